Background: an optimization exercise with open tools, aiming at small area. Do not read the settings as production practice.
Only simulation tests tie the RTL to the original design; equivalence was not proved.
Order is by start time. A run may have started before the one above it ended, and the first run may already hold edits.
The series may have gaps, and a smaller design here may also do less where the tests do not look.

==> flow/design.v <==
module poly_voice_engine #(
  parameter int NUM_VOICES   = 8,
  parameter int PHASE_W      = 32,
  parameter int ENV_W        = 16,
  parameter int VEL_W        = 7,
  parameter int OUT_W        = 24,
  parameter int SAMPLE_DIV   = 1024,
  parameter int ATTACK_STEP  = 64,
  parameter int RELEASE_STEP = 16
) (
  input  logic                          i_clk,
  input  logic                          i_reset_n,
  input  logic                          i_cmd_valid,
  output logic                          o_cmd_ready,
  input  logic                          i_cmd_note_on,
  input  logic [$clog2(NUM_VOICES)-1:0] i_cmd_voice,
  input  logic [PHASE_W-1:0]            i_cmd_tuning,
  input  logic [VEL_W-1:0]              i_cmd_velocity,
  input  logic [1:0]                    i_wave_sel,
  output logic signed [OUT_W-1:0]       o_sample,
  output logic                          o_sample_valid,
  output logic [NUM_VOICES-1:0]         o_active_voices
);
  localparam int VW = $clog2(NUM_VOICES);
  localparam int TW = $clog2(SAMPLE_DIV);
  localparam int AW = 16 + VEL_W + VW;
  localparam int SW = (AW > OUT_W ? AW : OUT_W) + 1;
  localparam logic [TW-1:0] T_SCAN = TW'(NUM_VOICES);
  localparam logic [TW-1:0] T_OUT  = TW'(NUM_VOICES + 2);
  localparam logic [TW-1:0] T_RDY  = TW'(NUM_VOICES + 3);
  localparam logic [TW-1:0] T_LAST = TW'(SAMPLE_DIV - 1);
  localparam logic [ENV_W-1:0] ENV_MAX = '1;
  localparam logic [ENV_W-1:0] REL = ENV_W'(RELEASE_STEP);
  typedef enum logic [1:0] {IDLE, ATTACK, SUSTAIN, RELEASE} state_t;
  logic [TW-1:0]           r_tick;
  logic [PHASE_W-1:0]      r_phase  [NUM_VOICES];
  logic [PHASE_W-1:0]      r_tuning [NUM_VOICES];
  logic [VEL_W-1:0]        r_vel    [NUM_VOICES];
  logic [ENV_W-1:0]        r_env    [NUM_VOICES];
  state_t                  r_state  [NUM_VOICES];
  logic [NUM_VOICES-1:0]   r_active;
  logic                    r_s1_valid, r_s2_valid;
  logic signed [15:0]      r_s1_wave, r_s2_a;
  logic [ENV_W-1:0]        r_s1_env;
  logic [VEL_W-1:0]        r_s1_vel, r_s2_vel;
  logic signed [AW-1:0]    r_acc;
  logic signed [OUT_W-1:0] r_sample;
  logic                    r_sample_valid;
  logic                    w_scan, w_cmd, w_off, w_att_full;
  logic [VW-1:0]           w_v;
  logic [15:0]             w_p;
  logic signed [15:0]      w_wave, w_a;
  logic [ENV_W:0]          w_att;
  logic [ENV_W-1:0]        w_nxt_env;
  state_t                  w_nxt_state;
  logic [PHASE_W-1:0]      w_nxt_phase;
  logic signed [ENV_W+16:0] w_prod;
  logic signed [VEL_W+16:0] w_b;
  logic signed [SW-1:0]    w_ext, w_max, w_min;
  logic signed [OUT_W-1:0] w_sat;
  logic [NUM_VOICES-1:0]   w_active;
  assign w_scan = r_tick < T_SCAN;
  assign w_v    = r_tick[VW-1:0];
  assign w_p    = r_phase[w_v][PHASE_W-1 -: 16];
  assign w_cmd  = i_cmd_valid && o_cmd_ready;
  assign w_off  = !i_cmd_note_on || i_cmd_velocity == '0;
  always_comb begin
    w_wave = r_state[w_v] == IDLE || i_wave_sel == 2'b11 ? 16'sd0 :
             i_wave_sel == 2'b00 ? {~w_p[15], w_p[14:0]} :
             i_wave_sel == 2'b01 ? (w_p[15] ? 16'sh8001 : 16'sh7fff) :
             w_p[15] ? 16'h7fff - {w_p[14:0], 1'b0} : {~w_p[14], w_p[13:0], 1'b0};
    w_att       = {1'b0, r_env[w_v]} + (ENV_W+1)'(ATTACK_STEP);
    w_att_full  = w_att >= {1'b0, ENV_MAX};
    w_nxt_phase = r_state[w_v] == IDLE ? r_phase[w_v] : r_phase[w_v] + r_tuning[w_v];
    w_nxt_env   = r_state[w_v] == ATTACK ? (w_att_full ? ENV_MAX : w_att[ENV_W-1:0]) :
                  r_state[w_v] == RELEASE ? (r_env[w_v] <= REL ? '0 : r_env[w_v] - REL) : r_env[w_v];
    w_nxt_state = r_state[w_v] == ATTACK && w_att_full ? SUSTAIN :
                  r_state[w_v] == RELEASE && r_env[w_v] <= REL ? IDLE : r_state[w_v];
    w_prod = r_s1_wave * $signed({1'b0, r_s1_env});
    w_a    = 16'(w_prod >>> ENV_W);
    w_b    = r_s2_a * $signed({1'b0, r_s2_vel});
    w_ext  = SW'(r_acc);
    w_max  = SW'({(OUT_W-1){1'b1}});
    w_min  = ~w_max;
    w_sat  = w_ext > w_max ? w_max[OUT_W-1:0] : w_ext < w_min ? w_min[OUT_W-1:0] : w_ext[OUT_W-1:0];
    w_active = '0;
    for (int i = 0; i < NUM_VOICES; i++) w_active[i] = r_state[i] != IDLE;
  end
  always_ff @(posedge i_clk or negedge i_reset_n) begin
    if (!i_reset_n) begin
      r_tick         <= '0;
      r_active       <= '0;
      r_s1_valid     <= 1'b0;
      r_s2_valid     <= 1'b0;
      r_s1_wave      <= '0;
      r_s2_a         <= '0;
      r_s1_env       <= '0;
      r_s1_vel       <= '0;
      r_s2_vel       <= '0;
      r_acc          <= '0;
      r_sample       <= '0;
      r_sample_valid <= 1'b0;
      for (int i = 0; i < NUM_VOICES; i++) begin
        r_phase[i]  <= '0;
        r_tuning[i] <= '0;
        r_vel[i]    <= '0;
        r_env[i]    <= '0;
        r_state[i]  <= IDLE;
      end
    end else begin
      r_tick         <= r_tick == T_LAST ? '0 : r_tick + TW'(1);
      r_active       <= w_active;
      r_s1_valid     <= w_scan;
      r_s1_wave      <= w_wave;
      r_s1_env       <= r_env[w_v];
      r_s1_vel       <= r_vel[w_v];
      r_s2_valid     <= r_s1_valid;
      r_s2_a         <= w_a;
      r_s2_vel       <= r_s1_vel;
      r_acc          <= r_tick == T_OUT ? '0 : r_s2_valid ? r_acc + AW'(w_b) : r_acc;
      r_sample_valid <= r_tick == T_OUT;
      if (r_tick == T_OUT) r_sample <= w_sat;
      if (w_scan) begin
        r_phase[w_v] <= w_nxt_phase;
        r_env[w_v]   <= w_nxt_env;
        r_state[w_v] <= w_nxt_state;
      end
      if (w_cmd && w_off && (r_state[i_cmd_voice] == ATTACK || r_state[i_cmd_voice] == SUSTAIN))
        r_state[i_cmd_voice] <= RELEASE;
      if (w_cmd && !w_off) begin
        r_tuning[i_cmd_voice] <= i_cmd_tuning;
        r_vel[i_cmd_voice]    <= i_cmd_velocity;
        r_phase[i_cmd_voice]  <= '0;
        r_state[i_cmd_voice]  <= ATTACK;
      end
    end
  end
  assign o_cmd_ready     = r_tick >= T_RDY;
  assign o_sample        = r_sample;
  assign o_sample_valid  = r_sample_valid;
  assign o_active_voices = r_active;
endmodule
==> flow/run.sh <==
#!/bin/bash
# synth_recipe.tcl (not shown) runs the flow's synth.tcl, then flattens the netlist and writes it again
# the make line also repeats each setting of config.mk as NAME=value (left out here)
make -C /OpenROAD-flow-scripts/flow DESIGN_CONFIG=/design/flow/config.mk WORK_HOME=/design/flow/orfs CLKGATE_MAP_FILE= SYNTH_SCRIPT=/design/flow/synth_recipe.tcl finish
==> flow/config.mk <==
export PLATFORM = sky130hd
export DESIGN_NAME = poly_voice_engine
export DESIGN_NICKNAME = poly_voice_engine
export VERILOG_FILES = /design/flow/design.v
export SDC_FILE = /design/flow/constraint.sdc
export NUM_CORES = 4
export LEC_CHECK = 0
export CAP_MARGIN = 20
export CORE_MARGIN = 2
export CORE_UTILIZATION = 40
export SLEW_MARGIN = 20
==> flow/constraint.sdc <==
create_clock -name core_clock -period 10.0 [get_ports {i_clk}]
set_input_delay 2.0000 -clock core_clock [delete_from_list [all_inputs] [get_ports {i_clk}]]
set_output_delay 2.0000 -clock core_clock [all_outputs]
set_load 0.01 [all_outputs]
==> impl_summary.txt, run 1 <==
----------------------------------------------------
[Run status]
  Status ... complete, no violations

[Clock network]
  TritonCTS clock tree ... built
  Buffer depth of the longest clock path ... 3
  Root cell of the clock tree ... clkbuf_16
  Total number of clock tree sinks ... 845
  Clock latency reported for the late side of the worst-skew pair ... 740 ps
  Inserted Clock Buffers ... 96
  Number of levels the H-tree was split into ... 3
  Hold_buf cts ... 0
  Count of instances resized after the clock tree is built ... 0
  Clock transition at the register clock pins on the worst setup and hold paths after CTS ... 60 ps
  Number of buffers added for setup after CTS ... 0

[Cells and area]
  Post-layout nets ... 6,146
  Synthesis-to-finish area growth ... 11.0%
  Commonest cells after routing, fill and taps aside ... 1,428 x nand2_1, 844 x dfrtp_1, 401 x inv_1, 369 x nor2_1, 281 x fa_1
  Commonest non-fill, non-tap cell in the layout ... nand2_1
  Layout cell share with drive strength beyond 1 ... 9.71%

[Min path]
  Worst Min Path Start ... r_s1_valid
  Sink of the worst hold path ... r_s2_valid
  Class of the tightest hold or removal check ... reg -> reg
  Depth of the worst hold-timing path ... 0

[Timing]
  Fraction of the cycle the final worst path needs ... 75.1%
  Actual slew at the worst max-slew pin ... 1120 ps
  Slew Limit Headroom ... 25.4%
  Max Transition Viols Final ... 0
  Post-route minimum period ... 7510 ps
  Setup Skew ... 59.0 ps
  Total negative slack ... 0 ps
  Achievable clock frequency ... 133 MHz
  RSZ-0062 raised after global routing ... false
  Number of failing hold endpoints at the final stage ... 0
  Number of failing setup endpoints in the final timing report ... 0

[Flow run]
  # Max-Cap Violations ... 0

[Global routing]
  Grt ovf ... 0
  Vias in the first global route ... 41,624
  Overall Global Routing Usage ... 23.3%
  Maximum number of pins on one net before global-route repair ... 179
  Number of antenna violations at the first check in global routing ... 7
  First-pass GRT wire length ... 248,000 microns

[Setup path]
  Reg-to-Reg Start ... r_tick[2]
  Sort of element at the start of the critical path ... flip-flop
  Data arrival at the endpoint of the critical path ... 8060 ps
  Depth of the worst register-to-register path ... 19
  Crit path capture type ... flip-flop
  Setup slack, reg-to-reg ... 2490 ps
  Crit Reg-Reg Endpoint ... r_phase[5][28]
  Biggest cell delay along the critical path ... 810 ps
  Cell-by-cell listing of the critical path ... inv_1, ha_4, or4_1, or2_4, buf_4, nor2_1, a41oi_1, ha_1, fa_1, a21o_1, a21oi_1, o21ai_0, and4_1, o21a_1, o311ai_0, a21boi_0, or3_1, a31oi_1, a21oi_1
  Cell occurring most often along the worst timing path ... a21oi_1
  Critical-path cell with the highest stage delay ... or4_1
  Max Fanout on Critical Path ... 52
  Required time of the critical path ... 10,540 ps
  Critical Setup Path Class ... reg -> reg

[Synth]
  Synth Register Bits ... 845
  Synthesized cell area ... 0.0529 sq mm
  Post-Syn Area per Cell ... 9.23 sq um
  Cell accounting for the most synthesized area ... dfrtp_1
  Synth warnings ... 6
  Gate count after technology mapping ... 5,727
  Primary flip-flop cell chosen by synthesis mapping ... dfrtp_1
  Top cell type's share of synthesized area ... 40.0%
  Synth top area cells ... dfrtp_1 40%, fa_1 11%, nand2_1 10%
  Asr flop ratio synth ... 100%
  Post-synth cell types ... 95
  Number of enable flip-flop cells after synthesis ... 0
  Share of the yosys chip area belonging to registers ... 40.0%

[Placed design]
  Estimated wirelength of the detail-placed design ... 96,700 microns
  Count of input and output buffers ... 81
  Routability-driven placement congestion ratio ... 0.888

[Floorplanning]
  Number of placement rows ... 133
  Horizontal die dimension ... 368 microns
  Effective utilization at floorplan ... 40.3%
  I/O pin count ... 82
  Height of the die ... 368 microns
  Die area ... 0.135 sq mm
  Core area ... 0.131 sq mm

[Route]
  DRT antenna net count ... 0
  # DRC ... 0
  Vias after detailed routing ... 41,114
  Length of the first detailed-routing pass in iterations ... 9
  Detailed Route WL ... 157,000 microns
  Vias per inst ... 5.54
  WL/cell ... 21.2 microns
  Drt initial violations ... 3,775

----------------------------------------------------
## cells by family after synthesis
logic type	share of synthesized area [%]
AO/OA/AOI/OAI	13.6
XOR/XNOR	1.82
adder cells (fa/ha/maj)	16.2
buffers and inverters	5.79
flip-flops	40.0
multiplexers	5.40
AND/OR/NAND/NOR	17.2
## cell type report
class,instances,area [sq um]
well taps,1755,2200
clock buffers,136,2790
multi-input cells,4086,28800
flip-flops and latches,845,21100
diodes,5,12.5
repair buffers,151,1420
clock inverters,43,741
fillers,12632,72600
inverters,404,1520
## per-stage QoR
stage	setup WS (ps)	instance area [sq um]	util, %	hold slack, ps	cells
finish	2490	58700	44.7	347	7425
global placement	2630	55100	41.9	333	7239
global route	2190	58700	44.7	363	7420
detailed placement	2580	55100	42.0	337	7240
floorplan	3500	52900	-	331	5727
CTS	2540	58600	44.6	345	7419
## cells in the mapped netlist (17+ instances only)
| cell | number |
|---|---|
| and3_1 | 20 |
| buf_1 | 25 |
| nand2_1 | 1436 |
| a41oi_1 | 72 |
| mux2_2 | 222 |
| mux2i_1 | 32 |
| fa_1 | 281 |
| and2_1 | 174 |
| o21ai_0 | 228 |
| ha_1 | 233 |
| xnor2_1 | 81 |
| o21ai_1 | 44 |
| nor3_1 | 35 |
| clkbuf_1 | 327 |
| nand2b_1 | 22 |
| a31oi_1 | 19 |
| xor2_1 | 29 |
| a211oi_1 | 188 |
| nor2_1 | 372 |
| nand3_1 | 33 |
| buf_2 | 34 |
| inv_1 | 401 |
| a211o_1 | 17 |
| a21o_1 | 42 |
| a21oi_1 | 181 |
| a222oi_1 | 89 |
| dfrtp_1 | 845 |
## critical path, delay by kind of cell, from the launching register on
kind | cells | cell delay (ps)
buffers and inverters | 2 | 680
flip-flops | 1 | 670
adder cells (fa/ha/maj) | 3 | 1130
AND/OR/NAND/NOR | 5 | 2140
AO/OA/AOI/OAI | 9 | 2680
## state kept, by name, indices dropped and copies added, names as in the netlist
| name | count |
|---|---|
| r_phase | 256 |
| r_tuning | 256 |
| r_env | 128 |
| r_vel | 56 |
| r_acc | 26 |
| r_sample | 24 |
| r_s1_env | 16 |
| r_s1_wave | 16 |
| r_s2_a | 16 |
| r_state | 16 |
| r_tick | 10 |
| r_active | 8 |
| r_s1_vel | 7 |
| r_s2_vel | 7 |
| r_s1_valid | 1 |
| r_s2_valid | 1 |
| r_sample_valid | 1 |
## metal layers
| metal | vias up | routed length [microns] | track usage [%] |
|---|---|---|---|
| met5 | - | 19 | 0 |
| met2 | 1418 | 73300 | 37.7 |
| met1 | 20615 | 68600 | 32.0 |
| met3 | 255 | 10000 | 3.28 |
| met4 | 4 | 5020 | 8.07 |
| li1 | 18822 | - | - |
## worst max path at each step
| stage | start | to | slack (ps) | cells after the start |
|---|---|---|---|---|
| after floorplan | r_tick[2] | r_phase[3][30] | 3500 | 29 |
| after global placement | r_tick[2] | r_phase[3][28] | 2630 | 19 |
| after detailed placement | r_tick[2] | r_phase[3][28] | 2580 | 19 |
| after CTS | r_tick[2] | r_phase[5][28] | 2540 | 19 |
| after global routing | r_tick[2] | r_phase[0][28] | 2190 | 19 |
| final | r_tick[2] | r_phase[5][28] | 2490 | 19 |
Power of run 1 is not shown: the default activity estimate is doubtful for this run.
==> run 2, diff against run 1 <==
==> flow/design.v (replaced) <==
module poly_voice_engine #(
  parameter int NUM_VOICES   = 8,
  parameter int PHASE_W      = 32,
  parameter int ENV_W        = 16,
  parameter int VEL_W        = 7,
  parameter int OUT_W        = 24,
  parameter int SAMPLE_DIV   = 1024,
  parameter int ATTACK_STEP  = 64,
  parameter int RELEASE_STEP = 16
) (
  input  logic                          i_clk,
  input  logic                          i_reset_n,
  input  logic                          i_cmd_valid,
  output logic                          o_cmd_ready,
  input  logic                          i_cmd_note_on,
  input  logic [$clog2(NUM_VOICES)-1:0] i_cmd_voice,
  input  logic [PHASE_W-1:0]            i_cmd_tuning,
  input  logic [VEL_W-1:0]              i_cmd_velocity,
  input  logic [1:0]                    i_wave_sel,
  output logic signed [OUT_W-1:0]       o_sample,
  output logic                          o_sample_valid,
  output logic [NUM_VOICES-1:0]         o_active_voices
);
  localparam int VW = $clog2(NUM_VOICES);
  localparam int TW = $clog2(SAMPLE_DIV);
  localparam int AW = 16 + VEL_W + VW;
  localparam int SW = (AW > OUT_W ? AW : OUT_W) + 1;
  localparam int EH = ENV_W - 4;
  localparam logic [TW-1:0] T_SCAN = TW'(NUM_VOICES);
  localparam logic [TW-1:0] T_OUT  = TW'(NUM_VOICES + 2);
  localparam logic [TW-1:0] T_RDY  = TW'(NUM_VOICES + 3);
  localparam logic [TW-1:0] T_LAST = TW'(SAMPLE_DIV - 1);
  localparam logic [ENV_W-1:0] ENV_MAX = '1;
  localparam logic [ENV_W-1:0] REL = ENV_W'(RELEASE_STEP);
  typedef enum logic [1:0] {IDLE, ATTACK, SUSTAIN, RELEASE} state_t;
  logic [TW-1:0]           r_tick;
  logic [PHASE_W-1:0]      c_phase  [NUM_VOICES];
  logic [PHASE_W-1:0]      c_tuning [NUM_VOICES];
  logic [VEL_W-1:0]        c_vel    [NUM_VOICES];
  logic [EH-1:0]           c_envh   [NUM_VOICES];
  logic                    c_envl   [NUM_VOICES];
  state_t                  r_state  [NUM_VOICES];
  logic [NUM_VOICES-1:0]   r_fresh;
  logic [NUM_VOICES-1:0]   r_active;
  logic signed [15:0]      r_a;
  logic signed [AW-1:0]    r_acc;
  logic signed [OUT_W-1:0] r_sample;
  logic                    r_sample_valid;
  logic                    w_scan, w_cmd, w_off, w_on, w_att_full, w_fresh;
  logic [VW-1:0]           w_v, w_wslot;
  state_t                  w_st;
  logic [15:0]             w_p;
  logic [ENV_W-1:0]        w_env;
  logic signed [15:0]      w_wave;
  logic [ENV_W:0]          w_att;
  logic [ENV_W-1:0]        w_nxt_env;
  state_t                  w_nxt_state;
  logic [PHASE_W-1:0]      w_nxt_phase;
  logic signed [ENV_W+16:0] w_prod;
  logic signed [VEL_W+16:0] w_b;
  logic signed [SW-1:0]    w_ext, w_max, w_min;
  logic signed [OUT_W-1:0] w_sat;
  logic [NUM_VOICES-1:0]   w_active;
  assign w_scan  = r_tick < T_SCAN;
  assign w_v     = r_tick[VW-1:0];
  assign w_cmd   = i_cmd_valid && o_cmd_ready;
  assign w_off   = !i_cmd_note_on || i_cmd_velocity == '0;
  assign w_on    = w_cmd && !w_off;
  assign w_wslot = r_tick[VW-1:0] - i_cmd_voice + VW'(1);
  assign w_st    = r_state[w_v];
  assign w_fresh = r_fresh[w_v];
  assign w_env   = {c_envh[0], {4{c_envl[0]}}};
  assign w_p     = w_fresh ? 16'd0 : c_phase[0][PHASE_W-1 -: 16];
  always_comb begin
    w_wave = !w_scan || w_st == IDLE || i_wave_sel == 2'b11 ? 16'sd0 :
             i_wave_sel == 2'b00 ? {~w_p[15], w_p[14:0]} :
             i_wave_sel == 2'b01 ? (w_p[15] ? 16'sh8001 : 16'sh7fff) :
             w_p[15] ? 16'h7fff - {w_p[14:0], 1'b0} : {~w_p[14], w_p[13:0], 1'b0};
    w_att       = {1'b0, w_env} + (ENV_W+1)'(ATTACK_STEP);
    w_att_full  = w_att >= {1'b0, ENV_MAX};
    w_nxt_phase = (w_fresh ? '0 : c_phase[0]) + c_tuning[0];
    w_nxt_env   = w_st == ATTACK ? (w_att_full ? ENV_MAX : w_att[ENV_W-1:0]) :
                  w_st == RELEASE ? (w_env <= REL ? '0 : w_env - REL) :
                  w_st == SUSTAIN ? w_env : '0;
    w_nxt_state = w_st == ATTACK && w_att_full ? SUSTAIN :
                  w_st == RELEASE && w_env <= REL ? IDLE : w_st;
    w_prod = w_wave * $signed({1'b0, w_env});
    w_b    = r_a * $signed({1'b0, c_vel[1]});
    w_ext  = SW'(r_acc);
    w_max  = SW'({(OUT_W-1){1'b1}});
    w_min  = ~w_max;
    w_sat  = w_ext > w_max ? w_max[OUT_W-1:0] : w_ext < w_min ? w_min[OUT_W-1:0] : w_ext[OUT_W-1:0];
    w_active = '0;
    for (int i = 0; i < NUM_VOICES; i++) w_active[i] = r_state[i] != IDLE;
  end
  for (genvar k = 0; k < NUM_VOICES; k++) begin : g_slot
    localparam int J = (k + NUM_VOICES - 1) % NUM_VOICES;
    always_ff @(posedge i_clk) begin
      if (w_on && w_wslot == VW'(k)) begin
        c_tuning[k] <= i_cmd_tuning;
        c_vel[k]    <= i_cmd_velocity;
      end else begin
        c_tuning[k] <= c_tuning[J];
        c_vel[k]    <= c_vel[J];
      end
      if (k == 1) begin
        c_phase[k] <= w_scan ? w_nxt_phase : c_phase[J];
        c_envh[k]  <= w_scan ? w_nxt_env[ENV_W-1:4] : c_envh[J];
        c_envl[k]  <= w_scan ? w_nxt_env[0] : c_envl[J];
      end else begin
        c_phase[k] <= c_phase[J];
        c_envh[k]  <= c_envh[J];
        c_envl[k]  <= c_envl[J];
      end
    end
  end
  always_ff @(posedge i_clk) begin
    r_a   <= 16'(w_prod >>> ENV_W);
    r_acc <= (r_tick == TW'(1) ? '0 : r_acc) + AW'(w_b);
    if (w_scan) r_fresh[w_v] <= 1'b0;
    if (w_on) r_fresh[i_cmd_voice] <= 1'b1;
  end
  always_ff @(posedge i_clk or negedge i_reset_n) begin
    if (!i_reset_n) begin
      r_tick         <= '0;
      r_active       <= '0;
      r_sample       <= '0;
      r_sample_valid <= 1'b0;
      for (int i = 0; i < NUM_VOICES; i++) r_state[i] <= IDLE;
    end else begin
      r_tick         <= r_tick == T_LAST ? '0 : r_tick + TW'(1);
      r_active       <= w_active;
      r_sample_valid <= r_tick == T_OUT;
      if (r_tick == T_OUT) r_sample <= w_sat;
      if (w_scan) r_state[w_v] <= w_nxt_state;
      if (w_cmd && w_off && (r_state[i_cmd_voice] == ATTACK || r_state[i_cmd_voice] == SUSTAIN))
        r_state[i_cmd_voice] <= RELEASE;
      if (w_on) r_state[i_cmd_voice] <= ATTACK;
    end
  end
  assign o_cmd_ready     = r_tick >= T_RDY;
  assign o_sample        = r_sample;
  assign o_sample_valid  = r_sample_valid;
  assign o_active_voices = r_active;
endmodule
==> impl_summary.txt, run 2 <==
----------------------------------------------------
[Global routing]
  Overall Global Routing Usage ... 16.6% (-6.7 points)
  Number of antenna violations at the first check in global routing ... 5 (-2)
  First-pass GRT wire length ... 131,000 microns (-47%)
  Vias in the first global route ... 24,420 (-41%)
  Grt ovf ... 0 (unchanged)
  Maximum number of pins on one net before global-route repair ... 64 (-64%)

[Min path]
  Depth of the worst hold-timing path ... 0 (unchanged)
  Worst Min Path Start ... c_phase[1][28]
  Sink of the worst hold path ... c_phase[2][28]
  Class of the tightest hold or removal check ... reg -> reg

[Cells and area]
  Count of placed standard cells in the final layout, fillers left out ... 4,952 (-33%)
  Commonest non-fill, non-tap cell in the layout ... dfxtp_1
  Largest regs ... c_phase: 256 flops, c_tuning: 256 flops, c_envh: 96 flops
  Post-layout nets ... 4,184 (-32%)
  Layout cell share with drive strength beyond 1 ... 15.2% (+5.5 points)
  Commonest cells after routing, fill and taps aside ... 722 x dfxtp_1, 374 x inv_1, 313 x mux2_2, 284 x nand2_1, 264 x fa_1
  Number of fill cells ... 8,794 (-30%)
  Multi-input gate area in the final layout ... 0.0202 sq mm (-30%)
  Post-layout utilization of the core ... 45.7% (+1.0 points)
  Reg area ... 0.0159 sq mm (-25%)
  Synthesis-to-finish area growth ... 13.6%

[Clock network]
  Buffer depth of the longest clock path ... 3 (unchanged)
  TritonCTS clock tree ... built
  Number of levels the H-tree was split into ... 3 (unchanged)
  Count of instances resized after the clock tree is built ... 0 (unchanged)
  Total number of clock tree sinks ... 781 (-7.6%)
  Root cell of the clock tree ... clkbuf_16
  Inserted Clock Buffers ... 78 (-19%)
  Clock transition at the register clock pins on the worst setup and hold paths after CTS ... 70 ps (about the same)
  Number of buffers added for setup after CTS ... 0 (unchanged)
  Hold_buf cts ... 0 (unchanged)
  Clock latency reported for the late side of the worst-skew pair ... 660 ps (-80 ps)

[Setup path]
  Reg-to-Reg Start ... r_tick[0]
  Depth of the worst register-to-register path ... 29 (+10)
  Setup slack, reg-to-reg ... 630 ps (-1850 ps)
  Critical-path cell with the highest stage delay ... or4_1
  Crit Reg-Reg Endpoint ... r_a[13]
  Cell occurring most often along the worst timing path ... fa_1
  Crit path capture type ... flip-flop
  Biggest cell delay along the critical path ... 600 ps (-210 ps)
  Sort of element at the start of the critical path ... flip-flop
  Critical Setup Path Class ... reg -> reg
  Max Fanout on Critical Path ... 16 (-69%)
  Required time of the critical path ... 10,540 ps (about the same)
  Data arrival at the endpoint of the critical path ... 9910 ps (+1850 ps)

[Timing]
  Number of failing setup endpoints in the final timing report ... 0 (unchanged)
  Total negative slack ... 0 ps (unchanged)
  Post-route worst setup slack ... 633 ps (-1850 ps)
  Achievable clock frequency ... 107 MHz (-20%)
  Number of failing hold endpoints at the final stage ... 0 (unchanged)
  Slew Limit Headroom ... 23.7% (-1.7 points)
  Fraction of the cycle the final worst path needs ... 93.7% (+19 points)
  Setup Skew ... 62.6 ps (+3.60 ps)
  RSZ-0062 raised after global routing ... false
  Actual slew at the worst max-slew pin ... 1140 ps (+24.1 ps)
  Max Transition Viols Final ... 0 (unchanged)
  Post-route minimum period ... 9370 ps (+1850 ps)

[Route]
  Vias per inst ... 4.88 (-12%)
  # DRC ... 0 (unchanged)
  Drt initial violations ... 1,329 (-65%)
  DRT antenna net count ... 0 (unchanged)
  Vias after detailed routing ... 24,150 (-41%)
  Detailed Route WL ... 79,900 microns (-49%)
  WL/cell ... 16.1 microns (-24%)
  Length of the first detailed-routing pass in iterations ... 5 (-4)

[Synth]
  Asr flop ratio synth ... 7.55% (-92 points)
  Top cell type's share of synthesized area ... 38.0% (-2.0 points)
  Post-Syn Area per Cell ... 10.8 sq um (+17%)
  Cell types with the highest counts after synthesis ... 722 x dfxtp_1, 374 x inv_1, 313 x mux2_2
  Library cell with the highest instance count after synthesis ... dfxtp_1
  Synth Register Bits ... 781 (-7.6%)
  Primary flip-flop cell chosen by synthesis mapping ... dfxtp_1
  Synth top area cells ... dfxtp_1 38%, fa_1 14%, mux2_2 9.3%
  Synth warnings ... 7 (+1)
  Gate count after technology mapping ... 3,531 (-38%)
  Post-synth cell types ... 80 (-16%)
  Number of enable flip-flop cells after synthesis ... 0 (unchanged)
  Share of the yosys chip area belonging to registers ... 41.9% (+1.9 points)
  Cell accounting for the most synthesized area ... dfxtp_1
  Synthesized cell area ... 0.0380 sq mm (-28%)

[Run status]
  Status ... complete, no violations

[Flow run]
  # Max-Cap Violations ... 0 (unchanged)

[Floorplanning]
  Core area ... 0.0946 sq mm (-28%)
  Die area ... 0.0976 sq mm (-28%)
  I/O pin count ... 82 (unchanged)
  Effective utilization at floorplan ... 40.2% (-0.047 points)
  Number of placement rows ... 113 (-15%)
  Height of the die ... 312 microns (-15%)
  Horizontal die dimension ... 312 microns (-15%)

[Placed design]
  Count of input and output buffers ... 81 (unchanged)
  Placed cell count ... 4,807 (-34%)
  Estimated wirelength of the detail-placed design ... 58,000 microns (-40%)
  Routability-driven placement congestion ratio ... 0.855 (-3.7%)
  Setup Slack @ Placement ... -32.4 ps (-2620 ps)

----------------------------------------------------
==> run 2: worst max path at each step <==
stage                   from       to  slack (ps)  cells past startpoint
2_1_floorplan  i_wave_sel[1]  r_a[13]         720                     30
3_3_place_gp   i_wave_sel[0]  r_a[13]          70                     28
3_5_place_dp   i_wave_sel[0]  r_a[13]         -30                     28
4_1_cts            r_tick[0]  r_a[13]         550                     29
5_1_grt            r_tick[1]  r_a[13]         170                     31
6_report           r_tick[0]  r_a[13]         630                     29
==> run 2: final cells by class <==
type | count | area share (%)
Multi-Input combinational cell | 2234 | 46.8
Sequential cell | 781 | 36.9
Clock buffer | 102 | 5.03
Tap cell | 1265 | 3.66
Inverter | 377 | 3.28
Timing Repair Buffer | 150 | 3.06
Clock inverter | 42 | 1.33
Antenna cell | 1 | 0.00579
==> run 2: metal layers <==
metal	up-vias	GRT usage (%)	wire length (microns)
li1	11873	-	-
met4	6	5.50	2150
met1	11675	22.4	37200
met5	-	0	32
met3	137	3.11	4170
met2	459	26.9	36300
==> run 2: cells by family (layout without fill, tap and decap cells) <==
logic type                 Yosys count  count (layout)  share of synthesized area (%)
other                                0               1                              0
and+or+nand+nor                    806             806                           10.4
buffers and inverters              516             671                           5.14
adders and majority gates          514             514                           22.1
DFF                                781             781                           41.9
AOI/OAI and AO/OA                  473             473                           8.05
muxes                              322             322                           9.60
xor gates and xnor gates           119             119                           2.78
==> run 2: critical path: cells and delay by family (launching register included) <==
| family | cells | cell delay, ps |
|---|---|---|
| adder cells (fa/ha/maj) | 9 | 3820 |
| AO/OA/AOI/OAI | 9 | 2600 |
| AND/OR/NAND/NOR | 7 | 1700 |
| buffers and inverters | 4 | 570 |
| flip-flops | 1 | 550 |
==> run 2: stage by stage <==
| step | instance area, sq um | hold slack (ps) |
|---|---|---|
| global placement | 40500 | 309 |
| detailed placement | 40500 | 312 |
| floorplan | 38000 | 310 |
| global route | 43200 | 315 |
| finish | 43200 | 306 |
| CTS | 43200 | 311 |
Power of run 2 is not shown: the default activity estimate is doubtful for this run.
--- run 3: outline of the changes from run 2 ---
flow/design.v: 145 -> 1386 lines; modules unchanged: 0
  poly_voice_engine: edited, 145 -> 1386 lines, shown in part
==> module poly_voice_engine, changes in run 3, first 43 of 1338 lines <==
@@ -27,4 +27,5 @@
   localparam int SW = (AW > OUT_W ? AW : OUT_W) + 1;
   localparam int EH = ENV_W - 4;
+  localparam int PH = PHASE_W / 2;
   localparam logic [TW-1:0] T_SCAN = TW'(NUM_VOICES);
   localparam logic [TW-1:0] T_OUT  = TW'(NUM_VOICES + 2);
@@ -43,24 +44,27 @@
   logic [NUM_VOICES-1:0]   r_fresh;
   logic [NUM_VOICES-1:0]   r_active;
+  logic [1:0]              r_sel;
+  state_t                  r_st;
+  logic                    r_fr, r_pc;
   logic signed [15:0]      r_a;
   logic signed [AW-1:0]    r_acc;
   logic signed [OUT_W-1:0] r_sample;
   logic                    r_sample_valid;
-  logic                    w_scan, w_cmd, w_off, w_on, w_att_full, w_fresh;
+  logic                    w_scan, w_scan1, w_cmd, w_off, w_on, w_att_full, w_fresh;
   logic [VW-1:0]           w_v, w_wslot;
   state_t                  w_st;
   logic [15:0]             w_p;
-  logic [ENV_W-1:0]        w_env;
+  logic [ENV_W-1:0]        w_env0, w_env1;
   logic signed [15:0]      w_wave;
   logic [ENV_W:0]          w_att;
   logic [ENV_W-1:0]        w_nxt_env;
   state_t                  w_nxt_state;
-  logic [PHASE_W-1:0]      w_nxt_phase;
-  logic signed [ENV_W+16:0] w_prod;
-  logic signed [VEL_W+16:0] w_b;
+  logic [PH-1:0]           w_pa_lo, w_pb_lo, w_pa_hi, w_pb_hi;
+  logic [AW-1:0]           w_accg;
   logic signed [SW-1:0]    w_ext, w_max, w_min;
   logic signed [OUT_W-1:0] w_sat;
   logic [NUM_VOICES-1:0]   w_active;
   assign w_scan  = r_tick < T_SCAN;
+  assign w_scan1 = r_tick != '0 && r_tick <= T_SCAN;
   assign w_v     = r_tick[VW-1:0];
   assign w_cmd   = i_cmd_valid && o_cmd_ready;
@@ -70,21 +74,24 @@
   assign w_st    = r_state[w_v];
   assign w_fresh = r_fresh[w_v];
-  assign w_env   = {c_envh[0], {4{c_envl[0]}}};
--- a/flow/config.mk
+++ b/flow/config.mk
@@ -6,4 +6,5 @@
 export NUM_CORES = 4
 export LEC_CHECK = 0
+export ABC_AREA = 1
 export CAP_MARGIN = 20
 export CORE_MARGIN = 2
==> impl_summary.txt, run 3 <==
----------------------------------------------------
[Route]
  Drt initial violations ... 1,354 (+1.9%)
  Vias per inst ... 4.85 (-0.62%)
  DRT antenna net count ... 0 (unchanged)
  Detailed Route WL ... 71,300 microns (-11%)
  Length of the first detailed-routing pass in iterations ... 5 (unchanged)
  WL/cell ... 15.4 microns (-4.8%)
  # DRC ... 0 (unchanged)
  Vias after detailed routing ... 22,494 (-6.9%)

[Setup path]
  Crit path capture type ... flip-flop
  Reg-to-Reg Start ... r_tick[0]
  Max Fanout on Critical Path ... 22 (+6)
  Worst setup path startpoint ... r_tick[0]
  Data arrival at the endpoint of the critical path ... 9180 ps (-730 ps)
  Critical Setup Path Class ... reg -> reg
  Required time of the critical path ... 10,550 ps (about the same)
  Sort of element at the start of the critical path ... flip-flop

[Cells and area]
  Multi-input gate area in the final layout ... 0.0145 sq mm (-28%)
  Commonest non-fill, non-tap cell in the layout ... dfxtp_1
  Layout cell share with drive strength beyond 1 ... 5.46% (-9.8 points)
  Largest regs ... c_phase: 256 flops, c_tuning: 256 flops, c_envh: 96 flops
  Count of placed standard cells in the final layout, fillers left out ... 4,641 (-6.3%)
  Reg area ... 0.0161 sq mm (+0.75%)
  Post-layout nets ... 3,874 (-7.4%)
  Synthesis-to-finish area growth ... 13.1%
  Number of fill cells ... 7,924 (-9.9%)
  Total inserted antenna cells ... 0 (-1)
  Commonest cells after routing, fill and taps aside ... 728 x dfxtp_1, 571 x nand2_1, 442 x inv_1, 333 x o21ai_0, 179 x fa_1

[Placed design]
  Placed cell count ... 4,498 (-6.4%)
  Estimated wirelength of the detail-placed design ... 48,800 microns (-16%)
  Routability-driven placement congestion ratio ... 0.884 (+3.3%)
  Count of input and output buffers ... 81 (unchanged)

[Timing]
  Fraction of the cycle the final worst path needs ... 86.2% (-7.5 points)
  Total negative slack ... 0 ps (unchanged)
  Max Transition Viols Final ... 0 (unchanged)
  Post-route minimum period ... 8620 ps (-745 ps)
  Setup Skew ... 35.4 ps (-27.2 ps)
  Number of failing hold endpoints at the final stage ... 0 (unchanged)
  Achievable clock frequency ... 116 MHz (+8.6%)
  RSZ-0062 raised after global routing ... false
  Number of failing setup endpoints in the final timing report ... 0 (unchanged)
  Actual slew at the worst max-slew pin ... 1040 ps (-106 ps)
  Slew Limit Headroom ... 30.4% (+6.7 points)

[Clock network]
  Count of instances resized after the clock tree is built ... 0 (unchanged)
  Number of levels the H-tree was split into ... 3 (unchanged)
  Clock latency reported for the late side of the worst-skew pair ... 660 ps (about the same)
  Root cell of the clock tree ... clkbuf_16
  Total number of clock tree sinks ... 787 (+0.77%)
  TritonCTS clock tree ... built
  Buffer depth of the longest clock path ... 3 (unchanged)
  Number of buffers added for setup after CTS ... 0 (unchanged)
  Inserted Clock Buffers ... 79 (+1.3%)
  Hold_buf cts ... 0 (unchanged)
  Clock transition at the register clock pins on the worst setup and hold paths after CTS ... 60 ps (about the same)

[Floorplanning]
  Core area ... 0.0820 sq mm (-13%)
  Number of placement rows ... 105 (-7.1%)
  Height of the die ... 292 microns (-6.7%)
  I/O pin count ... 82 (unchanged)
  Die area ... 0.0850 sq mm (-13%)
  Horizontal die dimension ... 292 microns (-6.7%)
  Effective utilization at floorplan ... 40.3% (+0.12 points)

[Synth]
  Number of enable flip-flop cells after synthesis ... 0 (unchanged)
  Synth top area cells ... dfxtp_1 44%, fa_1 11%, nand2_1 6.5%
  Library cell with the highest instance count after synthesis ... dfxtp_1
  Post-Syn Area per Cell ... 9.50 sq um (-12%)
  Post-synth cell types ... 52 (-35%)
  Primary flip-flop cell chosen by synthesis mapping ... dfxtp_1
  Cell types with the highest counts after synthesis ... 728 x dfxtp_1, 571 x nand2_1, 442 x inv_1
  Asr flop ratio synth ... 7.50% (-0.058 points)
  Synth Register Bits ... 787 (+0.77%)
  Share of the yosys chip area belonging to registers ... 48.5% (+6.7 points)
  Top cell type's share of synthesized area ... 44.1% (+6.1 points)
  Synthesized cell area ... 0.0331 sq mm (-13%)
  Gate count after technology mapping ... 3,480 (-1.4%)
  Synth warnings ... 7 (unchanged)
  Cell accounting for the most synthesized area ... dfxtp_1

[Run status]
  Status ... complete, no violations

[Global routing]
  Number of antenna violations at the first check in global routing ... 0 (-5)
  First-pass GRT wire length ... 119,000 microns (-9.1%)
  Grt ovf ... 0 (unchanged)
  Overall Global Routing Usage ... 17.1% (+0.48 points)
  Vias in the first global route ... 22,244 (-8.9%)
  Maximum number of pins on one net before global-route repair ... 79 (+23%)

[Flow run]
  # Max-Cap Violations ... 0 (unchanged)

[Min path]
  Class of the tightest hold or removal check ... reg -> reg
  Worst Min Path Start ... c_phase[2][10]

----------------------------------------------------
[run 3: final cells by class]
class,count,area share (%)
Sequential cell,787,42.9
Multi-Input combinational cell,2078,38.9
Clock buffer,101,5.88
Inverter,460,4.62
Tap cell,1070,3.58
Timing Repair Buffer,103,2.60
Clock inverter,42,1.50
[run 3: stage by stage]
stage	hold WS (ps)	worst slack [ps]	util (%)	cell area, sq um
2_1_floorplan	310	2350	-	33100
3_3_place_gp	310	1580	42.2	34600
3_5_place_dp	312	1470	42.2	34600
4_1_cts	314	1430	45.6	37400
5_1_grt	315	856	45.6	37400
6_report	313	1380	45.6	37400
[run 3: routing by layer]
metal	vias to the layer above	GRT usage (%)	routed length [microns]
met4	0	4.94	1710
met3	120	3.27	3720
met2	581	27.0	31500
met1	10545	23.9	34300
li1	11248	-	-
met5	-	0	0
[run 3: critical path: stages (launching register included)]
cell and delay (ps):
dfrtp_1 530, clkinv_1 320, ha_1 340, nand3_1 100
nand2_1 80, nand2_1 80, buf_4 280, inv_1 380
nand2_1 190, fa_1 190, inv_1 50, fa_1 380
fa_1 390, fa_1 400, fa_1 390, fa_1 390
fa_1 390, fa_1 400, fa_1 410, fa_1 420
fa_1 430, fa_1 400, fa_1 390, fa_1 390
fa_1 380, xor2_1 180, xnor2_1 240
[run 3: kinds of logic (layout without fill, tap and decap cells)]
logic type | after synthesis | after routing | synth area share, %
muxes | 2 | 2 | 0.0605
DFF | 787 | 787 | 48.5
buffers and inverters | 615 | 706 | 7.70
AOI/OAI and AO/OA | 714 | 714 | 12.0
adders and majority gates | 317 | 317 | 16.1
xor gates and xnor gates | 192 | 192 | 5.11
and+or+nand+nor | 853 | 853 | 10.5
[run 3: path summary, 6_finish.rpt]
path / to / slack (ps) / cells after the start
max in group asynchronous: r_sample[7] / 7930 / 2
setup reg to reg: c_phase[2][31] / 1380 / 26
hold reg to reg: c_phase[3][10] / 310 / 0
min in group asynchronous: r_state[0][1] / 1530 / 2
hold / removal: c_phase[3][10] / 310 / 0
setup / recovery: c_phase[2][31] / 1380 / 26
Power of run 3 is not shown: the default activity estimate is doubtful for this run.
==> run 4, diff against run 3 <==
--- a/flow/config.mk
+++ b/flow/config.mk
@@ -10,3 +10,4 @@
 export CORE_MARGIN = 2
 export CORE_UTILIZATION = 40
+export CTS_BUF_LIST = sky130_fd_sc_hd__clkbuf_2 sky130_fd_sc_hd__clkbuf_4
 export SLEW_MARGIN = 20
==> impl_summary.txt, run 4 <==
----------------------------------------------------
[Synth]
  Post-synth cell types ... 52 (unchanged)
  Synthesized cell area ... 0.0331 sq mm (unchanged)
  Gate count after technology mapping ... 3,480 (unchanged)
  Synth Register Bits ... 787 (unchanged)
  Share of the yosys chip area belonging to registers ... 48.5% (unchanged)
  Synth warnings ... 7 (unchanged)
  Number of enable flip-flop cells after synthesis ... 0 (unchanged)
  Synth top area cells ... dfxtp_1 44%, fa_1 11%, nand2_1 6.5%
  Primary flip-flop cell chosen by synthesis mapping ... dfxtp_1
  Post-Syn Area per Cell ... 9.50 sq um (unchanged)
  Top cell type's share of synthesized area ... 44.1% (unchanged)
  Library cell with the highest instance count after synthesis ... dfxtp_1
  Asr flop ratio synth ... 7.50% (unchanged)
  Cell types with the highest counts after synthesis ... 728 x dfxtp_1, 571 x nand2_1, 442 x inv_1
  Cell accounting for the most synthesized area ... dfxtp_1

[Global routing]
  First-pass GRT wire length ... 120,000 microns (+1.4%)
  Overall Global Routing Usage ... 17.5% (+0.37 points)
  Vias in the first global route ... 23,176 (+4.2%)
  Grt ovf ... 0 (unchanged)
  Number of antenna violations at the first check in global routing ... 3 (+3)
  Maximum number of pins on one net before global-route repair ... 79 (unchanged)

[Clock network]
  Buffer depth of the longest clock path ... 3 (unchanged)
  Number of buffers added for setup after CTS ... 0 (unchanged)
  Clock transition at the register clock pins on the worst setup and hold paths after CTS ... 70 ps (about the same)
  Total number of clock tree sinks ... 787 (unchanged)
  Hold_buf cts ... 0 (unchanged)
  TritonCTS clock tree ... built
  Clock latency reported for the late side of the worst-skew pair ... 1070 ps (+410 ps)
  Number of levels the H-tree was split into ... 4 (+1)
  Inserted Clock Buffers ... 189 (+140%)
  Count of instances resized after the clock tree is built ... 0 (unchanged)
  Root cell of the clock tree ... clkbuf_4

[Setup path]
  Reg-to-Reg Start ... r_tick[0]
  Cell occurring most often along the worst timing path ... fa_1
  Data arrival at the endpoint of the critical path ... 9490 ps (+310 ps)
  Crit Reg-Reg Endpoint ... c_phase[2][31]
  Setup slack, reg-to-reg ... 1440 ps (+60 ps)
  Sort of element at the start of the critical path ... flip-flop
  Required time of the critical path ... 10,920 ps (+370 ps)
  Critical Setup Path Class ... reg -> reg
  Max Fanout on Critical Path ... 22 (unchanged)
  Depth of the worst register-to-register path ... 26 (unchanged)
  Critical-path cell with the highest stage delay ... dfrtp_1
  Biggest cell delay along the critical path ... 520 ps (about the same)
  Worst setup path startpoint ... r_tick[0]
  Crit path capture type ... flip-flop

[Route]
  Length of the first detailed-routing pass in iterations ... 5 (unchanged)
  DRT antenna net count ... 0 (unchanged)
  # DRC ... 0 (unchanged)
  Vias after detailed routing ... 23,081 (+2.6%)
  Detailed Route WL ... 71,900 microns (+0.95%)
  Drt initial violations ... 1,560 (+15%)
  WL/cell ... 14.8 microns (-3.5%)
  Vias per inst ... 4.76 (-1.9%)

[Floorplanning]
  Die area ... 0.0850 sq mm (unchanged)
  Core area ... 0.0820 sq mm (unchanged)
  I/O pin count ... 82 (unchanged)
  Height of the die ... 292 microns (unchanged)
  Number of placement rows ... 105 (unchanged)
  Horizontal die dimension ... 292 microns (unchanged)
  Effective utilization at floorplan ... 40.3% (unchanged)

[Timing]
  Slew Limit Headroom ... 30.6% (+0.19 points)
  Setup Skew ... 61.2 ps (+25.8 ps)
  Achievable clock frequency ... 117 MHz (+0.69%)
  Actual slew at the worst max-slew pin ... 1030 ps (-2.87 ps)
  Post-route minimum period ... 8560 ps (-59.2 ps)
  Fraction of the cycle the final worst path needs ... 85.6% (-0.59 points)
  Max Transition Viols Final ... 0 (unchanged)
  Number of failing hold endpoints at the final stage ... 0 (unchanged)
  RSZ-0062 raised after global routing ... false
  Total negative slack ... 0 ps (unchanged)
  Number of failing setup endpoints in the final timing report ... 0 (unchanged)

[Cells and area]
  Post-layout nets ... 3,984 (+2.8%)
  Number of fill cells ... 8,108 (+2.3%)
  Multi-input gate area in the final layout ... 0.0145 sq mm (unchanged)
  Synthesis-to-finish area growth ... 12.4%
  Final non-filler cell area ... 0.0372 sq mm (-0.59%)
  Largest regs ... c_phase: 256 flops, c_tuning: 256 flops, c_envh: 96 flops
  Layout cell share with drive strength beyond 1 ... 9.59% (+4.1 points)
  Commonest cells after routing, fill and taps aside ... 728 x dfxtp_1, 571 x nand2_1, 442 x inv_1, 333 x o21ai_0, 281 x clkbuf_4
  Reg area ... 0.0161 sq mm (unchanged)
  Post-layout utilization of the core ... 45.3% (-0.27 points)
  Commonest non-fill, non-tap cell in the layout ... dfxtp_1

[Placed design]
  Estimated wirelength of the detail-placed design ... 48,800 microns (unchanged)
  Post-detailed-placement cell area ... 0.0346 sq mm (unchanged)
  Count of input and output buffers ... 81 (unchanged)
  Routability-driven placement congestion ratio ... 0.884 (unchanged)

[Flow run]
  # Max-Cap Violations ... 0 (unchanged)

[Min path]
  Depth of the worst hold-timing path ... 0 (unchanged)
  Sink of the worst hold path ... c_envl[0]
  Worst Min Path Start ... c_envl[7]
  Class of the tightest hold or removal check ... reg -> reg

[Run status]
  Status ... complete, no violations

----------------------------------------------------
run 4: cell counts after synthesis:
Identical to the previous run, type by type.
run 4: critical path: cells and delay by family (launching register included):
| kind | cells | cell delay (ps) |
|---|---|---|
| adders and majority gates | 16 | 6080 |
| buffers and inverters | 4 | 1020 |
| DFF | 1 | 520 |
| and+or+nand+nor | 4 | 440 |
| xor gates and xnor gates | 2 | 350 |
run 4: per-layer routing:
layer,wire [microns],part of all wire (%),GRT usage [%],vias to the layer above
met4,1640,2.3,6.98,0
met2,31900,44,27.0,566
met3,3810,5.3,3.93,123
li1,-,-,-,11622
met5,0,0,0,-
met1,34600,48,23.7,10770
run 4: worst max-delay path by stage:
| stage | end |
|---|---|
| detailed placement | c_phase[2][31] |
| CTS | c_phase[2][31] |
| global placement | c_phase[2][31] |
| finish | c_phase[2][31] |
| floorplan | c_phase[2][31] |
| global route | c_phase[2][31] |
run 4: layout make-up:
cell class | instances | area share [%]
multi-input cells | 2078 | 39.1
inverters | 460 | 4.64
flip-flops and latches | 787 | 43.2
repair buffers | 103 | 2.61
clock inverters | 67 | 1.12
diodes | 7 | 0.0471
well taps | 1070 | 3.60
clock buffers | 281 | 5.67
run 4: cells by family (layout without fill, tap and decap cells):
kind of cell / Yosys count / after routing / synth area share (%)
adder cells (fa/ha/maj): 317 / 317 / 16.1
AND/OR/NAND/NOR: 853 / 853 / 10.5
AO/OA/AOI/OAI: 714 / 714 / 12.0
other: 0 / 7 / 0
flip-flops: 787 / 787 / 48.5
multiplexers: 2 / 2 / 0.0605
XOR/XNOR: 192 / 192 / 5.11
buffers and inverters: 615 / 911 / 7.70
run 4: metrics by stage:
stage                     worst slack (ps)  instances  hold WS, ps
after floorplan                       2350       3480          310
after global placement                1580       4498          310
after detailed placement              1470       4498          312
after CTS                             1430       4846          266
after global routing                   874       4853          291
final                                 1440       4853          275
Power of run 4 is not shown: the default activity estimate is doubtful for this run.
==> run 5, diff against run 4 <==
==> flow/flow/run.sh (new file) <==
#!/bin/bash
set -euo pipefail
here=$(cd "$(dirname "$0")" && pwd)
export CTS_ARGS="-sink_clustering_enable -repair_clock_nets -dont_use_dummy_load -buf_list {sky130_fd_sc_hd__clkbuf_4 sky130_fd_sc_hd__clkbuf_8}"
export BUFFER_PORTS_ARGS="-buffer_cell sky130_fd_sc_hd__buf_1"
if [[ -s "$here/synth_args.txt" ]]; then export SYNTH_ARGS="$(cat "$here/synth_args.txt")"; fi
bash standard.sh > flow_standard.log 2>&1
==> flow/standard.sh (new file) <==
#!/bin/bash
# synth_recipe.tcl (not shown) runs the flow's synth.tcl, then flattens the netlist and writes it again
# the make line also repeats each setting of config.mk as NAME=value (left out here)
make -C /OpenROAD-flow-scripts/flow DESIGN_CONFIG=/design/flow/config.mk WORK_HOME=/design/flow/orfs CLKGATE_MAP_FILE= SYNTH_SCRIPT=/design/flow/synth_recipe.tcl "${@:-finish}"
--- a/flow/config.mk
+++ b/flow/config.mk
@@ -10,4 +10,3 @@
 export CORE_MARGIN = 2
 export CORE_UTILIZATION = 40
-export CTS_BUF_LIST = sky130_fd_sc_hd__clkbuf_2 sky130_fd_sc_hd__clkbuf_4
 export SLEW_MARGIN = 20
removed: flow/run.sh
==> impl_summary.txt, run 5 <==
----------------------------------------------------
[Run status]
  Status ... complete, no violations

[Cells and area]
  Commonest cells after routing, fill and taps aside ... 728 x dfxtp_1, 571 x nand2_1, 442 x inv_1, 333 x o21ai_0, 179 x fa_1
  Layout cell share with drive strength beyond 1 ... 4.94% (-4.6 points)
  Largest regs ... c_phase: 256 flops, c_tuning: 256 flops, c_envh: 96 flops
  Post-layout utilization of the core ... 43.6% (-1.8 points)
  Total inserted antenna cells ... 0 (-7)
  Count of placed standard cells in the final layout, fillers left out ... 4,614 (-4.9%)
  Post-layout nets ... 3,911 (-1.8%)
  Synthesis-to-finish area growth ... 8.03%
  Commonest non-fill, non-tap cell in the layout ... dfxtp_1

[Placed design]
  Estimated wirelength of the detail-placed design ... 48,900 microns (+0.34%)
  Placed cell count ... 4,499 (+0.022%)
  Routability-driven placement congestion ratio ... 0.884 (about the same)
  Count of input and output buffers ... 81 (unchanged)

[Setup path]
  Setup slack, reg-to-reg ... 1390 ps (-50 ps)
  Required time of the critical path ... 10,540 ps (-380 ps)
  Max Fanout on Critical Path ... 22 (unchanged)
  Reg-to-Reg Start ... r_tick[0]
  Crit Reg-Reg Endpoint ... c_phase[2][31]
  Critical Setup Path Class ... reg -> reg
  Data arrival at the endpoint of the critical path ... 9150 ps (-340 ps)
  Crit path capture type ... flip-flop
  Depth of the worst register-to-register path ... 26 (unchanged)
  Sort of element at the start of the critical path ... flip-flop

[Global routing]
  Vias in the first global route ... 22,297 (-3.8%)
  Number of antenna violations at the first check in global routing ... 1 (-2)
  Maximum number of pins on one net before global-route repair ... 79 (unchanged)
  First-pass GRT wire length ... 118,000 microns (-1.9%)
  Grt ovf ... 0 (unchanged)
  Overall Global Routing Usage ... 17.1% (-0.40 points)

[Route]
  Vias after detailed routing ... 22,451 (-2.7%)
  # DRC ... 0 (unchanged)
  WL/cell ... 15.4 microns (+4.1%)
  Drt initial violations ... 1,456 (-6.7%)
  Length of the first detailed-routing pass in iterations ... 5 (unchanged)
  DRT antenna net count ... 0 (unchanged)
  Detailed Route WL ... 71,200 microns (-1.0%)
  Vias per inst ... 4.87 (+2.3%)

[Clock network]
  Number of levels the H-tree was split into ... 3 (-1)
  Clock transition at the register clock pins on the worst setup and hold paths after CTS ... 60 ps (about the same)
  Clock latency reported for the late side of the worst-skew pair ... 790 ps (-280 ps)
  Root cell of the clock tree ... clkbuf_8
  Hold_buf cts ... 0 (unchanged)
  Total number of clock tree sinks ... 787 (unchanged)
  TritonCTS clock tree ... built
  Inserted Clock Buffers ... 115 (-39%)
  Number of buffers added for setup after CTS ... 0 (unchanged)
  Buffer depth of the longest clock path ... 3 (unchanged)
  Count of instances resized after the clock tree is built ... 0 (unchanged)

[Synth]
  Synth Register Bits ... 787 (unchanged)
  Post-Syn Area per Cell ... 9.50 sq um (unchanged)
  Synth warnings ... 7 (unchanged)
  Gate count after technology mapping ... 3,480 (unchanged)
  Share of the yosys chip area belonging to registers ... 48.5% (unchanged)
  Library cell with the highest instance count after synthesis ... dfxtp_1
  Cell accounting for the most synthesized area ... dfxtp_1
  Number of enable flip-flop cells after synthesis ... 0 (unchanged)
  Top cell type's share of synthesized area ... 44.1% (unchanged)
  Asr flop ratio synth ... 7.50% (unchanged)
  Synthesized cell area ... 0.0331 sq mm (unchanged)
  Primary flip-flop cell chosen by synthesis mapping ... dfxtp_1
  Cell types with the highest counts after synthesis ... 728 x dfxtp_1, 571 x nand2_1, 442 x inv_1
  Synth top area cells ... dfxtp_1 44%, fa_1 11%, nand2_1 6.5%
  Post-synth cell types ... 52 (unchanged)

[Timing]
  Fraction of the cycle the final worst path needs ... 86.1% (+0.47 points)
  Max Transition Viols Final ... 0 (unchanged)
  Number of failing setup endpoints in the final timing report ... 0 (unchanged)
  Post-route minimum period ... 8610 ps (+46.8 ps)
  Worst-case hold slack ... 226 ps (-49.8 ps)
  Actual slew at the worst max-slew pin ... 1020 ps (-19.1 ps)
  Achievable clock frequency ... 116 MHz (-0.54%)
  RSZ-0062 raised after global routing ... false
  Total negative slack ... 0 ps (unchanged)
  Number of failing hold endpoints at the final stage ... 0 (unchanged)
  Setup Skew ... 140 ps (+78.4 ps)
  Slew Limit Headroom ... 32.0% (+1.4 points)

[Min path]
  Class of the tightest hold or removal check ... reg -> reg
  Worst Min Path Start ... c_phase[1][9]
  Depth of the worst hold-timing path ... 0 (unchanged)
  Sink of the worst hold path ... c_phase[2][9]

[Floorplanning]
  I/O pin count ... 82 (unchanged)
  Horizontal die dimension ... 292 microns (unchanged)
  Die area ... 0.0850 sq mm (unchanged)
  Effective utilization at floorplan ... 40.3% (unchanged)
  Core area ... 0.0820 sq mm (unchanged)
  Height of the die ... 292 microns (unchanged)
  Number of placement rows ... 105 (unchanged)

[Flow run]
  # Max-Cap Violations ... 0 (unchanged)

----------------------------------------------------
## run 5: cell counts after synthesis
Identical to the previous run, type by type.
## run 5: cell families (layout without fill, tap and decap cells)
group	after synthesis	after routing	synth area share [%]
AO/OA/AOI/OAI	714	714	12.0
adder cells (fa/ha/maj)	317	317	16.1
flip-flops	787	787	48.5
AND/OR/NAND/NOR	853	853	10.5
multiplexers	2	2	0.0605
XOR/XNOR	192	192	5.11
buffers and inverters	615	679	7.70
## run 5: critical path, cell delays in order (launching register included)
cell	delay [ps]
dfrtp_1	530
clkinv_1	330
ha_1	340
nand3_1	90
nand2_1	90
nand2_1	90
buf_4	280
inv_1	370
nand2_1	180
fa_1	170
inv_1	50
fa_1	370
fa_1	400
fa_1	390
fa_1	390
fa_1	400
fa_1	400
fa_1	400
fa_1	400
fa_1	400
fa_1	420
fa_1	390
fa_1	410
fa_1	410
fa_1	390
xor2_1	180
xnor2_1	160
## run 5: area by class of cell
cell class | count | area (sq um)
repair buffers | 104 | 478
well taps | 1070 | 1340
clock buffers | 115 | 1580
fillers | 8082 | 46300
inverters | 460 | 1730
multi-input cells | 2078 | 14500
flip-flops and latches | 787 | 16100
## run 5: through the flow
| step | setup slack [ps] | instance area (sq um) |
|---|---|---|
| 5_1_grt | 973 | 35700 |
| 3_5_place_dp | 1430 | 34100 |
| 2_1_floorplan | 2350 | 33100 |
| 6_report | 1390 | 35700 |
| 4_1_cts | 1360 | 35700 |
| 3_3_place_gp | 1650 | 34100 |
## run 5: per-layer routing
| metal | vias up | wire length (microns) | part of all wire (%) | track usage, % |
|---|---|---|---|---|
| li1 | 11240 | - | - | - |
| met1 | 10600 | 35200 | 49 | 24.2 |
| met2 | 492 | 31400 | 44 | 26.7 |
| met3 | 119 | 3050 | 4.3 | 2.94 |
| met4 | 0 | 1640 | 2.3 | 4.97 |
| met5 | - | 0 | 0 | 0 |
## run 5: worst max path at each step
stage / startpoint / to / slack (ps) / cells past startpoint
floorplan: r_tick[0] / c_phase[2][31] / 2350 / 24
global placement: r_tick[0] / c_phase[2][31] / 1650 / 26
detailed placement: r_tick[0] / c_phase[2][31] / 1430 / 26
CTS: r_tick[0] / c_phase[2][31] / 1360 / 26
global route: r_tick[0] / c_phase[2][31] / 970 / 26
finish: r_tick[0] / c_phase[2][31] / 1390 / 26
Power of run 5 is not shown: the default activity estimate is doubtful for this run.
==> run 6, diff against run 5 <==
==> flow/flow/synth_args.txt (new file) <==
-noabc
==> impl_summary.txt, run 6 <==
----------------------------------------------------
[Timing]
  Achievable clock frequency ... 122 MHz (+5.4%)
  Fraction of the cycle the final worst path needs ... 81.7% (-4.4 points)
  Total negative slack ... 0 ps (unchanged)
  RSZ-0062 raised after global routing ... false
  Actual slew at the worst max-slew pin ... 967 ps (-48.5 ps)
  Setup Skew ... 133 ps (-7.12 ps)
  Max Transition Viols Final ... 0 (unchanged)
  Slew Limit Headroom ... 35.1% (+3.1 points)
  Number of failing hold endpoints at the final stage ... 0 (unchanged)
  Number of failing setup endpoints in the final timing report ... 0 (unchanged)
  Post-route minimum period ... 8170 ps (-440 ps)

[Cells and area]
  Synthesis-to-finish area growth ... 8.39%
  Commonest cells after routing, fill and taps aside ... 728 x dfxtp_1, 569 x nand2_1, 341 x inv_1, 305 x o21ai_0, 210 x nor2_1
  Largest regs ... c_phase: 256 flops, c_tuning: 256 flops, c_envh: 96 flops
  Post-layout nets ... 3,864 (-1.2%)
  Commonest non-fill, non-tap cell in the layout ... dfxtp_1
  Layout cell share with drive strength beyond 1 ... 5.25% (+0.31 points)

[Flow run]
  # Max-Cap Violations ... 0 (unchanged)

[Placed design]
  Estimated wirelength of the detail-placed design ... 47,100 microns (-3.7%)
  Count of input and output buffers ... 81 (unchanged)
  Routability-driven placement congestion ratio ... 0.881 (-0.35%)

[Setup path]
  Required time of the critical path ... 10,530 ps (about the same)
  Depth of the worst register-to-register path ... 24 (-7.7%)
  Timing endpoint of the critical path ... r_pc
  Critical Setup Path Class ... reg -> reg
  Reg-to-Reg Start ... r_tick[0]
  Crit Reg-Reg Endpoint ... r_pc
  Sort of element at the start of the critical path ... flip-flop
  Worst setup path startpoint ... r_tick[0]
  Data arrival at the endpoint of the critical path ... 8700 ps (-450 ps)
  Setup slack, reg-to-reg ... 1830 ps (+440 ps)
  Crit path capture type ... flip-flop
  Max Fanout on Critical Path ... 17 (-23%)

[Floorplanning]
  Height of the die ... 291 microns (-0.33%)
  Effective utilization at floorplan ... 40.2% (-0.14 points)
  Die area ... 0.0844 sq mm (-0.66%)
  I/O pin count ... 82 (unchanged)
  Horizontal die dimension ... 291 microns (-0.33%)
  Core area ... 0.0817 sq mm (-0.32%)
  Number of placement rows ... 105 (unchanged)

[Route]
  Drt initial violations ... 1,473 (+1.2%)
  Vias after detailed routing ... 22,087 (-1.6%)
  # DRC ... 0 (unchanged)
  Vias per inst ... 4.85 (-0.39%)
  DRT antenna net count ... 0 (unchanged)
  WL/cell ... 14.9 microns (-3.2%)
  Length of the first detailed-routing pass in iterations ... 5 (unchanged)
  Detailed Route WL ... 68,100 microns (-4.4%)

[Global routing]
  Vias in the first global route ... 22,429 (+0.59%)
  Overall Global Routing Usage ... 16.5% (-0.59 points)
  Grt ovf ... 0 (unchanged)
  Number of antenna violations at the first check in global routing ... 3 (+2)
  First-pass GRT wire length ... 115,000 microns (-2.5%)
  Maximum number of pins on one net before global-route repair ... 79 (unchanged)

[Clock network]
  TritonCTS clock tree ... built
  Inserted Clock Buffers ... 121 (+5.2%)
  Number of buffers added for setup after CTS ... 0 (unchanged)
  Hold_buf cts ... 0 (unchanged)
  Total number of clock tree sinks ... 787 (unchanged)
  Count of instances resized after the clock tree is built ... 0 (unchanged)
  Number of levels the H-tree was split into ... 3 (unchanged)
  Buffer depth of the longest clock path ... 3 (unchanged)
  Clock latency reported for the late side of the worst-skew pair ... 760 ps (-30 ps)
  Root cell of the clock tree ... clkbuf_8
  Clock transition at the register clock pins on the worst setup and hold paths after CTS ... 60 ps (about the same)

[Synth]
  Synth top area cells ... dfxtp_1 44%, fa_1 11%, nand2_1 6.5%
  Synth Register Bits ... 787 (unchanged)
  Cell types with the highest counts after synthesis ... 728 x dfxtp_1, 572 x nand2_1, 341 x inv_1
  Library cell with the highest instance count after synthesis ... dfxtp_1
  Synth warnings ... 7 (unchanged)
  Primary flip-flop cell chosen by synthesis mapping ... dfxtp_1
  Synthesized cell area ... 0.0328 sq mm (-0.67%)
  Gate count after technology mapping ... 3,413 (-1.9%)
  Post-synth cell types ... 51 (-1.9%)
  Post-Syn Area per Cell ... 9.62 sq um (+1.3%)
  Asr flop ratio synth ... 7.50% (unchanged)
  Top cell type's share of synthesized area ... 44.4% (+0.30 points)
  Number of enable flip-flop cells after synthesis ... 0 (unchanged)
  Cell accounting for the most synthesized area ... dfxtp_1
  Share of the yosys chip area belonging to registers ... 48.9% (+0.33 points)

[Min path]
  Class of the tightest hold or removal check ... reg -> reg

[Run status]
  Status ... complete, no violations

----------------------------------------------------
-- run 6: cell count changes in the layout (fill, tap and decap cells not counted), moves of 6 or more --
cell / previous run / this run
ha_1: 138 / 144
o21ai_0: 333 / 305
o21ai_1: 108 / 118
nand2_2: 1 / 13
inv_1: 442 / 341
a22oi_1: 11 / 2
nand3_1: 66 / 53
xor2_1: 178 / 185
xnor2_1: 13 / 5
inv_2: 14 / 6
a21oi_1: 51 / 62
a32o_1: 6 / 0
nor2_1: 159 / 210
clkbuf_8: 115 / 121
-- run 6: layer usage --
metal	part of all wire (%)	up-vias	track usage (%)
li1	-	11117	-
met1	48	10369	22.4
met2	46	492	27.0
met3	4.7	109	2.81
met4	2.1	0	4.92
met5	0	-	0
-- run 6: worst min path at each step --
stage | depth (start not counted) | startpoint | to
after detailed placement | 0 | c_phase[1][13] | c_phase[2][13]
final | 0 | c_phase[2][21] | c_phase[3][21]
after floorplan | 0 | c_envh[7][0] | c_envh[0][0]
after global placement | 0 | c_phase[4][1] | c_phase[5][1]
after global routing | 0 | c_phase[2][21] | c_phase[3][21]
after CTS | 0 | c_phase[2][21] | c_phase[3][21]
-- run 6: logic make-up (layout without fill, tap and decap cells) --
family | Yosys count | count (layout) | synth area share [%]
other | 0 | 1 | 0
adders and majority gates | 328 | 328 | 16.7
AOI/OAI and AO/OA | 695 | 695 | 11.6
xor gates and xnor gates | 191 | 191 | 5.12
buffers and inverters | 504 | 577 | 6.43
and+or+nand+nor | 908 | 908 | 11.2
DFF | 787 | 787 | 48.9
-- run 6: metrics by stage --
stage          util, %  instances  instance area [sq um]  worst slack (ps)  hold slack [ps]
2_1_floorplan        -       3413                  32800              2240              310
3_3_place_gp      41.5       4434                  33900              1820              310
3_5_place_dp      41.5       4434                  33900              1730              312
4_1_cts           43.5       4555                  35600              1790              228
5_1_grt           43.6       4557                  35600              1330              230
6_report          43.6       4557                  35600              1830              236
-- run 6: final cells by class --
cell class | count | area, sq um
fillers | 8023 | 46100
flip-flops and latches | 787 | 16100
multi-input cells | 2122 | 14700
clock buffers | 121 | 1670
well taps | 1070 | 1340
inverters | 349 | 1310
repair buffers | 107 | 504
diodes | 1 | 2.50
-- run 6: worst max-delay path: stages, from the launching register on --
cell and delay [ps]:
dfrtp_1 530, clkinv_1 240, o21ai_0 110, o22ai_1 140, nor2_1 70, a31oi_2 730
nor2_1 100, ha_1 250, fa_1 380, fa_1 390, fa_1 390, fa_1 390
fa_1 380, fa_1 400, fa_1 390, fa_1 390, fa_1 380, fa_1 390
fa_1 390, fa_1 380, fa_1 380, fa_1 390, fa_1 370, inv_1 60
nor2_1 40
Power of run 6 is not shown: the default activity estimate is doubtful for this run.
==> run 7, diff against run 6 <==
==> flow/flow/run.sh (replaced) <==
#!/bin/bash
set -euo pipefail
here=$(cd "$(dirname "$0")" && pwd)
export CTS_ARGS="-sink_clustering_enable -repair_clock_nets -dont_use_dummy_load -buf_list sky130_fd_sc_hd__clkbuf_4"
export BUFFER_PORTS_ARGS="-buffer_cell sky130_fd_sc_hd__buf_1"
if [[ -s "$here/synth_args.txt" ]]; then export SYNTH_ARGS="$(cat "$here/synth_args.txt")"; fi
bash standard.sh > flow_standard.log 2>&1
removed: flow/flow/synth_args.txt
==> impl_summary.txt, run 7 <==
----------------------------------------------------
[Global routing]
  First-pass GRT wire length ... 119,000 microns (+2.9%)
  Vias in the first global route ... 22,872 (+2.0%)
  Grt ovf ... 0 (unchanged)
  Number of antenna violations at the first check in global routing ... 3 (unchanged)
  Overall Global Routing Usage ... 17.3% (+0.78 points)
  Maximum number of pins on one net before global-route repair ... 79 (unchanged)

[Cells and area]
  Post-layout utilization of the core ... 43.4% (-0.21 points)
  Post-layout nets ... 3,980 (+3.0%)
  Layout cell share with drive strength beyond 1 ... 6.75% (+1.5 points)
  Largest regs ... c_phase: 256 flops, c_tuning: 256 flops, c_envh: 96 flops
  Number of fill cells ... 8,148 (+1.6%)
  Synthesis-to-finish area growth ... 7.48%
  Commonest cells after routing, fill and taps aside ... 728 x dfxtp_1, 571 x nand2_1, 442 x inv_1, 333 x o21ai_0, 184 x clkbuf_4
  Commonest non-fill, non-tap cell in the layout ... dfxtp_1

[Floorplanning]
  Number of placement rows ... 105 (unchanged)
  Core area ... 0.0820 sq mm (+0.32%)
  Height of the die ... 292 microns (+0.33%)
  Horizontal die dimension ... 292 microns (+0.33%)
  Effective utilization at floorplan ... 40.3% (+0.14 points)
  I/O pin count ... 82 (unchanged)
  Die area ... 0.0850 sq mm (+0.67%)

[Setup path]
  Biggest cell delay along the critical path ... 530 ps (-200 ps)
  Sort of element at the start of the critical path ... flip-flop
  Stages on worst setup path ... 26 (+8.3%)
  Crit path capture type ... flip-flop
  Required time of the critical path ... 10,880 ps (+350 ps)
  Critical-path cell with the highest stage delay ... dfrtp_1
  Family of cells with the greatest summed delay on the critical path ... adder cells
  Cell occurring most often along the worst timing path ... fa_1
  Depth of the worst register-to-register path ... 26 (+8.3%)
  Data arrival at the endpoint of the critical path ... 9420 ps (+720 ps)
  Max Fanout on Critical Path ... 22 (+5)
  Buffer and inverter count on the worst path ... 4 (+2)
  Critical Setup Path Class ... reg -> reg

[Route]
  DRT antenna net count ... 0 (unchanged)
  Length of the first detailed-routing pass in iterations ... 5 (unchanged)
  Drt initial violations ... 1,466 (-0.48%)
  Detailed Route WL ... 71,600 microns (+5.1%)
  # DRC ... 0 (unchanged)
  WL/cell ... 15.3 microns (+2.1%)
  Vias after detailed routing ... 22,927 (+3.8%)
  Vias per inst ... 4.89 (+0.84%)

[Synth]
  Number of enable flip-flop cells after synthesis ... 0 (unchanged)
  Post-Syn Area per Cell ... 9.50 sq um (-1.3%)
  Share of the yosys chip area belonging to registers ... 48.5% (-0.33 points)
  Top cell type's share of synthesized area ... 44.1% (-0.30 points)
  Cell accounting for the most synthesized area ... dfxtp_1
  Primary flip-flop cell chosen by synthesis mapping ... dfxtp_1
  Synth Register Bits ... 787 (unchanged)
  Asr flop ratio synth ... 7.50% (unchanged)
  Cell types with the highest counts after synthesis ... 728 x dfxtp_1, 571 x nand2_1, 442 x inv_1
  Synth top area cells ... dfxtp_1 44%, fa_1 11%, nand2_1 6.5%
  Gate count after technology mapping ... 3,480 (+2.0%)
  Library cell with the highest instance count after synthesis ... dfxtp_1
  Synth warnings ... 7 (unchanged)
  Synthesized cell area ... 0.0331 sq mm (+0.68%)
  Post-synth cell types ... 52 (+2.0%)

[Clock network]
  Root cell of the clock tree ... clkbuf_4
  Hold_buf cts ... 0 (unchanged)
  Buffer depth of the longest clock path ... 3 (unchanged)
  TritonCTS clock tree ... built
  Clock latency reported for the late side of the worst-skew pair ... 1050 ps (+290 ps)
  Number of buffers added for setup after CTS ... 0 (unchanged)
  Clock transition at the register clock pins on the worst setup and hold paths after CTS ... 60 ps (about the same)
  Count of instances resized after the clock tree is built ... 0 (unchanged)
  Number of levels the H-tree was split into ... 4 (+1)
  Inserted Clock Buffers ... 184 (+52%)
  Total number of clock tree sinks ... 787 (unchanged)

[Timing]
  Achievable clock frequency ... 117 MHz (-4.3%)
  Number of failing hold endpoints at the final stage ... 0 (unchanged)
  Post-route minimum period ... 8540 ps (+368 ps)
  Max Transition Viols Final ... 0 (unchanged)
  Number of failing setup endpoints in the final timing report ... 0 (unchanged)
  Setup Skew ... 127 ps (-5.74 ps)
  Fraction of the cycle the final worst path needs ... 85.4% (+3.7 points)
  Worst-case hold slack ... 251 ps (+15.3 ps)
  Total negative slack ... 0 ps (unchanged)
  Slew Limit Headroom ... 30.9% (-4.2 points)
  Actual slew at the worst max-slew pin ... 1030 ps (+65.1 ps)
  RSZ-0062 raised after global routing ... false

[Min path]
  Depth of the worst hold-timing path ... 0 (unchanged)
  Class of the tightest hold or removal check ... reg -> reg

[Flow run]
  # Max-Cap Violations ... 0 (unchanged)

[Run status]
  Status ... complete, no violations

[Placed design]
  Count of input and output buffers ... 81 (unchanged)
  Routability-driven placement congestion ratio ... 0.884 (+0.35%)
  Estimated wirelength of the detail-placed design ... 48,900 microns (+3.9%)

----------------------------------------------------
## run 7: cell types whose count changed after synthesis, sizes merged, moves of 7 or more
cell,change
nand2,-10
a22oi,+9
o21ai,+20
clkbuf,-9
buf,+9
a21oi,-11
nor2,-50
inv,+109
nand3,+14
xnor2,+7
## run 7: routing by layer
layer  vias to the layer above  track usage (%)  part of all wire [%]
met4                         0             6.50                   2.5
met2                       556             26.5                    44
met1                     10785             23.7                    48
met3                       133             3.98                   5.2
met5                         -                0                     0
li1                      11453                -                     -
## run 7: cell type report
class                   count  area (sq um)  area share, %
flip-flops and latches    787         16100           45.2
multi-input cells        2078         14500           40.9
inverters                 460          1730           4.86
clock buffers             184          1380           3.89
well taps                1070          1340           3.77
repair buffers            104           478           1.34
diodes                      8          20.0         0.0563
## run 7: through the flow
stage	area, sq um	setup slack (ps)	instances
3_5_place_dp	34100	1430	4499
4_1_cts	35500	1430	4683
5_1_grt	35500	1050	4691
6_report	35500	1460	4691
3_3_place_gp	34100	1650	4499
2_1_floorplan	33100	2350	3480
## run 7: kinds of logic after synthesis
| family | after synthesis | share of synthesized area, % |
|---|---|---|
| AO/OA/AOI/OAI | 714 | 12.0 |
| AND/OR/NAND/NOR | 853 | 10.5 |
| buffers and inverters | 615 | 7.70 |
| XOR/XNOR | 192 | 5.11 |
| multiplexers | 2 | 0.0605 |
| adder cells (fa/ha/maj) | 317 | 16.1 |
| flip-flops | 787 | 48.5 |
## run 7: path summary, 6_finish.rpt
| check | start | slack, ps | to |
|---|---|---|---|
| hold reg to reg | c_phase[4][4] | 250 | c_phase[5][4] |
| setup reg to reg | r_tick[0] | 1460 | c_phase[2][31] |
| max in group asynchronous | i_reset_n | 8200 | r_sample[4] |
| min in group asynchronous | i_reset_n | 1200 | r_state[0][1] |
| hold / removal | c_phase[4][4] | 250 | c_phase[5][4] |
| setup / recovery | r_tick[0] | 1460 | c_phase[2][31] |
Power of run 7 is not shown: the default activity estimate is doubtful for this run.
==> run 8, diff against run 7 <==
==> flow/flow/run.sh (replaced) <==
#!/bin/bash
set -euo pipefail
here=$(cd "$(dirname "$0")" && pwd)
export CTS_ARGS="-sink_clustering_enable -repair_clock_nets -dont_use_dummy_load -buf_list sky130_fd_sc_hd__clkbuf_4 -sink_clustering_size 10 -sink_clustering_max_diameter 60"
export BUFFER_PORTS_ARGS="-buffer_cell sky130_fd_sc_hd__buf_1"
if [[ -s "$here/synth_args.txt" ]]; then export SYNTH_ARGS="$(cat "$here/synth_args.txt")"; fi
bash standard.sh > flow_standard.log 2>&1
==> impl_summary.txt, run 8 <==
----------------------------------------------------
[Setup path]
  Depth of the worst register-to-register path ... 26 (unchanged)
  Required time of the critical path ... 10,800 ps (-80 ps)
  Biggest cell delay along the critical path ... 550 ps (+20 ps)
  Cell occurring most often along the worst timing path ... fa_1
  Crit path capture type ... flip-flop
  Crit Reg-Reg Endpoint ... c_phase[2][31]
  Critical-path cell with the highest stage delay ... dfrtp_1
  Critical Setup Path Class ... reg -> reg
  Setup slack, reg-to-reg ... 1450 ps (about the same)
  Reg-to-Reg Start ... r_tick[0]
  Data arrival at the endpoint of the critical path ... 9350 ps (-70 ps)
  Max Fanout on Critical Path ... 22 (unchanged)
  Worst setup path startpoint ... r_tick[0]
  Sort of element at the start of the critical path ... flip-flop

[Synth]
  Gate count after technology mapping ... 3,480 (unchanged)
  Post-synth cell types ... 52 (unchanged)
  Library cell with the highest instance count after synthesis ... dfxtp_1
  Synth warnings ... 7 (unchanged)
  Number of enable flip-flop cells after synthesis ... 0 (unchanged)
  Synth Register Bits ... 787 (unchanged)
  Synth top area cells ... dfxtp_1 44%, fa_1 11%, nand2_1 6.5%
  Cell accounting for the most synthesized area ... dfxtp_1
  Synthesized cell area ... 0.0331 sq mm (unchanged)
  Top cell type's share of synthesized area ... 44.1% (unchanged)
  Asr flop ratio synth ... 7.50% (unchanged)
  Primary flip-flop cell chosen by synthesis mapping ... dfxtp_1
  Share of the yosys chip area belonging to registers ... 48.5% (unchanged)
  Cell types with the highest counts after synthesis ... 728 x dfxtp_1, 571 x nand2_1, 442 x inv_1
  Post-Syn Area per Cell ... 9.50 sq um (unchanged)

[Route]
  Vias per inst ... 4.87 (-0.35%)
  Top layer in use ... met4
  WL/cell ... 15.4 microns (+0.62%)
  Detailed Route WL ... 70,600 microns (-1.4%)
  DR WL met3 ... 3110 microns (-16%)
  Length of the first detailed-routing pass in iterations ... 5 (unchanged)
  Drt initial violations ... 1,496 (+2.0%)
  DRT antenna net count ... 0 (unchanged)
  Sum of routed wire segments on met1 ... 34,500 microns (-0.23%)
  # DRC ... 0 (unchanged)
  Metal2 WL ... 31,000 microns (-1.5%)
  Vias after detailed routing ... 22,383 (-2.4%)

[Min path]
  Class of the tightest hold or removal check ... reg -> reg
  Sink of the worst hold path ... c_phase[7][28]
  Depth of the worst hold-timing path ... 0 (unchanged)
  Worst Min Path Start ... c_phase[6][28]

[Cells and area]
  Commonest cells after routing, fill and taps aside ... 728 x dfxtp_1, 571 x nand2_1, 442 x inv_1, 333 x o21ai_0, 179 x fa_1
  Commonest non-fill, non-tap cell in the layout ... dfxtp_1
  Synthesis-to-finish area growth ... 5.37%
  Number of fill cells ... 8,205 (+0.70%)
  Reg area ... 0.0161 sq mm (unchanged)
  Largest regs ... c_phase: 256 flops, c_tuning: 256 flops, c_envh: 96 flops
  Count of placed standard cells in the final layout, fillers left out ... 4,596 (-2.0%)
  Post-layout nets ... 3,888 (-2.3%)
  Layout cell share with drive strength beyond 1 ... 4.32% (-2.4 points)
  Multi-input gate area in the final layout ... 0.0145 sq mm (unchanged)

[Floorplanning]
  Die area ... 0.0850 sq mm (unchanged)
  Effective utilization at floorplan ... 40.3% (unchanged)
  Height of the die ... 292 microns (unchanged)
  Horizontal die dimension ... 292 microns (unchanged)
  Number of placement rows ... 105 (unchanged)
  I/O pin count ... 82 (unchanged)
  Core area ... 0.0820 sq mm (unchanged)

[Timing]
  Slew Limit Headroom ... 31.5% (+0.61 points)
  Achievable clock frequency ... 117 MHz (about the same)
  Fraction of the cycle the final worst path needs ... 85.5% (about the same)
  Number of failing setup endpoints in the final timing report ... 0 (unchanged)
  Max Transition Viols Final ... 0 (unchanged)
  Total negative slack ... 0 ps (unchanged)
  Setup Skew ... 142 ps (+15.6 ps)
  RSZ-0062 raised after global routing ... false
  Post-route minimum period ... 8550 ps (+7.91 ps)
  Actual slew at the worst max-slew pin ... 1020 ps (-9.11 ps)
  Number of failing hold endpoints at the final stage ... 0 (unchanged)

[Clock network]
  Inserted Clock Buffers ... 92 (-50%)
  Buffer depth of the longest clock path ... 3 (unchanged)
  Clock latency reported for the late side of the worst-skew pair ... 910 ps (-140 ps)
  Total number of clock tree sinks ... 787 (unchanged)
  Root cell of the clock tree ... clkbuf_4
  Number of buffers added for setup after CTS ... 0 (unchanged)
  Clock transition at the register clock pins on the worst setup and hold paths after CTS ... 110 ps (+50 ps)
  TritonCTS clock tree ... built
  Number of levels the H-tree was split into ... 3 (-1)
  Count of instances resized after the clock tree is built ... 0 (unchanged)
  Hold_buf cts ... 0 (unchanged)

[Placed design]
  Routability-driven placement congestion ratio ... 0.884 (unchanged)
  Placed cell count ... 4,499 (unchanged)
  Estimated wirelength of the detail-placed design ... 48,900 microns (unchanged)
  Count of input and output buffers ... 81 (unchanged)

[Flow run]
  # Max-Cap Violations ... 0 (unchanged)

[Global routing]
  Number of antenna violations at the first check in global routing ... 4 (+1)
  Maximum number of pins on one net before global-route repair ... 79 (unchanged)
  Overall Global Routing Usage ... 16.9% (-0.37 points)
  Vias in the first global route ... 22,064 (-3.5%)
  First-pass GRT wire length ... 117,000 microns (-1.4%)
  Grt ovf ... 0 (unchanged)

[Run status]
  Status ... complete, no violations

----------------------------------------------------
==> run 8: cell counts after synthesis <==
Identical to the previous run, type by type.
==> run 8: metal layers <==
metal / global-route usage [%] / vias to the layer above
met1: 24.0 / 10527
met2: 26.5 / 492
met3: 2.70 / 132
met5: 0 / -
met4: 5.09 / 0
li1: - / 11232
==> run 8: per-stage QoR <==
step	setup WS, ps	utilization (%)	hold WS [ps]	cell area (sq um)
after floorplan	2350	-	310	33100
after global placement	1650	41.6	310	34100
after detailed placement	1430	41.6	312	34100
after CTS	1430	42.5	193	34800
after global routing	1020	42.5	184	34800
final	1450	42.5	201	34800
==> run 8: kinds of logic after synthesis <==
kind of cell	share of synthesized area, %
compound gates	12.0
simple gates	10.5
fa+ha+maj	16.1
mux	0.0605
buf+inv	7.70
xor+xnor	5.11
flops	48.5
==> run 8: critical path, delay by kind of cell, from the launching register on <==
family / cells / cell delay (ps)
adders and majority gates: 16 / 6070
buffers and inverters: 4 / 1030
xor gates and xnor gates: 2 / 340
DFF: 1 / 550
and+or+nand+nor: 4 / 450
==> run 8: layout make-up <==
cell class	instances	share of cell area [%]
inverters	460	4.96
diodes	5	0.0359
flip-flops and latches	787	46.1
repair buffers	104	1.37
clock buffers	92	1.98
well taps	1070	3.84
multi-input cells	2078	41.7
==> run 8: worst max-delay path by stage <==
stage / to / cells after the start
2_1_floorplan: c_phase[2][31] / 24
3_3_place_gp: c_phase[2][31] / 26
3_5_place_dp: c_phase[2][31] / 26
4_1_cts: c_phase[2][31] / 26
5_1_grt: c_phase[2][31] / 26
6_report: c_phase[2][31] / 26
Power of run 8 is not shown: the default activity estimate is doubtful for this run.
==> run 9, diff against run 8 <==
==> flow/flow/run.sh (replaced) <==
#!/bin/bash
set -euo pipefail
here=$(cd "$(dirname "$0")" && pwd)
export CTS_ARGS="-sink_clustering_enable -repair_clock_nets -dont_use_dummy_load -buf_list sky130_fd_sc_hd__clkbuf_8 -sink_clustering_size 14 -sink_clustering_max_diameter 80"
export BUFFER_PORTS_ARGS="-buffer_cell sky130_fd_sc_hd__buf_1"
if [[ -s "$here/synth_args.txt" ]]; then export SYNTH_ARGS="$(cat "$here/synth_args.txt")"; fi
bash standard.sh > flow_standard.log 2>&1
==> impl_summary.txt, run 9 <==
----------------------------------------------------
[Setup path]
  Sort of element at the start of the critical path ... flip-flop
  Biggest cell delay along the critical path ... 540 ps (about the same)
  Buffer and inverter count on the worst path ... 4 (unchanged)
  Cell occurring most often along the worst timing path ... fa_1
  Required time of the critical path ... 10,530 ps (-270 ps)
  Crit path capture type ... flip-flop
  Critical Setup Path Class ... reg -> reg
  Data arrival at the endpoint of the critical path ... 9130 ps (-220 ps)
  Critical-path cell with the highest stage delay ... dfrtp_1
  Max Fanout on Critical Path ... 22 (unchanged)
  Depth of the worst register-to-register path ... 26 (unchanged)
  Stages on worst setup path ... 26 (unchanged)
  Family of cells with the greatest summed delay on the critical path ... adder cells

[Timing]
  Max Transition Viols Final ... 0 (unchanged)
  Slew Limit Headroom ... 31.5% (about the same)
  Fraction of the cycle the final worst path needs ... 86.0% (+0.52 points)
  Number of failing hold endpoints at the final stage ... 0 (unchanged)
  Achievable clock frequency ... 116 MHz (-0.61%)
  Total negative slack ... 0 ps (unchanged)
  Setup Skew ... 61.0 ps (-81.3 ps)
  Actual slew at the worst max-slew pin ... 1020 ps (+0.138 ps)
  Number of failing setup endpoints in the final timing report ... 0 (unchanged)
  Post-route minimum period ... 8600 ps (+52.0 ps)
  RSZ-0062 raised after global routing ... false

[Cells and area]
  Largest regs ... c_phase: 256 flops, c_tuning: 256 flops, c_envh: 96 flops
  Post-layout nets ... 3,863 (-0.64%)
  Commonest cells after routing, fill and taps aside ... 728 x dfxtp_1, 571 x nand2_1, 442 x inv_1, 333 x o21ai_0, 179 x fa_1
  Number of fill cells ... 8,148 (-0.69%)
  Total inserted antenna cells ... 0 (-5)
  Synthesis-to-finish area growth ... 6.03%
  Commonest non-fill, non-tap cell in the layout ... dfxtp_1
  Post-layout utilization of the core ... 42.8% (+0.27 points)
  Layout cell share with drive strength beyond 1 ... 3.63% (-0.68 points)

[Global routing]
  Grt ovf ... 0 (unchanged)
  First-pass GRT wire length ... 117,000 microns (-0.11%)
  Maximum number of pins on one net before global-route repair ... 79 (unchanged)
  Vias in the first global route ... 21,813 (-1.1%)
  Number of antenna violations at the first check in global routing ... 1 (-3)
  Overall Global Routing Usage ... 16.9% (-0.051 points)

[Synth]
  Library cell with the highest instance count after synthesis ... dfxtp_1
  Top cell type's share of synthesized area ... 44.1% (unchanged)
  Cell accounting for the most synthesized area ... dfxtp_1
  Gate count after technology mapping ... 3,480 (unchanged)
  Cell types with the highest counts after synthesis ... 728 x dfxtp_1, 571 x nand2_1, 442 x inv_1
  Post-synth cell types ... 52 (unchanged)
  Number of enable flip-flop cells after synthesis ... 0 (unchanged)
  Asr flop ratio synth ... 7.50% (unchanged)
  Primary flip-flop cell chosen by synthesis mapping ... dfxtp_1
  Synth top area cells ... dfxtp_1 44%, fa_1 11%, nand2_1 6.5%
  Post-Syn Area per Cell ... 9.50 sq um (unchanged)
  Share of the yosys chip area belonging to registers ... 48.5% (unchanged)
  Synth warnings ... 7 (unchanged)
  Synthesized cell area ... 0.0331 sq mm (unchanged)
  Synth Register Bits ... 787 (unchanged)

[Floorplanning]
  Height of the die ... 292 microns (unchanged)
  I/O pin count ... 82 (unchanged)
  Core area ... 0.0820 sq mm (unchanged)
  Horizontal die dimension ... 292 microns (unchanged)
  Die area ... 0.0850 sq mm (unchanged)
  Effective utilization at floorplan ... 40.3% (unchanged)
  Number of placement rows ... 105 (unchanged)

[Placed design]
  Estimated wirelength of the detail-placed design ... 48,900 microns (unchanged)
  Routability-driven placement congestion ratio ... 0.884 (unchanged)
  Count of input and output buffers ... 81 (unchanged)

[Route]
  Vias after detailed routing ... 22,230 (-0.68%)
  WL/cell ... 15.5 microns (+0.84%)
  # DRC ... 0 (unchanged)
  Vias per inst ... 4.87 (about the same)
  Drt initial violations ... 1,502 (+0.40%)
  DRT antenna net count ... 0 (unchanged)
  Detailed Route WL ... 70,700 microns (+0.18%)
  Length of the first detailed-routing pass in iterations ... 8 (+3)

[Clock network]
  Clock latency reported for the late side of the worst-skew pair ... 680 ps (-230 ps)
  Clock transition at the register clock pins on the worst setup and hold paths after CTS ... 90 ps (-20 ps)
  Buffer depth of the longest clock path ... 3 (unchanged)
  Total number of clock tree sinks ... 787 (unchanged)
  Number of buffers added for setup after CTS ... 0 (unchanged)
  Root cell of the clock tree ... clkbuf_8
  TritonCTS clock tree ... built
  Number of levels the H-tree was split into ... 3 (unchanged)
  Hold_buf cts ... 0 (unchanged)
  Inserted Clock Buffers ... 67 (-27%)
  Count of instances resized after the clock tree is built ... 0 (unchanged)

[Flow run]
  # Max-Cap Violations ... 0 (unchanged)

[Min path]
  Class of the tightest hold or removal check ... reg -> reg
  Depth of the worst hold-timing path ... 0 (unchanged)

[Run status]
  Status ... complete, no violations

----------------------------------------------------
==> run 9: cell counts after synthesis <==
Identical to the previous run, type by type.
==> run 9: worst paths after layout <==
| check | from | slack [ps] | end |
|---|---|---|---|
| setup / recovery | r_tick[0] | 1400 | c_phase[2][31] |
| hold / removal | c_envh[6][5] | 290 | c_envh[7][5] |
| setup reg to reg | r_tick[0] | 1400 | c_phase[2][31] |
| hold reg to reg | c_envh[6][5] | 290 | c_envh[7][5] |
| max in group asynchronous | i_reset_n | 7930 | r_sample[5] |
| min in group asynchronous | i_reset_n | 1490 | r_active[4] |
==> run 9: worst reg2reg max path, stage by stage (launching register included) <==
cell      delay (ps)
dfrtp_1          540
clkinv_1         330
ha_1             340
nand3_1           90
nand2_1           90
nand2_1           90
buf_4            280
inv_1            380
nand2_1          190
fa_1             180
inv_1             50
fa_1             370
fa_1             390
fa_1             390
fa_1             400
fa_1             400
fa_1             400
fa_1             390
fa_1             400
fa_1             400
fa_1             420
fa_1             390
fa_1             410
fa_1             410
fa_1             390
xor2_1           180
xnor2_1          160
==> run 9: cell families (layout without fill, tap and decap cells) <==
kind of cell	count (synthesis)	count (layout)	synth area share [%]
XOR/XNOR	192	192	5.11
buffers and inverters	615	631	7.70
AND/OR/NAND/NOR	853	853	10.5
AO/OA/AOI/OAI	714	714	12.0
flip-flops	787	787	48.5
multiplexers	2	2	0.0605
adder cells (fa/ha/maj)	317	317	16.1
==> run 9: layout make-up <==
| cell class | count | area [sq um] | share of cell area, % |
|---|---|---|---|
| multi-input cells | 2078 | 14500 | 41.5 |
| repair buffers | 104 | 478 | 1.36 |
| inverters | 460 | 1730 | 4.93 |
| flip-flops and latches | 787 | 16100 | 45.8 |
| well taps | 1070 | 1340 | 3.82 |
| clock buffers | 67 | 922 | 2.63 |
==> run 9: through the flow <==
| stage | instances | hold slack [ps] | setup WS [ps] | area (sq um) |
|---|---|---|---|---|
| CTS | 4566 | 290 | 1380 | 35100 |
| detailed placement | 4499 | 312 | 1430 | 34100 |
| finish | 4566 | 286 | 1400 | 35100 |
| floorplan | 3480 | 310 | 2350 | 33100 |
| global route | 4566 | 291 | 968 | 35100 |
| global placement | 4499 | 310 | 1650 | 34100 |
==> run 9: metal layers <==
metal	wire, microns	GRT usage [%]
met3	3200	2.90
met1	34800	23.9
met4	1640	4.39
met2	31100	26.6
met5	0	0
Power of run 9 is not shown: the default activity estimate is doubtful for this run.
==> run 10, diff against run 9 <==
==> flow/flow/run.sh (replaced) <==
#!/bin/bash
set -euo pipefail
here=$(cd "$(dirname "$0")" && pwd)
export CTS_ARGS="-sink_clustering_enable -repair_clock_nets -dont_use_dummy_load -buf_list sky130_fd_sc_hd__clkbuf_4 -sink_clustering_size 8 -sink_clustering_max_diameter 50"
export BUFFER_PORTS_ARGS="-buffer_cell sky130_fd_sc_hd__buf_1"
if [[ -s "$here/synth_args.txt" ]]; then export SYNTH_ARGS="$(cat "$here/synth_args.txt")"; fi
bash standard.sh > flow_standard.log 2>&1
==> impl_summary.txt, run 10 <==
----------------------------------------------------
[Run status]
  Status ... complete, no violations

[Setup path]
  Critical Setup Path Class ... reg -> reg
  Critical-path cell with the highest stage delay ... dfrtp_1
  Buffer and inverter count on the worst path ... 4 (unchanged)
  Family of cells with the greatest summed delay on the critical path ... adder cells
  Sort of element at the start of the critical path ... flip-flop
  Data arrival at the endpoint of the critical path ... 9300 ps (+170 ps)
  Stages on worst setup path ... 26 (unchanged)
  Crit Reg-Reg Endpoint ... c_phase[2][31]
  Reg-to-Reg Start ... r_tick[0]
  Required time of the critical path ... 10,740 ps (+210 ps)
  Timing endpoint of the critical path ... c_phase[2][31]
  Crit path capture type ... flip-flop
  Worst setup path startpoint ... r_tick[0]
  Depth of the worst register-to-register path ... 26 (unchanged)
  Setup slack, reg-to-reg ... 1430 ps (+30 ps)
  Biggest cell delay along the critical path ... 540 ps (about the same)
  Cell occurring most often along the worst timing path ... fa_1
  Max Fanout on Critical Path ... 22 (unchanged)

[Placed design]
  Estimated wirelength of the detail-placed design ... 48,900 microns (unchanged)
  Count of input and output buffers ... 81 (unchanged)
  Routability-driven placement congestion ratio ... 0.884 (unchanged)
  Setup Slack @ Placement ... 1430 ps (unchanged)

[Timing]
  Fraction of the cycle the final worst path needs ... 85.7% (-0.30 points)
  Slew Limit Headroom ... 29.6% (-1.9 points)
  Number of failing hold endpoints at the final stage ... 0 (unchanged)
  RSZ-0062 raised after global routing ... false
  Setup Skew ... 145 ps (+84.0 ps)
  Achievable clock frequency ... 117 MHz (+0.35%)
  Number of failing setup endpoints in the final timing report ... 0 (unchanged)
  Actual slew at the worst max-slew pin ... 1050 ps (+28.5 ps)
  Max Transition Viols Final ... 0 (unchanged)
  Total negative slack ... 0 ps (unchanged)
  Post-route worst setup slack ... 1430 ps (+29.9 ps)
  Post-route minimum period ... 8570 ps (-29.9 ps)

[Synth]
  Synthesized cell area ... 0.0331 sq mm (unchanged)
  Synth warnings ... 7 (unchanged)
  Synth top area cells ... dfxtp_1 44%, fa_1 11%, nand2_1 6.5%
  Share of the yosys chip area belonging to registers ... 48.5% (unchanged)
  Cell types with the highest counts after synthesis ... 728 x dfxtp_1, 571 x nand2_1, 442 x inv_1
  Asr flop ratio synth ... 7.50% (unchanged)
  Gate count after technology mapping ... 3,480 (unchanged)
  Top cell type's share of synthesized area ... 44.1% (unchanged)
  Synth Register Bits ... 787 (unchanged)
  Post-synth cell types ... 52 (unchanged)
  Number of enable flip-flop cells after synthesis ... 0 (unchanged)
  Library cell with the highest instance count after synthesis ... dfxtp_1
  Primary flip-flop cell chosen by synthesis mapping ... dfxtp_1
  Cell accounting for the most synthesized area ... dfxtp_1
  Post-Syn Area per Cell ... 9.50 sq um (unchanged)

[Clock network]
  Buffer depth of the longest clock path ... 3 (unchanged)
  Clock transition at the register clock pins on the worst setup and hold paths after CTS ... 90 ps (about the same)
  Total number of clock tree sinks ... 787 (unchanged)
  Inserted Clock Buffers ... 111 (+66%)
  TritonCTS clock tree ... built
  Number of levels the H-tree was split into ... 3 (unchanged)
  Count of instances resized after the clock tree is built ... 0 (unchanged)
  Hold_buf cts ... 0 (unchanged)
  Number of buffers added for setup after CTS ... 0 (unchanged)
  Root cell of the clock tree ... clkbuf_4
  Clock latency reported for the late side of the worst-skew pair ... 960 ps (+280 ps)

[Route]
  DR WL met3 ... 3270 microns (+2.1%)
  Sum of routed wire segments on met1 ... 34,600 microns (-0.47%)
  Top layer in use ... met4
  # DRC ... 0 (unchanged)
  Vias per inst ... 4.89 (+0.51%)
  Vias after detailed routing ... 22,564 (+1.5%)
  Drt initial violations ... 1,416 (-5.7%)
  Detailed Route WL ... 71,000 microns (+0.47%)
  DRT antenna net count ... 0 (unchanged)
  WL/cell ... 15.4 microns (-0.51%)
  Length of the first detailed-routing pass in iterations ... 5 (-3)
  Metal2 WL ... 31,100 microns (+0.14%)

[Min path]
  Class of the tightest hold or removal check ... reg -> reg

[Floorplanning]
  Number of placement rows ... 105 (unchanged)
  Die area ... 0.0850 sq mm (unchanged)
  Height of the die ... 292 microns (unchanged)
  Effective utilization at floorplan ... 40.3% (unchanged)
  I/O pin count ... 82 (unchanged)
  Horizontal die dimension ... 292 microns (unchanged)
  Core area ... 0.0820 sq mm (unchanged)

[Global routing]
  Grt ovf ... 0 (unchanged)
  Overall Global Routing Usage ... 17.0% (+0.16 points)
  Maximum number of pins on one net before global-route repair ... 79 (unchanged)
  Number of antenna violations at the first check in global routing ... 2 (+1)
  Vias in the first global route ... 22,267 (+2.1%)
  First-pass GRT wire length ... 118,000 microns (+0.76%)

[Flow run]
  # Max-Cap Violations ... 0 (unchanged)

[Cells and area]
  Commonest cells after routing, fill and taps aside ... 728 x dfxtp_1, 571 x nand2_1, 442 x inv_1, 333 x o21ai_0, 179 x fa_1
  Commonest non-fill, non-tap cell in the layout ... dfxtp_1
  Layout cell share with drive strength beyond 1 ... 4.83% (+1.2 points)
  Largest regs ... c_phase: 256 flops, c_tuning: 256 flops, c_envh: 96 flops
  Post-layout nets ... 3,907 (+1.1%)
  Synthesis-to-finish area growth ... 5.77%

----------------------------------------------------
-- run 10: cell types whose count changed in the layout (fill, tap and decap cells not counted) --
cell      before  now
clkbuf_8      67    0
diode_2        0    1
clkbuf_4       0  111
-- run 10: how the worst min path moves through the flow --
stage	from	to	slack, ps	cells after the start
floorplan	c_envh[7][0]	c_envh[0][0]	310	0
global placement	c_phase[3][13]	c_phase[4][13]	310	0
detailed placement	c_phase[3][30]	c_phase[4][30]	310	0
CTS	c_phase[2][18]	c_phase[3][18]	200	0
global route	c_phase[2][13]	c_phase[3][13]	190	0
finish	c_phase[2][18]	c_phase[3][18]	220	0
-- run 10: area by class of cell --
type / count / area, sq um
Fill cell: 8185 / 47000
Sequential cell: 787 / 16100
Multi-Input combinational cell: 2078 / 14500
Inverter: 460 / 1730
Tap cell: 1070 / 1340
Clock buffer: 111 / 833
Timing Repair Buffer: 104 / 478
Antenna cell: 1 / 2.50
-- run 10: routing by layer --
metal / track usage, % / vias to the layer above
li1: - / 11285
met1: 24.0 / 10607
met2: 26.4 / 537
met3: 2.72 / 135
met4: 5.92 / 0
met5: 0 / -
-- run 10: kinds of logic (layout without fill, tap and decap cells) --
logic type | Yosys count | after routing | synth area share (%)
buffers and inverters | 615 | 675 | 7.70
multiplexers | 2 | 2 | 0.0605
adder cells (fa/ha/maj) | 317 | 317 | 16.1
other | 0 | 1 | 0
flip-flops | 787 | 787 | 48.5
AND/OR/NAND/NOR | 853 | 853 | 10.5
AO/OA/AOI/OAI | 714 | 714 | 12.0
XOR/XNOR | 192 | 192 | 5.11
-- run 10: worst reg2reg max path: cells and delay by family (launching register included) --
family	cells	cell delay, ps
adder cells (fa/ha/maj)	16	6080
buffers and inverters	4	1040
flip-flops	1	540
AND/OR/NAND/NOR	4	450
XOR/XNOR	2	340
-- run 10: metrics by stage --
stage          utilization [%]  std cells  hold WS [ps]  instance area (sq um)
4_1_cts                   42.7       4610           198                  35000
2_1_floorplan                -       3480           310                  33100
6_report                  42.7       4611           215                  35000
3_3_place_gp              41.6       4499           310                  34100
3_5_place_dp              41.6       4499           312                  34100
5_1_grt                   42.7       4611           193                  35000
Power of run 10 is not shown: the default activity estimate is doubtful for this run.
==> run 11, diff against run 10 <==
--- a/flow/design.v
+++ b/flow/design.v
@@ -31,5 +31,4 @@
   localparam logic [TW-1:0] T_OUT  = TW'(NUM_VOICES + 2);
   localparam logic [TW-1:0] T_RDY  = TW'(NUM_VOICES + 3);
-  localparam logic [TW-1:0] T_LAST = TW'(SAMPLE_DIV - 1);
   localparam logic [ENV_W-1:0] ENV_MAX = '1;
   localparam logic [ENV_W-1:0] REL = ENV_W'(RELEASE_STEP);
@@ -55,12 +54,14 @@
   state_t                  w_st;
   logic [15:0]             w_p;
-  logic [ENV_W-1:0]        w_env0, w_env1;
   logic signed [15:0]      w_wave;
-  logic [ENV_W:0]          w_att;
-  logic [ENV_W-1:0]        w_nxt_env;
+  logic                    w_rel_done, w_full1, w_done1;
+  logic [EH-1:0]           w_inc, w_dec, w_nxt_envh;
+  logic                    w_nxt_envl;
+  logic [EH:0]             w_ic, w_dc;
+  logic [TW:0]             w_tc;
+  logic [TW-1:0]           w_tick_inc;
   state_t                  w_nxt_state;
   logic [PH-1:0]           w_pa_lo, w_pb_lo, w_pa_hi, w_pb_hi;
   logic [AW-1:0]           w_accg;
-  logic signed [SW-1:0]    w_ext, w_max, w_min;
   logic signed [OUT_W-1:0] w_sat;
   logic [NUM_VOICES-1:0]   w_active;
@@ -74,28 +75,44 @@
   assign w_st    = r_state[w_v];
   assign w_fresh = r_fresh[w_v];
-  assign w_env0  = {c_envh[0], {4{c_envl[0]}}};
-  assign w_env1  = {c_envh[1], {4{c_envl[1]}}};
   assign w_p     = r_fr ? 16'd0 : c_phase[1][PHASE_W-1 -: 16];
   always_comb begin
-    w_att_full  = {1'b0, w_env0} + (ENV_W+1)'(ATTACK_STEP) >= {1'b0, ENV_MAX};
+    w_att_full  = &c_envh[0][EH-1:2] || (c_envl[0] && c_envh[0] == EH'(4091));
+    w_rel_done  = c_envh[0] == '0 || (c_envh[0] == EH'(1) && !c_envl[0]);
     w_nxt_state = w_st == ATTACK && w_att_full ? SUSTAIN :
-                  w_st == RELEASE && w_env0 <= REL ? IDLE : w_st;
+                  w_st == RELEASE && w_rel_done ? IDLE : w_st;
     w_wave = !w_scan1 || r_st == IDLE || r_sel == 2'b11 ? 16'sd0 :
              r_sel == 2'b00 ? {~w_p[15], w_p[14:0]} :
              r_sel == 2'b01 ? (w_p[15] ? 16'sh8001 : 16'sh7fff) :
              w_p[15] ? 16'h7fff - {w_p[14:0], 1'b0} : {~w_p[14], w_p[13:0], 1'b0};
-    w_att       = {1'b0, w_env1} + (ENV_W+1)'(ATTACK_STEP);
-    w_nxt_env   = r_st == ATTACK ? (w_att >= {1'b0, ENV_MAX} ? ENV_MAX : w_att[ENV_W-1:0]) :
-                  r_st == RELEASE ? (w_env1 <= REL ? '0 : w_env1 - REL) :
-                  r_st == SUSTAIN ? w_env1 : '0;
+    w_full1 = &c_envh[1][EH-1:2] || (c_envl[1] && c_envh[1] == EH'(4091));
+    w_done1 = c_envh[1] == '0 || (c_envh[1] == EH'(1) && !c_envl[1]);
+    w_ic[2] = 1'b1;
+    w_dc[0] = 1'b1;
+    for (int i = 0; i < EH; i++) begin
+      if (i < 2) w_inc[i] = c_envh[1][i];
+      else begin
+        w_inc[i]  = c_envh[1][i] ^ w_ic[i];
+        w_ic[i+1] = c_envh[1][i] & w_ic[i];
+      end
+      w_dec[i]  = c_envh[1][i] ^ w_dc[i];
+      w_dc[i+1] = !c_envh[1][i] & w_dc[i];
+    end
+    w_nxt_envh = r_st == ATTACK ? (w_full1 ? '1 : w_inc) :
+                 r_st == RELEASE ? (w_done1 ? '0 : w_dec) :
+                 r_st == SUSTAIN ? c_envh[1] : '0;
+    w_nxt_envl = r_st == ATTACK ? (w_full1 || c_envl[1]) :
+                 r_st == RELEASE || r_st == SUSTAIN ? c_envl[1] && !(r_st == RELEASE && w_done1) : 1'b0;
+    w_tc[0] = 1'b1;
+    for (int i = 0; i < TW; i++) begin
+      w_tick_inc[i] = r_tick[i] ^ w_tc[i];
+      w_tc[i+1]     = r_tick[i] & w_tc[i];
+    end
     w_pa_lo = w_fresh ? '0 : c_phase[0][PH-1:0];
     w_pb_lo = w_scan ? c_tuning[0][PH-1:0] : '0;
     w_pa_hi = r_fr ? '0 : c_phase[1][PHASE_W-1:PH];
-    w_pb_hi = w_scan1 ? c_tuning[1][PHASE_W-1:PH] : '0;
+    w_pb_hi = w_scan1 ? ~c_tuning[1][PHASE_W-1:PH] : '0;
     w_accg = r_tick == TW'(2) ? '0 : r_acc;
-    w_ext  = SW'(r_acc);
-    w_max  = SW'({(OUT_W-1){1'b1}});
-    w_min  = ~w_max;
-    w_sat  = w_ext > w_max ? w_max[OUT_W-1:0] : w_ext < w_min ? w_min[OUT_W-1:0] : w_ext[OUT_W-1:0];
+    w_sat  = r_acc[AW-1:OUT_W-1] == '0 || r_acc[AW-1:OUT_W-1] == '1 ? r_acc[OUT_W-1:0] :
+             {r_acc[AW-1], {(OUT_W-1){!r_acc[AW-1]}}};
     w_active = '0;
     for (int i = 0; i < NUM_VOICES; i++) w_active[i] = r_state[i] != IDLE;
@@ -1331,9 +1348,9 @@
     always_ff @(posedge i_clk) begin
       if (w_on && w_wslot == VW'(k)) begin
-        c_tuning[k] <= i_cmd_tuning;
-        c_vel[k]    <= i_cmd_velocity;
+        c_tuning[k] <= k % 2 == 1 ? ~i_cmd_tuning : i_cmd_tuning;
+        c_vel[k]    <= k % 2 == 1 ? ~i_cmd_velocity : i_cmd_velocity;
       end else begin
-        c_tuning[k] <= c_tuning[J];
-        c_vel[k]    <= c_vel[J];
+        c_tuning[k] <= ~c_tuning[J];
+        c_vel[k]    <= ~c_vel[J];
       end
       if (k == 1) begin
@@ -1343,6 +1360,6 @@
       end else if (k == 2) begin
         c_phase[k] <= {g_ph_hi, c_phase[J][PH-1:0]};
-        c_envh[k]  <= w_scan1 ? w_nxt_env[ENV_W-1:4] : c_envh[J];
-        c_envl[k]  <= w_scan1 ? w_nxt_env[0] : c_envl[J];
+        c_envh[k]  <= w_scan1 ? w_nxt_envh : c_envh[J];
+        c_envl[k]  <= w_scan1 ? w_nxt_envl : c_envl[J];
       end else begin
         c_phase[k] <= c_phase[J];
@@ -1370,5 +1387,5 @@
       for (int i = 0; i < NUM_VOICES; i++) r_state[i] <= IDLE;
     end else begin
-      r_tick         <= r_tick == T_LAST ? '0 : r_tick + TW'(1);
+      r_tick         <= w_tick_inc;
       r_active       <= w_active;
       r_sample_valid <= r_tick == T_OUT;
==> impl_summary.txt, run 11 <==
----------------------------------------------------
[Timing]
  Number of failing setup endpoints in the final timing report ... 0 (unchanged)
  Max Transition Viols Final ... 0 (unchanged)
  Number of failing hold endpoints at the final stage ... 0 (unchanged)
  Fraction of the cycle the final worst path needs ... 85.9% (+0.18 points)
  Slew Limit Headroom ... 32.0% (+2.4 points)
  Post-route minimum period ... 8590 ps (+18.0 ps)
  Setup Skew ... 139 ps (-5.74 ps)
  Achievable clock frequency ... 116 MHz (-0.21%)
  Actual slew at the worst max-slew pin ... 1020 ps (-32.5 ps)
  RSZ-0062 raised after global routing ... false
  Total negative slack ... 0 ps (unchanged)

[Synth]
  Post-synth cell types ... 58 (+12%)
  Synth top area cells ... dfxtp_1 44%, fa_1 11%, nor2_1 5.6%
  Asr flop ratio synth ... 7.50% (unchanged)
  Number of enable flip-flop cells after synthesis ... 0 (unchanged)
  Synthesized cell area ... 0.0328 sq mm (-0.86%)
  Primary flip-flop cell chosen by synthesis mapping ... dfxtp_1
  Synth warnings ... 7 (unchanged)
  Post-Syn Area per Cell ... 9.84 sq um (+3.6%)
  Share of the yosys chip area belonging to registers ... 49.0% (+0.42 points)
  Library cell with the highest instance count after synthesis ... dfxtp_1
  Top cell type's share of synthesized area ... 44.5% (+0.38 points)
  Cell types with the highest counts after synthesis ... 728 x dfxtp_1, 487 x nor2_1, 393 x inv_1
  Cell accounting for the most synthesized area ... dfxtp_1
  Gate count after technology mapping ... 3,330 (-4.3%)
  Synth Register Bits ... 787 (unchanged)

[Run status]
  Status ... complete, no violations

[Route]
  # DRC ... 0 (unchanged)
  WL/cell ... 15.3 microns (-0.94%)
  Metal2 WL ... 30,600 microns (-1.8%)
  DRT antenna net count ... 0 (unchanged)
  Length of the first detailed-routing pass in iterations ... 5 (unchanged)
  Vias per inst ... 4.82 (-1.4%)
  Drt initial violations ... 1,205 (-15%)
  Vias after detailed routing ... 21,514 (-4.7%)
  DR WL met3 ... 2850 microns (-13%)
  Top layer in use ... met5
  Detailed Route WL ... 68,100 microns (-4.2%)
  Sum of routed wire segments on met1 ... 33,100 microns (-4.4%)

[Setup path]
  Buffer and inverter count on the worst path ... 3 (-1)
  Critical-path cell with the highest stage delay ... dfrtp_1
  Critical Setup Path Class ... reg -> reg
  Crit path capture type ... flip-flop
  Data arrival at the endpoint of the critical path ... 9360 ps (+60 ps)
  Reg-to-Reg Start ... r_tick[0]
  Family of cells with the greatest summed delay on the critical path ... adder cells
  Crit Reg-Reg Endpoint ... c_phase[2][31]
  Required time of the critical path ... 10,770 ps (+30 ps)
  Sort of element at the start of the critical path ... flip-flop
  Cell-by-cell listing of the critical path ... inv_1, ha_1, nand3_1, nand3_1, inv_1, nand2_1, fa_1, inv_1, fa_1, fa_1, fa_1, fa_1, fa_1, fa_1, fa_1, fa_1, fa_1, fa_1, fa_1, fa_1, fa_1, fa_1, xor2_1, xor2_1
  Setup slack, reg-to-reg ... 1410 ps (-20 ps)
  Depth of the worst register-to-register path ... 24 (-7.7%)
  Biggest cell delay along the critical path ... 520 ps (-20 ps)
  Max Fanout on Critical Path ... 11 (-50%)
  Stages on worst setup path ... 24 (-7.7%)
  Cell occurring most often along the worst timing path ... fa_1

[Floorplanning]
  Number of placement rows ... 104 (-0.95%)
  Core area ... 0.0808 sq mm (-1.4%)
  Effective utilization at floorplan ... 40.6% (+0.23 points)
  I/O pin count ... 82 (unchanged)
  Die area ... 0.0843 sq mm (-0.85%)
  Height of the die ... 290 microns (-0.42%)
  Horizontal die dimension ... 290 microns (-0.42%)

[Global routing]
  Maximum number of pins on one net before global-route repair ... 73 (-7.6%)
  Grt ovf ... 0 (unchanged)
  Number of antenna violations at the first check in global routing ... 3 (+1)
  Vias in the first global route ... 20,802 (-6.6%)
  First-pass GRT wire length ... 111,000 microns (-5.2%)
  Overall Global Routing Usage ... 16.2% (-0.86 points)

[Clock network]
  Count of instances resized after the clock tree is built ... 0 (unchanged)
  Clock latency reported for the late side of the worst-skew pair ... 890 ps (-70 ps)
  Total number of clock tree sinks ... 787 (unchanged)
  Number of buffers added for setup after CTS ... 0 (unchanged)
  Number of levels the H-tree was split into ... 3 (unchanged)
  Buffer depth of the longest clock path ... 3 (unchanged)
  TritonCTS clock tree ... built
  Hold_buf cts ... 0 (unchanged)
  Inserted Clock Buffers ... 112 (+0.90%)
  Clock transition at the register clock pins on the worst setup and hold paths after CTS ... 120 ps (+30 ps)
  Root cell of the clock tree ... clkbuf_4

[Flow run]
  # Max-Cap Violations ... 0 (unchanged)

[Min path]
  Worst Min Path Start ... c_envh[7][3]
  Sink of the worst hold path ... c_envh[0][3]
  Class of the tightest hold or removal check ... reg -> reg
  Depth of the worst hold-timing path ... 0 (unchanged)

[Placed design]
  Routability-driven placement congestion ratio ... 0.863 (-2.4%)
  Count of input and output buffers ... 81 (unchanged)
  Estimated wirelength of the detail-placed design ... 48,200 microns (-1.6%)

[Cells and area]
  Largest regs ... c_phase: 256 flops, c_tuning: 256 flops, c_envh: 96 flops
  Synthesis-to-finish area growth ... 5.83% (about the same)
  Layout cell share with drive strength beyond 1 ... 7.94% (+3.1 points)
  Commonest cells after routing, fill and taps aside ... 728 x dfxtp_1, 487 x nor2_1, 393 x inv_1, 293 x a21oi_1, 222 x nand2_1
  Post-layout nets ... 3,771 (-3.5%)
  Commonest non-fill, non-tap cell in the layout ... dfxtp_1

----------------------------------------------------
## run 11: cell count changes after synthesis, sizes merged, moves of 12 or more
cell / change
nor2: +331
o21ai: -350
clkbuf: -12
nand3: -26
nand2: -344
xor2: -15
a21oi: +322
inv: -53
## run 11: how the worst max path moves through the flow
| stage | slack [ps] | start | end |
|---|---|---|---|
| floorplan | 1650 | r_tick[0] | c_phase[2][31] |
| global placement | 1380 | r_tick[0] | c_phase[2][31] |
| detailed placement | 1240 | r_tick[0] | c_phase[2][31] |
| CTS | 1390 | r_tick[0] | c_phase[2][31] |
| global route | 970 | r_tick[0] | c_phase[2][31] |
| finish | 1410 | r_tick[0] | c_phase[2][31] |
## run 11: logic make-up (layout without fill, tap and decap cells)
kind of cell	Yosys count	after routing	share of synthesized area, %
multiplexers	3	3	0.0916
AO/OA/AOI/OAI	686	686	12.6
flip-flops	787	787	49.0
AND/OR/NAND/NOR	801	801	10.1
XOR/XNOR	177	177	4.83
adder cells (fa/ha/maj)	321	321	16.4
other	0	1	0
buffers and inverters	555	625	7.11
## run 11: area by class of cell
cell class	instances	area, sq um
diodes	1	2.50
well taps	1060	1330
clock buffers	112	841
multi-input cells	1988	14400
flip-flops and latches	787	16100
inverters	406	1520
fillers	7904	46100
repair buffers	107	500
## run 11: worst register-to-register path, cell delays in order (launching register included)
cell	delay, ps
dfrtp_1	520
inv_1	240
ha_1	240
nand3_1	130
nand3_1	180
inv_1	160
nand2_1	110
fa_1	170
inv_1	60
fa_1	440
fa_1	460
fa_1	470
fa_1	460
fa_1	450
fa_1	470
fa_1	460
fa_1	460
fa_1	460
fa_1	460
fa_1	460
fa_1	460
fa_1	460
fa_1	440
xor2_1	180
xor2_1	170
## run 11: metal layers
layer / vias to the layer above / track usage (%)
met5: - / 0
met1: 10120 / 22.5
met3: 113 / 2.55
li1: 10827 / -
met4: 2 / 4.69
met2: 452 / 26.0
## run 11: stage by stage
| step | utilization (%) | setup WS, ps | cells | area [sq um] | hold slack, ps |
|---|---|---|---|---|---|
| 3_5_place_dp | 41.9 | 1240 | 4348 | 33800 | 312 |
| 6_report | 42.9 | 1410 | 4461 | 34700 | 258 |
| 5_1_grt | 42.9 | 969 | 4461 | 34700 | 259 |
| 2_1_floorplan | - | 1650 | 3330 | 32800 | 310 |
| 3_3_place_gp | 41.9 | 1380 | 4348 | 33800 | 310 |
| 4_1_cts | 42.9 | 1390 | 4460 | 34700 | 236 |
Power of run 11 is not shown: the default activity estimate is doubtful for this run.
==> run 12, diff against run 11 <==
--- a/flow/design.v
+++ b/flow/design.v
@@ -45,9 +45,8 @@
   logic [1:0]              r_sel;
   state_t                  r_st;
-  logic                    r_fr, r_pc;
+  logic                    r_pc;
   logic signed [15:0]      r_a;
   logic signed [AW-1:0]    r_acc;
   logic signed [OUT_W-1:0] r_sample;
-  logic                    r_sample_valid;
   logic                    w_scan, w_scan1, w_cmd, w_off, w_on, w_att_full, w_fresh;
   logic [VW-1:0]           w_v, w_wslot;
@@ -64,4 +63,6 @@
   logic [PH-1:0]           w_pa_lo, w_pb_lo, w_pa_hi, w_pb_hi;
   logic [AW-1:0]           w_accg;
+  logic                    w_acc_cin, r_acc_c;
+  logic [AW-14:0]          w_acc_hi;
   logic signed [OUT_W-1:0] w_sat;
   logic [NUM_VOICES-1:0]   w_active;
@@ -75,5 +76,5 @@
   assign w_st    = r_state[w_v];
   assign w_fresh = r_fresh[w_v];
-  assign w_p     = r_fr ? 16'd0 : c_phase[1][PHASE_W-1 -: 16];
+  assign w_p     = c_phase[1][PHASE_W-1 -: 16];
   always_comb begin
     w_att_full  = &c_envh[0][EH-1:2] || (c_envl[0] && c_envh[0] == EH'(4091));
@@ -110,9 +111,11 @@
     w_pa_lo = w_fresh ? '0 : c_phase[0][PH-1:0];
     w_pb_lo = w_scan ? c_tuning[0][PH-1:0] : '0;
-    w_pa_hi = r_fr ? '0 : c_phase[1][PHASE_W-1:PH];
+    w_pa_hi = c_phase[1][PHASE_W-1:PH];
     w_pb_hi = w_scan1 ? ~c_tuning[1][PHASE_W-1:PH] : '0;
     w_accg = r_tick == TW'(2) ? '0 : r_acc;
-    w_sat  = r_acc[AW-1:OUT_W-1] == '0 || r_acc[AW-1:OUT_W-1] == '1 ? r_acc[OUT_W-1:0] :
-             {r_acc[AW-1], {(OUT_W-1){!r_acc[AW-1]}}};
+    w_acc_cin = r_tick != TW'(2) && r_acc_c;
+    w_acc_hi = r_acc[AW-1:13] + (AW-13)'(r_acc_c);
+    w_sat  = w_acc_hi[AW-14:OUT_W-14] == '0 || w_acc_hi[AW-14:OUT_W-14] == '1 ?
+             {w_acc_hi[OUT_W-14:0], r_acc[12:0]} : {w_acc_hi[AW-14], {(OUT_W-1){!w_acc_hi[AW-14]}}};
     w_active = '0;
     for (int i = 0; i < NUM_VOICES; i++) w_active[i] = r_state[i] != IDLE;
@@ -689,19 +692,19 @@
   wire gm1_n471 = gm1_n155 & 1'b1;
   wire gm1_n472 = gm1_n2 & c_envl[1];
-  wire gm1_n473 = gm1_n3 & 1'b0;
-  wire gm1_n474 = gm1_n4 & 1'b0;
-  wire gm1_n475 = gm1_n5 & 1'b0;
-  wire gm1_n476 = c_envh[1][1] & gm1_n391;
-  wire gm1_n477 = gm1_n393 & gm1_n392;
-  wire gm1_n478 = gm1_n396 & gm1_n394;
-  wire gm1_n479 = gm1_n399 & gm1_n397;
-  wire gm1_n480 = gm1_n402 & gm1_n400;
-  wire gm1_n481 = gm1_n405 & gm1_n403;
-  wire gm1_n482 = gm1_n408 & gm1_n406;
-  wire gm1_n483 = gm1_n411 & gm1_n409;
-  wire gm1_n484 = gm1_n414 & gm1_n412;
-  wire gm1_n485 = gm1_n417 & gm1_n415;
-  wire gm1_n486 = gm1_n420 & gm1_n418;
-  wire gm1_n487 = gm1_n423 & gm1_n421;
+  wire gm1_n473 = (gm1_n3 & 1'b0) | (gm1_n472 & (gm1_n3 ^ 1'b0));
+  wire gm1_n474 = (gm1_n4 & 1'b0) | (gm1_n473 & (gm1_n4 ^ 1'b0));
+  wire gm1_n475 = (gm1_n5 & 1'b0) | (gm1_n474 & (gm1_n5 ^ 1'b0));
+  wire gm1_n476 = (c_envh[1][1] & gm1_n391) | (gm1_n475 & (c_envh[1][1] ^ gm1_n391));
+  wire gm1_n477 = (gm1_n393 & gm1_n392) | (gm1_n476 & (gm1_n393 ^ gm1_n392));
+  wire gm1_n478 = (gm1_n396 & gm1_n394) | (gm1_n477 & (gm1_n396 ^ gm1_n394));
+  wire gm1_n479 = (gm1_n399 & gm1_n397) | (gm1_n478 & (gm1_n399 ^ gm1_n397));
+  wire gm1_n480 = (gm1_n402 & gm1_n400) | (gm1_n479 & (gm1_n402 ^ gm1_n400));
+  wire gm1_n481 = (gm1_n405 & gm1_n403) | (gm1_n480 & (gm1_n405 ^ gm1_n403));
+  wire gm1_n482 = (gm1_n408 & gm1_n406) | (gm1_n481 & (gm1_n408 ^ gm1_n406));
+  wire gm1_n483 = (gm1_n411 & gm1_n409) | (gm1_n482 & (gm1_n411 ^ gm1_n409));
+  wire gm1_n484 = (gm1_n414 & gm1_n412) | (gm1_n483 & (gm1_n414 ^ gm1_n412));
+  wire gm1_n485 = (gm1_n417 & gm1_n415) | (gm1_n484 & (gm1_n417 ^ gm1_n415));
+  wire gm1_n486 = (gm1_n420 & gm1_n418) | (gm1_n485 & (gm1_n420 ^ gm1_n418));
+  wire gm1_n487 = (gm1_n423 & gm1_n421) | (gm1_n486 & (gm1_n423 ^ gm1_n421));
   wire gm1_n488 = gm1_n426 & gm1_n424;
   wire gm1_n489 = gm1_n429 & gm1_n427;
@@ -720,182 +723,89 @@
   wire gm1_n502 = gm1_n468 & gm1_n466;
   wire gm1_n503 = gm1_n470 & gm1_n469;
-  wire gm1_n504 = gm1_n2 ^ c_envl[1];
-  wire gm1_n505 = gm1_n3 ^ 1'b0;
-  wire gm1_n506 = gm1_n4 ^ 1'b0;
-  wire gm1_n507 = gm1_n5 ^ 1'b0;
-  wire gm1_n508 = c_envh[1][1] ^ gm1_n391;
-  wire gm1_n509 = gm1_n393 ^ gm1_n392;
-  wire gm1_n510 = gm1_n396 ^ gm1_n394;
-  wire gm1_n511 = gm1_n399 ^ gm1_n397;
-  wire gm1_n512 = gm1_n402 ^ gm1_n400;
-  wire gm1_n513 = gm1_n405 ^ gm1_n403;
-  wire gm1_n514 = gm1_n408 ^ gm1_n406;
-  wire gm1_n515 = gm1_n411 ^ gm1_n409;
-  wire gm1_n516 = gm1_n414 ^ gm1_n412;
-  wire gm1_n517 = gm1_n417 ^ gm1_n415;
-  wire gm1_n518 = gm1_n420 ^ gm1_n418;
-  wire gm1_n519 = gm1_n423 ^ gm1_n421;
-  wire gm1_n520 = gm1_n426 ^ gm1_n424;
-  wire gm1_n521 = gm1_n429 ^ gm1_n427;
-  wire gm1_n522 = gm1_n432 ^ gm1_n430;
-  wire gm1_n523 = gm1_n435 ^ gm1_n433;
-  wire gm1_n524 = gm1_n438 ^ gm1_n436;
-  wire gm1_n525 = gm1_n441 ^ gm1_n439;
-  wire gm1_n526 = gm1_n444 ^ gm1_n442;
-  wire gm1_n527 = gm1_n447 ^ gm1_n445;
-  wire gm1_n528 = gm1_n450 ^ gm1_n448;
-  wire gm1_n529 = gm1_n453 ^ gm1_n451;
-  wire gm1_n530 = gm1_n456 ^ gm1_n454;
-  wire gm1_n531 = gm1_n459 ^ gm1_n457;
-  wire gm1_n532 = gm1_n462 ^ gm1_n460;
-  wire gm1_n533 = gm1_n465 ^ gm1_n463;
-  wire gm1_n534 = gm1_n468 ^ gm1_n466;
-  wire gm1_n535 = gm1_n470 ^ gm1_n469;
-  wire gm1_n536 = gm1_n473 | (gm1_n505 & gm1_n472);
-  wire gm1_n537 = gm1_n505 & gm1_n504;
-  wire gm1_n538 = gm1_n475 | (gm1_n507 & gm1_n474);
-  wire gm1_n539 = gm1_n507 & gm1_n506;
-  wire gm1_n540 = gm1_n477 | (gm1_n509 & gm1_n476);
-  wire gm1_n541 = gm1_n509 & gm1_n508;
-  wire gm1_n542 = gm1_n479 | (gm1_n511 & gm1_n478);
-  wire gm1_n543 = gm1_n511 & gm1_n510;
-  wire gm1_n544 = gm1_n481 | (gm1_n513 & gm1_n480);
-  wire gm1_n545 = gm1_n513 & gm1_n512;
-  wire gm1_n546 = gm1_n483 | (gm1_n515 & gm1_n482);
-  wire gm1_n547 = gm1_n515 & gm1_n514;
-  wire gm1_n548 = gm1_n485 | (gm1_n517 & gm1_n484);
-  wire gm1_n549 = gm1_n517 & gm1_n516;
-  wire gm1_n550 = gm1_n487 | (gm1_n519 & gm1_n486);
-  wire gm1_n551 = gm1_n519 & gm1_n518;
-  wire gm1_n552 = gm1_n489 | (gm1_n521 & gm1_n488);
-  wire gm1_n553 = gm1_n521 & gm1_n520;
-  wire gm1_n554 = gm1_n491 | (gm1_n523 & gm1_n490);
-  wire gm1_n555 = gm1_n523 & gm1_n522;
-  wire gm1_n556 = gm1_n493 | (gm1_n525 & gm1_n492);
-  wire gm1_n557 = gm1_n525 & gm1_n524;
-  wire gm1_n558 = gm1_n495 | (gm1_n527 & gm1_n494);
-  wire gm1_n559 = gm1_n527 & gm1_n526;
-  wire gm1_n560 = gm1_n497 | (gm1_n529 & gm1_n496);
-  wire gm1_n561 = gm1_n529 & gm1_n528;
-  wire gm1_n562 = gm1_n499 | (gm1_n531 & gm1_n498);
-  wire gm1_n563 = gm1_n531 & gm1_n530;
-  wire gm1_n564 = gm1_n501 | (gm1_n533 & gm1_n500);
-  wire gm1_n565 = gm1_n533 & gm1_n532;
-  wire gm1_n566 = gm1_n503 | (gm1_n535 & gm1_n502);
-  wire gm1_n567 = gm1_n535 & gm1_n534;
-  wire gm1_n568 = gm1_n538 | (gm1_n539 & gm1_n536);
-  wire gm1_n569 = gm1_n539 & gm1_n537;
-  wire gm1_n570 = gm1_n542 | (gm1_n543 & gm1_n540);
-  wire gm1_n571 = gm1_n543 & gm1_n541;
-  wire gm1_n572 = gm1_n546 | (gm1_n547 & gm1_n544);
-  wire gm1_n573 = gm1_n547 & gm1_n545;
-  wire gm1_n574 = gm1_n550 | (gm1_n551 & gm1_n548);
-  wire gm1_n575 = gm1_n551 & gm1_n549;
-  wire gm1_n576 = gm1_n554 | (gm1_n555 & gm1_n552);
-  wire gm1_n577 = gm1_n555 & gm1_n553;
-  wire gm1_n578 = gm1_n558 | (gm1_n559 & gm1_n556);
-  wire gm1_n579 = gm1_n559 & gm1_n557;
-  wire gm1_n580 = gm1_n562 | (gm1_n563 & gm1_n560);
-  wire gm1_n581 = gm1_n563 & gm1_n561;
-  wire gm1_n582 = gm1_n566 | (gm1_n567 & gm1_n564);
-  wire gm1_n583 = gm1_n567 & gm1_n565;
-  wire gm1_n584 = gm1_n570 | (gm1_n571 & gm1_n568);
-  wire gm1_n585 = gm1_n571 & gm1_n569;
-  wire gm1_n586 = gm1_n574 | (gm1_n575 & gm1_n572);
-  wire gm1_n587 = gm1_n575 & gm1_n573;
-  wire gm1_n588 = gm1_n578 | (gm1_n579 & gm1_n576);
-  wire gm1_n589 = gm1_n579 & gm1_n577;
-  wire gm1_n590 = gm1_n582 | (gm1_n583 & gm1_n580);
-  wire gm1_n591 = gm1_n583 & gm1_n581;
-  wire gm1_n592 = gm1_n586 | (gm1_n587 & gm1_n584);
-  wire gm1_n593 = gm1_n587 & gm1_n585;
-  wire gm1_n594 = gm1_n590 | (gm1_n591 & gm1_n588);
-  wire gm1_n595 = gm1_n591 & gm1_n589;
-  wire gm1_n596 = gm1_n594 | (gm1_n595 & gm1_n592);
-  wire gm1_n597 = gm1_n595 & gm1_n593;
-  wire gm1_n598 = gm1_n588 | (gm1_n589 & gm1_n592);
-  wire gm1_n599 = gm1_n589 & gm1_n593;
-  wire gm1_n600 = gm1_n572 | (gm1_n573 & gm1_n584);
-  wire gm1_n601 = gm1_n573 & gm1_n585;
-  wire gm1_n602 = gm1_n576 | (gm1_n577 & gm1_n592);
-  wire gm1_n603 = gm1_n577 & gm1_n593;
-  wire gm1_n604 = gm1_n580 | (gm1_n581 & gm1_n598);
-  wire gm1_n605 = gm1_n581 & gm1_n599;
-  wire gm1_n606 = gm1_n540 | (gm1_n541 & gm1_n568);
-  wire gm1_n607 = gm1_n541 & gm1_n569;
-  wire gm1_n608 = gm1_n544 | (gm1_n545 & gm1_n584);
-  wire gm1_n609 = gm1_n545 & gm1_n585;
-  wire gm1_n610 = gm1_n548 | (gm1_n549 & gm1_n600);
-  wire gm1_n611 = gm1_n549 & gm1_n601;
-  wire gm1_n612 = gm1_n552 | (gm1_n553 & gm1_n592);
-  wire gm1_n613 = gm1_n553 & gm1_n593;
-  wire gm1_n614 = gm1_n556 | (gm1_n557 & gm1_n602);
-  wire gm1_n615 = gm1_n557 & gm1_n603;
-  wire gm1_n616 = gm1_n560 | (gm1_n561 & gm1_n598);
-  wire gm1_n617 = gm1_n561 & gm1_n599;
-  wire gm1_n618 = gm1_n564 | (gm1_n565 & gm1_n604);
-  wire gm1_n619 = gm1_n565 & gm1_n605;
-  wire gm1_n620 = gm1_n474 | (gm1_n506 & gm1_n536);
-  wire gm1_n621 = gm1_n506 & gm1_n537;
-  wire gm1_n622 = gm1_n476 | (gm1_n508 & gm1_n568);
-  wire gm1_n623 = gm1_n508 & gm1_n569;
-  wire gm1_n624 = gm1_n478 | (gm1_n510 & gm1_n606);
-  wire gm1_n625 = gm1_n510 & gm1_n607;
-  wire gm1_n626 = gm1_n480 | (gm1_n512 & gm1_n584);
-  wire gm1_n627 = gm1_n512 & gm1_n585;
-  wire gm1_n628 = gm1_n482 | (gm1_n514 & gm1_n608);
-  wire gm1_n629 = gm1_n514 & gm1_n609;
-  wire gm1_n630 = gm1_n484 | (gm1_n516 & gm1_n600);
-  wire gm1_n631 = gm1_n516 & gm1_n601;
-  wire gm1_n632 = gm1_n486 | (gm1_n518 & gm1_n610);
-  wire gm1_n633 = gm1_n518 & gm1_n611;
-  wire gm1_n634 = gm1_n488 | (gm1_n520 & gm1_n592);
-  wire gm1_n635 = gm1_n520 & gm1_n593;
-  wire gm1_n636 = gm1_n490 | (gm1_n522 & gm1_n612);
-  wire gm1_n637 = gm1_n522 & gm1_n613;
-  wire gm1_n638 = gm1_n492 | (gm1_n524 & gm1_n602);
-  wire gm1_n639 = gm1_n524 & gm1_n603;
-  wire gm1_n640 = gm1_n494 | (gm1_n526 & gm1_n614);
-  wire gm1_n641 = gm1_n526 & gm1_n615;
-  wire gm1_n642 = gm1_n496 | (gm1_n528 & gm1_n598);
-  wire gm1_n643 = gm1_n528 & gm1_n599;
-  wire gm1_n644 = gm1_n498 | (gm1_n530 & gm1_n616);
-  wire gm1_n645 = gm1_n530 & gm1_n617;
-  wire gm1_n646 = gm1_n500 | (gm1_n532 & gm1_n604);
-  wire gm1_n647 = gm1_n532 & gm1_n605;
-  wire gm1_n648 = gm1_n502 | (gm1_n534 & gm1_n618);
-  wire gm1_n649 = gm1_n534 & gm1_n619;
-  wire gm1_n650 = gm1_n505 ^ gm1_n472;
-  wire gm1_n651 = gm1_n506 ^ gm1_n536;
-  wire gm1_n652 = gm1_n507 ^ gm1_n620;
-  wire gm1_n653 = gm1_n508 ^ gm1_n568;
-  wire gm1_n654 = gm1_n509 ^ gm1_n622;
-  wire gm1_n655 = gm1_n510 ^ gm1_n606;
-  wire gm1_n656 = gm1_n511 ^ gm1_n624;
-  wire gm1_n657 = gm1_n512 ^ gm1_n584;
-  wire gm1_n658 = gm1_n513 ^ gm1_n626;
-  wire gm1_n659 = gm1_n514 ^ gm1_n608;
-  wire gm1_n660 = gm1_n515 ^ gm1_n628;
-  wire gm1_n661 = gm1_n516 ^ gm1_n600;
-  wire gm1_n662 = gm1_n517 ^ gm1_n630;
-  wire gm1_n663 = gm1_n518 ^ gm1_n610;
-  wire gm1_n664 = gm1_n519 ^ gm1_n632;
-  wire gm1_n665 = gm1_n520 ^ gm1_n592;
-  wire gm1_n666 = gm1_n521 ^ gm1_n634;
-  wire gm1_n667 = gm1_n522 ^ gm1_n612;
-  wire gm1_n668 = gm1_n523 ^ gm1_n636;
-  wire gm1_n669 = gm1_n524 ^ gm1_n602;
-  wire gm1_n670 = gm1_n525 ^ gm1_n638;
-  wire gm1_n671 = gm1_n526 ^ gm1_n614;
-  wire gm1_n672 = gm1_n527 ^ gm1_n640;
-  wire gm1_n673 = gm1_n528 ^ gm1_n598;
-  wire gm1_n674 = gm1_n529 ^ gm1_n642;
-  wire gm1_n675 = gm1_n530 ^ gm1_n616;
-  wire gm1_n676 = gm1_n531 ^ gm1_n644;
-  wire gm1_n677 = gm1_n532 ^ gm1_n604;
-  wire gm1_n678 = gm1_n533 ^ gm1_n646;
-  wire gm1_n679 = gm1_n534 ^ gm1_n618;
-  wire gm1_n680 = gm1_n535 ^ gm1_n648;
-  wire [15:0] g_m1 = {gm1_n680, gm1_n679, gm1_n678, gm1_n677, gm1_n676, gm1_n675, gm1_n674, gm1_n673, gm1_n672, gm1_n671, gm1_n670, gm1_n669, gm1_n668, gm1_n667, gm1_n666, gm1_n665};
+  wire gm1_n504 = gm1_n426 ^ gm1_n424;
+  wire gm1_n505 = gm1_n429 ^ gm1_n427;
+  wire gm1_n506 = gm1_n432 ^ gm1_n430;
+  wire gm1_n507 = gm1_n435 ^ gm1_n433;
+  wire gm1_n508 = gm1_n438 ^ gm1_n436;
+  wire gm1_n509 = gm1_n441 ^ gm1_n439;
+  wire gm1_n510 = gm1_n444 ^ gm1_n442;
+  wire gm1_n511 = gm1_n447 ^ gm1_n445;
+  wire gm1_n512 = gm1_n450 ^ gm1_n448;
+  wire gm1_n513 = gm1_n453 ^ gm1_n451;
+  wire gm1_n514 = gm1_n456 ^ gm1_n454;
+  wire gm1_n515 = gm1_n459 ^ gm1_n457;
+  wire gm1_n516 = gm1_n462 ^ gm1_n460;
+  wire gm1_n517 = gm1_n465 ^ gm1_n463;
+  wire gm1_n518 = gm1_n468 ^ gm1_n466;
+  wire gm1_n519 = gm1_n470 ^ gm1_n469;
+  wire gm1_n520 = gm1_n489 | (gm1_n505 & gm1_n488);
+  wire gm1_n521 = gm1_n505 & gm1_n504;
+  wire gm1_n522 = gm1_n491 | (gm1_n507 & gm1_n490);
+  wire gm1_n523 = gm1_n507 & gm1_n506;
+  wire gm1_n524 = gm1_n493 | (gm1_n509 & gm1_n492);
+  wire gm1_n525 = gm1_n509 & gm1_n508;
+  wire gm1_n526 = gm1_n495 | (gm1_n511 & gm1_n494);
+  wire gm1_n527 = gm1_n511 & gm1_n510;
+  wire gm1_n528 = gm1_n497 | (gm1_n513 & gm1_n496);
+  wire gm1_n529 = gm1_n513 & gm1_n512;
+  wire gm1_n530 = gm1_n499 | (gm1_n515 & gm1_n498);
+  wire gm1_n531 = gm1_n515 & gm1_n514;
+  wire gm1_n532 = gm1_n501 | (gm1_n517 & gm1_n500);
+  wire gm1_n533 = gm1_n517 & gm1_n516;
+  wire gm1_n534 = gm1_n503 | (gm1_n519 & gm1_n502);
+  wire gm1_n535 = gm1_n519 & gm1_n518;
+  wire gm1_n536 = gm1_n522 | (gm1_n523 & gm1_n520);
+  wire gm1_n537 = gm1_n523 & gm1_n521;
+  wire gm1_n538 = gm1_n526 | (gm1_n527 & gm1_n524);
+  wire gm1_n539 = gm1_n527 & gm1_n525;
+  wire gm1_n540 = gm1_n530 | (gm1_n531 & gm1_n528);
+  wire gm1_n541 = gm1_n531 & gm1_n529;
+  wire gm1_n542 = gm1_n534 | (gm1_n535 & gm1_n532);
+  wire gm1_n543 = gm1_n535 & gm1_n533;
+  wire gm1_n544 = gm1_n538 | (gm1_n539 & gm1_n536);
+  wire gm1_n545 = gm1_n539 & gm1_n537;
+  wire gm1_n546 = gm1_n542 | (gm1_n543 & gm1_n540);
+  wire gm1_n547 = gm1_n543 & gm1_n541;
+  wire gm1_n548 = gm1_n546 | (gm1_n547 & gm1_n544);
+  wire gm1_n549 = gm1_n547 & gm1_n545;
+  wire gm1_n550 = gm1_n540 | (gm1_n541 & gm1_n544);
+  wire gm1_n551 = gm1_n541 & gm1_n545;
+  wire gm1_n552 = gm1_n524 | (gm1_n525 & gm1_n536);
+  wire gm1_n553 = gm1_n525 & gm1_n537;
+  wire gm1_n554 = gm1_n528 | (gm1_n529 & gm1_n544);
+  wire gm1_n555 = gm1_n529 & gm1_n545;
+  wire gm1_n556 = gm1_n532 | (gm1_n533 & gm1_n550);
+  wire gm1_n557 = gm1_n533 & gm1_n551;
+  wire gm1_n558 = gm1_n490 | (gm1_n506 & gm1_n520);
+  wire gm1_n559 = gm1_n506 & gm1_n521;
+  wire gm1_n560 = gm1_n492 | (gm1_n508 & gm1_n536);
+  wire gm1_n561 = gm1_n508 & gm1_n537;
+  wire gm1_n562 = gm1_n494 | (gm1_n510 & gm1_n552);
+  wire gm1_n563 = gm1_n510 & gm1_n553;
+  wire gm1_n564 = gm1_n496 | (gm1_n512 & gm1_n544);
+  wire gm1_n565 = gm1_n512 & gm1_n545;
+  wire gm1_n566 = gm1_n498 | (gm1_n514 & gm1_n554);
+  wire gm1_n567 = gm1_n514 & gm1_n555;
+  wire gm1_n568 = gm1_n500 | (gm1_n516 & gm1_n550);
+  wire gm1_n569 = gm1_n516 & gm1_n551;
+  wire gm1_n570 = gm1_n502 | (gm1_n518 & gm1_n556);
+  wire gm1_n571 = gm1_n518 & gm1_n557;
+  wire gm1_n572 = gm1_n504 ^ gm1_n487;
+  wire gm1_n573 = gm1_n505 ^ (gm1_n488 | (gm1_n504 & gm1_n487));
+  wire gm1_n574 = gm1_n506 ^ (gm1_n520 | (gm1_n521 & gm1_n487));
+  wire gm1_n575 = gm1_n507 ^ (gm1_n558 | (gm1_n559 & gm1_n487));
+  wire gm1_n576 = gm1_n508 ^ (gm1_n536 | (gm1_n537 & gm1_n487));
+  wire gm1_n577 = gm1_n509 ^ (gm1_n560 | (gm1_n561 & gm1_n487));
+  wire gm1_n578 = gm1_n510 ^ (gm1_n552 | (gm1_n553 & gm1_n487));
+  wire gm1_n579 = gm1_n511 ^ (gm1_n562 | (gm1_n563 & gm1_n487));
+  wire gm1_n580 = gm1_n512 ^ (gm1_n544 | (gm1_n545 & gm1_n487));
+  wire gm1_n581 = gm1_n513 ^ (gm1_n564 | (gm1_n565 & gm1_n487));
+  wire gm1_n582 = gm1_n514 ^ (gm1_n554 | (gm1_n555 & gm1_n487));
+  wire gm1_n583 = gm1_n515 ^ (gm1_n566 | (gm1_n567 & gm1_n487));
+  wire gm1_n584 = gm1_n516 ^ (gm1_n550 | (gm1_n551 & gm1_n487));
+  wire gm1_n585 = gm1_n517 ^ (gm1_n568 | (gm1_n569 & gm1_n487));
+  wire gm1_n586 = gm1_n518 ^ (gm1_n556 | (gm1_n557 & gm1_n487));
+  wire gm1_n587 = gm1_n519 ^ (gm1_n570 | (gm1_n571 & gm1_n487));
+  wire [15:0] g_m1 = {gm1_n587, gm1_n586, gm1_n585, gm1_n584, gm1_n583, gm1_n582, gm1_n581, gm1_n580, gm1_n579, gm1_n578, gm1_n577, gm1_n576, gm1_n575, gm1_n574, gm1_n573, gm1_n572};
   wire gm2_n0 = c_vel[2][0] ^ 1'b0;
   wire gm2_n1 = (c_vel[2][1] & ~c_vel[2][0] & ~1'b0) | (~c_vel[2][1] & c_vel[2][0] & 1'b0);
@@ -1178,170 +1088,83 @@
   wire gm2_n278 = w_accg[25] ^ 1'b1;
   wire gm2_n279 = w_accg[25] & 1'b1;
-  wire gm2_n280 = w_accg[0] & gm2_n207;
-  wire gm2_n281 = gm2_n209 & gm2_n208;
-  wire gm2_n282 = gm2_n212 & gm2_n210;
-  wire gm2_n283 = gm2_n215 & gm2_n213;
-  wire gm2_n284 = gm2_n218 & gm2_n216;
-  wire gm2_n285 = gm2_n221 & gm2_n219;
-  wire gm2_n286 = gm2_n224 & gm2_n222;
-  wire gm2_n287 = gm2_n227 & gm2_n225;
-  wire gm2_n288 = gm2_n230 & gm2_n228;
-  wire gm2_n289 = gm2_n233 & gm2_n231;
-  wire gm2_n290 = gm2_n236 & gm2_n234;
-  wire gm2_n291 = gm2_n239 & gm2_n237;
-  wire gm2_n292 = gm2_n242 & gm2_n240;
-  wire gm2_n293 = gm2_n245 & gm2_n243;
-  wire gm2_n294 = gm2_n248 & gm2_n246;
-  wire gm2_n295 = gm2_n251 & gm2_n249;
-  wire gm2_n296 = gm2_n254 & gm2_n252;
-  wire gm2_n297 = gm2_n257 & gm2_n255;
-  wire gm2_n298 = gm2_n260 & gm2_n258;
-  wire gm2_n299 = gm2_n263 & gm2_n261;
-  wire gm2_n300 = gm2_n266 & gm2_n264;
-  wire gm2_n301 = gm2_n269 & gm2_n267;
-  wire gm2_n302 = gm2_n272 & gm2_n270;
-  wire gm2_n303 = gm2_n274 & gm2_n273;
-  wire gm2_n304 = gm2_n276 & gm2_n275;
-  wire gm2_n305 = gm2_n278 & gm2_n277;
-  wire gm2_n306 = w_accg[0] ^ gm2_n207;
-  wire gm2_n307 = gm2_n209 ^ gm2_n208;
-  wire gm2_n308 = gm2_n212 ^ gm2_n210;
-  wire gm2_n309 = gm2_n215 ^ gm2_n213;
-  wire gm2_n310 = gm2_n218 ^ gm2_n216;
-  wire gm2_n311 = gm2_n221 ^ gm2_n219;
-  wire gm2_n312 = gm2_n224 ^ gm2_n222;
-  wire gm2_n313 = gm2_n227 ^ gm2_n225;
-  wire gm2_n314 = gm2_n230 ^ gm2_n228;
-  wire gm2_n315 = gm2_n233 ^ gm2_n231;
-  wire gm2_n316 = gm2_n236 ^ gm2_n234;
-  wire gm2_n317 = gm2_n239 ^ gm2_n237;
-  wire gm2_n318 = gm2_n242 ^ gm2_n240;
-  wire gm2_n319 = gm2_n245 ^ gm2_n243;
-  wire gm2_n320 = gm2_n248 ^ gm2_n246;
-  wire gm2_n321 = gm2_n251 ^ gm2_n249;
-  wire gm2_n322 = gm2_n254 ^ gm2_n252;
-  wire gm2_n323 = gm2_n257 ^ gm2_n255;
-  wire gm2_n324 = gm2_n260 ^ gm2_n258;
-  wire gm2_n325 = gm2_n263 ^ gm2_n261;
-  wire gm2_n326 = gm2_n266 ^ gm2_n264;
-  wire gm2_n327 = gm2_n269 ^ gm2_n267;
-  wire gm2_n328 = gm2_n272 ^ gm2_n270;
-  wire gm2_n329 = gm2_n274 ^ gm2_n273;
-  wire gm2_n330 = gm2_n276 ^ gm2_n275;
-  wire gm2_n331 = gm2_n278 ^ gm2_n277;
-  wire gm2_n332 = gm2_n281 | (gm2_n307 & gm2_n280);
-  wire gm2_n333 = gm2_n307 & gm2_n306;
-  wire gm2_n334 = gm2_n283 | (gm2_n309 & gm2_n282);
-  wire gm2_n335 = gm2_n309 & gm2_n308;
-  wire gm2_n336 = gm2_n285 | (gm2_n311 & gm2_n284);
-  wire gm2_n337 = gm2_n311 & gm2_n310;
-  wire gm2_n338 = gm2_n287 | (gm2_n313 & gm2_n286);
-  wire gm2_n339 = gm2_n313 & gm2_n312;
-  wire gm2_n340 = gm2_n289 | (gm2_n315 & gm2_n288);
-  wire gm2_n341 = gm2_n315 & gm2_n314;
-  wire gm2_n342 = gm2_n291 | (gm2_n317 & gm2_n290);
-  wire gm2_n343 = gm2_n317 & gm2_n316;
-  wire gm2_n344 = gm2_n293 | (gm2_n319 & gm2_n292);
-  wire gm2_n345 = gm2_n319 & gm2_n318;
-  wire gm2_n346 = gm2_n295 | (gm2_n321 & gm2_n294);
-  wire gm2_n347 = gm2_n321 & gm2_n320;
-  wire gm2_n348 = gm2_n297 | (gm2_n323 & gm2_n296);
-  wire gm2_n349 = gm2_n323 & gm2_n322;
-  wire gm2_n350 = gm2_n299 | (gm2_n325 & gm2_n298);
-  wire gm2_n351 = gm2_n325 & gm2_n324;
-  wire gm2_n352 = gm2_n301 | (gm2_n327 & gm2_n300);
-  wire gm2_n353 = gm2_n327 & gm2_n326;
-  wire gm2_n354 = gm2_n303 | (gm2_n329 & gm2_n302);
-  wire gm2_n355 = gm2_n329 & gm2_n328;
-  wire gm2_n356 = gm2_n305 | (gm2_n331 & gm2_n304);
-  wire gm2_n357 = gm2_n331 & gm2_n330;
-  wire gm2_n358 = gm2_n334 | (gm2_n335 & gm2_n332);
-  wire gm2_n359 = gm2_n335 & gm2_n333;
-  wire gm2_n360 = gm2_n338 | (gm2_n339 & gm2_n336);
-  wire gm2_n361 = gm2_n339 & gm2_n337;
-  wire gm2_n362 = gm2_n342 | (gm2_n343 & gm2_n340);
-  wire gm2_n363 = gm2_n343 & gm2_n341;
-  wire gm2_n364 = gm2_n346 | (gm2_n347 & gm2_n344);
-  wire gm2_n365 = gm2_n347 & gm2_n345;
-  wire gm2_n366 = gm2_n350 | (gm2_n351 & gm2_n348);
-  wire gm2_n367 = gm2_n351 & gm2_n349;
-  wire gm2_n368 = gm2_n354 | (gm2_n355 & gm2_n352);
-  wire gm2_n369 = gm2_n355 & gm2_n353;
-  wire gm2_n370 = gm2_n360 | (gm2_n361 & gm2_n358);
-  wire gm2_n371 = gm2_n361 & gm2_n359;
-  wire gm2_n372 = gm2_n364 | (gm2_n365 & gm2_n362);
-  wire gm2_n373 = gm2_n365 & gm2_n363;
-  wire gm2_n374 = gm2_n368 | (gm2_n369 & gm2_n366);
-  wire gm2_n375 = gm2_n369 & gm2_n367;
-  wire gm2_n376 = gm2_n372 | (gm2_n373 & gm2_n370);
-  wire gm2_n377 = gm2_n373 & gm2_n371;
-  wire gm2_n378 = gm2_n374 | (gm2_n375 & gm2_n376);
-  wire gm2_n379 = gm2_n375 & gm2_n377;
-  wire gm2_n380 = gm2_n362 | (gm2_n363 & gm2_n370);
-  wire gm2_n381 = gm2_n363 & gm2_n371;
-  wire gm2_n382 = gm2_n366 | (gm2_n367 & gm2_n376);
-  wire gm2_n383 = gm2_n367 & gm2_n377;
-  wire gm2_n384 = gm2_n336 | (gm2_n337 & gm2_n358);
-  wire gm2_n385 = gm2_n337 & gm2_n359;
-  wire gm2_n386 = gm2_n340 | (gm2_n341 & gm2_n370);
-  wire gm2_n387 = gm2_n341 & gm2_n371;
-  wire gm2_n388 = gm2_n344 | (gm2_n345 & gm2_n380);
-  wire gm2_n389 = gm2_n345 & gm2_n381;
-  wire gm2_n390 = gm2_n348 | (gm2_n349 & gm2_n376);
-  wire gm2_n391 = gm2_n349 & gm2_n377;
-  wire gm2_n392 = gm2_n352 | (gm2_n353 & gm2_n382);
-  wire gm2_n393 = gm2_n353 & gm2_n383;
-  wire gm2_n394 = gm2_n356 | (gm2_n357 & gm2_n378);
-  wire gm2_n395 = gm2_n357 & gm2_n379;
-  wire gm2_n396 = gm2_n282 | (gm2_n308 & gm2_n332);
-  wire gm2_n397 = gm2_n308 & gm2_n333;
-  wire gm2_n398 = gm2_n284 | (gm2_n310 & gm2_n358);
-  wire gm2_n399 = gm2_n310 & gm2_n359;
-  wire gm2_n400 = gm2_n286 | (gm2_n312 & gm2_n384);
-  wire gm2_n401 = gm2_n312 & gm2_n385;
-  wire gm2_n402 = gm2_n288 | (gm2_n314 & gm2_n370);
-  wire gm2_n403 = gm2_n314 & gm2_n371;
-  wire gm2_n404 = gm2_n290 | (gm2_n316 & gm2_n386);
-  wire gm2_n405 = gm2_n316 & gm2_n387;
-  wire gm2_n406 = gm2_n292 | (gm2_n318 & gm2_n380);
-  wire gm2_n407 = gm2_n318 & gm2_n381;
-  wire gm2_n408 = gm2_n294 | (gm2_n320 & gm2_n388);
-  wire gm2_n409 = gm2_n320 & gm2_n389;
-  wire gm2_n410 = gm2_n296 | (gm2_n322 & gm2_n376);
-  wire gm2_n411 = gm2_n322 & gm2_n377;
-  wire gm2_n412 = gm2_n298 | (gm2_n324 & gm2_n390);
-  wire gm2_n413 = gm2_n324 & gm2_n391;
-  wire gm2_n414 = gm2_n300 | (gm2_n326 & gm2_n382);
-  wire gm2_n415 = gm2_n326 & gm2_n383;
-  wire gm2_n416 = gm2_n302 | (gm2_n328 & gm2_n392);
-  wire gm2_n417 = gm2_n328 & gm2_n393;
-  wire gm2_n418 = gm2_n304 | (gm2_n330 & gm2_n378);
-  wire gm2_n419 = gm2_n330 & gm2_n379;
-  wire gm2_n420 = gm2_n307 ^ gm2_n280;
-  wire gm2_n421 = gm2_n308 ^ gm2_n332;
-  wire gm2_n422 = gm2_n309 ^ gm2_n396;
-  wire gm2_n423 = gm2_n310 ^ gm2_n358;
-  wire gm2_n424 = gm2_n311 ^ gm2_n398;
-  wire gm2_n425 = gm2_n312 ^ gm2_n384;
-  wire gm2_n426 = gm2_n313 ^ gm2_n400;
-  wire gm2_n427 = gm2_n314 ^ gm2_n370;
-  wire gm2_n428 = gm2_n315 ^ gm2_n402;
-  wire gm2_n429 = gm2_n316 ^ gm2_n386;
-  wire gm2_n430 = gm2_n317 ^ gm2_n404;
-  wire gm2_n431 = gm2_n318 ^ gm2_n380;
-  wire gm2_n432 = gm2_n319 ^ gm2_n406;
-  wire gm2_n433 = gm2_n320 ^ gm2_n388;
-  wire gm2_n434 = gm2_n321 ^ gm2_n408;
-  wire gm2_n435 = gm2_n322 ^ gm2_n376;
-  wire gm2_n436 = gm2_n323 ^ gm2_n410;
-  wire gm2_n437 = gm2_n324 ^ gm2_n390;
-  wire gm2_n438 = gm2_n325 ^ gm2_n412;
-  wire gm2_n439 = gm2_n326 ^ gm2_n382;
-  wire gm2_n440 = gm2_n327 ^ gm2_n414;
-  wire gm2_n441 = gm2_n328 ^ gm2_n392;
-  wire gm2_n442 = gm2_n329 ^ gm2_n416;
-  wire gm2_n443 = gm2_n330 ^ gm2_n378;
-  wire gm2_n444 = gm2_n331 ^ gm2_n418;
-  wire [25:0] g_m2 = {gm2_n444, gm2_n443, gm2_n442, gm2_n441, gm2_n440, gm2_n439, gm2_n438, gm2_n437, gm2_n436, gm2_n435, gm2_n434, gm2_n433, gm2_n432, gm2_n431, gm2_n430, gm2_n429, gm2_n428, gm2_n427, gm2_n426, gm2_n425, gm2_n424, gm2_n423, gm2_n422, gm2_n421, gm2_n420, gm2_n306};
+  wire gm2_n280 = w_accg[0] ^ gm2_n207;
+  wire gm2_n281 = w_accg[0] & gm2_n207;
+  wire gm2_n282 = gm2_n209 ^ gm2_n208;
+  wire gm2_n283 = gm2_n282 ^ gm2_n281;
+  wire gm2_n284 = (gm2_n209 & gm2_n208) | (gm2_n281 & gm2_n282);
+  wire gm2_n285 = gm2_n212 ^ gm2_n210;
+  wire gm2_n286 = gm2_n285 ^ gm2_n284;
+  wire gm2_n287 = (gm2_n212 & gm2_n210) | (gm2_n284 & gm2_n285);
+  wire gm2_n288 = gm2_n215 ^ gm2_n213;
+  wire gm2_n289 = gm2_n288 ^ gm2_n287;
+  wire gm2_n290 = (gm2_n215 & gm2_n213) | (gm2_n287 & gm2_n288);
+  wire gm2_n291 = gm2_n218 ^ gm2_n216;
+  wire gm2_n292 = gm2_n291 ^ gm2_n290;
+  wire gm2_n293 = (gm2_n218 & gm2_n216) | (gm2_n290 & gm2_n291);
+  wire gm2_n294 = gm2_n221 ^ gm2_n219;
+  wire gm2_n295 = gm2_n294 ^ gm2_n293;
+  wire gm2_n296 = (gm2_n221 & gm2_n219) | (gm2_n293 & gm2_n294);
+  wire gm2_n297 = gm2_n224 ^ gm2_n222;
+  wire gm2_n298 = gm2_n297 ^ gm2_n296;
+  wire gm2_n299 = (gm2_n224 & gm2_n222) | (gm2_n296 & gm2_n297);
+  wire gm2_n300 = gm2_n227 ^ gm2_n225;
+  wire gm2_n301 = gm2_n300 ^ gm2_n299;
+  wire gm2_n302 = (gm2_n227 & gm2_n225) | (gm2_n299 & gm2_n300);
+  wire gm2_n303 = gm2_n230 ^ gm2_n228;
+  wire gm2_n304 = gm2_n303 ^ gm2_n302;
+  wire gm2_n305 = (gm2_n230 & gm2_n228) | (gm2_n302 & gm2_n303);
+  wire gm2_n306 = gm2_n233 ^ gm2_n231;
+  wire gm2_n307 = gm2_n306 ^ gm2_n305;
+  wire gm2_n308 = (gm2_n233 & gm2_n231) | (gm2_n305 & gm2_n306);
+  wire gm2_n309 = gm2_n236 ^ gm2_n234;
+  wire gm2_n310 = gm2_n309 ^ gm2_n308;
+  wire gm2_n311 = (gm2_n236 & gm2_n234) | (gm2_n308 & gm2_n309);
+  wire gm2_n312 = gm2_n239 ^ gm2_n237;
+  wire gm2_n313 = gm2_n312 ^ gm2_n311;
+  wire gm2_n314 = (gm2_n239 & gm2_n237) | (gm2_n311 & gm2_n312);
+  wire gm2_n315 = gm2_n242 ^ gm2_n240;
+  wire gm2_n316 = gm2_n315 ^ gm2_n314;
+  wire gm2_n317 = (gm2_n242 & gm2_n240) | (gm2_n314 & gm2_n315);
+  wire gm2_n318 = gm2_n245 ^ gm2_n243;
+  wire gm2_n319 = gm2_n318 ^ w_acc_cin;
+  wire gm2_n320 = (gm2_n245 & gm2_n243) | (w_acc_cin & gm2_n318);
+  wire gm2_n321 = gm2_n248 ^ gm2_n246;
+  wire gm2_n322 = gm2_n321 ^ gm2_n320;
+  wire gm2_n323 = (gm2_n248 & gm2_n246) | (gm2_n320 & gm2_n321);
+  wire gm2_n324 = gm2_n251 ^ gm2_n249;
+  wire gm2_n325 = gm2_n324 ^ gm2_n323;
+  wire gm2_n326 = (gm2_n251 & gm2_n249) | (gm2_n323 & gm2_n324);
+  wire gm2_n327 = gm2_n254 ^ gm2_n252;
+  wire gm2_n328 = gm2_n327 ^ gm2_n326;
+  wire gm2_n329 = (gm2_n254 & gm2_n252) | (gm2_n326 & gm2_n327);
+  wire gm2_n330 = gm2_n257 ^ gm2_n255;
+  wire gm2_n331 = gm2_n330 ^ gm2_n329;
+  wire gm2_n332 = (gm2_n257 & gm2_n255) | (gm2_n329 & gm2_n330);
+  wire gm2_n333 = gm2_n260 ^ gm2_n258;
+  wire gm2_n334 = gm2_n333 ^ gm2_n332;
+  wire gm2_n335 = (gm2_n260 & gm2_n258) | (gm2_n332 & gm2_n333);
+  wire gm2_n336 = gm2_n263 ^ gm2_n261;
+  wire gm2_n337 = gm2_n336 ^ gm2_n335;
+  wire gm2_n338 = (gm2_n263 & gm2_n261) | (gm2_n335 & gm2_n336);
+  wire gm2_n339 = gm2_n266 ^ gm2_n264;
+  wire gm2_n340 = gm2_n339 ^ gm2_n338;
+  wire gm2_n341 = (gm2_n266 & gm2_n264) | (gm2_n338 & gm2_n339);
+  wire gm2_n342 = gm2_n269 ^ gm2_n267;
+  wire gm2_n343 = gm2_n342 ^ gm2_n341;
+  wire gm2_n344 = (gm2_n269 & gm2_n267) | (gm2_n341 & gm2_n342);
+  wire gm2_n345 = gm2_n272 ^ gm2_n270;
+  wire gm2_n346 = gm2_n345 ^ gm2_n344;
+  wire gm2_n347 = (gm2_n272 & gm2_n270) | (gm2_n344 & gm2_n345);
+  wire gm2_n348 = gm2_n274 ^ gm2_n273;
+  wire gm2_n349 = gm2_n348 ^ gm2_n347;
+  wire gm2_n350 = (gm2_n274 & gm2_n273) | (gm2_n347 & gm2_n348);
+  wire gm2_n351 = gm2_n276 ^ gm2_n275;
+  wire gm2_n352 = gm2_n351 ^ gm2_n350;
+  wire gm2_n353 = (gm2_n276 & gm2_n275) | (gm2_n350 & gm2_n351);
+  wire gm2_n354 = gm2_n278 ^ gm2_n277;
+  wire gm2_n355 = gm2_n354 ^ gm2_n353;
+  wire gm2_n356 = (gm2_n278 & gm2_n277) | (gm2_n353 & gm2_n354);
+  wire [25:0] g_m2 = {gm2_n355, gm2_n352, gm2_n349, gm2_n346, gm2_n343, gm2_n340, gm2_n337, gm2_n334, gm2_n331, gm2_n328, gm2_n325, gm2_n322, gm2_n319, gm2_n316, gm2_n313, gm2_n310, gm2_n307, gm2_n304, gm2_n301, gm2_n298, gm2_n295, gm2_n292, gm2_n289, gm2_n286, gm2_n283, gm2_n280};
+  wire g_m2_c = gm2_n317;
   for (genvar k = 0; k < NUM_VOICES; k++) begin : g_slot
     localparam int J = (k + NUM_VOICES - 1) % NUM_VOICES;
@@ -1355,5 +1178,5 @@
       end
       if (k == 1) begin
-        c_phase[k] <= {c_phase[J][PHASE_W-1:PH], g_ph_lo};
+        c_phase[k] <= {c_phase[J][PHASE_W-1:PH] & {PH{!w_fresh}}, g_ph_lo};
         c_envh[k]  <= c_envh[J];
         c_envl[k]  <= c_envl[J];
@@ -1372,8 +1195,8 @@
     r_sel <= i_wave_sel;
     r_st  <= w_st;
-    r_fr  <= w_fresh;
     r_pc  <= g_ph_lo_c;
     r_a   <= g_m1;
     r_acc <= g_m2;
+    r_acc_c <= g_m2_c;
     if (w_scan) r_fresh[w_v] <= 1'b0;
     if (w_on) r_fresh[i_cmd_voice] <= 1'b1;
@@ -1384,10 +1207,8 @@
       r_active       <= '0;
       r_sample       <= '0;
-      r_sample_valid <= 1'b0;
       for (int i = 0; i < NUM_VOICES; i++) r_state[i] <= IDLE;
     end else begin
       r_tick         <= w_tick_inc;
       r_active       <= w_active;
-      r_sample_valid <= r_tick == T_OUT;
       if (r_tick == T_OUT) r_sample <= w_sat;
       if (w_scan) r_state[w_v] <= w_nxt_state;
@@ -1399,5 +1220,5 @@
   assign o_cmd_ready     = r_tick >= T_RDY;
   assign o_sample        = r_sample;
-  assign o_sample_valid  = r_sample_valid;
+  assign o_sample_valid  = r_tick == T_RDY;
   assign o_active_voices = r_active;
 endmodule
==> impl_summary.txt, run 12 <==
----------------------------------------------------
[Timing]
  Achievable clock frequency ... 115 MHz (-1.2%)
  RSZ-0062 raised after global routing ... false
  Post-route minimum period ... 8690 ps (+102 ps)
  Number of failing setup endpoints in the final timing report ... 0 (unchanged)
  Total negative slack ... 0 ps (unchanged)
  Setup Skew ... 157 ps (+17.8 ps)
  Number of failing hold endpoints at the final stage ... 0 (unchanged)
  Actual slew at the worst max-slew pin ... 946 ps (-73.5 ps)
  Fraction of the cycle the final worst path needs ... 86.9% (+1.0 points)
  Max Transition Viols Final ... 0 (unchanged)
  Slew Limit Headroom ... 36.9% (+4.9 points)

[Setup path]
  Max Fanout on Critical Path ... 15 (+4)
  Reg-to-Reg Start ... c_vel[2][5]
  Biggest cell delay along the critical path ... 610 ps (+90 ps)
  Worst setup path startpoint ... c_vel[2][5]
  Cell occurring most often along the worst timing path ... fa_1
  Critical Setup Path Class ... reg -> reg
  Timing endpoint of the critical path ... r_acc[24]
  Crit path capture type ... flip-flop
  Critical-path cell with the highest stage delay ... o21ai_2
  Required time of the critical path ... 10,780 ps (about the same)
  Cell-by-cell listing of the critical path ... buf_4, inv_1, o21ai_2, o22ai_1, xor2_1, fa_1, fa_1, fa_1, fa_1, inv_1, fa_1, fa_1, fa_1, fa_1, fa_1, fa_1, fa_1, fa_1, fa_1, fa_1, inv_1, fa_1, inv_1
  Crit Reg-Reg Endpoint ... r_acc[24]
  Data arrival at the endpoint of the critical path ... 9470 ps (+110 ps)
  Setup slack, reg-to-reg ... 1310 ps (-100 ps)
  Depth of the worst register-to-register path ... 23 (-4.2%)
  Sort of element at the start of the critical path ... flip-flop

[Global routing]
  Overall Global Routing Usage ... 17.0% (+0.80 points)
  First-pass GRT wire length ... 113,000 microns (+1.7%)
  Grt ovf ... 0 (unchanged)
  Vias in the first global route ... 21,716 (+4.4%)
  Number of antenna violations at the first check in global routing ... 10 (+7)
  Maximum number of pins on one net before global-route repair ... 79 (+8.2%)

[Synth]
  Arithmetic-cell share of the synthesized area counting full adders, half adders and majority gates ... 16.0% (-0.32 points)
  Share of the synthesized area in compound gates (AO/OA/AOI/OAI) ... 11.1% (-1.5 points)
  Top cell type's share of synthesized area ... 44.9% (+0.44 points)
  Synthesized cell area ... 0.0325 sq mm (-0.97%)
  Post-Syn Area per Cell ... 9.37 sq um (-4.9%)
  Fraction of synthesized area in multiplexers ... 0.131% (+0.039 points)
  Share of the yosys chip area belonging to registers ... 49.4% (+0.40 points)
  Gate count after technology mapping ... 3,466 (+4.1%)
  Cell accounting for the most synthesized area ... dfxtp_1
  Post-synth cell types ... 53 (-8.6%)
  Synth top area cells ... dfxtp_1 45%, fa_1 11%, nor2_1 6.2%
  Largest family of logic cells by synthesized area ... adder cells
  Cell types with the highest counts after synthesis ... 728 x dfxtp_1, 536 x nor2_1, 496 x inv_1
  Post-synthesis share of cell area spent on and, or, nand and nor gates ... 11.1% (+1.0 points)
  Number of enable flip-flop cells after synthesis ... 0 (unchanged)
  Primary flip-flop cell chosen by synthesis mapping ... dfxtp_1
  XOR/XNOR share of the synthesized area ... 4.53% (-0.30 points)
  Synth warnings ... 7 (unchanged)
  Library cell with the highest instance count after synthesis ... dfxtp_1
  Synth Register Bits ... 786 (-0.13%)
  Asr flop ratio synth ... 7.38% (-0.12 points)

[Cells and area]
  Layout cell share with drive strength beyond 1 ... 5.32% (-2.6 points)
  Commonest cells after routing, fill and taps aside ... 728 x dfxtp_1, 536 x nor2_1, 496 x inv_1, 347 x a21oi_1, 247 x nand2_1
  Commonest non-fill, non-tap cell in the layout ... dfxtp_1
  Number of fill cells ... 7,963 (+0.75%)
  Synthesis-to-finish area growth ... 6.50%
  Multi-input gate area in the final layout ... 0.0139 sq mm (-3.5%)
  Reg area ... 0.0160 sq mm (-0.16%)
  Post-layout utilization of the core ... 43.0% (+0.059 points)
  Post-layout nets ... 3,890 (+3.2%)
  Largest regs ... c_phase: 256 flops, c_tuning: 256 flops, c_envh: 96 flops

[Clock network]
  Inserted Clock Buffers ... 112 (unchanged)
  Number of buffers added for setup after CTS ... 0 (unchanged)
  Number of levels the H-tree was split into ... 3 (unchanged)
  TritonCTS clock tree ... built
  Total number of clock tree sinks ... 786 (-0.13%)
  Clock latency reported for the late side of the worst-skew pair ... 910 ps (+20 ps)
  Hold_buf cts ... 0 (unchanged)
  Root cell of the clock tree ... clkbuf_4
  Count of instances resized after the clock tree is built ... 0 (unchanged)
  Buffer depth of the longest clock path ... 3 (unchanged)
  Clock transition at the register clock pins on the worst setup and hold paths after CTS ... 90 ps (-30 ps)

[Route]
  Metal2 WL ... 30,700 microns (+0.39%)
  Sum of routed wire segments on met1 ... 33,200 microns (+0.42%)
  Vias after detailed routing ... 22,097 (+2.7%)
  # DRC ... 0 (unchanged)
  DRT antenna net count ... 0 (unchanged)
  Detailed Route WL ... 69,100 microns (+1.5%)
  WL/cell ... 15.0 microns (-1.5%)
  DR WL met3 ... 3830 microns (+35%)
  Vias per inst ... 4.81 (-0.35%)
  Length of the first detailed-routing pass in iterations ... 7 (+2)
  Drt initial violations ... 1,198 (-0.58%)
  Top layer in use ... met5

[Floorplanning]
  Core area ... 0.0804 sq mm (-0.48%)
  I/O pin count ... 82 (unchanged)
  Effective utilization at floorplan ... 40.4% (-0.20 points)
  Number of placement rows ... 104 (unchanged)
  Height of the die ... 289 microns (-0.48%)
  Horizontal die dimension ... 289 microns (-0.48%)
  Die area ... 0.0835 sq mm (-0.96%)

[Placed design]
  Routability-driven placement congestion ratio ... 0.875 (+1.4%)
  Count of input and output buffers ... 81 (unchanged)
  Estimated wirelength of the detail-placed design ... 47,600 microns (-1.2%)

[Run status]
  Status ... complete, no violations

[Flow run]
  # Max-Cap Violations ... 0 (unchanged)

[Min path]
  Class of the tightest hold or removal check ... reg -> reg

----------------------------------------------------
[run 12: cell types whose count changed in the layout (fill, tap and decap cells not counted), sizes merged, moves of 7 or more]
| cell | previous run | this run |
|---|---|---|
| nor2 | 492 | 544 |
| ha | 142 | 123 |
| nand3 | 41 | 48 |
| nand2 | 228 | 261 |
| o21ai | 93 | 84 |
| a21oi | 373 | 350 |
| inv | 403 | 502 |
[run 12: cell families (layout without fill, tap and decap cells)]
logic type,after synthesis,count (layout)
AOI/OAI and AO/OA,648,648
xor gates and xnor gates,168,168
adders and majority gates,306,306
buffers and inverters,659,727
DFF,786,786
muxes,4,4
other,0,4
and+or+nand+nor,895,895
[run 12: metrics by stage]
stage	hold slack (ps)	cells	instance area [sq um]	setup WS [ps]
2_1_floorplan	310	3466	32500	1630
3_3_place_gp	310	4482	33700	1200
3_5_place_dp	312	4482	33700	1060
4_1_cts	227	4594	34600	993
5_1_grt	265	4598	34600	803
6_report	248	4598	34600	1310
[run 12: worst min-delay path by stage]
stage                                end      startpoint  slack, ps  cells past startpoint
final                     c_phase[6][12]  c_phase[5][12]        250                      0
after global routing      c_phase[6][16]  c_phase[5][16]        270                      0
after CTS                 c_phase[6][12]  c_phase[5][12]        230                      0
after detailed placement    c_envh[0][3]    c_envh[7][3]        310                      0
after global placement     c_phase[0][9]   c_phase[7][9]        310                      0
after floorplan             c_envh[0][0]    c_envh[7][0]        310                      0
[run 12: area by class of cell]
| type | instances | share of cell area (%) |
|---|---|---|
| multi-input combinational | 2021 | 40.3 |
| inverter | 503 | 5.47 |
| tap | 1060 | 3.84 |
| antenna | 4 | 0.0290 |
| sequential | 786 | 46.4 |
| clock buffer | 112 | 2.43 |
| timing repair buffer | 112 | 1.56 |
[run 12: metal layers]
metal | vias to the layer above | global-route usage, %
li1 | 11083 | -
met1 | 10396 | 23.7
met2 | 497 | 26.6
met3 | 111 | 3.46
met4 | 10 | 4.90
met5 | - | 0
[run 12: critical path: cells and delay by family, from the launching register on]
family,cells,cell delay (ps)
fa+ha+maj,15,6620
compound gates,2,790
buf+inv,5,670
flops,1,320
xor+xnor,1,200
Power of run 12 is not shown: the default activity estimate is doubtful for this run.
==> run 13, diff against run 12 <==
==> flow/design.v: back to that of run 11 <==
==> flow/flow/synth_args.txt (new file) <==
-noabc
==> impl_summary.txt, run 13 <==
----------------------------------------------------
[Run status]
  Status ... complete, no violations

[Placed design]
  Count of input and output buffers ... 81 (unchanged)
  Routability-driven placement congestion ratio ... 0.854 (-2.4%)
  Estimated wirelength of the detail-placed design ... 46,600 microns (-2.1%)

[Synth]
  Post-synth cell types ... 51 (-3.8%)
  Primary flip-flop cell chosen by synthesis mapping ... dfxtp_1
  Library cell with the highest instance count after synthesis ... dfxtp_1
  Number of enable flip-flop cells after synthesis ... 0 (unchanged)
  Gate count after technology mapping ... 3,312 (-4.4%)
  Share of the yosys chip area belonging to registers ... 49.6% (+0.24 points)
  Synth warnings ... 7 (unchanged)
  Top cell type's share of synthesized area ... 45.0% (+0.15 points)
  Cell types with the highest counts after synthesis ... 728 x dfxtp_1, 474 x nor2_1, 371 x inv_1
  Cell accounting for the most synthesized area ... dfxtp_1
  Synth Register Bits ... 787 (+0.13%)
  Synthesized cell area ... 0.0324 sq mm (-0.33%)
  Synth top area cells ... dfxtp_1 45%, fa_1 11%, ha_1 5.7%
  Post-Syn Area per Cell ... 9.77 sq um (+4.3%)
  Asr flop ratio synth ... 7.50% (+0.12 points)

[Route]
  Length of the first detailed-routing pass in iterations ... 5 (-2)
  DRT antenna net count ... 0 (unchanged)
  Drt initial violations ... 1,252 (+4.5%)
  WL/cell ... 15.1 microns (+0.46%)
  Detailed Route WL ... 67,100 microns (-2.9%)
  Vias after detailed routing ... 21,509 (-2.7%)
  Vias per inst ... 4.84 (+0.73%)
  # DRC ... 0 (unchanged)

[Global routing]
  First-pass GRT wire length ... 110,000 microns (-2.8%)
  Grt ovf ... 0 (unchanged)
  Vias in the first global route ... 21,083 (-2.9%)
  Maximum number of pins on one net before global-route repair ... 79 (unchanged)
  Overall Global Routing Usage ... 16.5% (-0.46 points)
  Number of antenna violations at the first check in global routing ... 6 (-4)

[Cells and area]
  Synthesis-to-finish area growth ... 6.31%
  Commonest non-fill, non-tap cell in the layout ... dfxtp_1
  Largest regs ... c_phase: 256 flops, c_tuning: 256 flops, c_envh: 96 flops
  Post-layout nets ... 3,763 (-3.3%)
  Commonest cells after routing, fill and taps aside ... 728 x dfxtp_1, 474 x nor2_1, 371 x inv_1, 365 x a21oi_1, 240 x nand2_1
  Layout cell share with drive strength beyond 1 ... 5.59% (+0.27 points)

[Setup path]
  Max Fanout on Critical Path ... 26 (+11)
  Family of cells with the greatest summed delay on the critical path ... adder cells
  Buffer and inverter count on the worst path ... 1 (-4)
  Biggest cell delay along the critical path ... 520 ps (-90 ps)
  Required time of the critical path ... 10,680 ps (-100 ps)
  Critical Setup Path Class ... reg -> reg
  Critical-path cell with the highest stage delay ... dfrtp_1
  Cell-by-cell listing of the critical path ... inv_2, ha_1, nand3_1, nand3_4, nor2_1, fa_1, fa_1, fa_1, fa_1, fa_1, fa_1, fa_1, fa_1, fa_1, fa_1, fa_1, fa_1, fa_1, fa_1, fa_1, xnor2_1, xor2_1
  Cell occurring most often along the worst timing path ... fa_1
  Crit path capture type ... flip-flop
  Data arrival at the endpoint of the critical path ... 8740 ps (-730 ps)
  Sort of element at the start of the critical path ... flip-flop

[Clock network]
  Total number of clock tree sinks ... 787 (+0.13%)
  TritonCTS clock tree ... built
  Buffer depth of the longest clock path ... 3 (unchanged)
  Root cell of the clock tree ... clkbuf_4
  Clock latency reported for the late side of the worst-skew pair ... 960 ps (+50 ps)
  Number of levels the H-tree was split into ... 3 (unchanged)
  Count of instances resized after the clock tree is built ... 0 (unchanged)
  Clock transition at the register clock pins on the worst setup and hold paths after CTS ... 90 ps (about the same)
  Number of buffers added for setup after CTS ... 0 (unchanged)
  Inserted Clock Buffers ... 113 (+0.89%)
  Hold_buf cts ... 0 (unchanged)

[Timing]
  Fraction of the cycle the final worst path needs ... 80.6% (-6.3 points)
  Number of failing hold endpoints at the final stage ... 0 (unchanged)
  Slew Limit Headroom ... 25.7% (-11 points)
  RSZ-0062 raised after global routing ... false
  Max Transition Viols Final ... 0 (unchanged)
  Post-route minimum period ... 8060 ps (-630 ps)
  Actual slew at the worst max-slew pin ... 1110 ps (+167 ps)
  Number of failing setup endpoints in the final timing report ... 0 (unchanged)
  Achievable clock frequency ... 124 MHz (+7.8%)
  Setup Skew ... 168 ps (+10.5 ps)
  Total negative slack ... 0 ps (unchanged)

[Floorplanning]
  Number of placement rows ... 104 (unchanged)
  I/O pin count ... 82 (unchanged)
  Height of the die ... 288 microns (-0.16%)
  Effective utilization at floorplan ... 40.3% (-0.069 points)
  Die area ... 0.0832 sq mm (-0.33%)
  Core area ... 0.0803 sq mm (-0.16%)
  Horizontal die dimension ... 288 microns (-0.16%)

[Min path]
  Class of the tightest hold or removal check ... reg -> reg

[Flow run]
  # Max-Cap Violations ... 0 (unchanged)

----------------------------------------------------
## run 13: through the flow
step	std cells	worst slack, ps	hold slack (ps)	instance area (sq um)	utilization (%)
after floorplan	3312	2430	310	32400	-
after global placement	4328	2220	310	33500	41.8
after detailed placement	4328	2030	312	33500	41.8
after CTS	4441	1960	225	34400	42.8
after global routing	4442	1590	222	34400	42.8
final	4443	1940	219	34400	42.8
## run 13: path summary, 6_finish.rpt
path	startpoint	endpoint	slack [ps]	depth (start not counted)
worst max-delay path	r_tick[0]	c_phase[2][31]	1940	22
worst min-delay path	c_phase[6][9]	c_phase[7][9]	220	0
worst max register to register	r_tick[0]	c_phase[2][31]	1940	22
worst min register to register	c_phase[6][9]	c_phase[7][9]	220	0
max in group asynchronous	i_reset_n	r_sample[9]	8150	2
min in group asynchronous	i_reset_n	r_active[2]	1260	2
## run 13: cell families after synthesis
logic type                 count (synthesis)  synth area share [%]
xor gates and xnor gates                 175                  4.76
DFF                                      787                  49.6
buffers and inverters                    530                  6.59
AOI/OAI and AO/OA                        679                  11.7
and+or+nand+nor                          807                  10.2
adders and majority gates                332                  17.1
muxes                                      2                0.0619
## run 13: per-layer routing
layer,GRT usage [%],wire [microns],part of all wire [%]
met2,27.2,31100,46
met3,3.17,3080,4.6
met4,4.95,1340,2.0
met5,0,46,0.069
met1,22.0,31500,47
## run 13: final cells by class
| type | instances | area (sq um) |
|---|---|---|
| inverters | 381 | 1430 |
| flip-flops and latches | 787 | 16100 |
| fillers | 7881 | 45900 |
| well taps | 1060 | 1330 |
| diodes | 2 | 5.00 |
| clock buffers | 113 | 848 |
| repair buffers | 105 | 485 |
| multi-input cells | 1995 | 14300 |
Power of run 13 is not shown: the default activity estimate is doubtful for this run.
==> run 14, diff against run 13 <==
--- a/flow/config.mk
+++ b/flow/config.mk
@@ -7,6 +7,6 @@
 export LEC_CHECK = 0
 export ABC_AREA = 1
-export CAP_MARGIN = 20
+export CAP_MARGIN = 0
 export CORE_MARGIN = 2
-export CORE_UTILIZATION = 40
-export SLEW_MARGIN = 20
+export CORE_UTILIZATION = 55
+export SLEW_MARGIN = 0
removed: flow/flow/synth_args.txt
==> impl_summary.txt, run 14 <==
----------------------------------------------------
[Placed design]
  Routability-driven placement congestion ratio ... 0.919 (+7.7%)
  Post-detailed-placement cell area ... 0.0335 sq mm (-0.15%)
  Count of input and output buffers ... 81 (unchanged)
  Setup Slack @ Placement ... 1190 ps (-844 ps)
  Estimated wirelength of the detail-placed design ... 49,200 microns (+5.6%)

[Clock network]
  Count of instances resized after the clock tree is built ... 0 (unchanged)
  Number of levels the H-tree was split into ... 3 (unchanged)
  Hold_buf cts ... 0 (unchanged)
  Root cell of the clock tree ... clkbuf_4
  Number of buffers added for setup after CTS ... 0 (unchanged)
  Buffer depth of the longest clock path ... 3 (unchanged)
  TritonCTS clock tree ... built
  Total number of clock tree sinks ... 787 (unchanged)
  Clock transition at the register clock pins on the worst setup and hold paths after CTS ... 80 ps (about the same)
  Clock latency reported for the late side of the worst-skew pair ... 880 ps (-80 ps)
  Inserted Clock Buffers ... 110 (-2.7%)

[Setup path]
  Biggest cell delay along the critical path ... 520 ps (about the same)
  Required time of the critical path ... 10,770 ps (+90 ps)
  Max Fanout on Critical Path ... 11 (-58%)
  Crit path capture type ... flip-flop
  Sort of element at the start of the critical path ... flip-flop
  Data arrival at the endpoint of the critical path ... 9470 ps (+730 ps)
  Cell-by-cell listing of the critical path ... inv_1, ha_1, nand3_1, nand3_1, inv_1, nand2_1, fa_1, inv_1, fa_1, fa_1, fa_1, fa_1, fa_1, fa_1, fa_1, fa_1, fa_1, fa_1, fa_1, fa_1, fa_1, fa_1, xor2_1, xor2_1
  Critical-path cell with the highest stage delay ... dfrtp_1
  Critical Setup Path Class ... reg -> reg
  Cell occurring most often along the worst timing path ... fa_1

[Synth]
  Gate count after technology mapping ... 3,330 (+0.54%)
  Post-Syn Area per Cell ... 9.84 sq um (+0.77%)
  Post-synth cell types ... 58 (+14%)
  Cell accounting for the most synthesized area ... dfxtp_1
  Asr flop ratio synth ... 7.50% (unchanged)
  Share of the yosys chip area belonging to registers ... 49.0% (-0.65 points)
  Library cell with the highest instance count after synthesis ... dfxtp_1
  Primary flip-flop cell chosen by synthesis mapping ... dfxtp_1
  Synth Register Bits ... 787 (unchanged)
  Cell types with the highest counts after synthesis ... 728 x dfxtp_1, 487 x nor2_1, 393 x inv_1
  Top cell type's share of synthesized area ... 44.5% (-0.59 points)
  Synth top area cells ... dfxtp_1 44%, fa_1 11%, nor2_1 5.6%
  Synthesized cell area ... 0.0328 sq mm (+1.3%)
  Synth warnings ... 7 (unchanged)
  Number of enable flip-flop cells after synthesis ... 0 (unchanged)

[Global routing]
  First-pass GRT wire length ... 114,000 microns (+3.6%)
  Overall Global Routing Usage ... 23.3% (+6.8 points)
  Vias in the first global route ... 22,625 (+7.3%)
  Number of antenna violations at the first check in global routing ... 8 (+2)
  Grt ovf ... 0 (unchanged)
  Maximum number of pins on one net before global-route repair ... 79 (unchanged)

[Route]
  Length of the first detailed-routing pass in iterations ... 6 (+1)
  Vias after detailed routing ... 22,003 (+2.3%)
  Detailed Route WL ... 70,000 microns (+4.3%)
  Drt initial violations ... 1,207 (-3.6%)
  Vias per inst ... 5.27 (+8.9%)
  WL/cell ... 16.8 microns (+11%)
  # DRC ... 0 (unchanged)
  DRT antenna net count ... 0 (unchanged)

[Flow run]
  # Max-Cap Violations ... 0 (unchanged)

[Floorplanning]
  Horizontal die dimension ... 248 microns (-14%)
  Effective utilization at floorplan ... 55.5% (+15 points)
  Die area ... 0.0616 sq mm (-26%)
  Core area ... 0.0590 sq mm (-26%)
  Number of placement rows ... 89 (-14%)
  Height of the die ... 248 microns (-14%)
  I/O pin count ... 82 (unchanged)

[Timing]
  Number of failing hold endpoints at the final stage ... 0 (unchanged)
  Achievable clock frequency ... 115 MHz (-7.4%)
  Fraction of the cycle the final worst path needs ... 87.1% (+6.5 points)
  RSZ-0062 raised after global routing ... false
  Post-route worst setup slack ... 1290 ps (-648 ps)
  Number of failing setup endpoints in the final timing report ... 0 (unchanged)
  Total negative slack ... 0 ps (unchanged)
  Max Transition Viols Final ... 0 (unchanged)
  Slew Limit Headroom ... 26.9% (+1.2 points)
  Setup Skew ... 121 ps (-46.8 ps)
  Post-route minimum period ... 8710 ps (+648 ps)
  Worst-case hold slack ... 219 ps (+0.147 ps)
  Actual slew at the worst max-slew pin ... 1100 ps (-16.4 ps)

[Cells and area]
  Largest regs ... c_phase: 256 flops, c_tuning: 256 flops, c_envh: 96 flops
  Number of fill cells ... 5,317 (-33%)
  Final non-filler cell area ... 0.0343 sq mm (-0.21%)
  Synthesis-to-finish area growth ... 4.70%
  Commonest non-fill, non-tap cell in the layout ... dfxtp_1
  Layout cell share with drive strength beyond 1 ... 7.88% (+2.3 points)
  Commonest cells after routing, fill and taps aside ... 728 x dfxtp_1, 487 x nor2_1, 393 x inv_1, 293 x a21oi_1, 222 x nand2_1
  Post-layout nets ... 3,770 (+0.19%)

[Min path]
  Class of the tightest hold or removal check ... reg -> reg

[Run status]
  Status ... complete, no violations

----------------------------------------------------
==> run 14: changes by cell type in the layout (fill, tap and decap cells not counted), sizes merged, moves of 6 or more <==
cell | before | now
inv | 381 | 403
nand2 | 246 | 228
o21ai | 107 | 93
nor2 | 479 | 492
a21oi | 365 | 373
a221oi | 2 | 8
ha | 148 | 142
==> run 14: cell type report <==
cell class,instances,area [sq um],area share (%)
flip-flops and latches,787,16100,46.8
inverters,406,1520,4.44
diodes,1,2.50,0.00729
well taps,773,967,2.82
clock buffers,110,826,2.41
multi-input cells,1988,14400,42.1
repair buffers,108,508,1.48
==> run 14: cells by family after synthesis <==
| group | count (synthesis) | synth area share, % |
|---|---|---|
| compound gates | 686 | 12.6 |
| xor+xnor | 177 | 4.83 |
| fa+ha+maj | 321 | 16.4 |
| buf+inv | 555 | 7.11 |
| flops | 787 | 49.0 |
| mux | 3 | 0.0916 |
| simple gates | 801 | 10.1 |
==> run 14: metal layers <==
layer  track usage [%]  vias up  part of all wire [%]
met1              29.3    10573                    44
li1                  -    10816                     -
met2              40.2      465                    48
met4              8.46       12                   2.8
met5                 0        -                  0.11
met3              4.10      137                   4.7
==> run 14: through the flow <==
step	cells	utilization, %
6_report	4173	58.2
5_1_grt	4173	58.2
4_1_cts	4172	58.2
3_5_place_dp	4062	56.8
3_3_place_gp	4062	56.8
2_1_floorplan	3330	-
==> run 14: worst paths after layout <==
| path | cells past startpoint | to | from | slack, ps |
|---|---|---|---|---|
| min | 0 | c_phase[0][20] | c_phase[7][20] | 220 |
| max in group asynchronous | 2 | r_tick[8] | i_reset_n | 7970 |
| max | 24 | c_phase[2][31] | r_tick[0] | 1290 |
| min reg2reg | 0 | c_phase[0][20] | c_phase[7][20] | 220 |
| min in group asynchronous | 1 | r_sample[10] | i_reset_n | 1070 |
| max reg2reg | 24 | c_phase[2][31] | r_tick[0] | 1290 |
==> run 14: worst max-delay path, delay by kind of cell, from the launching register on <==
family	cells	cell delay [ps]
buf+inv	3	490
simple gates	3	430
xor+xnor	2	360
flops	1	520
fa+ha+maj	16	6830
Power of run 14 is not shown: the default activity estimate is doubtful for this run.
==> run 15, diff against run 14 <==
==> flow/design.v: back to that of run 12 <==
==> flow/flow/synth_args.txt (new file) <==
-noabc
--- a/flow/config.mk
+++ b/flow/config.mk
@@ -7,6 +7,6 @@
 export LEC_CHECK = 0
 export ABC_AREA = 1
-export CAP_MARGIN = 0
+export CAP_MARGIN = 20
 export CORE_MARGIN = 2
-export CORE_UTILIZATION = 55
-export SLEW_MARGIN = 0
+export CORE_UTILIZATION = 40
+export SLEW_MARGIN = 20
==> impl_summary.txt, run 15 <==
----------------------------------------------------
[Run status]
  Status ... complete, no violations

[Route]
  Detailed Route WL ... 65,700 microns (-6.1%)
  Drt initial violations ... 1,049 (-13%)
  Length of the first detailed-routing pass in iterations ... 7 (+1)
  Vias per inst ... 4.78 (-9.3%)
  WL/cell ... 14.5 microns (-13%)
  # DRC ... 0 (unchanged)
  Vias after detailed routing ... 21,631 (-1.7%)
  DRT antenna net count ... 0 (unchanged)

[Min path]
  Class of the tightest hold or removal check ... reg -> reg
  Depth of the worst hold-timing path ... 0 (unchanged)

[Setup path]
  Depth of the worst register-to-register path ... 24 (unchanged)
  Data arrival at the endpoint of the critical path ... 9280 ps (-190 ps)
  Crit path capture type ... flip-flop
  Max Fanout on Critical Path ... 20 (+9)
  Required time of the critical path ... 10,770 ps (about the same)
  Sort of element at the start of the critical path ... flip-flop
  Critical Setup Path Class ... reg -> reg

[Global routing]
  Vias in the first global route ... 21,063 (-6.9%)
  Number of antenna violations at the first check in global routing ... 4 (-4)
  First-pass GRT wire length ... 109,000 microns (-4.7%)
  Overall Global Routing Usage ... 16.2% (-7.1 points)
  Grt ovf ... 0 (unchanged)
  Maximum number of pins on one net before global-route repair ... 69 (-13%)

[Clock network]
  Count of instances resized after the clock tree is built ... 0 (unchanged)
  Number of levels the H-tree was split into ... 3 (unchanged)
  Clock transition at the register clock pins on the worst setup and hold paths after CTS ... 90 ps (about the same)
  Buffer depth of the longest clock path ... 3 (unchanged)
  Clock latency reported for the late side of the worst-skew pair ... 890 ps (about the same)
  Number of buffers added for setup after CTS ... 0 (unchanged)
  Hold_buf cts ... 0 (unchanged)
  Total number of clock tree sinks ... 786 (-0.13%)
  TritonCTS clock tree ... built
  Inserted Clock Buffers ... 113 (+2.7%)
  Root cell of the clock tree ... clkbuf_4

[Floorplanning]
  Effective utilization at floorplan ... 40.3% (-15 points)
  Height of the die ... 288 microns (+16%)
  Core area ... 0.0802 sq mm (+36%)
  I/O pin count ... 82 (unchanged)
  Die area ... 0.0829 sq mm (+35%)
  Number of placement rows ... 104 (+17%)
  Horizontal die dimension ... 288 microns (+16%)

[Cells and area]
  Post-layout nets ... 3,826 (+1.5%)
  Commonest cells after routing, fill and taps aside ... 728 x dfxtp_1, 532 x nor2_1, 433 x inv_1, 344 x a21oi_1, 239 x nand2_1
  Largest regs ... c_phase: 256 flops, c_tuning: 256 flops, c_envh: 96 flops
  Layout cell share with drive strength beyond 1 ... 5.06% (-2.8 points)
  Synthesis-to-finish area growth ... 6.60%
  Commonest non-fill, non-tap cell in the layout ... dfxtp_1

[Timing]
  Number of failing setup endpoints in the final timing report ... 0 (unchanged)
  RSZ-0062 raised after global routing ... false
  Actual slew at the worst max-slew pin ... 1070 ps (-25.9 ps)
  Total negative slack ... 0 ps (unchanged)
  Fraction of the cycle the final worst path needs ... 85.1% (-2.0 points)
  Max Transition Viols Final ... 0 (unchanged)
  Number of failing hold endpoints at the final stage ... 0 (unchanged)
  Achievable clock frequency ... 118 MHz (+2.4%)
  Post-route minimum period ... 8510 ps (-200 ps)
  Setup Skew ... 118 ps (-2.45 ps)
  Slew Limit Headroom ... 28.2% (+1.2 points)

[Flow run]
  # Max-Cap Violations ... 0 (unchanged)

[Placed design]
  Estimated wirelength of the detail-placed design ... 45,900 microns (-6.8%)
  Count of input and output buffers ... 81 (unchanged)
  Routability-driven placement congestion ratio ... 0.846 (-8.0%)

[Synth]
  Number of enable flip-flop cells after synthesis ... 0 (unchanged)
  Post-Syn Area per Cell ... 9.52 sq um (-3.3%)
  Library cell with the highest instance count after synthesis ... dfxtp_1
  Synth Register Bits ... 786 (-0.13%)
  Top cell type's share of synthesized area ... 45.2% (+0.71 points)
  Cell accounting for the most synthesized area ... dfxtp_1
  Asr flop ratio synth ... 7.38% (-0.12 points)
  Synth top area cells ... dfxtp_1 45%, fa_1 12%, nor2_1 6.2%
  Share of the yosys chip area belonging to registers ... 49.7% (+0.71 points)
  Synthesized cell area ... 0.0323 sq mm (-1.6%)
  Post-synth cell types ... 49 (-16%)
  Primary flip-flop cell chosen by synthesis mapping ... dfxtp_1
  Synth warnings ... 7 (unchanged)
  Gate count after technology mapping ... 3,388 (+1.7%)
  Cell types with the highest counts after synthesis ... 728 x dfxtp_1, 533 x nor2_1, 433 x inv_1

----------------------------------------------------
-- run 15: cell count changes in the layout (fill, tap and decap cells not counted), sizes merged, moves of 8 or more --
cell / before / now
ha: 142 / 129
nand2: 228 / 251
a221oi: 8 / 0
a21oi: 373 / 346
nor3: 7 / 19
fa: 179 / 188
xnor2: 13 / 5
a221o: 0 / 8
inv: 403 / 443
o22ai: 167 / 176
nor2: 492 / 537
o21ai: 93 / 82
-- run 15: worst max-delay path: stages (launching register included) --
cell	delay, ps
dfrtp_1	520
inv_4	200
ha_1	200
inv_1	50
nor2_1	90
nand3_1	200
nand2_4	330
nor2_1	110
fa_1	420
fa_1	430
fa_1	420
fa_1	420
fa_1	430
fa_1	420
fa_1	440
fa_1	450
fa_1	430
fa_1	420
fa_1	420
fa_1	440
fa_1	430
fa_1	420
fa_1	420
xor2_1	160
xor2_1	180
-- run 15: metrics by stage --
| stage | utilization, % | worst slack [ps] | cells | hold WS [ps] | cell area [sq um] |
|---|---|---|---|---|---|
| 6_report | 42.9 | 1490 | 4521 | 268 | 34400 |
| 3_5_place_dp | 41.8 | 1350 | 4406 | 312 | 33500 |
| 3_3_place_gp | 41.8 | 1440 | 4406 | 310 | 33500 |
| 4_1_cts | 42.9 | 1420 | 4519 | 257 | 34400 |
| 2_1_floorplan | - | 1720 | 3388 | 310 | 32300 |
| 5_1_grt | 42.9 | 1070 | 4521 | 270 | 34400 |
-- run 15: cell type report --
type	count	area (sq um)
Antenna cell	2	5.00
Clock buffer	113	848
Fill cell	7992	45800
Inverter	447	1680
Multi-Input combinational cell	2007	14000
Sequential cell	786	16000
Tap cell	1060	1330
Timing Repair Buffer	106	493
-- run 15: routing by layer --
metal | wire length [microns] | global-route usage [%] | vias up
met5 | 0 | 0 | -
met4 | 1490 | 5.05 | 0
met3 | 2840 | 3.03 | 115
met2 | 29500 | 25.9 | 419
met1 | 31900 | 22.2 | 10165
li1 | - | - | 10932
-- run 15: cells by family (layout without fill, tap and decap cells) --
kind of cell	Yosys count	count (layout)	synth area share, %
adders and majority gates	317	317	16.7
DFF	786	786	49.7
buffers and inverters	595	666	6.96
and+or+nand+nor	870	870	10.8
other	0	2	0
xor gates and xnor gates	162	162	4.40
muxes	2	2	0.0620
AOI/OAI and AO/OA	656	656	11.4
-- run 15: path summary, 6_finish.rpt --
path	startpoint	endpoint	slack (ps)
min in group asynchronous	i_reset_n	r_sample[21]	1270
setup / recovery	r_tick[0]	c_phase[2][31]	1490
max in group asynchronous	i_reset_n	r_tick[1]	8140
hold reg to reg	c_envh[7][0]	c_envh[0][0]	270
hold / removal	c_envh[7][0]	c_envh[0][0]	270
setup reg to reg	r_tick[0]	c_phase[2][31]	1490
Power of run 15 is not shown: the default activity estimate is doubtful for this run.
==> run 16, diff against run 15 <==
--- a/flow/design.v
+++ b/flow/design.v
@@ -63,6 +63,4 @@
   logic [PH-1:0]           w_pa_lo, w_pb_lo, w_pa_hi, w_pb_hi;
   logic [AW-1:0]           w_accg;
-  logic                    w_acc_cin, r_acc_c;
-  logic [AW-14:0]          w_acc_hi;
   logic signed [OUT_W-1:0] w_sat;
   logic [NUM_VOICES-1:0]   w_active;
@@ -114,8 +112,6 @@
     w_pb_hi = w_scan1 ? ~c_tuning[1][PHASE_W-1:PH] : '0;
     w_accg = r_tick == TW'(2) ? '0 : r_acc;
-    w_acc_cin = r_tick != TW'(2) && r_acc_c;
-    w_acc_hi = r_acc[AW-1:13] + (AW-13)'(r_acc_c);
-    w_sat  = w_acc_hi[AW-14:OUT_W-14] == '0 || w_acc_hi[AW-14:OUT_W-14] == '1 ?
-             {w_acc_hi[OUT_W-14:0], r_acc[12:0]} : {w_acc_hi[AW-14], {(OUT_W-1){!w_acc_hi[AW-14]}}};
+    w_sat  = r_acc[AW-1:OUT_W-1] == '0 || r_acc[AW-1:OUT_W-1] == '1 ? r_acc[OUT_W-1:0] :
+             {r_acc[AW-1], {(OUT_W-1){!r_acc[AW-1]}}};
     w_active = '0;
     for (int i = 0; i < NUM_VOICES; i++) w_active[i] = r_state[i] != IDLE;
@@ -692,19 +688,19 @@
   wire gm1_n471 = gm1_n155 & 1'b1;
   wire gm1_n472 = gm1_n2 & c_envl[1];
-  wire gm1_n473 = (gm1_n3 & 1'b0) | (gm1_n472 & (gm1_n3 ^ 1'b0));
-  wire gm1_n474 = (gm1_n4 & 1'b0) | (gm1_n473 & (gm1_n4 ^ 1'b0));
-  wire gm1_n475 = (gm1_n5 & 1'b0) | (gm1_n474 & (gm1_n5 ^ 1'b0));
-  wire gm1_n476 = (c_envh[1][1] & gm1_n391) | (gm1_n475 & (c_envh[1][1] ^ gm1_n391));
-  wire gm1_n477 = (gm1_n393 & gm1_n392) | (gm1_n476 & (gm1_n393 ^ gm1_n392));
-  wire gm1_n478 = (gm1_n396 & gm1_n394) | (gm1_n477 & (gm1_n396 ^ gm1_n394));
-  wire gm1_n479 = (gm1_n399 & gm1_n397) | (gm1_n478 & (gm1_n399 ^ gm1_n397));
-  wire gm1_n480 = (gm1_n402 & gm1_n400) | (gm1_n479 & (gm1_n402 ^ gm1_n400));
-  wire gm1_n481 = (gm1_n405 & gm1_n403) | (gm1_n480 & (gm1_n405 ^ gm1_n403));
-  wire gm1_n482 = (gm1_n408 & gm1_n406) | (gm1_n481 & (gm1_n408 ^ gm1_n406));
-  wire gm1_n483 = (gm1_n411 & gm1_n409) | (gm1_n482 & (gm1_n411 ^ gm1_n409));
-  wire gm1_n484 = (gm1_n414 & gm1_n412) | (gm1_n483 & (gm1_n414 ^ gm1_n412));
-  wire gm1_n485 = (gm1_n417 & gm1_n415) | (gm1_n484 & (gm1_n417 ^ gm1_n415));
-  wire gm1_n486 = (gm1_n420 & gm1_n418) | (gm1_n485 & (gm1_n420 ^ gm1_n418));
-  wire gm1_n487 = (gm1_n423 & gm1_n421) | (gm1_n486 & (gm1_n423 ^ gm1_n421));
+  wire gm1_n473 = gm1_n3 & 1'b0;
+  wire gm1_n474 = gm1_n4 & 1'b0;
+  wire gm1_n475 = gm1_n5 & 1'b0;
+  wire gm1_n476 = c_envh[1][1] & gm1_n391;
+  wire gm1_n477 = gm1_n393 & gm1_n392;
+  wire gm1_n478 = gm1_n396 & gm1_n394;
+  wire gm1_n479 = gm1_n399 & gm1_n397;
+  wire gm1_n480 = gm1_n402 & gm1_n400;
+  wire gm1_n481 = gm1_n405 & gm1_n403;
+  wire gm1_n482 = gm1_n408 & gm1_n406;
+  wire gm1_n483 = gm1_n411 & gm1_n409;
+  wire gm1_n484 = gm1_n414 & gm1_n412;
+  wire gm1_n485 = gm1_n417 & gm1_n415;
+  wire gm1_n486 = gm1_n420 & gm1_n418;
+  wire gm1_n487 = gm1_n423 & gm1_n421;
   wire gm1_n488 = gm1_n426 & gm1_n424;
   wire gm1_n489 = gm1_n429 & gm1_n427;
@@ -723,89 +719,182 @@
   wire gm1_n502 = gm1_n468 & gm1_n466;
   wire gm1_n503 = gm1_n470 & gm1_n469;
-  wire gm1_n504 = gm1_n426 ^ gm1_n424;
-  wire gm1_n505 = gm1_n429 ^ gm1_n427;
-  wire gm1_n506 = gm1_n432 ^ gm1_n430;
-  wire gm1_n507 = gm1_n435 ^ gm1_n433;
-  wire gm1_n508 = gm1_n438 ^ gm1_n436;
-  wire gm1_n509 = gm1_n441 ^ gm1_n439;
-  wire gm1_n510 = gm1_n444 ^ gm1_n442;
-  wire gm1_n511 = gm1_n447 ^ gm1_n445;
-  wire gm1_n512 = gm1_n450 ^ gm1_n448;
-  wire gm1_n513 = gm1_n453 ^ gm1_n451;
-  wire gm1_n514 = gm1_n456 ^ gm1_n454;
-  wire gm1_n515 = gm1_n459 ^ gm1_n457;
-  wire gm1_n516 = gm1_n462 ^ gm1_n460;
-  wire gm1_n517 = gm1_n465 ^ gm1_n463;
-  wire gm1_n518 = gm1_n468 ^ gm1_n466;
-  wire gm1_n519 = gm1_n470 ^ gm1_n469;
-  wire gm1_n520 = gm1_n489 | (gm1_n505 & gm1_n488);
-  wire gm1_n521 = gm1_n505 & gm1_n504;
-  wire gm1_n522 = gm1_n491 | (gm1_n507 & gm1_n490);
-  wire gm1_n523 = gm1_n507 & gm1_n506;
-  wire gm1_n524 = gm1_n493 | (gm1_n509 & gm1_n492);
-  wire gm1_n525 = gm1_n509 & gm1_n508;
-  wire gm1_n526 = gm1_n495 | (gm1_n511 & gm1_n494);
-  wire gm1_n527 = gm1_n511 & gm1_n510;
-  wire gm1_n528 = gm1_n497 | (gm1_n513 & gm1_n496);
-  wire gm1_n529 = gm1_n513 & gm1_n512;
-  wire gm1_n530 = gm1_n499 | (gm1_n515 & gm1_n498);
-  wire gm1_n531 = gm1_n515 & gm1_n514;
-  wire gm1_n532 = gm1_n501 | (gm1_n517 & gm1_n500);
-  wire gm1_n533 = gm1_n517 & gm1_n516;
-  wire gm1_n534 = gm1_n503 | (gm1_n519 & gm1_n502);
-  wire gm1_n535 = gm1_n519 & gm1_n518;
-  wire gm1_n536 = gm1_n522 | (gm1_n523 & gm1_n520);
-  wire gm1_n537 = gm1_n523 & gm1_n521;
-  wire gm1_n538 = gm1_n526 | (gm1_n527 & gm1_n524);
-  wire gm1_n539 = gm1_n527 & gm1_n525;
-  wire gm1_n540 = gm1_n530 | (gm1_n531 & gm1_n528);
-  wire gm1_n541 = gm1_n531 & gm1_n529;
-  wire gm1_n542 = gm1_n534 | (gm1_n535 & gm1_n532);
-  wire gm1_n543 = gm1_n535 & gm1_n533;
-  wire gm1_n544 = gm1_n538 | (gm1_n539 & gm1_n536);
-  wire gm1_n545 = gm1_n539 & gm1_n537;
-  wire gm1_n546 = gm1_n542 | (gm1_n543 & gm1_n540);
-  wire gm1_n547 = gm1_n543 & gm1_n541;
-  wire gm1_n548 = gm1_n546 | (gm1_n547 & gm1_n544);
-  wire gm1_n549 = gm1_n547 & gm1_n545;
-  wire gm1_n550 = gm1_n540 | (gm1_n541 & gm1_n544);
-  wire gm1_n551 = gm1_n541 & gm1_n545;
-  wire gm1_n552 = gm1_n524 | (gm1_n525 & gm1_n536);
-  wire gm1_n553 = gm1_n525 & gm1_n537;
-  wire gm1_n554 = gm1_n528 | (gm1_n529 & gm1_n544);
-  wire gm1_n555 = gm1_n529 & gm1_n545;
-  wire gm1_n556 = gm1_n532 | (gm1_n533 & gm1_n550);
-  wire gm1_n557 = gm1_n533 & gm1_n551;
-  wire gm1_n558 = gm1_n490 | (gm1_n506 & gm1_n520);
-  wire gm1_n559 = gm1_n506 & gm1_n521;
-  wire gm1_n560 = gm1_n492 | (gm1_n508 & gm1_n536);
-  wire gm1_n561 = gm1_n508 & gm1_n537;
-  wire gm1_n562 = gm1_n494 | (gm1_n510 & gm1_n552);
-  wire gm1_n563 = gm1_n510 & gm1_n553;
-  wire gm1_n564 = gm1_n496 | (gm1_n512 & gm1_n544);
-  wire gm1_n565 = gm1_n512 & gm1_n545;
-  wire gm1_n566 = gm1_n498 | (gm1_n514 & gm1_n554);
-  wire gm1_n567 = gm1_n514 & gm1_n555;
-  wire gm1_n568 = gm1_n500 | (gm1_n516 & gm1_n550);
-  wire gm1_n569 = gm1_n516 & gm1_n551;
-  wire gm1_n570 = gm1_n502 | (gm1_n518 & gm1_n556);
-  wire gm1_n571 = gm1_n518 & gm1_n557;
-  wire gm1_n572 = gm1_n504 ^ gm1_n487;
-  wire gm1_n573 = gm1_n505 ^ (gm1_n488 | (gm1_n504 & gm1_n487));
-  wire gm1_n574 = gm1_n506 ^ (gm1_n520 | (gm1_n521 & gm1_n487));
-  wire gm1_n575 = gm1_n507 ^ (gm1_n558 | (gm1_n559 & gm1_n487));
-  wire gm1_n576 = gm1_n508 ^ (gm1_n536 | (gm1_n537 & gm1_n487));
-  wire gm1_n577 = gm1_n509 ^ (gm1_n560 | (gm1_n561 & gm1_n487));
-  wire gm1_n578 = gm1_n510 ^ (gm1_n552 | (gm1_n553 & gm1_n487));
-  wire gm1_n579 = gm1_n511 ^ (gm1_n562 | (gm1_n563 & gm1_n487));
-  wire gm1_n580 = gm1_n512 ^ (gm1_n544 | (gm1_n545 & gm1_n487));
-  wire gm1_n581 = gm1_n513 ^ (gm1_n564 | (gm1_n565 & gm1_n487));
-  wire gm1_n582 = gm1_n514 ^ (gm1_n554 | (gm1_n555 & gm1_n487));
-  wire gm1_n583 = gm1_n515 ^ (gm1_n566 | (gm1_n567 & gm1_n487));
-  wire gm1_n584 = gm1_n516 ^ (gm1_n550 | (gm1_n551 & gm1_n487));
-  wire gm1_n585 = gm1_n517 ^ (gm1_n568 | (gm1_n569 & gm1_n487));
-  wire gm1_n586 = gm1_n518 ^ (gm1_n556 | (gm1_n557 & gm1_n487));
-  wire gm1_n587 = gm1_n519 ^ (gm1_n570 | (gm1_n571 & gm1_n487));
-  wire [15:0] g_m1 = {gm1_n587, gm1_n586, gm1_n585, gm1_n584, gm1_n583, gm1_n582, gm1_n581, gm1_n580, gm1_n579, gm1_n578, gm1_n577, gm1_n576, gm1_n575, gm1_n574, gm1_n573, gm1_n572};
+  wire gm1_n504 = gm1_n2 ^ c_envl[1];
+  wire gm1_n505 = gm1_n3 ^ 1'b0;
+  wire gm1_n506 = gm1_n4 ^ 1'b0;
+  wire gm1_n507 = gm1_n5 ^ 1'b0;
+  wire gm1_n508 = c_envh[1][1] ^ gm1_n391;
+  wire gm1_n509 = gm1_n393 ^ gm1_n392;
+  wire gm1_n510 = gm1_n396 ^ gm1_n394;
+  wire gm1_n511 = gm1_n399 ^ gm1_n397;
+  wire gm1_n512 = gm1_n402 ^ gm1_n400;
+  wire gm1_n513 = gm1_n405 ^ gm1_n403;
+  wire gm1_n514 = gm1_n408 ^ gm1_n406;
+  wire gm1_n515 = gm1_n411 ^ gm1_n409;
+  wire gm1_n516 = gm1_n414 ^ gm1_n412;
+  wire gm1_n517 = gm1_n417 ^ gm1_n415;
+  wire gm1_n518 = gm1_n420 ^ gm1_n418;
+  wire gm1_n519 = gm1_n423 ^ gm1_n421;
+  wire gm1_n520 = gm1_n426 ^ gm1_n424;
+  wire gm1_n521 = gm1_n429 ^ gm1_n427;
+  wire gm1_n522 = gm1_n432 ^ gm1_n430;
+  wire gm1_n523 = gm1_n435 ^ gm1_n433;
+  wire gm1_n524 = gm1_n438 ^ gm1_n436;
+  wire gm1_n525 = gm1_n441 ^ gm1_n439;
+  wire gm1_n526 = gm1_n444 ^ gm1_n442;
+  wire gm1_n527 = gm1_n447 ^ gm1_n445;
+  wire gm1_n528 = gm1_n450 ^ gm1_n448;
+  wire gm1_n529 = gm1_n453 ^ gm1_n451;
+  wire gm1_n530 = gm1_n456 ^ gm1_n454;
+  wire gm1_n531 = gm1_n459 ^ gm1_n457;
+  wire gm1_n532 = gm1_n462 ^ gm1_n460;
+  wire gm1_n533 = gm1_n465 ^ gm1_n463;
+  wire gm1_n534 = gm1_n468 ^ gm1_n466;
+  wire gm1_n535 = gm1_n470 ^ gm1_n469;
+  wire gm1_n536 = gm1_n473 | (gm1_n505 & gm1_n472);
+  wire gm1_n537 = gm1_n505 & gm1_n504;
+  wire gm1_n538 = gm1_n475 | (gm1_n507 & gm1_n474);
+  wire gm1_n539 = gm1_n507 & gm1_n506;
+  wire gm1_n540 = gm1_n477 | (gm1_n509 & gm1_n476);
+  wire gm1_n541 = gm1_n509 & gm1_n508;
+  wire gm1_n542 = gm1_n479 | (gm1_n511 & gm1_n478);
+  wire gm1_n543 = gm1_n511 & gm1_n510;
+  wire gm1_n544 = gm1_n481 | (gm1_n513 & gm1_n480);
+  wire gm1_n545 = gm1_n513 & gm1_n512;
+  wire gm1_n546 = gm1_n483 | (gm1_n515 & gm1_n482);
+  wire gm1_n547 = gm1_n515 & gm1_n514;
+  wire gm1_n548 = gm1_n485 | (gm1_n517 & gm1_n484);
+  wire gm1_n549 = gm1_n517 & gm1_n516;
+  wire gm1_n550 = gm1_n487 | (gm1_n519 & gm1_n486);
+  wire gm1_n551 = gm1_n519 & gm1_n518;
+  wire gm1_n552 = gm1_n489 | (gm1_n521 & gm1_n488);
+  wire gm1_n553 = gm1_n521 & gm1_n520;
+  wire gm1_n554 = gm1_n491 | (gm1_n523 & gm1_n490);
+  wire gm1_n555 = gm1_n523 & gm1_n522;
+  wire gm1_n556 = gm1_n493 | (gm1_n525 & gm1_n492);
+  wire gm1_n557 = gm1_n525 & gm1_n524;
+  wire gm1_n558 = gm1_n495 | (gm1_n527 & gm1_n494);
+  wire gm1_n559 = gm1_n527 & gm1_n526;
+  wire gm1_n560 = gm1_n497 | (gm1_n529 & gm1_n496);
+  wire gm1_n561 = gm1_n529 & gm1_n528;
+  wire gm1_n562 = gm1_n499 | (gm1_n531 & gm1_n498);
+  wire gm1_n563 = gm1_n531 & gm1_n530;
+  wire gm1_n564 = gm1_n501 | (gm1_n533 & gm1_n500);
+  wire gm1_n565 = gm1_n533 & gm1_n532;
+  wire gm1_n566 = gm1_n503 | (gm1_n535 & gm1_n502);
+  wire gm1_n567 = gm1_n535 & gm1_n534;
+  wire gm1_n568 = gm1_n538 | (gm1_n539 & gm1_n536);
+  wire gm1_n569 = gm1_n539 & gm1_n537;
+  wire gm1_n570 = gm1_n542 | (gm1_n543 & gm1_n540);
+  wire gm1_n571 = gm1_n543 & gm1_n541;
+  wire gm1_n572 = gm1_n546 | (gm1_n547 & gm1_n544);
+  wire gm1_n573 = gm1_n547 & gm1_n545;
+  wire gm1_n574 = gm1_n550 | (gm1_n551 & gm1_n548);
+  wire gm1_n575 = gm1_n551 & gm1_n549;
+  wire gm1_n576 = gm1_n554 | (gm1_n555 & gm1_n552);
+  wire gm1_n577 = gm1_n555 & gm1_n553;
+  wire gm1_n578 = gm1_n558 | (gm1_n559 & gm1_n556);
+  wire gm1_n579 = gm1_n559 & gm1_n557;
+  wire gm1_n580 = gm1_n562 | (gm1_n563 & gm1_n560);
+  wire gm1_n581 = gm1_n563 & gm1_n561;
+  wire gm1_n582 = gm1_n566 | (gm1_n567 & gm1_n564);
+  wire gm1_n583 = gm1_n567 & gm1_n565;
+  wire gm1_n584 = gm1_n570 | (gm1_n571 & gm1_n568);
+  wire gm1_n585 = gm1_n571 & gm1_n569;
+  wire gm1_n586 = gm1_n574 | (gm1_n575 & gm1_n572);
+  wire gm1_n587 = gm1_n575 & gm1_n573;
+  wire gm1_n588 = gm1_n578 | (gm1_n579 & gm1_n576);
+  wire gm1_n589 = gm1_n579 & gm1_n577;
+  wire gm1_n590 = gm1_n582 | (gm1_n583 & gm1_n580);
+  wire gm1_n591 = gm1_n583 & gm1_n581;
+  wire gm1_n592 = gm1_n586 | (gm1_n587 & gm1_n584);
+  wire gm1_n593 = gm1_n587 & gm1_n585;
+  wire gm1_n594 = gm1_n590 | (gm1_n591 & gm1_n588);
+  wire gm1_n595 = gm1_n591 & gm1_n589;
+  wire gm1_n596 = gm1_n594 | (gm1_n595 & gm1_n592);
+  wire gm1_n597 = gm1_n595 & gm1_n593;
+  wire gm1_n598 = gm1_n588 | (gm1_n589 & gm1_n592);
+  wire gm1_n599 = gm1_n589 & gm1_n593;
+  wire gm1_n600 = gm1_n572 | (gm1_n573 & gm1_n584);
+  wire gm1_n601 = gm1_n573 & gm1_n585;
+  wire gm1_n602 = gm1_n576 | (gm1_n577 & gm1_n592);
+  wire gm1_n603 = gm1_n577 & gm1_n593;
+  wire gm1_n604 = gm1_n580 | (gm1_n581 & gm1_n598);
+  wire gm1_n605 = gm1_n581 & gm1_n599;
+  wire gm1_n606 = gm1_n540 | (gm1_n541 & gm1_n568);
+  wire gm1_n607 = gm1_n541 & gm1_n569;
+  wire gm1_n608 = gm1_n544 | (gm1_n545 & gm1_n584);
+  wire gm1_n609 = gm1_n545 & gm1_n585;
+  wire gm1_n610 = gm1_n548 | (gm1_n549 & gm1_n600);
+  wire gm1_n611 = gm1_n549 & gm1_n601;
+  wire gm1_n612 = gm1_n552 | (gm1_n553 & gm1_n592);
+  wire gm1_n613 = gm1_n553 & gm1_n593;
+  wire gm1_n614 = gm1_n556 | (gm1_n557 & gm1_n602);
+  wire gm1_n615 = gm1_n557 & gm1_n603;
+  wire gm1_n616 = gm1_n560 | (gm1_n561 & gm1_n598);
+  wire gm1_n617 = gm1_n561 & gm1_n599;
+  wire gm1_n618 = gm1_n564 | (gm1_n565 & gm1_n604);
+  wire gm1_n619 = gm1_n565 & gm1_n605;
+  wire gm1_n620 = gm1_n474 | (gm1_n506 & gm1_n536);
+  wire gm1_n621 = gm1_n506 & gm1_n537;
+  wire gm1_n622 = gm1_n476 | (gm1_n508 & gm1_n568);
+  wire gm1_n623 = gm1_n508 & gm1_n569;
+  wire gm1_n624 = gm1_n478 | (gm1_n510 & gm1_n606);
+  wire gm1_n625 = gm1_n510 & gm1_n607;
+  wire gm1_n626 = gm1_n480 | (gm1_n512 & gm1_n584);
+  wire gm1_n627 = gm1_n512 & gm1_n585;
+  wire gm1_n628 = gm1_n482 | (gm1_n514 & gm1_n608);
+  wire gm1_n629 = gm1_n514 & gm1_n609;
+  wire gm1_n630 = gm1_n484 | (gm1_n516 & gm1_n600);
+  wire gm1_n631 = gm1_n516 & gm1_n601;
+  wire gm1_n632 = gm1_n486 | (gm1_n518 & gm1_n610);
+  wire gm1_n633 = gm1_n518 & gm1_n611;
+  wire gm1_n634 = gm1_n488 | (gm1_n520 & gm1_n592);
+  wire gm1_n635 = gm1_n520 & gm1_n593;
+  wire gm1_n636 = gm1_n490 | (gm1_n522 & gm1_n612);
+  wire gm1_n637 = gm1_n522 & gm1_n613;
+  wire gm1_n638 = gm1_n492 | (gm1_n524 & gm1_n602);
+  wire gm1_n639 = gm1_n524 & gm1_n603;
+  wire gm1_n640 = gm1_n494 | (gm1_n526 & gm1_n614);
+  wire gm1_n641 = gm1_n526 & gm1_n615;
+  wire gm1_n642 = gm1_n496 | (gm1_n528 & gm1_n598);
+  wire gm1_n643 = gm1_n528 & gm1_n599;
+  wire gm1_n644 = gm1_n498 | (gm1_n530 & gm1_n616);
+  wire gm1_n645 = gm1_n530 & gm1_n617;
+  wire gm1_n646 = gm1_n500 | (gm1_n532 & gm1_n604);
+  wire gm1_n647 = gm1_n532 & gm1_n605;
+  wire gm1_n648 = gm1_n502 | (gm1_n534 & gm1_n618);
+  wire gm1_n649 = gm1_n534 & gm1_n619;
+  wire gm1_n650 = gm1_n505 ^ gm1_n472;
+  wire gm1_n651 = gm1_n506 ^ gm1_n536;
+  wire gm1_n652 = gm1_n507 ^ gm1_n620;
+  wire gm1_n653 = gm1_n508 ^ gm1_n568;
+  wire gm1_n654 = gm1_n509 ^ gm1_n622;
+  wire gm1_n655 = gm1_n510 ^ gm1_n606;
+  wire gm1_n656 = gm1_n511 ^ gm1_n624;
+  wire gm1_n657 = gm1_n512 ^ gm1_n584;
+  wire gm1_n658 = gm1_n513 ^ gm1_n626;
+  wire gm1_n659 = gm1_n514 ^ gm1_n608;
+  wire gm1_n660 = gm1_n515 ^ gm1_n628;
+  wire gm1_n661 = gm1_n516 ^ gm1_n600;
+  wire gm1_n662 = gm1_n517 ^ gm1_n630;
+  wire gm1_n663 = gm1_n518 ^ gm1_n610;
+  wire gm1_n664 = gm1_n519 ^ gm1_n632;
+  wire gm1_n665 = gm1_n520 ^ gm1_n592;
+  wire gm1_n666 = gm1_n521 ^ gm1_n634;
+  wire gm1_n667 = gm1_n522 ^ gm1_n612;
+  wire gm1_n668 = gm1_n523 ^ gm1_n636;
+  wire gm1_n669 = gm1_n524 ^ gm1_n602;
+  wire gm1_n670 = gm1_n525 ^ gm1_n638;
+  wire gm1_n671 = gm1_n526 ^ gm1_n614;
+  wire gm1_n672 = gm1_n527 ^ gm1_n640;
+  wire gm1_n673 = gm1_n528 ^ gm1_n598;
+  wire gm1_n674 = gm1_n529 ^ gm1_n642;
+  wire gm1_n675 = gm1_n530 ^ gm1_n616;
+  wire gm1_n676 = gm1_n531 ^ gm1_n644;
+  wire gm1_n677 = gm1_n532 ^ gm1_n604;
+  wire gm1_n678 = gm1_n533 ^ gm1_n646;
+  wire gm1_n679 = gm1_n534 ^ gm1_n618;
+  wire gm1_n680 = gm1_n535 ^ gm1_n648;
+  wire [15:0] g_m1 = {gm1_n680, gm1_n679, gm1_n678, gm1_n677, gm1_n676, gm1_n675, gm1_n674, gm1_n673, gm1_n672, gm1_n671, gm1_n670, gm1_n669, gm1_n668, gm1_n667, gm1_n666, gm1_n665};
   wire gm2_n0 = c_vel[2][0] ^ 1'b0;
   wire gm2_n1 = (c_vel[2][1] & ~c_vel[2][0] & ~1'b0) | (~c_vel[2][1] & c_vel[2][0] & 1'b0);
@@ -1088,83 +1177,170 @@
   wire gm2_n278 = w_accg[25] ^ 1'b1;
   wire gm2_n279 = w_accg[25] & 1'b1;
-  wire gm2_n280 = w_accg[0] ^ gm2_n207;
-  wire gm2_n281 = w_accg[0] & gm2_n207;
-  wire gm2_n282 = gm2_n209 ^ gm2_n208;
-  wire gm2_n283 = gm2_n282 ^ gm2_n281;
-  wire gm2_n284 = (gm2_n209 & gm2_n208) | (gm2_n281 & gm2_n282);
-  wire gm2_n285 = gm2_n212 ^ gm2_n210;
-  wire gm2_n286 = gm2_n285 ^ gm2_n284;
-  wire gm2_n287 = (gm2_n212 & gm2_n210) | (gm2_n284 & gm2_n285);
-  wire gm2_n288 = gm2_n215 ^ gm2_n213;
-  wire gm2_n289 = gm2_n288 ^ gm2_n287;
-  wire gm2_n290 = (gm2_n215 & gm2_n213) | (gm2_n287 & gm2_n288);
-  wire gm2_n291 = gm2_n218 ^ gm2_n216;
-  wire gm2_n292 = gm2_n291 ^ gm2_n290;
-  wire gm2_n293 = (gm2_n218 & gm2_n216) | (gm2_n290 & gm2_n291);
-  wire gm2_n294 = gm2_n221 ^ gm2_n219;
-  wire gm2_n295 = gm2_n294 ^ gm2_n293;
-  wire gm2_n296 = (gm2_n221 & gm2_n219) | (gm2_n293 & gm2_n294);
-  wire gm2_n297 = gm2_n224 ^ gm2_n222;
-  wire gm2_n298 = gm2_n297 ^ gm2_n296;
-  wire gm2_n299 = (gm2_n224 & gm2_n222) | (gm2_n296 & gm2_n297);
-  wire gm2_n300 = gm2_n227 ^ gm2_n225;
-  wire gm2_n301 = gm2_n300 ^ gm2_n299;
-  wire gm2_n302 = (gm2_n227 & gm2_n225) | (gm2_n299 & gm2_n300);
-  wire gm2_n303 = gm2_n230 ^ gm2_n228;
-  wire gm2_n304 = gm2_n303 ^ gm2_n302;
-  wire gm2_n305 = (gm2_n230 & gm2_n228) | (gm2_n302 & gm2_n303);
-  wire gm2_n306 = gm2_n233 ^ gm2_n231;
-  wire gm2_n307 = gm2_n306 ^ gm2_n305;
-  wire gm2_n308 = (gm2_n233 & gm2_n231) | (gm2_n305 & gm2_n306);
-  wire gm2_n309 = gm2_n236 ^ gm2_n234;
-  wire gm2_n310 = gm2_n309 ^ gm2_n308;
-  wire gm2_n311 = (gm2_n236 & gm2_n234) | (gm2_n308 & gm2_n309);
-  wire gm2_n312 = gm2_n239 ^ gm2_n237;
-  wire gm2_n313 = gm2_n312 ^ gm2_n311;
-  wire gm2_n314 = (gm2_n239 & gm2_n237) | (gm2_n311 & gm2_n312);
-  wire gm2_n315 = gm2_n242 ^ gm2_n240;
-  wire gm2_n316 = gm2_n315 ^ gm2_n314;
-  wire gm2_n317 = (gm2_n242 & gm2_n240) | (gm2_n314 & gm2_n315);
-  wire gm2_n318 = gm2_n245 ^ gm2_n243;
-  wire gm2_n319 = gm2_n318 ^ w_acc_cin;
-  wire gm2_n320 = (gm2_n245 & gm2_n243) | (w_acc_cin & gm2_n318);
-  wire gm2_n321 = gm2_n248 ^ gm2_n246;
-  wire gm2_n322 = gm2_n321 ^ gm2_n320;
-  wire gm2_n323 = (gm2_n248 & gm2_n246) | (gm2_n320 & gm2_n321);
-  wire gm2_n324 = gm2_n251 ^ gm2_n249;
-  wire gm2_n325 = gm2_n324 ^ gm2_n323;
-  wire gm2_n326 = (gm2_n251 & gm2_n249) | (gm2_n323 & gm2_n324);
-  wire gm2_n327 = gm2_n254 ^ gm2_n252;
-  wire gm2_n328 = gm2_n327 ^ gm2_n326;
-  wire gm2_n329 = (gm2_n254 & gm2_n252) | (gm2_n326 & gm2_n327);
-  wire gm2_n330 = gm2_n257 ^ gm2_n255;
-  wire gm2_n331 = gm2_n330 ^ gm2_n329;
-  wire gm2_n332 = (gm2_n257 & gm2_n255) | (gm2_n329 & gm2_n330);
-  wire gm2_n333 = gm2_n260 ^ gm2_n258;
-  wire gm2_n334 = gm2_n333 ^ gm2_n332;
-  wire gm2_n335 = (gm2_n260 & gm2_n258) | (gm2_n332 & gm2_n333);
-  wire gm2_n336 = gm2_n263 ^ gm2_n261;
-  wire gm2_n337 = gm2_n336 ^ gm2_n335;
-  wire gm2_n338 = (gm2_n263 & gm2_n261) | (gm2_n335 & gm2_n336);
-  wire gm2_n339 = gm2_n266 ^ gm2_n264;
-  wire gm2_n340 = gm2_n339 ^ gm2_n338;
-  wire gm2_n341 = (gm2_n266 & gm2_n264) | (gm2_n338 & gm2_n339);
-  wire gm2_n342 = gm2_n269 ^ gm2_n267;
-  wire gm2_n343 = gm2_n342 ^ gm2_n341;
-  wire gm2_n344 = (gm2_n269 & gm2_n267) | (gm2_n341 & gm2_n342);
-  wire gm2_n345 = gm2_n272 ^ gm2_n270;
-  wire gm2_n346 = gm2_n345 ^ gm2_n344;
-  wire gm2_n347 = (gm2_n272 & gm2_n270) | (gm2_n344 & gm2_n345);
-  wire gm2_n348 = gm2_n274 ^ gm2_n273;
-  wire gm2_n349 = gm2_n348 ^ gm2_n347;
-  wire gm2_n350 = (gm2_n274 & gm2_n273) | (gm2_n347 & gm2_n348);
-  wire gm2_n351 = gm2_n276 ^ gm2_n275;
-  wire gm2_n352 = gm2_n351 ^ gm2_n350;
-  wire gm2_n353 = (gm2_n276 & gm2_n275) | (gm2_n350 & gm2_n351);
-  wire gm2_n354 = gm2_n278 ^ gm2_n277;
-  wire gm2_n355 = gm2_n354 ^ gm2_n353;
-  wire gm2_n356 = (gm2_n278 & gm2_n277) | (gm2_n353 & gm2_n354);
-  wire [25:0] g_m2 = {gm2_n355, gm2_n352, gm2_n349, gm2_n346, gm2_n343, gm2_n340, gm2_n337, gm2_n334, gm2_n331, gm2_n328, gm2_n325, gm2_n322, gm2_n319, gm2_n316, gm2_n313, gm2_n310, gm2_n307, gm2_n304, gm2_n301, gm2_n298, gm2_n295, gm2_n292, gm2_n289, gm2_n286, gm2_n283, gm2_n280};
-  wire g_m2_c = gm2_n317;
+  wire gm2_n280 = w_accg[0] & gm2_n207;
+  wire gm2_n281 = gm2_n209 & gm2_n208;
+  wire gm2_n282 = gm2_n212 & gm2_n210;
+  wire gm2_n283 = gm2_n215 & gm2_n213;
+  wire gm2_n284 = gm2_n218 & gm2_n216;
+  wire gm2_n285 = gm2_n221 & gm2_n219;
+  wire gm2_n286 = gm2_n224 & gm2_n222;
+  wire gm2_n287 = gm2_n227 & gm2_n225;
+  wire gm2_n288 = gm2_n230 & gm2_n228;
+  wire gm2_n289 = gm2_n233 & gm2_n231;
+  wire gm2_n290 = gm2_n236 & gm2_n234;
+  wire gm2_n291 = gm2_n239 & gm2_n237;
+  wire gm2_n292 = gm2_n242 & gm2_n240;
+  wire gm2_n293 = gm2_n245 & gm2_n243;
+  wire gm2_n294 = gm2_n248 & gm2_n246;
+  wire gm2_n295 = gm2_n251 & gm2_n249;
+  wire gm2_n296 = gm2_n254 & gm2_n252;
+  wire gm2_n297 = gm2_n257 & gm2_n255;
+  wire gm2_n298 = gm2_n260 & gm2_n258;
+  wire gm2_n299 = gm2_n263 & gm2_n261;
+  wire gm2_n300 = gm2_n266 & gm2_n264;
+  wire gm2_n301 = gm2_n269 & gm2_n267;
+  wire gm2_n302 = gm2_n272 & gm2_n270;
+  wire gm2_n303 = gm2_n274 & gm2_n273;
+  wire gm2_n304 = gm2_n276 & gm2_n275;
+  wire gm2_n305 = gm2_n278 & gm2_n277;
+  wire gm2_n306 = w_accg[0] ^ gm2_n207;
+  wire gm2_n307 = gm2_n209 ^ gm2_n208;
+  wire gm2_n308 = gm2_n212 ^ gm2_n210;
+  wire gm2_n309 = gm2_n215 ^ gm2_n213;
+  wire gm2_n310 = gm2_n218 ^ gm2_n216;
+  wire gm2_n311 = gm2_n221 ^ gm2_n219;
+  wire gm2_n312 = gm2_n224 ^ gm2_n222;
+  wire gm2_n313 = gm2_n227 ^ gm2_n225;
+  wire gm2_n314 = gm2_n230 ^ gm2_n228;
+  wire gm2_n315 = gm2_n233 ^ gm2_n231;
+  wire gm2_n316 = gm2_n236 ^ gm2_n234;
+  wire gm2_n317 = gm2_n239 ^ gm2_n237;
+  wire gm2_n318 = gm2_n242 ^ gm2_n240;
+  wire gm2_n319 = gm2_n245 ^ gm2_n243;
+  wire gm2_n320 = gm2_n248 ^ gm2_n246;
+  wire gm2_n321 = gm2_n251 ^ gm2_n249;
+  wire gm2_n322 = gm2_n254 ^ gm2_n252;
+  wire gm2_n323 = gm2_n257 ^ gm2_n255;
+  wire gm2_n324 = gm2_n260 ^ gm2_n258;
+  wire gm2_n325 = gm2_n263 ^ gm2_n261;
+  wire gm2_n326 = gm2_n266 ^ gm2_n264;
+  wire gm2_n327 = gm2_n269 ^ gm2_n267;
+  wire gm2_n328 = gm2_n272 ^ gm2_n270;
+  wire gm2_n329 = gm2_n274 ^ gm2_n273;
+  wire gm2_n330 = gm2_n276 ^ gm2_n275;
+  wire gm2_n331 = gm2_n278 ^ gm2_n277;
+  wire gm2_n332 = gm2_n281 | (gm2_n307 & gm2_n280);
+  wire gm2_n333 = gm2_n307 & gm2_n306;
+  wire gm2_n334 = gm2_n283 | (gm2_n309 & gm2_n282);
+  wire gm2_n335 = gm2_n309 & gm2_n308;
+  wire gm2_n336 = gm2_n285 | (gm2_n311 & gm2_n284);
+  wire gm2_n337 = gm2_n311 & gm2_n310;
+  wire gm2_n338 = gm2_n287 | (gm2_n313 & gm2_n286);
+  wire gm2_n339 = gm2_n313 & gm2_n312;
+  wire gm2_n340 = gm2_n289 | (gm2_n315 & gm2_n288);
+  wire gm2_n341 = gm2_n315 & gm2_n314;
+  wire gm2_n342 = gm2_n291 | (gm2_n317 & gm2_n290);
+  wire gm2_n343 = gm2_n317 & gm2_n316;
+  wire gm2_n344 = gm2_n293 | (gm2_n319 & gm2_n292);
+  wire gm2_n345 = gm2_n319 & gm2_n318;
+  wire gm2_n346 = gm2_n295 | (gm2_n321 & gm2_n294);
+  wire gm2_n347 = gm2_n321 & gm2_n320;
+  wire gm2_n348 = gm2_n297 | (gm2_n323 & gm2_n296);
+  wire gm2_n349 = gm2_n323 & gm2_n322;
+  wire gm2_n350 = gm2_n299 | (gm2_n325 & gm2_n298);
+  wire gm2_n351 = gm2_n325 & gm2_n324;
+  wire gm2_n352 = gm2_n301 | (gm2_n327 & gm2_n300);
+  wire gm2_n353 = gm2_n327 & gm2_n326;
+  wire gm2_n354 = gm2_n303 | (gm2_n329 & gm2_n302);
+  wire gm2_n355 = gm2_n329 & gm2_n328;
+  wire gm2_n356 = gm2_n305 | (gm2_n331 & gm2_n304);
+  wire gm2_n357 = gm2_n331 & gm2_n330;
+  wire gm2_n358 = gm2_n334 | (gm2_n335 & gm2_n332);
+  wire gm2_n359 = gm2_n335 & gm2_n333;
+  wire gm2_n360 = gm2_n338 | (gm2_n339 & gm2_n336);
+  wire gm2_n361 = gm2_n339 & gm2_n337;
+  wire gm2_n362 = gm2_n342 | (gm2_n343 & gm2_n340);
+  wire gm2_n363 = gm2_n343 & gm2_n341;
+  wire gm2_n364 = gm2_n346 | (gm2_n347 & gm2_n344);
+  wire gm2_n365 = gm2_n347 & gm2_n345;
+  wire gm2_n366 = gm2_n350 | (gm2_n351 & gm2_n348);
+  wire gm2_n367 = gm2_n351 & gm2_n349;
+  wire gm2_n368 = gm2_n354 | (gm2_n355 & gm2_n352);
+  wire gm2_n369 = gm2_n355 & gm2_n353;
+  wire gm2_n370 = gm2_n360 | (gm2_n361 & gm2_n358);
+  wire gm2_n371 = gm2_n361 & gm2_n359;
+  wire gm2_n372 = gm2_n364 | (gm2_n365 & gm2_n362);
+  wire gm2_n373 = gm2_n365 & gm2_n363;
+  wire gm2_n374 = gm2_n368 | (gm2_n369 & gm2_n366);
+  wire gm2_n375 = gm2_n369 & gm2_n367;
+  wire gm2_n376 = gm2_n372 | (gm2_n373 & gm2_n370);
+  wire gm2_n377 = gm2_n373 & gm2_n371;
+  wire gm2_n378 = gm2_n374 | (gm2_n375 & gm2_n376);
+  wire gm2_n379 = gm2_n375 & gm2_n377;
+  wire gm2_n380 = gm2_n362 | (gm2_n363 & gm2_n370);
+  wire gm2_n381 = gm2_n363 & gm2_n371;
+  wire gm2_n382 = gm2_n366 | (gm2_n367 & gm2_n376);
+  wire gm2_n383 = gm2_n367 & gm2_n377;
+  wire gm2_n384 = gm2_n336 | (gm2_n337 & gm2_n358);
+  wire gm2_n385 = gm2_n337 & gm2_n359;
+  wire gm2_n386 = gm2_n340 | (gm2_n341 & gm2_n370);
+  wire gm2_n387 = gm2_n341 & gm2_n371;
+  wire gm2_n388 = gm2_n344 | (gm2_n345 & gm2_n380);
+  wire gm2_n389 = gm2_n345 & gm2_n381;
+  wire gm2_n390 = gm2_n348 | (gm2_n349 & gm2_n376);
+  wire gm2_n391 = gm2_n349 & gm2_n377;
+  wire gm2_n392 = gm2_n352 | (gm2_n353 & gm2_n382);
+  wire gm2_n393 = gm2_n353 & gm2_n383;
+  wire gm2_n394 = gm2_n356 | (gm2_n357 & gm2_n378);
+  wire gm2_n395 = gm2_n357 & gm2_n379;
+  wire gm2_n396 = gm2_n282 | (gm2_n308 & gm2_n332);
+  wire gm2_n397 = gm2_n308 & gm2_n333;
+  wire gm2_n398 = gm2_n284 | (gm2_n310 & gm2_n358);
+  wire gm2_n399 = gm2_n310 & gm2_n359;
+  wire gm2_n400 = gm2_n286 | (gm2_n312 & gm2_n384);
+  wire gm2_n401 = gm2_n312 & gm2_n385;
+  wire gm2_n402 = gm2_n288 | (gm2_n314 & gm2_n370);
+  wire gm2_n403 = gm2_n314 & gm2_n371;
+  wire gm2_n404 = gm2_n290 | (gm2_n316 & gm2_n386);
+  wire gm2_n405 = gm2_n316 & gm2_n387;
+  wire gm2_n406 = gm2_n292 | (gm2_n318 & gm2_n380);
+  wire gm2_n407 = gm2_n318 & gm2_n381;
+  wire gm2_n408 = gm2_n294 | (gm2_n320 & gm2_n388);
+  wire gm2_n409 = gm2_n320 & gm2_n389;
+  wire gm2_n410 = gm2_n296 | (gm2_n322 & gm2_n376);
+  wire gm2_n411 = gm2_n322 & gm2_n377;
+  wire gm2_n412 = gm2_n298 | (gm2_n324 & gm2_n390);
+  wire gm2_n413 = gm2_n324 & gm2_n391;
+  wire gm2_n414 = gm2_n300 | (gm2_n326 & gm2_n382);
+  wire gm2_n415 = gm2_n326 & gm2_n383;
+  wire gm2_n416 = gm2_n302 | (gm2_n328 & gm2_n392);
+  wire gm2_n417 = gm2_n328 & gm2_n393;
+  wire gm2_n418 = gm2_n304 | (gm2_n330 & gm2_n378);
+  wire gm2_n419 = gm2_n330 & gm2_n379;
+  wire gm2_n420 = gm2_n307 ^ gm2_n280;
+  wire gm2_n421 = gm2_n308 ^ gm2_n332;
+  wire gm2_n422 = gm2_n309 ^ gm2_n396;
+  wire gm2_n423 = gm2_n310 ^ gm2_n358;
+  wire gm2_n424 = gm2_n311 ^ gm2_n398;
+  wire gm2_n425 = gm2_n312 ^ gm2_n384;
+  wire gm2_n426 = gm2_n313 ^ gm2_n400;
+  wire gm2_n427 = gm2_n314 ^ gm2_n370;
+  wire gm2_n428 = gm2_n315 ^ gm2_n402;
+  wire gm2_n429 = gm2_n316 ^ gm2_n386;
+  wire gm2_n430 = gm2_n317 ^ gm2_n404;
+  wire gm2_n431 = gm2_n318 ^ gm2_n380;
+  wire gm2_n432 = gm2_n319 ^ gm2_n406;
+  wire gm2_n433 = gm2_n320 ^ gm2_n388;
+  wire gm2_n434 = gm2_n321 ^ gm2_n408;
+  wire gm2_n435 = gm2_n322 ^ gm2_n376;
+  wire gm2_n436 = gm2_n323 ^ gm2_n410;
+  wire gm2_n437 = gm2_n324 ^ gm2_n390;
+  wire gm2_n438 = gm2_n325 ^ gm2_n412;
+  wire gm2_n439 = gm2_n326 ^ gm2_n382;
+  wire gm2_n440 = gm2_n327 ^ gm2_n414;
+  wire gm2_n441 = gm2_n328 ^ gm2_n392;
+  wire gm2_n442 = gm2_n329 ^ gm2_n416;
+  wire gm2_n443 = gm2_n330 ^ gm2_n378;
+  wire gm2_n444 = gm2_n331 ^ gm2_n418;
+  wire [25:0] g_m2 = {gm2_n444, gm2_n443, gm2_n442, gm2_n441, gm2_n440, gm2_n439, gm2_n438, gm2_n437, gm2_n436, gm2_n435, gm2_n434, gm2_n433, gm2_n432, gm2_n431, gm2_n430, gm2_n429, gm2_n428, gm2_n427, gm2_n426, gm2_n425, gm2_n424, gm2_n423, gm2_n422, gm2_n421, gm2_n420, gm2_n306};
   for (genvar k = 0; k < NUM_VOICES; k++) begin : g_slot
     localparam int J = (k + NUM_VOICES - 1) % NUM_VOICES;
@@ -1198,5 +1374,4 @@
     r_a   <= g_m1;
     r_acc <= g_m2;
-    r_acc_c <= g_m2_c;
     if (w_scan) r_fresh[w_v] <= 1'b0;
     if (w_on) r_fresh[i_cmd_voice] <= 1'b1;
==> impl_summary.txt, run 16 <==
----------------------------------------------------
[Timing]
  Actual slew at the worst max-slew pin ... 1040 ps (-29.9 ps)
  Setup Skew ... 128 ps (+9.33 ps)
  Total negative slack ... 0 ps (unchanged)
  Slew Limit Headroom ... 30.5% (+2.4 points)
  Achievable clock frequency ... 115 MHz (-2.1%)
  Number of failing setup endpoints in the final timing report ... 0 (unchanged)
  Post-route worst setup slack ... 1310 ps (-183 ps)
  RSZ-0062 raised after global routing ... false
  Fraction of the cycle the final worst path needs ... 86.9% (+1.8 points)
  Max Transition Viols Final ... 0 (unchanged)
  Number of failing hold endpoints at the final stage ... 0 (unchanged)
  Post-route minimum period ... 8690 ps (+183 ps)

[Min path]
  Depth of the worst hold-timing path ... 0 (unchanged)
  Class of the tightest hold or removal check ... reg -> reg

[Global routing]
  Vias in the first global route ... 20,860 (-0.96%)
  Maximum number of pins on one net before global-route repair ... 79 (+14%)
  Overall Global Routing Usage ... 16.6% (+0.44 points)
  First-pass GRT wire length ... 110,000 microns (+1.4%)
  Grt ovf ... 0 (unchanged)
  Number of antenna violations at the first check in global routing ... 7 (+3)

[Cells and area]
  Number of fill cells ... 7,958 (-0.43%)
  Multi-input gate area in the final layout ... 0.0141 sq mm (+0.85%)
  Layout cell share with drive strength beyond 1 ... 4.83% (-0.23 points)
  Commonest non-fill, non-tap cell in the layout ... dfxtp_1
  Synthesis-to-finish area growth ... 6.53% (about the same)
  Post-layout nets ... 3,798 (-0.73%)
  Final non-filler cell area ... 0.0343 sq mm (-0.20%)
  Post-layout utilization of the core ... 42.8% (-0.084 points)
  Commonest cells after routing, fill and taps aside ... 727 x dfxtp_1, 515 x nor2_1, 382 x inv_1, 354 x a21oi_1, 236 x nand2_1
  Reg area ... 0.0160 sq mm (-0.12%)
  Largest regs ... c_phase: 256 flops, c_tuning: 256 flops, c_envh: 96 flops

[Synth]
  Share of the yosys chip area belonging to registers ... 49.7% (about the same)
  Synth warnings ... 7 (unchanged)
  Synth Register Bits ... 785 (-0.13%)
  Primary flip-flop cell chosen by synthesis mapping ... dfxtp_1
  Top cell type's share of synthesized area ... 45.2% (about the same)
  Post-synth cell types ... 51 (+4.1%)
  Synthesized cell area ... 0.0322 sq mm (-0.13%)
  Post-Syn Area per Cell ... 9.64 sq um (+1.2%)
  Library cell with the highest instance count after synthesis ... dfxtp_1
  Asr flop ratio synth ... 7.39% (+0.0094 points)
  Cell accounting for the most synthesized area ... dfxtp_1
  Synth top area cells ... dfxtp_1 45%, fa_1 11%, nor2_1 6.0%
  Gate count after technology mapping ... 3,342 (-1.4%)
  Number of enable flip-flop cells after synthesis ... 0 (unchanged)
  Cell types with the highest counts after synthesis ... 727 x dfxtp_1, 515 x nor2_1, 382 x inv_1

[Route]
  Drt initial violations ... 1,370 (+31%)
  Detailed Route WL ... 68,600 microns (+4.3%)
  # DRC ... 0 (unchanged)
  WL/cell ... 15.3 microns (+5.2%)
  Length of the first detailed-routing pass in iterations ... 5 (-2)
  Vias per inst ... 4.85 (+1.5%)
  Vias after detailed routing ... 21,761 (+0.60%)
  DRT antenna net count ... 0 (unchanged)

[Setup path]
  Sort of element at the start of the critical path ... flip-flop
  Max Fanout on Critical Path ... 23 (+15%)
  Depth of the worst register-to-register path ... 24 (unchanged)
  Required time of the critical path ... 10,750 ps (-20 ps)
  Crit path capture type ... flip-flop
  Data arrival at the endpoint of the critical path ... 9440 ps (+160 ps)
  Critical Setup Path Class ... reg -> reg

[Clock network]
  Number of levels the H-tree was split into ... 3 (unchanged)
  Root cell of the clock tree ... clkbuf_4
  TritonCTS clock tree ... built
  Hold_buf cts ... 0 (unchanged)
  Buffer depth of the longest clock path ... 3 (unchanged)
  Inserted Clock Buffers ... 113 (unchanged)
  Number of buffers added for setup after CTS ... 0 (unchanged)
  Clock transition at the register clock pins on the worst setup and hold paths after CTS ... 80 ps (about the same)
  Count of instances resized after the clock tree is built ... 0 (unchanged)
  Clock latency reported for the late side of the worst-skew pair ... 940 ps (+50 ps)
  Total number of clock tree sinks ... 785 (-0.13%)

[Placed design]
  Estimated wirelength of the detail-placed design ... 47,500 microns (+3.7%)
  Count of input and output buffers ... 81 (unchanged)
  Setup Slack @ Placement ... 1270 ps (-81.1 ps)
  Post-detailed-placement cell area ... 0.0334 sq mm (-0.26%)
  Routability-driven placement congestion ratio ... 0.885 (+4.7%)

[Floorplanning]
  Die area ... 0.0828 sq mm (-0.13%)
  Horizontal die dimension ... 288 microns (about the same)
  Core area ... 0.0802 sq mm (unchanged)
  I/O pin count ... 82 (unchanged)
  Number of placement rows ... 104 (unchanged)
  Effective utilization at floorplan ... 40.2% (-0.052 points)
  Height of the die ... 288 microns (about the same)

[Run status]
  Status ... complete, no violations

[Flow run]
  # Max-Cap Violations ... 0 (unchanged)

----------------------------------------------------
## run 16: kinds of logic after synthesis
family | Yosys count | share of synthesized area, %
multiplexers | 2 | 0.0621
buffers and inverters | 541 | 6.52
AO/OA/AOI/OAI | 670 | 11.5
flip-flops | 785 | 49.7
AND/OR/NAND/NOR | 837 | 10.3
XOR/XNOR | 175 | 4.76
adder cells (fa/ha/maj) | 332 | 17.2
## run 16: layout make-up
type / count / share of cell area [%]
Sequential cell: 785 / 46.6
Multi-Input combinational cell: 2016 / 41.2
Inverter: 393 / 4.30
Tap cell: 1060 / 3.86
Clock buffer: 113 / 2.47
Timing Repair Buffer: 109 / 1.51
Antenna cell: 7 / 0.0510
## run 16: final timing paths
path                               start        endpoint  slack, ps
setup / recovery               r_tick[0]  c_phase[2][31]       1310
hold / removal             c_phase[1][8]   c_phase[2][8]        250
setup reg to reg               r_tick[0]  c_phase[2][31]       1310
hold reg to reg            c_phase[1][8]   c_phase[2][8]        250
max in group asynchronous      i_reset_n   r_state[5][0]       8110
min in group asynchronous      i_reset_n   r_state[7][1]       1320
## run 16: critical path, cell delays in order, from the launching register on
cell	delay, ps
dfrtp_1	520
inv_2	230
ha_1	200
inv_1	60
nor2_1	90
nand3_1	150
nand2_2	450
nor2_1	120
fa_1	430
fa_1	420
fa_1	430
fa_1	430
fa_1	420
fa_1	430
fa_1	430
fa_1	430
fa_1	430
fa_1	430
fa_1	420
fa_1	420
fa_1	420
fa_1	430
fa_1	410
xor2_1	160
xor2_1	180
## run 16: metrics by stage
step                      hold slack (ps)  cells
final                                 245   4483
after global routing                  240   4481
after CTS                             249   4475
after detailed placement              312   4362
after global placement                310   4362
after floorplan                       310   3342
## run 16: layer usage
metal / GRT usage (%) / vias up / part of all wire, %
li1: - / 10890 / -
met1: 23.3 / 10265 / 49
met2: 25.7 / 467 / 44
met3: 3.43 / 133 / 5.0
met4: 5.32 / 6 / 2.7
met5: 0 / - / 0.061
Power of run 16 is not shown: the default activity estimate is doubtful for this run.
==> run 17, diff against run 16 <==
==> flow/flow/run.sh (replaced) <==
#!/bin/bash
set -euo pipefail
here=$(cd "$(dirname "$0")" && pwd)
export CTS_ARGS="-sink_clustering_enable -repair_clock_nets -dont_use_dummy_load -buf_list sky130_fd_sc_hd__clkbuf_2 -sink_clustering_size 6 -sink_clustering_max_diameter 40"
export BUFFER_PORTS_ARGS="-buffer_cell sky130_fd_sc_hd__buf_1"
if [[ -s "$here/synth_args.txt" ]]; then export SYNTH_ARGS="$(cat "$here/synth_args.txt")"; fi
bash standard.sh > flow_standard.log 2>&1
==> impl_summary.txt, run 17 <==
----------------------------------------------------
[Synth]
  Primary flip-flop cell chosen by synthesis mapping ... dfxtp_1
  Synth top area cells ... dfxtp_1 45%, fa_1 11%, nor2_1 6.0%
  Top cell type's share of synthesized area ... 45.2% (unchanged)
  Share of the yosys chip area belonging to registers ... 49.7% (unchanged)
  Synth warnings ... 7 (unchanged)
  Asr flop ratio synth ... 7.39% (unchanged)
  Number of enable flip-flop cells after synthesis ... 0 (unchanged)
  Synth Register Bits ... 785 (unchanged)
  Library cell with the highest instance count after synthesis ... dfxtp_1
  Gate count after technology mapping ... 3,342 (unchanged)
  Post-Syn Area per Cell ... 9.64 sq um (unchanged)
  Post-synth cell types ... 51 (unchanged)
  Synthesized cell area ... 0.0322 sq mm (unchanged)
  Cell types with the highest counts after synthesis ... 727 x dfxtp_1, 515 x nor2_1, 382 x inv_1
  Cell accounting for the most synthesized area ... dfxtp_1

[Clock network]
  Count of instances resized after the clock tree is built ... 0 (unchanged)
  Hold_buf cts ... 0 (unchanged)
  Clock latency reported for the late side of the worst-skew pair ... 1300 ps (+360 ps)
  Inserted Clock Buffers ... 154 (+36%)
  TritonCTS clock tree ... built
  Root cell of the clock tree ... clkbuf_2
  Clock transition at the register clock pins on the worst setup and hold paths after CTS ... 100 ps (+20 ps)
  Buffer depth of the longest clock path ... 3 (unchanged)
  Total number of clock tree sinks ... 785 (unchanged)
  Number of buffers added for setup after CTS ... 0 (unchanged)
  Number of levels the H-tree was split into ... 4 (+1)

[Setup path]
  Critical-path cell with the highest stage delay ... dfrtp_1
  Cell occurring most often along the worst timing path ... fa_1
  Crit Reg-Reg Endpoint ... c_phase[2][31]
  Crit path capture type ... flip-flop
  Buffer and inverter count on the worst path ... 2 (unchanged)
  Biggest cell delay along the critical path ... 530 ps (about the same)
  Reg-to-Reg Start ... r_tick[0]
  Depth of the worst register-to-register path ... 24 (unchanged)
  Critical Setup Path Class ... reg -> reg
  Sort of element at the start of the critical path ... flip-flop
  Data arrival at the endpoint of the critical path ... 9850 ps (+410 ps)
  Required time of the critical path ... 11,110 ps (+360 ps)
  Family of cells with the greatest summed delay on the critical path ... adder cells
  Setup slack, reg-to-reg ... 1260 ps (-50 ps)
  Stages on worst setup path ... 24 (unchanged)
  Cell-by-cell listing of the critical path ... inv_2, ha_1, inv_1, nor2_1, nand3_1, nand2_2, nor2_1, fa_1, fa_1, fa_1, fa_1, fa_1, fa_1, fa_1, fa_1, fa_1, fa_1, fa_1, fa_1, fa_1, fa_1, fa_1, xor2_1, xor2_1
  Max Fanout on Critical Path ... 23 (unchanged)

[Timing]
  RSZ-0062 raised after global routing ... false
  Number of failing setup endpoints in the final timing report ... 0 (unchanged)
  Max Transition Viols Final ... 0 (unchanged)
  Slew Limit Headroom ... 29.9% (-0.66 points)
  Post-route worst setup slack ... 1260 ps (-53.3 ps)
  Number of failing hold endpoints at the final stage ... 0 (unchanged)
  Setup Skew ... 198 ps (+70.2 ps)
  Actual slew at the worst max-slew pin ... 1050 ps (+9.86 ps)
  Post-route minimum period ... 8740 ps (+53.3 ps)
  Worst-case hold slack ... 162 ps (-83.2 ps)
  Total negative slack ... 0 ps (unchanged)
  Achievable clock frequency ... 114 MHz (-0.61%)
  Fraction of the cycle the final worst path needs ... 87.4% (+0.53 points)

[Cells and area]
  Layout cell share with drive strength beyond 1 ... 5.96% (+1.1 points)
  Post-layout nets ... 3,839 (+1.1%)
  Number of fill cells ... 7,984 (+0.33%)
  Multi-input gate area in the final layout ... 0.0141 sq mm (unchanged)
  Synthesis-to-finish area growth ... 6.28%
  Commonest cells after routing, fill and taps aside ... 727 x dfxtp_1, 515 x nor2_1, 382 x inv_1, 354 x a21oi_1, 236 x nand2_1
  Commonest non-fill, non-tap cell in the layout ... dfxtp_1
  Largest regs ... c_phase: 256 flops, c_tuning: 256 flops, c_envh: 96 flops
  Reg area ... 0.0160 sq mm (unchanged)

[Global routing]
  First-pass GRT wire length ... 111,000 microns (+0.52%)
  Overall Global Routing Usage ... 16.8% (+0.22 points)
  Maximum number of pins on one net before global-route repair ... 79 (unchanged)
  Grt ovf ... 0 (unchanged)
  Number of antenna violations at the first check in global routing ... 7 (unchanged)
  Vias in the first global route ... 21,215 (+1.7%)

[Route]
  Sum of routed wire segments on met1 ... 33,300 microns (-0.34%)
  DR WL met3 ... 3740 microns (+9.7%)
  WL/cell ... 15.3 microns (about the same)
  DRT antenna net count ... 0 (unchanged)
  Drt initial violations ... 1,280 (-6.6%)
  Length of the first detailed-routing pass in iterations ... 5 (unchanged)
  Metal2 WL ... 30,300 microns (+1.3%)
  Vias per inst ... 4.85 (about the same)
  # DRC ... 0 (unchanged)
  Detailed Route WL ... 69,200 microns (+0.95%)
  Top layer in use ... met5
  Vias after detailed routing ... 21,948 (+0.86%)

[Floorplanning]
  Height of the die ... 288 microns (unchanged)
  Number of placement rows ... 104 (unchanged)
  Core area ... 0.0802 sq mm (unchanged)
  Effective utilization at floorplan ... 40.2% (unchanged)
  Horizontal die dimension ... 288 microns (unchanged)
  Die area ... 0.0828 sq mm (unchanged)
  I/O pin count ... 82 (unchanged)

[Placed design]
  Setup Slack @ Placement ... 1270 ps (unchanged)
  Routability-driven placement congestion ratio ... 0.885 (unchanged)
  Estimated wirelength of the detail-placed design ... 47,500 microns (unchanged)
  Count of input and output buffers ... 81 (unchanged)

[Min path]
  Sink of the worst hold path ... c_phase[5][8]
  Depth of the worst hold-timing path ... 0 (unchanged)
  Worst Min Path Start ... c_phase[4][8]
  Class of the tightest hold or removal check ... reg -> reg

[Run status]
  Status ... complete, no violations

[Flow run]
  # Max-Cap Violations ... 0 (unchanged)

----------------------------------------------------
[run 17: cell counts after synthesis]
No cell type changed its count.
[run 17: kinds of logic (layout without fill, tap and decap cells)]
group                      count (synthesis)  after routing  synth area share, %
and+or+nand+nor                          837            837                 10.3
DFF                                      785            785                 49.7
AOI/OAI and AO/OA                        670            670                 11.5
buffers and inverters                    541            656                 6.52
adders and majority gates                332            332                 17.2
xor gates and xnor gates                 175            175                 4.76
muxes                                      2              2               0.0621
other                                      0              6                    0
[run 17: metal layers]
metal | vias up | global-route usage, %
li1 | 10946 | -
met1 | 10343 | 23.1
met2 | 522 | 25.7
met3 | 131 | 4.03
met4 | 6 | 6.67
met5 | - | 0
[run 17: cell type report]
class	instances	share of cell area, %
sequential	785	46.7
multi-input combinational	2016	41.3
inverter	393	4.31
tap	1060	3.87
clock buffer	154	2.25
timing repair buffer	109	1.52
antenna	6	0.0438
[run 17: stage by stage]
stage	cell area, sq um	cells	utilization, %
after floorplan	32200	3342	-
after global routing	34200	4519	42.7
final	34200	4523	42.7
after global placement	33400	4362	41.7
after CTS	34200	4516	42.7
after detailed placement	33400	4362	41.7
[run 17: how the worst max path moves through the flow]
stage | from | end | slack [ps]
2_1_floorplan | r_tick[0] | c_phase[2][31] | 1680
3_3_place_gp | r_tick[0] | c_phase[2][31] | 1340
3_5_place_dp | r_tick[0] | c_phase[2][31] | 1270
4_1_cts | r_tick[0] | c_phase[2][31] | 1190
5_1_grt | r_tick[0] | c_phase[2][31] | 790
6_report | r_tick[0] | c_phase[2][31] | 1260
Power of run 17 is not shown: the default activity estimate is doubtful for this run.
==> run 18, diff against run 17 <==
--- a/flow/design.v
+++ b/flow/design.v
@@ -63,4 +63,6 @@
   logic [PH-1:0]           w_pa_lo, w_pb_lo, w_pa_hi, w_pb_hi;
   logic [AW-1:0]           w_accg;
+  logic                    w_acc_cin, r_acc_c;
+  logic [AW-14:0]          w_acc_hi;
   logic signed [OUT_W-1:0] w_sat;
   logic [NUM_VOICES-1:0]   w_active;
@@ -112,6 +114,8 @@
     w_pb_hi = w_scan1 ? ~c_tuning[1][PHASE_W-1:PH] : '0;
     w_accg = r_tick == TW'(2) ? '0 : r_acc;
-    w_sat  = r_acc[AW-1:OUT_W-1] == '0 || r_acc[AW-1:OUT_W-1] == '1 ? r_acc[OUT_W-1:0] :
-             {r_acc[AW-1], {(OUT_W-1){!r_acc[AW-1]}}};
+    w_acc_cin = r_tick != TW'(2) && r_acc_c;
+    w_acc_hi = r_acc[AW-1:13] + (AW-13)'(r_acc_c);
+    w_sat  = w_acc_hi[AW-14:OUT_W-14] == '0 || w_acc_hi[AW-14:OUT_W-14] == '1 ?
+             {w_acc_hi[OUT_W-14:0], r_acc[12:0]} : {w_acc_hi[AW-14], {(OUT_W-1){!w_acc_hi[AW-14]}}};
     w_active = '0;
     for (int i = 0; i < NUM_VOICES; i++) w_active[i] = r_state[i] != IDLE;
@@ -1177,170 +1181,83 @@
   wire gm2_n278 = w_accg[25] ^ 1'b1;
   wire gm2_n279 = w_accg[25] & 1'b1;
-  wire gm2_n280 = w_accg[0] & gm2_n207;
-  wire gm2_n281 = gm2_n209 & gm2_n208;
-  wire gm2_n282 = gm2_n212 & gm2_n210;
-  wire gm2_n283 = gm2_n215 & gm2_n213;
-  wire gm2_n284 = gm2_n218 & gm2_n216;
-  wire gm2_n285 = gm2_n221 & gm2_n219;
-  wire gm2_n286 = gm2_n224 & gm2_n222;
-  wire gm2_n287 = gm2_n227 & gm2_n225;
-  wire gm2_n288 = gm2_n230 & gm2_n228;
-  wire gm2_n289 = gm2_n233 & gm2_n231;
-  wire gm2_n290 = gm2_n236 & gm2_n234;
-  wire gm2_n291 = gm2_n239 & gm2_n237;
-  wire gm2_n292 = gm2_n242 & gm2_n240;
-  wire gm2_n293 = gm2_n245 & gm2_n243;
-  wire gm2_n294 = gm2_n248 & gm2_n246;
-  wire gm2_n295 = gm2_n251 & gm2_n249;
-  wire gm2_n296 = gm2_n254 & gm2_n252;
-  wire gm2_n297 = gm2_n257 & gm2_n255;
-  wire gm2_n298 = gm2_n260 & gm2_n258;
-  wire gm2_n299 = gm2_n263 & gm2_n261;
-  wire gm2_n300 = gm2_n266 & gm2_n264;
-  wire gm2_n301 = gm2_n269 & gm2_n267;
-  wire gm2_n302 = gm2_n272 & gm2_n270;
-  wire gm2_n303 = gm2_n274 & gm2_n273;
-  wire gm2_n304 = gm2_n276 & gm2_n275;
-  wire gm2_n305 = gm2_n278 & gm2_n277;
-  wire gm2_n306 = w_accg[0] ^ gm2_n207;
-  wire gm2_n307 = gm2_n209 ^ gm2_n208;
-  wire gm2_n308 = gm2_n212 ^ gm2_n210;
-  wire gm2_n309 = gm2_n215 ^ gm2_n213;
-  wire gm2_n310 = gm2_n218 ^ gm2_n216;
-  wire gm2_n311 = gm2_n221 ^ gm2_n219;
-  wire gm2_n312 = gm2_n224 ^ gm2_n222;
-  wire gm2_n313 = gm2_n227 ^ gm2_n225;
-  wire gm2_n314 = gm2_n230 ^ gm2_n228;
-  wire gm2_n315 = gm2_n233 ^ gm2_n231;
-  wire gm2_n316 = gm2_n236 ^ gm2_n234;
-  wire gm2_n317 = gm2_n239 ^ gm2_n237;
-  wire gm2_n318 = gm2_n242 ^ gm2_n240;
-  wire gm2_n319 = gm2_n245 ^ gm2_n243;
-  wire gm2_n320 = gm2_n248 ^ gm2_n246;
-  wire gm2_n321 = gm2_n251 ^ gm2_n249;
-  wire gm2_n322 = gm2_n254 ^ gm2_n252;
-  wire gm2_n323 = gm2_n257 ^ gm2_n255;
-  wire gm2_n324 = gm2_n260 ^ gm2_n258;
-  wire gm2_n325 = gm2_n263 ^ gm2_n261;
-  wire gm2_n326 = gm2_n266 ^ gm2_n264;
-  wire gm2_n327 = gm2_n269 ^ gm2_n267;
-  wire gm2_n328 = gm2_n272 ^ gm2_n270;
-  wire gm2_n329 = gm2_n274 ^ gm2_n273;
-  wire gm2_n330 = gm2_n276 ^ gm2_n275;
-  wire gm2_n331 = gm2_n278 ^ gm2_n277;
-  wire gm2_n332 = gm2_n281 | (gm2_n307 & gm2_n280);
-  wire gm2_n333 = gm2_n307 & gm2_n306;
-  wire gm2_n334 = gm2_n283 | (gm2_n309 & gm2_n282);
-  wire gm2_n335 = gm2_n309 & gm2_n308;
-  wire gm2_n336 = gm2_n285 | (gm2_n311 & gm2_n284);
-  wire gm2_n337 = gm2_n311 & gm2_n310;
-  wire gm2_n338 = gm2_n287 | (gm2_n313 & gm2_n286);
-  wire gm2_n339 = gm2_n313 & gm2_n312;
-  wire gm2_n340 = gm2_n289 | (gm2_n315 & gm2_n288);
-  wire gm2_n341 = gm2_n315 & gm2_n314;
-  wire gm2_n342 = gm2_n291 | (gm2_n317 & gm2_n290);
-  wire gm2_n343 = gm2_n317 & gm2_n316;
-  wire gm2_n344 = gm2_n293 | (gm2_n319 & gm2_n292);
-  wire gm2_n345 = gm2_n319 & gm2_n318;
-  wire gm2_n346 = gm2_n295 | (gm2_n321 & gm2_n294);
-  wire gm2_n347 = gm2_n321 & gm2_n320;
-  wire gm2_n348 = gm2_n297 | (gm2_n323 & gm2_n296);
-  wire gm2_n349 = gm2_n323 & gm2_n322;
-  wire gm2_n350 = gm2_n299 | (gm2_n325 & gm2_n298);
-  wire gm2_n351 = gm2_n325 & gm2_n324;
-  wire gm2_n352 = gm2_n301 | (gm2_n327 & gm2_n300);
-  wire gm2_n353 = gm2_n327 & gm2_n326;
-  wire gm2_n354 = gm2_n303 | (gm2_n329 & gm2_n302);
-  wire gm2_n355 = gm2_n329 & gm2_n328;
-  wire gm2_n356 = gm2_n305 | (gm2_n331 & gm2_n304);
-  wire gm2_n357 = gm2_n331 & gm2_n330;
-  wire gm2_n358 = gm2_n334 | (gm2_n335 & gm2_n332);
-  wire gm2_n359 = gm2_n335 & gm2_n333;
-  wire gm2_n360 = gm2_n338 | (gm2_n339 & gm2_n336);
-  wire gm2_n361 = gm2_n339 & gm2_n337;
-  wire gm2_n362 = gm2_n342 | (gm2_n343 & gm2_n340);
-  wire gm2_n363 = gm2_n343 & gm2_n341;
-  wire gm2_n364 = gm2_n346 | (gm2_n347 & gm2_n344);
-  wire gm2_n365 = gm2_n347 & gm2_n345;
-  wire gm2_n366 = gm2_n350 | (gm2_n351 & gm2_n348);
-  wire gm2_n367 = gm2_n351 & gm2_n349;
-  wire gm2_n368 = gm2_n354 | (gm2_n355 & gm2_n352);
-  wire gm2_n369 = gm2_n355 & gm2_n353;
-  wire gm2_n370 = gm2_n360 | (gm2_n361 & gm2_n358);
-  wire gm2_n371 = gm2_n361 & gm2_n359;
-  wire gm2_n372 = gm2_n364 | (gm2_n365 & gm2_n362);
-  wire gm2_n373 = gm2_n365 & gm2_n363;
-  wire gm2_n374 = gm2_n368 | (gm2_n369 & gm2_n366);
-  wire gm2_n375 = gm2_n369 & gm2_n367;
-  wire gm2_n376 = gm2_n372 | (gm2_n373 & gm2_n370);
-  wire gm2_n377 = gm2_n373 & gm2_n371;
-  wire gm2_n378 = gm2_n374 | (gm2_n375 & gm2_n376);
-  wire gm2_n379 = gm2_n375 & gm2_n377;
-  wire gm2_n380 = gm2_n362 | (gm2_n363 & gm2_n370);
-  wire gm2_n381 = gm2_n363 & gm2_n371;
-  wire gm2_n382 = gm2_n366 | (gm2_n367 & gm2_n376);
-  wire gm2_n383 = gm2_n367 & gm2_n377;
-  wire gm2_n384 = gm2_n336 | (gm2_n337 & gm2_n358);
-  wire gm2_n385 = gm2_n337 & gm2_n359;
-  wire gm2_n386 = gm2_n340 | (gm2_n341 & gm2_n370);
-  wire gm2_n387 = gm2_n341 & gm2_n371;
-  wire gm2_n388 = gm2_n344 | (gm2_n345 & gm2_n380);
-  wire gm2_n389 = gm2_n345 & gm2_n381;
-  wire gm2_n390 = gm2_n348 | (gm2_n349 & gm2_n376);
-  wire gm2_n391 = gm2_n349 & gm2_n377;
-  wire gm2_n392 = gm2_n352 | (gm2_n353 & gm2_n382);
-  wire gm2_n393 = gm2_n353 & gm2_n383;
-  wire gm2_n394 = gm2_n356 | (gm2_n357 & gm2_n378);
-  wire gm2_n395 = gm2_n357 & gm2_n379;
-  wire gm2_n396 = gm2_n282 | (gm2_n308 & gm2_n332);
-  wire gm2_n397 = gm2_n308 & gm2_n333;
-  wire gm2_n398 = gm2_n284 | (gm2_n310 & gm2_n358);
-  wire gm2_n399 = gm2_n310 & gm2_n359;
-  wire gm2_n400 = gm2_n286 | (gm2_n312 & gm2_n384);
-  wire gm2_n401 = gm2_n312 & gm2_n385;
-  wire gm2_n402 = gm2_n288 | (gm2_n314 & gm2_n370);
-  wire gm2_n403 = gm2_n314 & gm2_n371;
-  wire gm2_n404 = gm2_n290 | (gm2_n316 & gm2_n386);
-  wire gm2_n405 = gm2_n316 & gm2_n387;
-  wire gm2_n406 = gm2_n292 | (gm2_n318 & gm2_n380);
-  wire gm2_n407 = gm2_n318 & gm2_n381;
-  wire gm2_n408 = gm2_n294 | (gm2_n320 & gm2_n388);
-  wire gm2_n409 = gm2_n320 & gm2_n389;
-  wire gm2_n410 = gm2_n296 | (gm2_n322 & gm2_n376);
-  wire gm2_n411 = gm2_n322 & gm2_n377;
-  wire gm2_n412 = gm2_n298 | (gm2_n324 & gm2_n390);
-  wire gm2_n413 = gm2_n324 & gm2_n391;
-  wire gm2_n414 = gm2_n300 | (gm2_n326 & gm2_n382);
-  wire gm2_n415 = gm2_n326 & gm2_n383;
-  wire gm2_n416 = gm2_n302 | (gm2_n328 & gm2_n392);
-  wire gm2_n417 = gm2_n328 & gm2_n393;
-  wire gm2_n418 = gm2_n304 | (gm2_n330 & gm2_n378);
-  wire gm2_n419 = gm2_n330 & gm2_n379;
-  wire gm2_n420 = gm2_n307 ^ gm2_n280;
-  wire gm2_n421 = gm2_n308 ^ gm2_n332;
-  wire gm2_n422 = gm2_n309 ^ gm2_n396;
-  wire gm2_n423 = gm2_n310 ^ gm2_n358;
-  wire gm2_n424 = gm2_n311 ^ gm2_n398;
-  wire gm2_n425 = gm2_n312 ^ gm2_n384;
-  wire gm2_n426 = gm2_n313 ^ gm2_n400;
-  wire gm2_n427 = gm2_n314 ^ gm2_n370;
-  wire gm2_n428 = gm2_n315 ^ gm2_n402;
-  wire gm2_n429 = gm2_n316 ^ gm2_n386;
-  wire gm2_n430 = gm2_n317 ^ gm2_n404;
-  wire gm2_n431 = gm2_n318 ^ gm2_n380;
-  wire gm2_n432 = gm2_n319 ^ gm2_n406;
-  wire gm2_n433 = gm2_n320 ^ gm2_n388;
-  wire gm2_n434 = gm2_n321 ^ gm2_n408;
-  wire gm2_n435 = gm2_n322 ^ gm2_n376;
-  wire gm2_n436 = gm2_n323 ^ gm2_n410;
-  wire gm2_n437 = gm2_n324 ^ gm2_n390;
-  wire gm2_n438 = gm2_n325 ^ gm2_n412;
-  wire gm2_n439 = gm2_n326 ^ gm2_n382;
-  wire gm2_n440 = gm2_n327 ^ gm2_n414;
-  wire gm2_n441 = gm2_n328 ^ gm2_n392;
-  wire gm2_n442 = gm2_n329 ^ gm2_n416;
-  wire gm2_n443 = gm2_n330 ^ gm2_n378;
-  wire gm2_n444 = gm2_n331 ^ gm2_n418;
-  wire [25:0] g_m2 = {gm2_n444, gm2_n443, gm2_n442, gm2_n441, gm2_n440, gm2_n439, gm2_n438, gm2_n437, gm2_n436, gm2_n435, gm2_n434, gm2_n433, gm2_n432, gm2_n431, gm2_n430, gm2_n429, gm2_n428, gm2_n427, gm2_n426, gm2_n425, gm2_n424, gm2_n423, gm2_n422, gm2_n421, gm2_n420, gm2_n306};
+  wire gm2_n280 = w_accg[0] ^ gm2_n207;
+  wire gm2_n281 = w_accg[0] & gm2_n207;
+  wire gm2_n282 = gm2_n209 ^ gm2_n208;
+  wire gm2_n283 = gm2_n282 ^ gm2_n281;
+  wire gm2_n284 = (gm2_n209 & gm2_n208) | (gm2_n281 & gm2_n282);
+  wire gm2_n285 = gm2_n212 ^ gm2_n210;
+  wire gm2_n286 = gm2_n285 ^ gm2_n284;
+  wire gm2_n287 = (gm2_n212 & gm2_n210) | (gm2_n284 & gm2_n285);
+  wire gm2_n288 = gm2_n215 ^ gm2_n213;
+  wire gm2_n289 = gm2_n288 ^ gm2_n287;
+  wire gm2_n290 = (gm2_n215 & gm2_n213) | (gm2_n287 & gm2_n288);
+  wire gm2_n291 = gm2_n218 ^ gm2_n216;
+  wire gm2_n292 = gm2_n291 ^ gm2_n290;
+  wire gm2_n293 = (gm2_n218 & gm2_n216) | (gm2_n290 & gm2_n291);
+  wire gm2_n294 = gm2_n221 ^ gm2_n219;
+  wire gm2_n295 = gm2_n294 ^ gm2_n293;
+  wire gm2_n296 = (gm2_n221 & gm2_n219) | (gm2_n293 & gm2_n294);
+  wire gm2_n297 = gm2_n224 ^ gm2_n222;
+  wire gm2_n298 = gm2_n297 ^ gm2_n296;
+  wire gm2_n299 = (gm2_n224 & gm2_n222) | (gm2_n296 & gm2_n297);
+  wire gm2_n300 = gm2_n227 ^ gm2_n225;
+  wire gm2_n301 = gm2_n300 ^ gm2_n299;
+  wire gm2_n302 = (gm2_n227 & gm2_n225) | (gm2_n299 & gm2_n300);
+  wire gm2_n303 = gm2_n230 ^ gm2_n228;
+  wire gm2_n304 = gm2_n303 ^ gm2_n302;
+  wire gm2_n305 = (gm2_n230 & gm2_n228) | (gm2_n302 & gm2_n303);
+  wire gm2_n306 = gm2_n233 ^ gm2_n231;
+  wire gm2_n307 = gm2_n306 ^ gm2_n305;
+  wire gm2_n308 = (gm2_n233 & gm2_n231) | (gm2_n305 & gm2_n306);
+  wire gm2_n309 = gm2_n236 ^ gm2_n234;
+  wire gm2_n310 = gm2_n309 ^ gm2_n308;
+  wire gm2_n311 = (gm2_n236 & gm2_n234) | (gm2_n308 & gm2_n309);
+  wire gm2_n312 = gm2_n239 ^ gm2_n237;
+  wire gm2_n313 = gm2_n312 ^ gm2_n311;
+  wire gm2_n314 = (gm2_n239 & gm2_n237) | (gm2_n311 & gm2_n312);
+  wire gm2_n315 = gm2_n242 ^ gm2_n240;
+  wire gm2_n316 = gm2_n315 ^ gm2_n314;
+  wire gm2_n317 = (gm2_n242 & gm2_n240) | (gm2_n314 & gm2_n315);
+  wire gm2_n318 = gm2_n245 ^ gm2_n243;
+  wire gm2_n319 = gm2_n318 ^ w_acc_cin;
+  wire gm2_n320 = (gm2_n245 & gm2_n243) | (w_acc_cin & gm2_n318);
+  wire gm2_n321 = gm2_n248 ^ gm2_n246;
+  wire gm2_n322 = gm2_n321 ^ gm2_n320;
+  wire gm2_n323 = (gm2_n248 & gm2_n246) | (gm2_n320 & gm2_n321);
+  wire gm2_n324 = gm2_n251 ^ gm2_n249;
+  wire gm2_n325 = gm2_n324 ^ gm2_n323;
+  wire gm2_n326 = (gm2_n251 & gm2_n249) | (gm2_n323 & gm2_n324);
+  wire gm2_n327 = gm2_n254 ^ gm2_n252;
+  wire gm2_n328 = gm2_n327 ^ gm2_n326;
+  wire gm2_n329 = (gm2_n254 & gm2_n252) | (gm2_n326 & gm2_n327);
+  wire gm2_n330 = gm2_n257 ^ gm2_n255;
+  wire gm2_n331 = gm2_n330 ^ gm2_n329;
+  wire gm2_n332 = (gm2_n257 & gm2_n255) | (gm2_n329 & gm2_n330);
+  wire gm2_n333 = gm2_n260 ^ gm2_n258;
+  wire gm2_n334 = gm2_n333 ^ gm2_n332;
+  wire gm2_n335 = (gm2_n260 & gm2_n258) | (gm2_n332 & gm2_n333);
+  wire gm2_n336 = gm2_n263 ^ gm2_n261;
+  wire gm2_n337 = gm2_n336 ^ gm2_n335;
+  wire gm2_n338 = (gm2_n263 & gm2_n261) | (gm2_n335 & gm2_n336);
+  wire gm2_n339 = gm2_n266 ^ gm2_n264;
+  wire gm2_n340 = gm2_n339 ^ gm2_n338;
+  wire gm2_n341 = (gm2_n266 & gm2_n264) | (gm2_n338 & gm2_n339);
+  wire gm2_n342 = gm2_n269 ^ gm2_n267;
+  wire gm2_n343 = gm2_n342 ^ gm2_n341;
+  wire gm2_n344 = (gm2_n269 & gm2_n267) | (gm2_n341 & gm2_n342);
+  wire gm2_n345 = gm2_n272 ^ gm2_n270;
+  wire gm2_n346 = gm2_n345 ^ gm2_n344;
+  wire gm2_n347 = (gm2_n272 & gm2_n270) | (gm2_n344 & gm2_n345);
+  wire gm2_n348 = gm2_n274 ^ gm2_n273;
+  wire gm2_n349 = gm2_n348 ^ gm2_n347;
+  wire gm2_n350 = (gm2_n274 & gm2_n273) | (gm2_n347 & gm2_n348);
+  wire gm2_n351 = gm2_n276 ^ gm2_n275;
+  wire gm2_n352 = gm2_n351 ^ gm2_n350;
+  wire gm2_n353 = (gm2_n276 & gm2_n275) | (gm2_n350 & gm2_n351);
+  wire gm2_n354 = gm2_n278 ^ gm2_n277;
+  wire gm2_n355 = gm2_n354 ^ gm2_n353;
+  wire gm2_n356 = (gm2_n278 & gm2_n277) | (gm2_n353 & gm2_n354);
+  wire [25:0] g_m2 = {gm2_n355, gm2_n352, gm2_n349, gm2_n346, gm2_n343, gm2_n340, gm2_n337, gm2_n334, gm2_n331, gm2_n328, gm2_n325, gm2_n322, gm2_n319, gm2_n316, gm2_n313, gm2_n310, gm2_n307, gm2_n304, gm2_n301, gm2_n298, gm2_n295, gm2_n292, gm2_n289, gm2_n286, gm2_n283, gm2_n280};
+  wire g_m2_c = gm2_n317;
   for (genvar k = 0; k < NUM_VOICES; k++) begin : g_slot
     localparam int J = (k + NUM_VOICES - 1) % NUM_VOICES;
@@ -1374,4 +1291,5 @@
     r_a   <= g_m1;
     r_acc <= g_m2;
+    r_acc_c <= g_m2_c;
     if (w_scan) r_fresh[w_v] <= 1'b0;
     if (w_on) r_fresh[i_cmd_voice] <= 1'b1;
==> flow/flow/run.sh (replaced) <==
#!/bin/bash
set -euo pipefail
here=$(cd "$(dirname "$0")" && pwd)
export CTS_ARGS="-sink_clustering_enable -repair_clock_nets -dont_use_dummy_load -buf_list sky130_fd_sc_hd__clkbuf_4 -sink_clustering_size 8 -sink_clustering_max_diameter 50"
export BUFFER_PORTS_ARGS="-buffer_cell sky130_fd_sc_hd__buf_1"
if [[ -s "$here/synth_args.txt" ]]; then export SYNTH_ARGS="$(cat "$here/synth_args.txt")"; fi
bash standard.sh > flow_standard.log 2>&1
==> impl_summary.txt, run 18 <==
----------------------------------------------------
[Setup path]
  Critical Setup Path Class ... reg -> reg
  Depth of the worst register-to-register path ... 22 (-8.3%)
  Crit Reg-Reg Endpoint ... c_phase[2][31]
  Crit path capture type ... flip-flop
  Cell occurring most often along the worst timing path ... fa_1
  Buffer and inverter count on the worst path ... 1 (-1)
  Reg-to-Reg Start ... r_tick[0]
  Family of cells with the greatest summed delay on the critical path ... adder cells
  Biggest cell delay along the critical path ... 520 ps (about the same)
  Stages on worst setup path ... 22 (-8.3%)
  Setup slack, reg-to-reg ... 1780 ps (+520 ps)
  Required time of the critical path ... 10,740 ps (-370 ps)
  Cell-by-cell listing of the critical path ... inv_1, ha_1, nand2_1, nand3_1, nor2_1, fa_1, fa_1, fa_1, fa_1, fa_1, fa_1, fa_1, fa_1, fa_1, fa_1, fa_1, fa_1, fa_1, fa_1, fa_1, xor2_1, xor2_1
  Sort of element at the start of the critical path ... flip-flop
  Data arrival at the endpoint of the critical path ... 8970 ps (-880 ps)
  Critical-path cell with the highest stage delay ... dfrtp_1
  Max Fanout on Critical Path ... 12 (-48%)

[Route]
  Detailed Route WL ... 65,600 microns (-5.3%)
  Vias after detailed routing ... 20,931 (-4.6%)
  Vias per inst ... 4.84 (-0.27%)
  Length of the first detailed-routing pass in iterations ... 7 (+2)
  Drt initial violations ... 1,163 (-9.1%)
  # DRC ... 0 (unchanged)
  WL/cell ... 15.2 microns (-0.97%)
  DRT antenna net count ... 0 (unchanged)

[Global routing]
  First-pass GRT wire length ... 109,000 microns (-1.9%)
  Number of antenna violations at the first check in global routing ... 8 (+1)
  Grt ovf ... 0 (unchanged)
  Vias in the first global route ... 20,820 (-1.9%)
  Overall Global Routing Usage ... 16.3% (-0.58 points)
  Maximum number of pins on one net before global-route repair ... 79 (unchanged)

[Synth]
  Post-Syn Area per Cell ... 9.98 sq um (+3.5%)
  Synth top area cells ... dfxtp_1 46%, fa_1 12%, nor2_1 6.0%
  Synth Register Bits ... 786 (+0.13%)
  Post-synth cell types ... 53 (+3.9%)
  Number of enable flip-flop cells after synthesis ... 0 (unchanged)
  Cell types with the highest counts after synthesis ... 728 x dfxtp_1, 512 x nor2_1, 339 x a21oi_1
  Asr flop ratio synth ... 7.38% (-0.0094 points)
  Synthesized cell area ... 0.0320 sq mm (-0.61%)
  Gate count after technology mapping ... 3,210 (-3.9%)
  Cell accounting for the most synthesized area ... dfxtp_1
  Synth warnings ... 7 (unchanged)
  Primary flip-flop cell chosen by synthesis mapping ... dfxtp_1
  Share of the yosys chip area belonging to registers ... 50.0% (+0.37 points)
  Top cell type's share of synthesized area ... 45.5% (+0.34 points)
  Library cell with the highest instance count after synthesis ... dfxtp_1

[Timing]
  Total negative slack ... 0 ps (unchanged)
  RSZ-0062 raised after global routing ... false
  Slew Limit Headroom ... 29.7% (-0.23 points)
  Worst-case hold slack ... 289 ps (+127 ps)
  Number of failing setup endpoints in the final timing report ... 0 (unchanged)
  Max Transition Viols Final ... 0 (unchanged)
  Achievable clock frequency ... 122 MHz (+6.3%)
  Number of failing hold endpoints at the final stage ... 0 (unchanged)
  Post-route minimum period ... 8220 ps (-520 ps)
  Setup Skew ... 114 ps (-84.2 ps)
  Fraction of the cycle the final worst path needs ... 82.2% (-5.2 points)
  Actual slew at the worst max-slew pin ... 1050 ps (-2.14 ps)

[Floorplanning]
  Height of the die ... 287 microns (-0.30%)
  Die area ... 0.0823 sq mm (-0.61%)
  Effective utilization at floorplan ... 40.5% (+0.27 points)
  Horizontal die dimension ... 287 microns (-0.30%)
  Number of placement rows ... 103 (-0.96%)
  Core area ... 0.0791 sq mm (-1.3%)
  I/O pin count ... 82 (unchanged)

[Clock network]
  Root cell of the clock tree ... clkbuf_4
  Clock latency reported for the late side of the worst-skew pair ... 870 ps (-430 ps)
  Hold_buf cts ... 0 (unchanged)
  Buffer depth of the longest clock path ... 3 (unchanged)
  Count of instances resized after the clock tree is built ... 0 (unchanged)
  TritonCTS clock tree ... built
  Inserted Clock Buffers ... 113 (-27%)
  Number of levels the H-tree was split into ... 3 (-1)
  Total number of clock tree sinks ... 786 (+0.13%)
  Clock transition at the register clock pins on the worst setup and hold paths after CTS ... 80 ps (-20 ps)
  Number of buffers added for setup after CTS ... 0 (unchanged)

[Flow run]
  # Max-Cap Violations ... 0 (unchanged)

[Cells and area]
  Layout cell share with drive strength beyond 1 ... 5.65% (-0.30 points)
  Largest regs ... c_phase: 256 flops, c_tuning: 256 flops, c_envh: 96 flops
  Commonest non-fill, non-tap cell in the layout ... dfxtp_1
  Commonest cells after routing, fill and taps aside ... 727 x dfxtp_1, 512 x nor2_1, 339 x a21oi_1, 302 x inv_1, 195 x fa_1
  Synthesis-to-finish area growth ... 6.13%
  Post-layout nets ... 3,645 (-5.1%)

[Placed design]
  Estimated wirelength of the detail-placed design ... 45,800 microns (-3.6%)
  Count of input and output buffers ... 81 (unchanged)
  Routability-driven placement congestion ratio ... 0.843 (-4.7%)

[Min path]
  Worst Min Path Start ... c_phase[7][19]
  Sink of the worst hold path ... c_phase[0][19]
  Class of the tightest hold or removal check ... reg -> reg
  Depth of the worst hold-timing path ... 0 (unchanged)

[Run status]
  Status ... complete, no violations

----------------------------------------------------
[run 18: cell types whose count changed after synthesis, moves of 13 or more]
cell	previous run	this run
buf_2	23	52
a21oi_2	1	20
inv_1	382	302
a21oi_1	354	339
nand4_1	19	32
clkbuf_1	99	71
ha_1	148	128
nand2_1	236	176
[run 18: how the worst max path moves through the flow]
stage	startpoint	endpoint	slack (ps)
after floorplan	r_tick[0]	c_phase[2][31]	1760
after global placement	r_tick[0]	c_phase[2][31]	1700
after detailed placement	r_tick[0]	c_phase[2][31]	1650
after CTS	r_tick[0]	c_phase[2][31]	1720
after global routing	r_tick[0]	c_phase[2][31]	1390
final	r_tick[0]	c_phase[2][31]	1780
[run 18: area by class of cell]
type | count | area (sq um)
tap | 1050 | 1310
antenna | 3 | 7.51
sequential | 786 | 16000
multi-input combinational | 1955 | 14100
fill | 7781 | 45100
timing repair buffer | 107 | 504
inverter | 311 | 1170
clock buffer | 113 | 848
[run 18: layer usage]
layer	track usage [%]	vias to the layer above	share of wire, %
met3	2.83	112	4.4
met5	0	-	0.020
met4	4.48	2	2.1
met1	23.0	9885	49
met2	25.7	400	44
li1	-	10532	-
[run 18: cell families after synthesis]
group	after synthesis	synth area share (%)
buffers and inverters	469	6.01
XOR/XNOR	177	4.86
adder cells (fa/ha/maj)	323	17.2
multiplexers	2	0.0625
AO/OA/AOI/OAI	671	11.8
AND/OR/NAND/NOR	782	10.0
flip-flops	786	50.0
[run 18: worst reg2reg max path, cell delays in order, from the launching register on]
cell     delay (ps)
dfrtp_1         520
inv_1           290
ha_1            210
nand2_1          90
nand3_1         220
nor2_1          100
fa_1            420
fa_1            420
fa_1            430
fa_1            430
fa_1            430
fa_1            430
fa_1            440
fa_1            450
fa_1            440
fa_1            420
fa_1            420
fa_1            420
fa_1            420
fa_1            430
fa_1            410
xor2_1          160
xor2_1          180
[run 18: per-stage QoR]
| step | std cells | worst slack, ps | area (sq um) | util [%] |
|---|---|---|---|---|
| floorplan | 3210 | 1760 | 32000 | - |
| CTS | 4322 | 1720 | 34000 | 42.9 |
| global route | 4324 | 1390 | 34000 | 42.9 |
| finish | 4325 | 1780 | 34000 | 43.0 |
| global placement | 4209 | 1700 | 33100 | 41.9 |
| detailed placement | 4209 | 1650 | 33100 | 41.9 |
Power of run 18 is not shown: the default activity estimate is doubtful for this run.
==> run 19, diff against run 18 <==
==> flow/flow/run.sh (replaced) <==
#!/bin/bash
set -euo pipefail
here=$(cd "$(dirname "$0")" && pwd)
export CTS_ARGS="-sink_clustering_enable -repair_clock_nets -dont_use_dummy_load -buf_list sky130_fd_sc_hd__clkbuf_4 -sink_clustering_size 8 -sink_clustering_max_diameter 50"
export BUFFER_PORTS_ARGS="-buffer_cell sky130_fd_sc_hd__buf_1"
export REMOVE_ABC_BUFFERS=1
if [[ -s "$here/synth_args.txt" ]]; then export SYNTH_ARGS="$(cat "$here/synth_args.txt")"; fi
bash standard.sh > flow_standard.log 2>&1
--- a/flow/config.mk
+++ b/flow/config.mk
@@ -10,3 +10,4 @@
 export CORE_MARGIN = 2
 export CORE_UTILIZATION = 40
+export GPL_TIMING_DRIVEN = 0
 export SLEW_MARGIN = 20
==> impl_summary.txt, run 19 <==
----------------------------------------------------
[Setup path]
  Stages on worst setup path ... 22 (unchanged)
  Data arrival at the endpoint of the critical path ... 9510 ps (+540 ps)
  Worst setup path startpoint ... r_tick[0]
  Critical Setup Path Class ... reg -> reg
  Setup slack, reg-to-reg ... 1210 ps (-570 ps)
  Critical-path cell with the highest stage delay ... dfrtp_1
  Max Fanout on Critical Path ... 24 (+12)
  Family of cells with the greatest summed delay on the critical path ... adder cells
  Crit path capture type ... flip-flop
  Cell-by-cell listing of the critical path ... inv_1, ha_1, nand2_1, nand3_2, nor2_1, fa_1, fa_1, fa_1, fa_1, fa_1, fa_1, fa_1, fa_1, fa_1, fa_1, fa_1, fa_1, fa_1, fa_1, fa_1, xor2_1, xor2_1
  Biggest cell delay along the critical path ... 530 ps (about the same)
  Buffer and inverter count on the worst path ... 1 (unchanged)
  Depth of the worst register-to-register path ... 22 (unchanged)
  Timing endpoint of the critical path ... c_phase[2][31]
  Sort of element at the start of the critical path ... flip-flop
  Cell occurring most often along the worst timing path ... fa_1
  Reg-to-Reg Start ... r_tick[0]
  Crit Reg-Reg Endpoint ... c_phase[2][31]
  Required time of the critical path ... 10,720 ps (-20 ps)

[Synth]
  Cell types with the highest counts after synthesis ... 728 x dfxtp_1, 512 x nor2_1, 339 x a21oi_1
  Gate count after technology mapping ... 3,210 (unchanged)
  Synth warnings ... 7 (unchanged)
  Synth Register Bits ... 786 (unchanged)
  Synth top area cells ... dfxtp_1 46%, fa_1 12%, nor2_1 6.0%
  Primary flip-flop cell chosen by synthesis mapping ... dfxtp_1
  Number of enable flip-flop cells after synthesis ... 0 (unchanged)
  Asr flop ratio synth ... 7.38% (unchanged)
  Library cell with the highest instance count after synthesis ... dfxtp_1
  Post-synth cell types ... 53 (unchanged)
  Share of the yosys chip area belonging to registers ... 50.0% (unchanged)
  Top cell type's share of synthesized area ... 45.5% (unchanged)
  Post-Syn Area per Cell ... 9.98 sq um (unchanged)
  Synthesized cell area ... 0.0320 sq mm (unchanged)
  Cell accounting for the most synthesized area ... dfxtp_1

[Global routing]
  Overall Global Routing Usage ... 16.2% (-0.057 points)
  Grt ovf ... 0 (unchanged)
  First-pass GRT wire length ... 109,000 microns (+0.18%)
  Maximum number of pins on one net before global-route repair ... 38 (-52%)
  Vias in the first global route ... 21,132 (+1.5%)
  Number of antenna violations at the first check in global routing ... 1 (-7)

[Placed design]
  Setup Slack @ Placement ... 1060 ps (-591 ps)
  Routability-driven placement congestion ratio ... 0.851 (+0.90%)
  Placed cell count ... 4,206 (-0.071%)
  Estimated wirelength of the detail-placed design ... 46,500 microns (+1.4%)
  Count of input and output buffers ... 81 (unchanged)

[Clock network]
  Hold_buf cts ... 0 (unchanged)
  Clock transition at the register clock pins on the worst setup and hold paths after CTS ... 80 ps (about the same)
  TritonCTS clock tree ... built
  Number of buffers added for setup after CTS ... 0 (unchanged)
  Buffer depth of the longest clock path ... 3 (unchanged)
  Clock latency reported for the late side of the worst-skew pair ... 870 ps (about the same)
  Number of levels the H-tree was split into ... 3 (unchanged)
  Inserted Clock Buffers ... 113 (unchanged)
  Total number of clock tree sinks ... 786 (unchanged)
  Count of instances resized after the clock tree is built ... 0 (unchanged)
  Root cell of the clock tree ... clkbuf_4

[Floorplanning]
  Horizontal die dimension ... 287 microns (unchanged)
  Height of the die ... 287 microns (unchanged)
  I/O pin count ... 82 (unchanged)
  Effective utilization at floorplan ... 40.5% (unchanged)
  Number of placement rows ... 103 (unchanged)
  Core area ... 0.0791 sq mm (unchanged)
  Die area ... 0.0823 sq mm (unchanged)

[Cells and area]
  Commonest cells after routing, fill and taps aside ... 721 x dfxtp_1, 510 x nor2_1, 339 x a21oi_1, 302 x inv_1, 195 x fa_1
  Number of fill cells ... 7,716 (-0.84%)
  Layout cell share with drive strength beyond 1 ... 6.06% (+0.40 points)
  Largest regs ... c_phase: 256 flops, c_tuning: 256 flops, c_envh: 96 flops
  Count of placed standard cells in the final layout, fillers left out ... 4,326 (+0.023%)
  Commonest non-fill, non-tap cell in the layout ... dfxtp_1
  Synthesis-to-finish area growth ... 6.98%
  Post-layout nets ... 3,643 (-0.055%)

[Route]
  # DRC ... 0 (unchanged)
  Detailed Route WL ... 65,100 microns (-0.66%)
  Vias per inst ... 4.89 (+1.1%)
  DRT antenna net count ... 0 (unchanged)
  Vias after detailed routing ... 21,169 (+1.1%)
  WL/cell ... 15.1 microns (-0.68%)
  Drt initial violations ... 1,113 (-4.3%)
  Length of the first detailed-routing pass in iterations ... 5 (-2)

[Timing]
  RSZ-0062 raised after global routing ... false
  Actual slew at the worst max-slew pin ... 1130 ps (+85.5 ps)
  Max Transition Viols Final ... 0 (unchanged)
  Setup Skew ... 153 ps (+38.8 ps)
  Post-route worst setup slack ... 1210 ps (-570 ps)
  Fraction of the cycle the final worst path needs ... 87.9% (+5.7 points)
  Slew Limit Headroom ... 24.3% (-5.3 points)
  Worst-case hold slack ... 205 ps (-83.8 ps)
  Number of failing hold endpoints at the final stage ... 0 (unchanged)
  Achievable clock frequency ... 114 MHz (-6.5%)
  Post-route minimum period ... 8790 ps (+570 ps)
  Number of failing setup endpoints in the final timing report ... 0 (unchanged)

[Flow run]
  # Max-Cap Violations ... 0 (unchanged)

[Run status]
  Status ... complete, no violations

[Min path]
  Class of the tightest hold or removal check ... reg -> reg
  Depth of the worst hold-timing path ... 0 (unchanged)

----------------------------------------------------
[run 19: cell types whose count changed in the layout (fill, tap and decap cells not counted), moves of 5 or more]
cell | previous run | this run
dfxtp_1 | 727 | 721
buf_4 | 25 | 0
dfxtp_2 | 1 | 7
buf_12 | 0 | 15
buf_6 | 1 | 6
[run 19: layer usage]
metal | global-route usage [%] | vias up | routed length [microns]
li1 | - | 10547 | -
met1 | 22.1 | 10033 | 31200
met2 | 26.3 | 481 | 29500
met3 | 2.84 | 108 | 2960
met4 | 5.03 | 0 | 1460
met5 | 0 | - | 0
[run 19: metrics by stage]
step                utilization (%)  instance area, sq um  setup TNS [ps]
finish                         43.3                 34300               0
global route                   43.3                 34300               0
CTS                            43.2                 34200               0
detailed placement             42.2                 33400               0
global placement               41.6                 32900           -1300
floorplan                         -                 31300               0
[run 19: cell type report]
class                           instances  area [sq um]  area share [%]
Antenna cell                            6          15.0          0.0438
Clock buffer                          113           848            2.48
Multi-Input combinational cell       1955         14100            41.3
Sequential cell                       786         16000            46.8
Timing Repair Buffer                  105           731            2.13
Tap cell                             1050          1310            3.83
Inverter                              311          1170            3.42
[run 19: worst register-to-register path: stages (launching register included)]
cell and delay [ps]:
dfrtp_1 530, inv_1 330, ha_1 240, nand2_1 140
nand3_2 480, nor2_1 140, fa_1 460, fa_1 430
fa_1 430, fa_1 440, fa_1 450, fa_1 430
fa_1 440, fa_1 430, fa_1 430, fa_1 430
fa_1 430, fa_1 430, fa_1 440, fa_1 430
fa_1 410, xor2_1 160, xor2_1 180
[run 19: worst min path at each step]
stage	from	end	slack [ps]
after floorplan	c_envh[7][0]	c_envh[0][0]	310
after global placement	c_phase[7][10]	c_phase[0][10]	310
after detailed placement	c_phase[3][29]	c_phase[4][29]	310
after CTS	c_envl[2]	c_envl[3]	190
after global routing	c_envl[2]	c_envl[3]	190
final	c_envl[2]	c_envl[3]	210
[run 19: logic make-up after synthesis]
kind of cell / after synthesis / share of synthesized area [%]
compound gates: 671 / 11.8
xor+xnor: 177 / 4.86
fa+ha+maj: 323 / 17.2
buf+inv: 469 / 6.01
flops: 786 / 50.0
mux: 2 / 0.0625
simple gates: 782 / 10.0
Power of run 19 is not shown: the default activity estimate is doubtful for this run.
==> run 20, diff against run 19 <==
==> flow/flow/run.sh (replaced) <==
#!/bin/bash
set -euo pipefail
here=$(cd "$(dirname "$0")" && pwd)
export CTS_ARGS="-sink_clustering_enable -repair_clock_nets -dont_use_dummy_load -buf_list sky130_fd_sc_hd__clkbuf_4 -sink_clustering_size 12 -sink_clustering_max_diameter 35"
export BUFFER_PORTS_ARGS="-buffer_cell sky130_fd_sc_hd__buf_1"
if [[ -s "$here/synth_args.txt" ]]; then export SYNTH_ARGS="$(cat "$here/synth_args.txt")"; fi
bash standard.sh > flow_standard.log 2>&1
--- a/flow/config.mk
+++ b/flow/config.mk
@@ -10,4 +10,3 @@
 export CORE_MARGIN = 2
 export CORE_UTILIZATION = 40
-export GPL_TIMING_DRIVEN = 0
 export SLEW_MARGIN = 20
==> impl_summary.txt, run 20 <==
----------------------------------------------------
[Run status]
  Status ... complete, no violations

[Route]
  Vias after detailed routing ... 20,886 (-1.3%)
  WL/cell ... 15.2 microns (+0.64%)
  # DRC ... 0 (unchanged)
  Vias per inst ... 4.84 (-1.1%)
  Detailed Route WL ... 65,400 microns (+0.40%)
  Length of the first detailed-routing pass in iterations ... 6 (+1)
  Drt initial violations ... 1,065 (-4.3%)
  DRT antenna net count ... 0 (unchanged)

[Timing]
  Total negative slack ... 0 ps (unchanged)
  Fraction of the cycle the final worst path needs ... 81.9% (-6.1 points)
  Achievable clock frequency ... 122 MHz (+7.4%)
  Number of failing hold endpoints at the final stage ... 0 (unchanged)
  Setup Skew ... 170 ps (+17.4 ps)
  Post-route minimum period ... 8190 ps (-606 ps)
  Slew Limit Headroom ... 31.5% (+7.2 points)
  Number of failing setup endpoints in the final timing report ... 0 (unchanged)
  Actual slew at the worst max-slew pin ... 1020 ps (-114 ps)
  RSZ-0062 raised after global routing ... false
  Max Transition Viols Final ... 0 (unchanged)

[Cells and area]
  Largest regs ... c_phase: 256 flops, c_tuning: 256 flops, c_envh: 96 flops
  Commonest cells after routing, fill and taps aside ... 727 x dfxtp_1, 512 x nor2_1, 339 x a21oi_1, 302 x inv_1, 195 x fa_1
  Number of fill cells ... 7,772 (+0.73%)
  Post-layout nets ... 3,634 (-0.25%)
  Multi-input gate area in the final layout ... 0.0141 sq mm (-0.23%)
  Commonest non-fill, non-tap cell in the layout ... dfxtp_1
  Reg area ... 0.0160 sq mm (about the same)
  Synthesis-to-finish area growth ... 5.88%
  Layout cell share with drive strength beyond 1 ... 5.34% (-0.72 points)

[Clock network]
  Total number of clock tree sinks ... 786 (unchanged)
  Number of levels the H-tree was split into ... 3 (unchanged)
  Clock transition at the register clock pins on the worst setup and hold paths after CTS ... 110 ps (+30 ps)
  Number of buffers added for setup after CTS ... 0 (unchanged)
  Root cell of the clock tree ... clkbuf_4
  Count of instances resized after the clock tree is built ... 0 (unchanged)
  Clock latency reported for the late side of the worst-skew pair ... 900 ps (+30 ps)
  Hold_buf cts ... 0 (unchanged)
  Buffer depth of the longest clock path ... 3 (unchanged)
  TritonCTS clock tree ... built
  Inserted Clock Buffers ... 102 (-9.7%)

[Synth]
  Cell types with the highest counts after synthesis ... 728 x dfxtp_1, 512 x nor2_1, 339 x a21oi_1
  Share of the yosys chip area belonging to registers ... 50.0% (unchanged)
  Post-synth cell types ... 53 (unchanged)
  Synth Register Bits ... 786 (unchanged)
  Synth warnings ... 7 (unchanged)
  Synthesized cell area ... 0.0320 sq mm (unchanged)
  Top cell type's share of synthesized area ... 45.5% (unchanged)
  Number of enable flip-flop cells after synthesis ... 0 (unchanged)
  Primary flip-flop cell chosen by synthesis mapping ... dfxtp_1
  Post-Syn Area per Cell ... 9.98 sq um (unchanged)
  Library cell with the highest instance count after synthesis ... dfxtp_1
  Asr flop ratio synth ... 7.38% (unchanged)
  Synth top area cells ... dfxtp_1 46%, fa_1 12%, nor2_1 6.0%
  Cell accounting for the most synthesized area ... dfxtp_1
  Gate count after technology mapping ... 3,210 (unchanged)

[Setup path]
  Depth of the worst register-to-register path ... 22 (unchanged)
  Required time of the critical path ... 10,740 ps (+20 ps)
  Buffer and inverter count on the worst path ... 1 (unchanged)
  Critical Setup Path Class ... reg -> reg
  Cell-by-cell listing of the critical path ... inv_1, ha_1, nand2_1, nand3_1, nor2_1, fa_1, fa_1, fa_1, fa_1, fa_1, fa_1, fa_1, fa_1, fa_1, fa_1, fa_1, fa_1, fa_1, fa_1, fa_1, xor2_1, xor2_1
  Max Fanout on Critical Path ... 12 (-50%)
  Biggest cell delay along the critical path ... 520 ps (about the same)
  Stages on worst setup path ... 22 (unchanged)
  Cell occurring most often along the worst timing path ... fa_1
  Sort of element at the start of the critical path ... flip-flop
  Critical-path cell with the highest stage delay ... dfrtp_1
  Crit path capture type ... flip-flop
  Data arrival at the endpoint of the critical path ... 8930 ps (-580 ps)
  Family of cells with the greatest summed delay on the critical path ... adder cells

[Floorplanning]
  Core area ... 0.0791 sq mm (unchanged)
  I/O pin count ... 82 (unchanged)
  Die area ... 0.0823 sq mm (unchanged)
  Horizontal die dimension ... 287 microns (unchanged)
  Height of the die ... 287 microns (unchanged)
  Effective utilization at floorplan ... 40.5% (unchanged)
  Number of placement rows ... 103 (unchanged)

[Min path]
  Class of the tightest hold or removal check ... reg -> reg
  Depth of the worst hold-timing path ... 0 (unchanged)

[Global routing]
  First-pass GRT wire length ... 108,000 microns (-0.57%)
  Vias in the first global route ... 20,657 (-2.2%)
  GRT met1 Usage ... 23.0% (+0.88 points)
  Layer with the highest usage after global routing ... met2
  Grt ovf ... 0 (unchanged)
  Maximum number of pins on one net before global-route repair ... 79 (+110%)
  Global routing usage on met2 ... 25.7% (-0.58 points)
  Number of antenna violations at the first check in global routing ... 8 (+7)
  Overall Global Routing Usage ... 16.2% (about the same)
  Global routing met3 resource utilization ... 2.79% (-0.048 points)

[Flow run]
  # Max-Cap Violations ... 0 (unchanged)

[Placed design]
  Estimated wirelength of the detail-placed design ... 45,800 microns (-1.4%)
  Routability-driven placement congestion ratio ... 0.843 (-0.89%)
  Count of input and output buffers ... 81 (unchanged)

----------------------------------------------------
run 20: cells by family (layout without fill, tap and decap cells):
logic type                 Yosys count  in the layout  share of synthesized area, %
DFF                                786            786                          50.0
and+or+nand+nor                    782            782                          10.0
other                                0              5                             0
xor gates and xnor gates           177            177                          4.86
adders and majority gates          323            323                          17.2
buffers and inverters              469            520                          6.01
muxes                                2              2                        0.0625
AOI/OAI and AO/OA                  671            671                          11.8
run 20: worst register-to-register path, stage by stage (launching register included):
cell     delay [ps]
dfrtp_1         520
inv_1           290
ha_1            220
nand2_1          90
nand3_1         220
nor2_1          100
fa_1            420
fa_1            420
fa_1            430
fa_1            430
fa_1            440
fa_1            430
fa_1            440
fa_1            450
fa_1            440
fa_1            420
fa_1            420
fa_1            420
fa_1            420
fa_1            430
fa_1            410
xor2_1          160
xor2_1          180
run 20: final timing paths:
check                                    from             end  slack, ps
worst max-delay path                r_tick[0]  c_phase[2][31]       1810
worst min-delay path            c_envh[7][11]   c_envh[0][11]        260
worst max register to register      r_tick[0]  c_phase[2][31]       1810
worst min register to register  c_envh[7][11]   c_envh[0][11]        260
max in group asynchronous           i_reset_n   r_state[1][0]       8080
min in group asynchronous           i_reset_n    r_sample[18]       1280
run 20: stage by stage:
stage          utilization (%)  cells  cell area [sq um]  hold slack [ps]  worst slack [ps]
6_report                  42.9   4316              33900              259              1810
5_1_grt                   42.9   4315              33900              218              1420
4_1_cts                   42.8   4311              33900              234              1770
3_5_place_dp              41.9   4209              33100              312              1650
3_3_place_gp              41.9   4209              33100              310              1700
2_1_floorplan                -   3210              32000              310              1760
run 20: layout make-up:
class / count / area share [%]
well taps: 1050 / 3.87
diodes: 5 / 0.0369
flip-flops and latches: 786 / 47.3
multi-input cells: 1955 / 41.6
repair buffers: 107 / 1.49
inverters: 311 / 3.45
clock buffers: 102 / 2.26
run 20: metal layers:
layer | part of all wire, % | vias to the layer above
met2 | 44 | 436
met1 | 49 | 9832
met4 | 1.7 | 2
li1 | - | 10513
met5 | 0.020 | -
met3 | 4.7 | 103
Power of run 20 is not shown: the default activity estimate is doubtful for this run.
==> run 21, diff against run 20 <==
==> flow/flow/run.sh (replaced) <==
#!/bin/bash
set -euo pipefail
here=$(cd "$(dirname "$0")" && pwd)
export CTS_ARGS="-sink_clustering_enable -repair_clock_nets -dont_use_dummy_load -buf_list sky130_fd_sc_hd__clkbuf_4 -sink_clustering_size 10 -sink_clustering_max_diameter 40"
export BUFFER_PORTS_ARGS="-buffer_cell sky130_fd_sc_hd__buf_1"
if [[ -s "$here/synth_args.txt" ]]; then export SYNTH_ARGS="$(cat "$here/synth_args.txt")"; fi
bash standard.sh > flow_standard.log 2>&1
==> impl_summary.txt, run 21 <==
----------------------------------------------------
[Synth]
  Synth warnings ... 7 (unchanged)
  Gate count after technology mapping ... 3,210 (unchanged)
  Asr flop ratio synth ... 7.38% (unchanged)
  Post-Syn Area per Cell ... 9.98 sq um (unchanged)
  Primary flip-flop cell chosen by synthesis mapping ... dfxtp_1
  Share of the yosys chip area belonging to registers ... 50.0% (unchanged)
  Number of enable flip-flop cells after synthesis ... 0 (unchanged)
  Synthesized cell area ... 0.0320 sq mm (unchanged)
  Post-synth cell types ... 53 (unchanged)
  Synth Register Bits ... 786 (unchanged)
  Cell accounting for the most synthesized area ... dfxtp_1
  Synth top area cells ... dfxtp_1 46%, fa_1 12%, nor2_1 6.0%
  Cell types with the highest counts after synthesis ... 728 x dfxtp_1, 512 x nor2_1, 339 x a21oi_1
  Top cell type's share of synthesized area ... 45.5% (unchanged)
  Library cell with the highest instance count after synthesis ... dfxtp_1

[Route]
  Vias after detailed routing ... 20,876 (-0.048%)
  Detailed Route WL ... 65,400 microns (about the same)
  # DRC ... 0 (unchanged)
  DRT antenna net count ... 0 (unchanged)
  WL/cell ... 15.2 microns (+0.12%)
  Length of the first detailed-routing pass in iterations ... 5 (-1)
  Drt initial violations ... 1,132 (+6.3%)
  Vias per inst ... 4.84 (+0.11%)

[Setup path]
  Max Fanout on Critical Path ... 12 (unchanged)
  Buffer and inverter count on the worst path ... 1 (unchanged)
  Data arrival at the endpoint of the critical path ... 8950 ps (+20 ps)
  Family of cells with the greatest summed delay on the critical path ... adder cells
  Cell occurring most often along the worst timing path ... fa_1
  Crit path capture type ... flip-flop
  Critical-path cell with the highest stage delay ... dfrtp_1
  Setup slack, reg-to-reg ... 1800 ps (about the same)
  Depth of the worst register-to-register path ... 22 (unchanged)
  Crit Reg-Reg Endpoint ... c_phase[2][31]
  Required time of the critical path ... 10,750 ps (about the same)
  Critical Setup Path Class ... reg -> reg
  Biggest cell delay along the critical path ... 520 ps (about the same)
  Reg-to-Reg Start ... r_tick[0]
  Sort of element at the start of the critical path ... flip-flop
  Cell-by-cell listing of the critical path ... inv_1, ha_1, nand2_1, nand3_1, nor2_1, fa_1, fa_1, fa_1, fa_1, fa_1, fa_1, fa_1, fa_1, fa_1, fa_1, fa_1, fa_1, fa_1, fa_1, fa_1, xor2_1, xor2_1

[Min path]
  Sink of the worst hold path ... c_phase[2][15]
  Worst Min Path Start ... c_phase[1][15]
  Depth of the worst hold-timing path ... 0 (unchanged)
  Class of the tightest hold or removal check ... reg -> reg

[Clock network]
  Total number of clock tree sinks ... 786 (unchanged)
  Buffer depth of the longest clock path ... 3 (unchanged)
  Clock latency reported for the late side of the worst-skew pair ... 870 ps (-30 ps)
  Number of buffers added for setup after CTS ... 0 (unchanged)
  Number of levels the H-tree was split into ... 3 (unchanged)
  TritonCTS clock tree ... built
  Clock transition at the register clock pins on the worst setup and hold paths after CTS ... 100 ps (about the same)
  Root cell of the clock tree ... clkbuf_4
  Hold_buf cts ... 0 (unchanged)
  Inserted Clock Buffers ... 99 (-2.9%)
  Count of instances resized after the clock tree is built ... 0 (unchanged)

[Placed design]
  Count of input and output buffers ... 81 (unchanged)
  Routability-driven placement congestion ratio ... 0.843 (unchanged)
  Estimated wirelength of the detail-placed design ... 45,800 microns (unchanged)

[Global routing]
  Maximum number of pins on one net before global-route repair ... 79 (unchanged)
  Grt ovf ... 0 (unchanged)
  Number of antenna violations at the first check in global routing ... 8 (unchanged)
  Overall Global Routing Usage ... 16.2% (-0.055 points)
  First-pass GRT wire length ... 108,000 microns (-0.50%)
  Vias in the first global route ... 20,625 (-0.15%)

[Timing]
  Actual slew at the worst max-slew pin ... 1000 ps (-20.1 ps)
  Setup Skew ... 146 ps (-23.8 ps)
  Max Transition Viols Final ... 0 (unchanged)
  Number of failing hold endpoints at the final stage ... 0 (unchanged)
  Fraction of the cycle the final worst path needs ... 82.0% (+0.11 points)
  RSZ-0062 raised after global routing ... false
  Total negative slack ... 0 ps (unchanged)
  Slew Limit Headroom ... 32.9% (+1.4 points)
  Number of failing setup endpoints in the final timing report ... 0 (unchanged)
  Achievable clock frequency ... 122 MHz (-0.13%)
  Post-route minimum period ... 8200 ps (+11.0 ps)

[Cells and area]
  Commonest non-fill, non-tap cell in the layout ... dfxtp_1
  Layout cell share with drive strength beyond 1 ... 5.25% (-0.087 points)
  Synthesis-to-finish area growth ... 5.78% (about the same)
  Largest regs ... c_phase: 256 flops, c_tuning: 256 flops, c_envh: 96 flops
  Post-layout nets ... 3,631 (-0.083%)
  Commonest cells after routing, fill and taps aside ... 727 x dfxtp_1, 512 x nor2_1, 339 x a21oi_1, 302 x inv_1, 195 x fa_1

[Floorplanning]
  Height of the die ... 287 microns (unchanged)
  Core area ... 0.0791 sq mm (unchanged)
  Horizontal die dimension ... 287 microns (unchanged)
  I/O pin count ... 82 (unchanged)
  Number of placement rows ... 103 (unchanged)
  Effective utilization at floorplan ... 40.5% (unchanged)
  Die area ... 0.0823 sq mm (unchanged)

[Flow run]
  # Max-Cap Violations ... 0 (unchanged)

[Run status]
  Status ... complete, no violations

----------------------------------------------------
## run 21: cell count changes in the layout (fill, tap and decap cells not counted)
cell      delta
clkbuf_4     -3
diode_2      -4
## run 21: final cells by class
class / count / area (sq um)
Multi-Input combinational cell: 1955 / 14100
Tap cell: 1050 / 1310
Clock buffer: 99 / 743
Timing Repair Buffer: 107 / 504
Fill cell: 7771 / 45300
Inverter: 311 / 1170
Sequential cell: 786 / 16000
Antenna cell: 1 / 2.50
## run 21: per-layer routing
layer | track usage [%] | up-vias | routed length, microns
met2 | 25.6 | 360 | 28900
met5 | 0 | - | 27
met3 | 2.85 | 123 | 2730
li1 | - | 10518 | -
met1 | 22.8 | 9871 | 32300
met4 | 4.19 | 4 | 1360
## run 21: metrics by stage
stage / area, sq um / setup slack (ps) / utilization (%) / cells / hold WS (ps)
4_1_cts: 33900 / 1770 / 42.8 / 4308 / 249
3_3_place_gp: 33100 / 1700 / 41.9 / 4209 / 310
3_5_place_dp: 33100 / 1650 / 41.9 / 4209 / 312
2_1_floorplan: 32000 / 1760 / - / 3210 / 310
5_1_grt: 33900 / 1390 / 42.8 / 4309 / 278
6_report: 33900 / 1800 / 42.8 / 4309 / 248
## run 21: cells by family (layout without fill, tap and decap cells)
group	count (synthesis)	count (layout)	share of synthesized area, %
buf+inv	469	517	6.01
xor+xnor	177	177	4.86
mux	2	2	0.0625
flops	786	786	50.0
compound gates	671	671	11.8
simple gates	782	782	10.0
fa+ha+maj	323	323	17.2
other cells	0	1	0
## run 21: worst max-delay path by stage
stage               cells past startpoint        endpoint  slack [ps]      start
floorplan                              24  c_phase[2][31]        1760  r_tick[0]
global placement                       22  c_phase[2][31]        1700  r_tick[0]
detailed placement                     22  c_phase[2][31]        1650  r_tick[0]
CTS                                    22  c_phase[2][31]        1770  r_tick[0]
global route                           22  c_phase[2][31]        1390  r_tick[0]
finish                                 22  c_phase[2][31]        1800  r_tick[0]
Power of run 21 is not shown: the default activity estimate is doubtful for this run.
==> run 22, diff against run 21 <==
--- a/flow/design.v
+++ b/flow/design.v
@@ -33,5 +33,5 @@
   localparam logic [ENV_W-1:0] ENV_MAX = '1;
   localparam logic [ENV_W-1:0] REL = ENV_W'(RELEASE_STEP);
-  typedef enum logic [1:0] {IDLE, ATTACK, SUSTAIN, RELEASE} state_t;
+  typedef enum logic [1:0] {IDLE = 2'b00, ATTACK = 2'b01, RELEASE = 2'b10, SUSTAIN = 2'b11} state_t;
   logic [TW-1:0]           r_tick;
   logic [PHASE_W-1:0]      c_phase  [NUM_VOICES];
@@ -55,7 +55,8 @@
   logic signed [15:0]      w_wave;
   logic                    w_rel_done, w_full1, w_done1;
-  logic [EH-1:0]           w_inc, w_dec, w_nxt_envh;
-  logic                    w_nxt_envl;
-  logic [EH:0]             w_ic, w_dc;
+  logic [EH-1:0]           w_eb, w_esum, w_nxt_envh;
+  logic                    w_nxt_envl, w_ea, w_er, w_eone, w_ezero;
+  logic [EH:0]             w_ec;
+  logic [AW-13:0]          w_hc;
   logic [TW:0]             w_tc;
   logic [TW-1:0]           w_tick_inc;
@@ -80,6 +81,5 @@
     w_att_full  = &c_envh[0][EH-1:2] || (c_envl[0] && c_envh[0] == EH'(4091));
     w_rel_done  = c_envh[0] == '0 || (c_envh[0] == EH'(1) && !c_envl[0]);
-    w_nxt_state = w_st == ATTACK && w_att_full ? SUSTAIN :
-                  w_st == RELEASE && w_rel_done ? IDLE : w_st;
+    w_nxt_state = state_t'({w_st[0] ? w_st[1] || w_att_full : w_st[1] && !w_rel_done, w_st[0]});
     w_wave = !w_scan1 || r_st == IDLE || r_sel == 2'b11 ? 16'sd0 :
              r_sel == 2'b00 ? {~w_p[15], w_p[14:0]} :
@@ -88,20 +88,16 @@
     w_full1 = &c_envh[1][EH-1:2] || (c_envl[1] && c_envh[1] == EH'(4091));
     w_done1 = c_envh[1] == '0 || (c_envh[1] == EH'(1) && !c_envl[1]);
-    w_ic[2] = 1'b1;
-    w_dc[0] = 1'b1;
+    w_ea   = w_scan1 && r_st == ATTACK;
+    w_er   = w_scan1 && r_st == RELEASE;
+    w_eone = w_ea && w_full1;
+    w_ezero = w_scan1 && (r_st == IDLE || (r_st == RELEASE && w_done1));
+    w_ec[0] = 1'b0;
     for (int i = 0; i < EH; i++) begin
-      if (i < 2) w_inc[i] = c_envh[1][i];
-      else begin
-        w_inc[i]  = c_envh[1][i] ^ w_ic[i];
-        w_ic[i+1] = c_envh[1][i] & w_ic[i];
-      end
-      w_dec[i]  = c_envh[1][i] ^ w_dc[i];
-      w_dc[i+1] = !c_envh[1][i] & w_dc[i];
+      w_eb[i]   = i == 2 ? w_ea || w_er : w_er;
+      w_esum[i] = c_envh[1][i] ^ w_eb[i] ^ w_ec[i];
+      w_ec[i+1] = (c_envh[1][i] & w_eb[i]) | (w_ec[i] & (c_envh[1][i] ^ w_eb[i]));
     end
-    w_nxt_envh = r_st == ATTACK ? (w_full1 ? '1 : w_inc) :
-                 r_st == RELEASE ? (w_done1 ? '0 : w_dec) :
-                 r_st == SUSTAIN ? c_envh[1] : '0;
-    w_nxt_envl = r_st == ATTACK ? (w_full1 || c_envl[1]) :
-                 r_st == RELEASE || r_st == SUSTAIN ? c_envl[1] && !(r_st == RELEASE && w_done1) : 1'b0;
+    w_nxt_envh = (w_esum | {EH{w_eone}}) & ~{EH{w_ezero}};
+    w_nxt_envl = (c_envl[1] || w_eone) && !w_ezero;
     w_tc[0] = 1'b1;
     for (int i = 0; i < TW; i++) begin
@@ -115,5 +111,9 @@
     w_accg = r_tick == TW'(2) ? '0 : r_acc;
     w_acc_cin = r_tick != TW'(2) && r_acc_c;
-    w_acc_hi = r_acc[AW-1:13] + (AW-13)'(r_acc_c);
+    w_hc[0] = r_acc_c;
+    for (int i = 0; i < AW - 13; i++) begin
+      w_acc_hi[i] = r_acc[13+i] ^ w_hc[i];
+      w_hc[i+1]   = r_acc[13+i] & w_hc[i];
+    end
     w_sat  = w_acc_hi[AW-14:OUT_W-14] == '0 || w_acc_hi[AW-14:OUT_W-14] == '1 ?
              {w_acc_hi[OUT_W-14:0], r_acc[12:0]} : {w_acc_hi[AW-14], {(OUT_W-1){!w_acc_hi[AW-14]}}};
@@ -1276,6 +1276,6 @@
       end else if (k == 2) begin
         c_phase[k] <= {g_ph_hi, c_phase[J][PH-1:0]};
-        c_envh[k]  <= w_scan1 ? w_nxt_envh : c_envh[J];
-        c_envl[k]  <= w_scan1 ? w_nxt_envl : c_envl[J];
+        c_envh[k]  <= w_nxt_envh;
+        c_envl[k]  <= w_nxt_envl;
       end else begin
         c_phase[k] <= c_phase[J];
@@ -1305,8 +1305,9 @@
       r_active       <= w_active;
       if (r_tick == T_OUT) r_sample <= w_sat;
-      if (w_scan) r_state[w_v] <= w_nxt_state;
-      if (w_cmd && w_off && (r_state[i_cmd_voice] == ATTACK || r_state[i_cmd_voice] == SUSTAIN))
-        r_state[i_cmd_voice] <= RELEASE;
-      if (w_on) r_state[i_cmd_voice] <= ATTACK;
+      for (int i = 0; i < NUM_VOICES; i++) begin
+        if (w_scan && w_v == VW'(i)) r_state[i] <= w_nxt_state;
+        else if (w_cmd && i_cmd_voice == VW'(i))
+          r_state[i] <= w_off ? state_t'({r_state[i][1] || r_state[i][0], 1'b0}) : ATTACK;
+      end
     end
   end
==> flow/flow/run.sh (replaced) <==
#!/bin/bash
set -euo pipefail
here=$(cd "$(dirname "$0")" && pwd)
export CTS_ARGS="-sink_clustering_enable -repair_clock_nets -dont_use_dummy_load -buf_list sky130_fd_sc_hd__clkbuf_4 -sink_clustering_size 8 -sink_clustering_max_diameter 50"
export BUFFER_PORTS_ARGS="-buffer_cell sky130_fd_sc_hd__buf_1"
if [[ -s "$here/synth_args.txt" ]]; then export SYNTH_ARGS="$(cat "$here/synth_args.txt")"; fi
bash standard.sh > flow_standard.log 2>&1
==> impl_summary.txt, run 22 <==
----------------------------------------------------
[Route]
  Vias per inst ... 4.77 (-1.5%)
  Vias after detailed routing ... 20,216 (-3.2%)
  # DRC ... 0 (unchanged)
  Length of the first detailed-routing pass in iterations ... 5 (unchanged)
  DRT antenna net count ... 0 (unchanged)
  Drt initial violations ... 1,079 (-4.7%)
  Detailed Route WL ... 63,600 microns (-2.7%)
  WL/cell ... 15.0 microns (-1.0%)

[Synth]
  Share of the yosys chip area belonging to registers ... 51.2% (+1.1 points)
  Post-Syn Area per Cell ... 10.0 sq um (+0.57%)
  Top cell type's share of synthesized area ... 46.5% (+1.0 points)
  Cell accounting for the most synthesized area ... dfxtp_1
  Primary flip-flop cell chosen by synthesis mapping ... dfxtp_1
  Number of enable flip-flop cells after synthesis ... 0 (unchanged)
  Post-synth cell types ... 45 (-15%)
  Synth warnings ... 7 (unchanged)
  Synthesized cell area ... 0.0313 sq mm (-2.2%)
  Gate count after technology mapping ... 3,121 (-2.8%)
  Asr flop ratio synth ... 7.38% (unchanged)
  Synth Register Bits ... 786 (unchanged)
  Library cell with the highest instance count after synthesis ... dfxtp_1
  Cell types with the highest counts after synthesis ... 728 x dfxtp_1, 485 x nor2_1, 330 x a21oi_1
  Synth top area cells ... dfxtp_1 47%, fa_1 13%, nor2_1 5.8%

[Cells and area]
  Synthesis-to-finish area growth ... 6.66%
  Multi-input gate area in the final layout ... 0.0135 sq mm (-4.1%)
  Number of fill cells ... 7,541 (-3.0%)
  Commonest non-fill, non-tap cell in the layout ... dfxtp_1
  Reg area ... 0.0160 sq mm (about the same)
  Layout cell share with drive strength beyond 1 ... 5.29% (+0.043 points)
  Post-layout nets ... 3,560 (-2.0%)
  Largest regs ... c_phase: 256 flops, c_tuning: 256 flops, c_envh: 96 flops
  Commonest cells after routing, fill and taps aside ... 728 x dfxtp_1, 485 x nor2_1, 330 x a21oi_1, 300 x inv_1, 219 x nand2_1

[Clock network]
  Number of levels the H-tree was split into ... 3 (unchanged)
  Root cell of the clock tree ... clkbuf_4
  Clock latency reported for the late side of the worst-skew pair ... 910 ps (+40 ps)
  Number of buffers added for setup after CTS ... 0 (unchanged)
  Buffer depth of the longest clock path ... 3 (unchanged)
  Count of instances resized after the clock tree is built ... 0 (unchanged)
  TritonCTS clock tree ... built
  Clock transition at the register clock pins on the worst setup and hold paths after CTS ... 90 ps (about the same)
  Inserted Clock Buffers ... 111 (+12%)
  Total number of clock tree sinks ... 786 (unchanged)
  Hold_buf cts ... 0 (unchanged)

[Setup path]
  Reg-to-Reg Start ... r_tick[0]
  Worst setup path startpoint ... r_tick[0]
  Data arrival at the endpoint of the critical path ... 9310 ps (+360 ps)
  Crit Reg-Reg Endpoint ... c_phase[2][31]
  Critical-path cell with the highest stage delay ... dfrtp_1
  Depth of the worst register-to-register path ... 25 (+14%)
  Required time of the critical path ... 10,790 ps (+40 ps)
  Biggest cell delay along the critical path ... 520 ps (about the same)
  Sort of element at the start of the critical path ... flip-flop
  Setup slack, reg-to-reg ... 1480 ps (-320 ps)
  Critical Setup Path Class ... reg -> reg
  Crit path capture type ... flip-flop
  Cell occurring most often along the worst timing path ... fa_1
  Max Fanout on Critical Path ... 20 (+8)

[Run status]
  Status ... complete, no violations

[Floorplanning]
  I/O pin count ... 82 (unchanged)
  Horizontal die dimension ... 284 microns (-1.1%)
  Number of placement rows ... 102 (-0.97%)
  Height of the die ... 284 microns (-1.1%)
  Die area ... 0.0805 sq mm (-2.2%)
  Effective utilization at floorplan ... 40.4% (-0.051 points)
  Core area ... 0.0775 sq mm (-2.1%)

[Timing]
  Max Transition Viols Final ... 0 (unchanged)
  Fraction of the cycle the final worst path needs ... 85.2% (+3.2 points)
  Setup Skew ... 180 ps (+34.2 ps)
  Number of failing hold endpoints at the final stage ... 0 (unchanged)
  Post-route minimum period ... 8520 ps (+317 ps)
  RSZ-0062 raised after global routing ... false
  Number of failing setup endpoints in the final timing report ... 0 (unchanged)
  Total negative slack ... 0 ps (unchanged)
  Slew Limit Headroom ... 29.0% (-3.8 points)
  Actual slew at the worst max-slew pin ... 1060 ps (+57.3 ps)
  Achievable clock frequency ... 117 MHz (-3.7%)

[Global routing]
  Number of antenna violations at the first check in global routing ... 4 (-4)
  Overall Global Routing Usage ... 16.1% (-0.026 points)
  Grt ovf ... 0 (unchanged)
  Maximum number of pins on one net before global-route repair ... 78 (-1.3%)
  Vias in the first global route ... 20,348 (-1.3%)
  First-pass GRT wire length ... 106,000 microns (-1.5%)

[Min path]
  Sink of the worst hold path ... c_vel[2][5]
  Depth of the worst hold-timing path ... 1 (+1)
  Worst Min Path Start ... c_vel[1][5]
  Class of the tightest hold or removal check ... reg -> reg

[Placed design]
  Estimated wirelength of the detail-placed design ... 43,600 microns (-4.7%)
  Count of input and output buffers ... 81 (unchanged)
  Routability-driven placement congestion ratio ... 0.832 (-1.3%)

[Flow run]
  # Max-Cap Violations ... 0 (unchanged)

----------------------------------------------------
run 22: area by class of cell:
cell class              instances  share of cell area (%)
well taps                    1040                    3.90
flip-flops and latches        786                    48.0
repair buffers                112                    1.61
multi-input cells            1876                    40.5
inverters                     309                    3.47
clock buffers                 111                    2.49
diodes                          3                  0.0225
run 22: cell families after synthesis:
group / synth area share (%)
AND/OR/NAND/NOR: 9.86
buffers and inverters: 5.75
flip-flops: 51.2
XOR/XNOR: 4.50
AO/OA/AOI/OAI: 11.1
adder cells (fa/ha/maj): 17.5
multiplexers: 0.0959
run 22: critical path, delay by kind of cell, from the launching register on:
kind	cells	cell delay [ps]
buf+inv	3	560
fa+ha+maj	16	6590
flops	1	520
simple gates	4	490
xor+xnor	2	330
run 22: per-layer routing:
layer	vias to the layer above	track usage [%]	routed length, microns
met1	9484	21.8	30200
met2	409	26.1	28900
li1	10191	-	-
met3	128	3.18	2960
met4	4	5.19	1510
met5	-	0	31
run 22: metrics by stage:
step	setup slack (ps)	utilization [%]	cells	hold WS, ps	cell area (sq um)
after floorplan	1760	-	3121	310	31300
after detailed placement	1340	42.0	4123	312	32600
after global placement	1430	42.0	4123	310	32600
after global routing	1090	43.1	4236	290	33400
final	1480	43.1	4237	280	33400
after CTS	1410	43.1	4234	231	33400
run 22: worst max-delay path by stage:
stage          slack [ps]        endpoint
2_1_floorplan        1760  c_phase[2][31]
3_3_place_gp         1430  c_phase[2][31]
3_5_place_dp         1340  c_phase[2][31]
4_1_cts              1410  c_phase[2][31]
5_1_grt              1090  c_phase[2][31]
6_report             1480  c_phase[2][31]
Power of run 22 is not shown: the default activity estimate is doubtful for this run.
==> run 23, diff against run 22 <==
--- a/flow/config.mk
+++ b/flow/config.mk
@@ -6,5 +6,5 @@
 export NUM_CORES = 4
 export LEC_CHECK = 0
-export ABC_AREA = 1
+export ABC_AREA = 0
 export CAP_MARGIN = 20
 export CORE_MARGIN = 2
==> impl_summary.txt, run 23 <==
----------------------------------------------------
[Synth]
  Cell types with the highest counts after synthesis ... 728 x dfxtp_1, 410 x a21oi_1, 393 x nor2_1
  Top cell type's share of synthesized area ... 42.4% (-4.1 points)
  Synth top area cells ... dfxtp_1 42%, fa_1 12%, a21oi_1 6.0%
  Synthesized cell area ... 0.0343 sq mm (+9.7%)
  Gate count after technology mapping ... 3,467 (+11%)
  Library cell with the highest instance count after synthesis ... dfxtp_1
  Asr flop ratio synth ... 7.38% (unchanged)
  Cell accounting for the most synthesized area ... dfxtp_1
  Synth Register Bits ... 786 (unchanged)
  Number of enable flip-flop cells after synthesis ... 0 (unchanged)
  Synth warnings ... 7 (unchanged)
  Post-synth cell types ... 65 (+44%)
  Share of the yosys chip area belonging to registers ... 46.7% (-4.5 points)
  Post-Syn Area per Cell ... 9.91 sq um (-1.3%)
  Primary flip-flop cell chosen by synthesis mapping ... dfxtp_1

[Clock network]
  Inserted Clock Buffers ... 114 (+2.7%)
  Count of instances resized after the clock tree is built ... 0 (unchanged)
  Hold_buf cts ... 0 (unchanged)
  Clock latency reported for the late side of the worst-skew pair ... 860 ps (-50 ps)
  Root cell of the clock tree ... clkbuf_4
  Number of levels the H-tree was split into ... 3 (unchanged)
  Total number of clock tree sinks ... 786 (unchanged)
  Number of buffers added for setup after CTS ... 0 (unchanged)
  Buffer depth of the longest clock path ... 3 (unchanged)
  TritonCTS clock tree ... built
  Clock transition at the register clock pins on the worst setup and hold paths after CTS ... 80 ps (about the same)

[Min path]
  Class of the tightest hold or removal check ... reg -> reg
  Depth of the worst hold-timing path ... 0 (-1)
  Worst Min Path Start ... c_phase[6][29]

[Cells and area]
  Commonest cells after routing, fill and taps aside ... 716 x dfxtp_1, 410 x a21oi_1, 393 x nor2_1, 289 x nand2_1, 205 x fa_1
  Post-layout nets ... 3,755 (+5.5%)
  Commonest non-fill, non-tap cell in the layout ... dfxtp_1
  Synthesis-to-finish area growth ... 5.12%
  Final non-filler cell area ... 0.0361 sq mm (+8.1%)
  Layout cell share with drive strength beyond 1 ... 5.99% (+0.70 points)
  Largest regs ... c_phase: 256 flops, c_tuning: 256 flops, c_envh: 96 flops

[Placed design]
  Estimated wirelength of the detail-placed design ... 51,100 microns (+17%)
  Routability-driven placement congestion ratio ... 0.870 (+4.6%)
  Count of input and output buffers ... 81 (unchanged)
  Post-detailed-placement cell area ... 0.0352 sq mm (+8.2%)

[Floorplanning]
  Number of placement rows ... 107 (+4.9%)
  Height of the die ... 297 microns (+4.7%)
  Horizontal die dimension ... 297 microns (+4.7%)
  Core area ... 0.0851 sq mm (+9.9%)
  I/O pin count ... 82 (unchanged)
  Die area ... 0.0882 sq mm (+9.6%)
  Effective utilization at floorplan ... 40.3% (-0.081 points)

[Run status]
  Status ... complete, no violations

[Global routing]
  Maximum number of pins on one net before global-route repair ... 79 (+1.3%)
  First-pass GRT wire length ... 124,000 microns (+17%)
  Number of antenna violations at the first check in global routing ... 2 (-2)
  Overall Global Routing Usage ... 17.3% (+1.1 points)
  Vias in the first global route ... 22,778 (+12%)
  Grt ovf ... 0 (unchanged)

[Timing]
  Post-route minimum period ... 9000 ps (+484 ps)
  Achievable clock frequency ... 111 MHz (-5.4%)
  Total negative slack ... 0 ps (unchanged)
  Max Transition Viols Final ... 0 (unchanged)
  Actual slew at the worst max-slew pin ... 1070 ps (+14.2 ps)
  Setup Skew ... 147 ps (-33.5 ps)
  Number of failing hold endpoints at the final stage ... 0 (unchanged)
  Slew Limit Headroom ... 28.3% (-0.74 points)
  Worst-case hold slack ... 241 ps (-39.8 ps)
  RSZ-0062 raised after global routing ... false
  Fraction of the cycle the final worst path needs ... 90.0% (+4.8 points)
  Number of failing setup endpoints in the final timing report ... 0 (unchanged)

[Setup path]
  Cell occurring most often along the worst timing path ... fa_1
  Crit path capture type ... flip-flop
  Sort of element at the start of the critical path ... flip-flop
  Worst setup path startpoint ... r_tick[0]
  Data arrival at the endpoint of the critical path ... 9600 ps (+290 ps)
  Critical-path cell with the highest stage delay ... a211oi_2
  Buffer and inverter count on the worst path ... 2 (-1)
  Family of cells with the greatest summed delay on the critical path ... adder cells
  Reg-to-Reg Start ... r_tick[0]
  Max Fanout on Critical Path ... 20 (unchanged)
  Required time of the critical path ... 10,600 ps (-190 ps)
  Biggest cell delay along the critical path ... 670 ps (+150 ps)
  Critical Setup Path Class ... reg -> reg
  Depth of the worst register-to-register path ... 27 (+8.0%)
  Stages on worst setup path ... 27 (+8.0%)

[Route]
  Vias per inst ... 5.17 (+8.4%)
  Length of the first detailed-routing pass in iterations ... 6 (+1)
  # DRC ... 0 (unchanged)
  WL/cell ... 16.8 microns (+12%)
  Drt initial violations ... 1,631 (+51%)
  Vias after detailed routing ... 23,447 (+16%)
  DRT antenna net count ... 0 (unchanged)
  Detailed Route WL ... 76,000 microns (+20%)

[Flow run]
  # Max-Cap Violations ... 0 (unchanged)

----------------------------------------------------
[run 23: cell count changes in the layout (fill, tap and decap cells not counted), moves of 50 or more]
cell,change
inv_1,-227
and2_1,+101
xor2_1,-139
o21ai_0,+50
maj3_1,+67
a21oi_1,+80
o22ai_1,-52
nand2_1,+70
nor2_1,-92
mux2i_1,+163
[run 23: worst register-to-register path: stages, from the launching register on]
cell       delay, ps
dfrtp_1          630
inv_1            180
ha_1             330
nor3b_1          170
nand4bb_1        420
buf_4            360
a211oi_2         680
nand2_1          570
and2_1           380
a21oi_1          120
nand2_1           70
nand2_1           60
o221ai_1         160
fa_1             590
fa_1             440
fa_1             530
fa_1             430
ha_1             320
nand4_1          140
nor2_1            70
a221o_1          300
a211o_1          340
a21o_1           210
a21o_1           200
a31o_1           250
a31o_1           240
fa_1             390
xor2_1           160
[run 23: through the flow]
stage | instances | worst slack [ps] | utilization (%)
after detailed placement | 4418 | 1270 | 41.4
after global routing | 4534 | 489 | 42.4
final | 4534 | 1000 | 42.4
after CTS | 4532 | 1060 | 42.4
after global placement | 4418 | 1360 | 41.4
after floorplan | 3467 | 1620 | -
[run 23: layer usage]
layer / vias to the layer above / global-route usage (%) / wire (microns)
met5: - / 0 / 8
met4: 2 / 5.03 / 1780
met3: 132 / 2.78 / 3130
met2: 524 / 27.6 / 34700
met1: 11245 / 24.1 / 36500
li1: 11544 / - / -
[run 23: cell families (layout without fill, tap and decap cells)]
logic type / Yosys count / count (layout) / synth area share [%]
simple gates: 904 / 904 / 11.4
compound gates: 800 / 800 / 13.6
flops: 786 / 786 / 46.7
fa+ha+maj: 383 / 383 / 17.9
buf+inv: 383 / 305 / 4.31
mux: 174 / 174 / 5.16
xor+xnor: 37 / 37 / 0.943
other cells: 0 / 1 / 0
[run 23: worst paths after layout]
path	endpoint	slack [ps]
max	r_a[7]	1000
min	c_phase[7][29]	240
max reg2reg	r_a[7]	1000
min reg2reg	c_phase[7][29]	240
max in group asynchronous	r_sample[6]	8140
min in group asynchronous	r_state[6][0]	1270
[run 23: layout make-up]
cell class | count | area [sq um]
repair buffers | 118 | 591
flip-flops and latches | 786 | 16000
well taps | 1144 | 1430
clock buffers | 114 | 856
diodes | 1 | 2.50
multi-input cells | 2298 | 16900
inverters | 73 | 274
fillers | 8352 | 49000
Power of run 23 is not shown: the default activity estimate is doubtful for this run.
==> run 24, diff against run 23 <==
==> flow/flow/run.sh (replaced) <==
#!/bin/bash
set -euo pipefail
here=$(cd "$(dirname "$0")" && pwd)
export CTS_ARGS="-sink_clustering_enable -repair_clock_nets -dont_use_dummy_load -buf_list sky130_fd_sc_hd__clkbuf_4 -sink_clustering_size 10 -sink_clustering_max_diameter 40"
export BUFFER_PORTS_ARGS="-buffer_cell sky130_fd_sc_hd__buf_1"
if [[ -s "$here/synth_args.txt" ]]; then export SYNTH_ARGS="$(cat "$here/synth_args.txt")"; fi
bash standard.sh > flow_standard.log 2>&1
--- a/flow/config.mk
+++ b/flow/config.mk
@@ -6,5 +6,5 @@
 export NUM_CORES = 4
 export LEC_CHECK = 0
-export ABC_AREA = 0
+export ABC_AREA = 1
 export CAP_MARGIN = 20
 export CORE_MARGIN = 2
==> impl_summary.txt, run 24 <==
----------------------------------------------------
[Run status]
  Status ... complete, no violations

[Setup path]
  Reg-to-Reg Start ... r_tick[1]
  Sort of element at the start of the critical path ... flip-flop
  Critical-path cell with the highest stage delay ... dfrtp_1
  Required time of the critical path ... 10,770 ps (+170 ps)
  Setup slack, reg-to-reg ... 1500 ps (+500 ps)
  Critical Setup Path Class ... reg -> reg
  Data arrival at the endpoint of the critical path ... 9260 ps (-340 ps)
  Biggest cell delay along the critical path ... 450 ps (-220 ps)
  Crit path capture type ... flip-flop
  Depth of the worst register-to-register path ... 25 (-7.4%)
  Crit Reg-Reg Endpoint ... c_phase[2][31]
  Max Fanout on Critical Path ... 20 (unchanged)
  Cell occurring most often along the worst timing path ... fa_1

[Global routing]
  Number of antenna violations at the first check in global routing ... 2 (unchanged)
  Overall Global Routing Usage ... 16.1% (-1.2 points)
  Grt ovf ... 0 (unchanged)
  First-pass GRT wire length ... 106,000 microns (-15%)
  Maximum number of pins on one net before global-route repair ... 78 (-1.3%)
  Vias in the first global route ... 20,263 (-11%)

[Floorplanning]
  Die area ... 0.0805 sq mm (-8.7%)
  Horizontal die dimension ... 284 microns (-4.5%)
  Effective utilization at floorplan ... 40.4% (+0.081 points)
  Core area ... 0.0775 sq mm (-9.0%)
  I/O pin count ... 82 (unchanged)
  Number of placement rows ... 102 (-4.7%)
  Height of the die ... 284 microns (-4.5%)

[Cells and area]
  Multi-input gate area in the final layout ... 0.0135 sq mm (-20%)
  Commonest cells after routing, fill and taps aside ... 728 x dfxtp_1, 485 x nor2_1, 330 x a21oi_1, 300 x inv_1, 219 x nand2_1
  Largest regs ... c_phase: 256 flops, c_tuning: 256 flops, c_envh: 96 flops
  Number of fill cells ... 7,562 (-9.5%)
  Synthesis-to-finish area growth ... 6.31%
  Reg area ... 0.0160 sq mm (about the same)
  Final non-filler cell area ... 0.0333 sq mm (-7.8%)
  Post-layout nets ... 3,546 (-5.6%)
  Commonest non-fill, non-tap cell in the layout ... dfxtp_1
  Layout cell share with drive strength beyond 1 ... 4.87% (-1.1 points)

[Route]
  WL/cell ... 15.0 microns (-11%)
  Drt initial violations ... 1,153 (-29%)
  # DRC ... 0 (unchanged)
  Vias per inst ... 4.78 (-7.5%)
  DRT antenna net count ... 0 (unchanged)
  Vias after detailed routing ... 20,190 (-14%)
  Detailed Route WL ... 63,300 microns (-17%)
  Length of the first detailed-routing pass in iterations ... 5 (-1)

[Timing]
  Max Transition Viols Final ... 0 (unchanged)
  Post-route minimum period ... 8500 ps (-504 ps)
  Actual slew at the worst max-slew pin ... 1070 ps (-0.268 ps)
  Achievable clock frequency ... 118 MHz (+5.9%)
  Slew Limit Headroom ... 28.1% (-0.20 points)
  Fraction of the cycle the final worst path needs ... 85.0% (-5.0 points)
  Total negative slack ... 0 ps (unchanged)
  RSZ-0062 raised after global routing ... false
  Number of failing setup endpoints in the final timing report ... 0 (unchanged)
  Number of failing hold endpoints at the final stage ... 0 (unchanged)
  Setup Skew ... 143 ps (-4.39 ps)

[Clock network]
  Count of instances resized after the clock tree is built ... 0 (unchanged)
  TritonCTS clock tree ... built
  Clock transition at the register clock pins on the worst setup and hold paths after CTS ... 90 ps (about the same)
  Buffer depth of the longest clock path ... 3 (unchanged)
  Number of levels the H-tree was split into ... 3 (unchanged)
  Clock latency reported for the late side of the worst-skew pair ... 910 ps (+50 ps)
  Root cell of the clock tree ... clkbuf_4
  Total number of clock tree sinks ... 786 (unchanged)
  Number of buffers added for setup after CTS ... 0 (unchanged)
  Inserted Clock Buffers ... 97 (-15%)
  Hold_buf cts ... 0 (unchanged)

[Synth]
  Share of the yosys chip area belonging to registers ... 51.2% (+4.5 points)
  Gate count after technology mapping ... 3,121 (-10%)
  Library cell with the highest instance count after synthesis ... dfxtp_1
  Cell accounting for the most synthesized area ... dfxtp_1
  Post-Syn Area per Cell ... 10.0 sq um (+1.3%)
  Post-synth cell types ... 45 (-31%)
  Top cell type's share of synthesized area ... 46.5% (+4.1 points)
  Asr flop ratio synth ... 7.38% (unchanged)
  Synth top area cells ... dfxtp_1 47%, fa_1 13%, nor2_1 5.8%
  Primary flip-flop cell chosen by synthesis mapping ... dfxtp_1
  Synth Register Bits ... 786 (unchanged)
  Synthesized cell area ... 0.0313 sq mm (-8.8%)
  Number of enable flip-flop cells after synthesis ... 0 (unchanged)
  Synth warnings ... 7 (unchanged)
  Cell types with the highest counts after synthesis ... 728 x dfxtp_1, 485 x nor2_1, 330 x a21oi_1

[Min path]
  Depth of the worst hold-timing path ... 0 (unchanged)
  Class of the tightest hold or removal check ... reg -> reg
  Worst Min Path Start ... c_phase[4][28]
  Sink of the worst hold path ... c_phase[5][28]

[Placed design]
  Count of input and output buffers ... 81 (unchanged)
  Routability-driven placement congestion ratio ... 0.832 (-4.4%)
  Estimated wirelength of the detail-placed design ... 43,600 microns (-15%)
  Post-detailed-placement cell area ... 0.0326 sq mm (-7.6%)

[Flow run]
  # Max-Cap Violations ... 0 (unchanged)

----------------------------------------------------
-- run 24: cell types whose count changed after synthesis, sizes merged, moves of 79 or more --
cell and change:
clkbuf -125, and2 -104, inv +235, xor2 +139
a21oi -79, nor2 +93, mux2i -164
-- run 24: area by class of cell --
type | count | share of cell area (%)
clock buffers | 97 | 2.19
multi-input cells | 1876 | 40.7
diodes | 1 | 0.00752
inverters | 309 | 3.48
well taps | 1040 | 3.91
repair buffers | 112 | 1.62
flip-flops and latches | 786 | 48.1
-- run 24: critical path: cells and delay by family, from the launching register on --
kind	cells	cell delay [ps]
XOR/XNOR	2	330
AND/OR/NAND/NOR	4	490
adder cells (fa/ha/maj)	16	6600
flip-flops	1	450
buffers and inverters	3	560
-- run 24: through the flow --
stage	utilization, %	hold WS (ps)	instances	worst slack (ps)
3_5_place_dp	42.0	312	4123	1340
4_1_cts	43.0	241	4220	1400
5_1_grt	43.0	263	4221	1080
3_3_place_gp	42.0	310	4123	1430
6_report	43.0	241	4221	1500
2_1_floorplan	-	310	3121	1760
-- run 24: worst max-delay path by stage --
stage	startpoint	end	slack, ps	cells past startpoint
2_1_floorplan	r_tick[0]	c_phase[2][31]	1760	26
3_3_place_gp	r_tick[0]	c_phase[2][31]	1430	25
3_5_place_dp	r_tick[0]	c_phase[2][31]	1340	25
4_1_cts	r_tick[1]	c_phase[2][31]	1400	25
5_1_grt	r_tick[1]	c_phase[2][31]	1080	25
6_report	r_tick[1]	c_phase[2][31]	1500	25
-- run 24: logic make-up (layout without fill, tap and decap cells) --
group	Yosys count	in the layout	synth area share (%)
adder cells (fa/ha/maj)	316	316	17.5
AO/OA/AOI/OAI	618	618	11.1
multiplexers	3	3	0.0959
flip-flops	786	786	51.2
XOR/XNOR	161	161	4.50
other	0	1	0
AND/OR/NAND/NOR	778	778	9.86
buffers and inverters	459	518	5.75
-- run 24: layer usage --
| layer | vias up | routed length [microns] | global-route usage [%] |
|---|---|---|---|
| met5 | - | 18 | 0 |
| met4 | 2 | 1670 | 5.41 |
| met3 | 122 | 3070 | 3.16 |
| met2 | 429 | 28600 | 25.9 |
| met1 | 9494 | 30000 | 21.6 |
| li1 | 10143 | - | - |
Power of run 24 is not shown: the default activity estimate is doubtful for this run.
==> run 25, diff against run 24 <==
==> flow/flow/run.sh (replaced) <==
#!/bin/bash
set -euo pipefail
here=$(cd "$(dirname "$0")" && pwd)
export CTS_ARGS="-sink_clustering_enable -repair_clock_nets -dont_use_dummy_load -buf_list sky130_fd_sc_hd__clkbuf_4 -sink_clustering_size 10 -sink_clustering_max_diameter 40"
export BUFFER_PORTS_ARGS="-buffer_cell sky130_fd_sc_hd__buf_1"
if [[ -s "$here/abc_area.script" ]]; then
  rm -rf scripts_area
  cp -r "$FLOW_HOME/scripts" scripts_area
  cp "$here/abc_area.script" scripts_area/abc_area.script
  export SCRIPTS_DIR="$PWD/scripts_area"
fi
if [[ -s "$here/synth_args.txt" ]]; then export SYNTH_ARGS="$(cat "$here/synth_args.txt")"; fi
bash standard.sh > flow_standard.log 2>&1
==> flow/flow/abc_area.script (new file) <==
strash
dch
map -B 0.9
topo
==> impl_summary.txt, run 25 <==
----------------------------------------------------
[Clock network]
  Root cell of the clock tree ... clkbuf_4
  Clock latency reported for the late side of the worst-skew pair ... 860 ps (-50 ps)
  Count of instances resized after the clock tree is built ... 0 (unchanged)
  Inserted Clock Buffers ... 103 (+6.2%)
  Number of buffers added for setup after CTS ... 0 (unchanged)
  TritonCTS clock tree ... built
  Hold_buf cts ... 0 (unchanged)
  Buffer depth of the longest clock path ... 3 (unchanged)
  Clock transition at the register clock pins on the worst setup and hold paths after CTS ... 100 ps (about the same)
  Total number of clock tree sinks ... 786 (unchanged)
  Number of levels the H-tree was split into ... 3 (unchanged)

[Timing]
  Post-route minimum period ... 8750 ps (+260 ps)
  Post-route worst setup slack ... 1250 ps (-260 ps)
  Number of failing hold endpoints at the final stage ... 0 (unchanged)
  Fraction of the cycle the final worst path needs ... 87.5% (+2.6 points)
  RSZ-0062 raised after global routing ... false
  Number of failing setup endpoints in the final timing report ... 0 (unchanged)
  Achievable clock frequency ... 114 MHz (-3.0%)
  Slew Limit Headroom ... 37.5% (+9.4 points)
  Total negative slack ... 0 ps (unchanged)
  Setup Skew ... 138 ps (-4.06 ps)
  Max Transition Viols Final ... 0 (unchanged)
  Actual slew at the worst max-slew pin ... 934 ps (-137 ps)

[Global routing]
  Grt ovf ... 0 (unchanged)
  Number of antenna violations at the first check in global routing ... 1 (-1)
  Maximum number of pins on one net before global-route repair ... 71 (-9.0%)
  Overall Global Routing Usage ... 16.8% (+0.76 points)
  Vias in the first global route ... 20,356 (+0.46%)
  First-pass GRT wire length ... 106,000 microns (+0.74%)

[Cells and area]
  Commonest non-fill, non-tap cell in the layout ... dfxtp_1
  Synthesis-to-finish area growth ... 8.49%
  Number of fill cells ... 7,364 (-2.6%)
  Post-layout nets ... 3,556 (+0.28%)
  Largest regs ... c_phase: 256 flops, c_tuning: 256 flops, c_envh: 96 flops
  Layout cell share with drive strength beyond 1 ... 4.64% (-0.23 points)
  Commonest cells after routing, fill and taps aside ... 728 x dfxtp_1, 484 x nor2_1, 331 x a21oi_1, 309 x clkinv_1, 224 x nand2_1
  Post-layout utilization of the core ... 43.8% (+0.84 points)

[Floorplanning]
  Horizontal die dimension ... 281 microns (-1.1%)
  Core area ... 0.0758 sq mm (-2.1%)
  Effective utilization at floorplan ... 40.4% (about the same)
  Die area ... 0.0788 sq mm (-2.2%)
  I/O pin count ... 82 (unchanged)
  Number of placement rows ... 101 (-0.98%)
  Height of the die ... 281 microns (-1.1%)

[Synth]
  Share of the yosys chip area belonging to registers ... 52.3% (+1.2 points)
  Cell accounting for the most synthesized area ... dfxtp_1
  Synth warnings ... 7 (unchanged)
  Post-synth cell types ... 31 (-31%)
  Synth Register Bits ... 786 (unchanged)
  Cell types with the highest counts after synthesis ... 728 x dfxtp_1, 486 x nor2_1, 331 x a21oi_1
  Post-Syn Area per Cell ... 10.3 sq um (+2.7%)
  Asr flop ratio synth ... 7.38% (unchanged)
  Gate count after technology mapping ... 2,971 (-4.8%)
  Synthesized cell area ... 0.0306 sq mm (-2.2%)
  XOR/XNOR share of the synthesized area ... 4.61% (+0.10 points)
  Arithmetic-cell share of the synthesized area counting full adders, half adders and majority gates ... 17.9% (+0.40 points)
  Fraction of synthesized area in multiplexers ... 0.0981% (+0.0022 points)
  Post-synthesis share of cell area spent on and, or, nand and nor gates ... 9.94% (+0.080 points)
  Number of enable flip-flop cells after synthesis ... 0 (unchanged)
  Library cell with the highest instance count after synthesis ... dfxtp_1
  Top cell type's share of synthesized area ... 47.6% (+1.1 points)
  Largest family of logic cells by synthesized area ... adder cells
  Share of the synthesized area in compound gates (AO/OA/AOI/OAI) ... 11.3% (+0.22 points)
  Synth top area cells ... dfxtp_1 48%, fa_1 13%, nor2_1 6.0%
  Primary flip-flop cell chosen by synthesis mapping ... dfxtp_1

[Route]
  Detailed Route WL ... 64,500 microns (+1.9%)
  Drt initial violations ... 1,185 (+2.8%)
  DR WL met3 ... 3510 microns (+14%)
  WL/cell ... 15.5 microns (+3.2%)
  Length of the first detailed-routing pass in iterations ... 5 (unchanged)
  Vias per inst ... 4.94 (+3.2%)
  # DRC ... 0 (unchanged)
  Top layer in use ... met4
  DRT antenna net count ... 0 (unchanged)
  Vias after detailed routing ... 20,577 (+1.9%)
  Sum of routed wire segments on met1 ... 30,600 microns (+2.2%)
  Metal2 WL ... 28,800 microns (+0.74%)

[Setup path]
  Biggest cell delay along the critical path ... 510 ps (+60 ps)
  Reg-to-Reg Start ... r_tick[0]
  Data arrival at the endpoint of the critical path ... 9390 ps (+130 ps)
  Crit path capture type ... flip-flop
  Crit Reg-Reg Endpoint ... c_phase[2][31]
  Cell occurring most often along the worst timing path ... fa_1
  Critical-path cell with the highest stage delay ... dfrtp_1
  Critical Setup Path Class ... reg -> reg
  Depth of the worst register-to-register path ... 25 (unchanged)
  Required time of the critical path ... 10,630 ps (-140 ps)
  Setup slack, reg-to-reg ... 1250 ps (-260 ps)
  Worst setup path startpoint ... r_tick[0]
  Timing endpoint of the critical path ... c_phase[2][31]
  Max Fanout on Critical Path ... 20 (unchanged)
  Sort of element at the start of the critical path ... flip-flop

[Placed design]
  Estimated wirelength of the detail-placed design ... 44,000 microns (+0.70%)
  Count of input and output buffers ... 81 (unchanged)
  Routability-driven placement congestion ratio ... 0.895 (+7.5%)
  Setup Slack @ Placement ... 1260 ps (-76.2 ps)

[Min path]
  Class of the tightest hold or removal check ... reg -> reg

[Run status]
  Status ... complete, no violations

[Flow run]
  # Max-Cap Violations ... 0 (unchanged)

----------------------------------------------------
run 25: worst min-delay path by stage:
stage | slack [ps] | cells after the start | startpoint | to
2_1_floorplan | 310 | 0 | c_envh[7][0] | c_envh[0][0]
3_3_place_gp | 310 | 0 | c_envl[5] | c_envl[6]
3_5_place_dp | 310 | 0 | c_envh[2][6] | c_envh[3][6]
4_1_cts | 190 | 0 | c_phase[6][22] | c_phase[7][22]
5_1_grt | 200 | 0 | c_phase[6][22] | c_phase[7][22]
6_report | 210 | 0 | c_phase[6][22] | c_phase[7][22]
run 25: kinds of logic (layout without fill, tap and decap cells):
group,Yosys count,in the layout
compound gates,618,618
xor+xnor,161,161
fa+ha+maj,316,316
buf+inv,309,528
flops,786,786
mux,3,3
other cells,0,1
simple gates,778,778
run 25: worst max-delay path: cells and delay by family (launching register included):
| kind | cells | cell delay, ps |
|---|---|---|
| buf+inv | 3 | 580 |
| xor+xnor | 2 | 330 |
| flops | 1 | 510 |
| simple gates | 4 | 530 |
| fa+ha+maj | 16 | 6570 |
run 25: stage by stage:
step           instances  hold slack, ps  instance area [sq um]
6_report            4169             206                  33200
3_5_place_dp        4065             312                  32400
3_3_place_gp        4065             310                  32400
4_1_cts             4168             194                  33200
5_1_grt             4169             198                  33200
2_1_floorplan       2971             310                  30600
run 25: routing by layer:
layer,global-route usage (%),vias up
li1,-,10202
met1,22.8,9768
met2,26.8,475
met3,3.59,132
met4,5.36,0
met5,0,-
run 25: final cells by class:
type	count	area, sq um	share of cell area [%]
clock buffers	103	773	2.33
well taps	978	1220	3.68
inverters	309	1160	3.49
flip-flops and latches	786	16000	48.2
multi-input cells	1876	13500	40.5
diodes	1	2.50	0.00753
repair buffers	116	568	1.71
Power of run 25 is not shown: the default activity estimate is doubtful for this run.
==> run 26, diff against run 25 <==
==> flow/flow/abc_area.script (replaced) <==
strash
dch
amap
topo
--- a/flow/config.mk
+++ b/flow/config.mk
@@ -9,4 +9,4 @@
 export CAP_MARGIN = 20
 export CORE_MARGIN = 2
-export CORE_UTILIZATION = 40
+export CORE_UTILIZATION = 35
 export SLEW_MARGIN = 20
==> impl_summary.txt, run 26 <==
----------------------------------------------------
[Run status]
  Status ... complete, no violations

[Setup path]
  Biggest cell delay along the critical path ... 590 ps (+80 ps)
  Sort of element at the start of the critical path ... flip-flop
  Data arrival at the endpoint of the critical path ... 9830 ps (+440 ps)
  Required time of the critical path ... 10,640 ps (about the same)
  Max Fanout on Critical Path ... 19 (-5.0%)
  Critical Setup Path Class ... reg -> reg
  Family of cells with the greatest summed delay on the critical path ... compound AO/OA/AOI/OAI gates
  Buffer and inverter count on the worst path ... 7 (+4)
  Crit path capture type ... flip-flop
  Critical-path cell with the highest stage delay ... dfrtp_1

[Clock network]
  Total number of clock tree sinks ... 786 (unchanged)
  Inserted Clock Buffers ... 97 (-5.8%)
  Number of buffers added for setup after CTS ... 0 (unchanged)
  Number of levels the H-tree was split into ... 3 (unchanged)
  Root cell of the clock tree ... clkbuf_4
  Clock transition at the register clock pins on the worst setup and hold paths after CTS ... 100 ps (about the same)
  Hold_buf cts ... 0 (unchanged)
  TritonCTS clock tree ... built
  Clock latency reported for the late side of the worst-skew pair ... 880 ps (+20 ps)
  Buffer depth of the longest clock path ... 3 (unchanged)

[Route]
  Vias per inst ... 5.10 (+3.3%)
  Vias after detailed routing ... 20,462 (-0.56%)
  Length of the first detailed-routing pass in iterations ... 8 (+3)
  Drt initial violations ... 1,394 (+18%)
  WL/cell ... 17.0 microns (+9.7%)
  DRT antenna net count ... 0 (unchanged)
  Detailed Route WL ... 68,100 microns (+5.6%)
  # DRC ... 0 (unchanged)

[Synth]
  Cell types with the highest counts after synthesis ... 728 x dfxtp_1, 465 x o22ai_1, 294 x nor2_1
  Share of the yosys chip area belonging to registers ... 54.2% (+1.9 points)
  Asr flop ratio synth ... 7.38% (unchanged)
  Number of enable flip-flop cells after synthesis ... 0 (unchanged)
  Synth warnings ... 7 (unchanged)
  Post-synth cell types ... 41 (+32%)
  Synth Register Bits ... 786 (unchanged)
  Library cell with the highest instance count after synthesis ... dfxtp_1
  Synth top area cells ... dfxtp_1 49%, fa_1 14%, o22ai_1 9.8%
  Cell accounting for the most synthesized area ... dfxtp_1
  Post-Syn Area per Cell ... 11.2 sq um (+8.7%)
  Synthesized cell area ... 0.0296 sq mm (-3.5%)
  Gate count after technology mapping ... 2,638 (-11%)
  Primary flip-flop cell chosen by synthesis mapping ... dfxtp_1
  Top cell type's share of synthesized area ... 49.3% (+1.7 points)

[Placed design]
  Routability-driven placement congestion ratio ... 0.831 (-7.2%)
  Count of input and output buffers ... 81 (unchanged)
  Estimated wirelength of the detail-placed design ... 45,100 microns (+2.5%)

[Timing]
  RSZ-0062 raised after global routing ... false
  Achievable clock frequency ... 109 MHz (-4.8%)
  Number of failing hold endpoints at the final stage ... 0 (unchanged)
  Total negative slack ... 0 ps (unchanged)
  Actual slew at the worst max-slew pin ... 835 ps (-99.9 ps)
  Number of failing setup endpoints in the final timing report ... 0 (unchanged)
  Max Transition Viols Final ... 0 (unchanged)
  Fraction of the cycle the final worst path needs ... 91.9% (+4.4 points)
  Post-route minimum period ... 9190 ps (+440 ps)
  Setup Skew ... 164 ps (+25.7 ps)
  Slew Limit Headroom ... 42.9% (+5.4 points)

[Global routing]
  Vias in the first global route ... 20,025 (-1.6%)
  Overall Global Routing Usage ... 15.9% (-0.93 points)
  Number of antenna violations at the first check in global routing ... 3 (+2)
  Maximum number of pins on one net before global-route repair ... 59 (-17%)
  Grt ovf ... 0 (unchanged)
  First-pass GRT wire length ... 111,000 microns (+4.0%)

[Floorplanning]
  I/O pin count ... 82 (unchanged)
  Horizontal die dimension ... 295 microns (+5.0%)
  Height of the die ... 295 microns (+5.0%)
  Die area ... 0.0868 sq mm (+10%)
  Core area ... 0.0837 sq mm (+10%)
  Number of placement rows ... 106 (+5.0%)
  Effective utilization at floorplan ... 35.3% (-5.1 points)

[Flow run]
  # Max-Cap Violations ... 0 (unchanged)

[Cells and area]
  Synthesis-to-finish area growth ... 10.1%
  Post-layout utilization of the core ... 38.9% (-4.9 points)
  Commonest cells after routing, fill and taps aside ... 728 x dfxtp_1, 465 x o22ai_1, 285 x nor2_1, 206 x clkinv_1, 205 x fa_1
  Layout cell share with drive strength beyond 1 ... 5.81% (+1.2 points)
  Commonest non-fill, non-tap cell in the layout ... dfxtp_1
  Post-layout nets ... 3,240 (-8.9%)
  Largest regs ... c_phase: 256 flops, c_tuning: 256 flops, c_envh: 96 flops

[Min path]
  Class of the tightest hold or removal check ... reg -> reg

----------------------------------------------------
run 26: cell count changes in the layout (fill, tap and decap cells not counted), sizes merged, moves of 23 or more:
cell,before,now
clkinv,309,206
o22ai,153,465
o22a,0,32
nand2,224,93
nor2,486,294
xor2,159,0
a21oi,331,165
nor2b,0,78
buf,115,138
run 26: routing by layer:
layer / wire, microns / global-route usage, % / up-vias
met5: 26 / 0 / -
met3: 3690 / 2.84 / 121
li1: - / - / 9931
met4: 1460 / 4.58 / 4
met1: 32900 / 22.7 / 9816
met2: 30100 / 24.6 / 590
run 26: final timing paths:
check                             start            end  slack, ps  cells past startpoint
setup / recovery              r_tick[0]        r_a[15]        810                     33
hold / removal             c_envh[4][2]   c_envh[5][2]        210                      0
setup reg to reg              r_tick[0]        r_a[15]        810                     33
min in group asynchronous     i_reset_n  r_state[5][0]       1300                      2
max in group asynchronous     i_reset_n      r_tick[0]       8180                      2
hold reg to reg            c_envh[4][2]   c_envh[5][2]        210                      0
run 26: cells by family after synthesis:
| logic type | Yosys count | synth area share [%] |
|---|---|---|
| flip-flops | 786 | 54.2 |
| AND/OR/NAND/NOR | 526 | 7.77 |
| AO/OA/AOI/OAI | 804 | 16.8 |
| buffers and inverters | 206 | 2.62 |
| adder cells (fa/ha/maj) | 316 | 18.6 |
run 26: stage by stage:
stage	setup slack (ps)	instances	hold WS, ps	instance area (sq um)
2_1_floorplan	1620	2638	310	29600
4_1_cts	535	4008	218	32500
6_report	806	4012	208	32500
3_3_place_gp	973	3911	310	31800
3_5_place_dp	685	3911	312	31800
5_1_grt	3.94	4012	235	32500
run 26: repair_timing:
item	CTS	global route
setup endpoints to repair	0	3
gates resized for setup	0	1
endpoints found under the hold margin	0	0
run 26: cell type report:
type                            instances  area (sq um)
Fill cell                            8195         51200
Sequential cell                       786         16000
Multi-Input combinational cell       1646         12800
Tap cell                             1134          1420
Inverter                              206           773
Timing Repair Buffer                  139           741
Clock buffer                           97           728
Antenna cell                            4          10.0
run 26: worst reg2reg max path: cells and delay by family (launching register included):
family / cells / cell delay (ps)
compound gates: 11 / 3060
fa+ha+maj: 7 / 2740
buf+inv: 7 / 1710
flops: 1 / 590
simple gates: 8 / 940
Power of run 26 is not shown: the default activity estimate is doubtful for this run.
==> run 27, diff against run 26 <==
--- a/flow/design.v
+++ b/flow/design.v
@@ -40,9 +40,7 @@
   logic [EH-1:0]           c_envh   [NUM_VOICES];
   logic                    c_envl   [NUM_VOICES];
+  logic                    c_fresh  [NUM_VOICES];
   state_t                  r_state  [NUM_VOICES];
-  logic [NUM_VOICES-1:0]   r_fresh;
   logic [NUM_VOICES-1:0]   r_active;
-  logic [1:0]              r_sel;
-  state_t                  r_st;
   logic                    r_pc;
   logic signed [15:0]      r_a;
@@ -54,9 +52,11 @@
   logic [15:0]             w_p;
   logic signed [15:0]      w_wave;
-  logic                    w_rel_done, w_full1, w_done1;
+  logic                    w_rel_done;
+  logic [PH-1:0]           w_ph_hi0;
+  logic [AW-13:0]          w_hc;
+  logic [AW-14:0]          w_acc_hi;
   logic [EH-1:0]           w_eb, w_esum, w_nxt_envh;
   logic                    w_nxt_envl, w_ea, w_er, w_eone, w_ezero;
   logic [EH:0]             w_ec;
-  logic [AW-13:0]          w_hc;
   logic [TW:0]             w_tc;
   logic [TW-1:0]           w_tick_inc;
@@ -65,5 +65,4 @@
   logic [AW-1:0]           w_accg;
   logic                    w_acc_cin, r_acc_c;
-  logic [AW-14:0]          w_acc_hi;
   logic signed [OUT_W-1:0] w_sat;
   logic [NUM_VOICES-1:0]   w_active;
@@ -76,28 +75,27 @@
   assign w_wslot = r_tick[VW-1:0] - i_cmd_voice + VW'(1);
   assign w_st    = r_state[w_v];
-  assign w_fresh = r_fresh[w_v];
-  assign w_p     = c_phase[1][PHASE_W-1 -: 16];
+  assign w_fresh = c_fresh[0];
+  assign w_ph_hi0 = c_phase[0][PHASE_W-1:PH] & {PH{!w_fresh}};
+  assign w_p     = w_ph_hi0[PH-1 -: 16];
   always_comb begin
     w_att_full  = &c_envh[0][EH-1:2] || (c_envl[0] && c_envh[0] == EH'(4091));
     w_rel_done  = c_envh[0] == '0 || (c_envh[0] == EH'(1) && !c_envl[0]);
     w_nxt_state = state_t'({w_st[0] ? w_st[1] || w_att_full : w_st[1] && !w_rel_done, w_st[0]});
-    w_wave = !w_scan1 || r_st == IDLE || r_sel == 2'b11 ? 16'sd0 :
-             r_sel == 2'b00 ? {~w_p[15], w_p[14:0]} :
-             r_sel == 2'b01 ? (w_p[15] ? 16'sh8001 : 16'sh7fff) :
+    w_wave = !w_scan || w_st == IDLE || i_wave_sel == 2'b11 ? 16'sd0 :
+             i_wave_sel == 2'b00 ? {~w_p[15], w_p[14:0]} :
+             i_wave_sel == 2'b01 ? (w_p[15] ? 16'sh8001 : 16'sh7fff) :
              w_p[15] ? 16'h7fff - {w_p[14:0], 1'b0} : {~w_p[14], w_p[13:0], 1'b0};
-    w_full1 = &c_envh[1][EH-1:2] || (c_envl[1] && c_envh[1] == EH'(4091));
-    w_done1 = c_envh[1] == '0 || (c_envh[1] == EH'(1) && !c_envl[1]);
-    w_ea   = w_scan1 && r_st == ATTACK;
-    w_er   = w_scan1 && r_st == RELEASE;
-    w_eone = w_ea && w_full1;
-    w_ezero = w_scan1 && (r_st == IDLE || (r_st == RELEASE && w_done1));
+    w_ea   = w_scan && w_st == ATTACK;
+    w_er   = w_scan && w_st == RELEASE;
+    w_eone = w_ea && w_att_full;
+    w_ezero = w_scan && (w_st == IDLE || (w_st == RELEASE && w_rel_done));
     w_ec[0] = 1'b0;
     for (int i = 0; i < EH; i++) begin
       w_eb[i]   = i == 2 ? w_ea || w_er : w_er;
-      w_esum[i] = c_envh[1][i] ^ w_eb[i] ^ w_ec[i];
-      w_ec[i+1] = (c_envh[1][i] & w_eb[i]) | (w_ec[i] & (c_envh[1][i] ^ w_eb[i]));
+      w_esum[i] = c_envh[0][i] ^ w_eb[i] ^ w_ec[i];
+      w_ec[i+1] = (c_envh[0][i] & w_eb[i]) | (w_ec[i] & (c_envh[0][i] ^ w_eb[i]));
     end
     w_nxt_envh = (w_esum | {EH{w_eone}}) & ~{EH{w_ezero}};
-    w_nxt_envl = (c_envl[1] || w_eone) && !w_ezero;
+    w_nxt_envl = (c_envl[0] || w_eone) && !w_ezero;
     w_tc[0] = 1'b1;
     for (int i = 0; i < TW; i++) begin
@@ -109,6 +107,6 @@
     w_pa_hi = c_phase[1][PHASE_W-1:PH];
     w_pb_hi = w_scan1 ? ~c_tuning[1][PHASE_W-1:PH] : '0;
-    w_accg = r_tick == TW'(2) ? '0 : r_acc;
-    w_acc_cin = r_tick != TW'(2) && r_acc_c;
+    w_accg = r_tick == TW'(1) ? '0 : r_acc;
+    w_acc_cin = r_tick != TW'(1) && r_acc_c;
     w_hc[0] = r_acc_c;
     for (int i = 0; i < AW - 13; i++) begin
@@ -219,161 +217,161 @@
   wire gph_n47 = (w_pa_hi[15] & w_pb_hi[15]) | (gph_n44 & gph_n45);
   wire [15:0] g_ph_hi = {gph_n46, gph_n43, gph_n40, gph_n37, gph_n34, gph_n31, gph_n28, gph_n25, gph_n22, gph_n19, gph_n16, gph_n13, gph_n10, gph_n7, gph_n4, gph_n1};
-  wire gm1_n0 = c_envl[1] ^ 1'b0;
-  wire gm1_n1 = (c_envl[1] & ~c_envl[1] & ~1'b0) | (~c_envl[1] & c_envl[1] & 1'b0);
-  wire gm1_n2 = (gm1_n0 & w_wave[0]) ^ c_envl[1];
-  wire gm1_n3 = ((gm1_n0 & w_wave[1]) | (gm1_n1 & w_wave[0])) ^ c_envl[1];
-  wire gm1_n4 = ((gm1_n0 & w_wave[2]) | (gm1_n1 & w_wave[1])) ^ c_envl[1];
-  wire gm1_n5 = ((gm1_n0 & w_wave[3]) | (gm1_n1 & w_wave[2])) ^ c_envl[1];
-  wire gm1_n6 = ((gm1_n0 & w_wave[4]) | (gm1_n1 & w_wave[3])) ^ c_envl[1];
-  wire gm1_n7 = ((gm1_n0 & w_wave[5]) | (gm1_n1 & w_wave[4])) ^ c_envl[1];
-  wire gm1_n8 = ((gm1_n0 & w_wave[6]) | (gm1_n1 & w_wave[5])) ^ c_envl[1];
-  wire gm1_n9 = ((gm1_n0 & w_wave[7]) | (gm1_n1 & w_wave[6])) ^ c_envl[1];
-  wire gm1_n10 = ((gm1_n0 & w_wave[8]) | (gm1_n1 & w_wave[7])) ^ c_envl[1];
-  wire gm1_n11 = ((gm1_n0 & w_wave[9]) | (gm1_n1 & w_wave[8])) ^ c_envl[1];
-  wire gm1_n12 = ((gm1_n0 & w_wave[10]) | (gm1_n1 & w_wave[9])) ^ c_envl[1];
-  wire gm1_n13 = ((gm1_n0 & w_wave[11]) | (gm1_n1 & w_wave[10])) ^ c_envl[1];
-  wire gm1_n14 = ((gm1_n0 & w_wave[12]) | (gm1_n1 & w_wave[11])) ^ c_envl[1];
-  wire gm1_n15 = ((gm1_n0 & w_wave[13]) | (gm1_n1 & w_wave[12])) ^ c_envl[1];
-  wire gm1_n16 = ((gm1_n0 & w_wave[14]) | (gm1_n1 & w_wave[13])) ^ c_envl[1];
-  wire gm1_n17 = ((gm1_n0 & w_wave[15]) | (gm1_n1 & w_wave[14])) ^ c_envl[1];
-  wire gm1_n18 = ((gm1_n0 & w_wave[15]) | (gm1_n1 & w_wave[15])) ^ c_envl[1];
+  wire gm1_n0 = c_envl[0] ^ 1'b0;
+  wire gm1_n1 = (c_envl[0] & ~c_envl[0] & ~1'b0) | (~c_envl[0] & c_envl[0] & 1'b0);
+  wire gm1_n2 = (gm1_n0 & w_wave[0]) ^ c_envl[0];
+  wire gm1_n3 = ((gm1_n0 & w_wave[1]) | (gm1_n1 & w_wave[0])) ^ c_envl[0];
+  wire gm1_n4 = ((gm1_n0 & w_wave[2]) | (gm1_n1 & w_wave[1])) ^ c_envl[0];
+  wire gm1_n5 = ((gm1_n0 & w_wave[3]) | (gm1_n1 & w_wave[2])) ^ c_envl[0];
+  wire gm1_n6 = ((gm1_n0 & w_wave[4]) | (gm1_n1 & w_wave[3])) ^ c_envl[0];
+  wire gm1_n7 = ((gm1_n0 & w_wave[5]) | (gm1_n1 & w_wave[4])) ^ c_envl[0];
+  wire gm1_n8 = ((gm1_n0 & w_wave[6]) | (gm1_n1 & w_wave[5])) ^ c_envl[0];
+  wire gm1_n9 = ((gm1_n0 & w_wave[7]) | (gm1_n1 & w_wave[6])) ^ c_envl[0];
+  wire gm1_n10 = ((gm1_n0 & w_wave[8]) | (gm1_n1 & w_wave[7])) ^ c_envl[0];
+  wire gm1_n11 = ((gm1_n0 & w_wave[9]) | (gm1_n1 & w_wave[8])) ^ c_envl[0];
+  wire gm1_n12 = ((gm1_n0 & w_wave[10]) | (gm1_n1 & w_wave[9])) ^ c_envl[0];
+  wire gm1_n13 = ((gm1_n0 & w_wave[11]) | (gm1_n1 & w_wave[10])) ^ c_envl[0];
+  wire gm1_n14 = ((gm1_n0 & w_wave[12]) | (gm1_n1 & w_wave[11])) ^ c_envl[0];
+  wire gm1_n15 = ((gm1_n0 & w_wave[13]) | (gm1_n1 & w_wave[12])) ^ c_envl[0];
+  wire gm1_n16 = ((gm1_n0 & w_wave[14]) | (gm1_n1 & w_wave[13])) ^ c_envl[0];
+  wire gm1_n17 = ((gm1_n0 & w_wave[15]) | (gm1_n1 & w_wave[14])) ^ c_envl[0];
+  wire gm1_n18 = ((gm1_n0 & w_wave[15]) | (gm1_n1 & w_wave[15])) ^ c_envl[0];
   wire gm1_n19 = ~gm1_n18;
-  wire gm1_n20 = c_envh[1][0] ^ c_envl[1];
-  wire gm1_n21 = (c_envh[1][1] & ~c_envh[1][0] & ~c_envl[1]) | (~c_envh[1][1] & c_envh[1][0] & c_envl[1]);
-  wire gm1_n22 = (gm1_n20 & w_wave[0]) ^ c_envh[1][1];
-  wire gm1_n23 = ((gm1_n20 & w_wave[1]) | (gm1_n21 & w_wave[0])) ^ c_envh[1][1];
-  wire gm1_n24 = ((gm1_n20 & w_wave[2]) | (gm1_n21 & w_wave[1])) ^ c_envh[1][1];
-  wire gm1_n25 = ((gm1_n20 & w_wave[3]) | (gm1_n21 & w_wave[2])) ^ c_envh[1][1];
-  wire gm1_n26 = ((gm1_n20 & w_wave[4]) | (gm1_n21 & w_wave[3])) ^ c_envh[1][1];
-  wire gm1_n27 = ((gm1_n20 & w_wave[5]) | (gm1_n21 & w_wave[4])) ^ c_envh[1][1];
-  wire gm1_n28 = ((gm1_n20 & w_wave[6]) | (gm1_n21 & w_wave[5])) ^ c_envh[1][1];
-  wire gm1_n29 = ((gm1_n20 & w_wave[7]) | (gm1_n21 & w_wave[6])) ^ c_envh[1][1];
-  wire gm1_n30 = ((gm1_n20 & w_wave[8]) | (gm1_n21 & w_wave[7])) ^ c_envh[1][1];
-  wire gm1_n31 = ((gm1_n20 & w_wave[9]) | (gm1_n21 & w_wave[8])) ^ c_envh[1][1];
-  wire gm1_n32 = ((gm1_n20 & w_wave[10]) | (gm1_n21 & w_wave[9])) ^ c_envh[1][1];
-  wire gm1_n33 = ((gm1_n20 & w_wave[11]) | (gm1_n21 & w_wave[10])) ^ c_envh[1][1];
-  wire gm1_n34 = ((gm1_n20 & w_wave[12]) | (gm1_n21 & w_wave[11])) ^ c_envh[1][1];
-  wire gm1_n35 = ((gm1_n20 & w_wave[13]) | (gm1_n21 & w_wave[12])) ^ c_envh[1][1];
-  wire gm1_n36 = ((gm1_n20 & w_wave[14]) | (gm1_n21 & w_wave[13])) ^ c_envh[1][1];
-  wire gm1_n37 = ((gm1_n20 & w_wave[15]) | (gm1_n21 & w_wave[14])) ^ c_envh[1][1];
-  wire gm1_n38 = ((gm1_n20 & w_wave[15]) | (gm1_n21 & w_wave[15])) ^ c_envh[1][1];
+  wire gm1_n20 = c_envh[0][0] ^ c_envl[0];
+  wire gm1_n21 = (c_envh[0][1] & ~c_envh[0][0] & ~c_envl[0]) | (~c_envh[0][1] & c_envh[0][0] & c_envl[0]);
+  wire gm1_n22 = (gm1_n20 & w_wave[0]) ^ c_envh[0][1];
+  wire gm1_n23 = ((gm1_n20 & w_wave[1]) | (gm1_n21 & w_wave[0])) ^ c_envh[0][1];
+  wire gm1_n24 = ((gm1_n20 & w_wave[2]) | (gm1_n21 & w_wave[1])) ^ c_envh[0][1];
+  wire gm1_n25 = ((gm1_n20 & w_wave[3]) | (gm1_n21 & w_wave[2])) ^ c_envh[0][1];
+  wire gm1_n26 = ((gm1_n20 & w_wave[4]) | (gm1_n21 & w_wave[3])) ^ c_envh[0][1];
+  wire gm1_n27 = ((gm1_n20 & w_wave[5]) | (gm1_n21 & w_wave[4])) ^ c_envh[0][1];
+  wire gm1_n28 = ((gm1_n20 & w_wave[6]) | (gm1_n21 & w_wave[5])) ^ c_envh[0][1];
+  wire gm1_n29 = ((gm1_n20 & w_wave[7]) | (gm1_n21 & w_wave[6])) ^ c_envh[0][1];
+  wire gm1_n30 = ((gm1_n20 & w_wave[8]) | (gm1_n21 & w_wave[7])) ^ c_envh[0][1];
+  wire gm1_n31 = ((gm1_n20 & w_wave[9]) | (gm1_n21 & w_wave[8])) ^ c_envh[0][1];
+  wire gm1_n32 = ((gm1_n20 & w_wave[10]) | (gm1_n21 & w_wave[9])) ^ c_envh[0][1];
+  wire gm1_n33 = ((gm1_n20 & w_wave[11]) | (gm1_n21 & w_wave[10])) ^ c_envh[0][1];
+  wire gm1_n34 = ((gm1_n20 & w_wave[12]) | (gm1_n21 & w_wave[11])) ^ c_envh[0][1];
+  wire gm1_n35 = ((gm1_n20 & w_wave[13]) | (gm1_n21 & w_wave[12])) ^ c_envh[0][1];
+  wire gm1_n36 = ((gm1_n20 & w_wave[14]) | (gm1_n21 & w_wave[13])) ^ c_envh[0][1];
+  wire gm1_n37 = ((gm1_n20 & w_wave[15]) | (gm1_n21 & w_wave[14])) ^ c_envh[0][1];
+  wire gm1_n38 = ((gm1_n20 & w_wave[15]) | (gm1_n21 & w_wave[15])) ^ c_envh[0][1];
   wire gm1_n39 = ~gm1_n38;
-  wire gm1_n40 = c_envh[1][2] ^ c_envh[1][1];
-  wire gm1_n41 = (c_envh[1][3] & ~c_envh[1][2] & ~c_envh[1][1]) | (~c_envh[1][3] & c_envh[1][2] & c_envh[1][1]);
-  wire gm1_n42 = (gm1_n40 & w_wave[0]) ^ c_envh[1][3];
-  wire gm1_n43 = ((gm1_n40 & w_wave[1]) | (gm1_n41 & w_wave[0])) ^ c_envh[1][3];
-  wire gm1_n44 = ((gm1_n40 & w_wave[2]) | (gm1_n41 & w_wave[1])) ^ c_envh[1][3];
-  wire gm1_n45 = ((gm1_n40 & w_wave[3]) | (gm1_n41 & w_wave[2])) ^ c_envh[1][3];
-  wire gm1_n46 = ((gm1_n40 & w_wave[4]) | (gm1_n41 & w_wave[3])) ^ c_envh[1][3];
-  wire gm1_n47 = ((gm1_n40 & w_wave[5]) | (gm1_n41 & w_wave[4])) ^ c_envh[1][3];
-  wire gm1_n48 = ((gm1_n40 & w_wave[6]) | (gm1_n41 & w_wave[5])) ^ c_envh[1][3];
-  wire gm1_n49 = ((gm1_n40 & w_wave[7]) | (gm1_n41 & w_wave[6])) ^ c_envh[1][3];
-  wire gm1_n50 = ((gm1_n40 & w_wave[8]) | (gm1_n41 & w_wave[7])) ^ c_envh[1][3];
-  wire gm1_n51 = ((gm1_n40 & w_wave[9]) | (gm1_n41 & w_wave[8])) ^ c_envh[1][3];
-  wire gm1_n52 = ((gm1_n40 & w_wave[10]) | (gm1_n41 & w_wave[9])) ^ c_envh[1][3];
-  wire gm1_n53 = ((gm1_n40 & w_wave[11]) | (gm1_n41 & w_wave[10])) ^ c_envh[1][3];
-  wire gm1_n54 = ((gm1_n40 & w_wave[12]) | (gm1_n41 & w_wave[11])) ^ c_envh[1][3];
-  wire gm1_n55 = ((gm1_n40 & w_wave[13]) | (gm1_n41 & w_wave[12])) ^ c_envh[1][3];
-  wire gm1_n56 = ((gm1_n40 & w_wave[14]) | (gm1_n41 & w_wave[13])) ^ c_envh[1][3];
-  wire gm1_n57 = ((gm1_n40 & w_wave[15]) | (gm1_n41 & w_wave[14])) ^ c_envh[1][3];
-  wire gm1_n58 = ((gm1_n40 & w_wave[15]) | (gm1_n41 & w_wave[15])) ^ c_envh[1][3];
+  wire gm1_n40 = c_envh[0][2] ^ c_envh[0][1];
+  wire gm1_n41 = (c_envh[0][3] & ~c_envh[0][2] & ~c_envh[0][1]) | (~c_envh[0][3] & c_envh[0][2] & c_envh[0][1]);
+  wire gm1_n42 = (gm1_n40 & w_wave[0]) ^ c_envh[0][3];
+  wire gm1_n43 = ((gm1_n40 & w_wave[1]) | (gm1_n41 & w_wave[0])) ^ c_envh[0][3];
+  wire gm1_n44 = ((gm1_n40 & w_wave[2]) | (gm1_n41 & w_wave[1])) ^ c_envh[0][3];
+  wire gm1_n45 = ((gm1_n40 & w_wave[3]) | (gm1_n41 & w_wave[2])) ^ c_envh[0][3];
+  wire gm1_n46 = ((gm1_n40 & w_wave[4]) | (gm1_n41 & w_wave[3])) ^ c_envh[0][3];
+  wire gm1_n47 = ((gm1_n40 & w_wave[5]) | (gm1_n41 & w_wave[4])) ^ c_envh[0][3];
+  wire gm1_n48 = ((gm1_n40 & w_wave[6]) | (gm1_n41 & w_wave[5])) ^ c_envh[0][3];
+  wire gm1_n49 = ((gm1_n40 & w_wave[7]) | (gm1_n41 & w_wave[6])) ^ c_envh[0][3];
+  wire gm1_n50 = ((gm1_n40 & w_wave[8]) | (gm1_n41 & w_wave[7])) ^ c_envh[0][3];
+  wire gm1_n51 = ((gm1_n40 & w_wave[9]) | (gm1_n41 & w_wave[8])) ^ c_envh[0][3];
+  wire gm1_n52 = ((gm1_n40 & w_wave[10]) | (gm1_n41 & w_wave[9])) ^ c_envh[0][3];
+  wire gm1_n53 = ((gm1_n40 & w_wave[11]) | (gm1_n41 & w_wave[10])) ^ c_envh[0][3];
+  wire gm1_n54 = ((gm1_n40 & w_wave[12]) | (gm1_n41 & w_wave[11])) ^ c_envh[0][3];
+  wire gm1_n55 = ((gm1_n40 & w_wave[13]) | (gm1_n41 & w_wave[12])) ^ c_envh[0][3];
+  wire gm1_n56 = ((gm1_n40 & w_wave[14]) | (gm1_n41 & w_wave[13])) ^ c_envh[0][3];
+  wire gm1_n57 = ((gm1_n40 & w_wave[15]) | (gm1_n41 & w_wave[14])) ^ c_envh[0][3];
+  wire gm1_n58 = ((gm1_n40 & w_wave[15]) | (gm1_n41 & w_wave[15])) ^ c_envh[0][3];
   wire gm1_n59 = ~gm1_n58;
-  wire gm1_n60 = c_envh[1][4] ^ c_envh[1][3];
-  wire gm1_n61 = (c_envh[1][5] & ~c_envh[1][4] & ~c_envh[1][3]) | (~c_envh[1][5] & c_envh[1][4] & c_envh[1][3]);
-  wire gm1_n62 = (gm1_n60 & w_wave[0]) ^ c_envh[1][5];
-  wire gm1_n63 = ((gm1_n60 & w_wave[1]) | (gm1_n61 & w_wave[0])) ^ c_envh[1][5];
-  wire gm1_n64 = ((gm1_n60 & w_wave[2]) | (gm1_n61 & w_wave[1])) ^ c_envh[1][5];
-  wire gm1_n65 = ((gm1_n60 & w_wave[3]) | (gm1_n61 & w_wave[2])) ^ c_envh[1][5];
-  wire gm1_n66 = ((gm1_n60 & w_wave[4]) | (gm1_n61 & w_wave[3])) ^ c_envh[1][5];
-  wire gm1_n67 = ((gm1_n60 & w_wave[5]) | (gm1_n61 & w_wave[4])) ^ c_envh[1][5];
-  wire gm1_n68 = ((gm1_n60 & w_wave[6]) | (gm1_n61 & w_wave[5])) ^ c_envh[1][5];
-  wire gm1_n69 = ((gm1_n60 & w_wave[7]) | (gm1_n61 & w_wave[6])) ^ c_envh[1][5];
-  wire gm1_n70 = ((gm1_n60 & w_wave[8]) | (gm1_n61 & w_wave[7])) ^ c_envh[1][5];
-  wire gm1_n71 = ((gm1_n60 & w_wave[9]) | (gm1_n61 & w_wave[8])) ^ c_envh[1][5];
-  wire gm1_n72 = ((gm1_n60 & w_wave[10]) | (gm1_n61 & w_wave[9])) ^ c_envh[1][5];
-  wire gm1_n73 = ((gm1_n60 & w_wave[11]) | (gm1_n61 & w_wave[10])) ^ c_envh[1][5];
-  wire gm1_n74 = ((gm1_n60 & w_wave[12]) | (gm1_n61 & w_wave[11])) ^ c_envh[1][5];
-  wire gm1_n75 = ((gm1_n60 & w_wave[13]) | (gm1_n61 & w_wave[12])) ^ c_envh[1][5];
-  wire gm1_n76 = ((gm1_n60 & w_wave[14]) | (gm1_n61 & w_wave[13])) ^ c_envh[1][5];
-  wire gm1_n77 = ((gm1_n60 & w_wave[15]) | (gm1_n61 & w_wave[14])) ^ c_envh[1][5];
-  wire gm1_n78 = ((gm1_n60 & w_wave[15]) | (gm1_n61 & w_wave[15])) ^ c_envh[1][5];
+  wire gm1_n60 = c_envh[0][4] ^ c_envh[0][3];
+  wire gm1_n61 = (c_envh[0][5] & ~c_envh[0][4] & ~c_envh[0][3]) | (~c_envh[0][5] & c_envh[0][4] & c_envh[0][3]);
+  wire gm1_n62 = (gm1_n60 & w_wave[0]) ^ c_envh[0][5];
+  wire gm1_n63 = ((gm1_n60 & w_wave[1]) | (gm1_n61 & w_wave[0])) ^ c_envh[0][5];
+  wire gm1_n64 = ((gm1_n60 & w_wave[2]) | (gm1_n61 & w_wave[1])) ^ c_envh[0][5];
+  wire gm1_n65 = ((gm1_n60 & w_wave[3]) | (gm1_n61 & w_wave[2])) ^ c_envh[0][5];
+  wire gm1_n66 = ((gm1_n60 & w_wave[4]) | (gm1_n61 & w_wave[3])) ^ c_envh[0][5];
+  wire gm1_n67 = ((gm1_n60 & w_wave[5]) | (gm1_n61 & w_wave[4])) ^ c_envh[0][5];
+  wire gm1_n68 = ((gm1_n60 & w_wave[6]) | (gm1_n61 & w_wave[5])) ^ c_envh[0][5];
+  wire gm1_n69 = ((gm1_n60 & w_wave[7]) | (gm1_n61 & w_wave[6])) ^ c_envh[0][5];
+  wire gm1_n70 = ((gm1_n60 & w_wave[8]) | (gm1_n61 & w_wave[7])) ^ c_envh[0][5];
+  wire gm1_n71 = ((gm1_n60 & w_wave[9]) | (gm1_n61 & w_wave[8])) ^ c_envh[0][5];
+  wire gm1_n72 = ((gm1_n60 & w_wave[10]) | (gm1_n61 & w_wave[9])) ^ c_envh[0][5];
+  wire gm1_n73 = ((gm1_n60 & w_wave[11]) | (gm1_n61 & w_wave[10])) ^ c_envh[0][5];
+  wire gm1_n74 = ((gm1_n60 & w_wave[12]) | (gm1_n61 & w_wave[11])) ^ c_envh[0][5];
+  wire gm1_n75 = ((gm1_n60 & w_wave[13]) | (gm1_n61 & w_wave[12])) ^ c_envh[0][5];
+  wire gm1_n76 = ((gm1_n60 & w_wave[14]) | (gm1_n61 & w_wave[13])) ^ c_envh[0][5];
+  wire gm1_n77 = ((gm1_n60 & w_wave[15]) | (gm1_n61 & w_wave[14])) ^ c_envh[0][5];
+  wire gm1_n78 = ((gm1_n60 & w_wave[15]) | (gm1_n61 & w_wave[15])) ^ c_envh[0][5];
   wire gm1_n79 = ~gm1_n78;
-  wire gm1_n80 = c_envh[1][6] ^ c_envh[1][5];
-  wire gm1_n81 = (c_envh[1][7] & ~c_envh[1][6] & ~c_envh[1][5]) | (~c_envh[1][7] & c_envh[1][6] & c_envh[1][5]);
-  wire gm1_n82 = (gm1_n80 & w_wave[0]) ^ c_envh[1][7];
-  wire gm1_n83 = ((gm1_n80 & w_wave[1]) | (gm1_n81 & w_wave[0])) ^ c_envh[1][7];
-  wire gm1_n84 = ((gm1_n80 & w_wave[2]) | (gm1_n81 & w_wave[1])) ^ c_envh[1][7];
-  wire gm1_n85 = ((gm1_n80 & w_wave[3]) | (gm1_n81 & w_wave[2])) ^ c_envh[1][7];
-  wire gm1_n86 = ((gm1_n80 & w_wave[4]) | (gm1_n81 & w_wave[3])) ^ c_envh[1][7];
-  wire gm1_n87 = ((gm1_n80 & w_wave[5]) | (gm1_n81 & w_wave[4])) ^ c_envh[1][7];
-  wire gm1_n88 = ((gm1_n80 & w_wave[6]) | (gm1_n81 & w_wave[5])) ^ c_envh[1][7];
-  wire gm1_n89 = ((gm1_n80 & w_wave[7]) | (gm1_n81 & w_wave[6])) ^ c_envh[1][7];
-  wire gm1_n90 = ((gm1_n80 & w_wave[8]) | (gm1_n81 & w_wave[7])) ^ c_envh[1][7];
-  wire gm1_n91 = ((gm1_n80 & w_wave[9]) | (gm1_n81 & w_wave[8])) ^ c_envh[1][7];
-  wire gm1_n92 = ((gm1_n80 & w_wave[10]) | (gm1_n81 & w_wave[9])) ^ c_envh[1][7];
-  wire gm1_n93 = ((gm1_n80 & w_wave[11]) | (gm1_n81 & w_wave[10])) ^ c_envh[1][7];
-  wire gm1_n94 = ((gm1_n80 & w_wave[12]) | (gm1_n81 & w_wave[11])) ^ c_envh[1][7];
-  wire gm1_n95 = ((gm1_n80 & w_wave[13]) | (gm1_n81 & w_wave[12])) ^ c_envh[1][7];
-  wire gm1_n96 = ((gm1_n80 & w_wave[14]) | (gm1_n81 & w_wave[13])) ^ c_envh[1][7];
-  wire gm1_n97 = ((gm1_n80 & w_wave[15]) | (gm1_n81 & w_wave[14])) ^ c_envh[1][7];
-  wire gm1_n98 = ((gm1_n80 & w_wave[15]) | (gm1_n81 & w_wave[15])) ^ c_envh[1][7];
+  wire gm1_n80 = c_envh[0][6] ^ c_envh[0][5];
+  wire gm1_n81 = (c_envh[0][7] & ~c_envh[0][6] & ~c_envh[0][5]) | (~c_envh[0][7] & c_envh[0][6] & c_envh[0][5]);
+  wire gm1_n82 = (gm1_n80 & w_wave[0]) ^ c_envh[0][7];
+  wire gm1_n83 = ((gm1_n80 & w_wave[1]) | (gm1_n81 & w_wave[0])) ^ c_envh[0][7];
+  wire gm1_n84 = ((gm1_n80 & w_wave[2]) | (gm1_n81 & w_wave[1])) ^ c_envh[0][7];
+  wire gm1_n85 = ((gm1_n80 & w_wave[3]) | (gm1_n81 & w_wave[2])) ^ c_envh[0][7];
+  wire gm1_n86 = ((gm1_n80 & w_wave[4]) | (gm1_n81 & w_wave[3])) ^ c_envh[0][7];
+  wire gm1_n87 = ((gm1_n80 & w_wave[5]) | (gm1_n81 & w_wave[4])) ^ c_envh[0][7];
+  wire gm1_n88 = ((gm1_n80 & w_wave[6]) | (gm1_n81 & w_wave[5])) ^ c_envh[0][7];
+  wire gm1_n89 = ((gm1_n80 & w_wave[7]) | (gm1_n81 & w_wave[6])) ^ c_envh[0][7];
+  wire gm1_n90 = ((gm1_n80 & w_wave[8]) | (gm1_n81 & w_wave[7])) ^ c_envh[0][7];
+  wire gm1_n91 = ((gm1_n80 & w_wave[9]) | (gm1_n81 & w_wave[8])) ^ c_envh[0][7];
+  wire gm1_n92 = ((gm1_n80 & w_wave[10]) | (gm1_n81 & w_wave[9])) ^ c_envh[0][7];
+  wire gm1_n93 = ((gm1_n80 & w_wave[11]) | (gm1_n81 & w_wave[10])) ^ c_envh[0][7];
+  wire gm1_n94 = ((gm1_n80 & w_wave[12]) | (gm1_n81 & w_wave[11])) ^ c_envh[0][7];
+  wire gm1_n95 = ((gm1_n80 & w_wave[13]) | (gm1_n81 & w_wave[12])) ^ c_envh[0][7];
+  wire gm1_n96 = ((gm1_n80 & w_wave[14]) | (gm1_n81 & w_wave[13])) ^ c_envh[0][7];
+  wire gm1_n97 = ((gm1_n80 & w_wave[15]) | (gm1_n81 & w_wave[14])) ^ c_envh[0][7];
+  wire gm1_n98 = ((gm1_n80 & w_wave[15]) | (gm1_n81 & w_wave[15])) ^ c_envh[0][7];
   wire gm1_n99 = ~gm1_n98;
-  wire gm1_n100 = c_envh[1][8] ^ c_envh[1][7];
-  wire gm1_n101 = (c_envh[1][9] & ~c_envh[1][8] & ~c_envh[1][7]) | (~c_envh[1][9] & c_envh[1][8] & c_envh[1][7]);
-  wire gm1_n102 = (gm1_n100 & w_wave[0]) ^ c_envh[1][9];
-  wire gm1_n103 = ((gm1_n100 & w_wave[1]) | (gm1_n101 & w_wave[0])) ^ c_envh[1][9];
-  wire gm1_n104 = ((gm1_n100 & w_wave[2]) | (gm1_n101 & w_wave[1])) ^ c_envh[1][9];
-  wire gm1_n105 = ((gm1_n100 & w_wave[3]) | (gm1_n101 & w_wave[2])) ^ c_envh[1][9];
-  wire gm1_n106 = ((gm1_n100 & w_wave[4]) | (gm1_n101 & w_wave[3])) ^ c_envh[1][9];
-  wire gm1_n107 = ((gm1_n100 & w_wave[5]) | (gm1_n101 & w_wave[4])) ^ c_envh[1][9];
-  wire gm1_n108 = ((gm1_n100 & w_wave[6]) | (gm1_n101 & w_wave[5])) ^ c_envh[1][9];
-  wire gm1_n109 = ((gm1_n100 & w_wave[7]) | (gm1_n101 & w_wave[6])) ^ c_envh[1][9];
-  wire gm1_n110 = ((gm1_n100 & w_wave[8]) | (gm1_n101 & w_wave[7])) ^ c_envh[1][9];
-  wire gm1_n111 = ((gm1_n100 & w_wave[9]) | (gm1_n101 & w_wave[8])) ^ c_envh[1][9];
-  wire gm1_n112 = ((gm1_n100 & w_wave[10]) | (gm1_n101 & w_wave[9])) ^ c_envh[1][9];
-  wire gm1_n113 = ((gm1_n100 & w_wave[11]) | (gm1_n101 & w_wave[10])) ^ c_envh[1][9];
-  wire gm1_n114 = ((gm1_n100 & w_wave[12]) | (gm1_n101 & w_wave[11])) ^ c_envh[1][9];
-  wire gm1_n115 = ((gm1_n100 & w_wave[13]) | (gm1_n101 & w_wave[12])) ^ c_envh[1][9];
-  wire gm1_n116 = ((gm1_n100 & w_wave[14]) | (gm1_n101 & w_wave[13])) ^ c_envh[1][9];
-  wire gm1_n117 = ((gm1_n100 & w_wave[15]) | (gm1_n101 & w_wave[14])) ^ c_envh[1][9];
-  wire gm1_n118 = ((gm1_n100 & w_wave[15]) | (gm1_n101 & w_wave[15])) ^ c_envh[1][9];
+  wire gm1_n100 = c_envh[0][8] ^ c_envh[0][7];
+  wire gm1_n101 = (c_envh[0][9] & ~c_envh[0][8] & ~c_envh[0][7]) | (~c_envh[0][9] & c_envh[0][8] & c_envh[0][7]);
+  wire gm1_n102 = (gm1_n100 & w_wave[0]) ^ c_envh[0][9];
+  wire gm1_n103 = ((gm1_n100 & w_wave[1]) | (gm1_n101 & w_wave[0])) ^ c_envh[0][9];
+  wire gm1_n104 = ((gm1_n100 & w_wave[2]) | (gm1_n101 & w_wave[1])) ^ c_envh[0][9];
+  wire gm1_n105 = ((gm1_n100 & w_wave[3]) | (gm1_n101 & w_wave[2])) ^ c_envh[0][9];
+  wire gm1_n106 = ((gm1_n100 & w_wave[4]) | (gm1_n101 & w_wave[3])) ^ c_envh[0][9];
+  wire gm1_n107 = ((gm1_n100 & w_wave[5]) | (gm1_n101 & w_wave[4])) ^ c_envh[0][9];
+  wire gm1_n108 = ((gm1_n100 & w_wave[6]) | (gm1_n101 & w_wave[5])) ^ c_envh[0][9];
+  wire gm1_n109 = ((gm1_n100 & w_wave[7]) | (gm1_n101 & w_wave[6])) ^ c_envh[0][9];
+  wire gm1_n110 = ((gm1_n100 & w_wave[8]) | (gm1_n101 & w_wave[7])) ^ c_envh[0][9];
+  wire gm1_n111 = ((gm1_n100 & w_wave[9]) | (gm1_n101 & w_wave[8])) ^ c_envh[0][9];
+  wire gm1_n112 = ((gm1_n100 & w_wave[10]) | (gm1_n101 & w_wave[9])) ^ c_envh[0][9];
+  wire gm1_n113 = ((gm1_n100 & w_wave[11]) | (gm1_n101 & w_wave[10])) ^ c_envh[0][9];
+  wire gm1_n114 = ((gm1_n100 & w_wave[12]) | (gm1_n101 & w_wave[11])) ^ c_envh[0][9];
+  wire gm1_n115 = ((gm1_n100 & w_wave[13]) | (gm1_n101 & w_wave[12])) ^ c_envh[0][9];
+  wire gm1_n116 = ((gm1_n100 & w_wave[14]) | (gm1_n101 & w_wave[13])) ^ c_envh[0][9];
+  wire gm1_n117 = ((gm1_n100 & w_wave[15]) | (gm1_n101 & w_wave[14])) ^ c_envh[0][9];
+  wire gm1_n118 = ((gm1_n100 & w_wave[15]) | (gm1_n101 & w_wave[15])) ^ c_envh[0][9];
   wire gm1_n119 = ~gm1_n118;
-  wire gm1_n120 = c_envh[1][10] ^ c_envh[1][9];
-  wire gm1_n121 = (c_envh[1][11] & ~c_envh[1][10] & ~c_envh[1][9]) | (~c_envh[1][11] & c_envh[1][10] & c_envh[1][9]);
-  wire gm1_n122 = (gm1_n120 & w_wave[0]) ^ c_envh[1][11];
-  wire gm1_n123 = ((gm1_n120 & w_wave[1]) | (gm1_n121 & w_wave[0])) ^ c_envh[1][11];
-  wire gm1_n124 = ((gm1_n120 & w_wave[2]) | (gm1_n121 & w_wave[1])) ^ c_envh[1][11];
-  wire gm1_n125 = ((gm1_n120 & w_wave[3]) | (gm1_n121 & w_wave[2])) ^ c_envh[1][11];
-  wire gm1_n126 = ((gm1_n120 & w_wave[4]) | (gm1_n121 & w_wave[3])) ^ c_envh[1][11];
-  wire gm1_n127 = ((gm1_n120 & w_wave[5]) | (gm1_n121 & w_wave[4])) ^ c_envh[1][11];
-  wire gm1_n128 = ((gm1_n120 & w_wave[6]) | (gm1_n121 & w_wave[5])) ^ c_envh[1][11];
-  wire gm1_n129 = ((gm1_n120 & w_wave[7]) | (gm1_n121 & w_wave[6])) ^ c_envh[1][11];
-  wire gm1_n130 = ((gm1_n120 & w_wave[8]) | (gm1_n121 & w_wave[7])) ^ c_envh[1][11];
-  wire gm1_n131 = ((gm1_n120 & w_wave[9]) | (gm1_n121 & w_wave[8])) ^ c_envh[1][11];
-  wire gm1_n132 = ((gm1_n120 & w_wave[10]) | (gm1_n121 & w_wave[9])) ^ c_envh[1][11];
-  wire gm1_n133 = ((gm1_n120 & w_wave[11]) | (gm1_n121 & w_wave[10])) ^ c_envh[1][11];
-  wire gm1_n134 = ((gm1_n120 & w_wave[12]) | (gm1_n121 & w_wave[11])) ^ c_envh[1][11];
-  wire gm1_n135 = ((gm1_n120 & w_wave[13]) | (gm1_n121 & w_wave[12])) ^ c_envh[1][11];
-  wire gm1_n136 = ((gm1_n120 & w_wave[14]) | (gm1_n121 & w_wave[13])) ^ c_envh[1][11];
-  wire gm1_n137 = ((gm1_n120 & w_wave[15]) | (gm1_n121 & w_wave[14])) ^ c_envh[1][11];
-  wire gm1_n138 = ((gm1_n120 & w_wave[15]) | (gm1_n121 & w_wave[15])) ^ c_envh[1][11];
+  wire gm1_n120 = c_envh[0][10] ^ c_envh[0][9];
+  wire gm1_n121 = (c_envh[0][11] & ~c_envh[0][10] & ~c_envh[0][9]) | (~c_envh[0][11] & c_envh[0][10] & c_envh[0][9]);
+  wire gm1_n122 = (gm1_n120 & w_wave[0]) ^ c_envh[0][11];
+  wire gm1_n123 = ((gm1_n120 & w_wave[1]) | (gm1_n121 & w_wave[0])) ^ c_envh[0][11];
+  wire gm1_n124 = ((gm1_n120 & w_wave[2]) | (gm1_n121 & w_wave[1])) ^ c_envh[0][11];
+  wire gm1_n125 = ((gm1_n120 & w_wave[3]) | (gm1_n121 & w_wave[2])) ^ c_envh[0][11];
+  wire gm1_n126 = ((gm1_n120 & w_wave[4]) | (gm1_n121 & w_wave[3])) ^ c_envh[0][11];
+  wire gm1_n127 = ((gm1_n120 & w_wave[5]) | (gm1_n121 & w_wave[4])) ^ c_envh[0][11];
+  wire gm1_n128 = ((gm1_n120 & w_wave[6]) | (gm1_n121 & w_wave[5])) ^ c_envh[0][11];
+  wire gm1_n129 = ((gm1_n120 & w_wave[7]) | (gm1_n121 & w_wave[6])) ^ c_envh[0][11];
+  wire gm1_n130 = ((gm1_n120 & w_wave[8]) | (gm1_n121 & w_wave[7])) ^ c_envh[0][11];
+  wire gm1_n131 = ((gm1_n120 & w_wave[9]) | (gm1_n121 & w_wave[8])) ^ c_envh[0][11];
+  wire gm1_n132 = ((gm1_n120 & w_wave[10]) | (gm1_n121 & w_wave[9])) ^ c_envh[0][11];
+  wire gm1_n133 = ((gm1_n120 & w_wave[11]) | (gm1_n121 & w_wave[10])) ^ c_envh[0][11];
+  wire gm1_n134 = ((gm1_n120 & w_wave[12]) | (gm1_n121 & w_wave[11])) ^ c_envh[0][11];
+  wire gm1_n135 = ((gm1_n120 & w_wave[13]) | (gm1_n121 & w_wave[12])) ^ c_envh[0][11];
+  wire gm1_n136 = ((gm1_n120 & w_wave[14]) | (gm1_n121 & w_wave[13])) ^ c_envh[0][11];
+  wire gm1_n137 = ((gm1_n120 & w_wave[15]) | (gm1_n121 & w_wave[14])) ^ c_envh[0][11];
+  wire gm1_n138 = ((gm1_n120 & w_wave[15]) | (gm1_n121 & w_wave[15])) ^ c_envh[0][11];
   wire gm1_n139 = ~gm1_n138;
-  wire gm1_n140 = c_envh[1][11] & w_wave[0];
-  wire gm1_n141 = c_envh[1][11] & w_wave[1];
-  wire gm1_n142 = c_envh[1][11] & w_wave[2];
-  wire gm1_n143 = c_envh[1][11] & w_wave[3];
-  wire gm1_n144 = c_envh[1][11] & w_wave[4];
-  wire gm1_n145 = c_envh[1][11] & w_wave[5];
-  wire gm1_n146 = c_envh[1][11] & w_wave[6];
-  wire gm1_n147 = c_envh[1][11] & w_wave[7];
-  wire gm1_n148 = c_envh[1][11] & w_wave[8];
-  wire gm1_n149 = c_envh[1][11] & w_wave[9];
-  wire gm1_n150 = c_envh[1][11] & w_wave[10];
-  wire gm1_n151 = c_envh[1][11] & w_wave[11];
-  wire gm1_n152 = c_envh[1][11] & w_wave[12];
-  wire gm1_n153 = c_envh[1][11] & w_wave[13];
-  wire gm1_n154 = c_envh[1][11] & w_wave[14];
-  wire gm1_n155 = c_envh[1][11] & w_wave[15];
-  wire gm1_n156 = c_envh[1][11] & w_wave[15];
+  wire gm1_n140 = c_envh[0][11] & w_wave[0];
+  wire gm1_n141 = c_envh[0][11] & w_wave[1];
+  wire gm1_n142 = c_envh[0][11] & w_wave[2];
+  wire gm1_n143 = c_envh[0][11] & w_wave[3];
+  wire gm1_n144 = c_envh[0][11] & w_wave[4];
+  wire gm1_n145 = c_envh[0][11] & w_wave[5];
+  wire gm1_n146 = c_envh[0][11] & w_wave[6];
+  wire gm1_n147 = c_envh[0][11] & w_wave[7];
+  wire gm1_n148 = c_envh[0][11] & w_wave[8];
+  wire gm1_n149 = c_envh[0][11] & w_wave[9];
+  wire gm1_n150 = c_envh[0][11] & w_wave[10];
+  wire gm1_n151 = c_envh[0][11] & w_wave[11];
+  wire gm1_n152 = c_envh[0][11] & w_wave[12];
+  wire gm1_n153 = c_envh[0][11] & w_wave[13];
+  wire gm1_n154 = c_envh[0][11] & w_wave[14];
+  wire gm1_n155 = c_envh[0][11] & w_wave[15];
+  wire gm1_n156 = c_envh[0][11] & w_wave[15];
   wire gm1_n157 = ~gm1_n156;
   wire gm1_n158 = gm1_n14 ^ gm1_n30;
@@ -456,7 +454,7 @@
   wire gm1_n235 = gm1_n234 ^ gm1_n84;
   wire gm1_n236 = (gm1_n48 & gm1_n66) | (gm1_n84 & gm1_n234);
-  wire gm1_n237 = gm1_n102 ^ c_envh[1][9];
+  wire gm1_n237 = gm1_n102 ^ c_envh[0][9];
   wire gm1_n238 = gm1_n237 ^ gm1_n158;
-  wire gm1_n239 = (gm1_n102 & c_envh[1][9]) | (gm1_n158 & gm1_n237);
+  wire gm1_n239 = (gm1_n102 & c_envh[0][9]) | (gm1_n158 & gm1_n237);
   wire gm1_n240 = gm1_n49 ^ gm1_n67;
   wire gm1_n241 = gm1_n240 ^ gm1_n85;
@@ -466,6 +464,6 @@
   wire gm1_n245 = (gm1_n103 & gm1_n160) | (gm1_n159 & gm1_n243);
   wire gm1_n246 = gm1_n104 ^ gm1_n122;
-  wire gm1_n247 = gm1_n246 ^ c_envh[1][11];
-  wire gm1_n248 = (gm1_n104 & gm1_n122) | (c_envh[1][11] & gm1_n246);
+  wire gm1_n247 = gm1_n246 ^ c_envh[0][11];
+  wire gm1_n248 = (gm1_n104 & gm1_n122) | (c_envh[0][11] & gm1_n246);
   wire gm1_n249 = gm1_n163 ^ gm1_n165;
   wire gm1_n250 = gm1_n249 ^ gm1_n161;
@@ -546,12 +544,12 @@
   wire gm1_n325 = gm1_n9 & gm1_n25;
   wire gm1_n326 = gm1_n44 ^ gm1_n62;
-  wire gm1_n327 = gm1_n326 ^ c_envh[1][5];
-  wire gm1_n328 = (gm1_n44 & gm1_n62) | (c_envh[1][5] & gm1_n326);
+  wire gm1_n327 = gm1_n326 ^ c_envh[0][5];
+  wire gm1_n328 = (gm1_n44 & gm1_n62) | (c_envh[0][5] & gm1_n326);
   wire gm1_n329 = gm1_n45 ^ gm1_n63;
   wire gm1_n330 = gm1_n329 ^ gm1_n222;
   wire gm1_n331 = (gm1_n45 & gm1_n63) | (gm1_n222 & gm1_n329);
-  wire gm1_n332 = c_envh[1][7] ^ gm1_n225;
+  wire gm1_n332 = c_envh[0][7] ^ gm1_n225;
   wire gm1_n333 = gm1_n332 ^ gm1_n227;
-  wire gm1_n334 = (c_envh[1][7] & gm1_n225) | (gm1_n227 & gm1_n332);
+  wire gm1_n334 = (c_envh[0][7] & gm1_n225) | (gm1_n227 & gm1_n332);
   wire gm1_n335 = gm1_n230 ^ gm1_n232;
   wire gm1_n336 = gm1_n335 ^ gm1_n226;
@@ -614,7 +612,7 @@
   wire gm1_n393 = gm1_n7 ^ gm1_n23;
   wire gm1_n394 = gm1_n7 & gm1_n23;
-  wire gm1_n395 = gm1_n42 ^ c_envh[1][3];
+  wire gm1_n395 = gm1_n42 ^ c_envh[0][3];
   wire gm1_n396 = gm1_n395 ^ gm1_n322;
-  wire gm1_n397 = (gm1_n42 & c_envh[1][3]) | (gm1_n322 & gm1_n395);
+  wire gm1_n397 = (gm1_n42 & c_envh[0][3]) | (gm1_n322 & gm1_n395);
   wire gm1_n398 = gm1_n43 ^ gm1_n324;
   wire gm1_n399 = gm1_n398 ^ gm1_n323;
@@ -691,9 +689,9 @@
   wire gm1_n470 = gm1_n155 ^ 1'b1;
   wire gm1_n471 = gm1_n155 & 1'b1;
-  wire gm1_n472 = gm1_n2 & c_envl[1];
+  wire gm1_n472 = gm1_n2 & c_envl[0];
   wire gm1_n473 = gm1_n3 & 1'b0;
   wire gm1_n474 = gm1_n4 & 1'b0;
   wire gm1_n475 = gm1_n5 & 1'b0;
-  wire gm1_n476 = c_envh[1][1] & gm1_n391;
+  wire gm1_n476 = c_envh[0][1] & gm1_n391;
   wire gm1_n477 = gm1_n393 & gm1_n392;
   wire gm1_n478 = gm1_n396 & gm1_n394;
@@ -723,9 +721,9 @@
   wire gm1_n502 = gm1_n468 & gm1_n466;
   wire gm1_n503 = gm1_n470 & gm1_n469;
-  wire gm1_n504 = gm1_n2 ^ c_envl[1];
+  wire gm1_n504 = gm1_n2 ^ c_envl[0];
   wire gm1_n505 = gm1_n3 ^ 1'b0;
   wire gm1_n506 = gm1_n4 ^ 1'b0;
   wire gm1_n507 = gm1_n5 ^ 1'b0;
-  wire gm1_n508 = c_envh[1][1] ^ gm1_n391;
+  wire gm1_n508 = c_envh[0][1] ^ gm1_n391;
   wire gm1_n509 = gm1_n393 ^ gm1_n392;
   wire gm1_n510 = gm1_n396 ^ gm1_n394;
@@ -901,66 +899,66 @@
   wire gm1_n680 = gm1_n535 ^ gm1_n648;
   wire [15:0] g_m1 = {gm1_n680, gm1_n679, gm1_n678, gm1_n677, gm1_n676, gm1_n675, gm1_n674, gm1_n673, gm1_n672, gm1_n671, gm1_n670, gm1_n669, gm1_n668, gm1_n667, gm1_n666, gm1_n665};
-  wire gm2_n0 = c_vel[2][0] ^ 1'b0;
-  wire gm2_n1 = (c_vel[2][1] & ~c_vel[2][0] & ~1'b0) | (~c_vel[2][1] & c_vel[2][0] & 1'b0);
-  wire gm2_n2 = (gm2_n0 & r_a[0]) ^ c_vel[2][1];
-  wire gm2_n3 = ((gm2_n0 & r_a[1]) | (gm2_n1 & r_a[0])) ^ c_vel[2][1];
-  wire gm2_n4 = ((gm2_n0 & r_a[2]) | (gm2_n1 & r_a[1])) ^ c_vel[2][1];
-  wire gm2_n5 = ((gm2_n0 & r_a[3]) | (gm2_n1 & r_a[2])) ^ c_vel[2][1];
-  wire gm2_n6 = ((gm2_n0 & r_a[4]) | (gm2_n1 & r_a[3])) ^ c_vel[2][1];
-  wire gm2_n7 = ((gm2_n0 & r_a[5]) | (gm2_n1 & r_a[4])) ^ c_vel[2][1];
-  wire gm2_n8 = ((gm2_n0 & r_a[6]) | (gm2_n1 & r_a[5])) ^ c_vel[2][1];
-  wire gm2_n9 = ((gm2_n0 & r_a[7]) | (gm2_n1 & r_a[6])) ^ c_vel[2][1];
-  wire gm2_n10 = ((gm2_n0 & r_a[8]) | (gm2_n1 & r_a[7])) ^ c_vel[2][1];
-  wire gm2_n11 = ((gm2_n0 & r_a[9]) | (gm2_n1 & r_a[8])) ^ c_vel[2][1];
-  wire gm2_n12 = ((gm2_n0 & r_a[10]) | (gm2_n1 & r_a[9])) ^ c_vel[2][1];
-  wire gm2_n13 = ((gm2_n0 & r_a[11]) | (gm2_n1 & r_a[10])) ^ c_vel[2][1];
-  wire gm2_n14 = ((gm2_n0 & r_a[12]) | (gm2_n1 & r_a[11])) ^ c_vel[2][1];
-  wire gm2_n15 = ((gm2_n0 & r_a[13]) | (gm2_n1 & r_a[12])) ^ c_vel[2][1];
-  wire gm2_n16 = ((gm2_n0 & r_a[14]) | (gm2_n1 & r_a[13])) ^ c_vel[2][1];
-  wire gm2_n17 = ((gm2_n0 & r_a[15]) | (gm2_n1 & r_a[14])) ^ c_vel[2][1];
-  wire gm2_n18 = ((gm2_n0 & r_a[15]) | (gm2_n1 & r_a[15])) ^ c_vel[2][1];
+  wire gm2_n0 = ~c_vel[1][0] ^ 1'b0;
+  wire gm2_n1 = (~c_vel[1][1] & ~~c_vel[1][0] & ~1'b0) | (~~c_vel[1][1] & ~c_vel[1][0] & 1'b0);
+  wire gm2_n2 = (gm2_n0 & r_a[0]) ^ ~c_vel[1][1];
+  wire gm2_n3 = ((gm2_n0 & r_a[1]) | (gm2_n1 & r_a[0])) ^ ~c_vel[1][1];
+  wire gm2_n4 = ((gm2_n0 & r_a[2]) | (gm2_n1 & r_a[1])) ^ ~c_vel[1][1];
+  wire gm2_n5 = ((gm2_n0 & r_a[3]) | (gm2_n1 & r_a[2])) ^ ~c_vel[1][1];
+  wire gm2_n6 = ((gm2_n0 & r_a[4]) | (gm2_n1 & r_a[3])) ^ ~c_vel[1][1];
+  wire gm2_n7 = ((gm2_n0 & r_a[5]) | (gm2_n1 & r_a[4])) ^ ~c_vel[1][1];
+  wire gm2_n8 = ((gm2_n0 & r_a[6]) | (gm2_n1 & r_a[5])) ^ ~c_vel[1][1];
+  wire gm2_n9 = ((gm2_n0 & r_a[7]) | (gm2_n1 & r_a[6])) ^ ~c_vel[1][1];
+  wire gm2_n10 = ((gm2_n0 & r_a[8]) | (gm2_n1 & r_a[7])) ^ ~c_vel[1][1];
+  wire gm2_n11 = ((gm2_n0 & r_a[9]) | (gm2_n1 & r_a[8])) ^ ~c_vel[1][1];
+  wire gm2_n12 = ((gm2_n0 & r_a[10]) | (gm2_n1 & r_a[9])) ^ ~c_vel[1][1];
+  wire gm2_n13 = ((gm2_n0 & r_a[11]) | (gm2_n1 & r_a[10])) ^ ~c_vel[1][1];
+  wire gm2_n14 = ((gm2_n0 & r_a[12]) | (gm2_n1 & r_a[11])) ^ ~c_vel[1][1];
+  wire gm2_n15 = ((gm2_n0 & r_a[13]) | (gm2_n1 & r_a[12])) ^ ~c_vel[1][1];
+  wire gm2_n16 = ((gm2_n0 & r_a[14]) | (gm2_n1 & r_a[13])) ^ ~c_vel[1][1];
+  wire gm2_n17 = ((gm2_n0 & r_a[15]) | (gm2_n1 & r_a[14])) ^ ~c_vel[1][1];
+  wire gm2_n18 = ((gm2_n0 & r_a[15]) | (gm2_n1 & r_a[15])) ^ ~c_vel[1][1];
   wire gm2_n19 = ~gm2_n18;
-  wire gm2_n20 = c_vel[2][2] ^ c_vel[2][1];
-  wire gm2_n21 = (c_vel[2][3] & ~c_vel[2][2] & ~c_vel[2][1]) | (~c_vel[2][3] & c_vel[2][2] & c_vel[2][1]);
-  wire gm2_n22 = (gm2_n20 & r_a[0]) ^ c_vel[2][3];
-  wire gm2_n23 = ((gm2_n20 & r_a[1]) | (gm2_n21 & r_a[0])) ^ c_vel[2][3];
-  wire gm2_n24 = ((gm2_n20 & r_a[2]) | (gm2_n21 & r_a[1])) ^ c_vel[2][3];
-  wire gm2_n25 = ((gm2_n20 & r_a[3]) | (gm2_n21 & r_a[2])) ^ c_vel[2][3];
-  wire gm2_n26 = ((gm2_n20 & r_a[4]) | (gm2_n21 & r_a[3])) ^ c_vel[2][3];
-  wire gm2_n27 = ((gm2_n20 & r_a[5]) | (gm2_n21 & r_a[4])) ^ c_vel[2][3];
-  wire gm2_n28 = ((gm2_n20 & r_a[6]) | (gm2_n21 & r_a[5])) ^ c_vel[2][3];
-  wire gm2_n29 = ((gm2_n20 & r_a[7]) | (gm2_n21 & r_a[6])) ^ c_vel[2][3];
-  wire gm2_n30 = ((gm2_n20 & r_a[8]) | (gm2_n21 & r_a[7])) ^ c_vel[2][3];
-  wire gm2_n31 = ((gm2_n20 & r_a[9]) | (gm2_n21 & r_a[8])) ^ c_vel[2][3];
-  wire gm2_n32 = ((gm2_n20 & r_a[10]) | (gm2_n21 & r_a[9])) ^ c_vel[2][3];
-  wire gm2_n33 = ((gm2_n20 & r_a[11]) | (gm2_n21 & r_a[10])) ^ c_vel[2][3];
-  wire gm2_n34 = ((gm2_n20 & r_a[12]) | (gm2_n21 & r_a[11])) ^ c_vel[2][3];
-  wire gm2_n35 = ((gm2_n20 & r_a[13]) | (gm2_n21 & r_a[12])) ^ c_vel[2][3];
-  wire gm2_n36 = ((gm2_n20 & r_a[14]) | (gm2_n21 & r_a[13])) ^ c_vel[2][3];
-  wire gm2_n37 = ((gm2_n20 & r_a[15]) | (gm2_n21 & r_a[14])) ^ c_vel[2][3];
-  wire gm2_n38 = ((gm2_n20 & r_a[15]) | (gm2_n21 & r_a[15])) ^ c_vel[2][3];
+  wire gm2_n20 = ~c_vel[1][2] ^ ~c_vel[1][1];
+  wire gm2_n21 = (~c_vel[1][3] & ~~c_vel[1][2] & ~~c_vel[1][1]) | (~~c_vel[1][3] & ~c_vel[1][2] & ~c_vel[1][1]);
+  wire gm2_n22 = (gm2_n20 & r_a[0]) ^ ~c_vel[1][3];
+  wire gm2_n23 = ((gm2_n20 & r_a[1]) | (gm2_n21 & r_a[0])) ^ ~c_vel[1][3];
+  wire gm2_n24 = ((gm2_n20 & r_a[2]) | (gm2_n21 & r_a[1])) ^ ~c_vel[1][3];
+  wire gm2_n25 = ((gm2_n20 & r_a[3]) | (gm2_n21 & r_a[2])) ^ ~c_vel[1][3];
+  wire gm2_n26 = ((gm2_n20 & r_a[4]) | (gm2_n21 & r_a[3])) ^ ~c_vel[1][3];
+  wire gm2_n27 = ((gm2_n20 & r_a[5]) | (gm2_n21 & r_a[4])) ^ ~c_vel[1][3];
+  wire gm2_n28 = ((gm2_n20 & r_a[6]) | (gm2_n21 & r_a[5])) ^ ~c_vel[1][3];
+  wire gm2_n29 = ((gm2_n20 & r_a[7]) | (gm2_n21 & r_a[6])) ^ ~c_vel[1][3];
+  wire gm2_n30 = ((gm2_n20 & r_a[8]) | (gm2_n21 & r_a[7])) ^ ~c_vel[1][3];
+  wire gm2_n31 = ((gm2_n20 & r_a[9]) | (gm2_n21 & r_a[8])) ^ ~c_vel[1][3];
+  wire gm2_n32 = ((gm2_n20 & r_a[10]) | (gm2_n21 & r_a[9])) ^ ~c_vel[1][3];
+  wire gm2_n33 = ((gm2_n20 & r_a[11]) | (gm2_n21 & r_a[10])) ^ ~c_vel[1][3];
+  wire gm2_n34 = ((gm2_n20 & r_a[12]) | (gm2_n21 & r_a[11])) ^ ~c_vel[1][3];
+  wire gm2_n35 = ((gm2_n20 & r_a[13]) | (gm2_n21 & r_a[12])) ^ ~c_vel[1][3];
+  wire gm2_n36 = ((gm2_n20 & r_a[14]) | (gm2_n21 & r_a[13])) ^ ~c_vel[1][3];
+  wire gm2_n37 = ((gm2_n20 & r_a[15]) | (gm2_n21 & r_a[14])) ^ ~c_vel[1][3];
+  wire gm2_n38 = ((gm2_n20 & r_a[15]) | (gm2_n21 & r_a[15])) ^ ~c_vel[1][3];
   wire gm2_n39 = ~gm2_n38;
-  wire gm2_n40 = c_vel[2][4] ^ c_vel[2][3];
-  wire gm2_n41 = (c_vel[2][5] & ~c_vel[2][4] & ~c_vel[2][3]) | (~c_vel[2][5] & c_vel[2][4] & c_vel[2][3]);
-  wire gm2_n42 = (gm2_n40 & r_a[0]) ^ c_vel[2][5];
-  wire gm2_n43 = ((gm2_n40 & r_a[1]) | (gm2_n41 & r_a[0])) ^ c_vel[2][5];
-  wire gm2_n44 = ((gm2_n40 & r_a[2]) | (gm2_n41 & r_a[1])) ^ c_vel[2][5];
-  wire gm2_n45 = ((gm2_n40 & r_a[3]) | (gm2_n41 & r_a[2])) ^ c_vel[2][5];
-  wire gm2_n46 = ((gm2_n40 & r_a[4]) | (gm2_n41 & r_a[3])) ^ c_vel[2][5];
-  wire gm2_n47 = ((gm2_n40 & r_a[5]) | (gm2_n41 & r_a[4])) ^ c_vel[2][5];
-  wire gm2_n48 = ((gm2_n40 & r_a[6]) | (gm2_n41 & r_a[5])) ^ c_vel[2][5];
-  wire gm2_n49 = ((gm2_n40 & r_a[7]) | (gm2_n41 & r_a[6])) ^ c_vel[2][5];
-  wire gm2_n50 = ((gm2_n40 & r_a[8]) | (gm2_n41 & r_a[7])) ^ c_vel[2][5];
-  wire gm2_n51 = ((gm2_n40 & r_a[9]) | (gm2_n41 & r_a[8])) ^ c_vel[2][5];
-  wire gm2_n52 = ((gm2_n40 & r_a[10]) | (gm2_n41 & r_a[9])) ^ c_vel[2][5];
-  wire gm2_n53 = ((gm2_n40 & r_a[11]) | (gm2_n41 & r_a[10])) ^ c_vel[2][5];
-  wire gm2_n54 = ((gm2_n40 & r_a[12]) | (gm2_n41 & r_a[11])) ^ c_vel[2][5];
-  wire gm2_n55 = ((gm2_n40 & r_a[13]) | (gm2_n41 & r_a[12])) ^ c_vel[2][5];
-  wire gm2_n56 = ((gm2_n40 & r_a[14]) | (gm2_n41 & r_a[13])) ^ c_vel[2][5];
-  wire gm2_n57 = ((gm2_n40 & r_a[15]) | (gm2_n41 & r_a[14])) ^ c_vel[2][5];
-  wire gm2_n58 = ((gm2_n40 & r_a[15]) | (gm2_n41 & r_a[15])) ^ c_vel[2][5];
+  wire gm2_n40 = ~c_vel[1][4] ^ ~c_vel[1][3];
+  wire gm2_n41 = (~c_vel[1][5] & ~~c_vel[1][4] & ~~c_vel[1][3]) | (~~c_vel[1][5] & ~c_vel[1][4] & ~c_vel[1][3]);
+  wire gm2_n42 = (gm2_n40 & r_a[0]) ^ ~c_vel[1][5];
+  wire gm2_n43 = ((gm2_n40 & r_a[1]) | (gm2_n41 & r_a[0])) ^ ~c_vel[1][5];
+  wire gm2_n44 = ((gm2_n40 & r_a[2]) | (gm2_n41 & r_a[1])) ^ ~c_vel[1][5];
+  wire gm2_n45 = ((gm2_n40 & r_a[3]) | (gm2_n41 & r_a[2])) ^ ~c_vel[1][5];
+  wire gm2_n46 = ((gm2_n40 & r_a[4]) | (gm2_n41 & r_a[3])) ^ ~c_vel[1][5];
+  wire gm2_n47 = ((gm2_n40 & r_a[5]) | (gm2_n41 & r_a[4])) ^ ~c_vel[1][5];
+  wire gm2_n48 = ((gm2_n40 & r_a[6]) | (gm2_n41 & r_a[5])) ^ ~c_vel[1][5];
+  wire gm2_n49 = ((gm2_n40 & r_a[7]) | (gm2_n41 & r_a[6])) ^ ~c_vel[1][5];
+  wire gm2_n50 = ((gm2_n40 & r_a[8]) | (gm2_n41 & r_a[7])) ^ ~c_vel[1][5];
+  wire gm2_n51 = ((gm2_n40 & r_a[9]) | (gm2_n41 & r_a[8])) ^ ~c_vel[1][5];
+  wire gm2_n52 = ((gm2_n40 & r_a[10]) | (gm2_n41 & r_a[9])) ^ ~c_vel[1][5];
+  wire gm2_n53 = ((gm2_n40 & r_a[11]) | (gm2_n41 & r_a[10])) ^ ~c_vel[1][5];
+  wire gm2_n54 = ((gm2_n40 & r_a[12]) | (gm2_n41 & r_a[11])) ^ ~c_vel[1][5];
+  wire gm2_n55 = ((gm2_n40 & r_a[13]) | (gm2_n41 & r_a[12])) ^ ~c_vel[1][5];
+  wire gm2_n56 = ((gm2_n40 & r_a[14]) | (gm2_n41 & r_a[13])) ^ ~c_vel[1][5];
+  wire gm2_n57 = ((gm2_n40 & r_a[15]) | (gm2_n41 & r_a[14])) ^ ~c_vel[1][5];
+  wire gm2_n58 = ((gm2_n40 & r_a[15]) | (gm2_n41 & r_a[15])) ^ ~c_vel[1][5];
   wire gm2_n59 = ~gm2_n58;
-  wire gm2_n60 = c_vel[2][6] ^ c_vel[2][5];
-  wire gm2_n61 = (1'b0 & ~c_vel[2][6] & ~c_vel[2][5]) | (~1'b0 & c_vel[2][6] & c_vel[2][5]);
+  wire gm2_n60 = ~c_vel[1][6] ^ ~c_vel[1][5];
+  wire gm2_n61 = (1'b0 & ~~c_vel[1][6] & ~~c_vel[1][5]) | (~1'b0 & ~c_vel[1][6] & ~c_vel[1][5]);
   wire gm2_n62 = (gm2_n60 & r_a[0]) ^ 1'b0;
   wire gm2_n63 = ((gm2_n60 & r_a[1]) | (gm2_n61 & r_a[0])) ^ 1'b0;
@@ -1055,7 +1053,7 @@
   wire gm2_n152 = gm2_n5 ^ gm2_n23;
   wire gm2_n153 = gm2_n5 & gm2_n23;
-  wire gm2_n154 = gm2_n42 ^ c_vel[2][5];
+  wire gm2_n154 = gm2_n42 ^ ~c_vel[1][5];
   wire gm2_n155 = gm2_n154 ^ w_accg[4];
-  wire gm2_n156 = (gm2_n42 & c_vel[2][5]) | (w_accg[4] & gm2_n154);
+  wire gm2_n156 = (gm2_n42 & ~c_vel[1][5]) | (w_accg[4] & gm2_n154);
   wire gm2_n157 = gm2_n43 ^ w_accg[5];
   wire gm2_n158 = gm2_n157 ^ gm2_n82;
@@ -1108,11 +1106,11 @@
   wire gm2_n205 = gm2_n77 ^ w_accg[21];
   wire gm2_n206 = gm2_n77 & w_accg[21];
-  wire gm2_n207 = gm2_n2 ^ c_vel[2][1];
-  wire gm2_n208 = gm2_n2 & c_vel[2][1];
+  wire gm2_n207 = gm2_n2 ^ ~c_vel[1][1];
+  wire gm2_n208 = gm2_n2 & ~c_vel[1][1];
   wire gm2_n209 = gm2_n3 ^ w_accg[1];
   wire gm2_n210 = gm2_n3 & w_accg[1];
-  wire gm2_n211 = c_vel[2][3] ^ w_accg[2];
+  wire gm2_n211 = ~c_vel[1][3] ^ w_accg[2];
   wire gm2_n212 = gm2_n211 ^ gm2_n150;
-  wire gm2_n213 = (c_vel[2][3] & w_accg[2]) | (gm2_n150 & gm2_n211);
+  wire gm2_n213 = (~c_vel[1][3] & w_accg[2]) | (gm2_n150 & gm2_n211);
   wire gm2_n214 = w_accg[3] ^ gm2_n152;
   wire gm2_n215 = gm2_n214 ^ gm2_n151;
@@ -1263,4 +1261,6 @@
     localparam int J = (k + NUM_VOICES - 1) % NUM_VOICES;
     always_ff @(posedge i_clk) begin
+      if (w_on && w_wslot == VW'(k)) c_fresh[k] <= 1'b1;
+      else c_fresh[k] <= c_fresh[J] && !(k == 1 && w_scan);
       if (w_on && w_wslot == VW'(k)) begin
         c_tuning[k] <= k % 2 == 1 ? ~i_cmd_tuning : i_cmd_tuning;
@@ -1271,11 +1271,11 @@
       end
       if (k == 1) begin
-        c_phase[k] <= {c_phase[J][PHASE_W-1:PH] & {PH{!w_fresh}}, g_ph_lo};
-        c_envh[k]  <= c_envh[J];
-        c_envl[k]  <= c_envl[J];
-      end else if (k == 2) begin
-        c_phase[k] <= {g_ph_hi, c_phase[J][PH-1:0]};
+        c_phase[k] <= {w_ph_hi0, g_ph_lo};
         c_envh[k]  <= w_nxt_envh;
         c_envl[k]  <= w_nxt_envl;
+      end else if (k == 2) begin
+        c_phase[k] <= {g_ph_hi, c_phase[J][PH-1:0]};
+        c_envh[k]  <= c_envh[J];
+        c_envl[k]  <= c_envl[J];
       end else begin
         c_phase[k] <= c_phase[J];
@@ -1286,12 +1286,8 @@
   end
   always_ff @(posedge i_clk) begin
-    r_sel <= i_wave_sel;
-    r_st  <= w_st;
     r_pc  <= g_ph_lo_c;
     r_a   <= g_m1;
     r_acc <= g_m2;
     r_acc_c <= g_m2_c;
-    if (w_scan) r_fresh[w_v] <= 1'b0;
-    if (w_on) r_fresh[i_cmd_voice] <= 1'b1;
   end
   always_ff @(posedge i_clk or negedge i_reset_n) begin
--- a/flow/config.mk
+++ b/flow/config.mk
@@ -9,4 +9,4 @@
 export CAP_MARGIN = 20
 export CORE_MARGIN = 2
-export CORE_UTILIZATION = 35
+export CORE_UTILIZATION = 45
 export SLEW_MARGIN = 20
==> impl_summary.txt, run 27 <==
----------------------------------------------------
[Synth]
  Synth Register Bits ... 782 (-0.51%)
  Post-synth cell types ... 39 (-4.9%)
  Synth warnings ... 8 (+1)
  Number of enable flip-flop cells after synthesis ... 0 (unchanged)
  Asr flop ratio synth ... 7.42% (+0.038 points)
  Primary flip-flop cell chosen by synthesis mapping ... dfxtp_1
  Gate count after technology mapping ... 2,613 (-0.95%)
  Synth top area cells ... dfxtp_1 50%, fa_1 14%, o22ai_1 10%
  Post-Syn Area per Cell ... 11.2 sq um (-0.33%)
  Cell accounting for the most synthesized area ... dfxtp_1
  Share of the yosys chip area belonging to registers ... 54.6% (+0.43 points)
  Cell types with the highest counts after synthesis ... 724 x dfxtp_1, 466 x o22ai_1, 291 x nor2_1
  Top cell type's share of synthesized area ... 49.7% (+0.36 points)
  Library cell with the highest instance count after synthesis ... dfxtp_1
  Synthesized cell area ... 0.0292 sq mm (-1.3%)

[Route]
  Drt initial violations ... 1,508 (+8.2%)
  Length of the first detailed-routing pass in iterations ... 6 (-2)
  Detailed Route WL ... 71,600 microns (+5.1%)
  WL/cell ... 19.3 microns (+14%)
  # DRC ... 0 (unchanged)
  Vias after detailed routing ... 20,633 (+0.84%)
  Vias per inst ... 5.56 (+9.0%)
  DRT antenna net count ... 0 (unchanged)

[Timing]
  Number of failing hold endpoints at the final stage ... 0 (unchanged)
  RSZ-0062 raised after global routing ... false
  Number of failing setup endpoints in the final timing report ... 0 (unchanged)
  Slew Limit Headroom ... 28.9% (-14 points)
  Setup Skew ... 182 ps (+17.4 ps)
  Actual slew at the worst max-slew pin ... 1070 ps (+231 ps)
  Total negative slack ... 0 ps (unchanged)
  Max Transition Viols Final ... 0 (unchanged)
  Post-route minimum period ... 8990 ps (-201 ps)
  Achievable clock frequency ... 111 MHz (+2.2%)
  Fraction of the cycle the final worst path needs ... 89.9% (-2.0 points)

[Setup path]
  Data arrival at the endpoint of the critical path ... 9740 ps (-90 ps)
  Critical Setup Path Class ... reg -> reg
  Max Fanout on Critical Path ... 24 (+5)
  Crit path capture type ... flip-flop
  Setup slack, reg-to-reg ... 1010 ps (+200 ps)
  Sort of element at the start of the critical path ... flip-flop
  Required time of the critical path ... 10,740 ps (+100 ps)
  Crit Reg-Reg Endpoint ... r_acc[24]
  Reg-to-Reg Start ... r_tick[8]
  Depth of the worst register-to-register path ... 25 (-24%)

[Global routing]
  Global routing usage on met2 ... 33.5% (+8.9 points)
  First-pass GRT wire length ... 115,000 microns (+4.1%)
  Vias in the first global route ... 21,305 (+6.4%)
  Overall Global Routing Usage ... 21.6% (+5.8 points)
  Global routing met3 resource utilization ... 3.97% (+1.1 points)
  Maximum number of pins on one net before global-route repair ... 59 (unchanged)
  GRT met1 Usage ... 30.4% (+7.7 points)
  Number of antenna violations at the first check in global routing ... 7 (+4)
  Grt ovf ... 0 (unchanged)
  Layer with the highest usage after global routing ... met2

[Cells and area]
  Largest regs ... c_phase: 256 flops, c_tuning: 256 flops, c_envh: 96 flops
  Layout cell share with drive strength beyond 1 ... 6.41% (+0.60 points)
  Synthesis-to-finish area growth ... 9.16%
  Commonest cells after routing, fill and taps aside ... 724 x dfxtp_1, 465 x o22ai_1, 283 x nor2_1, 206 x clkinv_1, 205 x fa_1
  Post-layout nets ... 3,213 (-0.83%)
  Commonest non-fill, non-tap cell in the layout ... dfxtp_1

[Placed design]
  Count of input and output buffers ... 81 (unchanged)
  Routability-driven placement congestion ratio ... 0.929 (+12%)
  Estimated wirelength of the detail-placed design ... 46,300 microns (+2.7%)

[Floorplanning]
  I/O pin count ... 82 (unchanged)
  Height of the die ... 259 microns (-12%)
  Number of placement rows ... 93 (-12%)
  Core area ... 0.0642 sq mm (-23%)
  Horizontal die dimension ... 259 microns (-12%)
  Effective utilization at floorplan ... 45.4% (+10 points)
  Die area ... 0.0669 sq mm (-23%)

[Clock network]
  Hold_buf cts ... 0 (unchanged)
  TritonCTS clock tree ... built
  Number of levels the H-tree was split into ... 3 (unchanged)
  Clock latency reported for the late side of the worst-skew pair ... 940 ps (+60 ps)
  Clock transition at the register clock pins on the worst setup and hold paths after CTS ... 100 ps (about the same)
  Total number of clock tree sinks ... 782 (-0.51%)
  Root cell of the clock tree ... clkbuf_4
  Number of buffers added for setup after CTS ... 0 (unchanged)
  Buffer depth of the longest clock path ... 3 (unchanged)
  Count of instances resized after the clock tree is built ... 0 (unchanged)
  Inserted Clock Buffers ... 104 (+7.2%)

[Min path]
  Class of the tightest hold or removal check ... reg -> reg
  Depth of the worst hold-timing path ... 0 (unchanged)
  Sink of the worst hold path ... c_phase[6][18]
  Worst Min Path Start ... c_phase[5][18]

[Run status]
  Status ... complete, no violations

[Flow run]
  # Max-Cap Violations ... 0 (unchanged)

----------------------------------------------------
==> run 27: layout make-up <==
type	count	area, sq um
well taps	855	1070
repair buffers	136	718
flip-flops and latches	782	15900
clock buffers	104	781
multi-input cells	1617	12500
diodes	2	5.00
fillers	5848	32400
inverters	214	803
==> run 27: routing by layer <==
| metal | part of all wire, % | up-vias |
|---|---|---|
| li1 | - | 9750 |
| met1 | 46 | 10017 |
| met2 | 45 | 691 |
| met3 | 6.3 | 165 |
| met4 | 2.6 | 10 |
| met5 | 0.089 | - |
==> run 27: worst max-delay path: stages (launching register included) <==
cell      delay, ps
dfrtp_1         390
nor4_1          550
nand2_1         210
nor2_1          480
clkinv_1        490
buf_4           400
nor2_1          130
buf_4           280
nor2b_1         100
ha_1            310
fa_1            500
fa_1            430
fa_1            390
fa_1            390
fa_1            390
fa_1            390
fa_1            390
fa_1            390
fa_1            390
fa_1            390
fa_1            410
fa_1            380
clkinv_1         70
fa_1            190
fa_1            420
clkinv_1         50
==> run 27: through the flow <==
stage               area, sq um  setup slack (ps)  util [%]  instances  hold slack (ps)
global placement          31100              1240      48.4       3603              310
finish                    31900              1010      49.6       3710              216
CTS                       31800              1080      49.6       3707              201
detailed placement        31100              1090      48.4       3603              312
global route              31800               276      49.6       3709              234
floorplan                 29200              1430         -       2613              310
==> run 27: kinds of logic (layout without fill, tap and decap cells) <==
kind of cell | after synthesis | in the layout | synth area share [%]
AO/OA/AOI/OAI | 785 | 785 | 16.4
flip-flops | 782 | 782 | 54.6
buffers and inverters | 214 | 454 | 2.75
adder cells (fa/ha/maj) | 310 | 310 | 18.6
AND/OR/NAND/NOR | 522 | 522 | 7.66
other | 0 | 2 | 0
==> run 27: worst max path at each step <==
stage          cells past startpoint  slack [ps]              to     startpoint
4_1_cts                           25        1080       r_acc[24]      r_tick[8]
5_1_grt                           31         280         r_a[15]      r_tick[2]
6_report                          25        1010       r_acc[24]      r_tick[8]
3_3_place_gp                      25        1240       r_acc[24]      r_tick[9]
2_1_floorplan                     25        1430  c_phase[2][31]      r_tick[9]
3_5_place_dp                      26        1090         r_a[15]  i_wave_sel[1]
Power of run 27 is not shown: the default activity estimate is doubtful for this run.
==> run 28, diff against run 27 <==
==> flow/design.v: back to that of run 22 <==
==> impl_summary.txt, run 28 <==
----------------------------------------------------
[Cells and area]
  Final non-filler cell area ... 0.0321 sq mm (+0.82%)
  Multi-input gate area in the final layout ... 0.0128 sq mm (+2.6%)
  Post-layout nets ... 3,228 (+0.47%)
  Commonest cells after routing, fill and taps aside ... 728 x dfxtp_1, 465 x o22ai_1, 286 x nor2_1, 205 x fa_1, 198 x clkinv_1
  Largest regs ... c_phase: 256 flops, c_tuning: 256 flops, c_envh: 96 flops
  Layout cell share with drive strength beyond 1 ... 5.80% (-0.61 points)
  Commonest non-fill, non-tap cell in the layout ... dfxtp_1
  Reg area ... 0.0160 sq mm (+0.50%)
  Synthesis-to-finish area growth ... 8.65%
  Number of fill cells ... 5,936 (+1.5%)

[Floorplanning]
  Horizontal die dimension ... 260 microns (+0.63%)
  Number of placement rows ... 93 (unchanged)
  Effective utilization at floorplan ... 45.7% (+0.26 points)
  Die area ... 0.0677 sq mm (+1.3%)
  I/O pin count ... 82 (unchanged)
  Core area ... 0.0647 sq mm (+0.72%)
  Height of the die ... 260 microns (+0.63%)

[Min path]
  Class of the tightest hold or removal check ... reg -> reg
  Sink of the worst hold path ... c_phase[4][22]
  Worst Min Path Start ... c_phase[3][22]
  Depth of the worst hold-timing path ... 0 (unchanged)

[Synth]
  Cell accounting for the most synthesized area ... dfxtp_1
  Synth Register Bits ... 786 (+0.51%)
  Synthesized cell area ... 0.0296 sq mm (+1.3%)
  Synth top area cells ... dfxtp_1 49%, fa_1 14%, o22ai_1 9.8%
  Synth warnings ... 7 (-1)
  Post-synth cell types ... 41 (+5.1%)
  Post-Syn Area per Cell ... 11.2 sq um (+0.33%)
  Cell types with the highest counts after synthesis ... 728 x dfxtp_1, 465 x o22ai_1, 294 x nor2_1
  Share of the yosys chip area belonging to registers ... 54.2% (-0.43 points)
  Number of enable flip-flop cells after synthesis ... 0 (unchanged)
  Asr flop ratio synth ... 7.38% (-0.038 points)
  Primary flip-flop cell chosen by synthesis mapping ... dfxtp_1
  Top cell type's share of synthesized area ... 49.3% (-0.36 points)
  Gate count after technology mapping ... 2,638 (+0.96%)
  Library cell with the highest instance count after synthesis ... dfxtp_1

[Placed design]
  Routability-driven placement congestion ratio ... 0.870 (-6.3%)
  Estimated wirelength of the detail-placed design ... 45,400 microns (-1.8%)
  Post-detailed-placement cell area ... 0.0313 sq mm (+0.89%)
  Count of input and output buffers ... 81 (unchanged)

[Clock network]
  Root cell of the clock tree ... clkbuf_4
  Number of buffers added for setup after CTS ... 0 (unchanged)
  Number of levels the H-tree was split into ... 3 (unchanged)
  Buffer depth of the longest clock path ... 3 (unchanged)
  Total number of clock tree sinks ... 786 (+0.51%)
  Inserted Clock Buffers ... 97 (-6.7%)
  TritonCTS clock tree ... built
  Clock latency reported for the late side of the worst-skew pair ... 880 ps (-60 ps)
  Clock transition at the register clock pins on the worst setup and hold paths after CTS ... 110 ps (about the same)

[Global routing]
  Grt ovf ... 0 (unchanged)
  Overall Global Routing Usage ... 20.7% (-0.90 points)
  Maximum number of pins on one net before global-route repair ... 59 (unchanged)
  Vias in the first global route ... 21,053 (-1.2%)
  First-pass GRT wire length ... 113,000 microns (-2.4%)
  Number of antenna violations at the first check in global routing ... 3 (-4)

[Route]
  Drt initial violations ... 1,733 (+15%)
  Detailed Route WL ... 70,000 microns (-2.3%)
  # DRC ... 0 (unchanged)
  Vias per inst ... 5.57 (+0.17%)
  Length of the first detailed-routing pass in iterations ... 7 (+1)
  WL/cell ... 18.8 microns (-2.6%)
  Vias after detailed routing ... 20,740 (+0.52%)
  DRT antenna net count ... 0 (unchanged)

[Setup path]
  Required time of the critical path ... 10,680 ps (-60 ps)
  Crit Reg-Reg Endpoint ... r_a[15]
  Crit path capture type ... flip-flop
  Data arrival at the endpoint of the critical path ... 9720 ps (-20 ps)
  Setup slack, reg-to-reg ... 960 ps (-50 ps)
  Depth of the worst register-to-register path ... 31 (+24%)
  Reg-to-Reg Start ... r_tick[0]
  Biggest cell delay along the critical path ... 610 ps (+60 ps)
  Max Fanout on Critical Path ... 14 (-42%)
  Critical Setup Path Class ... reg -> reg
  Critical-path cell with the highest stage delay ... dfrtp_1
  Sort of element at the start of the critical path ... flip-flop

[Timing]
  Achievable clock frequency ... 111 MHz (-0.56%)
  Total negative slack ... 0 ps (unchanged)
  Number of failing hold endpoints at the final stage ... 0 (unchanged)
  Slew Limit Headroom ... 13.0% (-16 points)
  Post-route minimum period ... 9040 ps (+50.7 ps)
  Setup Skew ... 133 ps (-48.6 ps)
  Number of failing setup endpoints in the final timing report ... 0 (unchanged)
  RSZ-0062 raised after global routing ... false
  Actual slew at the worst max-slew pin ... 1270 ps (+207 ps)
  Fraction of the cycle the final worst path needs ... 90.4% (+0.51 points)
  Max Transition Viols Final ... 0 (unchanged)

[Flow run]
  # Max-Cap Violations ... 0 (unchanged)

[Run status]
  Status ... complete, no violations

----------------------------------------------------
==> run 28: changes by cell type in the layout (fill, tap and decap cells not counted), sizes merged, moves of 6 or more <==
| cell | previous run | this run |
|---|---|---|
| a21oi | 173 | 165 |
| a222oi | 0 | 10 |
| buf | 135 | 126 |
| clkbuf | 105 | 98 |
| clkinv | 206 | 198 |
| ha | 105 | 111 |
| nand2 | 113 | 93 |
| nor2b | 64 | 78 |
| o21ai | 65 | 72 |
==> run 28: final cells by class <==
cell class / instances / share of cell area, %
antenna: 6 / 0.0468
clock buffer: 97 / 2.27
inverter: 206 / 2.41
multi-input combinational: 1646 / 40.0
sequential: 786 / 49.9
tap: 855 / 3.33
timing repair buffer: 127 / 2.03
==> run 28: what timing repair did <==
| item | CTS | global route |
|---|---|---|
| hold buffers | 0 | 0 |
| resized for setup | 0 | 5 |
| setup endpoints to repair | 0 | 7 |
==> run 28: logic make-up (layout without fill, tap and decap cells) <==
group | count (synthesis) | count (layout) | synth area share [%]
adder cells (fa/ha/maj) | 316 | 316 | 18.6
other | 0 | 6 | 0
AND/OR/NAND/NOR | 526 | 526 | 7.77
AO/OA/AOI/OAI | 804 | 804 | 16.8
buffers and inverters | 206 | 430 | 2.62
flip-flops | 786 | 786 | 54.2
==> run 28: how the worst max path moves through the flow <==
stage,startpoint,to,slack [ps]
2_1_floorplan,r_tick[9],c_phase[2][31],1620
3_3_place_gp,r_tick[0],r_a[15],560
3_5_place_dp,r_tick[0],r_a[15],300
4_1_cts,r_tick[0],r_a[15],200
5_1_grt,r_tick[0],r_a[15],80
6_report,r_tick[0],r_a[15],960
==> run 28: per-stage QoR <==
stage | hold slack, ps | util (%) | cells | worst slack (ps)
floorplan | 310 | - | 2638 | 1620
global placement | 310 | 48.4 | 3620 | 564
detailed placement | 312 | 48.4 | 3620 | 303
CTS | 247 | 49.6 | 3717 | 203
global route | 248 | 49.6 | 3723 | 79.2
finish | 255 | 49.6 | 3723 | 956
==> run 28: critical path: cells and delay by family (launching register included) <==
family,cells,cell delay (ps)
buffers and inverters,5,1300
flip-flops,1,610
adder cells (fa/ha/maj),7,2790
AO/OA/AOI/OAI,11,3130
AND/OR/NAND/NOR,8,1100
==> run 28: layer usage <==
layer | wire (microns) | vias to the layer above | global-route usage (%)
li1 | - | 9908 | -
met1 | 32100 | 10055 | 28.2
met2 | 32500 | 681 | 33.9
met3 | 4290 | 96 | 4.02
met4 | 1090 | 0 | 5.60
met5 | 0 | - | 0
Power of run 28 is not shown: the default activity estimate is doubtful for this run.
==> run 29, diff against run 28 <==
==> flow/design.v: back to that of run 27 <==
--- a/flow/config.mk
+++ b/flow/config.mk
@@ -7,6 +7,6 @@
 export LEC_CHECK = 0
 export ABC_AREA = 1
-export CAP_MARGIN = 20
+export CAP_MARGIN = 0
 export CORE_MARGIN = 2
 export CORE_UTILIZATION = 45
-export SLEW_MARGIN = 20
+export SLEW_MARGIN = 0
==> impl_summary.txt, run 29 <==
----------------------------------------------------
[Run status]
  Status ... complete, no violations

[Clock network]
  TritonCTS clock tree ... built
  Clock transition at the register clock pins on the worst setup and hold paths after CTS ... 100 ps (about the same)
  Total number of clock tree sinks ... 782 (-0.51%)
  Clock latency reported for the late side of the worst-skew pair ... 940 ps (+60 ps)
  Root cell of the clock tree ... clkbuf_4
  Buffer depth of the longest clock path ... 3 (unchanged)
  Inserted Clock Buffers ... 104 (+7.2%)
  Number of buffers added for setup after CTS ... 0 (unchanged)
  Count of instances resized after the clock tree is built ... 0 (unchanged)
  Number of levels the H-tree was split into ... 3 (unchanged)
  Hold_buf cts ... 0 (unchanged)

[Floorplanning]
  Height of the die ... 259 microns (-0.63%)
  Die area ... 0.0669 sq mm (-1.3%)
  I/O pin count ... 82 (unchanged)
  Effective utilization at floorplan ... 45.4% (-0.26 points)
  Core area ... 0.0642 sq mm (-0.72%)
  Number of placement rows ... 93 (unchanged)
  Horizontal die dimension ... 259 microns (-0.63%)

[Timing]
  Fraction of the cycle the final worst path needs ... 89.8% (-0.61 points)
  Slew Limit Headroom ... 25.7% (+13 points)
  Total negative slack ... 0 ps (unchanged)
  RSZ-0062 raised after global routing ... false
  Achievable clock frequency ... 111 MHz (+0.68%)
  Post-route worst setup slack ... 1020 ps (+61.3 ps)
  Number of failing hold endpoints at the final stage ... 0 (unchanged)
  Actual slew at the worst max-slew pin ... 1110 ps (-158 ps)
  Post-route minimum period ... 8980 ps (-61.3 ps)
  Worst-case hold slack ... 214 ps (-40.3 ps)
  Number of failing setup endpoints in the final timing report ... 0 (unchanged)
  Max Transition Viols Final ... 0 (unchanged)
  Setup Skew ... 186 ps (+52.8 ps)

[Synth]
  Gate count after technology mapping ... 2,613 (-0.95%)
  Cell accounting for the most synthesized area ... dfxtp_1
  Share of the yosys chip area belonging to registers ... 54.6% (+0.43 points)
  Synth Register Bits ... 782 (-0.51%)
  Post-synth cell types ... 39 (-4.9%)
  Asr flop ratio synth ... 7.42% (+0.038 points)
  Number of enable flip-flop cells after synthesis ... 0 (unchanged)
  Synth top area cells ... dfxtp_1 50%, fa_1 14%, o22ai_1 10%
  Cell types with the highest counts after synthesis ... 724 x dfxtp_1, 466 x o22ai_1, 291 x nor2_1
  Synthesized cell area ... 0.0292 sq mm (-1.3%)
  Synth warnings ... 8 (+1)
  Post-Syn Area per Cell ... 11.2 sq um (-0.33%)
  Library cell with the highest instance count after synthesis ... dfxtp_1
  Top cell type's share of synthesized area ... 49.7% (+0.36 points)
  Primary flip-flop cell chosen by synthesis mapping ... dfxtp_1

[Route]
  # DRC ... 0 (unchanged)
  Drt initial violations ... 1,571 (-9.3%)
  Vias after detailed routing ... 20,651 (-0.43%)
  Vias per inst ... 5.57 (about the same)
  Detailed Route WL ... 71,600 microns (+2.4%)
  WL/cell ... 19.3 microns (+2.8%)
  DRT antenna net count ... 0 (unchanged)
  Length of the first detailed-routing pass in iterations ... 6 (-1)

[Placed design]
  Routability-driven placement congestion ratio ... 0.929 (+6.8%)
  Count of input and output buffers ... 81 (unchanged)
  Estimated wirelength of the detail-placed design ... 46,300 microns (+1.9%)
  Setup Slack @ Placement ... 1090 ps (+792 ps)
  Post-detailed-placement cell area ... 0.0311 sq mm (-0.88%)

[Cells and area]
  Commonest non-fill, non-tap cell in the layout ... dfxtp_1
  Final non-filler cell area ... 0.0318 sq mm (-0.83%)
  Largest regs ... c_phase: 256 flops, c_tuning: 256 flops, c_envh: 96 flops
  Commonest cells after routing, fill and taps aside ... 724 x dfxtp_1, 465 x o22ai_1, 283 x nor2_1, 206 x clkinv_1, 205 x fa_1
  Post-layout nets ... 3,212 (-0.50%)
  Layout cell share with drive strength beyond 1 ... 6.38% (+0.58 points)
  Synthesis-to-finish area growth ... 9.14%

[Global routing]
  Number of antenna violations at the first check in global routing ... 7 (+4)
  Maximum number of pins on one net before global-route repair ... 59 (unchanged)
  First-pass GRT wire length ... 115,000 microns (+2.4%)
  Overall Global Routing Usage ... 21.6% (+0.90 points)
  Vias in the first global route ... 21,305 (+1.2%)
  Grt ovf ... 0 (unchanged)

[Setup path]
  Sort of element at the start of the critical path ... flip-flop
  Setup slack, reg-to-reg ... 1020 ps (+60 ps)
  Required time of the critical path ... 10,740 ps (+60 ps)
  Crit path capture type ... flip-flop
  Critical Setup Path Class ... reg -> reg
  Data arrival at the endpoint of the critical path ... 9730 ps (about the same)
  Max Fanout on Critical Path ... 24 (+10)

[Min path]
  Class of the tightest hold or removal check ... reg -> reg

[Flow run]
  # Max-Cap Violations ... 0 (unchanged)

----------------------------------------------------
[run 29: changes by cell type after synthesis, moves of 6 or more]
| cell | change |
|---|---|
| o21ai_0 | -7 |
| a21oi_1 | +8 |
| a222oi_1 | -10 |
| ha_1 | -6 |
| nand2_1 | +20 |
| clkinv_1 | +8 |
| nor2b_1 | -14 |
[run 29: critical path: stages, from the launching register on]
cell and delay, ps:
dfrtp_1 390, nor4_1 550, nand2_1 210, nor2_1 470
clkinv_1 480, buf_4 390, nor2_1 130, buf_4 280
nor2b_1 100, ha_1 310, fa_1 500, fa_1 430
fa_1 390, fa_1 390, fa_1 390, fa_1 390
fa_1 390, fa_1 390, fa_1 390, fa_1 390
fa_1 410, fa_1 380, clkinv_1 70, fa_1 190
fa_1 420, clkinv_1 50
[run 29: worst paths after layout]
check,start,endpoint,cells past startpoint
worst min register to register,c_phase[5][18],c_phase[6][18],0
worst min-delay path,c_phase[5][18],c_phase[6][18],0
worst max-delay path,r_tick[8],r_acc[24],25
worst max register to register,r_tick[8],r_acc[24],25
max in group asynchronous,i_reset_n,r_sample[8],2
min in group asynchronous,i_reset_n,r_state[4][1],2
[run 29: through the flow]
stage,cells,utilization [%]
floorplan,2613,-
global placement,3603,48.4
detailed placement,3603,48.4
CTS,3707,49.6
global route,3708,49.6
finish,3709,49.6
[run 29: logic make-up after synthesis]
logic type      after synthesis  share of synthesized area (%)
simple gates                522                           7.66
compound gates              785                           16.4
fa+ha+maj                   310                           18.6
flops                       782                           54.6
buf+inv                     214                           2.75
[run 29: metal layers]
metal  vias up  GRT usage, %  routed length (microns)
met4        10          7.90                     1810
met2       670          33.5                    32200
met5         -             0                       64
met1     10059          30.4                    33100
met3       159          3.97                     4480
li1       9753             -                        -
[run 29: final cells by class]
| class | instances | area [sq um] |
|---|---|---|
| Antenna cell | 2 | 5.00 |
| Clock buffer | 104 | 781 |
| Fill cell | 5848 | 32400 |
| Inverter | 214 | 803 |
| Multi-Input combinational cell | 1617 | 12500 |
| Sequential cell | 782 | 15900 |
| Tap cell | 855 | 1070 |
| Timing Repair Buffer | 135 | 711 |
Power of run 29 is not shown: the default activity estimate is doubtful for this run.
==> run 30, diff against run 29 <==
--- a/flow/config.mk
+++ b/flow/config.mk
@@ -7,6 +7,7 @@
 export LEC_CHECK = 0
 export ABC_AREA = 1
-export CAP_MARGIN = 0
+export CAP_MARGIN = 20
 export CORE_MARGIN = 2
-export CORE_UTILIZATION = 45
-export SLEW_MARGIN = 0
+export CORE_UTILIZATION = 55
+export GPL_TIMING_DRIVEN = 0
+export SLEW_MARGIN = 20
==> impl_summary.txt, run 30 <==
----------------------------------------------------
[Run status]
  Status ... complete, no violations

[Cells and area]
  Commonest non-fill, non-tap cell in the layout ... dfxtp_1
  Layout cell share with drive strength beyond 1 ... 6.89% (+0.51 points)
  Post-layout utilization of the core ... 60.7% (+11 points)
  Final non-filler cell area ... 0.0319 sq mm (+0.13%)
  Commonest cells after routing, fill and taps aside ... 717 x dfxtp_1, 463 x o22ai_1, 279 x nor2_1, 205 x clkinv_1, 205 x fa_1
  Count of placed standard cells in the final layout, fillers left out ... 3,520 (-5.1%)
  Largest regs ... c_phase: 256 flops, c_tuning: 256 flops, c_envh: 96 flops
  Post-layout nets ... 3,190 (-0.68%)
  Synthesis-to-finish area growth ... 9.28%

[Setup path]
  Sort of element at the start of the critical path ... flip-flop
  Crit path capture type ... flip-flop
  Required time of the critical path ... 10,780 ps (+40 ps)
  Max Fanout on Critical Path ... 20 (-17%)
  Critical Setup Path Class ... reg -> reg
  Data arrival at the endpoint of the critical path ... 10,050 ps (+320 ps)

[Synth]
  Asr flop ratio synth ... 7.42% (unchanged)
  Number of enable flip-flop cells after synthesis ... 0 (unchanged)
  Synth warnings ... 8 (unchanged)
  Cell types with the highest counts after synthesis ... 724 x dfxtp_1, 466 x o22ai_1, 291 x nor2_1
  Share of the yosys chip area belonging to registers ... 54.6% (unchanged)
  Top cell type's share of synthesized area ... 49.7% (unchanged)
  Post-Syn Area per Cell ... 11.2 sq um (unchanged)
  Gate count after technology mapping ... 2,613 (unchanged)
  Cell accounting for the most synthesized area ... dfxtp_1
  Post-synth cell types ... 39 (unchanged)
  Primary flip-flop cell chosen by synthesis mapping ... dfxtp_1
  Synth Register Bits ... 782 (unchanged)
  Synth top area cells ... dfxtp_1 50%, fa_1 14%, o22ai_1 10%
  Synthesized cell area ... 0.0292 sq mm (unchanged)
  Library cell with the highest instance count after synthesis ... dfxtp_1

[Clock network]
  TritonCTS clock tree ... built
  Clock transition at the register clock pins on the worst setup and hold paths after CTS ... 90 ps (about the same)
  Inserted Clock Buffers ... 97 (-6.7%)
  Number of buffers added for setup after CTS ... 0 (unchanged)
  Number of levels the H-tree was split into ... 3 (unchanged)
  Clock latency reported for the late side of the worst-skew pair ... 870 ps (-70 ps)
  Total number of clock tree sinks ... 782 (unchanged)
  Buffer depth of the longest clock path ... 3 (unchanged)
  Hold_buf cts ... 0 (unchanged)
  Root cell of the clock tree ... clkbuf_4

[Placed design]
  Placed cell count ... 3,421 (-5.1%)
  Post-detailed-placement cell area ... 0.0311 sq mm (+0.21%)
  Estimated wirelength of the detail-placed design ... 45,100 microns (-2.6%)
  Count of input and output buffers ... 81 (unchanged)
  Routability-driven placement congestion ratio ... 0.889 (-4.3%)

[Route]
  Drt initial violations ... 1,360 (-13%)
  # DRC ... 0 (unchanged)
  WL/cell ... 19.3 microns (-0.22%)
  Length of the first detailed-routing pass in iterations ... 5 (-1)
  Detailed Route WL ... 67,800 microns (-5.3%)
  DRT antenna net count ... 0 (unchanged)
  Vias per inst ... 5.78 (+3.8%)
  Vias after detailed routing ... 20,342 (-1.5%)

[Timing]
  Number of failing hold endpoints at the final stage ... 0 (unchanged)
  Actual slew at the worst max-slew pin ... 1060 ps (-59.3 ps)
  Worst-case hold slack ... 234 ps (+20.1 ps)
  Slew Limit Headroom ... 29.7% (+4.0 points)
  Post-route minimum period ... 9270 ps (+288 ps)
  Max Transition Viols Final ... 0 (unchanged)
  Number of failing setup endpoints in the final timing report ... 0 (unchanged)
  Fraction of the cycle the final worst path needs ... 92.7% (+2.9 points)
  Setup Skew ... 125 ps (-61.1 ps)
  RSZ-0062 raised after global routing ... false
  Achievable clock frequency ... 108 MHz (-3.1%)

[Global routing]
  Overall Global Routing Usage ... 25.1% (+3.4 points)
  GRT met1 Usage ... 35.9% (+5.5 points)
  Number of antenna violations at the first check in global routing ... 4 (-3)
  Vias in the first global route ... 20,108 (-5.6%)
  First-pass GRT wire length ... 108,000 microns (-6.1%)
  Layer with the highest usage after global routing ... met2
  Global routing usage on met2 ... 38.4% (+4.9 points)
  Grt ovf ... 0 (unchanged)
  Global routing met3 resource utilization ... 4.35% (+0.38 points)
  Maximum number of pins on one net before global-route repair ... 44 (-25%)

[Floorplanning]
  Core area ... 0.0526 sq mm (-18%)
  Number of placement rows ... 84 (-9.7%)
  Die area ... 0.0549 sq mm (-18%)
  Height of the die ... 234 microns (-9.4%)
  Effective utilization at floorplan ... 55.5% (+10 points)
  Horizontal die dimension ... 234 microns (-9.4%)
  I/O pin count ... 82 (unchanged)

[Flow run]
  # Max-Cap Violations ... 0 (unchanged)

[Min path]
  Class of the tightest hold or removal check ... reg -> reg

----------------------------------------------------
-- run 30: cell counts after synthesis --
No cell type changed its count.
-- run 30: cell type report --
class / count / area, sq um
sequential: 782 / 16000
timing repair buffer: 120 / 865
clock buffer: 97 / 728
fill: 4452 / 20700
inverter: 214 / 818
tap: 688 / 861
multi-input combinational: 1617 / 12700
antenna: 2 / 5.00
-- run 30: through the flow --
stage	TNS, ps	worst slack (ps)
after floorplan	0	1430
after global placement	-21350	-1790
after detailed placement	-19.3	-19.3
after CTS	0	9.26
after global routing	0	159
final	0	729
-- run 30: worst paths after layout --
path	slack [ps]	start	cells after the start	endpoint
setup / recovery	730	c_vel[1][1]	23	r_acc[24]
hold / removal	230	c_phase[3][21]	0	c_phase[4][21]
setup reg to reg	730	c_vel[1][1]	23	r_acc[24]
hold reg to reg	230	c_phase[3][21]	0	c_phase[4][21]
max in group asynchronous	8180	i_reset_n	2	r_sample[8]
min in group asynchronous	1150	i_reset_n	1	r_tick[1]
-- run 30: logic make-up (layout without fill, tap and decap cells) --
logic type	after synthesis	in the layout	synth area share (%)
fa+ha+maj	310	310	18.6
compound gates	785	785	16.4
flops	782	782	54.6
other cells	0	2	0
buf+inv	214	431	2.75
simple gates	522	522	7.66
-- run 30: critical path, stage by stage (launching register included) --
cell	delay (ps)
dfxtp_1	780
clkinv_1	720
nor2b_1	350
or2_0	830
o22ai_1	200
nor2_1	130
a21oi_1	90
fa_1	520
fa_1	540
fa_1	430
fa_1	390
fa_1	390
fa_1	390
fa_1	390
fa_1	400
fa_1	390
fa_1	390
fa_1	410
fa_1	420
fa_1	380
clkinv_1	70
fa_1	180
fa_1	410
clkinv_1	50
-- run 30: per-layer routing --
metal | wire length (microns) | share of wire [%] | vias up
met4 | 1700 | 2.5 | 2
met1 | 31700 | 47 | 9843
met5 | 11 | 0.016 | -
li1 | - | - | 9708
met3 | 4470 | 6.6 | 125
met2 | 29900 | 44 | 664
-- run 30: what timing repair did --
action | in CTS | in global routing
hold endpoints to repair | 0 | 0
gates resized for setup | 1 | 6
endpoints found under the setup margin | 1 | 8
gates cloned | 0 | 0
Power of run 30 is not shown: the default activity estimate is doubtful for this run.
==> run 31, diff against run 30 <==
--- a/flow/config.mk
+++ b/flow/config.mk
@@ -9,5 +9,5 @@
 export CAP_MARGIN = 20
 export CORE_MARGIN = 2
-export CORE_UTILIZATION = 55
+export CORE_UTILIZATION = 45
 export GPL_TIMING_DRIVEN = 0
 export SLEW_MARGIN = 20
==> impl_summary.txt, run 31 <==
----------------------------------------------------
[Run status]
  Status ... complete, no violations

[Cells and area]
  Commonest cells after routing, fill and taps aside ... 717 x dfxtp_1, 463 x o22ai_1, 280 x nor2_1, 205 x clkinv_1, 205 x fa_1
  Post-layout nets ... 3,196 (+0.19%)
  Commonest non-fill, non-tap cell in the layout ... dfxtp_1
  Largest regs ... c_phase: 256 flops, c_tuning: 256 flops, c_envh: 96 flops
  Layout cell share with drive strength beyond 1 ... 7.02% (+0.13 points)
  Final non-filler cell area ... 0.0322 sq mm (+0.95%)
  Synthesis-to-finish area growth ... 10.3%

[Route]
  Length of the first detailed-routing pass in iterations ... 5 (unchanged)
  Vias per inst ... 5.58 (-3.4%)
  # DRC ... 0 (unchanged)
  WL/cell ... 18.8 microns (-2.5%)
  Drt initial violations ... 1,579 (+16%)
  DRT antenna net count ... 0 (unchanged)
  Vias after detailed routing ... 20,617 (+1.4%)
  Detailed Route WL ... 69,400 microns (+2.3%)

[Placed design]
  Count of input and output buffers ... 81 (unchanged)
  Post-detailed-placement cell area ... 0.0314 sq mm (+0.83%)
  Estimated wirelength of the detail-placed design ... 47,200 microns (+4.8%)
  Setup Slack @ Placement ... -29.0 ps (-9.76 ps)
  Routability-driven placement congestion ratio ... 0.871 (-2.1%)

[Synth]
  Library cell with the highest instance count after synthesis ... dfxtp_1
  Synthesized cell area ... 0.0292 sq mm (unchanged)
  Synth top area cells ... dfxtp_1 50%, fa_1 14%, o22ai_1 10%
  Post-synthesis share of cell area spent on and, or, nand and nor gates ... 7.66% (unchanged)
  Share of the yosys chip area belonging to registers ... 54.6% (unchanged)
  Largest family of logic cells by synthesized area ... adder cells
  Primary flip-flop cell chosen by synthesis mapping ... dfxtp_1
  Top cell type's share of synthesized area ... 49.7% (unchanged)
  Post-synth cell types ... 39 (unchanged)
  Arithmetic-cell share of the synthesized area counting full adders, half adders and majority gates ... 18.6% (unchanged)
  Synth warnings ... 8 (unchanged)
  Share of the synthesized area in compound gates (AO/OA/AOI/OAI) ... 16.4% (unchanged)
  Cell accounting for the most synthesized area ... dfxtp_1
  Number of enable flip-flop cells after synthesis ... 0 (unchanged)
  Fraction of synthesized area in multiplexers ... 0% (unchanged)
  Synth Register Bits ... 782 (unchanged)
  Post-Syn Area per Cell ... 11.2 sq um (unchanged)
  XOR/XNOR share of the synthesized area ... 0% (unchanged)
  Gate count after technology mapping ... 2,613 (unchanged)
  Cell types with the highest counts after synthesis ... 724 x dfxtp_1, 466 x o22ai_1, 291 x nor2_1
  Asr flop ratio synth ... 7.42% (unchanged)

[Global routing]
  Overall Global Routing Usage ... 20.9% (-4.1 points)
  Grt ovf ... 0 (unchanged)
  Number of antenna violations at the first check in global routing ... 3 (-1)
  Vias in the first global route ... 20,484 (+1.9%)
  First-pass GRT wire length ... 112,000 microns (+3.2%)
  Maximum number of pins on one net before global-route repair ... 44 (unchanged)

[Clock network]
  Hold_buf cts ... 0 (unchanged)
  Clock latency reported for the late side of the worst-skew pair ... 840 ps (-30 ps)
  Root cell of the clock tree ... clkbuf_4
  TritonCTS clock tree ... built
  Clock transition at the register clock pins on the worst setup and hold paths after CTS ... 100 ps (about the same)
  Buffer depth of the longest clock path ... 3 (unchanged)
  Number of levels the H-tree was split into ... 3 (unchanged)
  Number of buffers added for setup after CTS ... 0 (unchanged)
  Total number of clock tree sinks ... 782 (unchanged)
  Inserted Clock Buffers ... 104 (+7.2%)

[Min path]
  Class of the tightest hold or removal check ... reg -> reg
  Worst Min Path Start ... c_phase[6][27]
  Sink of the worst hold path ... c_phase[7][27]
  Depth of the worst hold-timing path ... 0 (unchanged)

[Setup path]
  Required time of the critical path ... 10,770 ps (about the same)
  Max Fanout on Critical Path ... 20 (unchanged)
  Crit Reg-Reg Endpoint ... r_acc[24]
  Cell-by-cell listing of the critical path ... clkinv_1, nor2b_1, or2_0, o22ai_1, a21oi_1, fa_1, fa_1, fa_1, fa_1, fa_1, fa_1, fa_1, fa_1, fa_1, fa_1, fa_1, fa_1, fa_1, clkinv_1, fa_1, fa_1, clkinv_1
  Crit path capture type ... flip-flop
  Depth of the worst register-to-register path ... 22 (-4.3%)
  Cell occurring most often along the worst timing path ... fa_1
  Reg-to-Reg Start ... c_vel[1][1]
  Setup slack, reg-to-reg ... 510 ps (-220 ps)
  Family of cells with the greatest summed delay on the critical path ... adder cells
  Critical-path cell with the highest stage delay ... or2_0
  Sort of element at the start of the critical path ... flip-flop
  Critical Setup Path Class ... reg -> reg
  Data arrival at the endpoint of the critical path ... 10,270 ps (+220 ps)
  Buffer and inverter count on the worst path ... 3 (unchanged)
  Biggest cell delay along the critical path ... 870 ps (+40 ps)

[Timing]
  Max Transition Viols Final ... 0 (unchanged)
  Slew Limit Headroom ... 17.1% (-13 points)
  Post-route minimum period ... 9490 ps (+223 ps)
  Post-route worst setup slack ... 505 ps (-223 ps)
  Number of failing hold endpoints at the final stage ... 0 (unchanged)
  Fraction of the cycle the final worst path needs ... 94.9% (+2.2 points)
  Total negative slack ... 0 ps (unchanged)
  Worst-case hold slack ... 218 ps (-16.5 ps)
  Setup Skew ... 137 ps (+12.1 ps)
  Achievable clock frequency ... 105 MHz (-2.4%)
  RSZ-0062 raised after global routing ... false
  Number of failing setup endpoints in the final timing report ... 0 (unchanged)
  Actual slew at the worst max-slew pin ... 1240 ps (+189 ps)

[Floorplanning]
  Die area ... 0.0669 sq mm (+22%)
  I/O pin count ... 82 (unchanged)
  Horizontal die dimension ... 259 microns (+10%)
  Core area ... 0.0642 sq mm (+22%)
  Effective utilization at floorplan ... 45.4% (-10 points)
  Height of the die ... 259 microns (+10%)
  Number of placement rows ... 93 (+11%)

[Flow run]
  # Max-Cap Violations ... 0 (unchanged)

----------------------------------------------------
## run 31: cell types whose count changed in the layout (fill, tap and decap cells not counted), sizes merged
cell    change
buf         -1
clkinv      -1
clkbuf      +7
inv         +1
## run 31: logic make-up (layout without fill, tap and decap cells)
kind of cell | after synthesis | in the layout
other | 0 | 2
AOI/OAI and AO/OA | 785 | 785
and+or+nand+nor | 522 | 522
buffers and inverters | 214 | 437
adders and majority gates | 310 | 310
DFF | 782 | 782
## run 31: stage by stage
| stage | utilization, % | std cells |
|---|---|---|
| after floorplan | - | 2613 |
| after global placement | 47.6 | 3549 |
| after global routing | 50.1 | 3693 |
| after detailed placement | 48.9 | 3587 |
| final | 50.1 | 3693 |
| after CTS | 50.1 | 3691 |
## run 31: how the worst max path moves through the flow
stage                          end  slack, ps  cells past startpoint        start
CTS                        r_a[15]        100                     28    r_tick[8]
floorplan           c_phase[2][31]       1430                     25    r_tick[9]
finish                   r_acc[24]        510                     22  c_vel[1][1]
global placement           r_a[15]      -1520                     25    r_tick[9]
detailed placement         r_a[15]        -30                     27   c_fresh[0]
global route               r_a[15]         70                     30    r_tick[2]
## run 31: area by class of cell
| cell class | count | area [sq um] |
|---|---|---|
| Clock buffer | 104 | 781 |
| Multi-Input combinational cell | 1617 | 12600 |
| Antenna cell | 2 | 5.00 |
| Inverter | 214 | 816 |
| Tap cell | 855 | 1070 |
| Sequential cell | 782 | 16000 |
| Fill cell | 5778 | 32000 |
| Timing Repair Buffer | 119 | 920 |
## run 31: metal layers
layer	vias to the layer above	global-route usage (%)	wire length, microns
li1	9734	-	-
met1	10033	29.9	32400
met2	729	32.4	30800
met3	119	3.49	4630
met4	2	7.15	1610
met5	-	0	12
## run 31: what timing repair did
action / in CTS / in global routing
setup endpoints to repair: 1 / 8
hold endpoints to repair: 0 / 0
resized for setup: 1 / 5
pin swaps: 0 / 0
Power of run 31 is not shown: the default activity estimate is doubtful for this run.
==> run 32, diff against run 31 <==
--- a/flow/flow/run.sh
+++ b/flow/flow/run.sh
@@ -2,5 +2,5 @@
 set -euo pipefail
 here=$(cd "$(dirname "$0")" && pwd)
-export CTS_ARGS="-sink_clustering_enable -repair_clock_nets -dont_use_dummy_load -buf_list sky130_fd_sc_hd__clkbuf_4 -sink_clustering_size 10 -sink_clustering_max_diameter 40"
+export CTS_ARGS="-sink_clustering_enable -repair_clock_nets -dont_use_dummy_load -buf_list sky130_fd_sc_hd__clkbuf_4 -sink_clustering_size 12 -sink_clustering_max_diameter 35"
 export BUFFER_PORTS_ARGS="-buffer_cell sky130_fd_sc_hd__buf_1"
 if [[ -s "$here/abc_area.script" ]]; then
--- a/flow/config.mk
+++ b/flow/config.mk
@@ -9,5 +9,4 @@
 export CAP_MARGIN = 20
 export CORE_MARGIN = 2
-export CORE_UTILIZATION = 45
-export GPL_TIMING_DRIVEN = 0
+export CORE_UTILIZATION = 50
 export SLEW_MARGIN = 20
==> impl_summary.txt, run 32 <==
----------------------------------------------------
[Clock network]
  Number of levels the H-tree was split into ... 3 (unchanged)
  Clock transition at the register clock pins on the worst setup and hold paths after CTS ... 110 ps (about the same)
  Count of instances resized after the clock tree is built ... 0 (-1)
  TritonCTS clock tree ... built
  Total number of clock tree sinks ... 782 (unchanged)
  Buffer depth of the longest clock path ... 3 (unchanged)
  Clock latency reported for the late side of the worst-skew pair ... 850 ps (about the same)
  Inserted Clock Buffers ... 101 (-2.9%)
  Root cell of the clock tree ... clkbuf_4
  Number of buffers added for setup after CTS ... 0 (unchanged)
  Hold_buf cts ... 0 (unchanged)

[Timing]
  Total negative slack ... 0 ps (unchanged)
  Worst-case hold slack ... 264 ps (+46.6 ps)
  Post-route minimum period ... 8790 ps (-707 ps)
  Number of failing setup endpoints in the final timing report ... 0 (unchanged)
  Actual slew at the worst max-slew pin ... 1090 ps (-158 ps)
  Max Transition Viols Final ... 0 (unchanged)
  Slew Limit Headroom ... 27.4% (+10 points)
  RSZ-0062 raised after global routing ... false
  Fraction of the cycle the final worst path needs ... 87.9% (-7.1 points)
  Post-route worst setup slack ... 1210 ps (+707 ps)
  Achievable clock frequency ... 114 MHz (+8.0%)
  Setup Skew ... 129 ps (-7.38 ps)
  Number of failing hold endpoints at the final stage ... 0 (unchanged)

[Run status]
  Status ... complete, no violations

[Cells and area]
  Synthesis-to-finish area growth ... 8.68%
  Commonest cells after routing, fill and taps aside ... 724 x dfxtp_1, 466 x o22ai_1, 283 x nor2_1, 207 x clkinv_1, 205 x fa_1
  Largest regs ... c_phase: 256 flops, c_tuning: 256 flops, c_envh: 96 flops
  Post-layout nets ... 3,209 (+0.41%)
  Post-layout utilization of the core ... 55.0% (+4.8 points)
  Commonest non-fill, non-tap cell in the layout ... dfxtp_1
  Number of fill cells ... 5,066 (-12%)
  Layout cell share with drive strength beyond 1 ... 6.25% (-0.77 points)

[Synth]
  Cell accounting for the most synthesized area ... dfxtp_1
  Primary flip-flop cell chosen by synthesis mapping ... dfxtp_1
  Post-synth cell types ... 39 (unchanged)
  Gate count after technology mapping ... 2,613 (unchanged)
  Share of the yosys chip area belonging to registers ... 54.6% (unchanged)
  Synth top area cells ... dfxtp_1 50%, fa_1 14%, o22ai_1 10%
  Synthesized cell area ... 0.0292 sq mm (unchanged)
  Cell types with the highest counts after synthesis ... 724 x dfxtp_1, 466 x o22ai_1, 291 x nor2_1
  Synth warnings ... 8 (unchanged)
  Top cell type's share of synthesized area ... 49.7% (unchanged)
  Library cell with the highest instance count after synthesis ... dfxtp_1
  Number of enable flip-flop cells after synthesis ... 0 (unchanged)
  Asr flop ratio synth ... 7.42% (unchanged)
  Post-Syn Area per Cell ... 11.2 sq um (unchanged)
  Synth Register Bits ... 782 (unchanged)

[Floorplanning]
  Die area ... 0.0603 sq mm (-9.8%)
  Number of placement rows ... 88 (-5.4%)
  Horizontal die dimension ... 246 microns (-5.1%)
  Core area ... 0.0577 sq mm (-10%)
  I/O pin count ... 82 (unchanged)
  Effective utilization at floorplan ... 50.6% (+5.1 points)
  Height of the die ... 246 microns (-5.1%)

[Route]
  DRT antenna net count ... 0 (unchanged)
  Vias after detailed routing ... 20,625 (+0.039%)
  Length of the first detailed-routing pass in iterations ... 5 (unchanged)
  Drt initial violations ... 1,662 (+5.3%)
  Detailed Route WL ... 70,600 microns (+1.7%)
  Vias per inst ... 5.70 (+2.1%)
  # DRC ... 0 (unchanged)
  WL/cell ... 19.5 microns (+3.9%)

[Setup path]
  Cell occurring most often along the worst timing path ... fa_1
  Crit path capture type ... flip-flop
  Critical Setup Path Class ... reg -> reg
  Sort of element at the start of the critical path ... flip-flop
  Buffer and inverter count on the worst path ... 3 (unchanged)
  Required time of the critical path ... 10,740 ps (-30 ps)
  Max Fanout on Critical Path ... 18 (-10%)
  Worst setup path startpoint ... r_tick[9]
  Critical-path cell with the highest stage delay ... fa_1
  Reg-to-Reg Start ... r_tick[9]
  Data arrival at the endpoint of the critical path ... 9530 ps (-740 ps)
  Biggest cell delay along the critical path ... 450 ps (-420 ps)
  Family of cells with the greatest summed delay on the critical path ... adder cells
  Setup slack, reg-to-reg ... 1210 ps (+710 ps)

[Global routing]
  Overall Global Routing Usage ... 23.8% (+2.9 points)
  First-pass GRT wire length ... 114,000 microns (+1.8%)
  Vias in the first global route ... 20,905 (+2.1%)
  Number of antenna violations at the first check in global routing ... 5 (+2)
  Maximum number of pins on one net before global-route repair ... 59 (+34%)
  Grt ovf ... 0 (unchanged)

[Placed design]
  Routability-driven placement congestion ratio ... 0.908 (+4.3%)
  Estimated wirelength of the detail-placed design ... 45,600 microns (-3.4%)
  Setup Slack @ Placement ... 789 ps (+818 ps)
  Count of input and output buffers ... 81 (unchanged)

[Min path]
  Class of the tightest hold or removal check ... reg -> reg
  Worst Min Path Start ... c_phase[1][2]

[Flow run]
  # Max-Cap Violations ... 0 (unchanged)

----------------------------------------------------
==> run 32: cell counts after synthesis <==
No cell type changed its count.
==> run 32: path summary, 6_finish.rpt <==
check,cells past startpoint,end
min reg2reg,0,c_phase[2][2]
max in group asynchronous,2,r_state[0][0]
min in group asynchronous,2,r_state[5][1]
min,0,c_phase[2][2]
max,27,c_phase[2][31]
max reg2reg,27,c_phase[2][31]
==> run 32: kinds of logic (layout without fill, tap and decap cells) <==
logic type / count (synthesis) / count (layout) / share of synthesized area (%)
compound gates: 785 / 785 / 16.4
flops: 782 / 782 / 54.6
simple gates: 522 / 522 / 7.66
fa+ha+maj: 310 / 310 / 18.6
buf+inv: 214 / 450 / 2.75
other cells: 0 / 3 / 0
==> run 32: worst register-to-register path: stages, from the launching register on <==
cell and delay [ps]:
dfrtp_1 370, nor4_1 100, nand2_1 130, nor2_1 190, clkinv_1 110, buf_4 260
nor2_1 100, a31oi_2 220, buf_4 280, nor2_1 100, fa_1 430, fa_1 430
fa_1 430, fa_1 430, fa_1 430, fa_1 440, fa_1 430, fa_1 430
fa_1 440, fa_1 430, fa_1 430, fa_1 430, fa_1 430, fa_1 450
fa_1 420, a21oi_1 200, o21ai_0 110, o31ai_1 80
==> run 32: cell type report <==
class,instances,area (sq um),share of cell area (%)
timing repair buffer,135,711,2.24
inverter,214,803,2.53
antenna,3,7.51,0.0237
tap,765,957,3.02
clock buffer,101,758,2.39
multi-input combinational,1617,12500,39.5
sequential,782,15900,50.3
==> run 32: metrics by stage <==
step | instance area [sq um] | std cells
2_1_floorplan | 29200 | 2613
3_3_place_gp | 30900 | 3513
3_5_place_dp | 30900 | 3513
4_1_cts | 31700 | 3614
5_1_grt | 31700 | 3616
6_report | 31700 | 3617
==> run 32: per-layer routing <==
metal,GRT usage (%),vias up,share of wire [%],routed length [microns]
met5,0,-,0.052,37
met4,8.04,6,2.4,1660
met3,4.47,141,6.8,4800
met2,36.4,722,44,31000
met1,34.2,10000,47,33200
li1,-,9756,-,-
Power of run 32 is not shown: the default activity estimate is doubtful for this run.
==> run 33, diff against run 32 <==
--- a/flow/flow/run.sh
+++ b/flow/flow/run.sh
@@ -2,5 +2,5 @@
 set -euo pipefail
 here=$(cd "$(dirname "$0")" && pwd)
-export CTS_ARGS="-sink_clustering_enable -repair_clock_nets -dont_use_dummy_load -buf_list sky130_fd_sc_hd__clkbuf_4 -sink_clustering_size 12 -sink_clustering_max_diameter 35"
+export CTS_ARGS="-sink_clustering_enable -repair_clock_nets -dont_use_dummy_load -buf_list sky130_fd_sc_hd__clkbuf_4 -sink_clustering_size 10 -sink_clustering_max_diameter 40"
 export BUFFER_PORTS_ARGS="-buffer_cell sky130_fd_sc_hd__buf_1"
 if [[ -s "$here/abc_area.script" ]]; then
==> impl_summary.txt, run 33 <==
----------------------------------------------------
[Synth]
  Synthesized cell area ... 0.0292 sq mm (unchanged)
  Share of the yosys chip area belonging to registers ... 54.6% (unchanged)
  Top cell type's share of synthesized area ... 49.7% (unchanged)
  Gate count after technology mapping ... 2,613 (unchanged)
  XOR/XNOR share of the synthesized area ... 0% (unchanged)
  Synth Register Bits ... 782 (unchanged)
  Arithmetic-cell share of the synthesized area counting full adders, half adders and majority gates ... 18.6% (unchanged)
  Post-synthesis share of cell area spent on and, or, nand and nor gates ... 7.66% (unchanged)
  Fraction of synthesized area in multiplexers ... 0% (unchanged)
  Cell accounting for the most synthesized area ... dfxtp_1
  Share of the synthesized area in compound gates (AO/OA/AOI/OAI) ... 16.4% (unchanged)
  Largest family of logic cells by synthesized area ... adder cells
  Synth warnings ... 8 (unchanged)
  Post-synth cell types ... 39 (unchanged)
  Asr flop ratio synth ... 7.42% (unchanged)
  Primary flip-flop cell chosen by synthesis mapping ... dfxtp_1
  Cell types with the highest counts after synthesis ... 724 x dfxtp_1, 466 x o22ai_1, 291 x nor2_1
  Library cell with the highest instance count after synthesis ... dfxtp_1
  Synth top area cells ... dfxtp_1 50%, fa_1 14%, o22ai_1 10%
  Number of enable flip-flop cells after synthesis ... 0 (unchanged)
  Post-Syn Area per Cell ... 11.2 sq um (unchanged)

[Timing]
  Setup Skew ... 112 ps (-17.9 ps)
  RSZ-0062 raised after global routing ... false
  Actual slew at the worst max-slew pin ... 1080 ps (-5.96 ps)
  Total negative slack ... 0 ps (unchanged)
  Max Transition Viols Final ... 0 (unchanged)
  Achievable clock frequency ... 113 MHz (-0.53%)
  Fraction of the cycle the final worst path needs ... 88.3% (+0.47 points)
  Number of failing setup endpoints in the final timing report ... 0 (unchanged)
  Number of failing hold endpoints at the final stage ... 0 (unchanged)
  Post-route minimum period ... 8830 ps (+46.7 ps)
  Slew Limit Headroom ... 28.0% (+0.63 points)

[Setup path]
  Crit Reg-Reg Endpoint ... c_phase[2][31]
  Crit path capture type ... flip-flop
  Reg-to-Reg Start ... r_tick[5]
  Required time of the critical path ... 10,690 ps (-50 ps)
  Setup slack, reg-to-reg ... 1170 ps (-50 ps)
  Data arrival at the endpoint of the critical path ... 9520 ps (about the same)
  Max Fanout on Critical Path ... 18 (unchanged)
  Critical Setup Path Class ... reg -> reg
  Sort of element at the start of the critical path ... flip-flop
  Depth of the worst register-to-register path ... 27 (unchanged)

[Global routing]
  First-pass GRT wire length ... 114,000 microns (about the same)
  Maximum number of pins on one net before global-route repair ... 59 (unchanged)
  Grt ovf ... 0 (unchanged)
  Number of antenna violations at the first check in global routing ... 5 (unchanged)
  Overall Global Routing Usage ... 23.8% (about the same)
  Vias in the first global route ... 20,930 (+0.12%)

[Clock network]
  Count of instances resized after the clock tree is built ... 0 (unchanged)
  Clock latency reported for the late side of the worst-skew pair ... 840 ps (about the same)
  Number of levels the H-tree was split into ... 3 (unchanged)
  TritonCTS clock tree ... built
  Inserted Clock Buffers ... 99 (-2.0%)
  Clock transition at the register clock pins on the worst setup and hold paths after CTS ... 110 ps (about the same)
  Hold_buf cts ... 0 (unchanged)
  Root cell of the clock tree ... clkbuf_4
  Total number of clock tree sinks ... 782 (unchanged)
  Number of buffers added for setup after CTS ... 0 (unchanged)
  Buffer depth of the longest clock path ... 3 (unchanged)

[Cells and area]
  Multi-input gate area in the final layout ... 0.0125 sq mm (unchanged)
  Number of fill cells ... 5,075 (+0.18%)
  Layout cell share with drive strength beyond 1 ... 6.18% (-0.066 points)
  Synthesis-to-finish area growth ... 8.63% (about the same)
  Post-layout nets ... 3,207 (-0.062%)
  Reg area ... 0.0159 sq mm (unchanged)
  Commonest non-fill, non-tap cell in the layout ... dfxtp_1
  Commonest cells after routing, fill and taps aside ... 724 x dfxtp_1, 466 x o22ai_1, 283 x nor2_1, 207 x clkinv_1, 205 x fa_1
  Largest regs ... c_phase: 256 flops, c_tuning: 256 flops, c_envh: 96 flops

[Route]
  WL/cell ... 19.5 microns (-0.13%)
  DRT antenna net count ... 0 (unchanged)
  Vias per inst ... 5.71 (+0.15%)
  Length of the first detailed-routing pass in iterations ... 6 (+1)
  Drt initial violations ... 1,605 (-3.4%)
  Vias after detailed routing ... 20,650 (+0.12%)
  Detailed Route WL ... 70,500 microns (-0.15%)
  # DRC ... 0 (unchanged)

[Placed design]
  Estimated wirelength of the detail-placed design ... 45,600 microns (unchanged)
  Routability-driven placement congestion ratio ... 0.908 (unchanged)
  Count of input and output buffers ... 81 (unchanged)

[Floorplanning]
  Die area ... 0.0603 sq mm (unchanged)
  Effective utilization at floorplan ... 50.6% (unchanged)
  Horizontal die dimension ... 246 microns (unchanged)
  Height of the die ... 246 microns (unchanged)
  I/O pin count ... 82 (unchanged)
  Number of placement rows ... 88 (unchanged)
  Core area ... 0.0577 sq mm (unchanged)

[Min path]
  Class of the tightest hold or removal check ... reg -> reg
  Worst Min Path Start ... c_phase[2][16]
  Sink of the worst hold path ... c_phase[3][16]
  Depth of the worst hold-timing path ... 0 (unchanged)

[Run status]
  Status ... complete, no violations

[Flow run]
  # Max-Cap Violations ... 0 (unchanged)

----------------------------------------------------
-- run 33: worst max-delay path, stage by stage, from the launching register on --
cell,delay (ps)
dfrtp_1,380
nor4_1,90
nand2_1,130
nor2_1,200
clkinv_1,110
buf_4,260
nor2_1,90
a31oi_2,230
buf_4,280
nor2_1,90
fa_1,430
fa_1,430
fa_1,430
fa_1,430
fa_1,430
fa_1,440
fa_1,430
fa_1,430
fa_1,440
fa_1,430
fa_1,430
fa_1,430
fa_1,430
fa_1,450
fa_1,420
a21oi_1,190
o21ai_0,100
o31ai_1,70
-- run 33: worst max-delay path by stage --
stage | to | slack, ps | depth (start not counted) | start
global placement | r_a[15] | 950 | 24 | i_wave_sel[1]
CTS | c_phase[2][31] | 1130 | 27 | r_tick[5]
global route | r_a[15] | 420 | 27 | c_fresh[0]
finish | c_phase[2][31] | 1170 | 27 | r_tick[5]
detailed placement | r_a[15] | 790 | 24 | i_wave_sel[1]
floorplan | c_phase[2][31] | 1430 | 25 | r_tick[9]
-- run 33: cell families (layout without fill, tap and decap cells) --
family / count (synthesis) / after routing
simple gates: 522 / 522
buf+inv: 214 / 448
compound gates: 785 / 785
other cells: 0 / 4
fa+ha+maj: 310 / 310
flops: 782 / 782
-- run 33: area by class of cell --
cell class,instances,share of cell area [%]
timing repair buffer,135,2.24
inverter,214,2.53
multi-input combinational,1617,39.5
tap,765,3.02
clock buffer,99,2.34
sequential,782,50.3
antenna,4,0.0316
-- run 33: per-stage QoR --
stage	hold slack (ps)	setup slack, ps	std cells	utilization, %	instance area, sq um
final	263	1170	3616	54.9	31700
after global routing	271	420	3615	54.9	31700
after CTS	254	1130	3612	54.9	31700
after floorplan	310	1430	2613	-	29200
after detailed placement	312	789	3513	53.6	30900
after global placement	310	954	3513	53.6	30900
-- run 33: routing by layer --
metal	wire, microns	up-vias	track usage [%]
li1	-	9738	-
met1	32900	9985	34.3
met2	31000	755	36.3
met3	4650	166	4.40
met4	1900	6	7.97
met5	37	-	0
Power of run 33 is not shown: the default activity estimate is doubtful for this run.
==> run 34, diff against run 33 <==
--- a/flow/flow/run.sh
+++ b/flow/flow/run.sh
@@ -4,4 +4,5 @@
 export CTS_ARGS="-sink_clustering_enable -repair_clock_nets -dont_use_dummy_load -buf_list sky130_fd_sc_hd__clkbuf_4 -sink_clustering_size 10 -sink_clustering_max_diameter 40"
 export BUFFER_PORTS_ARGS="-buffer_cell sky130_fd_sc_hd__buf_1"
+export GPL_KEEP_OVERFLOW=0
 if [[ -s "$here/abc_area.script" ]]; then
   rm -rf scripts_area
==> impl_summary.txt, run 34 <==
----------------------------------------------------
[Timing]
  RSZ-0062 raised after global routing ... false
  Number of failing hold endpoints at the final stage ... 0 (unchanged)
  Slew Limit Headroom ... 33.2% (+5.2 points)
  Post-route minimum period ... 9270 ps (+434 ps)
  Setup Skew ... 112 ps (+0.547 ps)
  Fraction of the cycle the final worst path needs ... 92.7% (+4.3 points)
  Actual slew at the worst max-slew pin ... 1000 ps (-77.7 ps)
  Achievable clock frequency ... 108 MHz (-4.7%)
  Max Transition Viols Final ... 0 (unchanged)
  Worst-case hold slack ... 263 ps (+0.347 ps)
  Total negative slack ... 0 ps (unchanged)
  Number of failing setup endpoints in the final timing report ... 0 (unchanged)

[Synth]
  Top cell type's share of synthesized area ... 49.7% (unchanged)
  Primary flip-flop cell chosen by synthesis mapping ... dfxtp_1
  Synth Register Bits ... 782 (unchanged)
  Synthesized cell area ... 0.0292 sq mm (unchanged)
  Arithmetic-cell share of the synthesized area counting full adders, half adders and majority gates ... 18.6% (unchanged)
  Gate count after technology mapping ... 2,613 (unchanged)
  Cell types with the highest counts after synthesis ... 724 x dfxtp_1, 466 x o22ai_1, 291 x nor2_1
  Fraction of synthesized area in multiplexers ... 0% (unchanged)
  Synth top area cells ... dfxtp_1 50%, fa_1 14%, o22ai_1 10%
  Number of enable flip-flop cells after synthesis ... 0 (unchanged)
  Synth warnings ... 8 (unchanged)
  Share of the synthesized area in compound gates (AO/OA/AOI/OAI) ... 16.4% (unchanged)
  Post-synthesis share of cell area spent on and, or, nand and nor gates ... 7.66% (unchanged)
  Share of the yosys chip area belonging to registers ... 54.6% (unchanged)
  Library cell with the highest instance count after synthesis ... dfxtp_1
  Asr flop ratio synth ... 7.42% (unchanged)
  XOR/XNOR share of the synthesized area ... 0% (unchanged)
  Cell accounting for the most synthesized area ... dfxtp_1
  Post-Syn Area per Cell ... 11.2 sq um (unchanged)
  Post-synth cell types ... 39 (unchanged)
  Largest family of logic cells by synthesized area ... adder cells

[Clock network]
  Buffer depth of the longest clock path ... 3 (unchanged)
  Hold_buf cts ... 0 (unchanged)
  Total number of clock tree sinks ... 782 (unchanged)
  Clock latency reported for the late side of the worst-skew pair ... 850 ps (about the same)
  Inserted Clock Buffers ... 98 (-1.0%)
  Number of levels the H-tree was split into ... 3 (unchanged)
  TritonCTS clock tree ... built
  Root cell of the clock tree ... clkbuf_4
  Clock transition at the register clock pins on the worst setup and hold paths after CTS ... 100 ps (about the same)

[Run status]
  Status ... complete, no violations

[Setup path]
  Setup slack, reg-to-reg ... 730 ps (-430 ps)
  Crit path capture type ... flip-flop
  Data arrival at the endpoint of the critical path ... 9990 ps (+470 ps)
  Critical Setup Path Class ... reg -> reg
  Sort of element at the start of the critical path ... flip-flop
  Required time of the critical path ... 10,720 ps (+30 ps)
  Max Fanout on Critical Path ... 19 (+1)

[Global routing]
  First-pass GRT wire length ... 113,000 microns (-0.21%)
  Maximum number of pins on one net before global-route repair ... 44 (-25%)
  Vias in the first global route ... 20,652 (-1.3%)
  Number of antenna violations at the first check in global routing ... 3 (-2)
  Grt ovf ... 0 (unchanged)
  Overall Global Routing Usage ... 23.8% (-0.059 points)

[Placed design]
  Estimated wirelength of the detail-placed design ... 48,000 microns (+5.2%)
  Placed cell count ... 3,502 (-0.31%)
  Routability-driven placement congestion ratio ... 0.874 (-3.7%)
  Count of input and output buffers ... 81 (unchanged)
  Post-detailed-placement cell area ... 0.0314 sq mm (+1.4%)

[Cells and area]
  Largest regs ... c_phase: 256 flops, c_tuning: 256 flops, c_envh: 96 flops
  Commonest cells after routing, fill and taps aside ... 717 x dfxtp_1, 463 x o22ai_1, 280 x nor2_1, 205 x clkinv_1, 205 x fa_1
  Post-layout nets ... 3,202 (-0.16%)
  Synthesis-to-finish area growth ... 10.3%
  Commonest non-fill, non-tap cell in the layout ... dfxtp_1
  Final non-filler cell area ... 0.0322 sq mm (+1.6%)
  Count of placed standard cells in the final layout, fillers left out ... 3,608 (-0.22%)
  Layout cell share with drive strength beyond 1 ... 7.25% (+1.1 points)

[Min path]
  Class of the tightest hold or removal check ... reg -> reg

[Route]
  Vias after detailed routing ... 20,580 (-0.34%)
  WL/cell ... 19.5 microns (about the same)
  DRT antenna net count ... 0 (unchanged)
  Vias per inst ... 5.70 (-0.12%)
  Drt initial violations ... 1,659 (+3.4%)
  # DRC ... 0 (unchanged)
  Length of the first detailed-routing pass in iterations ... 6 (unchanged)
  Detailed Route WL ... 70,300 microns (-0.25%)

[Floorplanning]
  Core area ... 0.0577 sq mm (unchanged)
  Effective utilization at floorplan ... 50.6% (unchanged)
  Horizontal die dimension ... 246 microns (unchanged)
  Height of the die ... 246 microns (unchanged)
  Die area ... 0.0603 sq mm (unchanged)
  I/O pin count ... 82 (unchanged)
  Number of placement rows ... 88 (unchanged)

[Flow run]
  # Max-Cap Violations ... 0 (unchanged)

----------------------------------------------------
## run 34: changes by cell type in the layout (fill, tap and decap cells not counted), moves of 9 or more
cell / previous run / this run
clkinv_2: 0 / 9
o21ai_2: 0 / 13
buf_4: 54 / 12
o21ai_0: 64 / 50
buf_12: 0 / 16
buf_6: 0 / 11
## run 34: timing repair
action                                  CTS  global route
cloned                                    0             0
setup buffers                             0             7
resized for setup                         1             3
pin swaps                                 0             1
endpoints found under the setup margin    1             8
## run 34: critical path, cell delays in order, from the launching register on
cell and delay [ps]:
dfxtp_2 650, clkinv_1 560, nand2_1 650, clkinv_1 390, nor2_2 540, o21ai_0 190, a31oi_1 470, clkinv_1 520
o22ai_1 340, nor2_1 60, a21oi_1 240, fa_1 480, fa_1 580, fa_1 430, fa_1 550, ha_1 250
and2_0 180, a221oi_1 270, o21ai_0 250, a41oi_1 430, o41ai_1 160, nand3_1 110, nand2_1 60, fa_1 380
a21oi_1 210, nor2_1 60, a21oi_1 110
## run 34: path summary, 6_finish.rpt
path                                startpoint              to  depth (start not counted)
worst max-delay path                c_fresh[0]         r_a[15]                         26
worst min-delay path            c_phase[5][22]  c_phase[6][22]                          0
worst max register to register      c_fresh[0]         r_a[15]                         26
worst min register to register  c_phase[5][22]  c_phase[6][22]                          0
max in group asynchronous            i_reset_n   r_state[1][0]                          2
min in group asynchronous            i_reset_n     r_active[6]                          1
## run 34: cells by family (layout without fill, tap and decap cells)
kind of cell	count (synthesis)	after routing
adder cells (fa/ha/maj)	310	310
other	0	1
AND/OR/NAND/NOR	522	522
flip-flops	782	782
AO/OA/AOI/OAI	785	785
buffers and inverters	214	443
## run 34: through the flow
stage | util [%] | worst slack [ps]
detailed placement | 54.4 | 64.7
finish | 55.8 | 731
floorplan | - | 1430
CTS | 55.7 | 191
global placement | 52.8 | -789
global route | 55.8 | 17.0
## run 34: area by class of cell
| class | instances | area, sq um |
|---|---|---|
| fill | 4984 | 25500 |
| sequential | 782 | 16000 |
| multi-input combinational | 1617 | 12700 |
| timing repair buffer | 131 | 1070 |
| tap | 765 | 957 |
| inverter | 214 | 815 |
| clock buffer | 98 | 736 |
| antenna | 1 | 2.50 |
## run 34: routing by layer
layer  wire, microns  vias to the layer above  share of wire [%]  GRT usage, %
met5              20                        -              0.028             0
met4            1870                        4                2.7          7.52
met3            4850                      161                6.9          4.73
met2           31300                      781                 44          36.4
met1           32300                     9912                 46          34.0
li1                -                     9722                  -             -
Power of run 34 is not shown: the default activity estimate is doubtful for this run.

[separate check: timing with driven ports]
No port has a modelled driver above. Below, the same layouts with a new extraction and two added sets of constraints. Step 1: set_driving_cell puts a clkbuf_16 on i_clk and a buf_2 on each other input, an assumption about the parent block. Step 2 times the ports against the registers' clock, not the clock port: input delays grow and output delays shrink by t, the midpoint of the rising clock arrivals with the driver on. Slacks: ideal ports / drivers / drivers and shift; pairs: ideal ports / drivers.
| run | t (ns) | slack for setup (ns) | clock arrival spread, ns |
|---|---|---|---|
| run 1 | 0.797 | 2.485 / 2.485 / 2.485 | 0.059 / 0.060 |
| run 2 | 0.694 | 0.633 / 0.633 / 0.085 | 0.063 / 0.064 |
| run 3 | 0.700 | 1.378 / 1.378 / 1.378 | 0.037 / 0.037 |
| run 4 | 1.088 | 1.437 / 1.437 / 1.437 | 0.078 / 0.078 |
| run 5 | 0.777 | 1.390 / 1.390 / 1.390 | 0.150 / 0.149 |
| run 6 | 0.752 | 1.830 / 1.830 / 1.830 | 0.132 / 0.133 |
| run 7 | 1.045 | 1.462 / 1.462 / 1.462 | 0.134 / 0.134 |
| run 8 | 0.907 | 1.454 / 1.454 / 1.454 | 0.169 / 0.170 |
| run 9 | 0.700 | 1.402 / 1.402 / 1.402 | 0.075 / 0.075 |
| run 10 | 0.940 | 1.432 / 1.432 / 1.432 | 0.151 / 0.151 |
| run 11 | 0.869 | 1.414 / 1.414 / 1.414 | 0.139 / 0.139 |
| run 12 | 0.897 | 1.312 / 1.312 / 1.312 | 0.170 / 0.170 |
| run 13 | 0.926 | 1.941 / 1.941 / 1.941 | 0.202 / 0.202 |
| run 14 | 0.856 | 1.293 / 1.293 / 1.293 | 0.151 / 0.151 |
| run 15 | 0.889 | 1.493 / 1.493 / 1.493 | 0.133 / 0.133 |
| run 16 | 0.931 | 1.310 / 1.310 / 1.310 | 0.150 / 0.150 |
| run 17 | 1.274 | 1.256 / 1.256 / 1.256 | 0.238 / 0.238 |
| run 18 | 0.856 | 1.776 / 1.776 / 1.776 | 0.154 / 0.153 |
| run 19 | 0.853 | 1.206 / 1.206 / 1.206 | 0.185 / 0.184 |
| run 20 | 0.865 | 1.812 / 1.812 / 1.812 | 0.187 / 0.187 |
| run 21 | 0.851 | 1.801 / 1.801 / 1.801 | 0.152 / 0.153 |
| run 22 | 0.883 | 1.484 / 1.484 / 1.484 | 0.198 / 0.197 |
| run 23 | 0.847 | 1.001 / 1.001 / 1.001 | 0.153 / 0.153 |
| run 24 | 0.893 | 1.505 / 1.505 / 1.505 | 0.160 / 0.160 |
| run 25 | 0.852 | 1.245 / 1.245 / 1.245 | 0.155 / 0.154 |
| run 26 | 0.874 | 0.806 / 0.806 / 0.806 | 0.192 / 0.192 |
| run 27 | 0.899 | 1.006 / 1.006 / 0.976 | 0.210 / 0.211 |
| run 28 | 0.869 | 0.956 / 0.956 / 0.956 | 0.142 / 0.142 |
| run 29 | 0.897 | 1.017 / 1.017 / 0.980 | 0.220 / 0.219 |
| run 30 | 0.871 | 0.729 / 0.729 / 0.462 | 0.128 / 0.128 |
| run 31 | 0.853 | 0.505 / 0.505 / 0.418 | 0.199 / 0.199 |
| run 32 | 0.861 | 1.212 / 1.212 / 0.694 | 0.192 / 0.192 |
| run 33 | 0.857 | 1.166 / 1.166 / 0.646 | 0.126 / 0.126 |
| run 34 | 0.851 | 0.731 / 0.731 / 0.559 | 0.119 / 0.120 |
After both steps every run listed still meets setup and hold. For run 2, which loses most, drivers alone change the setup slack by 0.000 ns; drivers and shift together by -0.548 ns.
